Context: an optimization exercise on an open-source flow, tuned for small area, a short achievable clock period and few clock cycles per item. The choices shown serve that exercise and are no tape-out recipe. Where RTL was checked, it was by simulation tests only, not by an equivalence proof against the original. The runs stand in the order in which they began. Some may have run side by side, so a run need not build on the results above it, and the first need not be the original design. Some runs may be left out. An edit can pass the tests and still lose a function that they never use. Only the layout flow was run in runs 3 to 10, 12 to 16, 20 to 22, 32, 42 and 45; the RTL was not checked for function there. No driver is modelled on the clock port, so clocking that relies on it looks cheaper here than on a real chip.

<file path="config.mk">
export PLATFORM = sky130hd
export DESIGN_NAME = fc_layer_mac
export DESIGN_NICKNAME = fc_layer_mac
export VERILOG_FILES = /design/flow/design.v
export SDC_FILE = /design/flow/constraint.sdc
export NUM_CORES = 4
export LEC_CHECK = 0
export CAP_MARGIN = 20
export CORE_MARGIN = 2
export CORE_UTILIZATION = 40
export SLEW_MARGIN = 20
</file>
<file path="constraint.sdc">
create_clock -name core_clock -period 9.0 [get_ports {clk}]
set_input_delay 1.8000 -clock core_clock [delete_from_list [all_inputs] [get_ports {clk}]]
set_output_delay 1.8000 -clock core_clock [all_outputs]
set_load 0.01 [all_outputs]
</file>
<file path="design.v">
module fc_layer_mac #(
    parameter int IN_DIM      = 256,
    parameter int OUT_DIM     = 32,
    parameter int IN_W        = 8,
    parameter int W_W         = 8,
    parameter int ACC_W       = 32,
    parameter int OUT_SHIFT   = 7,
    parameter int BIAS_LSHIFT = 7,
    parameter int RELU        = 1,
    parameter int OUT_W       = 8,
    parameter int WA_W        = $clog2(IN_DIM * OUT_DIM),
    parameter int BA_W        = (OUT_DIM > 1) ? $clog2(OUT_DIM) : 1
) (
    input  logic                    clk,
    input  logic                    rst_n,
    input  logic                    in_valid,
    output logic                    in_ready,
    input  logic signed [IN_W-1:0]  in_data,
    output logic [WA_W-1:0]         w_addr,
    input  logic signed [W_W-1:0]   w_q,
    output logic [BA_W-1:0]         b_addr,
    input  logic signed [W_W-1:0]   b_q,
    output logic                    out_valid,
    input  logic                    out_ready,
    output logic signed [OUT_W-1:0] out_data,
    output logic [BA_W-1:0]         out_idx,
    output logic                    out_last,
    output logic                    busy
);
    localparam int CNT_W = $clog2(IN_DIM);
    localparam logic [CNT_W-1:0] LAST_I = CNT_W'(IN_DIM - 1);
    localparam logic [BA_W-1:0]  LAST_O = BA_W'(OUT_DIM - 1);
    localparam logic signed [ACC_W-1:0] SAT_MAX = {{(ACC_W-OUT_W+1){1'b0}}, {(OUT_W-1){1'b1}}};
    localparam logic signed [ACC_W-1:0] SAT_MIN = {{(ACC_W-OUT_W+1){1'b1}}, {(OUT_W-1){1'b0}}};
    typedef enum logic [2:0] {ST_LOAD, ST_MAC, ST_DRAIN, ST_POST, ST_OUT} state_t;
    state_t                  state;
    state_t                  state_next;
    logic [CNT_W-1:0]        i_cnt;
    logic [BA_W-1:0]         o_cnt;
    logic [WA_W-1:0]         w_addr_q;
    logic signed [IN_W-1:0]  act_buf [IN_DIM];
    logic signed [IN_W-1:0]  act_q;
    logic                    mac_pend;
    logic                    mac_first;
    logic signed [ACC_W-1:0] acc;
    logic signed [OUT_W-1:0] out_data_q;
    logic [BA_W-1:0]         out_idx_q;
    logic                    out_last_q;
    logic                    in_ready_c;
    logic                    out_valid_c;
    logic                    busy_c;
    logic                    in_fire;
    logic                    out_fire;
    logic signed [W_W-1:0]   w_s;
    logic signed [W_W-1:0]   b_s;
    logic signed [ACC_W-1:0] prod;
    logic signed [ACC_W-1:0] bias_ext;
    logic signed [ACC_W-1:0] biased;
    logic signed [ACC_W-1:0] shifted;
    logic signed [ACC_W-1:0] clamped;
    assign in_fire  = in_valid & in_ready_c;
    assign out_fire = out_ready & out_valid_c;
    assign w_s      = w_q;
    assign b_s      = b_q;
    assign prod     = ACC_W'(act_q) * ACC_W'(w_s);
    assign bias_ext = ACC_W'(b_s);
    assign biased   = acc + (bias_ext <<< BIAS_LSHIFT);
    assign shifted  = biased >>> OUT_SHIFT;
    always_ff @(posedge clk or negedge rst_n) begin
        if (!rst_n) begin
            state <= ST_LOAD;
        end else begin
            state <= state_next;
        end
    end
    always_comb begin
        state_next = state;
        case (state)
            ST_LOAD:  if (in_fire && i_cnt == LAST_I) state_next = ST_MAC;
            ST_MAC:   if (i_cnt == LAST_I) state_next = ST_DRAIN;
            ST_DRAIN: state_next = ST_POST;
            ST_POST:  state_next = ST_OUT;
            ST_OUT:   if (out_fire) state_next = (o_cnt == LAST_O) ? ST_LOAD : ST_MAC;
            default:  state_next = ST_LOAD;
        endcase
    end
    always_comb begin
        in_ready_c  = (state == ST_LOAD);
        out_valid_c = (state == ST_OUT);
        busy_c      = (state != ST_LOAD);
    end
    always_ff @(posedge clk) begin
        if (in_fire) begin
            act_buf[i_cnt] <= in_data;
        end
    end
    always_ff @(posedge clk or negedge rst_n) begin
        if (!rst_n) begin
            i_cnt     <= '0;
            o_cnt     <= '0;
            w_addr_q  <= '0;
            act_q     <= '0;
            mac_pend  <= 1'b0;
            mac_first <= 1'b0;
        end else begin
            mac_pend <= 1'b0;
            case (state)
                ST_LOAD: begin
                    if (in_fire) begin
                        if (i_cnt == LAST_I) begin
                            i_cnt    <= '0;
                            o_cnt    <= '0;
                            w_addr_q <= '0;
                        end else begin
                            i_cnt <= i_cnt + CNT_W'(1);
                        end
                    end
                end
                ST_MAC: begin
                    act_q     <= act_buf[i_cnt];
                    mac_pend  <= 1'b1;
                    mac_first <= (i_cnt == '0);
                    if (i_cnt == LAST_I) begin
                        i_cnt <= '0;
                    end else begin
                        i_cnt    <= i_cnt + CNT_W'(1);
                        w_addr_q <= w_addr_q + WA_W'(1);
                    end
                end
                ST_OUT: begin
                    if (out_fire) begin
                        if (o_cnt == LAST_O) begin
                            o_cnt    <= '0;
                            w_addr_q <= '0;
                        end else begin
                            o_cnt    <= o_cnt + BA_W'(1);
                            w_addr_q <= w_addr_q + WA_W'(1);
                        end
                    end
                end
                default: ;
            endcase
        end
    end
    always_ff @(posedge clk or negedge rst_n) begin
        if (!rst_n) begin
            acc <= '0;
        end else if (mac_pend) begin
            acc <= mac_first ? prod : acc + prod;
        end
    end
    always_comb begin
        clamped = shifted;
        if (RELU != 0 && shifted[ACC_W-1]) begin
            clamped = '0;
        end else if (shifted > SAT_MAX) begin
            clamped = SAT_MAX;
        end else if (shifted < SAT_MIN) begin
            clamped = SAT_MIN;
        end
    end
    always_ff @(posedge clk or negedge rst_n) begin
        if (!rst_n) begin
            out_data_q <= '0;
            out_idx_q  <= '0;
            out_last_q <= 1'b0;
        end else if (state == ST_POST) begin
            out_data_q <= clamped[OUT_W-1:0];
            out_idx_q  <= o_cnt;
            out_last_q <= (o_cnt == LAST_O);
        end
    end
    assign in_ready  = in_ready_c;
    assign busy      = busy_c;
    assign out_valid = out_valid_c;
    assign out_data  = out_data_q;
    assign out_idx   = out_idx_q;
    assign out_last  = out_last_q;
    assign w_addr    = w_addr_q;
    assign b_addr    = o_cnt;
endmodule
</file>
<file path="run.sh">
#!/bin/bash
# synth_recipe.tcl (not shown) runs the flow's synth.tcl, then flattens the netlist and writes it again
# the make line also repeats each setting of config.mk as NAME=value (left out here)
make -C /OpenROAD-flow-scripts/flow DESIGN_CONFIG=/design/flow/config.mk WORK_HOME=/design/flow/orfs CLKGATE_MAP_FILE= SYNTH_SCRIPT=/design/flow/synth_recipe.tcl finish
</file>
==> summary.txt, run 1 <==
GRT Overall Usage=19.13%; Post-DP HPWL=127100 um; Worst Path Required=9.63 ns; YS warnings=1; vias per inst=5.709; worst setup path startpoint=w_q[1]; Mapped Cells=4405; DR pass1 iterations=5; core area=219500 sq um; post-synthesis compound-gate area fraction=2.405%; CP max FO=23; Setup CP Type=input port to flop; routed wire length=214600 um; Yosys reg bits=2133; hold wc startpoint=out_idx_q[0]$_DFFE_PN0P_; # setup viols final=0; largest family of logic cells by synthesized area=multiplexers; Post-CTS Setup Inserts=0; setup ws final=1.041 ns; simple-gate area share of the yosys netlist=3.713%; Post-synth top flop=edfxtp_1; Synth cell types=75; Most Crowded Layer GR=met2; CTS H-tree depth=4; drt drc=0; first-pass GRT wire length=312500 um; Worst-Skew Late Latency=0.84 ns; arrival time worst endpoint=8.59 ns; Place WS=0.2456 ns; worst hold path class=flop to flop; TritonCTS clock tree=done; root buffer cell=clkbuf_16; Die Y=473.6 um; post-synth net total=4581; Post-Route Hold Slack=0.4758 ns; Final Hold Viols=0; post-synthesis adder-cell area fraction=2.585%; CP endpoint kind=flop; Area Growth Syn to Fin=12.21%; Period minus WS final=7.959 ns; DRT antenna net count=0; antenna violations before repair=2; Synth Cell Area=88200 sq um; input/output buffers=62; vias post-DR=43220; r2r startpoint=act_q[7]$_DFFE_PN0P_; CTS-repair resized insts=0; Initial Util=40.18%; # IOs=63; # clock sinks=2133; filler instances=18390; CTS buffer count=209; commonest non-fill, non-tap cell in the layout=edfxtp_1; mux share of post-synthesis cell area=16.83%; commonest non-fill, non-tap cells in the layout=edfxtp_1 (2048), mux4_2 (647), nor2_1 (337); vias in the first global route=43630; total gr overflow=0; worst slew pin tran=1.217 ns; WL per Instance=28.35 um; row count=172; Max Clock Skew=0.05479 ns; RSZ-0062 raised after global routing=false; number of hold buffers added after CTS=0; Post-synth EDFFs=2048; fin nets=4698; maximum clock path buffer count=3; setup TNS=0 ns; Max Clock Freq=125.6 MHz; drt first-iter violations=4712; final core utilization=45.08%; Synth Area per Inst=20.02 sq um; met3 Use GR=3.238%; GR Util met1=27.61%; largest net degree at the start of global routing=189; post-synthesis xor/xnor area fraction=0.5660%; Max Cap Viol=0; Placer Congestion=0.8037; outcome=complete, no violations; fin. max-slew vios=0; crit share post-route=88.43%; Slew HR=18.86%; sequential-to-total area share from yosys stat=72.14%; share of cells above drive strength 1=22.64%; die width=473.6 um; Die ar.=224300 sq um; met2 usage in global routing=30.34%; Worst Setup Start Kind=input port; clock slew at reported path FFs=0.06 ns; FFs w/ async S/R, synth=3.985%
-- stage by stage --
| stage | instance area [sq um] | std cells |
|---|---|---|
| 2_1_floorplan | 88200 | 4405 |
| 4_1_cts | 98920 | 7569 |
| 3_3_place_gp | 92150 | 7181 |
| 6_report | 98960 | 7571 |
| 5_1_grt | 98960 | 7570 |
| 3_5_place_dp | 92150 | 7181 |
-- cells by family (layout without fill, tap and decap cells) --
kind of cell	Yosys count	count (layout)
flops	2133	2133
fa+ha+maj	148	148
compound gates	318	318
other cells	0	1
simple gates	721	721
mux	673	673
xor+xnor	57	57
buf+inv	355	649
-- routing by layer --
metal / vias to the layer above / share of wire (%)
met2: 1513 / 48
met4: 0 / 2.3
met3: 279 / 6.8
met1: 23180 / 43
li1: 18250 / -
met5: - / 0
-- synth_stat cells, types with 8 or more instances --
cell | n | area share, %
and3_1 | 14 | 0.099
o22ai_1 | 10 | 0.071
nand2_1 | 123 | 0.52
or3_1 | 8 | 0.057
mux4_2 | 647 | 17
nand2b_1 | 11 | 0.078
buf_4 | 18 | 0.15
nor3_1 | 29 | 0.16
clkbuf_1 | 123 | 0.52
edfxtp_1 | 2048 | 70
a32oi_1 | 9 | 0.089
buf_1 | 15 | 0.064
a31oi_1 | 19 | 0.13
ha_1 | 91 | 1.3
buf_6 | 9 | 0.11
a211oi_1 | 12 | 0.10
nand4_1 | 19 | 0.13
dfrtp_1 | 85 | 2.4
o21ai_0 | 65 | 0.37
xor2_1 | 29 | 0.29
o22a_1 | 9 | 0.089
nand3_1 | 64 | 0.36
fa_1 | 57 | 1.3
a21oi_1 | 78 | 0.44
nor2b_1 | 31 | 0.22
o21a_1 | 19 | 0.16
buf_2 | 69 | 0.39
mux2i_1 | 17 | 0.19
xnor2_1 | 28 | 0.28
o211ai_1 | 12 | 0.10
inv_1 | 120 | 0.51
nor2_1 | 339 | 1.4
a21o_1 | 19 | 0.16
and2_1 | 54 | 0.38
mux2_2 | 9 | 0.11
o21bai_1 | 8 | 0.068
-- worst max-delay path: stages --
cell and delay, ns:
clkdlybuf4s50_1 0.57, and2_1 0.26, fa_1 0.53, inv_1 0.06
fa_1 0.50, inv_1 0.06, fa_1 0.53, inv_1 0.05
fa_1 0.47, inv_1 0.04, ha_1 0.32, o21ai_0 0.13
o21a_1 0.21, o31ai_1 0.37, o31ai_1 0.16, xnor2_2 0.17
buf_4 0.30, ha_1 0.31, a21o_1 0.21, a31oi_1 0.21
a21oi_1 0.10, nor3_1 0.30, a21o_1 0.23, nand3_1 0.14
a311o_1 0.33, o311ai_0 0.10, a22oi_1 0.12
-- worst paths after layout --
path,end,depth (start not counted),slack [ns]
setup / recovery,acc[31]$_DFFE_PN0P_,27,1.04
hold / removal,out_idx_q[0]$_DFFE_PN0P_,2,0.48
setup reg to reg,acc[31]$_DFFE_PN0P_,25,1.98
hold reg to reg,out_idx_q[0]$_DFFE_PN0P_,2,0.48
max in group asynchronous,i_cnt[0]$_DFFE_PN0P_,2,6.86
min in group asynchronous,w_addr_q[0]$_DFFE_PN0P_,1,0.98
-- cell type report --
type	count	area, sq um	area share [%]
timing repair buffer	140	1399	1.413
inverter	121	454.2	0.4589
antenna	1	2.502	0.002529
sequential	2133	63640	64.31
clock buffer	250	5426	5.483
tap	2871	3592	3.630
clock inverter	138	1349	1.363
multi-input combinational	1917	23100	23.34
-- state kept, by name (all words and copies together) (netlist names), 3 cells and up --
name	cells
state	3
i_cnt	8
act_buf	2048
w_addr_q	13
out_idx_q	5
acc	32
o_cnt	5
out_data_q	8
act_q	8
Testbench counts, summed over its fixed seeds: cycles 273,408, vectors 32.
Power of run 1 is left out: the tool's default activity adds up to more than one toggle a clock period on the data nets, which glitch-free logic cannot reach.
==> inputs of run 2 (changes only) <==
==> design.v (replaced) <==
module fc_layer_mac #(
    parameter int IN_DIM      = 256,
    parameter int OUT_DIM     = 32,
    parameter int IN_W        = 8,
    parameter int W_W         = 8,
    parameter int ACC_W       = 32,
    parameter int OUT_SHIFT   = 7,
    parameter int BIAS_LSHIFT = 7,
    parameter int RELU        = 1,
    parameter int OUT_W       = 8,
    parameter int WA_W        = $clog2(IN_DIM * OUT_DIM),
    parameter int BA_W        = (OUT_DIM > 1) ? $clog2(OUT_DIM) : 1
) (
    input  logic                    clk,
    input  logic                    rst_n,
    input  logic                    in_valid,
    output logic                    in_ready,
    input  logic signed [IN_W-1:0]  in_data,
    output logic [WA_W-1:0]         w_addr,
    input  logic signed [W_W-1:0]   w_q,
    output logic [BA_W-1:0]         b_addr,
    input  logic signed [W_W-1:0]   b_q,
    output logic                    out_valid,
    input  logic                    out_ready,
    output logic signed [OUT_W-1:0] out_data,
    output logic [BA_W-1:0]         out_idx,
    output logic                    out_last,
    output logic                    busy
);
    localparam int CNT_W = $clog2(IN_DIM);
    localparam int SW    = 24;
    localparam int PW    = IN_W + W_W;
    localparam logic [CNT_W-1:0] LAST_I = CNT_W'(IN_DIM - 1);
    localparam logic [BA_W-1:0]  LAST_O = BA_W'(OUT_DIM - 1);
    localparam logic [BA_W-1:0]  PH_AMUL = BA_W'(1);   
    localparam logic [BA_W-1:0]  PH_ADD  = BA_W'(2);   
    localparam logic [BA_W-1:0]  PH_TAP  = BA_W'(4);   
    logic [BA_W-1:0]  oa;         
    logic [CNT_W-1:0] ia;         
    logic             pact0;      
    logic             pfirst0;    
    logic [BA_W-1:0]  ba_q;       
    logic                   a_valid;
    logic                   a_rdy;     
    logic signed [IN_W-1:0] a_data;
    logic                   a_last;    
    logic signed [IN_W-1:0] a_mul;
    logic signed [W_W-1:0]  w_r;
    logic signed [W_W-1:0]  b_r;
    logic signed [PW-1:0]   p_r;
    logic                   pact_x;
    logic                   pfirst_x;
    logic [SW-1:0]          ring [OUT_DIM];
    logic             vec_fin;    
    logic [BA_W-1:0]  ext_idx;    
    logic [1:0]       owed;       
    logic             busy_q;
    logic             ov_q;
    logic [OUT_W-1:0] od_q;
    logic [BA_W-1:0]  oi_q;
    logic             ol_q;
    logic in_fire;
    logic out_fire;
    logic start;
    logic consume;
    logic take;
    logic [BA_W-1:0] tap_n;
    logic [SW-1:0]   base;
    logic [SW-1:0]   sum;
    logic [OUT_W-1:0] res;
    assign in_fire  = in_valid & a_rdy;
    assign out_fire = out_ready & ov_q;
    assign start    = (oa == LAST_O) & a_valid & ~vec_fin;
    assign consume  = (oa == PH_AMUL) & pact0;
    always_ff @(posedge clk or negedge rst_n) begin
        if (!rst_n) begin
            oa      <= LAST_O - BA_W'(1);
            ia      <= LAST_I;
            pact0   <= 1'b0;
            pfirst0 <= 1'b0;
            vec_fin <= 1'b0;
        end else begin
            oa <= oa + BA_W'(1);
            if (oa == LAST_O) begin
                pact0 <= start;
                if (start) begin
                    ia      <= ia + CNT_W'(1);
                    pfirst0 <= (ia == LAST_I);
                end
            end
            if (start && a_last) begin
                vec_fin <= 1'b1;
            end else if (take && ext_idx == LAST_O) begin
                vec_fin <= 1'b0;
            end
        end
    end
    always_ff @(posedge clk) begin
        ba_q <= oa;
    end
    always_ff @(posedge clk or negedge rst_n) begin
        if (!rst_n) begin
            a_valid <= 1'b0;
            a_rdy   <= 1'b1;
        end else if (in_fire) begin
            a_valid <= 1'b1;
            a_rdy   <= 1'b0;
        end else if (consume) begin
            a_valid <= 1'b0;
            a_rdy   <= 1'b1;
        end
    end
    always_ff @(posedge clk) begin
        if (a_rdy) begin
            a_data <= in_data;
            a_last <= (ia == LAST_I - CNT_W'(1));
        end
        if (oa == PH_AMUL) begin
            a_mul <= a_data;
        end
    end
    always_ff @(posedge clk) begin
        w_r <= w_q;
        b_r <= b_q;
        p_r <= a_mul * w_r;
    end
    always_ff @(posedge clk or negedge rst_n) begin
        if (!rst_n) begin
            pact_x   <= 1'b0;
            pfirst_x <= 1'b0;
        end else if (oa == PH_ADD) begin
            pact_x   <= pact0;
            pfirst_x <= pact0 & pfirst0;
        end
    end
    assign base = pfirst_x ? {{(SW-W_W-BIAS_LSHIFT){b_r[W_W-1]}}, b_r, {BIAS_LSHIFT{1'b0}}}
                           : ring[OUT_DIM-1];
    assign sum  = base + (pact_x ? {{(SW-PW){p_r[PW-1]}}, p_r} : {SW{1'b0}});
    always_ff @(posedge clk) begin
        ring[0] <= sum;
        for (int k = 1; k < OUT_DIM; k++) begin
            ring[k] <= ring[k-1];
        end
    end
    always_comb begin
        if (ring[0][SW-1]) begin
            res = '0;
        end else if (|ring[0][SW-2:OUT_SHIFT+OUT_W-1]) begin
            res = {1'b0, {(OUT_W-1){1'b1}}};
        end else begin
            res = {1'b0, ring[0][OUT_SHIFT+OUT_W-2:OUT_SHIFT]};
        end
    end
    assign tap_n = oa - PH_TAP;
    assign take  = vec_fin & (tap_n == ext_idx) & (~ov_q | out_ready);
    always_ff @(posedge clk or negedge rst_n) begin
        if (!rst_n) begin
            ext_idx <= '0;
            ov_q    <= 1'b0;
            owed    <= 2'd0;
            busy_q  <= 1'b0;
        end else begin
            if (take) begin
                ext_idx <= ext_idx + BA_W'(1);
            end
            if (take) begin
                ov_q <= 1'b1;
            end else if (out_ready) begin
                ov_q <= 1'b0;
            end
            case ({in_fire & (ia == LAST_I - CNT_W'(1)), out_fire & ol_q})
                2'b10: begin owed <= owed + 2'd1; busy_q <= 1'b1; end
                2'b01: begin owed <= owed - 2'd1; busy_q <= (owed != 2'd1); end
                default: ;
            endcase
        end
    end
    always_ff @(posedge clk) begin
        if (take) begin
            od_q <= res;
            oi_q <= ext_idx;
            ol_q <= (ext_idx == LAST_O);
        end
    end
    assign in_ready  = a_rdy;
    assign w_addr    = {oa, ia};
    assign b_addr    = ba_q;
    assign out_valid = ov_q;
    assign out_data  = od_q;
    assign out_idx   = oi_q;
    assign out_last  = ol_q;
    assign busy      = busy_q;
endmodule
==> run 2 against run 1 <==
Setup slack better by 3.3 ns. Still clean. Maximum frequency is 71% higher. Sequential share of layout area is 1.5 points higher.
==> summary.txt, run 2 <==
post-synth net total=1631 (was 4581); core area=56060 sq um (was 219500 sq um); top-area cell type share of the netlist area=71.43% (was 69.73%); Mapped Cells=1483 (was 4405); TritonCTS clock tree=done (unchanged); Final Hold Viols=0 (unchanged); total gr overflow=0 (unchanged); die width=241.5 um (was 473.6 um); Worst Path Required=9.53 ns (was 9.63 ns); clock slew at reported path FFs=0.07 ns (was 0.06 ns); most common cell in the netlist=dfxtp_1 (was edfxtp_1); setup TNS=0 ns (unchanged); Area Growth Syn to Fin=19.60% (was 12.21%); antenna violations before repair=1 (was 2); # clock sinks=864 (was 2133); vias in the first global route=10240 (was 43630); DRT antenna net count=0 (unchanged); routed wire length=31150 um (was 214600 um); leading area contributor after synthesis=dfxtp_1 (was edfxtp_1); maximum clock path buffer count=3 (unchanged); largest net degree at the start of global routing=30 (was 189); Max Cap Viol=0 (unchanged); Yosys reg bits=864 (was 2133); FFs w/ async S/R, synth=3.356% (was 3.985%); outcome=complete, no violations (unchanged); fin. max-slew vios=0 (unchanged); GRT Overall Usage=11.29% (was 19.13%); flip-flop count of the largest register after layout=768 (was 2048); Period minus WS final=4.643 ns (was 7.959 ns); Post-DP HPWL=19830 um (was 127100 um); WL per Instance=12.76 um (was 28.35 um); antenna cells=0 (was 1); Post-CTS Setup Inserts=0 (unchanged); Die ar.=58320 sq um (was 224300 sq um); Worst Setup Start Kind=flop (was input port); DR pass1 iterations=6 (was 5); commonest non-fill, non-tap cell in the layout=dfxtp_1 (was edfxtp_1); r2r startpoint=a_mul[3]$_DFFE_PN_ (was act_q[7]$_DFFE_PN0P_); CTS buffer count=80 (was 209); Placer Congestion=0.7879 (was 0.8037); fin nets=1768 (was 4698); synth cell count leaders=dfxtp_1 (805), inv_1 (121), ha_1 (64) (was edfxtp_1 (2048), mux4_2 (647), nor2_1 (339)); Design Area, Final=26980 sq um (was 98960 sq um); R2R Setup Slk=4.36 ns (was 1.98 ns); Synth cell types=58 (was 75); first-pass GRT wire length=51460 um (was 312500 um); row count=87 (was 172); number of hold buffers added after CTS=0 (unchanged); drt first-iter violations=380 (was 4712); worst hold path class=flop to flop (unchanged); Max Clock Skew=0.03433 ns (was 0.05479 ns); r2r endpoint=p_r[14]$_DFF_P_ (was acc[31]$_DFFE_PN0P_); vias post-DR=9892 (was 43220); worst setup path startpoint=a_mul[3]$_DFFE_PN_ (was w_q[1]); # setup viols final=0 (unchanged); share of cells above drive strength 1=10.86% (was 22.64%); Initial Util=40.25% (was 40.18%); Die Y=241.5 um (was 473.6 um); input/output buffers=61 (was 62); root buffer cell=clkbuf_16 (unchanged); Synth Area per Inst=15.21 sq um (was 20.02 sq um); Worst-Skew Late Latency=0.62 ns (was 0.84 ns); crit share post-route=51.59% (was 88.43%); YS warnings=2 (was 1); cell depth of the worst flop-to-flop path=16 (was 25); Worst Setup EP=p_r[14]$_DFF_P_ (was acc[31]$_DFFE_PN0P_); arrival time worst endpoint=5.17 ns (was 8.59 ns); Max Clock Freq=215.4 MHz (was 125.6 MHz); Post-synth top flop=dfxtp_1 (was edfxtp_1); Top reg by flops=ring (was act_buf); RSZ-0062 raised after global routing=false (unchanged); Post-synth EDFFs=30 (was 2048); drt drc=0 (unchanged); CP endpoint kind=flop (unchanged); CTS H-tree depth=3 (was 4); Slew HR=31.29% (was 18.86%); Synth Cell Area=22560 sq um (was 88200 sq um); sequential-to-total area share from yosys stat=78.71% (was 72.14%); vias per inst=4.052 (was 5.709); worst slew pin tran=1.031 ns (was 1.217 ns); CTS-repair resized insts=0 (unchanged); CP max FO=8 (was 23); Synth area leaders=dfxtp_1 (71%), fa_1 (5.0%), edfxtp_1 (4.0%) (was edfxtp_1 (70%), mux4_2 (17%), dfrtp_1 (2.4%)); commonest non-fill, non-tap cells in the layout=dfxtp_1 (805), inv_1 (121), clkbuf_16 (83) (was edfxtp_1 (2048), mux4_2 (647), nor2_1 (337)); dpl cell area=24100 sq um (was 92150 sq um); # IOs=63 (unchanged); Setup CP Type=flop to flop (was input port to flop); Largest regs=ring (768), p_r (16) (was act_buf (2048), acc (32), w_addr_q (13))
==> run 2: cell count changes after synthesis, moves of 56 or more <==
cell,before,now
edfxtp_1,2048,30
dfxtp_1,0,805
mux4_2,647,0
nor2_1,339,23
clkbuf_1,123,7
nand2_1,123,46
buf_2,69,0
dfrtp_1,85,16
nand3_1,64,8
==> run 2: cells by family after synthesis <==
group | share of synthesized area (%)
and+or+nand+nor | 4.547
DFF | 78.71
adders and majority gates | 8.518
other | 0.01662
xor gates and xnor gates | 2.096
muxes | 0.7320
AOI/OAI and AO/OA | 3.194
buffers and inverters | 2.185
==> run 2: worst min-delay path by stage <==
stage	startpoint	endpoint	cells after the start
after floorplan	ring[9][0]$_DFF_P_	ring[10][0]$_DFF_P_	0
after detailed placement	ring[21][22]$_DFF_P_	ring[22][22]$_DFF_P_	0
after global placement	ring[9][13]$_DFF_P_	ring[10][13]$_DFF_P_	0
after CTS	ring[10][1]$_DFF_P_	ring[11][1]$_DFF_P_	0
after global routing	ring[25][0]$_DFF_P_	ring[26][0]$_DFF_P_	0
final	ring[19][2]$_DFF_P_	ring[20][2]$_DFF_P_	0
==> run 2: critical path, stage by stage (launching register included) <==
cell,delay (ns)
edfxtp_1,0.50
and2_1,0.23
fa_1,0.53
inv_1,0.07
fa_1,0.47
inv_1,0.05
fa_1,0.52
inv_1,0.05
fa_1,0.53
inv_1,0.04
ha_1,0.33
o21ai_0,0.12
a21boi_0,0.25
o21ai_0,0.15
a21oi_1,0.25
mux2_2,0.38
o2111ai_1,0.09
==> run 2: cell type report <==
type / count / area (sq um)
fillers: 4807 / 29080
flip-flops and latches: 864 / 17760
multi-input cells: 489 / 4310
clock buffers: 100 / 2291
well taps: 756 / 945.9
repair buffers: 64 / 633.1
clock inverters: 47 / 591.8
inverters: 121 / 454.2
==> run 2: through the flow <==
step	hold slack (ns)	util (%)	setup slack [ns]	instances
2_1_floorplan	0.3096	-	4.731	1483
3_3_place_gp	0.3097	42.99	4.430	2294
3_5_place_dp	0.3121	42.99	4.369	2294
6_report	0.3054	48.14	4.357	2441
4_1_cts	0.3017	48.14	4.373	2441
5_1_grt	0.3038	48.14	4.020	2441
==> run 2: layer usage <==
layer  vias up  track usage, %  wire, um
met5         -               0         0
met2       154           17.06     13150
met4         0           4.527       903
li1       4984               -         -
met3        79           3.350      1397
met1      4675           15.23     15700
Testbench counts for the RTL of run 2, summed over its fixed seeds: cycles 262,968, vectors 32.
Power of run 2 is not shown: the default activity estimate is doubtful for this run.
==> inputs of run 3 (changes only) <==
--- a/design.v
+++ b/design.v
@@ -28,8 +28,7 @@
     output logic                    busy
 );
     localparam int CNT_W = $clog2(IN_DIM);
-    localparam int SW    = 24;
-    localparam int PW    = IN_W + W_W;
+    localparam int SW    = 23;
     localparam logic [CNT_W-1:0] LAST_I = CNT_W'(IN_DIM - 1);
     localparam logic [BA_W-1:0]  LAST_O = BA_W'(OUT_DIM - 1);
     localparam logic [BA_W-1:0]  PH_AMUL = BA_W'(1);   
@@ -44,10 +43,13 @@
     logic                   a_rdy;     
     logic signed [IN_W-1:0] a_data;
     logic                   a_last;    
-    logic signed [IN_W-1:0] a_mul;
+    logic [3:0]             bd_one;    
+    logic [3:0]             bd_two;
+    logic [3:0]             bd_neg;
     logic signed [W_W-1:0]  w_r;
     logic signed [W_W-1:0]  b_r;
-    logic signed [PW-1:0]   p_r;
+    logic signed [11:0]     ph_lo;     
+    logic signed [12:0]     ph_hi;     
     logic                   pact_x;
     logic                   pfirst_x;
     logic [SW-1:0]          ring [OUT_DIM];
@@ -64,7 +66,7 @@
     logic start;
     logic consume;
     logic take;
-    logic [BA_W-1:0] tap_n;
+    logic            tap_match;
     logic [SW-1:0]   base;
     logic [SW-1:0]   sum;
     logic [OUT_W-1:0] res;
@@ -116,13 +118,32 @@
             a_last <= (ia == LAST_I - CNT_W'(1));
         end
         if (oa == PH_AMUL) begin
-            a_mul <= a_data;
-        end
-    end
-    always_ff @(posedge clk) begin
-        w_r <= w_q;
-        b_r <= b_q;
-        p_r <= a_mul * w_r;
+            for (int k = 0; k < 4; k++) begin
+                bd_one[k] <= a_data[2*k] ^ ((k == 0) ? 1'b0 : a_data[2*k-1]);
+                bd_two[k] <= (a_data[2*k+1] & ~a_data[2*k] & ~((k == 0) ? 1'b0 : a_data[2*k-1]))
+                           | (~a_data[2*k+1] & a_data[2*k] & ((k == 0) ? 1'b0 : a_data[2*k-1]));
+                bd_neg[k] <= a_data[2*k+1] & ~(a_data[2*k] & ((k == 0) ? 1'b0 : a_data[2*k-1]));
+            end
+        end
+    end
+    function automatic logic signed [9:0] bpp(input logic one, input logic two,
+                                              input logic neg,
+                                              input logic signed [7:0] w);
+        logic signed [9:0] m;
+        m = one ? {{2{w[7]}}, w} : two ? {w[7], w, 1'b0} : 10'sd0;
+        bpp = m ^ {10{neg}};
+    endfunction
+    logic signed [11:0] pp0, pp1;
+    logic signed [12:0] pp2, pp3;
+    assign pp0 = bpp(bd_one[0], bd_two[0], bd_neg[0], w_r);
+    assign pp1 = bpp(bd_one[1], bd_two[1], bd_neg[1], w_r);
+    assign pp2 = bpp(bd_one[2], bd_two[2], bd_neg[2], w_r);
+    assign pp3 = bpp(bd_one[3], bd_two[3], bd_neg[3], w_r);
+    always_ff @(posedge clk) begin
+        w_r   <= w_q;
+        b_r   <= b_q;
+        ph_lo <= pp0 + (pp1 <<< 2) + {9'd0, bd_neg[1], 1'b0, bd_neg[0]};
+        ph_hi <= pp2 + (pp3 <<< 2) + {10'd0, bd_neg[3], 1'b0, bd_neg[2]} + 13'sd1016;
     end
     always_ff @(posedge clk or negedge rst_n) begin
         if (!rst_n) begin
@@ -133,9 +154,9 @@
             pfirst_x <= pact0 & pfirst0;
         end
     end
-    assign base = pfirst_x ? {{(SW-W_W-BIAS_LSHIFT){b_r[W_W-1]}}, b_r, {BIAS_LSHIFT{1'b0}}}
+    assign base = pfirst_x ? {{(SW-W_W-BIAS_LSHIFT){1'b0}}, ~b_r[W_W-1], b_r[W_W-2:0], {BIAS_LSHIFT{1'b0}}}
                            : ring[OUT_DIM-1];
-    assign sum  = base + (pact_x ? {{(SW-PW){p_r[PW-1]}}, p_r} : {SW{1'b0}});
+    assign sum  = pact_x ? base + SW'(ph_lo) + (SW'(ph_hi) << 4) : base;
     always_ff @(posedge clk) begin
         ring[0] <= sum;
         for (int k = 1; k < OUT_DIM; k++) begin
@@ -144,25 +165,26 @@
     end
     always_comb begin
         if (ring[0][SW-1]) begin
+            res = {1'b0, {(OUT_W-1){1'b1}}};
+        end else if (&ring[0][SW-2:OUT_SHIFT+OUT_W-1]) begin
+            res = {1'b0, ring[0][OUT_SHIFT+OUT_W-2:OUT_SHIFT]};
+        end else begin
             res = '0;
-        end else if (|ring[0][SW-2:OUT_SHIFT+OUT_W-1]) begin
-            res = {1'b0, {(OUT_W-1){1'b1}}};
-        end else begin
-            res = {1'b0, ring[0][OUT_SHIFT+OUT_W-2:OUT_SHIFT]};
-        end
-    end
-    assign tap_n = oa - PH_TAP;
-    assign take  = vec_fin & (tap_n == ext_idx) & (~ov_q | out_ready);
-    always_ff @(posedge clk or negedge rst_n) begin
-        if (!rst_n) begin
-            ext_idx <= '0;
-            ov_q    <= 1'b0;
+        end
+    end
+    assign take  = vec_fin & tap_match & (~ov_q | out_ready);
+    always_ff @(posedge clk or negedge rst_n) begin
+        if (!rst_n) begin
+            ext_idx   <= '0;
+            tap_match <= 1'b0;
+            ov_q      <= 1'b0;
             owed    <= 2'd0;
             busy_q  <= 1'b0;
         end else begin
             if (take) begin
                 ext_idx <= ext_idx + BA_W'(1);
             end
+            tap_match <= take | (oa - (PH_TAP - BA_W'(1)) == ext_idx);
             if (take) begin
                 ov_q <= 1'b1;
             end else if (out_ready) begin
--- a/config.mk
+++ b/config.mk
@@ -5,7 +5,9 @@
 export SDC_FILE = /design/flow/constraint.sdc
 export NUM_CORES = 4
 export LEC_CHECK = 0
+export ABC_CLOCK_PERIOD_IN_PS = 3000
 export CAP_MARGIN = 20
 export CORE_MARGIN = 2
 export CORE_UTILIZATION = 40
+export SETUP_SLACK_MARGIN = 5
 export SLEW_MARGIN = 20
==> run 3 against run 2 <==
Wire length grew 2.2%. Maximum frequency grew 25%. Critical endpoint is now in_ready. Register-to-register slack gained 0.99 ns. Synthesized cell count shrank 0.40%. Die area shrank 1.6%. Via count grew 1.7%. Highest routed layer unchanged. Design area shrank 2.9%.
==> summary.txt, run 3 <==
outcome=complete, no violations (unchanged); Synth area leaders=dfxtp_1 (71%), edfxtp_1 (4.6%), ha_1 (4.4%) (was dfxtp_1 (71%), fa_1 (5.0%), edfxtp_1 (4.0%)); Placer Congestion=0.8325 (was 0.7879); Worst Path Required=7.20 ns (was 9.53 ns); root buffer cell=clkbuf_16 (unchanged); post-synth net total=1602 (was 1631); # setup viols final=0 (unchanged); row count=86 (was 87); CP endpoint kind=primary output (was flop); vias in the first global route=10280 (was 10240); Die ar.=57380 sq um (was 58320 sq um); TritonCTS clock tree=done (unchanged); arrival time worst endpoint=1.92 ns (was 5.17 ns); Period minus WS final=3.715 ns (was 4.643 ns); CP max stage delay=0.72 ns (was 0.53 ns); worst hold path class=flop to flop (unchanged); setup TNS=0 ns (unchanged); number of hold buffers added after CTS=0 (unchanged); YS warnings=2 (unchanged); Post-Route Hold Slack=0.3159 ns (was 0.3054 ns); core area=54990 sq um (was 56060 sq um); Max Cap Viol=0 (unchanged); fin. max-slew vios=0 (unchanged); r2r startpoint=pfirst_x$_DFFE_PN0N_ (was a_mul[3]$_DFFE_PN_); Synth cell types=65 (was 58); hold endpoint=ring[22][5]$_DFF_P_ (was ring[20][2]$_DFF_P_); Largest regs=ring (736), ph_hi (13), ph_lo (12) (was ring (768), p_r (16)); sequential-to-total area share from yosys stat=78.59% (was 78.71%); worst slew pin tran=0.9220 ns (was 1.031 ns); r2r endpoint=ring[0][22]$_DFF_P_ (was p_r[14]$_DFF_P_); input/output buffers=61 (unchanged); Mapped Cells=1477 (was 1483); most common cell in the netlist=dfxtp_1 (unchanged); Max Clock Freq=269.2 MHz (was 215.4 MHz); Register Area=17440 sq um (was 17760 sq um); WL per Instance=13.29 um (was 12.76 um); commonest non-fill, non-tap cell in the layout=dfxtp_1 (unchanged); # IOs=63 (unchanged); top-area cell type share of the netlist area=70.54% (was 71.43%); R2R Setup Slk=5.35 ns (was 4.36 ns); Worst Setup Start Kind=flop (unchanged); largest net degree at the start of global routing=31 (was 30); total gr overflow=0 (unchanged); area of the multi-input gates=4463 sq um (was 4310 sq um); Synth Cell Area=22190 sq um (was 22560 sq um); GRT Overall Usage=11.57% (was 11.29%); Post-DP HPWL=20070 um (was 19830 um); Top reg by flops=ring (unchanged); drt first-iter violations=353 (was 380); first-pass GRT wire length=52400 um (was 51460 um); commonest non-fill, non-tap cells in the layout=dfxtp_1 (782), clkbuf_16 (82), ha_1 (78) (was dfxtp_1 (805), inv_1 (121), clkbuf_16 (83)); # clock sinks=846 (was 864); CP cell instances=clkdlybuf4s50_1 (was and2_1 > fa_1 > inv_1 > fa_1 > inv_1 > fa_1 > inv_1 > fa_1 > inv_1 > ha_1 > o21ai_0 > a21boi_0 > o21ai_0 > a21oi_1 > mux2_2 > o2111ai_1); Post-synth top flop=dfxtp_1 (unchanged); clock slew at reported path FFs=0.06 ns (was 0.07 ns); Slew HR=38.45% (was 31.29%); Initial Util=40.36% (was 40.25%); Synth Area per Inst=15.03 sq um (was 15.21 sq um); Yosys reg bits=846 (was 864); antenna violations before repair=0 (was 1); drt drc=0 (unchanged); fin nets=1711 (was 1768); FFs w/ async S/R, synth=3.546% (was 3.356%); hold wc startpoint=ring[21][5]$_DFF_P_ (was ring[19][2]$_DFF_P_); DRT antenna net count=0 (unchanged); CP max FO=13 (was 8); RSZ-0062 raised after global routing=false (unchanged); hold depth=0 (unchanged); routed wire length=31820 um (was 31150 um); CTS-repair resized insts=0 (unchanged); maximum clock path buffer count=3 (unchanged); Top delay family on crit path=flip-flops (was adder cells); CP max stage cell=dfstp_2 (was fa_1); antenna cells=0 (unchanged); Setup CP Type=flop to primary output (was flop to flop); vias post-DR=10060 (was 9892); crit share post-route=41.28% (was 51.59%); Buf/Inv on CP=1 (was 4); Post-CTS Setup Inserts=0 (unchanged); Area Growth Syn to Fin=18.12% (was 19.60%); share of cells above drive strength 1=11.48% (was 10.86%); synth cell count leaders=dfxtp_1 (782), ha_1 (78), nand2_1 (68) (was dfxtp_1 (805), inv_1 (121), ha_1 (64)); DR pass1 iterations=5 (was 6); CTS buffer count=77 (was 80); leading area contributor after synthesis=dfxtp_1 (unchanged); vias per inst=4.203 (was 4.052); die width=239.6 um (was 241.5 um); flip-flop count of the largest register after layout=736 (was 768); Final Hold Viols=0 (unchanged); CTS H-tree depth=3 (unchanged); Die Y=239.6 um (was 241.5 um); cell depth of the worst flop-to-flop path=11 (was 16); filler instances=4757 (was 4807); Post-synth EDFFs=34 (was 30); Worst-Skew Late Latency=0.61 ns (was 0.62 ns); Max Clock Skew=0.01741 ns (was 0.03433 ns)
[run 3: cells by family (layout without fill, tap and decap cells)]
logic type      Yosys count  in the layout  synth area share (%)
fa+ha+maj                97             97                 6.111
flops                   846            846                 78.59
mux                      27             27                 1.387
other cells               1              1               0.01690
compound gates          172            172                 5.192
xor+xnor                 88             88                 3.473
simple gates            174            174                 3.896
buf+inv                  72            241                 1.330
[run 3: cell type report]
cell class                 count  area share (%)
sequential                   846           66.54
multi-input combinational    559           17.02
timing repair buffer          63           2.386
clock buffer                 115           9.064
clock inverter                24          0.8543
tap                          748           3.570
inverter                      39          0.5584
[run 3: how the worst max path moves through the flow]
stage / from / end / depth (start not counted)
CTS: a_rdy$_DFFE_PN1P_ / in_ready / 1
detailed placement: out_ready / ext_idx[1]$_DFFE_PN0P_ / 4
global route: pfirst_x$_DFFE_PN0N_ / ring[0][22]$_DFF_P_ / 11
floorplan: pfirst_x$_DFFE_PN0N_ / ring[0][22]$_DFF_P_ / 12
finish: a_rdy$_DFFE_PN1P_ / in_ready / 1
global placement: out_ready / ext_idx[4]$_DFFE_PN0P_ / 4
[run 3: per-stage QoR]
stage               cell area (sq um)  std cells  setup WS [ns]  util (%)
CTS                             26210       2394          5.228     47.67
global placement                23610       2255          5.149     42.94
floorplan                       22190       1477          5.686         -
finish                          26220       2394          5.285     47.68
detailed placement              23610       2255          5.139     42.94
global route                    26220       2394          5.160     47.68
[run 3: routing by layer]
metal	track usage, %	share of wire [%]	wire, um	vias up
li1	-	-	-	5102
met1	16.32	52	16460	4713
met5	0	0	0	-
met2	16.55	41	13000	180
met3	3.446	4.7	1503	67
met4	4.716	2.7	850	0
Power of run 3 is not shown: the default activity estimate is doubtful for this run.
==> inputs of run 4 (changes only) <==
--- a/config.mk
+++ b/config.mk
@@ -5,9 +5,7 @@
 export SDC_FILE = /design/flow/constraint.sdc
 export NUM_CORES = 4
 export LEC_CHECK = 0
-export ABC_CLOCK_PERIOD_IN_PS = 3000
 export CAP_MARGIN = 20
 export CORE_MARGIN = 2
 export CORE_UTILIZATION = 40
-export SETUP_SLACK_MARGIN = 5
 export SLEW_MARGIN = 20
==> run 4 against run 3 <==
Clock-buffer cell count is the same. Hold slack is the same. Non-clock buffer count is the same. Utilization is the same. Design area is the same. First-iteration DRC count is the same. Sequential share of layout area is the same. Setup slack is the same. Still clean on timing, DRC and antenna. Wire length is the same.
==> summary.txt, run 4 <==
clock slew at reported path FFs=0.06 ns (about the same); first-pass GRT wire length=52400 um (unchanged); Worst-Skew Late Latency=0.61 ns (about the same); RSZ-0062 raised after global routing=false (unchanged); CTS-repair resized insts=0 (unchanged); Max Clock Freq=269.2 MHz (unchanged); final core utilization=47.68% (unchanged); setup TNS=0 ns (unchanged); root buffer cell=clkbuf_16 (unchanged); Die ar.=57380 sq um (unchanged); input/output buffers=61 (unchanged); # setup viols final=0 (unchanged); share of cells above drive strength 1=11.48% (unchanged); vias in the first global route=10280 (unchanged); number of hold buffers added after CTS=0 (unchanged); WL per Instance=13.29 um (unchanged); Most Crowded Layer GR=met2 (unchanged); Setup CP Type=flop to primary output (unchanged); outcome=complete, no violations (unchanged); Synth Cell Area=22190 sq um (unchanged); antenna cells=0 (unchanged); Register Area=17440 sq um (unchanged); sequential-to-total area share from yosys stat=78.59% (unchanged); post-synth net total=1602 (unchanged); met2 usage in global routing=16.55% (unchanged); FFs w/ async S/R, synth=3.546% (unchanged); drt drc=0 (unchanged); vias per inst=4.203 (unchanged); Final Hold Viols=0 (unchanged); CP max stage cell=dfstp_2 (unchanged); drt first-iter violations=353 (unchanged); CP cell instances=clkdlybuf4s50_1 (unchanged); Initial Util=40.36% (unchanged); GRT Overall Usage=11.57% (unchanged); Die Y=239.6 um (unchanged); Placer Congestion=0.8325 (unchanged); die width=239.6 um (unchanged); commonest non-fill, non-tap cell in the layout=dfxtp_1 (unchanged); synth cell count leaders=dfxtp_1 (782), ha_1 (78), nand2_1 (68) (unchanged); Post-Route Hold Slack=0.3159 ns (unchanged); Yosys reg bits=846 (unchanged); Top delay family on crit path=flip-flops (unchanged); Top reg by flops=ring (unchanged); crit share post-route=41.28% (unchanged); flip-flop count of the largest register after layout=736 (unchanged); Place WS=5.139 ns (unchanged); Max Cap Viol=0 (unchanged); Post-synth EDFFs=34 (unchanged); YS warnings=2 (unchanged); Synth Area per Inst=15.03 sq um (unchanged); Max Clock Skew=0.01741 ns (unchanged); CP max FO=13 (unchanged); total gr overflow=0 (unchanged); TritonCTS clock tree=done (unchanged); Post-synth top flop=dfxtp_1 (unchanged); DR pass1 iterations=5 (unchanged); vias post-DR=10060 (unchanged); top-area cell type share of the netlist area=70.54% (unchanged); Slew HR=38.45% (unchanged); leading area contributor after synthesis=dfxtp_1 (unchanged); CP endpoint kind=primary output (unchanged); # IOs=63 (unchanged); worst hold path class=flop to flop (unchanged); maximum clock path buffer count=3 (unchanged); antenna violations before repair=0 (unchanged); Worst Setup Start Kind=flop (unchanged); met3 Use GR=3.446% (unchanged); commonest non-fill, non-tap cells in the layout=dfxtp_1 (782), clkbuf_16 (82), ha_1 (78) (unchanged); setup ws final=5.285 ns (unchanged); area of the multi-input gates=4463 sq um (unchanged); Buf/Inv on CP=1 (unchanged); fin nets=1711 (unchanged); Mapped Cells=1477 (unchanged); core area=54990 sq um (unchanged); Largest regs=ring (736), ph_hi (13), ph_lo (12) (unchanged); Period minus WS final=3.715 ns (unchanged); CP max stage delay=0.72 ns (about the same); DRT antenna net count=0 (unchanged); # clock sinks=846 (unchanged); Area Growth Syn to Fin=18.12% (unchanged); GR Util met1=16.32% (unchanged); routed wire length=31820 um (unchanged); Synth cell types=65 (unchanged); Post-DP HPWL=20070 um (unchanged); Synth area leaders=dfxtp_1 (71%), edfxtp_1 (4.6%), ha_1 (4.4%) (unchanged); CTS buffer count=77 (unchanged); CTS H-tree depth=3 (unchanged); arrival time worst endpoint=1.92 ns (about the same); most common cell in the netlist=dfxtp_1 (unchanged); filler instances=4757 (unchanged); row count=86 (unchanged); Worst Path Required=7.20 ns (about the same); largest net degree at the start of global routing=31 (unchanged); fin. max-slew vios=0 (unchanged); Post-CTS Setup Inserts=0 (unchanged); worst slew pin tran=0.9220 ns (unchanged)
run 4: area by class of cell:
type,instances,area share (%)
flip-flops and latches,846,66.54
multi-input cells,559,17.02
clock buffers,115,9.064
well taps,748,3.570
repair buffers,63,2.386
clock inverters,24,0.8543
inverters,39,0.5584
run 4: cell families after synthesis:
group	count (synthesis)	synth area share [%]
adders and majority gates	97	6.111
other	1	0.01690
buffers and inverters	72	1.330
AOI/OAI and AO/OA	172	5.192
xor gates and xnor gates	88	3.473
muxes	27	1.387
and+or+nand+nor	174	3.896
DFF	846	78.59
run 4: final timing paths:
check	start	endpoint	slack, ns	cells after the start
worst max register to register	pfirst_x$_DFFE_PN0N_	ring[0][22]$_DFF_P_	5.35	11
worst max-delay path	a_rdy$_DFFE_PN1P_	in_ready	5.28	1
worst min-delay path	ring[21][5]$_DFF_P_	ring[22][5]$_DFF_P_	0.32	0
worst min register to register	ring[21][5]$_DFF_P_	ring[22][5]$_DFF_P_	0.32	0
min in group asynchronous	rst_n	ext_idx[3]$_DFFE_PN0P_	1.61	2
max in group asynchronous	rst_n	a_rdy$_DFFE_PN1P_	7.06	2
run 4: per-layer routing:
layer  share of wire (%)  vias up
met4                 2.7        0
met1                  52     4713
met2                  41      180
met3                 4.7       67
li1                    -     5102
met5                   0        -
run 4: metrics by stage:
stage               cell area (sq um)  instances
finish                          26220       2394
global placement                23610       2255
detailed placement              23610       2255
CTS                             26210       2394
floorplan                       22190       1477
global route                    26220       2394
Power of run 4 is not shown: the default activity estimate is doubtful for this run.
==> inputs of run 5 (changes only) <==
==> flow/run.sh (new file) <==
#!/bin/bash
# Own layout flow: the standard ORFS flow (standard.sh), unchanged synthesis,
# with the extra ORFS make variables listed in flow/knobs.txt (timing-repair
# effort). Each tool's output stays in orfs/logs; make's own output goes to
# run_standard.log in this folder.
set -euo pipefail
KNOBS=$(grep -v '^#' flow/knobs.txt | tr '\n' ' ')
bash standard.sh $KNOBS finish > run_standard.log 2>&1
==> flow/knobs.txt (new file) <==
SETUP_SLACK_MARGIN=6.3
==> standard.sh (new file) <==
#!/bin/bash
# synth_recipe.tcl (not shown) runs the flow's synth.tcl, then flattens the netlist and writes it again
# the make line also repeats each setting of config.mk as NAME=value (left out here)
make -C /OpenROAD-flow-scripts/flow DESIGN_CONFIG=/design/flow/config.mk WORK_HOME=/design/flow/orfs CLKGATE_MAP_FILE= SYNTH_SCRIPT=/design/flow/synth_recipe.tcl "${@:-finish}"
removed: run.sh
==> run 5 against run 4 <==
Maximum frequency is 16% higher. Via count is 4.8% higher. Global-route usage is 1.0 points higher. Cell count is 4.1% higher. Sequential share of layout area is 3.8 points lower. Setup slack better by 0.52 ns. Hold slack worse by 0.0027 ns. Wire length is 8.7% higher. Highest routed layer is now met5. Sequential cell count stayed put. Synthesized cell count stayed put. First-iteration DRC count is 8.2% higher. Die area stayed put.
==> summary.txt, run 5 <==
Largest regs=ring (736), ph_hi (13), ph_lo (12) (unchanged); Worst-Skew Late Latency=0.62 ns (was 0.61 ns); Synth Area per Inst=15.03 sq um (unchanged); Period minus WS final=3.196 ns (was 3.715 ns); Worst Setup Start Kind=flop (unchanged); setup ws final=5.804 ns (was 5.285 ns); share of cells above drive strength 1=24.93% (was 11.48%); Place WS=5.248 ns (was 5.139 ns); met2 usage in global routing=18.97% (was 16.55%); fin nets=1809 (was 1711); Initial Util=40.36% (unchanged); commonest non-fill, non-tap cells in the layout=dfxtp_1 (773), clkbuf_16 (80), buf_4 (77) (was dfxtp_1 (782), clkbuf_16 (82), ha_1 (78)); vias per inst=4.231 (was 4.203); synth cell count leaders=dfxtp_1 (782), ha_1 (78), nand2_1 (68) (unchanged); final core utilization=50.65% (was 47.68%); cell depth of the worst flop-to-flop path=13 (was 11); Placer Congestion=0.7929 (was 0.8325); Worst Path Required=9.55 ns (was 7.20 ns); CTS H-tree depth=3 (unchanged); r2r startpoint=pfirst_x$_DFFE_PN0N_ (unchanged); leading area contributor after synthesis=dfxtp_1 (unchanged); crit share post-route=35.51% (was 41.28%); FFs w/ async S/R, synth=3.546% (unchanged); hold endpoint=ring[13][11]$_DFF_P_ (was ring[22][5]$_DFF_P_); worst slew pin tran=0.6573 ns (was 0.9220 ns); Post-synth top flop=dfxtp_1 (unchanged); most common cell in the netlist=dfxtp_1 (unchanged); R2R Setup Slk=5.80 ns (was 5.35 ns); Max Clock Freq=312.9 MHz (was 269.2 MHz); drt first-iter violations=382 (was 353); Final Hold Viols=0 (unchanged); input/output buffers=61 (unchanged); Synth area leaders=dfxtp_1 (71%), edfxtp_1 (4.6%), ha_1 (4.4%) (unchanged); Max Cap Viol=0 (unchanged); Die Y=239.6 um (unchanged); r2r endpoint=ring[0][22]$_DFF_P_ (unchanged); YS warnings=2 (unchanged); Area Growth Syn to Fin=25.48% (was 18.12%); CTS buffer count=78 (was 77); CP max stage cell=fa_1 (was dfstp_2); GRT Overall Usage=12.60% (was 11.57%); Post-synth EDFFs=34 (unchanged); Mapped Cells=1477 (unchanged); maximum clock path buffer count=3 (unchanged); Top reg by flops=ring (unchanged); drt drc=0 (unchanged); die width=239.6 um (unchanged); antenna cells=0 (unchanged); outcome=complete, no violations (unchanged); sequential-to-total area share from yosys stat=78.59% (unchanged); row count=86 (unchanged); Most Crowded Layer GR=met2 (unchanged); first-pass GRT wire length=56690 um (was 52400 um); commonest non-fill, non-tap cell in the layout=dfxtp_1 (unchanged); hold wc startpoint=ring[12][11]$_DFF_P_ (was ring[21][5]$_DFF_P_); Yosys reg bits=846 (unchanged); DR pass1 iterations=5 (unchanged); CP max FO=6 (was 13); GR Util met1=16.56% (was 16.32%); root buffer cell=clkbuf_16 (unchanged); Max Clock Skew=0.02497 ns (was 0.01741 ns); Top delay family on crit path=compound AO/OA/AOI/OAI gates (was flip-flops); core area=54990 sq um (unchanged); Buf/Inv on CP=3 (was 1); DRT antenna net count=0 (unchanged); Die ar.=57380 sq um (unchanged); # setup viols final=0 (unchanged); RSZ-0062 raised after global routing=true (was false); top-area cell type share of the netlist area=70.54% (unchanged); Setup CP Type=flop to flop (was flop to primary output); routed wire length=34590 um (was 31820 um); TritonCTS clock tree=done (unchanged); worst hold path class=flop to flop (unchanged); vias post-DR=10550 (was 10060); largest net degree at the start of global routing=31 (unchanged); WL per Instance=13.87 um (was 13.29 um); Post-DP HPWL=20650 um (was 20070 um); # clock sinks=846 (unchanged); post-synth net total=1602 (unchanged); arrival time worst endpoint=3.75 ns (was 1.92 ns); CP endpoint kind=flop (was primary output); CP cell instances=buf_12 > buf_12 > mux2_4 > fa_1 > ha_4 > a21oi_4 > buf_4 > a21oi_2 > a311oi_2 > a21oi_2 > mux2_4 > o21ai_2 > xnor2_1 (was clkdlybuf4s50_1); clock slew at reported path FFs=0.06 ns (about the same); Slew HR=56.02% (was 38.45%); # IOs=63 (unchanged); antenna violations before repair=3 (was 0); flip-flop count of the largest register after layout=736 (unchanged); setup TNS=0 ns (unchanged); total gr overflow=0 (unchanged); Synth Cell Area=22190 sq um (unchanged); vias in the first global route=10920 (was 10280); fin. max-slew vios=0 (unchanged); number of hold buffers added after CTS=0 (unchanged); hold depth=0 (unchanged); Synth cell types=65 (unchanged); CP max stage delay=0.52 ns (was 0.72 ns); met3 Use GR=3.895% (was 3.446%)
[run 5: worst max path at each step]
stage / start / to / slack [ns] / cells past startpoint
2_1_floorplan: pfirst_x$_DFFE_PN0N_ / ring[0][21]$_DFF_P_ / 6.02 / 12
3_3_place_gp: out_ready / ext_idx[1]$_DFFE_PN0P_ / 5.32 / 4
3_5_place_dp: out_ready / ext_idx[1]$_DFFE_PN0P_ / 5.25 / 4
4_1_cts: a_rdy$_DFFE_PN1P_ / in_ready / 5.81 / 1
5_1_grt: pfirst_x$_DFFE_PN0N_ / ring[0][21]$_DFF_P_ / 5.69 / 12
6_report: pfirst_x$_DFFE_PN0N_ / ring[0][22]$_DFF_P_ / 5.80 / 13
[run 5: cells by family (layout without fill, tap and decap cells)]
kind of cell	after synthesis	in the layout	share of synthesized area, %
flops	846	846	78.59
xor+xnor	88	88	3.473
compound gates	172	172	5.192
other cells	1	1	0.01690
simple gates	174	175	3.896
buf+inv	72	339	1.330
mux	27	27	1.387
fa+ha+maj	97	97	6.111
[run 5: final cells by class]
| class | instances | area [sq um] |
|---|---|---|
| fill | 4562 | 27140 |
| sequential | 846 | 17460 |
| multi-input combinational | 560 | 5261 |
| clock buffer | 111 | 2278 |
| timing repair buffer | 159 | 1426 |
| tap | 748 | 935.9 |
| clock inverter | 30 | 334.1 |
| inverter | 39 | 148.9 |
[run 5: per-stage QoR]
| stage | hold WS (ns) | area, sq um | cells |
|---|---|---|---|
| global route | 0.3231 | 27850 | 2493 |
| finish | 0.3131 | 27850 | 2493 |
| detailed placement | 0.3121 | 23780 | 2256 |
| global placement | 0.3096 | 23780 | 2256 |
| CTS | 0.3163 | 27400 | 2470 |
| floorplan | 0.3096 | 22450 | 1477 |
[run 5: worst register-to-register path, stage by stage (launching register included)]
cell and delay [ns]:
dfrtp_2 0.42, buf_12 0.14, buf_12 0.13, mux2_4 0.31
fa_1 0.53, ha_4 0.24, a21oi_4 0.20, buf_4 0.14
a21oi_2 0.05, a311oi_2 0.27, a21oi_2 0.14, mux2_4 0.33
o21ai_2 0.12, xnor2_1 0.12
[run 5: routing by layer]
| layer | wire length [um] | part of all wire (%) |
|---|---|---|
| met1 | 16680 | 48 |
| met5 | 13 | 0.038 |
| met4 | 1042 | 3.0 |
| met3 | 1993 | 5.8 |
| met2 | 14860 | 43 |
[run 5: what timing repair did]
item / 4_1_cts / 5_1_grt
setup buffers: 71 / 23
pin swaps: 67 / 54
resized for setup: 269 / 67
endpoints found under the setup margin: 76 / 70
cloned: 2 / 0
Power of run 5 is not shown: the default activity estimate is doubtful for this run.
==> inputs of run 6 (changes only) <==
==> flow/knobs.txt (replaced) <==
SETUP_SLACK_MARGIN=5.8
==> run 6 against run 5 <==
Clock skew decreased by 0.015 ns. Register-to-register slack improved by 0.08 ns. Wire length decreased by 4.7%. Global-route usage decreased by 0.50 points. Design area decreased by 3.3%. Still clean. Largest cell class unchanged. Synthesized cell count unchanged. Non-clock buffer count decreased by 53. Clock-buffer cell count increased by 4. Utilization decreased by 1.7 points. Die area unchanged. First-iteration DRC count increased by 6.5%. Sequential cell count unchanged.
==> summary.txt, run 6 <==
Max Cap Viol=0 (unchanged); setup ws final=5.842 ns (was 5.804 ns); Die ar.=57380 sq um (unchanged); routed wire length=32970 um (was 34590 um); Setup CP Type=flop to primary output (was flop to flop); Post-DP HPWL=19840 um (was 20650 um); Synth Cell Area=22190 sq um (unchanged); Post-synth top flop=dfxtp_1 (unchanged); dpl cell area=23610 sq um (was 23780 sq um); Design Area, Final=26940 sq um (was 27850 sq um); outcome=complete, no violations (unchanged); antenna violations before repair=1 (was 3); clock slew at reported path FFs=0.06 ns (about the same); post-placement cell count=2255 (was 2256); Placer Congestion=0.8128 (was 0.7929); worst slew pin tran=0.6567 ns (was 0.6573 ns); Yosys reg bits=846 (unchanged); die width=239.6 um (unchanged); TritonCTS clock tree=done (unchanged); Slew HR=56.13% (was 56.02%); core area=54990 sq um (unchanged); total gr overflow=0 (unchanged); drt drc=0 (unchanged); # setup viols final=0 (unchanged); # clock sinks=846 (unchanged); Synth area leaders=dfxtp_1 (71%), edfxtp_1 (4.6%), ha_1 (4.4%) (unchanged); Worst Path Required=7.20 ns (was 9.55 ns); Max Clock Freq=316.7 MHz (was 312.9 MHz); Top reg by flops=ring (unchanged); synth cell count leaders=dfxtp_1 (782), ha_1 (78), nand2_1 (68) (unchanged); post-synth net total=1602 (unchanged); vias post-DR=10310 (was 10550); first-pass GRT wire length=54740 um (was 56690 um); row count=86 (unchanged); Mapped Cells=1477 (unchanged); arrival time worst endpoint=1.36 ns (was 3.75 ns); CP max stage cell=dfstp_2 (was fa_1); Largest regs=ring (736), ph_hi (13), ph_lo (12) (unchanged); sequential-to-total area share from yosys stat=78.59% (unchanged); Place WS=5.102 ns (was 5.248 ns); DR pass1 iterations=4 (was 5); Post-synth EDFFs=34 (unchanged); CP max stage delay=0.54 ns (was 0.52 ns); WL per Instance=13.48 um (was 13.87 um); leading area contributor after synthesis=dfxtp_1 (unchanged); fin. max-slew vios=0 (unchanged); Worst-Skew Late Latency=0.61 ns (was 0.62 ns); commonest non-fill, non-tap cell in the layout=dfxtp_1 (unchanged); drt first-iter violations=407 (was 382); most common cell in the netlist=dfxtp_1 (unchanged); worst hold path class=flop to flop (unchanged); largest net degree at the start of global routing=31 (unchanged); # IOs=63 (unchanged); Worst Setup Start Kind=flop (unchanged); Synth cell types=65 (unchanged); CP endpoint kind=primary output (was flop); Area Growth Syn to Fin=21.38% (was 25.48%); vias per inst=4.213 (was 4.231); input/output buffers=61 (unchanged); CTS buffer count=79 (was 78); Synth Area per Inst=15.03 sq um (unchanged); Die Y=239.6 um (unchanged); vias in the first global route=10560 (was 10920); fin nets=1756 (was 1809); flip-flop count of the largest register after layout=736 (unchanged); CP max FO=2 (was 6); top-area cell type share of the netlist area=70.54% (unchanged); Layout Cells excl Fill=2446 (was 2493); root buffer cell=clkbuf_16 (unchanged); Period minus WS final=3.158 ns (was 3.196 ns); CP cell instances=clkdlybuf4s15_2 (was buf_12 > buf_12 > mux2_4 > fa_1 > ha_4 > a21oi_4 > buf_4 > a21oi_2 > a311oi_2 > a21oi_2 > mux2_4 > o21ai_2 > xnor2_1); FFs w/ async S/R, synth=3.546% (unchanged); Initial Util=40.36% (unchanged); crit share post-route=35.09% (was 35.51%); Buf/Inv on CP=1 (was 3); Final Hold Viols=0 (unchanged); CTS H-tree depth=3 (unchanged); Top delay family on crit path=flip-flops (was compound AO/OA/AOI/OAI gates); commonest non-fill, non-tap cells in the layout=dfxtp_1 (778), clkbuf_16 (81), nand2_1 (68), ha_1 (68) (was dfxtp_1 (773), clkbuf_16 (80), buf_4 (77)); maximum clock path buffer count=3 (unchanged); YS warnings=2 (unchanged); Max Clock Skew=0.01032 ns (was 0.02497 ns); share of cells above drive strength 1=17.09% (was 24.93%); setup TNS=0 ns (unchanged); DRT antenna net count=0 (unchanged); GRT Overall Usage=12.10% (was 12.60%); RSZ-0062 raised after global routing=true (unchanged)
## run 6: cell count changes in the layout (fill, tap and decap cells not counted), moves of 6 or more
cell / delta
dlygate4sd2_1: +15
buf_4: -36
nand2_1: +6
a21oi_1: +18
clkdlybuf4s15_1: +6
ha_4: -14
buf_6: -35
ha_1: +17
clkbuf_8: +6
a21oi_2: -14
o21ai_0: +16
inv_1: +6
o21ai_1: -12
## run 6: path summary, 6_finish.rpt
kind / endpoint / slack, ns / startpoint / depth (start not counted)
setup reg to reg: ring[0][21]$_DFF_P_ / 5.88 / pfirst_x$_DFFE_PN0N_ / 11
min in group asynchronous: ext_idx[4]$_DFFE_PN0P_ / 1.60 / rst_n / 2
max in group asynchronous: ia[6]$_DFFE_PN1P_ / 7.06 / rst_n / 2
hold reg to reg: ring[31][1]$_DFF_P_ / 0.32 / ring[30][1]$_DFF_P_ / 0
setup / recovery: w_addr[7] / 5.84 / ia[7]$_DFFE_PN1P_ / 1
hold / removal: ring[31][1]$_DFF_P_ / 0.32 / ring[30][1]$_DFF_P_ / 0
## run 6: repair_timing
action	4_1_cts	5_1_grt
setup buffers	29	14
resized for setup	90	41
hold buffers	0	0
endpoints found under the setup margin	52	19
pin swaps	7	14
## run 6: metrics by stage
step           util (%)  hold slack [ns]
4_1_cts           48.48           0.3174
3_3_place_gp      42.94           0.3095
3_5_place_dp      42.94           0.3121
6_report          48.99           0.3190
5_1_grt           48.99           0.3234
2_1_floorplan         -           0.3096
## run 6: logic make-up after synthesis
family          after synthesis  synth area share (%)
mux                          27                 1.387
buf+inv                      72                 1.330
simple gates                174                 3.896
fa+ha+maj                    97                 6.111
flops                       846                 78.59
other cells                   1               0.01690
compound gates              172                 5.192
xor+xnor                     88                 3.473
## run 6: cell type report
cell class,count,area (sq um)
diodes,1,2.502
repair buffers,106,904.6
well taps,748,935.9
inverters,39,146.4
fillers,4673,28050
clock inverters,32,430.4
multi-input cells,559,4688
clock buffers,115,2375
flip-flops and latches,846,17460
## run 6: routing by layer
layer | vias to the layer above | global-route usage (%) | part of all wire (%)
met1 | 4843 | 17.29 | 51
met5 | - | 0 | 0
met2 | 192 | 17.09 | 41
met4 | 0 | 5.265 | 3.2
li1 | 5190 | - | -
met3 | 80 | 3.319 | 5.2
## run 6: worst register-to-register path: cells and delay by family, from the launching register on
kind / cells / cell delay (ns)
compound gates: 5 / 1.00
xor+xnor: 1 / 0.09
fa+ha+maj: 2 / 0.74
buf+inv: 1 / 0.14
flops: 1 / 0.50
mux: 2 / 0.54
Power of run 6 is not shown: the default activity estimate is doubtful for this run.
==> inputs of run 7 (changes only) <==
--- a/design.v
+++ b/design.v
@@ -28,17 +28,16 @@
     output logic                    busy
 );
     localparam int CNT_W = $clog2(IN_DIM);
-    localparam int SW    = 23;
+    localparam int SW    = 23;    
     localparam logic [CNT_W-1:0] LAST_I = CNT_W'(IN_DIM - 1);
     localparam logic [BA_W-1:0]  LAST_O = BA_W'(OUT_DIM - 1);
-    localparam logic [BA_W-1:0]  PH_AMUL = BA_W'(1);   
-    localparam logic [BA_W-1:0]  PH_ADD  = BA_W'(2);   
-    localparam logic [BA_W-1:0]  PH_TAP  = BA_W'(4);   
+    localparam logic [BA_W-1:0]  PH_MUL = BA_W'(1);   
+    localparam logic [BA_W-1:0]  PH_TAP = BA_W'(4);   
+    logic             running;    
     logic [BA_W-1:0]  oa;         
     logic [CNT_W-1:0] ia;         
     logic             pact0;      
     logic             pfirst0;    
-    logic [BA_W-1:0]  ba_q;       
     logic                   a_valid;
     logic                   a_rdy;     
     logic signed [IN_W-1:0] a_data;
@@ -46,15 +45,16 @@
     logic [3:0]             bd_one;    
     logic [3:0]             bd_two;
     logic [3:0]             bd_neg;
+    logic                   pact_m;    
+    logic                   pfirst_m;
     logic signed [W_W-1:0]  w_r;
     logic signed [W_W-1:0]  b_r;
     logic signed [11:0]     ph_lo;     
     logic signed [12:0]     ph_hi;     
-    logic                   pact_x;
-    logic                   pfirst_x;
     logic [SW-1:0]          ring [OUT_DIM];
     logic             vec_fin;    
     logic [BA_W-1:0]  ext_idx;    
+    logic             tap_match;  
     logic [1:0]       owed;       
     logic             busy_q;
     logic             ov_q;
@@ -62,33 +62,42 @@
     logic [BA_W-1:0]  oi_q;
     logic             ol_q;
     logic in_fire;
+    logic in_last;
     logic out_fire;
+    logic decide;
+    logic pend;
     logic start;
     logic consume;
     logic take;
-    logic            tap_match;
-    logic [SW-1:0]   base;
-    logic [SW-1:0]   sum;
     logic [OUT_W-1:0] res;
     assign in_fire  = in_valid & a_rdy;
+    assign in_last  = pact0 ? (ia == LAST_I - CNT_W'(1)) : (ia == LAST_I);
     assign out_fire = out_ready & ov_q;
-    assign start    = (oa == LAST_O) & a_valid & ~vec_fin;
-    assign consume  = (oa == PH_AMUL) & pact0;
-    always_ff @(posedge clk or negedge rst_n) begin
-        if (!rst_n) begin
-            oa      <= LAST_O - BA_W'(1);
-            ia      <= LAST_I;
+    assign decide   = ~running | (oa == LAST_O);
+    assign pend     = running & (oa == LAST_O) & pact0;
+    assign start    = decide & a_valid & ~vec_fin;
+    assign consume  = running & (oa == PH_MUL) & pact0;
+    always_ff @(posedge clk or negedge rst_n) begin
+        if (!rst_n) begin
+            running <= 1'b0;
+            oa      <= '0;
+            ia      <= '0;
             pact0   <= 1'b0;
             pfirst0 <= 1'b0;
             vec_fin <= 1'b0;
         end else begin
-            oa <= oa + BA_W'(1);
-            if (oa == LAST_O) begin
-                pact0 <= start;
-                if (start) begin
-                    ia      <= ia + CNT_W'(1);
-                    pfirst0 <= (ia == LAST_I);
-                end
+            if (start) begin
+                running <= 1'b1;
+            end
+            if (running) begin
+                oa <= oa + BA_W'(1);
+            end
+            if (pend) begin
+                ia <= ia + CNT_W'(1);
+            end
+            if (decide) begin
+                pact0   <= start;
+                pfirst0 <= pend ? (ia == LAST_I) : (ia == '0);
             end
             if (start && a_last) begin
                 vec_fin <= 1'b1;
@@ -97,27 +106,37 @@
             end
         end
     end
-    always_ff @(posedge clk) begin
-        ba_q <= oa;
-    end
     always_ff @(posedge clk or negedge rst_n) begin
         if (!rst_n) begin
             a_valid <= 1'b0;
-            a_rdy   <= 1'b1;
+            a_rdy   <= 1'b0;
         end else if (in_fire) begin
             a_valid <= 1'b1;
             a_rdy   <= 1'b0;
         end else if (consume) begin
             a_valid <= 1'b0;
             a_rdy   <= 1'b1;
+        end else begin
+            a_rdy   <= ~a_valid;
         end
     end
     always_ff @(posedge clk) begin
         if (a_rdy) begin
             a_data <= in_data;
-            a_last <= (ia == LAST_I - CNT_W'(1));
-        end
-        if (oa == PH_AMUL) begin
+            a_last <= in_last;
+        end
+    end
+    always_ff @(posedge clk or negedge rst_n) begin
+        if (!rst_n) begin
+            pact_m   <= 1'b0;
+            pfirst_m <= 1'b0;
+        end else if (running && oa == PH_MUL) begin
+            pact_m   <= pact0;
+            pfirst_m <= pact0 & pfirst0;
+        end
+    end
+    always_ff @(posedge clk) begin
+        if (running && oa == PH_MUL) begin
             for (int k = 0; k < 4; k++) begin
                 bd_one[k] <= a_data[2*k] ^ ((k == 0) ? 1'b0 : a_data[2*k-1]);
                 bd_two[k] <= (a_data[2*k+1] & ~a_data[2*k] & ~((k == 0) ? 1'b0 : a_data[2*k-1]))
@@ -140,27 +159,26 @@
     assign pp2 = bpp(bd_one[2], bd_two[2], bd_neg[2], w_r);
     assign pp3 = bpp(bd_one[3], bd_two[3], bd_neg[3], w_r);
     always_ff @(posedge clk) begin
-        w_r   <= w_q;
-        b_r   <= b_q;
-        ph_lo <= pp0 + (pp1 <<< 2) + {9'd0, bd_neg[1], 1'b0, bd_neg[0]};
-        ph_hi <= pp2 + (pp3 <<< 2) + {10'd0, bd_neg[3], 1'b0, bd_neg[2]} + 13'sd1016;
-    end
-    always_ff @(posedge clk or negedge rst_n) begin
-        if (!rst_n) begin
-            pact_x   <= 1'b0;
-            pfirst_x <= 1'b0;
-        end else if (oa == PH_ADD) begin
-            pact_x   <= pact0;
-            pfirst_x <= pact0 & pfirst0;
-        end
-    end
-    assign base = pfirst_x ? {{(SW-W_W-BIAS_LSHIFT){1'b0}}, ~b_r[W_W-1], b_r[W_W-2:0], {BIAS_LSHIFT{1'b0}}}
-                           : ring[OUT_DIM-1];
-    assign sum  = pact_x ? base + SW'(ph_lo) + (SW'(ph_hi) << 4) : base;
-    always_ff @(posedge clk) begin
-        ring[0] <= sum;
-        for (int k = 1; k < OUT_DIM; k++) begin
+        w_r <= w_q;
+        b_r <= b_q;
+        if (pact_m) begin
+            ph_lo <= pp0 + (pp1 <<< 2) + {9'd0, bd_neg[1], 1'b0, bd_neg[0]};
+            ph_hi <= pp2 + (pp3 <<< 2) + {10'd0, bd_neg[3], 1'b0, bd_neg[2]} + 13'sd1016;
+        end else begin
+            ph_lo <= '0;
+            ph_hi <= '0;
+        end
+    end
+    always_ff @(posedge clk) begin
+        ring[0] <= ring[OUT_DIM-1] + SW'(ph_lo) + (SW'(ph_hi) << 4);
+        for (int k = 1; k < OUT_DIM - 1; k++) begin
             ring[k] <= ring[k-1];
+        end
+        if (pfirst_m) begin
+            ring[OUT_DIM-1] <= {{(SW-W_W-BIAS_LSHIFT){1'b0}}, ~b_r[W_W-1], b_r[W_W-2:0],
+                                {BIAS_LSHIFT{1'b0}}};
+        end else begin
+            ring[OUT_DIM-1] <= ring[OUT_DIM-2];
         end
     end
     always_comb begin
@@ -172,14 +190,14 @@
             res = '0;
         end
     end
-    assign take  = vec_fin & tap_match & (~ov_q | out_ready);
+    assign take = vec_fin & tap_match & (~ov_q | out_ready);
     always_ff @(posedge clk or negedge rst_n) begin
         if (!rst_n) begin
             ext_idx   <= '0;
             tap_match <= 1'b0;
             ov_q      <= 1'b0;
-            owed    <= 2'd0;
-            busy_q  <= 1'b0;
+            owed      <= 2'd0;
+            busy_q    <= 1'b0;
         end else begin
             if (take) begin
                 ext_idx <= ext_idx + BA_W'(1);
@@ -190,7 +208,7 @@
             end else if (out_ready) begin
                 ov_q <= 1'b0;
             end
-            case ({in_fire & (ia == LAST_I - CNT_W'(1)), out_fire & ol_q})
+            case ({in_fire & in_last, out_fire & ol_q})
                 2'b10: begin owed <= owed + 2'd1; busy_q <= 1'b1; end
                 2'b01: begin owed <= owed - 2'd1; busy_q <= (owed != 2'd1); end
                 default: ;
@@ -206,7 +224,7 @@
     end
     assign in_ready  = a_rdy;
     assign w_addr    = {oa, ia};
-    assign b_addr    = ba_q;
+    assign b_addr    = oa;
     assign out_valid = ov_q;
     assign out_data  = od_q;
     assign out_idx   = oi_q;
==> run 7 against run 6 <==
Still clean. Critical endpoint is now b_addr[1]. Synthesized cell count is 1.0% lower. Clock-buffer cell count is 11 lower. Hold slack worse by 0.0047 ns. Global-route usage is 0.99 points lower. Maximum frequency is 0.18% higher. Largest cell class unchanged.
==> summary.txt, run 7 <==
outcome=complete, no violations (unchanged); DR pass1 iterations=4 (unchanged); Max Cap Viol=0 (unchanged); Post-Route Hold Slack=0.3143 ns (was 0.3190 ns); FFs w/ async S/R, synth=3.682% (was 3.546%); hold wc startpoint=ring[8][7]$_DFF_P_ (was ring[30][1]$_DFF_P_); Placer Congestion=0.8048 (was 0.8128); post-placement cell count=2192 (was 2255); worst hold path class=flop to flop (unchanged); Synth area leaders=dfxtp_1 (71%), edfxtp_1 (4.7%), ha_1 (4.4%) (was dfxtp_1 (71%), edfxtp_1 (4.6%), ha_1 (4.4%)); hold endpoint=ring[9][7]$_DFF_P_ (was ring[31][1]$_DFF_P_); fin. max-slew vios=0 (unchanged); Met1 Routed Length=15220 um (was 16840 um); CP endpoint kind=primary output (unchanged); setup TNS=0 ns (unchanged); CP cell instances=dlygate4sd2_1 (was clkdlybuf4s15_2); synth cell count leaders=dfxtp_1 (777), ha_1 (78), nand2_1 (69) (was dfxtp_1 (782), ha_1 (78), nand2_1 (68)); top-area cell type share of the netlist area=70.88% (was 70.54%); # clock sinks=842 (was 846); largest net degree at the start of global routing=32 (was 31); drt first-iter violations=380 (was 407); Final Hold Viols=0 (unchanged); flip-flop count of the largest register after layout=736 (unchanged); CP max FO=3 (was 2); maximum clock path buffer count=3 (unchanged); core area=54030 sq um (was 54990 sq um); first-pass GRT wire length=50560 um (was 54740 um); CTS H-tree depth=3 (unchanged); worst slew pin tran=0.6538 ns (was 0.6567 ns); GRT Overall Usage=11.11% (was 12.10%); Post-DP HPWL=18720 um (was 19840 um); Worst Setup Start Kind=flop (unchanged); cell depth of the worst flop-to-flop path=9 (was 11); Top reg by flops=ring (unchanged); routed wire length=30350 um (was 32970 um); Post-synth top flop=dfxtp_1 (unchanged); crit share post-route=35.02% (was 35.09%); leading area contributor after synthesis=dfxtp_1 (unchanged); Max Clock Skew=0.03215 ns (was 0.01032 ns); total gr overflow=0 (unchanged); post-synth net total=1587 (was 1602); Worst Path Required=7.20 ns (about the same); Mapped Cells=1462 (was 1477); YS warnings=2 (unchanged); Initial Util=40.62% (was 40.36%); Highest Signal Layer=met4 (unchanged); Period minus WS final=3.152 ns (was 3.158 ns); R2R Setup Slk=5.94 ns (was 5.88 ns); Die Y=238.2 um (was 239.6 um); Layout Cells excl Fill=2348 (was 2446); Area Growth Syn to Fin=18.10% (was 21.38%); clock slew at reported path FFs=0.07 ns (was 0.06 ns); Top delay family on crit path=flip-flops (unchanged); Buf/Inv on CP=1 (unchanged); WL per Instance=12.92 um (was 13.48 um); # setup viols final=0 (unchanged); # IOs=63 (unchanged); Slew HR=56.26% (was 56.13%); CP max stage cell=dfrtp_2 (was dfstp_2); CP max stage delay=0.44 ns (was 0.54 ns); CTS buffer count=74 (was 79); final core utilization=47.97% (was 48.99%); commonest non-fill, non-tap cell in the layout=dfxtp_1 (unchanged); input/output buffers=61 (unchanged); Synth Cell Area=21940 sq um (was 22190 sq um); r2r startpoint=ph_lo[11]$_SDFF_PN0_ (was pfirst_x$_DFFE_PN0N_); vias per inst=4.278 (was 4.213); Max Clock Freq=317.2 MHz (was 316.7 MHz); fin nets=1717 (was 1756); DRT antenna net count=0 (unchanged); r2r endpoint=ring[0][22]$_DFF_P_ (was ring[0][21]$_DFF_P_); Synth Area per Inst=15.01 sq um (was 15.03 sq um); sequential-to-total area share from yosys stat=79.07% (was 78.59%); most common cell in the netlist=dfxtp_1 (unchanged); Post-synth EDFFs=34 (unchanged); commonest non-fill, non-tap cells in the layout=dfxtp_1 (775), ha_1 (77), clkbuf_16 (74) (was dfxtp_1 (778), clkbuf_16 (81), nand2_1 (68), ha_1 (68)); hold depth=0 (unchanged); Worst-Skew Late Latency=0.62 ns (was 0.61 ns); Setup CP Type=flop to primary output (unchanged); antenna violations before repair=0 (was 1); Yosys reg bits=842 (was 846); met2 routed wirelength=12830 um (was 13360 um); Met3 Wirelength=1580 um (was 1721 um); Largest regs=ring (736), ph_hi (13), ph_lo (12) (unchanged); share of cells above drive strength 1=10.90% (was 17.09%); Synth cell types=57 (was 65); vias in the first global route=10120 (was 10560); row count=85 (was 86); root buffer cell=clkbuf_16 (unchanged); drt drc=0 (unchanged); die width=238.2 um (was 239.6 um); Die ar.=56750 sq um (was 57380 sq um); TritonCTS clock tree=done (unchanged); vias post-DR=10040 (was 10310); RSZ-0062 raised after global routing=true (unchanged); arrival time worst endpoint=1.35 ns (was 1.36 ns)
==> run 7: cells by family (layout without fill, tap and decap cells) <==
logic type / Yosys count / in the layout / share of synthesized area [%]
flip-flops: 842 / 842 / 79.07
AND/OR/NAND/NOR: 202 / 202 / 4.584
AO/OA/AOI/OAI: 154 / 154 / 4.533
adder cells (fa/ha/maj): 97 / 97 / 6.181
XOR/XNOR: 86 / 86 / 3.581
buffers and inverters: 64 / 253 / 1.237
multiplexers: 16 / 16 / 0.7982
other: 1 / 2 / 0.01709
==> run 7: how the worst max path moves through the flow <==
| stage | startpoint | endpoint | slack, ns | cells after the start |
|---|---|---|---|---|
| final | oa[1]$_DFFE_PN0P_ | b_addr[1] | 5.85 | 1 |
| after global routing | bd_one[1]$_DFFE_PP_ | ph_lo[11]$_SDFF_PN0_ | 5.66 | 11 |
| after CTS | a_rdy$_DFF_PN0_ | in_ready | 5.69 | 1 |
| after detailed placement | ph_lo[11]$_SDFF_PN0_ | ring[0][22]$_DFF_P_ | 5.61 | 9 |
| after global placement | ph_lo[11]$_SDFF_PN0_ | ring[0][22]$_DFF_P_ | 5.70 | 9 |
| after floorplan | bd_one[2]$_DFFE_PP_ | ph_hi[11]$_SDFF_PN0_ | 5.89 | 14 |
==> run 7: per-stage QoR <==
| stage | worst slack [ns] | instance area, sq um |
|---|---|---|
| final | 5.848 | 25920 |
| after global routing | 5.656 | 25910 |
| after CTS | 5.690 | 25850 |
| after global placement | 5.705 | 23320 |
| after detailed placement | 5.614 | 23320 |
| after floorplan | 5.886 | 21940 |
==> run 7: repair_timing <==
| action | 4_1_cts | 5_1_grt |
|---|---|---|
| hold buffers | 0 | 0 |
| setup buffers | 14 | 6 |
| resized for setup | 44 | 8 |
| endpoints found under the setup margin | 41 | 10 |
==> run 7: metal layers <==
| metal | up-vias | GRT usage (%) |
|---|---|---|
| li1 | 5068 | - |
| met1 | 4710 | 15.28 |
| met2 | 203 | 16.43 |
| met3 | 63 | 3.135 |
| met4 | 0 | 4.697 |
| met5 | - | 0 |
==> run 7: area by class of cell <==
type	instances	area (sq um)
repair buffers	86	762.0
clock inverters	31	364.1
fillers	4668	28110
clock buffers	104	2085
well taps	696	870.8
flip-flops and latches	842	17370
diodes	1	2.502
multi-input cells	556	4348
inverters	32	120.1
Power of run 7 is not shown: the default activity estimate is doubtful for this run.
==> inputs of run 8 (changes only) <==
==> flow/knobs.txt (replaced) <==
SETUP_SLACK_MARGIN=6.1
==> run 8 against run 7 <==
Still clean on timing, DRC and antenna. Wire length is 3.2% higher. Clock-buffer cell count rose by 5. Setup slack better by 0.15 ns. Via count grew 1.5%. Utilization grew 1.1 points. Critical endpoint is now b_addr[3].
==> summary.txt, run 8 <==
Setup CP Type=flop to primary output (unchanged); Final Hold Viols=0 (unchanged); Top delay family on crit path=flip-flops (unchanged); CP max stage delay=0.45 ns (was 0.44 ns); YS warnings=2 (unchanged); GR Util met1=15.17% (was 15.28%); most common cell in the netlist=dfxtp_1 (unchanged); antenna cells=0 (was 1); Post-synth top flop=dfxtp_1 (unchanged); commonest non-fill, non-tap cells in the layout=dfxtp_1 (771), clkbuf_16 (81), ha_1 (74) (was dfxtp_1 (775), ha_1 (77), clkbuf_16 (74)); arrival time worst endpoint=1.21 ns (was 1.35 ns); Worst Setup Start Kind=flop (unchanged); largest net degree at the start of global routing=32 (unchanged); antenna violations before repair=1 (was 0); DRT antenna net count=0 (unchanged); Initial Util=40.62% (unchanged); Post-DP HPWL=18690 um (was 18720 um); clock slew at reported path FFs=0.06 ns (was 0.07 ns); Buf/Inv on CP=1 (unchanged); met2 usage in global routing=17.40% (was 16.43%); top-area cell type share of the netlist area=70.88% (unchanged); synth cell count leaders=dfxtp_1 (777), ha_1 (78), nand2_1 (69) (unchanged); CP endpoint kind=primary output (unchanged); vias post-DR=10190 (was 10040); Max Clock Skew=0.01960 ns (was 0.03215 ns); TritonCTS clock tree=done (unchanged); post-synth net total=1587 (unchanged); flip-flop count of the largest register after layout=736 (unchanged); Die Y=238.2 um (unchanged); met3 Use GR=3.124% (was 3.135%); core area=54030 sq um (unchanged); Die ar.=56750 sq um (unchanged); GRT Overall Usage=11.46% (was 11.11%); crit share post-route=33.40% (was 35.02%); drt drc=0 (unchanged); Max Cap Viol=0 (unchanged); Largest regs=ring (736), ph_hi (13), ph_lo (12) (unchanged); CP max stage cell=dfrtp_2 (unchanged); Synth Area per Inst=15.01 sq um (unchanged); DR pass1 iterations=5 (was 4); Worst-Skew Late Latency=0.61 ns (was 0.62 ns); fin. max-slew vios=0 (unchanged); worst hold path class=flop to flop (unchanged); setup TNS=0 ns (unchanged); die width=238.2 um (unchanged); routed wire length=31320 um (was 30350 um); first-pass GRT wire length=52190 um (was 50560 um); CP max FO=3 (unchanged); Post-synth EDFFs=34 (unchanged); FFs w/ async S/R, synth=3.682% (unchanged); row count=85 (unchanged); Synth Cell Area=21940 sq um (unchanged); CP cell instances=buf_6 (was dlygate4sd2_1); Worst Path Required=7.20 ns (about the same); filler instances=4591 (was 4668); setup ws final=5.994 ns (was 5.848 ns); Period minus WS final=3.006 ns (was 3.152 ns); outcome=complete, no violations (unchanged); Slew HR=64.99% (was 56.26%); # setup viols final=0 (unchanged); sequential-to-total area share from yosys stat=79.07% (unchanged); CTS H-tree depth=3 (unchanged); WL per Instance=13.12 um (was 12.92 um); worst slew pin tran=0.5232 ns (was 0.6538 ns); Mapped Cells=1462 (unchanged); vias per inst=4.272 (was 4.278); Top reg by flops=ring (unchanged); CTS buffer count=78 (was 74); Area Growth Syn to Fin=20.92% (was 18.10%); Place WS=5.718 ns (was 5.614 ns); number of hold buffers added after CTS=0 (unchanged); Synth area leaders=dfxtp_1 (71%), edfxtp_1 (4.7%), ha_1 (4.4%) (unchanged); fin nets=1750 (was 1717); # IOs=63 (unchanged); maximum clock path buffer count=3 (unchanged); total gr overflow=0 (unchanged); RSZ-0062 raised after global routing=true (unchanged); leading area contributor after synthesis=dfxtp_1 (unchanged); Max Clock Freq=332.7 MHz (was 317.2 MHz); Placer Congestion=0.8280 (was 0.8048); share of cells above drive strength 1=16.69% (was 10.90%); root buffer cell=clkbuf_16 (unchanged); # clock sinks=842 (unchanged); Most Crowded Layer GR=met2 (unchanged); drt first-iter violations=395 (was 380); Synth cell types=57 (unchanged); input/output buffers=61 (unchanged); Yosys reg bits=842 (unchanged); vias in the first global route=10420 (was 10120); commonest non-fill, non-tap cell in the layout=dfxtp_1 (unchanged)
[run 8: worst reg2reg max path, delay by kind of cell (launching register included)]
kind / cells / cell delay (ns)
compound gates: 6 / 1.13
xor+xnor: 1 / 0.16
fa+ha+maj: 2 / 0.49
buf+inv: 2 / 0.29
flops: 1 / 0.44
mux: 1 / 0.20
simple gates: 2 / 0.12
[run 8: per-layer routing]
layer	vias to the layer above	part of all wire, %	wire length [um]
met1	4807	49	15290
met3	71	5.0	1568
met5	-	0.042	13
li1	5141	-	-
met2	173	43	13550
met4	2	2.8	891
[run 8: final timing paths]
| kind | endpoint | depth (start not counted) | slack (ns) | startpoint |
|---|---|---|---|---|
| min in group asynchronous | ov_q$_DFFE_PN0P_ | 2 | 1.60 | rst_n |
| hold / removal | ring[15][9]$_DFF_P_ | 0 | 0.32 | ring[14][9]$_DFF_P_ |
| setup reg to reg | ph_hi[11]$_SDFF_PN0_ | 14 | 6.11 | bd_one[2]$_DFFE_PP_ |
| hold reg to reg | ring[15][9]$_DFF_P_ | 0 | 0.32 | ring[14][9]$_DFF_P_ |
| setup / recovery | b_addr[3] | 1 | 5.99 | oa[3]$_DFFE_PN0P_ |
| max in group asynchronous | ia[2]$_DFFE_PN0P_ | 2 | 7.07 | rst_n |
[run 8: layout make-up]
class                   count  area [sq um]  share of cell area [%]
repair buffers            115         940.9                   3.546
flip-flops and latches    842         17370                   65.46
clock inverters            36         480.5                   1.811
multi-input cells         556          4481                   16.88
well taps                 696         870.8                   3.282
clock buffers             109          2272                   8.562
inverters                  32         120.1                  0.4526
[run 8: per-stage QoR]
step	hold slack, ns	utilization, %	instances	area, sq um
2_1_floorplan	0.3096	-	1462	21950
3_3_place_gp	0.3097	43.18	2193	23330
3_5_place_dp	0.3121	43.18	2193	23330
4_1_cts	0.3142	48.52	2361	26220
5_1_grt	0.3179	49.12	2386	26540
6_report	0.3193	49.12	2386	26540
[run 8: timing repair]
| item | 4_1_cts | 5_1_grt |
|---|---|---|
| setup buffers | 23 | 25 |
| pin swaps | 5 | 5 |
| setup endpoints to repair | 44 | 50 |
| cloned | 0 | 0 |
| gates resized for setup | 166 | 32 |
[run 8: kinds of logic after synthesis]
| group | after synthesis | share of synthesized area (%) |
|---|---|---|
| flip-flops | 842 | 79.07 |
| AND/OR/NAND/NOR | 202 | 4.584 |
| AO/OA/AOI/OAI | 154 | 4.533 |
| adder cells (fa/ha/maj) | 97 | 6.181 |
| XOR/XNOR | 86 | 3.581 |
| buffers and inverters | 64 | 1.237 |
| multiplexers | 16 | 0.7982 |
| other | 1 | 0.01709 |
Power of run 8 is not shown: the default activity estimate is doubtful for this run.
==> inputs of run 9 (changes only) <==
==> flow/knobs.txt (replaced) <==
SETUP_SLACK_MARGIN=6.1
CTS_CLUSTER_SIZE=30
CTS_CLUSTER_DIAMETER=80
==> run 9 against run 8 <==
Via count shrank 4.1%. Sequential cell count is the same. Global-route usage shrank 0.62 points. Die area is the same. Sequential share of layout area grew 4.6 points. Clock-buffer cell count shrank 72. Setup slack gained 0.034 ns. Hold slack gained 0.0016 ns. Clock skew shrank 0.0036 ns. Maximum frequency grew 1.1%.
==> summary.txt, run 9 <==
simple-gate area share of the yosys netlist=4.584% (unchanged); TritonCTS clock tree=done (unchanged); area of the multi-input gates=4493 sq um (was 4481 sq um); number of hold buffers added after CTS=0 (unchanged); DRT antenna net count=0 (unchanged); total gr overflow=0 (unchanged); critical path depth in cells=1 (unchanged); first-pass GRT wire length=49780 um (was 52190 um); setup TNS=0 ns (unchanged); vias per inst=4.286 (was 4.272); Highest Signal Layer=met5 (unchanged); Area Growth Syn to Fin=12.91% (was 20.92%); sequential-to-total area share from yosys stat=79.07% (unchanged); commonest non-fill, non-tap cells in the layout=dfxtp_1 (771), ha_1 (72), nand2_1 (69) (was dfxtp_1 (771), clkbuf_16 (81), ha_1 (74)); antenna cells=0 (unchanged); met2 routed wirelength=12580 um (was 13550 um); fin nets=1701 (was 1750); arrival time worst endpoint=1.17 ns (was 1.21 ns); Register Area=17370 sq um (unchanged); Top delay family on crit path=flip-flops (unchanged); Synth Area per Inst=15.01 sq um (unchanged); CP cell instances=buf_6 (unchanged); Worst-Skew Late Latency=0.57 ns (was 0.61 ns); root buffer cell=clkbuf_16 (unchanged); share of cells above drive strength 1=11.93% (was 16.69%); antenna violations before repair=1 (unchanged); r2r endpoint=ph_hi[11]$_SDFF_PN0_ (unchanged); Max Cap Viol=0 (unchanged); routed wire length=29870 um (was 31320 um); drt drc=0 (unchanged); Die ar.=56750 sq um (unchanged); Placer Congestion=0.8280 (unchanged); post-synthesis adder-cell area fraction=6.181% (unchanged); RSZ-0062 raised after global routing=true (unchanged); vias post-DR=9773 (was 10190); maximum clock path buffer count=3 (unchanged); vias in the first global route=9900 (was 10420); row count=85 (unchanged); fin. max-slew vios=0 (unchanged); CP endpoint kind=primary output (unchanged); Worst Setup Start Kind=flop (unchanged); Max Clock Skew=0.01601 ns (was 0.01960 ns); CTS buffer count=35 (was 78); Post-synth top flop=dfxtp_1 (unchanged); input/output buffers=61 (unchanged); Period minus WS final=2.972 ns (was 3.006 ns); DR pass1 iterations=8 (was 5); worst slew pin tran=0.5614 ns (was 0.5232 ns); Synth Cell Area=21940 sq um (unchanged); Worst Setup EP=w_addr[8] (was b_addr[3]); Top reg by flops=ring (unchanged); largest net degree at the start of global routing=32 (unchanged); Place WS=5.718 ns (unchanged); outcome=complete, no violations (unchanged); WL per Instance=13.10 um (was 13.12 um); Largest regs=ring (736), ph_hi (13), ph_lo (12) (unchanged); mux share of post-synthesis cell area=0.7982% (unchanged); Met1 Routed Length=15170 um (was 15290 um); die width=238.2 um (unchanged); commonest non-fill, non-tap cell in the layout=dfxtp_1 (unchanged); Slew HR=62.57% (was 64.99%); Setup CP Type=flop to primary output (unchanged); leading area contributor after synthesis=dfxtp_1 (unchanged); Max Clock Freq=336.5 MHz (was 332.7 MHz); CP max stage delay=0.46 ns (was 0.45 ns); top-area cell type share of the netlist area=70.88% (unchanged); Die Y=238.2 um (unchanged); post-synth net total=1587 (unchanged); cell depth of the worst flop-to-flop path=13 (was 14); Buf/Inv on CP=1 (unchanged); drt first-iter violations=453 (was 395); YS warnings=2 (unchanged); Final Hold Viols=0 (unchanged); clock slew at reported path FFs=0.11 ns (was 0.06 ns); post-synthesis compound-gate area fraction=4.533% (unchanged); Synth area leaders=dfxtp_1 (71%), edfxtp_1 (4.7%), ha_1 (4.4%) (unchanged); GRT Overall Usage=10.84% (was 11.46%); setup ws final=6.028 ns (was 5.994 ns); Post-DP HPWL=18690 um (unchanged); post-synthesis xor/xnor area fraction=3.581% (unchanged); flip-flop count of the largest register after layout=736 (unchanged); crit share post-route=33.02% (was 33.40%); filler instances=4747 (was 4591); Worst Path Required=7.20 ns (about the same); FFs w/ async S/R, synth=3.682% (unchanged); # IOs=63 (unchanged); CP max stage cell=dfrtp_2 (unchanged); Post-synth EDFFs=34 (unchanged); most common cell in the netlist=dfxtp_1 (unchanged); Mapped Cells=1462 (unchanged); Initial Util=40.62% (unchanged); r2r startpoint=bd_one[2]$_DFFE_PP_ (unchanged); # clock sinks=842 (unchanged); CTS H-tree depth=2 (was 3); worst setup path startpoint=oa[0]$_DFFE_PN0P_ (was oa[3]$_DFFE_PN0P_); worst hold path class=flop to flop (unchanged); Met3 Wirelength=1422 um (was 1568 um); # setup viols final=0 (unchanged); R2R Setup Slk=6.12 ns (was 6.11 ns); Yosys reg bits=842 (unchanged); largest family of logic cells by synthesized area=adder cells (unchanged); core area=54030 sq um (unchanged); CP max FO=3 (unchanged); synth cell count leaders=dfxtp_1 (777), ha_1 (78), nand2_1 (69) (unchanged); Synth cell types=57 (unchanged)
[run 9: changes by cell type in the layout (fill, tap and decap cells not counted), moves of 2 or more]
cell       previous run  this run
bufinv_16             7         0
inv_16                2         0
ha_4                  2         5
clkbuf_1             14         1
clkinv_2             16         0
clkbuf_8             14         0
clkbuf_16            81        36
ha_1                 74        72
buf_4                52        47
inv_6                 3         1
[run 9: routing by layer]
metal	vias up	track usage (%)
met1	4621	15.07
li1	4978	-
met2	126	16.48
met5	-	0
met4	2	3.428
met3	46	2.938
[run 9: repair_timing]
| item | in CTS | in global routing |
|---|---|---|
| setup buffers | 24 | 18 |
| pin swaps | 6 | 10 |
| endpoints found under the setup margin | 45 | 49 |
| gates resized for setup | 168 | 30 |
| cloned | 0 | 0 |
[run 9: worst min-delay path by stage]
| stage | startpoint | end | cells after the start |
|---|---|---|---|
| 3_5_place_dp | ring[11][4]$_DFF_P_ | ring[12][4]$_DFF_P_ | 0 |
| 6_report | ring[7][19]$_DFF_P_ | ring[8][19]$_DFF_P_ | 0 |
| 2_1_floorplan | ring[9][0]$_DFF_P_ | ring[10][0]$_DFF_P_ | 0 |
| 4_1_cts | ring[5][19]$_DFF_P_ | ring[6][19]$_DFF_P_ | 0 |
| 5_1_grt | ring[25][16]$_DFF_P_ | ring[26][16]$_DFF_P_ | 0 |
| 3_3_place_gp | ring[25][11]$_DFF_P_ | ring[26][11]$_DFF_P_ | 0 |
[run 9: metrics by stage]
stage,cells,hold WS [ns],area (sq um),util [%]
2_1_floorplan,1462,0.3096,21950,-
3_5_place_dp,2193,0.3121,23330,43.18
6_report,2280,0.3209,24780,45.86
4_1_cts,2262,0.3282,24510,45.36
3_3_place_gp,2193,0.3097,23330,43.18
5_1_grt,2280,0.3318,24780,45.86
[run 9: logic make-up after synthesis]
kind of cell	count (synthesis)
AO/OA/AOI/OAI	154
buffers and inverters	64
adder cells (fa/ha/maj)	97
other	1
flip-flops	842
XOR/XNOR	86
AND/OR/NAND/NOR	202
multiplexers	16
[run 9: final cells by class]
| class | instances | share of cell area, % |
|---|---|---|
| Clock buffer | 37 | 3.651 |
| Clock inverter | 8 | 0.4847 |
| Inverter | 32 | 0.4847 |
| Multi-Input combinational cell | 556 | 18.13 |
| Sequential cell | 842 | 70.11 |
| Tap cell | 696 | 3.514 |
| Timing Repair Buffer | 109 | 3.626 |
[run 9: worst register-to-register path, cell delays in order (launching register included)]
cell and delay (ns):
edfxtp_1 0.45, buf_6 0.16, a22oi_2 0.16, xor2_1 0.17
ha_1 0.26, inv_2 0.08, ha_4 0.21, a21o_1 0.19
a21oi_2 0.14, nor2b_1 0.07, o21a_1 0.18, o41a_1 0.35
a31oi_2 0.20, mux2i_1 0.19
Power of run 9 is not shown: the default activity estimate is doubtful for this run.
==> inputs of run 10 (changes only) <==
--- a/design.v
+++ b/design.v
@@ -49,8 +49,8 @@
     logic                   pfirst_m;
     logic signed [W_W-1:0]  w_r;
     logic signed [W_W-1:0]  b_r;
-    logic signed [11:0]     ph_lo;     
-    logic signed [12:0]     ph_hi;     
+    logic [12:0]            ph_lo;     
+    logic [12:0]            ph_hi;     
     logic [SW-1:0]          ring [OUT_DIM];
     logic             vec_fin;    
     logic [BA_W-1:0]  ext_idx;    
@@ -145,38 +145,37 @@
             end
         end
     end
-    function automatic logic signed [9:0] bpp(input logic one, input logic two,
-                                              input logic neg,
-                                              input logic signed [7:0] w);
-        logic signed [9:0] m;
-        m = one ? {{2{w[7]}}, w} : two ? {w[7], w, 1'b0} : 10'sd0;
-        bpp = m ^ {10{neg}};
+    function automatic logic [9:0] brow(input logic one, input logic two,
+                                        input logic neg,
+                                        input logic signed [7:0] w);
+        logic [9:0] m;
+        m = one ? {{2{w[7]}}, w} : two ? {w[7], w, 1'b0} : 10'd0;
+        m = m ^ {10{neg}};
+        brow = {~m[9], m[8:0]};
     endfunction
-    logic signed [11:0] pp0, pp1;
-    logic signed [12:0] pp2, pp3;
-    assign pp0 = bpp(bd_one[0], bd_two[0], bd_neg[0], w_r);
-    assign pp1 = bpp(bd_one[1], bd_two[1], bd_neg[1], w_r);
-    assign pp2 = bpp(bd_one[2], bd_two[2], bd_neg[2], w_r);
-    assign pp3 = bpp(bd_one[3], bd_two[3], bd_neg[3], w_r);
+    logic [9:0] r0, r1, r2, r3;
+    assign r0 = brow(bd_one[0], bd_two[0], bd_neg[0], w_r);
+    assign r1 = brow(bd_one[1], bd_two[1], bd_neg[1], w_r);
+    assign r2 = brow(bd_one[2], bd_two[2], bd_neg[2], w_r);
+    assign r3 = brow(bd_one[3], bd_two[3], bd_neg[3], w_r);
     always_ff @(posedge clk) begin
         w_r <= w_q;
         b_r <= b_q;
         if (pact_m) begin
-            ph_lo <= pp0 + (pp1 <<< 2) + {9'd0, bd_neg[1], 1'b0, bd_neg[0]};
-            ph_hi <= pp2 + (pp3 <<< 2) + {10'd0, bd_neg[3], 1'b0, bd_neg[2]} + 13'sd1016;
+            ph_lo <= 13'(r0) + {1'b0, r1, 2'b00} + {10'd0, bd_neg[1], 1'b0, bd_neg[0]};
+            ph_hi <= 13'(r2) + {1'b0, r3, 2'b00} + {10'd0, bd_neg[3], 1'b0, bd_neg[2]};
         end else begin
             ph_lo <= '0;
             ph_hi <= '0;
         end
     end
     always_ff @(posedge clk) begin
-        ring[0] <= ring[OUT_DIM-1] + SW'(ph_lo) + (SW'(ph_hi) << 4);
+        ring[0] <= ring[OUT_DIM-1] + SW'(ph_lo) + {6'd0, ph_hi, 4'd0};
         for (int k = 1; k < OUT_DIM - 1; k++) begin
             ring[k] <= ring[k-1];
         end
         if (pfirst_m) begin
-            ring[OUT_DIM-1] <= {{(SW-W_W-BIAS_LSHIFT){1'b0}}, ~b_r[W_W-1], b_r[W_W-2:0],
-                                {BIAS_LSHIFT{1'b0}}};
+            ring[OUT_DIM-1] <= {8'd43, ~b_r[W_W-1], b_r[W_W-2:0], {BIAS_LSHIFT{1'b0}}};
         end else begin
             ring[OUT_DIM-1] <= ring[OUT_DIM-2];
         end
==> run 10 against run 9 <==
Still clean on timing, DRC and antenna. Maximum frequency about the same. Synthesized cell count up 0.75%. Via count rose by 1.5%. Sequential cell count increased by 1. Die area is essentially flat.
==> summary.txt, run 10 <==
vias in the first global route=9815 (was 9900); critical path depth in cells=1 (unchanged); Max Clock Skew=0.02159 ns (was 0.01601 ns); sequential-to-total area share from yosys stat=79.17% (was 79.07%); # IOs=63 (unchanged); Worst Path Required=7.20 ns (about the same); RSZ-0062 raised after global routing=true (unchanged); Buf/Inv on CP=1 (unchanged); Synth Area per Inst=14.90 sq um (was 15.01 sq um); post-synth net total=1587 (unchanged); routed wire length=30100 um (was 29870 um); cell depth of the worst flop-to-flop path=11 (was 13); Period minus WS final=2.973 ns (was 2.972 ns); CP max stage delay=0.43 ns (was 0.46 ns); Post-Route Hold Slack=0.3221 ns (was 0.3209 ns); drt drc=0 (unchanged); worst hold path class=flop to flop (unchanged); CP max FO=2 (was 3); worst slew pin tran=0.6704 ns (was 0.5614 ns); CP endpoint kind=primary output (unchanged); CP cell instances=buf_2 (was buf_6); Max Clock Freq=336.3 MHz (was 336.5 MHz); Top reg by flops=ring (unchanged); row count=85 (unchanged); fin. max-slew vios=0 (unchanged); Worst Setup Start Kind=flop (unchanged); crit share post-route=33.04% (was 33.02%); vias per inst=4.352 (was 4.286); CP max stage cell=edfxtp_1 (was dfrtp_2); Post-DP HPWL=18990 um (was 18690 um); Area Growth Syn to Fin=12.23% (was 12.91%); r2r startpoint=bd_one[2]$_DFFE_PP_ (unchanged); number of hold buffers added after CTS=0 (unchanged); Initial Util=40.62% (about the same); Top delay family on crit path=flip-flops (unchanged); commonest non-fill, non-tap cell in the layout=dfxtp_1 (unchanged); worst setup path startpoint=ol_q$_DFFE_PP_ (was oa[0]$_DFFE_PN0P_); flip-flop count of the largest register after layout=736 (unchanged); Final Hold Viols=0 (unchanged); Yosys reg bits=843 (was 842); Post-synth top flop=dfxtp_1 (unchanged); Design Area, Final=24630 sq um (was 24780 sq um); vias post-DR=9922 (was 9773); # clock sinks=843 (was 842); fin nets=1689 (was 1701); Largest regs=ring (736), ph_hi (13), ph_lo (13) (was ring (736), ph_hi (13), ph_lo (12)); Slew HR=54.83% (was 62.57%); WL per Instance=13.20 um (was 13.10 um); setup TNS=0 ns (unchanged); Place WS=5.222 ns (was 5.718 ns); GRT Overall Usage=10.90% (was 10.84%); # setup viols final=0 (unchanged); synth cell count leaders=dfxtp_1 (778), ha_1 (76), nand2_1 (73) (was dfxtp_1 (777), ha_1 (78), nand2_1 (69)); Die Y=238.2 um (about the same); input/output buffers=61 (unchanged); r2r endpoint=ph_hi[9]$_SDFF_PN0_ (was ph_hi[11]$_SDFF_PN0_); largest net degree at the start of global routing=32 (unchanged); share of cells above drive strength 1=11.62% (was 11.93%); core area=54030 sq um (unchanged); Worst-Skew Late Latency=0.57 ns (about the same); Die ar.=56750 sq um (about the same); dpl cell area=23270 sq um (was 23330 sq um); setup ws final=6.027 ns (was 6.028 ns); drt first-iter violations=376 (was 453); Synth cell types=62 (was 57); YS warnings=2 (unchanged); leading area contributor after synthesis=dfxtp_1 (unchanged); DR pass1 iterations=5 (was 8); most common cell in the netlist=dfxtp_1 (unchanged); Post-synth EDFFs=34 (unchanged); Mapped Cells=1473 (was 1462); commonest non-fill, non-tap cells in the layout=dfxtp_1 (772), nand2_1 (73), ha_1 (69) (was dfxtp_1 (771), ha_1 (72), nand2_1 (69)); CTS H-tree depth=2 (unchanged); clock slew at reported path FFs=0.11 ns (about the same); top-area cell type share of the netlist area=70.98% (was 70.88%); die width=238.2 um (about the same); first-pass GRT wire length=50230 um (was 49780 um); outcome=complete, no violations (unchanged); maximum clock path buffer count=3 (unchanged); R2R Setup Slk=6.20 ns (was 6.12 ns); antenna violations before repair=0 (was 1); CTS buffer count=35 (unchanged); DRT antenna net count=0 (unchanged); Setup CP Type=flop to primary output (unchanged); Max Cap Viol=0 (unchanged); TritonCTS clock tree=done (unchanged); arrival time worst endpoint=1.17 ns (about the same); root buffer cell=clkbuf_16 (unchanged); Synth area leaders=dfxtp_1 (71%), edfxtp_1 (4.7%), ha_1 (4.3%) (was dfxtp_1 (71%), edfxtp_1 (4.7%), ha_1 (4.4%)); Synth Cell Area=21940 sq um (about the same); FFs w/ async S/R, synth=3.677% (was 3.682%); Placer Congestion=0.8039 (was 0.8280); total gr overflow=0 (unchanged); Worst Setup EP=out_last (was w_addr[8]); antenna cells=0 (unchanged)
-- run 10: changes by cell type after synthesis, sizes merged, moves of 4 or more --
| cell | delta |
|---|---|
| or2 | +5 |
| nand3 | +10 |
| xor2 | -15 |
| nor2b | -6 |
| fa | -9 |
| inv | -5 |
| nand2 | +4 |
| nor2 | -7 |
| nor3b | +6 |
| xnor2 | +8 |
-- run 10: layout make-up --
type | count | area [sq um]
fillers | 4748 | 29400
flip-flops and latches | 843 | 17390
multi-input cells | 568 | 4423
clock buffers | 39 | 900.9
well taps | 696 | 870.8
repair buffers | 100 | 838.3
clock inverters | 7 | 103.9
inverters | 27 | 101.3
-- run 10: logic make-up after synthesis --
kind of cell               count (synthesis)  synth area share (%)
adders and majority gates                 86                 5.246
other                                      1               0.01709
AOI/OAI and AO/OA                        167                 5.018
xor gates and xnor gates                  77                 3.142
and+or+nand+nor                          219                 5.149
DFF                                      843                 79.17
muxes                                     18                0.9009
buffers and inverters                     62                 1.363
-- run 10: repair_timing --
item | in CTS | in global routing
setup endpoints to repair | 55 | 42
pin swaps | 0 | 9
gates resized for setup | 174 | 38
hold endpoints to repair | 0 | 0
setup buffers | 31 | 3
-- run 10: through the flow --
stage / std cells / util [%]
floorplan: 1473 / -
global placement: 2200 / 43.08
detailed placement: 2200 / 43.08
CTS: 2277 / 45.31
global route: 2280 / 45.58
finish: 2280 / 45.58
-- run 10: routing by layer --
metal	wire [um]	global-route usage, %	up-vias
met4	736	3.485	0
met3	1501	2.800	45
li1	-	-	5049
met5	0	0	-
met1	14990	15.10	4665
met2	12870	16.74	163
-- run 10: worst min path at each step --
stage,slack [ns],end,from,depth (start not counted)
4_1_cts,0.32,ring[29][12]$_DFF_P_,ring[28][12]$_DFF_P_,0
6_report,0.32,ring[4][8]$_DFF_P_,ring[3][8]$_DFF_P_,0
2_1_floorplan,0.31,ring[10][0]$_DFF_P_,ring[9][0]$_DFF_P_,0
5_1_grt,0.32,ring[8][8]$_DFF_P_,ring[7][8]$_DFF_P_,0
3_3_place_gp,0.31,ring[28][8]$_DFF_P_,ring[27][8]$_DFF_P_,0
3_5_place_dp,0.31,ring[16][16]$_DFF_P_,ring[15][16]$_DFF_P_,0
-- run 10: worst register-to-register path: stages (launching register included) --
cell and delay [ns]:
edfxtp_1 0.46, buf_4 0.19, and4b_1 0.30, a211oi_4 0.06, mux2_2 0.28, ha_1 0.31, a21o_1 0.18, a21oi_2 0.19
o21bai_2 0.10, a2111oi_2 0.37, a211oi_1 0.11, mux2i_1 0.13
Power of run 10 is not shown: the default activity estimate is doubtful for this run.
==> inputs of run 11 (changes only) <==
--- a/design.v
+++ b/design.v
@@ -190,6 +190,8 @@
         end
     end
     assign take = vec_fin & tap_match & (~ov_q | out_ready);
+    logic [BA_W-1:0] tap_nxt;
+    assign tap_nxt = oa - 5'd3;
     always_ff @(posedge clk or negedge rst_n) begin
         if (!rst_n) begin
             ext_idx   <= '0;
@@ -201,7 +203,7 @@
             if (take) begin
                 ext_idx <= ext_idx + BA_W'(1);
             end
-            tap_match <= take | (oa - (PH_TAP - BA_W'(1)) == ext_idx);
+            tap_match <= take | (tap_nxt == ext_idx);
             if (take) begin
                 ov_q <= 1'b1;
             end else if (out_ready) begin
==> run 11 against run 10 <==
Still clean on timing, DRC and antenna. Synthesized cell count is 2.0% lower. Sequential cell count stayed put. Register-to-register slack hardly changed. Cell count is 0.26% lower. Die area is 1.2% lower. Via count is 1.9% lower. Largest cell class unchanged.
==> summary.txt, run 11 <==
most used cell, CP=buf_6; leading area contributor after synthesis=dfxtp_1 (unchanged); Worst Setup Start Kind=flop (unchanged); fin. max-slew vios=0 (unchanged); Met1 Routed Length=15590 um (was 14990 um); antenna cells=0 (unchanged); dpl cell area=23010 sq um (was 23270 sq um); Yosys reg bits=843 (unchanged); root buffer cell=clkbuf_16 (unchanged); largest net degree at the start of global routing=32 (unchanged); routed wire length=30320 um (was 30100 um); Initial Util=40.34% (was 40.62%); arrival time worst endpoint=1.25 ns (was 1.17 ns); filler instances=4694 (was 4748); Highest Signal Layer=met4 (unchanged); CTS H-tree depth=2 (unchanged); Area Growth Syn to Fin=13.32% (was 12.23%); share of cells above drive strength 1=11.85% (was 11.62%); Post-synth EDFFs=34 (unchanged); Max Cap Viol=0 (unchanged); Top delay family on crit path=flip-flops (unchanged); commonest non-fill, non-tap cell in the layout=dfxtp_1 (unchanged); CP endpoint kind=primary output (unchanged); total gr overflow=0 (unchanged); area of the multi-input gates=4174 sq um (was 4423 sq um); die width=236.7 um (was 238.2 um); vias per inst=4.280 (was 4.352); Register Area=17390 sq um (unchanged); met2 routed wirelength=12540 um (was 12870 um); Die Y=236.7 um (was 238.2 um); post-synth net total=1557 (was 1587); # setup viols final=0 (unchanged); CTS buffer count=36 (was 35); Post-Route Hold Slack=0.3143 ns (was 0.3221 ns); clock slew at reported path FFs=0.11 ns (about the same); DR pass1 iterations=4 (was 5); Setup CP Type=flop to primary output (unchanged); top-area cell type share of the netlist area=71.88% (was 70.98%); Top reg by flops=ring (unchanged); drt drc=0 (unchanged); # IOs=63 (unchanged); Design Area, Final=24550 sq um (was 24630 sq um); input/output buffers=61 (unchanged); vias post-DR=9732 (was 9922); RSZ-0062 raised after global routing=true (unchanged); Buf/Inv on CP=2 (was 1); fin nets=1678 (was 1689); YS warnings=2 (unchanged); Slew HR=49.45% (was 54.83%); crit share post-route=33.88% (was 33.04%); synth cell count leaders=dfxtp_1 (778), ha_1 (76), nand2_1 (73) (unchanged); Final Hold Viols=0 (unchanged); most common cell in the netlist=dfxtp_1 (unchanged); Synth cell types=59 (was 62); Synth area leaders=dfxtp_1 (72%), edfxtp_1 (4.7%), ha_1 (4.4%) (was dfxtp_1 (71%), edfxtp_1 (4.7%), ha_1 (4.3%)); CP max stage cell=dfrtp_2 (was edfxtp_1); Post-synth top flop=dfxtp_1 (unchanged); CP max FO=3 (was 2); CP max stage delay=0.45 ns (was 0.43 ns); worst slew pin tran=0.7575 ns (was 0.6704 ns); vias in the first global route=9782 (was 9815); maximum clock path buffer count=3 (unchanged); Die ar.=56050 sq um (was 56750 sq um); Synth Area per Inst=15.02 sq um (was 14.90 sq um); CP cell instances=buf_6 > buf_6 (was buf_2); TritonCTS clock tree=done (unchanged); setup TNS=0 ns (unchanged); core area=53710 sq um (was 54030 sq um); # clock sinks=843 (unchanged); Synth Cell Area=21670 sq um (was 21940 sq um); worst hold path class=flop to flop (unchanged); Worst-Skew Late Latency=0.57 ns (about the same); FFs w/ async S/R, synth=3.677% (unchanged); sequential-to-total area share from yosys stat=80.18% (was 79.17%); Largest regs=ring (736), ph_hi (13), ph_lo (13) (unchanged); drt first-iter violations=449 (was 376); flip-flop count of the largest register after layout=736 (unchanged); WL per Instance=13.33 um (was 13.20 um); Max Clock Freq=327.9 MHz (was 336.3 MHz); GRT Overall Usage=11.04% (was 10.90%); outcome=complete, no violations (unchanged); Placer Congestion=0.7820 (was 0.8039); Met3 Wirelength=1333 um (was 1501 um); commonest non-fill, non-tap cells in the layout=dfxtp_1 (773), nand2_1 (73), ha_1 (73) (was dfxtp_1 (772), nand2_1 (73), ha_1 (69)); first-pass GRT wire length=49820 um (was 50230 um); Post-DP HPWL=18390 um (was 18990 um); Worst Path Required=7.20 ns (about the same); row count=85 (unchanged); Mapped Cells=1443 (was 1473); Period minus WS final=3.049 ns (was 2.973 ns); DRT antenna net count=0 (unchanged); Max Clock Skew=0.02377 ns (was 0.02159 ns); antenna violations before repair=1 (was 0)
==> run 11: changes by cell type after synthesis, moves of 4 or more <==
cell,change
nor2_1,+12
nand3_1,-10
xnor2_1,+9
nor3_1,+8
a21oi_1,-7
inv_1,-6
xor2_1,+6
nand2b_1,-5
a31oi_1,-4
nor3b_1,-4
o21a_1,+4
==> run 11: path summary, 6_finish.rpt <==
| check | from | to | slack, ns | cells past startpoint |
|---|---|---|---|---|
| worst min-delay path | ring[13][16]$_DFF_P_ | ring[14][16]$_DFF_P_ | 0.31 | 0 |
| worst max-delay path | oa[4]$_DFFE_PN0P_ | w_addr[12] | 5.95 | 2 |
| max in group asynchronous | rst_n | ia[6]$_DFFE_PN0P_ | 7.06 | 2 |
| worst max register to register | bd_neg[0]$_DFFE_PP_ | ph_lo[12]$_SDFF_PN0_ | 6.19 | 8 |
| worst min register to register | ring[13][16]$_DFF_P_ | ring[14][16]$_DFF_P_ | 0.31 | 0 |
| min in group asynchronous | rst_n | oa[0]$_DFFE_PN0P_ | 1.62 | 2 |
==> run 11: final cells by class <==
type / count / share of cell area (%)
Tap cell: 696 / 3.547
Inverter: 21 / 0.3211
Timing Repair Buffer: 115 / 3.848
Sequential cell: 843 / 70.83
Multi-Input combinational cell: 547 / 17.00
Clock inverter: 7 / 0.4790
Clock buffer: 45 / 3.980
==> run 11: layer usage <==
layer / up-vias / track usage, %
li1: 4939 / -
met1: 4595 / 15.49
met2: 141 / 16.66
met3: 57 / 2.495
met4: 0 / 4.200
met5: - / 0
==> run 11: logic make-up after synthesis <==
| logic type | share of synthesized area [%] |
|---|---|
| compound gates | 4.244 |
| mux | 0.7623 |
| flops | 80.18 |
| buf+inv | 1.138 |
| fa+ha+maj | 5.313 |
| simple gates | 4.712 |
| xor+xnor | 3.638 |
| other cells | 0.01731 |
==> run 11: stage by stage <==
stage                     worst slack (ns)  util [%]  std cells
after floorplan                      6.152         -       1443
after global placement               5.209     42.85       2170
after detailed placement             5.147     42.85       2170
after CTS                            5.870     45.35       2259
after global routing                 5.875     45.71       2274
final                                5.951     45.71       2274
==> run 11: worst register-to-register path, cell delays in order, from the launching register on <==
cell      delay [ns]
edfxtp_1        0.50
buf_4           0.21
xnor2_1         0.22
inv_1           0.08
ha_1            0.30
ha_1            0.35
a2111o_1        0.45
o31a_1          0.35
a31o_1          0.24
==> run 11: what timing repair did <==
item / in CTS / in global routing
setup endpoints to repair: 70 / 53
pin swaps: 2 / 7
endpoints found under the hold margin: 0 / 0
setup buffers: 37 / 13
gates cloned: 0 / 2
gates resized for setup: 164 / 33
hold buffers: 0 / 0
Testbench counts for the RTL of run 11, summed over its fixed seeds: cycles 262,976, vectors 32.
Power of run 11 is not shown: the default activity estimate is doubtful for this run.
==> inputs of run 12 (changes only) <==
==> design.v (replaced) <==
module fc_layer_mac #(
    parameter int IN_DIM      = 256,
    parameter int OUT_DIM     = 32,
    parameter int IN_W        = 8,
    parameter int W_W         = 8,
    parameter int ACC_W       = 32,
    parameter int OUT_SHIFT   = 7,
    parameter int BIAS_LSHIFT = 7,
    parameter int RELU        = 1,
    parameter int OUT_W       = 8,
    parameter int WA_W        = $clog2(IN_DIM * OUT_DIM),
    parameter int BA_W        = (OUT_DIM > 1) ? $clog2(OUT_DIM) : 1
) (
    input  logic                    clk,
    input  logic                    rst_n,
    input  logic                    in_valid,
    output logic                    in_ready,
    input  logic signed [IN_W-1:0]  in_data,
    output logic [WA_W-1:0]         w_addr,
    input  logic signed [W_W-1:0]   w_q,
    output logic [BA_W-1:0]         b_addr,
    input  logic signed [W_W-1:0]   b_q,
    output logic                    out_valid,
    input  logic                    out_ready,
    output logic signed [OUT_W-1:0] out_data,
    output logic [BA_W-1:0]         out_idx,
    output logic                    out_last,
    output logic                    busy
);
    localparam int CNT_W = $clog2(IN_DIM);
    localparam int SW    = 23;    
    localparam logic [CNT_W-1:0] LAST_I = CNT_W'(IN_DIM - 1);
    localparam logic [BA_W-1:0]  LAST_O = BA_W'(OUT_DIM - 1);
    logic [BA_W-1:0]  oa;         
    logic [BA_W-1:0]  q;          
    logic [CNT_W-1:0] ia;         
    logic             in_rdy;
    logic             z;          
    logic [3:0]             bd_one;    
    logic [3:0]             bd_two;
    logic [3:0]             bd_neg;
    logic                   pact_m;    
    logic signed [W_W-1:0]  w_r;
    logic [12:0]            ph_lo;     
    logic [12:0]            ph_hi;     
    logic [SW-1:0]          ring [OUT_DIM];
    logic             vec_fin;    
    logic [BA_W-1:0]  ext_idx;    
    logic             tap_match;  
    logic [1:0]       owed;       
    logic             busy_q;
    logic             ov_q;
    logic [OUT_W-1:0] od_q;
    logic [BA_W-1:0]  oi_q;
    logic             ol_q;
    logic             last_pend;  
    logic in_fire;
    logic out_fire;
    logic take;
    logic [BA_W-1:0]  tap_nxt;
    logic [OUT_W-1:0] res;
    assign in_fire  = in_valid & in_rdy;
    assign out_fire = out_ready & ov_q;
    always_ff @(posedge clk or negedge rst_n) begin
        if (!rst_n) begin
            oa      <= '0;
            q       <= BA_W'(1);
            ia      <= '0;
            in_rdy  <= 1'b0;
            z       <= 1'b0;
            pact_m  <= 1'b0;
            vec_fin <= 1'b0;
        end else begin
            oa     <= oa + BA_W'(1);
            q      <= q + BA_W'(1);
            in_rdy <= (q == BA_W'(1)) & ~vec_fin;
            z      <= (ia == '0) & ~vec_fin;
            if (q == '0 && pact_m) begin
                ia <= ia + CNT_W'(1);
            end
            if (q == BA_W'(2)) begin
                pact_m <= in_fire;
            end
            if (in_fire && ia == LAST_I) begin
                vec_fin <= 1'b1;
            end else if (take && ext_idx == LAST_O) begin
                vec_fin <= 1'b0;
            end
        end
    end
    always_ff @(posedge clk) begin
        if (in_fire) begin
            for (int k = 0; k < 4; k++) begin
                bd_one[k] <= in_data[2*k] ^ ((k == 0) ? 1'b0 : in_data[2*k-1]);
                bd_two[k] <= (in_data[2*k+1] & ~in_data[2*k] & ~((k == 0) ? 1'b0 : in_data[2*k-1]))
                           | (~in_data[2*k+1] & in_data[2*k] & ((k == 0) ? 1'b0 : in_data[2*k-1]));
                bd_neg[k] <= in_data[2*k+1] & ~(in_data[2*k] & ((k == 0) ? 1'b0 : in_data[2*k-1]));
            end
        end
    end
    function automatic logic [9:0] brow(input logic one, input logic two,
                                        input logic neg,
                                        input logic signed [7:0] w);
        logic [9:0] m;
        m = one ? {{2{w[7]}}, w} : two ? {w[7], w, 1'b0} : 10'd0;
        m = m ^ {10{neg}};
        brow = {~m[9], m[8:0]};
    endfunction
    logic [9:0] r0, r1, r2, r3;
    assign r0 = brow(bd_one[0], bd_two[0], bd_neg[0], w_r);
    assign r1 = brow(bd_one[1], bd_two[1], bd_neg[1], w_r);
    assign r2 = brow(bd_one[2], bd_two[2], bd_neg[2], w_r);
    assign r3 = brow(bd_one[3], bd_two[3], bd_neg[3], w_r);
    always_ff @(posedge clk) begin
        w_r <= w_q;
        if (pact_m) begin
            ph_lo <= 13'(r0) + {1'b0, r1, 2'b00} + {10'd0, bd_neg[1], 1'b0, bd_neg[0]};
            ph_hi <= 13'(r2) + {1'b0, r3, 2'b00} + {10'd0, bd_neg[3], 1'b0, bd_neg[2]};
        end else begin
            ph_lo <= '0;
            ph_hi <= '0;
        end
    end
    always_ff @(posedge clk) begin
        ring[0] <= ring[OUT_DIM-1] + SW'(ph_lo) + {6'd0, ph_hi, 4'd0};
        for (int k = 1; k < OUT_DIM; k++) begin
            if (k != OUT_DIM - 2) begin
                ring[k] <= ring[k-1];
            end
        end
        if (z) begin
            ring[OUT_DIM-2] <= {8'd43, ~b_q[W_W-1], b_q[W_W-2:0], {BIAS_LSHIFT{1'b0}}};
        end else begin
            ring[OUT_DIM-2] <= ring[OUT_DIM-3];
        end
    end
    always_comb begin
        if (ring[0][SW-1]) begin
            res = {1'b0, {(OUT_W-1){1'b1}}};
        end else if (&ring[0][SW-2:OUT_SHIFT+OUT_W-1]) begin
            res = {1'b0, ring[0][OUT_SHIFT+OUT_W-2:OUT_SHIFT]};
        end else begin
            res = '0;
        end
    end
    assign take = vec_fin & tap_match & (~ov_q | out_ready);
    assign tap_nxt = q - 5'd4;
    always_ff @(posedge clk or negedge rst_n) begin
        if (!rst_n) begin
            ext_idx   <= '0;
            tap_match <= 1'b0;
            ov_q      <= 1'b0;
            last_pend <= 1'b0;
            owed      <= 2'd0;
            busy_q    <= 1'b0;
        end else begin
            if (take) begin
                ext_idx <= ext_idx + BA_W'(1);
            end
            tap_match <= take | (tap_nxt == ext_idx);
            if (take) begin
                ov_q      <= 1'b1;
                last_pend <= (ext_idx == LAST_O);
            end else if (out_ready) begin
                ov_q      <= 1'b0;
                last_pend <= 1'b0;
            end
            case ({in_fire & (ia == LAST_I), out_fire & last_pend})
                2'b10: begin owed <= owed + 2'd1; busy_q <= 1'b1; end
                2'b01: begin owed <= owed - 2'd1; busy_q <= (owed != 2'd1); end
                default: ;
            endcase
        end
    end
    always_ff @(posedge clk) begin
        if (take) begin
            od_q <= res;
            oi_q <= ext_idx;
            ol_q <= (ext_idx == LAST_O);
        end
    end
    assign in_ready  = in_rdy;
    assign w_addr    = {oa, ia};
    assign b_addr    = oa;
    assign out_valid = ov_q;
    assign out_data  = od_q;
    assign out_idx   = oi_q;
    assign out_last  = ol_q;
    assign busy      = busy_q;
endmodule
==> run 12 against run 11 <==
Die area fell by 0.59%. Sequential cell count shrank 15. Setup slack improved by 0.084 ns. Hold slack better by 0.0013 ns. Register-to-register slack worse by 0.04 ns. Utilization is 0.22 points lower.
==> summary.txt, run 12 <==
core area=53500 sq um (was 53710 sq um); Top reg by flops=ring (unchanged); Post-DP HPWL=18660 um (was 18390 um); Layout Cells excl Fill=2283 (was 2274); Worst Path Required=7.20 ns (about the same); Synth area leaders=dfxtp_1 (72%), ha_1 (4.6%), dfrtp_1 (3.7%) (was dfxtp_1 (72%), edfxtp_1 (4.7%), ha_1 (4.4%)); share of cells above drive strength 1=12.16% (was 11.85%); input/output buffers=61 (unchanged); Slew HR=43.74% (was 49.45%); fin nets=1691 (was 1678); Post-Route Hold Slack=0.3156 ns (was 0.3143 ns); fin. max-slew vios=0 (unchanged); DR pass1 iterations=4 (unchanged); Final Hold Viols=0 (unchanged); Mapped Cells=1460 (was 1443); commonest non-fill, non-tap cell in the layout=dfxtp_1 (unchanged); GRT Overall Usage=10.87% (was 11.04%); DRT antenna net count=0 (unchanged); setup TNS=0 ns (unchanged); leading area contributor after synthesis=dfxtp_1 (unchanged); CTS buffer count=35 (was 36); post-synth net total=1577 (was 1557); Largest regs=ring (736), ph_hi (13), ph_lo (13) (unchanged); Top delay family on crit path=flip-flops (unchanged); clock slew at reported path FFs=0.11 ns (about the same); TritonCTS clock tree=done (unchanged); maximum clock path buffer count=3 (unchanged); RSZ-0062 raised after global routing=true (unchanged); Period minus WS final=2.965 ns (was 3.049 ns); row count=85 (unchanged); # setup viols final=0 (unchanged); Placer Congestion=0.8055 (was 0.7820); Initial Util=40.26% (was 40.34%); # clock sinks=828 (was 843); worst slew pin tran=0.8439 ns (was 0.7575 ns); Worst-Skew Late Latency=0.58 ns (was 0.57 ns); area of the multi-input gates=4482 sq um (was 4174 sq um); crit share post-route=32.95% (was 33.88%); Post-synth EDFFs=25 (was 34); Buf/Inv on CP=1 (was 2); antenna cells=0 (unchanged); total gr overflow=0 (unchanged); routed wire length=29910 um (was 30320 um); Die Y=236.0 um (was 236.7 um); number of hold buffers added after CTS=0 (unchanged); Synth cell types=61 (was 59); FFs w/ async S/R, synth=3.986% (was 3.677%); Max Clock Freq=337.2 MHz (was 327.9 MHz); CP max stage cell=dfrtp_1 (was dfrtp_2); Worst Setup Start Kind=flop (unchanged); post-placement cell count=2185 (was 2170); vias post-DR=9887 (was 9732); die width=236.0 um (was 236.7 um); root buffer cell=clkbuf_16 (unchanged); Max Clock Skew=0.02204 ns (was 0.02377 ns); sequential-to-total area share from yosys stat=78.90% (was 80.18%); Yosys reg bits=828 (was 843); most common cell in the netlist=dfxtp_1 (unchanged); drt drc=0 (unchanged); Register Area=17000 sq um (was 17390 sq um); first-pass GRT wire length=49400 um (was 49820 um); setup ws final=6.035 ns (was 5.951 ns); YS warnings=2 (unchanged); Synth Cell Area=21540 sq um (was 21670 sq um); worst hold path class=flop to flop (unchanged); synth cell count leaders=dfxtp_1 (770), nand2_1 (82), ha_1 (79) (was dfxtp_1 (778), ha_1 (76), nand2_1 (73)); arrival time worst endpoint=1.17 ns (was 1.25 ns); Setup CP Type=flop to primary output (unchanged); outcome=complete, no violations (unchanged); Area Growth Syn to Fin=13.01% (was 13.32%); CTS H-tree depth=2 (unchanged); # IOs=63 (unchanged); Post-synth top flop=dfxtp_1 (unchanged); Max Cap Viol=0 (unchanged); WL per Instance=13.10 um (was 13.33 um); CP max FO=4 (was 3); top-area cell type share of the netlist area=71.57% (was 71.88%); CP endpoint kind=primary output (unchanged); Place WS=5.336 ns (was 5.147 ns); drt first-iter violations=459 (was 449); vias per inst=4.331 (was 4.280); Synth Area per Inst=14.75 sq um (was 15.02 sq um); largest net degree at the start of global routing=34 (was 32); Die ar.=55720 sq um (was 56050 sq um); antenna violations before repair=0 (was 1); commonest non-fill, non-tap cells in the layout=dfxtp_1 (764), nand2_1 (82), ha_1 (70) (was dfxtp_1 (773), nand2_1 (73), ha_1 (73)); CP max stage delay=0.43 ns (was 0.45 ns); flip-flop count of the largest register after layout=736 (unchanged); vias in the first global route=9843 (was 9782); filler instances=4677 (was 4694); CP cell instances=buf_2 (was buf_6 > buf_6)
==> run 12: repair_timing <==
item                                    CTS  global route
gates cloned                              0             1
endpoints found under the setup margin   42            53
pin swaps                                 0            14
gates resized for setup                 147            62
setup buffers                            32            15
==> run 12: cells by family after synthesis <==
family                   count (synthesis)  share of synthesized area (%)
flip-flops                             828                          78.90
AND/OR/NAND/NOR                        225                          5.281
AO/OA/AOI/OAI                          150                          4.555
adder cells (fa/ha/maj)                 89                          5.519
XOR/XNOR                                80                          3.253
buffers and inverters                   63                          1.301
multiplexers                            24                          1.179
other                                    1                        0.01741
==> run 12: layer usage <==
metal	vias up	GRT usage [%]	routed length, um
li1	5005	-	-
met1	4681	14.71	14730
met2	148	16.80	12870
met3	53	3.043	1572
met4	0	3.667	739
met5	-	0	0
==> run 12: final cells by class <==
type	instances	area share (%)
Clock buffer	40	3.717
Clock inverter	10	0.4729
Inverter	28	0.4318
Multi-Input combinational cell	569	18.41
Sequential cell	828	69.86
Tap cell	696	3.578
Timing Repair Buffer	112	3.526
==> run 12: path summary, 6_finish.rpt <==
kind                                     start              endpoint  slack (ns)  cells after the start
min                         ring[2][9]$_DFF_P_    ring[3][9]$_DFF_P_        0.32                      0
max                            oa[3]$_DFF_PN0_            w_addr[11]        6.03                      1
max in group asynchronous                rst_n        q[0]$_DFF_PN1_        7.03                      2
max reg2reg                bd_one[1]$_DFFE_PP_  ph_lo[10]$_SDFF_PN0_        6.15                     12
min reg2reg                 ring[2][9]$_DFF_P_    ring[3][9]$_DFF_P_        0.32                      0
min in group asynchronous                rst_n      in_rdy$_DFF_PN0_        1.63                      2
==> run 12: through the flow <==
step	utilization [%]	instance area [sq um]
after floorplan	-	21540
after global placement	42.75	22870
after detailed placement	42.75	22870
after CTS	44.84	23990
after global routing	45.50	24340
final	45.50	24340
Power of run 12 is not shown: the default activity estimate is doubtful for this run.
==> inputs of run 13 (changes only) <==
==> flow/knobs.txt (replaced) <==
SETUP_SLACK_MARGIN=6.3
CTS_CLUSTER_SIZE=35
CTS_CLUSTER_DIAMETER=70
==> run 13 against run 12 <==
Still clean. First-iteration DRC count shrank 20%. Register-to-register slack gained 0.12 ns. Non-clock buffer count grew 19. Sequential share of layout area shrank 1.1 points. Clock skew grew 0.0090 ns. Die area is the same. Clock-buffer cell count shrank 6. Synthesized cell count is the same. Largest cell class unchanged.
==> summary.txt, run 13 <==
Initial Util=40.26% (unchanged); first-pass GRT wire length=50690 um (was 49400 um); mux share of post-synthesis cell area=1.179% (unchanged); Post-synth top flop=dfxtp_1 (unchanged); arrival time worst endpoint=1.29 ns (was 1.17 ns); antenna violations before repair=1 (was 0); Mapped Cells=1460 (unchanged); leading area contributor after synthesis=dfxtp_1 (unchanged); most common cell in the netlist=dfxtp_1 (unchanged); maximum clock path buffer count=3 (unchanged); post-synth net total=1577 (unchanged); Top reg by flops=ring (unchanged); Largest regs=ring (736), ph_hi (13), ph_lo (13) (unchanged); largest net degree at the start of global routing=37 (was 34); Max Clock Freq=323.9 MHz (was 337.2 MHz); number of hold buffers added after CTS=0 (unchanged); top-area cell type share of the netlist area=71.57% (unchanged); Layout Cells excl Fill=2298 (was 2283); sequential-to-total area share from yosys stat=78.90% (unchanged); CP max stage delay=0.43 ns (about the same); Placer Congestion=0.7797 (was 0.8055); # clock sinks=828 (unchanged); Post-DP HPWL=18730 um (was 18660 um); Max Clock Skew=0.03100 ns (was 0.02204 ns); commonest non-fill, non-tap cell in the layout=dfxtp_1 (unchanged); largest family of logic cells by synthesized area=adder cells (unchanged); share of cells above drive strength 1=15.17% (was 12.16%); # IOs=63 (unchanged); vias in the first global route=10020 (was 9843); Synth area leaders=dfxtp_1 (72%), ha_1 (4.6%), dfrtp_1 (3.7%) (unchanged); core area=53500 sq um (unchanged); YS warnings=2 (unchanged); crit share post-route=34.31% (was 32.95%); DR pass1 iterations=4 (unchanged); Worst Setup Start Kind=flop (unchanged); post-placement cell count=2184 (was 2185); FFs w/ async S/R, synth=3.986% (unchanged); worst hold path class=flop to flop (unchanged); most used cell, CP=buf_6; Yosys reg bits=828 (unchanged); post-synthesis adder-cell area fraction=5.519% (unchanged); drt drc=0 (unchanged); post-synthesis xor/xnor area fraction=3.253% (unchanged); Top delay family on crit path=flip-flops (unchanged); CP max stage cell=dfrtp_1 (unchanged); drt first-iter violations=366 (was 459); RSZ-0062 raised after global routing=true (unchanged); Synth cell types=61 (unchanged); CP endpoint kind=primary output (unchanged); Die Y=236.0 um (unchanged); synth cell count leaders=dfxtp_1 (770), nand2_1 (82), ha_1 (79) (unchanged); Die ar.=55720 sq um (unchanged); Setup CP Type=flop to primary output (unchanged); fin nets=1707 (was 1691); fin. max-slew vios=0 (unchanged); Period minus WS final=3.088 ns (was 2.965 ns); GRT Overall Usage=11.08% (was 10.87%); CP max FO=2 (was 4); antenna cells=0 (unchanged); commonest non-fill, non-tap cells in the layout=dfxtp_1 (763), nand2_1 (79), buf_4 (63) (was dfxtp_1 (764), nand2_1 (82), ha_1 (70)); row count=85 (unchanged); root buffer cell=clkbuf_16 (unchanged); DRT antenna net count=0 (unchanged); die width=236.0 um (unchanged); setup TNS=0 ns (unchanged); flip-flop count of the largest register after layout=736 (unchanged); Worst-Skew Late Latency=0.62 ns (was 0.58 ns); vias per inst=4.303 (was 4.331); filler instances=4677 (unchanged); outcome=complete, no violations (unchanged); WL per Instance=13.47 um (was 13.10 um); CP cell instances=buf_6 > buf_6 (was buf_2); post-synthesis compound-gate area fraction=4.554% (unchanged); Max Cap Viol=0 (unchanged); TritonCTS clock tree=done (unchanged); Area Growth Syn to Fin=14.87% (was 13.01%); total gr overflow=0 (unchanged); Buf/Inv on CP=2 (was 1); routed wire length=30950 um (was 29910 um); Slew HR=42.42% (was 43.74%); simple-gate area share of the yosys netlist=5.281% (unchanged); clock slew at reported path FFs=0.11 ns (about the same); CTS H-tree depth=1 (was 2); Final Hold Viols=0 (unchanged); worst slew pin tran=0.8636 ns (was 0.8439 ns); Synth Cell Area=21540 sq um (unchanged); Worst Path Required=7.20 ns (about the same); Post-synth EDFFs=25 (unchanged); Synth Area per Inst=14.75 sq um (unchanged); CTS buffer count=31 (was 35); # setup viols final=0 (unchanged); vias post-DR=9888 (was 9887); input/output buffers=61 (unchanged)
==> run 13: cell counts after synthesis <==
Identical to the previous run, type by type.
==> run 13: per-layer routing <==
| layer | vias to the layer above | GRT usage [%] | share of wire (%) |
|---|---|---|---|
| li1 | 5030 | - | - |
| met1 | 4676 | 15.12 | 49 |
| met2 | 134 | 17.51 | 44 |
| met3 | 48 | 2.212 | 4.3 |
| met4 | 0 | 4.073 | 2.7 |
| met5 | - | 0 | 0 |
==> run 13: worst reg2reg max path: stages (launching register included) <==
cell      delay (ns)
edfxtp_1        0.50
buf_6           0.17
buf_4           0.14
a22oi_2         0.17
xnor2_1         0.10
ha_1            0.33
ha_4            0.28
nand4_1         0.09
mux2i_1         0.10
buf_4           0.16
or2_4           0.24
a31oi_4         0.17
mux2i_1         0.22
==> run 13: cell families after synthesis <==
logic type               Yosys count
AND/OR/NAND/NOR                  225
adder cells (fa/ha/maj)           89
buffers and inverters             63
other                              1
XOR/XNOR                          80
multiplexers                      24
flip-flops                       828
AO/OA/AOI/OAI                    150
==> run 13: path summary, 6_finish.rpt <==
check | start | to | slack [ns] | cells past startpoint
worst max-delay path | oa[3]$_DFF_PN0_ | b_addr[3] | 5.91 | 2
worst min-delay path | ring[20][14]$_DFF_P_ | ring[21][14]$_DFF_P_ | 0.31 | 0
worst max register to register | bd_one[1]$_DFFE_PP_ | ph_lo[10]$_SDFF_PN0_ | 6.27 | 12
worst min register to register | ring[20][14]$_DFF_P_ | ring[21][14]$_DFF_P_ | 0.31 | 0
max in group asynchronous | rst_n | ia[1]$_DFFE_PN0P_ | 7.09 | 2
min in group asynchronous | rst_n | oa[3]$_DFF_PN0_ | 1.57 | 2
==> run 13: through the flow <==
| stage | util (%) | area [sq um] | hold WS [ns] | setup slack, ns |
|---|---|---|---|---|
| after global routing | 46.25 | 24740 | 0.3145 | 5.858 |
| final | 46.25 | 24740 | 0.3094 | 5.912 |
| after CTS | 45.48 | 24330 | 0.3136 | 5.877 |
| after detailed placement | 42.81 | 22900 | 0.3121 | 5.278 |
| after floorplan | - | 21590 | 0.3096 | 6.080 |
| after global placement | 42.81 | 22900 | 0.3097 | 5.309 |
==> run 13: final cells by class <==
| cell class | instances | area [sq um] | share of cell area (%) |
|---|---|---|---|
| inverter | 28 | 105.1 | 0.4248 |
| timing repair buffer | 131 | 1042 | 4.213 |
| clock buffer | 34 | 787.0 | 3.181 |
| clock inverter | 11 | 187.7 | 0.7586 |
| tap | 696 | 870.8 | 3.520 |
| multi-input combinational | 570 | 4741 | 19.16 |
| sequential | 828 | 17010 | 68.74 |
==> run 13: repair_timing <==
action,in CTS,in global routing
resized for setup,192,61
hold endpoints to repair,0,0
setup buffers,52,16
setup endpoints to repair,77,67
cloned,1,0
pin swaps,18,42
Power of run 13 is not shown: the default activity estimate is doubtful for this run.
==> inputs of run 14 (changes only) <==
--- a/design.v
+++ b/design.v
@@ -34,7 +34,9 @@
     logic [BA_W-1:0]  oa;         
     logic [BA_W-1:0]  q;          
     logic [CNT_W-1:0] ia;         
+    logic [CNT_W-1:0] ia_o;       
     logic             in_rdy;
+    logic             in_rdy_o;   
     logic             z;          
     logic [3:0]             bd_one;    
     logic [3:0]             bd_two;
@@ -50,6 +52,7 @@
     logic [1:0]       owed;       
     logic             busy_q;
     logic             ov_q;
+    logic             ov_o;       
     logic [OUT_W-1:0] od_q;
     logic [BA_W-1:0]  oi_q;
     logic             ol_q;
@@ -61,23 +64,28 @@
     logic [OUT_W-1:0] res;
     assign in_fire  = in_valid & in_rdy;
     assign out_fire = out_ready & ov_q;
+    logic [CNT_W-1:0] ia_nxt;
+    logic             in_rdy_nxt;
+    assign ia_nxt     = ia + CNT_W'(q == '0 && pact_m);
+    assign in_rdy_nxt = (q == BA_W'(1)) & ~vec_fin;
+    always_ff @(posedge clk) begin
+        oa       <= q;
+        ia_o     <= ia_nxt;
+        in_rdy_o <= in_rdy_nxt;
+    end
     always_ff @(posedge clk or negedge rst_n) begin
         if (!rst_n) begin
-            oa      <= '0;
-            q       <= BA_W'(1);
+            q       <= '0;
             ia      <= '0;
             in_rdy  <= 1'b0;
             z       <= 1'b0;
             pact_m  <= 1'b0;
             vec_fin <= 1'b0;
         end else begin
-            oa     <= oa + BA_W'(1);
             q      <= q + BA_W'(1);
-            in_rdy <= (q == BA_W'(1)) & ~vec_fin;
+            in_rdy <= in_rdy_nxt;
             z      <= (ia == '0) & ~vec_fin;
-            if (q == '0 && pact_m) begin
-                ia <= ia + CNT_W'(1);
-            end
+            ia     <= ia_nxt;
             if (q == BA_W'(2)) begin
                 pact_m <= in_fire;
             end
@@ -144,6 +152,9 @@
         end
     end
     assign take = vec_fin & tap_match & (~ov_q | out_ready);
+    always_ff @(posedge clk) begin
+        ov_o <= take | (ov_q & ~out_ready);
+    end
     assign tap_nxt = q - 5'd4;
     always_ff @(posedge clk or negedge rst_n) begin
         if (!rst_n) begin
@@ -179,10 +190,10 @@
             ol_q <= (ext_idx == LAST_O);
         end
     end
-    assign in_ready  = in_rdy;
-    assign w_addr    = {oa, ia};
+    assign in_ready  = in_rdy_o;
+    assign w_addr    = {oa, ia_o};
     assign b_addr    = oa;
-    assign out_valid = ov_q;
+    assign out_valid = ov_o;
     assign out_data  = od_q;
     assign out_idx   = oi_q;
     assign out_last  = ol_q;
==> flow/knobs.txt (replaced) <==
SETUP_SLACK_MARGIN=6.3
CTS_CLUSTER_SIZE=30
CTS_CLUSTER_DIAMETER=80
==> run 14 against run 13 <==
Design area is essentially flat. Clock skew shrank 0.0084 ns. Utilization shrank 0.073 points. Sequential share of layout area grew 0.70 points. Critical path depth shrank 1. Via count shrank 0.33%. Die area grew 0.46%. Hold slack gained 0.014 ns. Critical path type unchanged. Highest routed layer unchanged.
==> summary.txt, run 14 <==
# IOs=63 (unchanged); synth cell count leaders=dfxtp_1 (785), ha_1 (79), nand2_1 (61) (was dfxtp_1 (770), nand2_1 (82), ha_1 (79)); Yosys reg bits=838 (was 828); dpl cell area=23030 sq um (was 22900 sq um); Initial Util=40.37% (was 40.26%); first-pass GRT wire length=49020 um (was 50690 um); Synth area leaders=dfxtp_1 (73%), ha_1 (4.6%), edfxtp_1 (3.5%) (was dfxtp_1 (72%), ha_1 (4.6%), dfrtp_1 (3.7%)); row count=85 (unchanged); area of the multi-input gates=4636 sq um (was 4741 sq um); # clock sinks=838 (was 828); root buffer cell=clkbuf_16 (unchanged); routed wire length=30210 um (was 30950 um); Worst Path Required=7.20 ns (about the same); DRT antenna net count=0 (unchanged); Max Cap Viol=0 (unchanged); Die ar.=55970 sq um (was 55720 sq um); Largest regs=ring (736), ph_hi (13), ph_lo (13) (unchanged); CP max stage cell=edfxtp_1 (was dfrtp_1); Post-DP HPWL=18760 um (was 18730 um); hold depth=0 (unchanged); R2R Setup Slk=6.33 ns (was 6.27 ns); Final Hold Viols=0 (unchanged); Worst-Skew Late Latency=0.57 ns (was 0.62 ns); Buf/Inv on CP=1 (was 2); Register Area=17190 sq um (was 17010 sq um); Synth Cell Area=21640 sq um (was 21540 sq um); fin. max-slew vios=0 (unchanged); clock slew at reported path FFs=0.11 ns (about the same); maximum clock path buffer count=3 (unchanged); share of cells above drive strength 1=14.81% (was 15.17%); setup ws final=6.049 ns (was 5.912 ns); CTS buffer count=35 (was 31); number of hold buffers added after CTS=0 (unchanged); arrival time worst endpoint=1.15 ns (was 1.29 ns); worst setup path startpoint=od_q[4]$_SDFFCE_PP1P_ (was oa[3]$_DFF_PN0_); CP max FO=1 (was 2); top-area cell type share of the netlist area=72.63% (was 71.57%); most common cell in the netlist=dfxtp_1 (unchanged); DR pass1 iterations=5 (was 4); Area Growth Syn to Fin=14.39% (was 14.87%); die width=236.6 um (was 236.0 um); TritonCTS clock tree=done (unchanged); total gr overflow=0 (unchanged); r2r endpoint=ph_hi[6]$_SDFF_PN0_ (was ph_lo[10]$_SDFF_PN0_); FFs w/ async S/R, synth=3.341% (was 3.986%); filler instances=4710 (was 4677); antenna violations before repair=1 (unchanged); input/output buffers=61 (unchanged); Design Area, Final=24750 sq um (was 24740 sq um); setup TNS=0 ns (unchanged); outcome=complete, no violations (unchanged); worst slew pin tran=0.8728 ns (was 0.8636 ns); Place WS=5.199 ns (was 5.278 ns); Top reg by flops=ring (unchanged); vias post-DR=9855 (was 9888); Top delay family on crit path=flip-flops (unchanged); Synth Area per Inst=14.93 sq um (was 14.75 sq um); GRT Overall Usage=10.79% (was 11.08%); Slew HR=41.81% (was 42.42%); drt first-iter violations=321 (was 366); Worst Setup EP=out_data[4] (was b_addr[3]); # setup viols final=0 (unchanged); cell depth of the worst flop-to-flop path=12 (unchanged); leading area contributor after synthesis=dfxtp_1 (unchanged); Die Y=236.6 um (was 236.0 um); commonest non-fill, non-tap cell in the layout=dfxtp_1 (unchanged); Post-synth top flop=dfxtp_1 (unchanged); CP endpoint kind=primary output (unchanged); vias per inst=4.341 (was 4.303); critical path depth in cells=1 (was 2); CTS H-tree depth=2 (was 1); Setup CP Type=flop to primary output (unchanged); WL per Instance=13.31 um (was 13.47 um); Period minus WS final=2.951 ns (was 3.088 ns); largest net degree at the start of global routing=32 (was 37); Placer Congestion=0.7787 (was 0.7797); flip-flop count of the largest register after layout=736 (unchanged); worst hold path class=flop to flop (unchanged); Worst Setup Start Kind=flop (unchanged); core area=53600 sq um (was 53500 sq um); Max Clock Skew=0.02259 ns (was 0.03100 ns); RSZ-0062 raised after global routing=true (unchanged); YS warnings=2 (unchanged); Synth cell types=62 (was 61); r2r startpoint=bd_one[2]$_DFFE_PP_ (was bd_one[1]$_DFFE_PP_); Post-synth EDFFs=25 (unchanged); commonest non-fill, non-tap cells in the layout=dfxtp_1 (769), ha_1 (61), nand2_1 (60) (was dfxtp_1 (763), nand2_1 (79), buf_4 (63)); fin nets=1680 (was 1707); crit share post-route=32.79% (was 34.31%); Max Clock Freq=338.8 MHz (was 323.9 MHz); post-synth net total=1566 (was 1577); drt drc=0 (unchanged); CP cell instances=buf_2 (was buf_6 > buf_6); vias in the first global route=9767 (was 10020); sequential-to-total area share from yosys stat=79.33% (was 78.90%); Mapped Cells=1449 (was 1460); CP max stage delay=0.42 ns (was 0.43 ns)
==> run 14: layer usage <==
| layer | global-route usage (%) | wire length, um |
|---|---|---|
| met5 | 0 | 0 |
| met4 | 3.817 | 802 |
| met2 | 16.40 | 12860 |
| met1 | 14.58 | 14760 |
| met3 | 3.311 | 1783 |
==> run 14: worst min path at each step <==
stage	from	to	slack, ns
5_1_grt	ring[12][10]$_DFF_P_	ring[13][10]$_DFF_P_	0.31
2_1_floorplan	ring[9][0]$_DFF_P_	ring[10][0]$_DFF_P_	0.31
4_1_cts	ring[12][10]$_DFF_P_	ring[13][10]$_DFF_P_	0.33
3_5_place_dp	ring[30][19]$_SDFF_PP0_	ring[31][19]$_DFF_P_	0.31
3_3_place_gp	ring[24][9]$_DFF_P_	ring[25][9]$_DFF_P_	0.31
6_report	ring[12][10]$_DFF_P_	ring[13][10]$_DFF_P_	0.32
==> run 14: logic make-up (layout without fill, tap and decap cells) <==
family | after synthesis | in the layout | synth area share [%]
buf+inv | 64 | 187 | 1.342
other cells | 1 | 2 | 0.01733
fa+ha+maj | 89 | 89 | 5.493
simple gates | 199 | 200 | 4.701
mux | 19 | 19 | 0.9541
compound gates | 164 | 164 | 5.123
flops | 838 | 838 | 79.33
xor+xnor | 75 | 75 | 3.036
==> run 14: area by class of cell <==
type	count	area share, %
Antenna cell	1	0.01011
Clock buffer	42	3.817
Clock inverter	5	0.3286
Inverter	35	0.5308
Multi-Input combinational cell	548	18.73
Sequential cell	838	69.44
Tap cell	696	3.518
Timing Repair Buffer	105	3.630
==> run 14: timing repair <==
action                     in CTS  in global routing
setup endpoints to repair      77                 57
pin swaps                       8                 47
gates cloned                    1                  0
setup buffers                  24                 18
gates resized for setup       182                 79
==> run 14: metrics by stage <==
step                hold WS, ns  instances  utilization, %
floorplan                0.3096       1449               -
CTS                      0.3266       2251           45.32
global route             0.3147       2269           46.17
detailed placement       0.3121       2179           42.96
finish                   0.3235       2270           46.18
global placement         0.3095       2179           42.96
Power of run 14 is not shown: the default activity estimate is doubtful for this run.
==> inputs of run 15 (changes only) <==
--- a/design.v
+++ b/design.v
@@ -56,6 +56,10 @@
     logic [OUT_W-1:0] od_q;
     logic [BA_W-1:0]  oi_q;
     logic             ol_q;
+    logic [OUT_W-1:0] od_o;       
+    logic [BA_W-1:0]  oi_o;       
+    logic             ol_o;
+    logic             busy_o;
     logic             last_pend;  
     logic in_fire;
     logic out_fire;
@@ -176,26 +180,40 @@
                 ov_q      <= 1'b0;
                 last_pend <= 1'b0;
             end
-            case ({in_fire & (ia == LAST_I), out_fire & last_pend})
-                2'b10: begin owed <= owed + 2'd1; busy_q <= 1'b1; end
-                2'b01: begin owed <= owed - 2'd1; busy_q <= (owed != 2'd1); end
-                default: ;
-            endcase
-        end
+            owed   <= owed_nxt;
+            busy_q <= busy_nxt;
+        end
+    end
+    logic [1:0] owed_nxt;
+    logic       busy_nxt;
+    always_comb begin
+        owed_nxt = owed;
+        busy_nxt = busy_q;
+        case ({in_fire & (ia == LAST_I), out_fire & last_pend})
+            2'b10: begin owed_nxt = owed + 2'd1; busy_nxt = 1'b1; end
+            2'b01: begin owed_nxt = owed - 2'd1; busy_nxt = (owed != 2'd1); end
+            default: ;
+        endcase
     end
     always_ff @(posedge clk) begin
         if (take) begin
-            od_q <= res;
-            oi_q <= ext_idx;
-            ol_q <= (ext_idx == LAST_O);
-        end
+            od_q <= ~res;
+            oi_q <= ~ext_idx;
+            ol_q <= ~(ext_idx == LAST_O);
+        end
+    end
+    always_ff @(posedge clk) begin
+        od_o   <= take ? res : ~od_q;
+        oi_o   <= take ? ext_idx : ~oi_q;
+        ol_o   <= take ? (ext_idx == LAST_O) : ~ol_q;
+        busy_o <= busy_nxt;
     end
     assign in_ready  = in_rdy_o;
     assign w_addr    = {oa, ia_o};
     assign b_addr    = oa;
     assign out_valid = ov_o;
-    assign out_data  = od_q;
-    assign out_idx   = oi_q;
-    assign out_last  = ol_q;
-    assign busy      = busy_q;
+    assign out_data  = od_o;
+    assign out_idx   = oi_o;
+    assign out_last  = ol_o;
+    assign busy      = busy_o;
 endmodule
==> run 15 against run 14 <==
Clock-buffer cell count up 1. Clock skew up 0.016 ns. Wire length down 1.2%. Sequential cell count up 14. Via count down 1.6%. Synthesized cell count down 0.48%. Setup slack better by 0.093 ns. Maximum frequency up 3.3%. Critical path type unchanged. Critical endpoint is now out_data[6]. Highest routed layer unchanged.
==> summary.txt, run 15 <==
top-area cell type share of the netlist area=73.39% (was 72.63%); R2R Setup Slk=6.25 ns (was 6.33 ns); vias in the first global route=9562 (was 9767); Max Clock Skew=0.03848 ns (was 0.02259 ns); # IOs=63 (unchanged); Worst-Skew Late Latency=0.58 ns (was 0.57 ns); CP max FO=1 (unchanged); flip-flop count of the largest register after layout=736 (unchanged); Design Area, Final=25090 sq um (was 24750 sq um); arrival time worst endpoint=1.06 ns (was 1.15 ns); fin. max-slew vios=0 (unchanged); dpl cell area=23190 sq um (was 23030 sq um); total gr overflow=0 (unchanged); Synth area leaders=dfxtp_1 (73%), ha_1 (4.6%), edfxtp_1 (3.4%) (was dfxtp_1 (73%), ha_1 (4.6%), edfxtp_1 (3.5%)); root buffer cell=clkbuf_16 (unchanged); Max Clock Freq=349.9 MHz (was 338.8 MHz); share of cells above drive strength 1=15.05% (was 14.81%); outcome=complete, no violations (unchanged); FFs w/ async S/R, synth=3.286% (was 3.341%); Top delay family on crit path=flip-flops (unchanged); maximum clock path buffer count=3 (unchanged); setup TNS=0 ns (unchanged); Max Cap Viol=0 (unchanged); Worst Setup Start Kind=flop (unchanged); met3 Use GR=2.636% (was 3.311%); Largest regs=ring (736), ph_hi (13), ph_lo (13) (unchanged); vias post-DR=9695 (was 9855); routed wire length=29850 um (was 30210 um); antenna violations before repair=0 (was 1); Placer Congestion=0.7542 (was 0.7787); Synth Area per Inst=15.11 sq um (was 14.93 sq um); WL per Instance=13.18 um (was 13.31 um); Buf/Inv on CP=1 (unchanged); DRT antenna net count=0 (unchanged); Mapped Cells=1442 (was 1449); Initial Util=40.50% (was 40.37%); CP max stage cell=dfxtp_2 (was edfxtp_1); input/output buffers=61 (unchanged); core area=53810 sq um (was 53600 sq um); CP endpoint kind=primary output (unchanged); Most Crowded Layer GR=met2 (unchanged); first-pass GRT wire length=48640 um (was 49020 um); Place WS=5.321 ns (was 5.199 ns); DR pass1 iterations=6 (was 5); synth cell count leaders=dfxtp_1 (799), ha_1 (80), nand2_1 (63) (was dfxtp_1 (785), ha_1 (79), nand2_1 (61)); Post-synth EDFFs=25 (unchanged); setup ws final=6.142 ns (was 6.049 ns); clock slew at reported path FFs=0.10 ns (was 0.11 ns); Yosys reg bits=852 (was 838); Synth Cell Area=21790 sq um (was 21640 sq um); Die ar.=56370 sq um (was 55970 sq um); worst hold path class=flop to flop (unchanged); antenna cells=0 (was 1); vias per inst=4.282 (was 4.341); Final Hold Viols=0 (unchanged); CTS buffer count=38 (was 35); TritonCTS clock tree=done (unchanged); commonest non-fill, non-tap cells in the layout=dfxtp_1 (763), ha_1 (67), nand2_1 (62) (was dfxtp_1 (769), ha_1 (61), nand2_1 (60)); drt drc=0 (unchanged); # setup viols final=0 (unchanged); post-synth net total=1560 (was 1566); RSZ-0062 raised after global routing=true (unchanged); YS warnings=2 (unchanged); Die Y=237.4 um (was 236.6 um); Post-synth top flop=dfxtp_1 (unchanged); most common cell in the netlist=dfxtp_1 (unchanged); Post-DP HPWL=18410 um (was 18760 um); crit share post-route=31.76% (was 32.79%); filler instances=4699 (was 4710); Synth cell types=58 (was 62); GR Util met1=14.57% (was 14.58%); sequential-to-total area share from yosys stat=80.05% (was 79.33%); CP max stage delay=0.37 ns (was 0.42 ns); leading area contributor after synthesis=dfxtp_1 (unchanged); die width=237.4 um (was 236.6 um); worst setup path startpoint=od_o[6]$_DFF_P_ (was od_q[4]$_SDFFCE_PP1P_); Slew HR=36.93% (was 41.81%); # clock sinks=852 (was 838); row count=85 (unchanged); CTS H-tree depth=2 (unchanged); Setup CP Type=flop to primary output (unchanged); Area Growth Syn to Fin=15.13% (was 14.39%); met2 usage in global routing=16.83% (was 16.40%); worst slew pin tran=0.9460 ns (was 0.8728 ns); largest net degree at the start of global routing=36 (was 32); commonest non-fill, non-tap cell in the layout=dfxtp_1 (unchanged); Top reg by flops=ring (unchanged); fin nets=1671 (was 1680); r2r startpoint=bd_one[2]$_DFFE_PP_ (unchanged); CP cell instances=buf_6 (was buf_2); hold wc startpoint=ring[3][3]$_DFF_P_ (was ring[12][10]$_DFF_P_); drt first-iter violations=378 (was 321); GRT Overall Usage=10.69% (was 10.79%); Period minus WS final=2.858 ns (was 2.951 ns); Worst Path Required=7.20 ns (about the same)
-- run 15: layout make-up --
cell class | instances | area [sq um] | area share (%)
clock buffer | 43 | 991.0 | 3.949
clock inverter | 12 | 177.7 | 0.7081
inverter | 36 | 147.6 | 0.5884
multi-input combinational | 525 | 4453 | 17.75
sequential | 852 | 17490 | 69.71
tap | 696 | 870.8 | 3.471
timing repair buffer | 99 | 950.9 | 3.790
timing repair inverter | 1 | 8.758 | 0.03491
-- run 15: worst paths after layout --
check,cells past startpoint,to
worst max-delay path,1,out_data[6]
worst min-delay path,0,ring[4][3]$_DFF_P_
worst max register to register,13,ph_hi[11]$_SDFF_PN0_
worst min register to register,0,ring[4][3]$_DFF_P_
max in group asynchronous,2,z$_DFF_PN0_
min in group asynchronous,2,q[3]$_DFF_PN0_
-- run 15: kinds of logic (layout without fill, tap and decap cells) --
| logic type | count (synthesis) | after routing | share of synthesized area [%] |
|---|---|---|---|
| buffers and inverters | 65 | 191 | 1.326 |
| other | 1 | 1 | 0.01721 |
| adder cells (fa/ha/maj) | 90 | 90 | 5.511 |
| AND/OR/NAND/NOR | 186 | 186 | 4.375 |
| flip-flops | 852 | 852 | 80.05 |
| AO/OA/AOI/OAI | 142 | 142 | 4.197 |
| multiplexers | 23 | 23 | 1.114 |
| XOR/XNOR | 83 | 83 | 3.410 |
-- run 15: timing repair --
item                       4_1_cts  5_1_grt
gates resized for setup        206       73
cloned                           1        1
hold buffers                     0        0
setup buffers                   19       16
pin swaps                        9       25
setup endpoints to repair       84       56
-- run 15: routing by layer --
layer  vias to the layer above  wire [um]
met4                         0        627
met2                       117      13120
met1                      4625      14880
met3                        48       1216
met5                         -          0
li1                       4905          -
-- run 15: through the flow --
stage / instances / utilization [%] / hold slack (ns)
floorplan: 1442 / - / 0.3096
global placement: 2172 / 43.09 / 0.3098
detailed placement: 2172 / 43.09 / 0.3121
CTS: 2247 / 45.83 / 0.3069
global route: 2264 / 46.63 / 0.3178
finish: 2264 / 46.63 / 0.3087
-- run 15: worst register-to-register path: cells and delay by family, from the launching register on --
kind	cells	cell delay (ns)
AOI/OAI and AO/OA	6	0.97
adders and majority gates	2	0.56
buffers and inverters	2	0.28
and+or+nand+nor	1	0.14
muxes	1	0.14
xor gates and xnor gates	1	0.14
DFF	1	0.42
Power of run 15 is not shown: the default activity estimate is doubtful for this run.
==> inputs of run 16 (changes only) <==
==> flow/knobs.txt (replaced) <==
SETUP_SLACK_MARGIN=6.5
CTS_CLUSTER_SIZE=30
CTS_CLUSTER_DIAMETER=80
==> run 16 against run 15 <==
First-iteration DRC count rose by 19%. Sequential cell count did not move. Still clean. Maximum frequency rose by 0.11%. Critical path depth did not move. Cell count rose by 0.80%. Clock skew fell by 0.0012 ns. Sequential share of layout area fell by 1.4 points. Clock-buffer cell count fell by 1. Non-clock buffer count rose by 18. Utilization rose by 1.0 points.
==> summary.txt, run 16 <==
Slew HR=53.37% (was 36.93%); Largest regs=ring (736), ph_hi (13), ph_lo (13) (unchanged); Die ar.=56370 sq um (unchanged); Max Clock Freq=350.3 MHz (was 349.9 MHz); Synth area leaders=dfxtp_1 (73%), ha_1 (4.6%), edfxtp_1 (3.4%) (unchanged); Worst Path Required=7.20 ns (about the same); antenna violations before repair=0 (unchanged); critical path depth in cells=1 (unchanged); Met3 Wirelength=1770 um (was 1216 um); post-placement cell count=2173 (was 2172); total gr overflow=0 (unchanged); worst hold path class=flop to flop (unchanged); sequential-to-total area share from yosys stat=80.05% (unchanged); Post-synth EDFFs=25 (unchanged); share of cells above drive strength 1=19.74% (was 15.05%); Max Clock Skew=0.03724 ns (was 0.03848 ns); most common cell in the netlist=dfxtp_1 (unchanged); largest net degree at the start of global routing=35 (was 36); area of the multi-input gates=4817 sq um (was 4453 sq um); CP cell instances=buf_6 (unchanged); post-synth net total=1560 (unchanged); outcome=complete, no violations (unchanged); CP endpoint kind=primary output (unchanged); top-area cell type share of the netlist area=73.39% (unchanged); fin nets=1690 (was 1671); vias per inst=4.278 (was 4.282); synth cell count leaders=dfxtp_1 (799), ha_1 (80), nand2_1 (63) (unchanged); Setup CP Type=flop to primary output (unchanged); Yosys reg bits=852 (unchanged); number of hold buffers added after CTS=0 (unchanged); Met1 Routed Length=14690 um (was 14880 um); Layout Cells excl Fill=2282 (was 2264); Mapped Cells=1442 (unchanged); CTS H-tree depth=2 (unchanged); # setup viols final=0 (unchanged); arrival time worst endpoint=1.06 ns (about the same); setup TNS=0 ns (unchanged); routed wire length=30450 um (was 29850 um); drt first-iter violations=450 (was 378); commonest non-fill, non-tap cells in the layout=dfxtp_1 (760), nand2_1 (58), ha_1 (54) (was dfxtp_1 (763), ha_1 (67), nand2_1 (62)); # IOs=63 (unchanged); worst setup path startpoint=oa[0]$_DFF_P_ (was od_o[6]$_DFF_P_); Worst Setup EP=b_addr[0] (was out_data[6]); crit share post-route=31.72% (was 31.76%); filler instances=4603 (was 4699); Placer Congestion=0.7651 (was 0.7542); maximum clock path buffer count=3 (unchanged); vias post-DR=9762 (was 9695); Max Cap Viol=0 (unchanged); CP max stage delay=0.36 ns (was 0.37 ns); met2 routed wirelength=13180 um (was 13120 um); Synth Cell Area=21790 sq um (unchanged); clock slew at reported path FFs=0.10 ns (about the same); hold depth=0 (unchanged); final core utilization=47.62% (was 46.63%); r2r startpoint=bd_one[2]$_DFFE_PP_ (unchanged); Initial Util=40.50% (unchanged); worst slew pin tran=0.6969 ns (was 0.9460 ns); root buffer cell=clkbuf_16 (unchanged); Worst-Skew Late Latency=0.58 ns (about the same); DR pass1 iterations=6 (unchanged); FFs w/ async S/R, synth=3.286% (unchanged); # clock sinks=852 (unchanged); CP max stage cell=dfxtp_2 (unchanged); Top reg by flops=ring (unchanged); core area=53810 sq um (unchanged); first-pass GRT wire length=50450 um (was 48640 um); Post-synth top flop=dfxtp_1 (unchanged); leading area contributor after synthesis=dfxtp_1 (unchanged); Final Hold Viols=0 (unchanged); WL per Instance=13.34 um (was 13.18 um); GRT Overall Usage=11.07% (was 10.69%); commonest non-fill, non-tap cell in the layout=dfxtp_1 (unchanged); r2r endpoint=ph_hi[11]$_SDFF_PN0_ (unchanged); die width=237.4 um (unchanged); CP max FO=2 (was 1); Area Growth Syn to Fin=17.58% (was 15.13%); Worst Setup Start Kind=flop (unchanged); YS warnings=2 (unchanged); flip-flop count of the largest register after layout=736 (unchanged); cell depth of the worst flop-to-flop path=12 (was 13); Highest Signal Layer=met4 (unchanged); TritonCTS clock tree=done (unchanged); antenna cells=0 (unchanged); DRT antenna net count=0 (unchanged); Post-DP HPWL=18480 um (was 18410 um); Synth cell types=58 (unchanged); CTS buffer count=38 (unchanged); row count=85 (unchanged); drt drc=0 (unchanged); R2R Setup Slk=6.28 ns (was 6.25 ns); fin. max-slew vios=0 (unchanged); Die Y=237.4 um (unchanged); input/output buffers=61 (unchanged); Register Area=17500 sq um (was 17490 sq um); Synth Area per Inst=15.11 sq um (unchanged); RSZ-0062 raised after global routing=true (unchanged); vias in the first global route=9915 (was 9562); Buf/Inv on CP=1 (unchanged); Top delay family on crit path=flip-flops (unchanged); Period minus WS final=2.855 ns (was 2.858 ns)
run 16: cell families (layout without fill, tap and decap cells):
logic type               count (synthesis)  after routing  synth area share (%)
AO/OA/AOI/OAI                          142            142                 4.197
XOR/XNOR                                83             83                 3.410
adder cells (fa/ha/maj)                 90             90                 5.511
buffers and inverters                   65            209                 1.326
flip-flops                             852            852                 80.05
multiplexers                            23             23                 1.114
other                                    1              1               0.01721
AND/OR/NAND/NOR                        186            186                 4.375
run 16: repair_timing:
item / in CTS / in global routing
endpoints found under the setup margin: 90 / 61
hold endpoints to repair: 0 / 0
pin swaps: 57 / 44
setup buffers: 39 / 14
gates cloned: 2 / 0
resized for setup: 256 / 84
run 16: layer usage:
layer	track usage, %	vias to the layer above
li1	-	4942
met1	14.79	4612
met2	17.26	155
met3	3.217	53
met4	3.716	0
met5	0	-
run 16: final cells by class:
cell class                 count  share of cell area [%]
timing repair buffer         117                   4.336
multi-input combinational    525                   18.80
clock buffer                  42                   3.808
clock inverter                12                  0.7470
timing repair inverter         2                 0.06835
inverter                      36                  0.5761
tap                          696                   3.398
sequential                   852                   68.27
run 16: how the worst min path moves through the flow:
stage,from,slack (ns),endpoint
2_1_floorplan,ring[9][0]$_DFF_P_,0.31,ring[10][0]$_DFF_P_
3_5_place_dp,ring[18][6]$_DFF_P_,0.31,ring[19][6]$_DFF_P_
5_1_grt,ring[25][14]$_DFF_P_,0.31,ring[26][14]$_DFF_P_
6_report,ring[25][14]$_DFF_P_,0.31,ring[26][14]$_DFF_P_
4_1_cts,ring[25][14]$_DFF_P_,0.31,ring[26][14]$_DFF_P_
3_3_place_gp,ring[6][4]$_DFF_P_,0.31,ring[7][4]$_DFF_P_
run 16: through the flow:
| stage | worst slack [ns] | hold slack [ns] | instance area (sq um) |
|---|---|---|---|
| final | 6.145 | 0.3054 | 25630 |
| after global routing | 6.080 | 0.3123 | 25630 |
| after CTS | 6.098 | 0.3116 | 25140 |
| after detailed placement | 5.547 | 0.3121 | 23330 |
| after global placement | 5.579 | 0.3100 | 23330 |
| after floorplan | 6.188 | 0.3096 | 22040 |
Power of run 16 is not shown: the default activity estimate is doubtful for this run.
==> inputs of run 17 (changes only) <==
--- a/design.v
+++ b/design.v
@@ -101,37 +101,32 @@
         end
     end
     always_ff @(posedge clk) begin
-        if (in_fire) begin
+        if (q == BA_W'(2)) begin
             for (int k = 0; k < 4; k++) begin
-                bd_one[k] <= in_data[2*k] ^ ((k == 0) ? 1'b0 : in_data[2*k-1]);
-                bd_two[k] <= (in_data[2*k+1] & ~in_data[2*k] & ~((k == 0) ? 1'b0 : in_data[2*k-1]))
-                           | (~in_data[2*k+1] & in_data[2*k] & ((k == 0) ? 1'b0 : in_data[2*k-1]));
-                bd_neg[k] <= in_data[2*k+1] & ~(in_data[2*k] & ((k == 0) ? 1'b0 : in_data[2*k-1]));
+                bd_one[k] <= in_fire & (in_data[2*k] ^ ((k == 0) ? 1'b0 : in_data[2*k-1]));
+                bd_two[k] <= in_fire & ((in_data[2*k+1] & ~in_data[2*k] & ~((k == 0) ? 1'b0 : in_data[2*k-1]))
+                           | (~in_data[2*k+1] & in_data[2*k] & ((k == 0) ? 1'b0 : in_data[2*k-1])));
+                bd_neg[k] <= in_fire & in_data[2*k+1] & ~(in_data[2*k] & ((k == 0) ? 1'b0 : in_data[2*k-1]));
             end
         end
     end
     function automatic logic [9:0] brow(input logic one, input logic two,
-                                        input logic neg,
+                                        input logic neg, input logic act,
                                         input logic signed [7:0] w);
         logic [9:0] m;
         m = one ? {{2{w[7]}}, w} : two ? {w[7], w, 1'b0} : 10'd0;
         m = m ^ {10{neg}};
-        brow = {~m[9], m[8:0]};
+        brow = {~m[9] & act, m[8:0]};
     endfunction
     logic [9:0] r0, r1, r2, r3;
-    assign r0 = brow(bd_one[0], bd_two[0], bd_neg[0], w_r);
-    assign r1 = brow(bd_one[1], bd_two[1], bd_neg[1], w_r);
-    assign r2 = brow(bd_one[2], bd_two[2], bd_neg[2], w_r);
-    assign r3 = brow(bd_one[3], bd_two[3], bd_neg[3], w_r);
-    always_ff @(posedge clk) begin
-        w_r <= w_q;
-        if (pact_m) begin
-            ph_lo <= 13'(r0) + {1'b0, r1, 2'b00} + {10'd0, bd_neg[1], 1'b0, bd_neg[0]};
-            ph_hi <= 13'(r2) + {1'b0, r3, 2'b00} + {10'd0, bd_neg[3], 1'b0, bd_neg[2]};
-        end else begin
-            ph_lo <= '0;
-            ph_hi <= '0;
-        end
+    assign r0 = brow(bd_one[0], bd_two[0], bd_neg[0], pact_m, w_r);
+    assign r1 = brow(bd_one[1], bd_two[1], bd_neg[1], pact_m, w_r);
+    assign r2 = brow(bd_one[2], bd_two[2], bd_neg[2], pact_m, w_r);
+    assign r3 = brow(bd_one[3], bd_two[3], bd_neg[3], pact_m, w_r);
+    always_ff @(posedge clk) begin
+        w_r   <= w_q;
+        ph_lo <= 13'(r0) + {1'b0, r1, 2'b00} + {10'd0, bd_neg[1], 1'b0, bd_neg[0]};
+        ph_hi <= 13'(r2) + {1'b0, r3, 2'b00} + {10'd0, bd_neg[3], 1'b0, bd_neg[2]};
     end
     always_ff @(posedge clk) begin
         ring[0] <= ring[OUT_DIM-1] + SW'(ph_lo) + {6'd0, ph_hi, 4'd0};
==> flow/knobs.txt (replaced) <==
SETUP_SLACK_MARGIN=6.3
CTS_CLUSTER_SIZE=30
CTS_CLUSTER_DIAMETER=80
==> run 17 against run 16 <==
Wire length down 0.11%. Hold slack gained 0.015 ns. First-iteration DRC count rose by 3.8%. Clock-buffer cell count decreased by 3. Utilization is 1.3 points lower. Synthesized cell count increased by 0.97%. Register-to-register slack about the same. Setup slack lost 0.012 ns. Area after synthesis about the same. Die area about the same. Highest routed layer unchanged.
==> summary.txt, run 17 <==
Buf/Inv on CP=1 (unchanged); flip-flop count of the largest register after layout=736 (unchanged); # setup viols final=0 (unchanged); maximum clock path buffer count=3 (unchanged); Die ar.=56340 sq um (was 56370 sq um); Post-synth EDFFs=25 (unchanged); Synth cell types=59 (was 58); YS warnings=2 (unchanged); Setup CP Type=flop to primary output (unchanged); vias per inst=4.304 (was 4.278); Mapped Cells=1456 (was 1442); Die Y=237.4 um (about the same); setup TNS=0 ns (unchanged); CP max stage delay=0.37 ns (was 0.36 ns); sequential-to-total area share from yosys stat=80.10% (was 80.05%); fin. max-slew vios=0 (unchanged); Final Hold Viols=0 (unchanged); worst slew pin tran=0.5782 ns (was 0.6969 ns); Post-Route Hold Slack=0.3201 ns (was 0.3054 ns); Synth Area per Inst=14.96 sq um (was 15.11 sq um); GRT Overall Usage=10.93% (was 11.07%); # clock sinks=852 (unchanged); CTS H-tree depth=2 (unchanged); post-synthesis adder-cell area fraction=5.342% (was 5.511%); Synth Cell Area=21780 sq um (was 21790 sq um); Top delay family on crit path=flip-flops (unchanged); TritonCTS clock tree=done (unchanged); vias post-DR=9795 (was 9762); first-pass GRT wire length=49780 um (was 50450 um); commonest non-fill, non-tap cell in the layout=dfxtp_1 (unchanged); Top reg by flops=ring (unchanged); core area=53810 sq um (unchanged); mux share of post-synthesis cell area=0.8272% (was 1.114%); input/output buffers=61 (unchanged); largest net degree at the start of global routing=31 (was 35); Period minus WS final=2.867 ns (was 2.855 ns); routed wire length=30420 um (was 30450 um); Worst Path Required=7.20 ns (about the same); drt drc=0 (unchanged); Post-synth top flop=dfxtp_1 (unchanged); post-synthesis compound-gate area fraction=4.044% (was 4.197%); Largest regs=ring (736), ph_hi (13), ph_lo (13) (unchanged); Placer Congestion=0.8260 (was 0.7651); commonest non-fill, non-tap cells in the layout=dfxtp_1 (762), nand2_1 (69), ha_1 (67) (was dfxtp_1 (760), nand2_1 (58), ha_1 (54)); leading area contributor after synthesis=dfxtp_1 (unchanged); total gr overflow=0 (unchanged); # IOs=63 (unchanged); most common cell in the netlist=dfxtp_1 (unchanged); Worst-Skew Late Latency=0.59 ns (was 0.58 ns); Max Clock Skew=0.03175 ns (was 0.03724 ns); CP cell instances=buf_6 (unchanged); worst hold path class=flop to flop (unchanged); FFs w/ async S/R, synth=3.286% (unchanged); Worst Setup Start Kind=flop (unchanged); Yosys reg bits=852 (unchanged); antenna cells=0 (unchanged); arrival time worst endpoint=1.07 ns (was 1.06 ns); simple-gate area share of the yosys netlist=4.820% (was 4.375%); WL per Instance=13.36 um (was 13.34 um); clock slew at reported path FFs=0.11 ns (was 0.10 ns); fin nets=1682 (was 1690); synth cell count leaders=dfxtp_1 (799), ha_1 (77), nand2_1 (71) (was dfxtp_1 (799), ha_1 (80), nand2_1 (63)); antenna violations before repair=0 (unchanged); filler instances=4723 (was 4603); share of cells above drive strength 1=14.49% (was 19.74%); post-synthesis xor/xnor area fraction=3.567% (was 3.410%); Register Area=17500 sq um (unchanged); area of the multi-input gates=4388 sq um (was 4817 sq um); CP max FO=1 (was 2); row count=85 (unchanged); CTS buffer count=37 (was 38); drt first-iter violations=467 (was 450); Area Growth Syn to Fin=14.46% (was 17.58%); DR pass1 iterations=4 (was 6); Max Cap Viol=0 (unchanged); CP endpoint kind=primary output (unchanged); Synth area leaders=dfxtp_1 (73%), ha_1 (4.4%), edfxtp_1 (3.4%) (was dfxtp_1 (73%), ha_1 (4.6%), edfxtp_1 (3.4%)); outcome=complete, no violations (unchanged); Initial Util=40.47% (was 40.50%); RSZ-0062 raised after global routing=true (unchanged); CP max stage cell=dfxtp_2 (unchanged); DRT antenna net count=0 (unchanged); largest family of logic cells by synthesized area=adder cells (unchanged); Slew HR=61.45% (was 53.37%); vias in the first global route=9731 (was 9915); root buffer cell=clkbuf_16 (unchanged); Max Clock Freq=348.8 MHz (was 350.3 MHz); post-synth net total=1571 (was 1560); crit share post-route=31.85% (was 31.72%); number of hold buffers added after CTS=0 (unchanged); Post-DP HPWL=18830 um (was 18480 um); top-area cell type share of the netlist area=73.44% (was 73.39%); die width=237.4 um (about the same)
==> run 17: timing repair <==
item	4_1_cts	5_1_grt
setup buffers	21	16
gates resized for setup	215	51
endpoints found under the setup margin	86	61
pin swaps	14	32
cloned	0	2
==> run 17: stage by stage <==
step | instance area, sq um | std cells | setup WS [ns] | util (%)
floorplan | 21820 | 1456 | 6.325 | -
global placement | 23150 | 2185 | 5.440 | 43.03
detailed placement | 23150 | 2185 | 5.342 | 43.03
CTS | 24600 | 2258 | 6.092 | 45.72
global route | 24930 | 2276 | 6.076 | 46.33
finish | 24930 | 2276 | 6.133 | 46.33
==> run 17: area by class of cell <==
cell class,instances,area share (%)
multi-input cells,541,17.60
well taps,696,3.493
flip-flops and latches,852,70.17
repair buffers,100,3.573
clock inverters,13,0.7779
repair inverters,1,0.03513
inverters,34,0.5621
clock buffers,39,3.784
==> run 17: kinds of logic (layout without fill, tap and decap cells) <==
group | count (synthesis) | count (layout)
fa+ha+maj | 87 | 87
mux | 17 | 17
other cells | 1 | 1
compound gates | 136 | 136
xor+xnor | 87 | 87
simple gates | 212 | 213
flops | 852 | 852
buf+inv | 64 | 187
==> run 17: metal layers <==
metal	global-route usage, %	part of all wire [%]	wire (um)
met5	0	0	0
met4	3.907	2.4	743
met3	3.066	4.7	1424
met2	16.56	43	12960
met1	14.99	50	15290
==> run 17: final timing paths <==
check / startpoint / endpoint / slack [ns] / cells after the start
hold / removal: ring[17][12]$_DFF_P_ / ring[18][12]$_DFF_P_ / 0.32 / 0
max in group asynchronous: rst_n / pact_m$_DFFE_PN0N_ / 7.13 / 2
hold reg to reg: ring[17][12]$_DFF_P_ / ring[18][12]$_DFF_P_ / 0.32 / 0
setup / recovery: od_o[1]$_DFF_P_ / out_data[1] / 6.13 / 1
setup reg to reg: bd_one[2]$_DFFE_PN_ / ph_hi[11]$_DFF_P_ / 6.29 / 11
min in group asynchronous: rst_n / last_pend$_DFFE_PN0P_ / 1.58 / 2
Testbench counts for the RTL of run 17, summed over its fixed seeds: cycles 262,960, vectors 32.
Power of run 17 is not shown: the default activity estimate is doubtful for this run.
==> inputs of run 18 (changes only) <==
==> flow/knobs.txt (replaced) <==
SETUP_SLACK_MARGIN=6.3
CTS_CLUSTER_SIZE=20
CTS_CLUSTER_DIAMETER=60
CTS_BUF_LIST=sky130_fd_sc_hd__clkbuf_8
==> run 18 against run 17 <==
Clock-buffer cell count grew 15. Die area is the same. Register-to-register slack is essentially flat. Global-route usage grew 0.10 points. Wire length grew 0.45%. Sequential cell count is the same. Cell count grew 0.62%. First-iteration DRC count shrank 1.9%. Critical path depth is the same. Sequential share of layout area grew 0.48 points. Critical path type unchanged. Critical endpoint unchanged.
==> summary.txt, run 18 <==
drt first-iter violations=458 (was 467); CP max stage delay=0.38 ns (was 0.37 ns); setup ws final=6.034 ns (was 6.133 ns); routed wire length=30550 um (was 30420 um); input/output buffers=61 (unchanged); largest net degree at the start of global routing=29 (was 31); core area=53810 sq um (unchanged); total gr overflow=0 (unchanged); crit share post-route=32.95% (was 31.85%); Max Cap Viol=0 (unchanged); CTS H-tree depth=2 (unchanged); post-synthesis adder-cell area fraction=5.342% (unchanged); clock slew at reported path FFs=0.12 ns (was 0.11 ns); vias post-DR=9851 (was 9795); post-synthesis xor/xnor area fraction=3.567% (unchanged); Die Y=237.4 um (unchanged); Worst-Skew Late Latency=0.68 ns (was 0.59 ns); Synth Cell Area=21780 sq um (unchanged); post-synth net total=1571 (unchanged); Synth area leaders=dfxtp_1 (73%), ha_1 (4.4%), edfxtp_1 (3.4%) (unchanged); post-synthesis compound-gate area fraction=4.044% (unchanged); CP max FO=1 (unchanged); fin nets=1692 (was 1682); worst hold path class=flop to flop (unchanged); vias in the first global route=9832 (was 9731); Largest regs=ring (736), ph_hi (13), ph_lo (13) (unchanged); worst setup path startpoint=od_o[1]$_DFF_P_ (unchanged); first-pass GRT wire length=50050 um (was 49780 um); FFs w/ async S/R, synth=3.286% (unchanged); # setup viols final=0 (unchanged); share of cells above drive strength 1=15.93% (was 14.49%); mux share of post-synthesis cell area=0.8272% (unchanged); commonest non-fill, non-tap cell in the layout=dfxtp_1 (unchanged); DR pass1 iterations=4 (unchanged); row count=85 (unchanged); CP max stage cell=dfxtp_2 (unchanged); die width=237.4 um (unchanged); CP cell instances=buf_6 (unchanged); Initial Util=40.47% (unchanged); most common cell in the netlist=dfxtp_1 (unchanged); Synth Area per Inst=14.96 sq um (unchanged); sequential-to-total area share from yosys stat=80.10% (unchanged); top-area cell type share of the netlist area=73.44% (unchanged); critical path depth in cells=1 (unchanged); Area Growth Syn to Fin=13.71% (was 14.46%); r2r endpoint=ph_lo[11]$_DFF_P_ (was ph_hi[11]$_DFF_P_); Synth cell types=59 (unchanged); Worst Path Required=7.20 ns (about the same); outcome=complete, no violations (unchanged); Top reg by flops=ring (unchanged); fin. max-slew vios=0 (unchanged); DRT antenna net count=0 (unchanged); Final Hold Viols=0 (unchanged); CP endpoint kind=primary output (unchanged); Max Clock Freq=337.2 MHz (was 348.8 MHz); simple-gate area share of the yosys netlist=4.820% (unchanged); cell depth of the worst flop-to-flop path=11 (unchanged); Max Clock Skew=0.02911 ns (was 0.03175 ns); YS warnings=2 (unchanged); TritonCTS clock tree=done (unchanged); Die ar.=56340 sq um (unchanged); Post-synth top flop=dfxtp_1 (unchanged); CTS buffer count=52 (was 37); leading area contributor after synthesis=dfxtp_1 (unchanged); # IOs=63 (unchanged); arrival time worst endpoint=1.17 ns (was 1.07 ns); setup TNS=0 ns (unchanged); Place WS=5.342 ns (unchanged); antenna violations before repair=0 (unchanged); Period minus WS final=2.966 ns (was 2.867 ns); commonest non-fill, non-tap cells in the layout=dfxtp_1 (761), nand2_1 (68), ha_1 (61) (was dfxtp_1 (762), nand2_1 (69), ha_1 (67)); worst slew pin tran=0.5754 ns (was 0.5782 ns); drt drc=0 (unchanged); Placer Congestion=0.8260 (unchanged); R2R Setup Slk=6.28 ns (was 6.29 ns); flip-flop count of the largest register after layout=736 (unchanged); synth cell count leaders=dfxtp_1 (799), ha_1 (77), nand2_1 (71) (unchanged); Mapped Cells=1456 (unchanged); root buffer cell=clkbuf_8 (was clkbuf_16); Post-synth EDFFs=25 (unchanged); Top delay family on crit path=flip-flops (unchanged); maximum clock path buffer count=3 (unchanged); GRT Overall Usage=11.03% (was 10.93%); Yosys reg bits=852 (unchanged); vias per inst=4.302 (was 4.304); largest family of logic cells by synthesized area=adder cells (unchanged); Buf/Inv on CP=1 (unchanged); r2r startpoint=bd_one[0]$_DFFE_PN_ (was bd_one[2]$_DFFE_PN_); Setup CP Type=flop to primary output (unchanged); Worst Setup Start Kind=flop (unchanged); Post-DP HPWL=18830 um (unchanged); RSZ-0062 raised after global routing=true (unchanged); # clock sinks=852 (unchanged); Slew HR=61.64% (was 61.45%); Worst Setup EP=out_data[1] (unchanged); WL per Instance=13.34 um (was 13.36 um); antenna cells=0 (unchanged)
==> run 18: changes by cell type in the layout (fill, tap and decap cells not counted), sizes merged <==
cell / change
inv: +6
clkbuf: +15
buf: -3
clkinv: -3
nand3: -1
clkinvlp: +1
bufinv: -1
==> run 18: worst min path at each step <==
| stage | from | endpoint | slack [ns] | cells after the start |
|---|---|---|---|---|
| floorplan | ring[9][0]$_DFF_P_ | ring[10][0]$_DFF_P_ | 0.31 | 0 |
| global route | ring[15][21]$_DFF_P_ | ring[16][21]$_DFF_P_ | 0.32 | 0 |
| global placement | ring[4][21]$_DFF_P_ | ring[5][21]$_DFF_P_ | 0.31 | 0 |
| detailed placement | ring[26][21]$_DFF_P_ | ring[27][21]$_DFF_P_ | 0.31 | 0 |
| finish | ring[15][21]$_DFF_P_ | ring[16][21]$_DFF_P_ | 0.32 | 0 |
| CTS | ring[14][20]$_DFF_P_ | ring[15][20]$_DFF_P_ | 0.32 | 0 |
==> run 18: repair_timing <==
item / CTS / global route
pin swaps: 14 / 42
hold buffers: 0 / 0
endpoints found under the setup margin: 85 / 61
resized for setup: 222 / 73
setup buffers: 21 / 12
cloned: 0 / 1
==> run 18: final cells by class <==
type                       count  area, sq um
fill                        4754        29050
sequential                   852        17500
clock inverter                17        145.1
timing repair buffer          97        925.9
inverter                      34        140.1
tap                          696        870.8
multi-input combinational    540         4442
clock buffer                  54        743.2
==> run 18: metal layers <==
metal	share of wire, %	vias to the layer above	routed length (um)	track usage, %
met2	42	164	12830	16.47
met4	3.4	0	1054	4.917
met3	5.3	80	1607	3.205
met5	0	-	0	0
li1	-	4977	-	-
met1	49	4630	15060	14.89
==> run 18: cell families after synthesis <==
logic type,Yosys count
adder cells (fa/ha/maj),87
XOR/XNOR,87
AND/OR/NAND/NOR,212
AO/OA/AOI/OAI,136
other,1
buffers and inverters,64
multiplexers,17
flip-flops,852
==> run 18: metrics by stage <==
step / hold slack, ns / utilization (%) / instance area, sq um / instances
6_report: 0.3199 / 46.02 / 24770 / 2290
5_1_grt: 0.3208 / 46.02 / 24770 / 2290
4_1_cts: 0.3224 / 45.34 / 24400 / 2277
3_5_place_dp: 0.3121 / 43.03 / 23150 / 2185
3_3_place_gp: 0.3098 / 43.03 / 23150 / 2185
2_1_floorplan: 0.3096 / - / 21820 / 1456
Power of run 18 is not shown: the default activity estimate is doubtful for this run.
==> inputs of run 19 (changes only) <==
--- a/design.v
+++ b/design.v
@@ -53,14 +53,11 @@
     logic             busy_q;
     logic             ov_q;
     logic             ov_o;       
-    logic [OUT_W-1:0] od_q;
-    logic [BA_W-1:0]  oi_q;
-    logic             ol_q;
+    logic [OUT_W-1:0] od_q;       
     logic [OUT_W-1:0] od_o;       
     logic [BA_W-1:0]  oi_o;       
     logic             ol_o;
-    logic             busy_o;
-    logic             last_pend;  
+    logic             busy_o;     
     logic in_fire;
     logic out_fire;
     logic take;
@@ -160,7 +157,6 @@
             ext_idx   <= '0;
             tap_match <= 1'b0;
             ov_q      <= 1'b0;
-            last_pend <= 1'b0;
             owed      <= 2'd0;
             busy_q    <= 1'b0;
         end else begin
@@ -169,11 +165,9 @@
             end
             tap_match <= take | (tap_nxt == ext_idx);
             if (take) begin
-                ov_q      <= 1'b1;
-                last_pend <= (ext_idx == LAST_O);
+                ov_q <= 1'b1;
             end else if (out_ready) begin
-                ov_q      <= 1'b0;
-                last_pend <= 1'b0;
+                ov_q <= 1'b0;
             end
             owed   <= owed_nxt;
             busy_q <= busy_nxt;
@@ -184,7 +178,7 @@
     always_comb begin
         owed_nxt = owed;
         busy_nxt = busy_q;
-        case ({in_fire & (ia == LAST_I), out_fire & last_pend})
+        case ({in_fire & (ia == LAST_I), out_fire & (ext_idx == '0)})
             2'b10: begin owed_nxt = owed + 2'd1; busy_nxt = 1'b1; end
             2'b01: begin owed_nxt = owed - 2'd1; busy_nxt = (owed != 2'd1); end
             default: ;
@@ -193,14 +187,12 @@
     always_ff @(posedge clk) begin
         if (take) begin
             od_q <= ~res;
-            oi_q <= ~ext_idx;
-            ol_q <= ~(ext_idx == LAST_O);
         end
     end
     always_ff @(posedge clk) begin
         od_o   <= take ? res : ~od_q;
-        oi_o   <= take ? ext_idx : ~oi_q;
-        ol_o   <= take ? (ext_idx == LAST_O) : ~ol_q;
+        oi_o   <= take ? ext_idx : ext_idx - BA_W'(1);
+        ol_o   <= take ? (ext_idx == LAST_O) : (ext_idx == '0);
         busy_o <= busy_nxt;
     end
     assign in_ready  = in_rdy_o;
==> flow/knobs.txt (replaced) <==
SETUP_SLACK_MARGIN=6.3
CTS_CLUSTER_SIZE=30
CTS_CLUSTER_DIAMETER=80
==> run 19 against run 18 <==
First-iteration DRC count shrank 15%. Cell count shrank 1.0%. Hold slack gained 0.0024 ns. Highest routed layer unchanged. Register-to-register slack is essentially flat.
==> summary.txt, run 19 <==
share of cells above drive strength 1=14.64% (was 15.93%); hold wc startpoint=ring[3][14]$_DFF_P_ (was ring[15][21]$_DFF_P_); Area Growth Syn to Fin=14.71% (was 13.71%); Final Hold Viols=0 (unchanged); Placer Congestion=0.7926 (was 0.8260); CP max FO=1 (unchanged); DR pass1 iterations=5 (was 4); RSZ-0062 raised after global routing=true (unchanged); vias per inst=4.280 (was 4.302); crit share post-route=31.88% (was 32.95%); Initial Util=40.23% (was 40.47%); Slew HR=60.16% (was 61.64%); most common cell in the netlist=dfxtp_1 (unchanged); routed wire length=30260 um (was 30550 um); Max Clock Skew=0.02795 ns (was 0.02911 ns); Mapped Cells=1438 (was 1456); area of the multi-input gates=4423 sq um (was 4442 sq um); DRT antenna net count=0 (unchanged); # IOs=63 (unchanged); met2 usage in global routing=17.09% (was 16.47%); largest net degree at the start of global routing=32 (was 29); root buffer cell=clkbuf_16 (was clkbuf_8); CTS buffer count=36 (was 52); final core utilization=46.15% (was 46.02%); vias in the first global route=9816 (was 9832); cell depth of the worst flop-to-flop path=11 (unchanged); worst slew pin tran=0.5953 ns (was 0.5754 ns); maximum clock path buffer count=3 (unchanged); CP max stage delay=0.37 ns (was 0.38 ns); CTS H-tree depth=2 (unchanged); R2R Setup Slk=6.28 ns (about the same); Post-Route Hold Slack=0.3223 ns (was 0.3199 ns); drt first-iter violations=389 (was 458); input/output buffers=61 (unchanged); Max Cap Viol=0 (unchanged); TritonCTS clock tree=done (unchanged); r2r startpoint=bd_one[2]$_DFFE_PN_ (was bd_one[0]$_DFFE_PN_); Post-DP HPWL=18570 um (was 18830 um); GR Util met1=14.61% (was 14.89%); Buf/Inv on CP=1 (unchanged); clock slew at reported path FFs=0.10 ns (was 0.12 ns); CP max stage cell=dfxtp_4 (was dfxtp_2); first-pass GRT wire length=49400 um (was 50050 um); Worst Path Required=7.20 ns (about the same); antenna violations before repair=0 (unchanged); Largest regs=ring (736), ph_hi (13), ph_lo (13) (unchanged); filler instances=4710 (was 4754); Top reg by flops=ring (unchanged); Yosys reg bits=845 (was 852); leading area contributor after synthesis=dfxtp_1 (unchanged); # clock sinks=845 (was 852); Die Y=236.2 um (was 237.4 um); Top delay family on crit path=flip-flops (unchanged); Most Crowded Layer GR=met2 (unchanged); post-synth net total=1554 (was 1571); fin. max-slew vios=0 (unchanged); Worst-Skew Late Latency=0.59 ns (was 0.68 ns); hold endpoint=ring[4][14]$_DFF_P_ (was ring[16][21]$_DFF_P_); Post-synth EDFFs=19 (was 25); fin nets=1673 (was 1692); Synth cell types=59 (unchanged); sequential-to-total area share from yosys stat=79.95% (was 80.10%); flip-flop count of the largest register after layout=736 (unchanged); Post-synth top flop=dfxtp_1 (unchanged); met3 Use GR=2.539% (was 3.205%); Register Area=17280 sq um (was 17500 sq um); arrival time worst endpoint=1.07 ns (was 1.17 ns); Synth Area per Inst=15.00 sq um (was 14.96 sq um); GRT Overall Usage=10.94% (was 11.03%); WL per Instance=13.35 um (was 13.34 um); row count=85 (unchanged); CP cell instances=buf_6 (unchanged); # setup viols final=0 (unchanged); FFs w/ async S/R, synth=3.195% (was 3.286%); Synth Cell Area=21560 sq um (was 21780 sq um); outcome=complete, no violations (unchanged); top-area cell type share of the netlist area=74.17% (was 73.44%); worst hold path class=flop to flop (unchanged); r2r endpoint=ph_hi[10]$_DFF_P_ (was ph_lo[11]$_DFF_P_); Die ar.=55780 sq um (was 56340 sq um); hold depth=0 (unchanged); setup TNS=0 ns (unchanged); Worst Setup Start Kind=flop (unchanged); synth cell count leaders=dfxtp_1 (799), nand2_1 (81), ha_1 (78) (was dfxtp_1 (799), ha_1 (77), nand2_1 (71)); CP endpoint kind=primary output (unchanged); die width=236.2 um (was 237.4 um); YS warnings=2 (unchanged); Period minus WS final=2.869 ns (was 2.966 ns); antenna cells=0 (unchanged); vias post-DR=9702 (was 9851); Synth area leaders=dfxtp_1 (74%), ha_1 (4.5%), dfrtp_1 (3.1%) (was dfxtp_1 (73%), ha_1 (4.4%), edfxtp_1 (3.4%)); total gr overflow=0 (unchanged); commonest non-fill, non-tap cells in the layout=dfxtp_1 (770), nand2_1 (75), ha_1 (66) (was dfxtp_1 (761), nand2_1 (68), ha_1 (61)); commonest non-fill, non-tap cell in the layout=dfxtp_1 (unchanged); Setup CP Type=flop to primary output (unchanged); Max Clock Freq=348.6 MHz (was 337.2 MHz); drt drc=0 (unchanged); core area=53600 sq um (was 53810 sq um); number of hold buffers added after CTS=0 (unchanged)
## run 19: changes by cell type in the layout (fill, tap and decap cells not counted), sizes merged, moves of 6 or more
cell / delta
xor2: +9
inv: -17
buf: +13
edfxtp: -6
nand3: -9
nand2: +10
clkbuf: -13
## run 19: worst max-delay path by stage
stage,to,depth (start not counted),from,slack [ns]
4_1_cts,out_data[0],1,od_o[0]$_DFF_P_,6.08
2_1_floorplan,busy_q$_DFF_PN0_,6,in_valid,6.30
5_1_grt,out_data[0],1,od_o[0]$_DFF_P_,6.07
6_report,out_data[0],1,od_o[0]$_DFF_P_,6.13
3_3_place_gp,busy_q$_DFF_PN0_,6,in_valid,5.59
3_5_place_dp,busy_q$_DFF_PN0_,7,in_valid,5.58
## run 19: kinds of logic after synthesis
logic type | synth area share [%]
AO/OA/AOI/OAI | 4.027
XOR/XNOR | 3.655
adder cells (fa/ha/maj) | 5.454
buffers and inverters | 1.149
flip-flops | 79.95
multiplexers | 1.073
other | 0.01739
AND/OR/NAND/NOR | 4.671
## run 19: per-layer routing
metal,wire length (um),up-vias
li1,-,4924
met1,14700,4615
met2,13340,122
met3,1391,41
met4,824,0
met5,0,-
## run 19: per-stage QoR
stage / instance area, sq um / cells / setup slack (ns)
after floorplan: 21620 / 1438 / 6.299
after global placement: 22950 / 2168 / 5.594
after detailed placement: 22950 / 2168 / 5.584
after CTS: 24500 / 2255 / 6.080
after global routing: 24740 / 2267 / 6.072
final: 24740 / 2267 / 6.131
## run 19: what timing repair did
action                     in CTS  in global routing
pin swaps                      17                 33
resized for setup             230                 36
setup endpoints to repair      50                 48
gates cloned                    1                  0
setup buffers                  34                 12
## run 19: area by class of cell
cell class / instances / area share [%]
sequential: 845 / 69.85
multi-input combinational: 542 / 17.88
timing repair buffer: 110 / 4.102
clock buffer: 41 / 3.804
tap: 696 / 3.520
clock inverter: 11 / 0.4856
inverter: 22 / 0.3541
Testbench counts for the RTL of run 19, summed over its fixed seeds: cycles 262,960, vectors 32.
Power of run 19 is not shown: the default activity estimate is doubtful for this run.
==> inputs of run 20 (changes only) <==
--- a/design.v
+++ b/design.v
@@ -43,8 +43,8 @@
     logic [3:0]             bd_neg;
     logic                   pact_m;    
     logic signed [W_W-1:0]  w_r;
-    logic [12:0]            ph_lo;     
-    logic [12:0]            ph_hi;     
+    logic [17:0]            ps;        
+    logic [17:0]            pc;        
     logic [SW-1:0]          ring [OUT_DIM];
     logic             vec_fin;    
     logic [BA_W-1:0]  ext_idx;    
@@ -120,13 +120,26 @@
     assign r1 = brow(bd_one[1], bd_two[1], bd_neg[1], pact_m, w_r);
     assign r2 = brow(bd_one[2], bd_two[2], bd_neg[2], pact_m, w_r);
     assign r3 = brow(bd_one[3], bd_two[3], bd_neg[3], pact_m, w_r);
-    always_ff @(posedge clk) begin
-        w_r   <= w_q;
-        ph_lo <= 13'(r0) + {1'b0, r1, 2'b00} + {10'd0, bd_neg[1], 1'b0, bd_neg[0]};
-        ph_hi <= 13'(r2) + {1'b0, r3, 2'b00} + {10'd0, bd_neg[3], 1'b0, bd_neg[2]};
-    end
-    always_ff @(posedge clk) begin
-        ring[0] <= ring[OUT_DIM-1] + SW'(ph_lo) + {6'd0, ph_hi, 4'd0};
+    logic [17:0] x0, x1, x2, x3, s1, c1, s2, c2, s3, c3;
+    assign x0 = {8'd0, r0};
+    assign x1 = {6'd0, r1, 1'b0, bd_neg[0]};
+    assign x2 = {4'd0, r2, 1'b0, bd_neg[1], 2'd0};
+    assign x3 = {2'd0, r3, 1'b0, bd_neg[2], 4'd0};
+    assign s1 = x0 ^ x1 ^ x2;
+    assign c1 = {(x0[16:0] & x1[16:0]) | (x0[16:0] & x2[16:0]) | (x1[16:0] & x2[16:0]), 1'b0};
+    assign s2 = s1 ^ c1 ^ x3;
+    assign c2 = {(s1[16:0] & c1[16:0]) | (s1[16:0] & x3[16:0]) | (c1[16:0] & x3[16:0]), 1'b0};
+    assign s3 = {s2[17:7] ^ c2[17:7], s2[6] ^ c2[6] ^ bd_neg[3], s2[5:0]};
+    assign c3 = {(s2[16:7] & c2[16:7]),
+                 (s2[6] & c2[6]) | (s2[6] & bd_neg[3]) | (c2[6] & bd_neg[3]),
+                 1'b0, c2[5:0]};
+    always_ff @(posedge clk) begin
+        w_r <= w_q;
+        ps  <= s3;
+        pc  <= c3;
+    end
+    always_ff @(posedge clk) begin
+        ring[0] <= ring[OUT_DIM-1] + SW'(ps) + SW'(pc);
         for (int k = 1; k < OUT_DIM; k++) begin
             if (k != OUT_DIM - 2) begin
                 ring[k] <= ring[k-1];
==> run 20 against run 19 <==
Cell count decreased by 4.9%. Design area decreased by 3.1%. Hold slack got worse by 0.0018 ns. Clock skew decreased by 0.0034 ns. Critical path depth unchanged. Maximum frequency about the same. Wire length decreased by 6.7%. Via count decreased by 8.1%. Global-route usage decreased by 0.26 points. Area after synthesis decreased by 2.2%. Utilization decreased by 0.37 points. Highest routed layer unchanged.
==> summary.txt, run 20 <==
outcome=complete, no violations (unchanged); share of cells above drive strength 1=11.66% (was 14.64%); drt first-iter violations=479 (was 389); CP cell instances=buf_6 (unchanged); Buf/Inv on CP=1 (unchanged); Yosys reg bits=847 (was 845); Placer Congestion=0.7964 (was 0.7926); post-placement cell count=2084 (was 2168); sequential-to-total area share from yosys stat=81.90% (was 79.95%); vias post-DR=8912 (was 9702); post-synth net total=1471 (was 1554); routed wire length=28240 um (was 30260 um); drt drc=0 (unchanged); Worst-Skew Late Latency=0.58 ns (was 0.59 ns); Largest regs=ring (736), ps (16), pc (12) (was ring (736), ph_hi (13), ph_lo (13)); Setup CP Type=flop to primary output (unchanged); clock slew at reported path FFs=0.10 ns (about the same); R2R Setup Slk=6.35 ns (was 6.28 ns); synth cell count leaders=dfxtp_1 (801), nand2_1 (74), ha_1 (52) (was dfxtp_1 (799), nand2_1 (81), ha_1 (78)); Worst Path Required=7.20 ns (about the same); leading area contributor after synthesis=dfxtp_1 (unchanged); maximum clock path buffer count=3 (unchanged); total gr overflow=0 (unchanged); core area=52340 sq um (was 53600 sq um); commonest non-fill, non-tap cells in the layout=dfxtp_1 (775), nand2_1 (72), ha_1 (50) (was dfxtp_1 (770), nand2_1 (75), ha_1 (66)); FFs w/ async S/R, synth=3.188% (was 3.195%); Post-synth EDFFs=19 (unchanged); TritonCTS clock tree=done (unchanged); Max Clock Freq=348.3 MHz (was 348.6 MHz); Post-DP HPWL=17950 um (was 18570 um); CTS H-tree depth=2 (unchanged); most common cell in the netlist=dfxtp_1 (unchanged); Synth area leaders=dfxtp_1 (76%), dfrtp_1 (3.2%), ha_1 (3.1%) (was dfxtp_1 (74%), ha_1 (4.5%), dfrtp_1 (3.1%)); Mapped Cells=1363 (was 1438); row count=84 (was 85); met3 Use GR=2.209% (was 2.539%); first-pass GRT wire length=45780 um (was 49400 um); top-area cell type share of the netlist area=76.00% (was 74.17%); cell depth of the worst flop-to-flop path=7 (was 11); Synth Cell Area=21100 sq um (was 21560 sq um); DR pass1 iterations=4 (was 5); worst slew pin tran=0.6064 ns (was 0.5953 ns); Most Crowded Layer GR=met2 (unchanged); Max Clock Skew=0.02456 ns (was 0.02795 ns); Initial Util=40.31% (was 40.23%); Post-synth top flop=dfxtp_1 (unchanged); hold depth=0 (unchanged); Worst Setup Start Kind=flop (unchanged); CP max stage cell=dfxtp_2 (was dfxtp_4); input/output buffers=61 (unchanged); vias per inst=4.134 (was 4.280); WL per Instance=13.10 um (was 13.35 um); # clock sinks=847 (was 845); YS warnings=2 (unchanged); largest net degree at the start of global routing=32 (unchanged); GRT Overall Usage=10.68% (was 10.94%); CTS buffer count=37 (was 36); arrival time worst endpoint=1.07 ns (about the same); Die ar.=54600 sq um (was 55780 sq um); Top delay family on crit path=flip-flops (unchanged); critical path depth in cells=1 (unchanged); Synth cell types=56 (was 59); GR Util met1=15.56% (was 14.61%); commonest non-fill, non-tap cell in the layout=dfxtp_1 (unchanged); flip-flop count of the largest register after layout=736 (unchanged); CP max FO=2 (was 1); Layout Cells excl Fill=2156 (was 2267); setup TNS=0 ns (unchanged); # setup viols final=0 (unchanged); CP endpoint kind=primary output (unchanged); worst hold path class=flop to flop (unchanged); Die Y=233.7 um (was 236.2 um); antenna violations before repair=0 (unchanged); CP max stage delay=0.38 ns (was 0.37 ns); Area Growth Syn to Fin=13.57% (was 14.71%); die width=233.7 um (was 236.2 um); Slew HR=59.57% (was 60.16%); final core utilization=45.79% (was 46.15%); met2 usage in global routing=15.71% (was 17.09%); Final Hold Viols=0 (unchanged); Top reg by flops=ring (unchanged); RSZ-0062 raised after global routing=true (unchanged); Synth Area per Inst=15.48 sq um (was 15.00 sq um); root buffer cell=clkbuf_16 (unchanged); setup ws final=6.129 ns (was 6.131 ns); fin nets=1559 (was 1673); # IOs=63 (unchanged); Place WS=5.538 ns (was 5.584 ns); Max Cap Viol=0 (unchanged); DRT antenna net count=0 (unchanged); crit share post-route=31.90% (was 31.88%); Period minus WS final=2.871 ns (was 2.869 ns); fin. max-slew vios=0 (unchanged); vias in the first global route=8779 (was 9816)
==> run 20: changes by cell type in the layout (fill, tap and decap cells not counted), moves of 9 or more <==
cell and delta:
inv_1 +12, buf_4 -26, o21ai_1 -24, fa_1 +19, a21o_1 -9, nor2_1 -17
o21ai_0 +28, ha_1 -16, a21oi_2 -9
==> run 20: path summary, 6_finish.rpt <==
check	from	endpoint
min	ring[25][5]$_DFF_P_	ring[26][5]$_DFF_P_
max in group asynchronous	rst_n	pact_m$_DFFE_PN0N_
min reg2reg	ring[25][5]$_DFF_P_	ring[26][5]$_DFF_P_
max reg2reg	bd_one[2]$_DFFE_PN_	ps[7]$_DFF_P_
min in group asynchronous	rst_n	busy_q$_DFF_PN0_
max	oa[1]$_DFF_P_	b_addr[1]
==> run 20: final cells by class <==
class / instances / area (sq um)
fill: 4618 / 28380
sequential: 847 / 17320
multi-input combinational: 451 / 3675
clock buffer: 43 / 991.0
tap: 688 / 860.8
timing repair buffer: 79 / 750.7
clock inverter: 12 / 226.5
inverter: 35 / 136.4
antenna: 1 / 2.502
==> run 20: logic make-up after synthesis <==
| family | Yosys count | share of synthesized area, % |
|---|---|---|
| adder cells (fa/ha/maj) | 80 | 5.740 |
| buffers and inverters | 65 | 1.293 |
| multiplexers | 18 | 0.9014 |
| other | 1 | 0.01777 |
| AND/OR/NAND/NOR | 170 | 3.896 |
| AO/OA/AOI/OAI | 108 | 3.178 |
| XOR/XNOR | 74 | 3.072 |
| flip-flops | 847 | 81.90 |
==> run 20: metal layers <==
layer | part of all wire (%) | up-vias | routed length [um]
li1 | - | 4528 | -
met1 | 52 | 4221 | 14700
met2 | 41 | 125 | 11680
met3 | 4.4 | 38 | 1231
met4 | 2.2 | 0 | 620
met5 | 0 | - | 0
==> run 20: timing repair <==
item | CTS | global route
setup endpoints to repair | 53 | 44
hold buffers | 0 | 0
gates resized for setup | 186 | 30
gates cloned | 0 | 0
pin swaps | 1 | 9
setup buffers | 8 | 8
==> run 20: metrics by stage <==
stage | instance area, sq um | hold slack [ns]
floorplan | 21160 | 0.3096
global placement | 22500 | 0.3097
detailed placement | 22500 | 0.3121
CTS | 23780 | 0.3227
global route | 23960 | 0.3177
finish | 23960 | 0.3205
Power of run 20 is not shown: the default activity estimate is doubtful for this run.
==> inputs of run 21 (changes only) <==
==> flow/run.sh (replaced) <==
#!/bin/bash
# Own layout flow: the standard ORFS flow (standard.sh), unchanged
# synthesis, with extra ORFS make variables, one per line, from
# flow/knobs.txt (timing-repair target, clock-tree clustering, port buffer
# cell). ORFS keeps each tool's log under orfs/logs; make's own output goes
# to run_standard.log in this folder.
set -euo pipefail
mapfile -t KNOBS < <(grep -v '^#' flow/knobs.txt | grep -v '^[[:space:]]*$')
bash standard.sh "${KNOBS[@]}" finish > run_standard.log 2>&1
==> flow/knobs.txt (replaced) <==
SETUP_SLACK_MARGIN=6.3
CTS_CLUSTER_SIZE=30
CTS_CLUSTER_DIAMETER=80
BUFFER_PORTS_ARGS=-buffer_cell sky130_fd_sc_hd__buf_1
==> run 21 against run 20 <==
Critical path type unchanged. First-iteration DRC count is 1.3% lower. Sequential share of layout area is 1.3 points higher. Cell count is 0.46% lower. Highest routed layer unchanged. Register-to-register slack better by 0.05 ns. Still clean on timing, DRC and antenna.
==> summary.txt, run 21 <==
outcome=complete, no violations (unchanged); flip-flop count of the largest register after layout=736 (unchanged); r2r startpoint=bd_two[0]$_DFFE_PN_ (was bd_one[2]$_DFFE_PN_); Worst-Skew Late Latency=0.59 ns (was 0.58 ns); Max Clock Freq=349.0 MHz (was 348.3 MHz); Max Cap Viol=0 (unchanged); arrival time worst endpoint=1.07 ns (about the same); input/output buffers=61 (unchanged); Worst Path Required=7.20 ns (about the same); CP max stage cell=dfxtp_2 (unchanged); fin nets=1552 (was 1559); Final Hold Viols=0 (unchanged); cell depth of the worst flop-to-flop path=7 (unchanged); simple-gate area share of the yosys netlist=3.896% (unchanged); Mapped Cells=1363 (unchanged); Period minus WS final=2.866 ns (was 2.871 ns); crit share post-route=31.84% (was 31.90%); WL per Instance=13.02 um (was 13.10 um); dpl cell area=22120 sq um (was 22500 sq um); DRT antenna net count=0 (unchanged); root buffer cell=clkbuf_16 (unchanged); RSZ-0062 raised after global routing=true (unchanged); FFs w/ async S/R, synth=3.188% (unchanged); fin. max-slew vios=0 (unchanged); row count=84 (unchanged); Die ar.=54600 sq um (unchanged); Worst Setup EP=w_addr[9] (was b_addr[1]); Synth Cell Area=21100 sq um (unchanged); Synth Area per Inst=15.48 sq um (unchanged); CP endpoint kind=primary output (unchanged); drt drc=0 (unchanged); maximum clock path buffer count=3 (unchanged); vias per inst=4.162 (was 4.134); CP cell instances=buf_6 (unchanged); # IOs=63 (unchanged); Top reg by flops=ring (unchanged); leading area contributor after synthesis=dfxtp_1 (unchanged); vias in the first global route=8789 (was 8779); Met3 Wirelength=1235 um (was 1231 um); GRT Overall Usage=10.59% (was 10.68%); worst hold path class=flop to flop (unchanged); Slew HR=61.50% (was 59.57%); CP max stage delay=0.38 ns (about the same); DR pass1 iterations=5 (was 4); worst slew pin tran=0.5775 ns (was 0.6064 ns); Worst Setup Start Kind=flop (unchanged); post-synthesis adder-cell area fraction=5.740% (unchanged); most common cell in the netlist=dfxtp_1 (unchanged); Highest Signal Layer=met4 (unchanged); Design Area, Final=23510 sq um (was 23960 sq um); commonest non-fill, non-tap cells in the layout=dfxtp_1 (779), nand2_1 (72), ha_1 (51) (was dfxtp_1 (775), nand2_1 (72), ha_1 (50)); die width=233.7 um (unchanged); Yosys reg bits=847 (unchanged); Synth cell types=56 (unchanged); Largest regs=ring (736), ps (16), pc (12) (unchanged); top-area cell type share of the netlist area=76.00% (unchanged); commonest non-fill, non-tap cell in the layout=dfxtp_1 (unchanged); Placer Congestion=0.8003 (was 0.7964); Setup CP Type=flop to primary output (unchanged); r2r endpoint=ps[6]$_DFF_P_ (was ps[7]$_DFF_P_); CTS buffer count=36 (was 37); routed wire length=27950 um (was 28240 um); vias post-DR=8932 (was 8912); TritonCTS clock tree=done (unchanged); Met1 Routed Length=14350 um (was 14700 um); sequential-to-total area share from yosys stat=81.90% (unchanged); Buf/Inv on CP=1 (unchanged); critical path depth in cells=1 (unchanged); synth cell count leaders=dfxtp_1 (801), nand2_1 (74), ha_1 (52) (unchanged); Post-synth EDFFs=19 (unchanged); Area Growth Syn to Fin=11.43% (was 13.57%); Initial Util=40.31% (unchanged); # clock sinks=847 (unchanged); Max Clock Skew=0.03057 ns (was 0.02456 ns); Top delay family on crit path=flip-flops (unchanged); post-synthesis compound-gate area fraction=3.178% (unchanged); R2R Setup Slk=6.40 ns (was 6.35 ns); drt first-iter violations=473 (was 479); met2 routed wirelength=11790 um (was 11680 um); antenna violations before repair=1 (was 0); setup TNS=0 ns (unchanged); core area=52340 sq um (unchanged); post-synthesis xor/xnor area fraction=3.072% (unchanged); Post-DP HPWL=17890 um (was 17950 um); clock slew at reported path FFs=0.11 ns (was 0.10 ns); share of cells above drive strength 1=10.43% (was 11.66%); largest net degree at the start of global routing=32 (unchanged); CTS H-tree depth=2 (unchanged); post-synth net total=1471 (unchanged); antenna cells=0 (was 1); worst setup path startpoint=oa[1]$_DFF_P_ (unchanged); Post-synth top flop=dfxtp_1 (unchanged); final core utilization=44.92% (was 45.79%); YS warnings=2 (unchanged); total gr overflow=0 (unchanged); largest family of logic cells by synthesized area=adder cells (unchanged); CP max FO=2 (unchanged); Synth area leaders=dfxtp_1 (76%), dfrtp_1 (3.2%), ha_1 (3.1%) (unchanged); Die Y=233.7 um (unchanged); mux share of post-synthesis cell area=0.9013% (unchanged); first-pass GRT wire length=45710 um (was 45780 um); # setup viols final=0 (unchanged)
-- run 21: cell counts after synthesis --
Identical to the previous run, type by type.
-- run 21: worst min path at each step --
stage               cells past startpoint  slack, ns                 start              endpoint
floorplan                               0       0.31    ring[9][0]$_DFF_P_   ring[10][0]$_DFF_P_
global placement                        0       0.31   ring[2][14]$_DFF_P_   ring[3][14]$_DFF_P_
detailed placement                      0       0.31   ring[22][1]$_DFF_P_   ring[23][1]$_DFF_P_
CTS                                     0       0.32  ring[26][10]$_DFF_P_  ring[27][10]$_DFF_P_
global route                            0       0.33  ring[17][10]$_DFF_P_  ring[18][10]$_DFF_P_
finish                                  0       0.32  ring[26][10]$_DFF_P_  ring[27][10]$_DFF_P_
-- run 21: metrics by stage --
| stage | instances | setup WS (ns) | hold WS [ns] |
|---|---|---|---|
| 2_1_floorplan | 1363 | 6.297 | 0.3096 |
| 3_3_place_gp | 2084 | 5.990 | 0.3097 |
| 3_5_place_dp | 2084 | 5.893 | 0.3121 |
| 4_1_cts | 2138 | 6.101 | 0.3177 |
| 5_1_grt | 2146 | 6.078 | 0.3268 |
| 6_report | 2146 | 6.134 | 0.3191 |
-- run 21: kinds of logic after synthesis --
family	after synthesis
AO/OA/AOI/OAI	108
XOR/XNOR	74
adder cells (fa/ha/maj)	80
buffers and inverters	65
flip-flops	847
multiplexers	18
other	1
AND/OR/NAND/NOR	170
-- run 21: what timing repair did --
action / 4_1_cts / 5_1_grt
cloned: 0 / 0
hold buffers: 0 / 0
pin swaps: 0 / 1
setup buffers: 2 / 8
resized for setup: 73 / 20
setup endpoints to repair: 42 / 45
-- run 21: per-layer routing --
layer,up-vias,track usage (%)
met3,40,2.527
met4,0,3.184
met1,4248,15.24
li1,4506,-
met2,138,15.78
met5,-,0
-- run 21: area by class of cell --
| type | instances | area, sq um |
|---|---|---|
| timing repair buffer | 73 | 505.5 |
| fill | 4645 | 28830 |
| clock buffer | 42 | 923.4 |
| inverter | 35 | 132.6 |
| multi-input combinational | 451 | 3637 |
| clock inverter | 10 | 143.9 |
| sequential | 847 | 17310 |
| tap | 688 | 860.8 |
Power of run 21 is not shown: the default activity estimate is doubtful for this run.
==> inputs of run 22 (changes only) <==
==> flow/knobs.txt (replaced) <==
SETUP_SLACK_MARGIN=6.3
CTS_CLUSTER_SIZE=30
CTS_CLUSTER_DIAMETER=80
BUFFER_PORTS_ARGS=-buffer_cell sky130_fd_sc_hd__buf_2
==> run 22 against run 21 <==
Area after synthesis unchanged. Highest routed layer unchanged. Global-route usage up 0.060 points. Cell count unchanged. Critical path type unchanged. Critical path depth unchanged. Design area up 0.27%.
==> summary.txt, run 22 <==
outcome=complete, no violations (unchanged); CP endpoint kind=primary output (unchanged); largest net degree at the start of global routing=32 (unchanged); maximum clock path buffer count=3 (unchanged); mux share of post-synthesis cell area=0.9013% (unchanged); flip-flop count of the largest register after layout=736 (unchanged); FFs w/ async S/R, synth=3.188% (unchanged); antenna violations before repair=0 (was 1); CTS H-tree depth=2 (unchanged); Post-DP HPWL=17930 um (was 17890 um); Die ar.=54600 sq um (unchanged); Place WS=5.920 ns (was 5.893 ns); DR pass1 iterations=4 (was 5); # setup viols final=0 (unchanged); TritonCTS clock tree=done (unchanged); # IOs=63 (unchanged); worst hold path class=flop to flop (unchanged); # clock sinks=847 (unchanged); Post-Route Hold Slack=0.3190 ns (was 0.3191 ns); Synth cell types=56 (unchanged); Setup CP Type=flop to primary output (unchanged); Max Clock Freq=351.5 MHz (was 349.0 MHz); input/output buffers=61 (unchanged); hold wc startpoint=ring[5][12]$_DFF_P_ (was ring[26][10]$_DFF_P_); Mapped Cells=1363 (unchanged); area of the multi-input gates=3647 sq um (was 3637 sq um); setup ws final=6.155 ns (was 6.134 ns); Synth Area per Inst=15.48 sq um (unchanged); Synth area leaders=dfxtp_1 (76%), dfrtp_1 (3.2%), ha_1 (3.1%) (unchanged); commonest non-fill, non-tap cell in the layout=dfxtp_1 (unchanged); share of cells above drive strength 1=12.62% (was 10.43%); worst slew pin tran=0.6618 ns (was 0.5775 ns); cell depth of the worst flop-to-flop path=7 (unchanged); Post-synth EDFFs=19 (unchanged); top-area cell type share of the netlist area=76.00% (unchanged); vias in the first global route=8710 (was 8789); hold endpoint=ring[6][12]$_DFF_P_ (was ring[27][10]$_DFF_P_); leading area contributor after synthesis=dfxtp_1 (unchanged); Area Growth Syn to Fin=11.74% (was 11.43%); setup TNS=0 ns (unchanged); commonest non-fill, non-tap cells in the layout=dfxtp_1 (777), nand2_1 (72), ha_1 (51) (was dfxtp_1 (779), nand2_1 (72), ha_1 (51)); post-synth net total=1471 (unchanged); CP max stage delay=0.37 ns (was 0.38 ns); number of hold buffers added after CTS=0 (unchanged); total gr overflow=0 (unchanged); drt drc=0 (unchanged); CP cell instances=buf_6 (unchanged); CP max FO=2 (unchanged); post-synthesis xor/xnor area fraction=3.072% (unchanged); Top delay family on crit path=flip-flops (unchanged); arrival time worst endpoint=1.05 ns (was 1.07 ns); sequential-to-total area share from yosys stat=81.90% (unchanged); fin. max-slew vios=0 (unchanged); Yosys reg bits=847 (unchanged); die width=233.7 um (unchanged); WL per Instance=13.13 um (was 13.02 um); clock slew at reported path FFs=0.10 ns (was 0.11 ns); routed wire length=28170 um (was 27950 um); simple-gate area share of the yosys netlist=3.896% (unchanged); DRT antenna net count=0 (unchanged); post-synthesis adder-cell area fraction=5.740% (unchanged); core area=52340 sq um (unchanged); Max Cap Viol=0 (unchanged); filler instances=4656 (was 4645); antenna cells=0 (unchanged); Final Hold Viols=0 (unchanged); GRT Overall Usage=10.65% (was 10.59%); vias post-DR=8863 (was 8932); Initial Util=40.31% (unchanged); post-synthesis compound-gate area fraction=3.178% (unchanged); Placer Congestion=0.7911 (was 0.8003); drt first-iter violations=405 (was 473); CP max stage cell=dfxtp_2 (unchanged); Period minus WS final=2.845 ns (was 2.866 ns); R2R Setup Slk=6.40 ns (about the same); synth cell count leaders=dfxtp_1 (801), nand2_1 (74), ha_1 (52) (unchanged); hold depth=0 (unchanged); Die Y=233.7 um (unchanged); fin nets=1553 (was 1552); Buf/Inv on CP=1 (unchanged); CTS buffer count=36 (unchanged); Max Clock Skew=0.02609 ns (was 0.03057 ns); most common cell in the netlist=dfxtp_1 (unchanged); Register Area=17310 sq um (about the same); root buffer cell=clkbuf_16 (unchanged); Post-synth top flop=dfxtp_1 (unchanged); first-pass GRT wire length=45910 um (was 45710 um); Slew HR=55.88% (was 61.50%); Top reg by flops=ring (unchanged); vias per inst=4.130 (was 4.162); RSZ-0062 raised after global routing=true (unchanged); crit share post-route=31.61% (was 31.84%); r2r endpoint=ps[9]$_DFF_P_ (was ps[6]$_DFF_P_); YS warnings=2 (unchanged); Worst Setup Start Kind=flop (unchanged); row count=84 (unchanged); Synth Cell Area=21100 sq um (unchanged); r2r startpoint=bd_one[0]$_DFFE_PN_ (was bd_two[0]$_DFFE_PN_); Worst Path Required=7.20 ns (about the same); Largest regs=ring (736), ps (16), pc (12) (unchanged); Worst-Skew Late Latency=0.57 ns (was 0.59 ns); largest family of logic cells by synthesized area=adder cells (unchanged)
run 22: per-stage QoR:
stage          instance area (sq um)  instances  util (%)
6_report                       23580       2146     45.04
5_1_grt                        23580       2146     45.04
4_1_cts                        23410       2136     44.72
3_5_place_dp                   22190       2083     42.39
3_3_place_gp                   22190       2083     42.39
2_1_floorplan                  21160       1363         -
run 22: layer usage:
layer | vias to the layer above | part of all wire [%] | global-route usage [%]
met1 | 4194 | 53 | 15.70
met2 | 121 | 42 | 15.57
met3 | 43 | 3.5 | 1.965
met5 | - | 0 | 0
li1 | 4505 | - | -
met4 | 0 | 2.3 | 3.877
run 22: cell type report:
type,count,area share [%]
Timing Repair Buffer,74,2.362
Tap cell,688,3.651
Multi-Input combinational cell,451,15.47
Clock inverter,9,0.4776
Clock buffer,42,4.049
Sequential cell,847,73.43
Inverter,35,0.5625
run 22: how the worst max path moves through the flow:
stage | startpoint | to | slack, ns | cells after the start
2_1_floorplan | out_ready | oi_o[4]$_DFF_P_ | 6.30 | 5
3_3_place_gp | out_ready | oi_o[3]$_DFF_P_ | 6.01 | 6
3_5_place_dp | out_ready | oi_o[3]$_DFF_P_ | 5.92 | 6
4_1_cts | oa[1]$_DFF_P_ | w_addr[9] | 6.12 | 1
5_1_grt | oa[1]$_DFF_P_ | w_addr[9] | 6.11 | 1
6_report | oa[1]$_DFF_P_ | w_addr[9] | 6.15 | 1
run 22: logic make-up after synthesis:
group                      Yosys count
xor gates and xnor gates            74
DFF                                847
AOI/OAI and AO/OA                  108
adders and majority gates           80
muxes                               18
and+or+nand+nor                    170
other                                1
buffers and inverters               65
run 22: timing repair:
action                     CTS  global route
hold endpoints to repair     0             0
resized for setup           38            25
gates cloned                 0             0
pin swaps                    0             7
setup buffers                2            10
setup endpoints to repair   43            44
Power of run 22 is not shown: the default activity estimate is doubtful for this run.
==> inputs of run 23 (changes only) <==
--- a/design.v
+++ b/design.v
@@ -32,6 +32,7 @@
     localparam logic [CNT_W-1:0] LAST_I = CNT_W'(IN_DIM - 1);
     localparam logic [BA_W-1:0]  LAST_O = BA_W'(OUT_DIM - 1);
     logic [BA_W-1:0]  oa;         
+    logic [BA_W-1:0]  ob;         
     logic [BA_W-1:0]  q;          
     logic [CNT_W-1:0] ia;         
     logic [CNT_W-1:0] ia_o;       
@@ -69,14 +70,24 @@
     logic             in_rdy_nxt;
     assign ia_nxt     = ia + CNT_W'(q == '0 && pact_m);
     assign in_rdy_nxt = (q == BA_W'(1)) & ~vec_fin;
+    logic vec_fin_nxt;
+    always_comb begin
+        vec_fin_nxt = vec_fin;
+        if (in_fire && ia == LAST_I) begin
+            vec_fin_nxt = 1'b1;
+        end else if (take && ext_idx == LAST_O) begin
+            vec_fin_nxt = 1'b0;
+        end
+    end
     always_ff @(posedge clk) begin
         oa       <= q;
+        ob       <= q + BA_W'(1);
         ia_o     <= ia_nxt;
         in_rdy_o <= in_rdy_nxt;
     end
     always_ff @(posedge clk or negedge rst_n) begin
         if (!rst_n) begin
-            q       <= '0;
+            q       <= LAST_O;
             ia      <= '0;
             in_rdy  <= 1'b0;
             z       <= 1'b0;
@@ -85,16 +96,12 @@
         end else begin
             q      <= q + BA_W'(1);
             in_rdy <= in_rdy_nxt;
-            z      <= (ia == '0) & ~vec_fin;
+            z      <= (ia_nxt == '0) & ~vec_fin_nxt;
             ia     <= ia_nxt;
             if (q == BA_W'(2)) begin
                 pact_m <= in_fire;
             end
-            if (in_fire && ia == LAST_I) begin
-                vec_fin <= 1'b1;
-            end else if (take && ext_idx == LAST_O) begin
-                vec_fin <= 1'b0;
-            end
+            vec_fin <= vec_fin_nxt;
         end
     end
     always_ff @(posedge clk) begin
@@ -141,14 +148,14 @@
     always_ff @(posedge clk) begin
         ring[0] <= ring[OUT_DIM-1] + SW'(ps) + SW'(pc);
         for (int k = 1; k < OUT_DIM; k++) begin
-            if (k != OUT_DIM - 2) begin
+            if (k != OUT_DIM - 3) begin
                 ring[k] <= ring[k-1];
             end
         end
         if (z) begin
-            ring[OUT_DIM-2] <= {8'd43, ~b_q[W_W-1], b_q[W_W-2:0], {BIAS_LSHIFT{1'b0}}};
-        end else begin
-            ring[OUT_DIM-2] <= ring[OUT_DIM-3];
+            ring[OUT_DIM-3] <= {8'd43, ~b_q[W_W-1], b_q[W_W-2:0], {BIAS_LSHIFT{1'b0}}};
+        end else begin
+            ring[OUT_DIM-3] <= ring[OUT_DIM-4];
         end
     end
     always_comb begin
@@ -210,7 +217,7 @@
     end
     assign in_ready  = in_rdy_o;
     assign w_addr    = {oa, ia_o};
-    assign b_addr    = oa;
+    assign b_addr    = ob;
     assign out_valid = ov_o;
     assign out_data  = od_o;
     assign out_idx   = oi_o;
==> flow/knobs.txt (replaced) <==
SETUP_SLACK_MARGIN=6.3
CTS_CLUSTER_SIZE=30
CTS_CLUSTER_DIAMETER=80
BUFFER_PORTS_ARGS=-buffer_cell sky130_fd_sc_hd__buf_1
==> run 23 against run 22 <==
Hold slack improved by 0.0040 ns. Clock skew increased by 0.015 ns. Register-to-register slack about the same. Wire length decreased by 1.2%. Utilization up 0.072 points. Non-clock buffer count increased by 5. Setup slack got worse by 0.017 ns. Design area increased by 0.16%. Synthesized cell count is 0.88% lower. Die area is essentially flat. Global-route usage shrank 0.099 points. Critical endpoint is now out_data[0]. Highest routed layer unchanged.
==> summary.txt, run 23 <==
outcome=complete, no violations (unchanged); fin nets=1552 (was 1553); post-synthesis compound-gate area fraction=2.833% (was 3.178%); core area=52340 sq um (unchanged); post-synthesis xor/xnor area fraction=3.153% (was 3.072%); largest family of logic cells by synthesized area=adder cells (unchanged); worst slew pin tran=0.5997 ns (was 0.6618 ns); antenna cells=0 (unchanged); Yosys reg bits=852 (was 847); vias in the first global route=8811 (was 8710); CTS buffer count=36 (unchanged); antenna violations before repair=0 (unchanged); simple-gate area share of the yosys netlist=3.805% (was 3.896%); post-synth net total=1460 (was 1471); Top reg by flops=ring (unchanged); # setup viols final=0 (unchanged); largest net degree at the start of global routing=32 (unchanged); hold depth=0 (unchanged); Synth cell types=59 (was 56); Max Cap Viol=0 (unchanged); Die ar.=54630 sq um (was 54600 sq um); Synth area leaders=dfxtp_1 (76%), ha_1 (3.1%), edfxtp_1 (2.7%) (was dfxtp_1 (76%), dfrtp_1 (3.2%), ha_1 (3.1%)); Die Y=233.7 um (about the same); # IOs=63 (unchanged); cell depth of the worst flop-to-flop path=10 (was 7); Worst-Skew Late Latency=0.59 ns (was 0.57 ns); hold wc startpoint=ring[5][12]$_DFF_P_ (unchanged); TritonCTS clock tree=done (unchanged); RSZ-0062 raised after global routing=true (unchanged); fin. max-slew vios=0 (unchanged); CTS H-tree depth=2 (unchanged); CP max stage cell=dfxtp_2 (unchanged); number of hold buffers added after CTS=0 (unchanged); routed wire length=27830 um (was 28170 um); top-area cell type share of the netlist area=76.43% (was 76.00%); synth cell count leaders=dfxtp_1 (806), nand2_1 (72), ha_1 (53) (was dfxtp_1 (801), nand2_1 (74), ha_1 (52)); DRT antenna net count=0 (unchanged); Top delay family on crit path=flip-flops (unchanged); Post-DP HPWL=17500 um (was 17930 um); clock slew at reported path FFs=0.11 ns (was 0.10 ns); Period minus WS final=2.862 ns (was 2.845 ns); leading area contributor after synthesis=dfxtp_1 (unchanged); Initial Util=40.34% (was 40.31%); Post-synth EDFFs=19 (unchanged); share of cells above drive strength 1=11.82% (was 12.62%); GRT Overall Usage=10.55% (was 10.65%); Area Growth Syn to Fin=11.85% (was 11.74%); Synth Cell Area=21110 sq um (was 21100 sq um); input/output buffers=61 (unchanged); hold endpoint=ring[6][12]$_DFF_P_ (unchanged); Setup CP Type=flop to primary output (unchanged); Placer Congestion=0.8085 (was 0.7911); commonest non-fill, non-tap cells in the layout=dfxtp_1 (779), nand2_1 (70), ha_1 (51) (was dfxtp_1 (777), nand2_1 (72), ha_1 (51)); commonest non-fill, non-tap cell in the layout=dfxtp_1 (unchanged); row count=84 (unchanged); r2r endpoint=ring[0][22]$_DFF_P_ (was ps[9]$_DFF_P_); arrival time worst endpoint=1.06 ns (was 1.05 ns); # clock sinks=852 (was 847); vias per inst=4.125 (was 4.130); most common cell in the netlist=dfxtp_1 (unchanged); sequential-to-total area share from yosys stat=82.36% (was 81.90%); Synth Area per Inst=15.63 sq um (was 15.48 sq um); setup TNS=0 ns (unchanged); WL per Instance=12.99 um (was 13.13 um); drt drc=0 (unchanged); Max Clock Freq=349.4 MHz (was 351.5 MHz); crit share post-route=31.80% (was 31.61%); first-pass GRT wire length=45580 um (was 45910 um); CP max stage delay=0.37 ns (about the same); CP cell instances=buf_6 (unchanged); Mapped Cells=1351 (was 1363); total gr overflow=0 (unchanged); vias post-DR=8840 (was 8863); CP endpoint kind=primary output (unchanged); FFs w/ async S/R, synth=3.169% (was 3.188%); Slew HR=60.02% (was 55.88%); worst hold path class=flop to flop (unchanged); Worst Path Required=7.20 ns (about the same); Largest regs=ring (736), ps (16), pc (12) (unchanged); Final Hold Viols=0 (unchanged); post-synthesis adder-cell area fraction=5.796% (was 5.740%); root buffer cell=clkbuf_16 (unchanged); DR pass1 iterations=4 (unchanged); R2R Setup Slk=6.41 ns (was 6.40 ns); mux share of post-synthesis cell area=0.8534% (was 0.9013%); CP max FO=1 (was 2); YS warnings=2 (unchanged); drt first-iter violations=348 (was 405); r2r startpoint=ps[2]$_DFF_P_ (was bd_one[0]$_DFFE_PN_); die width=233.7 um (about the same); Post-synth top flop=dfxtp_1 (unchanged); Max Clock Skew=0.04158 ns (was 0.02609 ns); Worst Setup Start Kind=flop (unchanged); maximum clock path buffer count=3 (unchanged); Buf/Inv on CP=1 (unchanged); flip-flop count of the largest register after layout=736 (unchanged)
run 23: layout make-up:
| class | count | area, sq um |
|---|---|---|
| fillers | 4653 | 28730 |
| flip-flops and latches | 852 | 17420 |
| multi-input cells | 436 | 3578 |
| clock buffers | 42 | 944.7 |
| well taps | 688 | 860.8 |
| repair buffers | 79 | 556.8 |
| inverters | 38 | 147.6 |
| clock inverters | 8 | 103.9 |
run 23: metrics by stage:
stage	util [%]	setup slack, ns	hold WS, ns	area [sq um]	cells
final	45.12	6.138	0.3230	23610	2143
after global routing	45.12	6.070	0.3269	23610	2143
after CTS	44.70	6.091	0.3256	23390	2131
after detailed placement	42.32	5.802	0.3121	22150	2077
after global placement	42.32	5.815	0.3099	22150	2077
after floorplan	-	6.166	0.3096	21150	1351
run 23: kinds of logic (layout without fill, tap and decap cells):
group / Yosys count / in the layout
AND/OR/NAND/NOR: 163 / 163
flip-flops: 852 / 852
other: 1 / 1
adder cells (fa/ha/maj): 81 / 81
multiplexers: 17 / 17
buffers and inverters: 63 / 167
XOR/XNOR: 76 / 76
AO/OA/AOI/OAI: 98 / 98
run 23: worst max-delay path by stage:
stage | start | to | depth (start not counted) | slack, ns
floorplan | out_ready | z$_DFF_PN0_ | 7 | 6.17
global placement | out_ready | z$_DFF_PN0_ | 8 | 5.81
detailed placement | out_ready | z$_DFF_PN0_ | 8 | 5.80
CTS | od_o[6]$_DFF_P_ | out_data[6] | 1 | 6.09
global route | od_o[6]$_DFF_P_ | out_data[6] | 1 | 6.07
finish | od_o[0]$_DFF_P_ | out_data[0] | 1 | 6.14
run 23: metal layers:
layer | global-route usage, % | routed length [um]
met1 | 14.81 | 13970
met2 | 15.63 | 11640
met3 | 2.724 | 1330
met4 | 4.114 | 880
met5 | 0 | 0
run 23: what timing repair did:
| action | in CTS | in global routing |
|---|---|---|
| gates cloned | 0 | 0 |
| endpoints found under the setup margin | 38 | 49 |
| pin swaps | 1 | 9 |
| resized for setup | 69 | 35 |
| setup buffers | 4 | 12 |
Testbench counts for the RTL of run 23, summed over its fixed seeds: cycles 262,968, vectors 32.
Power of run 23 is not shown: the default activity estimate is doubtful for this run.
==> inputs of run 24 (changes only) <==
==> flow/knobs.txt (replaced) <==
SETUP_SLACK_MARGIN=6.3
CTS_CLUSTER_SIZE=30
CTS_CLUSTER_DIAMETER=80
BUFFER_PORTS_ARGS=-buffer_cell sky130_fd_sc_hd__buf_2
==> run 24 against run 23 <==
Hold slack better by 0.0034 ns. First-iteration DRC count down 13%. Wire length up 0.31%. Setup slack better by 0.026 ns. Sequential share of layout area down 0.27 points. Clock-buffer cell count unchanged. Cell count up 0.14%. Clock skew down 0.019 ns.
==> summary.txt, run 24 <==
WL per Instance=13.01 um (was 12.99 um); most common cell in the netlist=dfxtp_1 (unchanged); Max Clock Skew=0.02236 ns (was 0.04158 ns); TritonCTS clock tree=done (unchanged); Worst Path Required=7.20 ns (about the same); commonest non-fill, non-tap cells in the layout=dfxtp_1 (777), nand2_1 (70), ha_1 (51) (was dfxtp_1 (779), nand2_1 (70), ha_1 (51)); setup TNS=0 ns (unchanged); antenna cells=0 (unchanged); vias in the first global route=8847 (was 8811); drt first-iter violations=303 (was 348); Largest regs=ring (736), ps (16), pc (12) (unchanged); filler instances=4613 (was 4653); fin. max-slew vios=0 (unchanged); maximum clock path buffer count=3 (unchanged); Post-synth EDFFs=19 (unchanged); input/output buffers=61 (unchanged); worst setup path startpoint=od_o[3]$_DFF_P_ (was od_o[0]$_DFF_P_); Worst-Skew Late Latency=0.56 ns (was 0.59 ns); arrival time worst endpoint=1.04 ns (was 1.06 ns); Max Clock Freq=352.6 MHz (was 349.4 MHz); total gr overflow=0 (unchanged); Final Hold Viols=0 (unchanged); RSZ-0062 raised after global routing=true (unchanged); sequential-to-total area share from yosys stat=82.36% (unchanged); die width=233.7 um (unchanged); Top reg by flops=ring (unchanged); share of cells above drive strength 1=13.99% (was 11.82%); CP max stage cell=dfxtp_2 (unchanged); CP cell instances=buf_6 (unchanged); Synth area leaders=dfxtp_1 (76%), ha_1 (3.1%), edfxtp_1 (2.7%) (unchanged); Die ar.=54630 sq um (unchanged); Post-DP HPWL=17580 um (was 17500 um); Yosys reg bits=852 (unchanged); DR pass1 iterations=4 (unchanged); r2r endpoint=ring[0][20]$_DFF_P_ (was ring[0][22]$_DFF_P_); Area Growth Syn to Fin=12.28% (was 11.85%); hold endpoint=ring[20][13]$_DFF_P_ (was ring[6][12]$_DFF_P_); largest net degree at the start of global routing=32 (unchanged); Period minus WS final=2.836 ns (was 2.862 ns); clock slew at reported path FFs=0.11 ns (about the same); CTS H-tree depth=2 (unchanged); CP endpoint kind=primary output (unchanged); Setup CP Type=flop to primary output (unchanged); DRT antenna net count=0 (unchanged); core area=52340 sq um (unchanged); synth cell count leaders=dfxtp_1 (806), nand2_1 (72), ha_1 (53) (unchanged); hold depth=0 (unchanged); crit share post-route=31.51% (was 31.80%); vias post-DR=8924 (was 8840); worst slew pin tran=0.6798 ns (was 0.5997 ns); fin nets=1558 (was 1552); Die Y=233.7 um (unchanged); drt drc=0 (unchanged); commonest non-fill, non-tap cell in the layout=dfxtp_1 (unchanged); vias per inst=4.158 (was 4.125); root buffer cell=clkbuf_16 (unchanged); # setup viols final=0 (unchanged); outcome=complete, no violations (unchanged); Mapped Cells=1351 (unchanged); post-synth net total=1460 (unchanged); Initial Util=40.34% (unchanged); Worst Setup Start Kind=flop (unchanged); CP max FO=1 (unchanged); Post-synth top flop=dfxtp_1 (unchanged); hold wc startpoint=ring[19][13]$_DFF_P_ (was ring[5][12]$_DFF_P_); Synth Area per Inst=15.63 sq um (unchanged); CTS buffer count=35 (was 36); leading area contributor after synthesis=dfxtp_1 (unchanged); # IOs=63 (unchanged); flip-flop count of the largest register after layout=736 (unchanged); # clock sinks=852 (unchanged); GRT Overall Usage=10.32% (was 10.55%); worst hold path class=flop to flop (unchanged); row count=84 (unchanged); Synth Cell Area=21110 sq um (unchanged); cell depth of the worst flop-to-flop path=10 (unchanged); CP max stage delay=0.37 ns (about the same); Slew HR=54.68% (was 60.02%); Top delay family on crit path=flip-flops (unchanged); Buf/Inv on CP=1 (unchanged); top-area cell type share of the netlist area=76.43% (unchanged); R2R Setup Slk=6.35 ns (was 6.41 ns); Synth cell types=59 (unchanged); antenna violations before repair=0 (unchanged); first-pass GRT wire length=45110 um (was 45580 um); Placer Congestion=0.7910 (was 0.8085); routed wire length=27910 um (was 27830 um); YS warnings=2 (unchanged); r2r startpoint=ring[31][2]$_DFF_P_ (was ps[2]$_DFF_P_); Max Cap Viol=0 (unchanged); FFs w/ async S/R, synth=3.169% (unchanged); number of hold buffers added after CTS=0 (unchanged)
-- run 24: logic make-up after synthesis --
| kind of cell | after synthesis | share of synthesized area (%) |
|---|---|---|
| simple gates | 163 | 3.805 |
| mux | 17 | 0.8535 |
| fa+ha+maj | 81 | 5.796 |
| other cells | 1 | 0.01776 |
| flops | 852 | 82.36 |
| xor+xnor | 76 | 3.153 |
| compound gates | 98 | 2.833 |
| buf+inv | 63 | 1.179 |
-- run 24: repair_timing --
item	4_1_cts	5_1_grt
pin swaps	1	16
setup buffers	5	18
gates resized for setup	34	47
setup endpoints to repair	39	50
cloned	0	1
-- run 24: cell type report --
cell class              count  area [sq um]  share of cell area (%)
flip-flops and latches    852         17420                   73.51
multi-input cells         436          3586                   15.13
clock buffers              42         954.7                   4.027
well taps                 688         860.8                   3.632
repair buffers             85         655.6                   2.766
inverters                  38         155.1                  0.6545
clock inverters             4         58.81                  0.2481
repair inverters            1         8.758                 0.03695
-- run 24: metrics by stage --
step	utilization (%)	hold slack (ns)	setup slack, ns	instance area [sq um]	cells
detailed placement	42.45	0.3121	5.777	22220	2076
global placement	42.45	0.3103	5.839	22220	2076
CTS	44.67	0.3308	6.139	23380	2127
global route	45.29	0.3347	6.119	23700	2146
finish	45.29	0.3264	6.164	23700	2146
floorplan	-	0.3096	6.166	21150	1351
-- run 24: layer usage --
layer	track usage (%)	up-vias	wire length, um	part of all wire (%)
li1	-	4466	-	-
met1	14.70	4304	14110	51
met2	15.65	118	12100	43
met3	2.420	36	1178	4.2
met4	3.105	0	521	1.9
met5	0	-	0	0
-- run 24: worst max path at each step --
stage / endpoint / slack, ns / depth (start not counted)
2_1_floorplan: z$_DFF_PN0_ / 6.17 / 7
3_3_place_gp: z$_DFF_PN0_ / 5.84 / 8
3_5_place_dp: z$_DFF_PN0_ / 5.78 / 8
4_1_cts: out_data[3] / 6.14 / 1
5_1_grt: out_data[3] / 6.12 / 1
6_report: out_data[3] / 6.16 / 1
Power of run 24 is not shown: the default activity estimate is doubtful for this run.
==> inputs of run 25 (changes only) <==
--- a/config.mk
+++ b/config.mk
@@ -7,5 +7,5 @@
 export LEC_CHECK = 0
 export CAP_MARGIN = 20
 export CORE_MARGIN = 2
-export CORE_UTILIZATION = 40
+export CORE_UTILIZATION = 60
 export SLEW_MARGIN = 20
==> run 25 against run 24 <==
Still clean. Hold slack lost 0.00088 ns. Design area shrank 1.7%. Sequential cell count is the same. Sequential share of layout area grew 1.2 points. Area after synthesis is the same. Synthesized cell count is the same. Via count shrank 2.3%. Non-clock buffer count shrank 1. Wire length shrank 4.0%. Maximum frequency grew 0.66%. Clock-buffer cell count shrank 2. Clock skew shrank 0.0012 ns. Highest routed layer is now met5.
==> summary.txt, run 25 <==
Top reg by flops=ring (unchanged); Synth area leaders=dfxtp_1 (76%), ha_1 (3.1%), edfxtp_1 (2.7%) (unchanged); largest net degree at the start of global routing=32 (unchanged); Initial Util=60.97% (was 40.34%); CP max stage delay=0.36 ns (was 0.37 ns); Worst Setup Start Kind=flop (unchanged); Yosys reg bits=852 (unchanged); WL per Instance=14.03 um (was 13.01 um); DRT antenna net count=0 (unchanged); Mapped Cells=1351 (unchanged); share of cells above drive strength 1=13.68% (was 13.99%); commonest non-fill, non-tap cell in the layout=dfxtp_1 (unchanged); Post-synth top flop=dfxtp_1 (unchanged); most common cell in the netlist=dfxtp_1 (unchanged); arrival time worst endpoint=1.02 ns (was 1.04 ns); Placer Congestion=0.7963 (was 0.7910); post-synthesis adder-cell area fraction=5.796% (unchanged); input/output buffers=61 (unchanged); antenna cells=0 (unchanged); drt first-iter violations=308 (was 303); Synth Cell Area=21110 sq um (unchanged); # IOs=63 (unchanged); Die Y=191.6 um (was 233.7 um); # setup viols final=0 (unchanged); vias post-DR=8721 (was 8924); filler instances=2465 (was 4613); CP endpoint kind=primary output (unchanged); fin. max-slew vios=0 (unchanged); Worst Path Required=7.20 ns (about the same); post-synth net total=1460 (unchanged); Max Clock Skew=0.02112 ns (was 0.02236 ns); vias in the first global route=8578 (was 8847); routed wire length=26800 um (was 27910 um); FFs w/ async S/R, synth=3.169% (unchanged); sequential-to-total area share from yosys stat=82.36% (unchanged); RSZ-0062 raised after global routing=true (unchanged); post-synthesis compound-gate area fraction=2.833% (unchanged); Final Hold Viols=0 (unchanged); antenna violations before repair=1 (was 0); total gr overflow=0 (unchanged); GRT Overall Usage=14.81% (was 10.32%); outcome=complete, no violations (unchanged); first-pass GRT wire length=42910 um (was 45110 um); worst hold path class=flop to flop (unchanged); Buf/Inv on CP=1 (unchanged); row count=68 (was 84); Synth Area per Inst=15.63 sq um (unchanged); maximum clock path buffer count=3 (unchanged); vias per inst=4.566 (was 4.158); simple-gate area share of the yosys netlist=3.805% (unchanged); TritonCTS clock tree=done (unchanged); Die ar.=36700 sq um (was 54630 sq um); CTS buffer count=34 (was 35); Max Cap Viol=0 (unchanged); Max Clock Freq=355.0 MHz (was 352.6 MHz); clock slew at reported path FFs=0.11 ns (about the same); top-area cell type share of the netlist area=76.43% (unchanged); number of hold buffers added after CTS=0 (unchanged); Largest regs=ring (736), ps (16), pc (12) (unchanged); DR pass1 iterations=7 (was 4); post-synthesis xor/xnor area fraction=3.153% (unchanged); YS warnings=2 (unchanged); largest family of logic cells by synthesized area=adder cells (unchanged); Synth cell types=59 (unchanged); CP max stage cell=dfxtp_2 (unchanged); crit share post-route=31.30% (was 31.51%); fin nets=1556 (was 1558); Setup CP Type=flop to primary output (unchanged); mux share of post-synthesis cell area=0.8534% (unchanged); CP cell instances=buf_6 (unchanged); drt drc=0 (unchanged); die width=191.6 um (was 233.7 um); Period minus WS final=2.817 ns (was 2.836 ns); Layout Cells excl Fill=1910 (was 2146); # clock sinks=852 (unchanged); Worst-Skew Late Latency=0.55 ns (was 0.56 ns); Slew HR=50.47% (was 54.68%); post-placement cell count=1843 (was 2076); root buffer cell=clkbuf_16 (unchanged); Post-DP HPWL=16710 um (was 17580 um); CTS H-tree depth=2 (unchanged); worst slew pin tran=0.7402 ns (was 0.6798 ns); commonest non-fill, non-tap cells in the layout=dfxtp_1 (777), nand2_1 (70), ha_1 (50) (was dfxtp_1 (777), nand2_1 (70), ha_1 (51)); Top delay family on crit path=flip-flops (unchanged); leading area contributor after synthesis=dfxtp_1 (unchanged); flip-flop count of the largest register after layout=736 (unchanged); Area Growth Syn to Fin=10.42% (was 12.28%); synth cell count leaders=dfxtp_1 (806), nand2_1 (72), ha_1 (53) (unchanged); Post-synth EDFFs=19 (unchanged); core area=34630 sq um (was 52340 sq um); setup TNS=0 ns (unchanged); CP max FO=1 (unchanged)
==> run 25: cells by family after synthesis <==
| family | Yosys count |
|---|---|
| DFF | 852 |
| and+or+nand+nor | 163 |
| AOI/OAI and AO/OA | 98 |
| adders and majority gates | 81 |
| xor gates and xnor gates | 76 |
| buffers and inverters | 63 |
| muxes | 17 |
| other | 1 |
==> run 25: layout make-up <==
type	count	area (sq um)	share of cell area (%)
Clock buffer	40	894.6	3.838
Inverter	38	155.1	0.6656
Sequential cell	852	17420	74.75
Timing Repair inverter	1	8.758	0.03757
Multi-Input combinational cell	436	3577	15.35
Timing Repair Buffer	84	631.9	2.711
Clock inverter	4	50.05	0.2147
Tap cell	455	569.3	2.442
==> run 25: worst paths after layout <==
kind / start / end / slack, ns / cells after the start
hold / removal: ring[9][3]$_DFF_P_ / ring[10][3]$_DFF_P_ / 0.33 / 0
setup / recovery: od_o[4]$_DFF_P_ / out_data[4] / 6.18 / 1
hold reg to reg: ring[9][3]$_DFF_P_ / ring[10][3]$_DFF_P_ / 0.33 / 0
max in group asynchronous: rst_n / ext_idx[0]$_DFFE_PN0P_ / 7.34 / 1
min in group asynchronous: rst_n / ia[5]$_DFF_PN0_ / 1.25 / 1
setup reg to reg: ps[2]$_DFF_P_ / ring[0][13]$_DFF_P_ / 6.41 / 11
==> run 25: through the flow <==
stage,instance area (sq um),worst slack [ns],util (%),hold WS (ns)
after floorplan,21150,6.166,-,0.3096
after global placement,21930,5.863,63.32,0.3095
after detailed placement,21930,5.755,63.32,0.3121
after CTS,22970,6.156,66.34,0.3276
after global routing,23310,6.143,67.32,0.3221
final,23310,6.183,67.32,0.3255
==> run 25: per-layer routing <==
layer	share of wire, %	GRT usage, %	vias up
met5	0.045	0	-
met4	1.9	4.024	2
met3	4.8	3.581	40
met2	42	22.33	119
met1	51	21.54	4095
li1	-	-	4465
==> run 25: repair_timing <==
item | in CTS | in global routing
gates cloned | 0 | 1
setup buffers | 2 | 20
pin swaps | 0 | 12
setup endpoints to repair | 39 | 46
hold endpoints to repair | 0 | 0
gates resized for setup | 24 | 46
Power of run 25 is not shown: the default activity estimate is doubtful for this run.
==> inputs of run 26 (changes only) <==
--- a/config.mk
+++ b/config.mk
@@ -5,7 +5,8 @@
 export SDC_FILE = /design/flow/constraint.sdc
 export NUM_CORES = 4
 export LEC_CHECK = 0
+export ABC_AREA = 1
 export CAP_MARGIN = 20
 export CORE_MARGIN = 2
-export CORE_UTILIZATION = 60
+export CORE_UTILIZATION = 40
 export SLEW_MARGIN = 20
==> run 26 against run 25 <==
Clock skew increased by 0.0025 ns. Utilization fell by 22 points. Sequential share of layout area shrank 2.9 points. Cell count increased by 25%. Still clean.
==> summary.txt, run 26 <==
dpl cell area=22900 sq um (was 21930 sq um); Top delay family on crit path=flip-flops (unchanged); Worst-Skew Late Latency=0.58 ns (was 0.55 ns); outcome=complete, no violations (unchanged); largest family of logic cells by synthesized area=simple AND/OR/NAND/NOR gates (was adder cells); Area Growth Syn to Fin=11.30% (was 10.42%); CP max stage cell=dfxtp_4 (was dfxtp_2); Max Cap Viol=0 (unchanged); Worst Setup Start Kind=flop (unchanged); Final Hold Viols=0 (unchanged); CP endpoint kind=primary output (unchanged); # IOs=63 (unchanged); WL per Instance=13.01 um (was 14.03 um); Worst Path Required=7.20 ns (about the same); simple-gate area share of the yosys netlist=6.412% (was 3.805%); root buffer cell=clkbuf_16 (unchanged); Post-synth top flop=dfxtp_1 (unchanged); drt first-iter violations=458 (was 308); leading area contributor after synthesis=dfxtp_1 (unchanged); CTS H-tree depth=2 (unchanged); DRT antenna net count=0 (unchanged); antenna cells=0 (unchanged); CTS buffer count=36 (was 34); Top reg by flops=ring (unchanged); synth cell count leaders=dfxtp_1 (806), nand2_1 (174), inv_1 (163) (was dfxtp_1 (806), nand2_1 (72), ha_1 (53)); drt drc=0 (unchanged); Design Area, Final=24240 sq um (was 23310 sq um); Post-synth EDFFs=19 (unchanged); post-placement cell count=2338 (was 1843); worst slew pin tran=0.6660 ns (was 0.7402 ns); # setup viols final=0 (unchanged); Die Y=237.3 um (was 191.6 um); Yosys reg bits=852 (unchanged); CP cell instances=buf_6 (unchanged); Synth Area per Inst=13.66 sq um (was 15.63 sq um); first-pass GRT wire length=50620 um (was 42910 um); filler instances=4849 (was 2465); vias post-DR=9862 (was 8721); Initial Util=40.47% (was 60.97%); Post-DP HPWL=20730 um (was 16710 um); Layout Cells excl Fill=2394 (was 1910); total gr overflow=0 (unchanged); vias per inst=4.119 (was 4.566); DR pass1 iterations=5 (was 7); Post-Route Hold Slack=0.3212 ns (was 0.3255 ns); Setup CP Type=flop to primary output (unchanged); Placer Congestion=0.8411 (was 0.7963); row count=85 (was 68); commonest non-fill, non-tap cell in the layout=dfxtp_1 (unchanged); worst hold path class=flop to flop (unchanged); share of cells above drive strength 1=11.90% (was 13.68%); vias in the first global route=9743 (was 8578); YS warnings=2 (unchanged); post-synthesis xor/xnor area fraction=2.488% (was 3.153%); top-area cell type share of the netlist area=74.09% (was 76.43%); Synth Cell Area=21780 sq um (was 21110 sq um); maximum clock path buffer count=3 (unchanged); CP max stage delay=0.36 ns (about the same); Slew HR=55.55% (was 50.47%); area of the multi-input gates=3724 sq um (was 3577 sq um); post-synthesis compound-gate area fraction=2.425% (was 2.833%); FFs w/ async S/R, synth=3.169% (unchanged); Max Clock Freq=351.5 MHz (was 355.0 MHz); TritonCTS clock tree=done (unchanged); input/output buffers=61 (unchanged); most common cell in the netlist=dfxtp_1 (unchanged); post-synth net total=1703 (was 1460); fin. max-slew vios=0 (unchanged); R2R Setup Slk=6.31 ns (was 6.41 ns); clock slew at reported path FFs=0.10 ns (was 0.11 ns); Mapped Cells=1594 (was 1351); Period minus WS final=2.845 ns (was 2.817 ns); fin nets=1798 (was 1556); die width=237.3 um (was 191.6 um); post-synthesis adder-cell area fraction=5.619% (was 5.796%); Buf/Inv on CP=1 (unchanged); sequential-to-total area share from yosys stat=79.84% (was 82.36%); antenna violations before repair=1 (unchanged); crit share post-route=31.61% (was 31.30%); arrival time worst endpoint=1.05 ns (was 1.02 ns); commonest non-fill, non-tap cells in the layout=dfxtp_1 (779), nand2_1 (173), inv_1 (157) (was dfxtp_1 (777), nand2_1 (70), ha_1 (50)); mux share of post-synthesis cell area=0% (was 0.8534%); core area=53810 sq um (was 34630 sq um); Largest regs=ring (736), ps (16), pc (12) (unchanged); # clock sinks=852 (unchanged); flip-flop count of the largest register after layout=736 (unchanged); largest net degree at the start of global routing=32 (unchanged); setup TNS=0 ns (unchanged); Register Area=17420 sq um (unchanged); routed wire length=31140 um (was 26800 um); CP max FO=1 (unchanged); Max Clock Skew=0.02362 ns (was 0.02112 ns); RSZ-0062 raised after global routing=true (unchanged); Synth cell types=40 (was 59); GRT Overall Usage=11.33% (was 14.81%); Die ar.=56330 sq um (was 36700 sq um); Synth area leaders=dfxtp_1 (74%), ha_1 (3.0%), nand2_1 (3.0%) (was dfxtp_1 (76%), ha_1 (3.1%), edfxtp_1 (2.7%))
-- run 26: changes by cell type after synthesis, moves of 18 or more --
cell | before | now
nor2_1 | 25 | 56
o21ai_0 | 27 | 82
nand3_1 | 6 | 24
inv_1 | 36 | 163
xnor2_1 | 46 | 7
nand2_1 | 72 | 174
xor2_1 | 30 | 53
-- run 26: cells by family (layout without fill, tap and decap cells) --
family	after synthesis	after routing
xor+xnor	61	61
other cells	1	1
buf+inv	180	284
fa+ha+maj	81	81
simple gates	316	316
flops	852	852
compound gates	103	103
-- run 26: layer usage --
metal / routed length [um] / part of all wire [%] / up-vias / GRT usage [%]
met5: 0 / 0 / - / 0
met4: 759 / 2.4 / 0 / 3.678
met2: 12760 / 41 / 153 / 16.77
met1: 16230 / 52 / 4593 / 16.34
li1: - / - / 5068 / -
met3: 1395 / 4.5 / 48 / 2.729
-- run 26: final timing paths --
check                                         start                  to  cells after the start
worst max register to register  bd_one[2]$_DFFE_PN_       ps[6]$_DFF_P_                      9
worst min-delay path             ring[0][1]$_DFF_P_  ring[1][1]$_DFF_P_                      0
min in group asynchronous                     rst_n    ov_q$_DFFE_PN0P_                      1
worst min register to register   ring[0][1]$_DFF_P_  ring[1][1]$_DFF_P_                      0
worst max-delay path                 busy_o$_DFF_P_                busy                      1
max in group asynchronous                     rst_n    busy_q$_DFF_PN0_                      1
-- run 26: through the flow --
step	setup slack [ns]	util, %
3_3_place_gp	5.734	42.56
4_1_cts	6.112	44.73
6_report	6.155	45.04
2_1_floorplan	6.313	-
3_5_place_dp	5.643	42.56
5_1_grt	6.108	45.04
-- run 26: layout make-up --
class                   instances  share of cell area, %
inverters                     166                  2.607
well taps                     696                  3.593
clock inverters                 6                 0.2788
repair inverters                2                0.05162
repair buffers                 69                  2.204
clock buffers                  41                  4.011
multi-input cells             562                  15.36
flip-flops and latches        852                  71.89
-- run 26: repair_timing --
action | in CTS | in global routing
hold buffers | 0 | 0
gates cloned | 0 | 2
gates resized for setup | 36 | 38
pin swaps | 0 | 3
setup buffers | 1 | 6
endpoints found under the setup margin | 37 | 43
Power of run 26 is not shown: the default activity estimate is doubtful for this run.
==> inputs of run 27 (changes only) <==
==> flow/knobs.txt (replaced) <==
SETUP_SLACK_MARGIN=6.15
CTS_CLUSTER_SIZE=30
CTS_CLUSTER_DIAMETER=80
BUFFER_PORTS_ARGS=-buffer_cell sky130_fd_sc_hd__buf_2
--- a/config.mk
+++ b/config.mk
@@ -5,8 +5,7 @@
 export SDC_FILE = /design/flow/constraint.sdc
 export NUM_CORES = 4
 export LEC_CHECK = 0
-export ABC_AREA = 1
 export CAP_MARGIN = 20
 export CORE_MARGIN = 2
-export CORE_UTILIZATION = 40
+export CORE_UTILIZATION = 60
 export SLEW_MARGIN = 20
==> run 27 against run 26 <==
Sequential cell count stayed put. Clock skew decreased by 0.00073 ns. Critical path depth did not move. Non-clock buffer count decreased by 5. Cell count shrank 21%. Setup slack got worse by 0.0083 ns. Via count is 12% lower. Register-to-register slack got worse by 0.05 ns. Highest routed layer unchanged.
==> summary.txt, run 27 <==
RSZ-0062 raised after global routing=true (unchanged); Max Clock Skew=0.02290 ns (was 0.02362 ns); WL per Instance=14.14 um (was 13.01 um); CP max FO=1 (unchanged); antenna violations before repair=0 (was 1); synth cell count leaders=dfxtp_1 (806), nand2_1 (72), ha_1 (53) (was dfxtp_1 (806), nand2_1 (174), inv_1 (163)); most common cell in the netlist=dfxtp_1 (unchanged); top-area cell type share of the netlist area=76.43% (was 74.09%); Synth cell types=59 (was 40); worst hold path class=flop to flop (unchanged); CP max stage delay=0.38 ns (was 0.36 ns); Worst Path Required=7.20 ns (about the same); Largest regs=ring (736), ps (16), pc (12) (unchanged); post-synth net total=1460 (was 1703); drt drc=0 (unchanged); vias in the first global route=8632 (was 9743); setup ws final=6.146 ns (was 6.155 ns); Die ar.=36700 sq um (was 56330 sq um); Buf/Inv on CP=1 (unchanged); Synth Area per Inst=15.63 sq um (was 13.66 sq um); input/output buffers=61 (unchanged); DRT antenna net count=0 (unchanged); setup TNS=0 ns (unchanged); CTS buffer count=35 (was 36); Post-synth EDFFs=19 (unchanged); Period minus WS final=2.854 ns (was 2.845 ns); antenna cells=0 (unchanged); # IOs=63 (unchanged); Post-synth top flop=dfxtp_1 (unchanged); Initial Util=60.97% (was 40.47%); Mapped Cells=1351 (was 1594); largest net degree at the start of global routing=32 (unchanged); Yosys reg bits=852 (unchanged); Top reg by flops=ring (unchanged); Synth Cell Area=21110 sq um (was 21780 sq um); Top delay family on crit path=flip-flops (unchanged); share of cells above drive strength 1=11.20% (was 11.90%); flip-flop count of the largest register after layout=736 (unchanged); Die Y=191.6 um (was 237.3 um); fin. max-slew vios=0 (unchanged); TritonCTS clock tree=done (unchanged); sequential-to-total area share from yosys stat=82.36% (was 79.84%); Setup CP Type=flop to primary output (unchanged); routed wire length=26770 um (was 31140 um); leading area contributor after synthesis=dfxtp_1 (unchanged); arrival time worst endpoint=1.05 ns (about the same); Placer Congestion=0.7832 (was 0.8411); fin nets=1536 (was 1798); Synth area leaders=dfxtp_1 (76%), ha_1 (3.1%), edfxtp_1 (2.7%) (was dfxtp_1 (74%), ha_1 (3.0%), nand2_1 (3.0%)); worst slew pin tran=0.6626 ns (was 0.6660 ns); outcome=complete, no violations (unchanged); Area Growth Syn to Fin=9.459% (was 11.30%); Final Hold Viols=0 (unchanged); die width=191.6 um (was 237.3 um); Worst-Skew Late Latency=0.56 ns (was 0.58 ns); drt first-iter violations=315 (was 458); maximum clock path buffer count=3 (unchanged); final core utilization=66.73% (was 45.04%); Max Clock Freq=350.4 MHz (was 351.5 MHz); Max Cap Viol=0 (unchanged); GRT Overall Usage=15.11% (was 11.33%); total gr overflow=0 (unchanged); vias post-DR=8680 (was 9862); CTS H-tree depth=2 (unchanged); YS warnings=2 (unchanged); first-pass GRT wire length=43640 um (was 50620 um); CP cell instances=buf_6 (unchanged); Slew HR=55.66% (was 55.55%); Worst Setup Start Kind=flop (unchanged); core area=34630 sq um (was 53810 sq um); CP max stage cell=dfxtp_4 (unchanged); vias per inst=4.585 (was 4.119); # clock sinks=852 (unchanged); root buffer cell=clkbuf_16 (unchanged); CP endpoint kind=primary output (unchanged); number of hold buffers added after CTS=0 (unchanged); commonest non-fill, non-tap cells in the layout=dfxtp_1 (786), nand2_1 (72), ha_1 (53) (was dfxtp_1 (779), nand2_1 (173), inv_1 (157)); # setup viols final=0 (unchanged); commonest non-fill, non-tap cell in the layout=dfxtp_1 (unchanged); FFs w/ async S/R, synth=3.169% (unchanged); Place WS=5.776 ns (was 5.643 ns); crit share post-route=31.71% (was 31.61%); DR pass1 iterations=4 (was 5); clock slew at reported path FFs=0.11 ns (was 0.10 ns); row count=68 (was 85); Post-DP HPWL=17090 um (was 20730 um)
[run 27: layout make-up]
cell class	instances	area [sq um]
Clock buffer	42	954.7
Clock inverter	6	78.83
Fill cell	2428	11520
Inverter	38	147.6
Multi-Input combinational cell	436	3490
Sequential cell	852	17420
Tap cell	455	569.3
Timing Repair Buffer	64	452.9
[run 27: kinds of logic after synthesis]
| logic type | count (synthesis) | share of synthesized area [%] |
|---|---|---|
| fa+ha+maj | 81 | 5.796 |
| xor+xnor | 76 | 3.153 |
| flops | 852 | 82.36 |
| mux | 17 | 0.8535 |
| simple gates | 163 | 3.805 |
| compound gates | 98 | 2.833 |
| buf+inv | 63 | 1.179 |
| other cells | 1 | 0.01776 |
[run 27: routing by layer]
| layer | part of all wire [%] | GRT usage (%) | up-vias | wire, um |
|---|---|---|---|---|
| li1 | - | - | 4444 | - |
| met1 | 51 | 21.97 | 4073 | 13730 |
| met2 | 42 | 22.74 | 123 | 11330 |
| met3 | 4.1 | 3.179 | 40 | 1094 |
| met4 | 2.3 | 4.941 | 0 | 617 |
| met5 | 0 | 0 | - | 0 |
[run 27: through the flow]
stage / instances / hold WS, ns / instance area, sq um
after floorplan: 1351 / 0.3096 / 21130
after global placement: 1843 / 0.3098 / 21900
after detailed placement: 1843 / 0.3121 / 21900
after CTS: 1891 / 0.3202 / 23020
after global routing: 1893 / 0.3165 / 23110
final: 1893 / 0.3125 / 23110
[run 27: path summary, 6_finish.rpt]
kind | startpoint | end | slack [ns] | cells after the start
worst max-delay path | busy_o$_DFF_P_ | busy | 6.15 | 1
worst min-delay path | ring[11][9]$_DFF_P_ | ring[12][9]$_DFF_P_ | 0.31 | 0
worst max register to register | bd_one[0]$_DFFE_PN_ | ps[6]$_DFF_P_ | 6.26 | 7
worst min register to register | ring[11][9]$_DFF_P_ | ring[12][9]$_DFF_P_ | 0.31 | 0
max in group asynchronous | rst_n | ext_idx[2]$_DFFE_PN0P_ | 7.33 | 1
min in group asynchronous | rst_n | in_rdy$_DFF_PN0_ | 1.25 | 1
[run 27: timing repair]
item,in CTS,in global routing
setup endpoints to repair,13,30
pin swaps,0,1
gates resized for setup,23,22
setup buffers,0,2
Power of run 27 is not shown: the default activity estimate is doubtful for this run.
==> inputs of run 28 (changes only) <==
==> flow/knobs.txt (replaced) <==
SETUP_SLACK_MARGIN=6.20
CTS_CLUSTER_SIZE=30
CTS_CLUSTER_DIAMETER=80
BUFFER_PORTS_ARGS=-buffer_cell sky130_fd_sc_hd__buf_2
==> run 28 against run 27 <==
Maximum frequency increased by 1.3%. Setup slack improved by 0.036 ns. Still clean on timing, DRC and antenna. Area after synthesis is the same. Critical endpoint unchanged. Global-route usage decreased by 0.52 points. Die area unchanged. Largest cell class unchanged. Design area is essentially flat. Hold slack better by 0.014 ns.
==> summary.txt, run 28 <==
setup ws final=6.182 ns (was 6.146 ns); core area=34630 sq um (unchanged); Max Clock Freq=354.9 MHz (was 350.4 MHz); Worst-Skew Late Latency=0.54 ns (was 0.56 ns); Area Growth Syn to Fin=9.453% (was 9.459%); r2r startpoint=bd_one[0]$_DFFE_PN_ (unchanged); die width=191.6 um (unchanged); CP max stage cell=dfxtp_2 (was dfxtp_4); Largest regs=ring (736), ps (16), pc (12) (unchanged); Max Clock Skew=0.02166 ns (was 0.02290 ns); vias in the first global route=8385 (was 8632); Layout Cells excl Fill=1893 (unchanged); Synth Area per Inst=15.63 sq um (unchanged); Register Area=17420 sq um (about the same); # clock sinks=852 (unchanged); Slew HR=53.29% (was 55.66%); CP endpoint kind=primary output (unchanged); row count=68 (unchanged); worst slew pin tran=0.6980 ns (was 0.6626 ns); antenna violations before repair=0 (unchanged); drt drc=0 (unchanged); WL per Instance=13.88 um (was 14.14 um); GRT Overall Usage=14.59% (was 15.11%); Buf/Inv on CP=1 (unchanged); Top reg by flops=ring (unchanged); Placer Congestion=0.7823 (was 0.7832); leading area contributor after synthesis=dfxtp_1 (unchanged); arrival time worst endpoint=1.02 ns (was 1.05 ns); YS warnings=2 (unchanged); antenna cells=0 (unchanged); input/output buffers=61 (unchanged); CTS buffer count=35 (unchanged); drt first-iter violations=297 (was 315); TritonCTS clock tree=done (unchanged); commonest non-fill, non-tap cells in the layout=dfxtp_1 (780), nand2_1 (71), ha_1 (53) (was dfxtp_1 (786), nand2_1 (72), ha_1 (53)); Worst Setup Start Kind=flop (unchanged); outcome=complete, no violations (unchanged); routed wire length=26270 um (was 26770 um); final core utilization=66.73% (about the same); synth cell count leaders=dfxtp_1 (806), nand2_1 (72), ha_1 (53) (unchanged); number of hold buffers added after CTS=0 (unchanged); clock slew at reported path FFs=0.11 ns (about the same); CP cell instances=buf_6 (unchanged); root buffer cell=clkbuf_16 (unchanged); CTS H-tree depth=2 (unchanged); Final Hold Viols=0 (unchanged); CP max stage delay=0.37 ns (was 0.38 ns); post-placement cell count=1843 (unchanged); Synth area leaders=dfxtp_1 (76%), ha_1 (3.1%), edfxtp_1 (2.7%) (unchanged); Post-synth EDFFs=19 (unchanged); share of cells above drive strength 1=11.75% (was 11.20%); Die Y=191.6 um (unchanged); Place WS=5.826 ns (was 5.776 ns); sequential-to-total area share from yosys stat=82.36% (unchanged); flip-flop count of the largest register after layout=736 (unchanged); # setup viols final=0 (unchanged); commonest non-fill, non-tap cell in the layout=dfxtp_1 (unchanged); Setup CP Type=flop to primary output (unchanged); Synth cell types=59 (unchanged); FFs w/ async S/R, synth=3.169% (unchanged); most common cell in the netlist=dfxtp_1 (unchanged); Max Cap Viol=0 (unchanged); setup TNS=0 ns (unchanged); Period minus WS final=2.818 ns (was 2.854 ns); fin nets=1539 (was 1536); top-area cell type share of the netlist area=76.43% (unchanged); Yosys reg bits=852 (unchanged); crit share post-route=31.31% (was 31.71%); Top delay family on crit path=flip-flops (unchanged); total gr overflow=0 (unchanged); Die ar.=36700 sq um (unchanged); Synth Cell Area=21110 sq um (unchanged); filler instances=2435 (was 2428); vias post-DR=8617 (was 8680); DRT antenna net count=0 (unchanged); area of the multi-input gates=3501 sq um (was 3490 sq um); Post-synth top flop=dfxtp_1 (unchanged); maximum clock path buffer count=3 (unchanged); CP max FO=1 (unchanged); Mapped Cells=1351 (unchanged); DR pass1 iterations=4 (unchanged); hold wc startpoint=ring[7][7]$_DFF_P_ (was ring[11][9]$_DFF_P_); first-pass GRT wire length=42370 um (was 43640 um); largest net degree at the start of global routing=32 (unchanged); Initial Util=60.97% (unchanged); Worst Path Required=7.20 ns (about the same); # IOs=63 (unchanged); fin. max-slew vios=0 (unchanged); vias per inst=4.552 (was 4.585); Post-DP HPWL=16510 um (was 17090 um); RSZ-0062 raised after global routing=true (unchanged); worst hold path class=flop to flop (unchanged); worst setup path startpoint=busy_o$_DFF_P_ (unchanged); post-synth net total=1460 (unchanged)
-- run 28: cell counts after synthesis --
Identical to the previous run, type by type.
-- run 28: final cells by class --
type                       count  share of cell area, %
clock inverter                 6                 0.2816
clock buffer                  39                  3.855
timing repair buffer          67                  2.220
multi-input combinational    436                  15.15
inverter                      38                 0.6389
tap                          455                  2.464
sequential                   852                  75.39
-- run 28: metrics by stage --
stage	hold slack (ns)	instance area, sq um
after global routing	0.3261	23110
final	0.3264	23110
after floorplan	0.3096	21130
after CTS	0.3266	22950
after global placement	0.3099	21900
after detailed placement	0.3121	21900
-- run 28: logic make-up (layout without fill, tap and decap cells) --
logic type               Yosys count  count (layout)  synth area share (%)
multiplexers                      17              17                0.8535
AND/OR/NAND/NOR                  163             163                 3.805
flip-flops                       852             852                 82.36
buffers and inverters             63             150                 1.179
AO/OA/AOI/OAI                     98              98                 2.833
other                              1               1               0.01776
XOR/XNOR                          76              76                 3.153
adder cells (fa/ha/maj)           81              81                 5.796
-- run 28: layer usage --
layer  part of all wire (%)  global-route usage, %  routed length [um]  vias to the layer above
met5                      0                      0                   0                        -
met4                    1.7                  3.817                 459                        0
met3                    3.9                  3.015                1022                       36
met2                     41                  21.58               10820                      107
met1                     53                  22.01               13970                     4024
li1                       -                      -                   -                     4450
-- run 28: path summary, 6_finish.rpt --
path | endpoint | slack, ns | cells after the start
worst min-delay path | ring[8][7]$_DFF_P_ | 0.33 | 0
max in group asynchronous | ext_idx[4]$_DFFE_PN0P_ | 7.32 | 1
min in group asynchronous | ia[0]$_DFF_PN0_ | 1.26 | 1
worst min register to register | ring[8][7]$_DFF_P_ | 0.33 | 0
worst max register to register | ps[6]$_DFF_P_ | 6.32 | 7
worst max-delay path | busy | 6.18 | 1
-- run 28: what timing repair did --
action | CTS | global route
gates resized for setup | 19 | 37
pin swaps | 0 | 0
setup buffers | 2 | 3
setup endpoints to repair | 35 | 37
Power of run 28 is not shown: the default activity estimate is doubtful for this run.
==> inputs of run 29 (changes only) <==
--- a/config.mk
+++ b/config.mk
@@ -7,5 +7,5 @@
 export LEC_CHECK = 0
 export CAP_MARGIN = 20
 export CORE_MARGIN = 2
-export CORE_UTILIZATION = 60
+export CORE_UTILIZATION = 75
 export SLEW_MARGIN = 20
==> run 29 against run 28 <==
Die area is 20% lower. Still clean. Utilization is 16 points higher. Critical path depth stayed put. Largest cell class unchanged.
==> summary.txt, run 29 <==
top-area cell type share of the netlist area=76.43% (unchanged); Post-DP HPWL=19060 um (was 16510 um); antenna cells=0 (unchanged); CP endpoint kind=primary output (unchanged); YS warnings=2 (unchanged); Worst-Skew Late Latency=0.55 ns (was 0.54 ns); largest net degree at the start of global routing=32 (unchanged); CP max stage delay=0.38 ns (was 0.37 ns); die width=171.8 um (was 191.6 um); fin nets=1536 (was 1539); # clock sinks=852 (unchanged); Final Hold Viols=0 (unchanged); Max Cap Viol=0 (unchanged); Placer Congestion=0.8155 (was 0.7823); Max Clock Freq=352.2 MHz (was 354.9 MHz); Post-synth top flop=dfxtp_1 (unchanged); Register Area=17420 sq um (about the same); share of cells above drive strength 1=12.27% (was 11.75%); CP max FO=1 (unchanged); crit share post-route=31.55% (was 31.31%); Synth area leaders=dfxtp_1 (76%), ha_1 (3.1%), edfxtp_1 (2.7%) (unchanged); DR pass1 iterations=7 (was 4); worst slew pin tran=0.7138 ns (was 0.6980 ns); Top delay family on crit path=flip-flops (unchanged); drt drc=0 (unchanged); r2r endpoint=z$_DFF_PN0_ (was ps[6]$_DFF_P_); Area Growth Syn to Fin=9.180% (was 9.453%); Slew HR=52.24% (was 53.29%); clock slew at reported path FFs=0.11 ns (about the same); first-pass GRT wire length=52590 um (was 42370 um); Top reg by flops=ring (unchanged); vias in the first global route=9582 (was 8385); # setup viols final=0 (unchanged); arrival time worst endpoint=1.04 ns (was 1.02 ns); commonest non-fill, non-tap cells in the layout=dfxtp_1 (777), nand2_1 (71), ha_1 (51) (was dfxtp_1 (780), nand2_1 (71), ha_1 (53)); FFs w/ async S/R, synth=3.169% (unchanged); Yosys reg bits=852 (unchanged); critical path depth in cells=1 (unchanged); Max Clock Skew=0.01575 ns (was 0.02166 ns); worst setup path startpoint=od_o[2]$_DFF_P_ (was busy_o$_DFF_P_); DRT antenna net count=0 (unchanged); post-synth net total=1460 (unchanged); maximum clock path buffer count=3 (unchanged); Worst Setup EP=out_data[2] (was busy); # IOs=63 (unchanged); root buffer cell=clkbuf_16 (unchanged); R2R Setup Slk=6.21 ns (was 6.32 ns); CTS buffer count=34 (was 35); hold depth=0 (unchanged); filler instances=1316 (was 2435); Synth cell types=59 (unchanged); antenna violations before repair=0 (unchanged); row count=61 (was 68); worst hold path class=flop to flop (unchanged); Post-synth EDFFs=19 (unchanged); Buf/Inv on CP=1 (unchanged); Place WS=5.789 ns (was 5.826 ns); number of hold buffers added after CTS=0 (unchanged); Largest regs=ring (736), ps (16), pc (12) (unchanged); Synth Area per Inst=15.63 sq um (unchanged); Initial Util=75.99% (was 60.97%); GRT Overall Usage=23.71% (was 14.59%); Die ar.=29510 sq um (was 36700 sq um); outcome=complete, no violations (unchanged); WL per Instance=19.42 um (was 13.88 um); Die Y=171.8 um (was 191.6 um); vias post-DR=9120 (was 8617); setup ws final=6.161 ns (was 6.182 ns); setup TNS=0 ns (unchanged); leading area contributor after synthesis=dfxtp_1 (unchanged); Period minus WS final=2.839 ns (was 2.818 ns); input/output buffers=61 (unchanged); Worst Setup Start Kind=flop (unchanged); Setup CP Type=flop to primary output (unchanged); Mapped Cells=1351 (unchanged); synth cell count leaders=dfxtp_1 (806), nand2_1 (72), ha_1 (53) (unchanged); core area=27780 sq um (was 34630 sq um); area of the multi-input gates=3551 sq um (was 3501 sq um); r2r startpoint=q[2]$_DFF_PN1_ (was bd_one[0]$_DFFE_PN_); vias per inst=5.033 (was 4.552); TritonCTS clock tree=done (unchanged); drt first-iter violations=614 (was 297); flip-flop count of the largest register after layout=736 (unchanged); total gr overflow=0 (unchanged); sequential-to-total area share from yosys stat=82.36% (unchanged); most common cell in the netlist=dfxtp_1 (unchanged); commonest non-fill, non-tap cell in the layout=dfxtp_1 (unchanged); Worst Path Required=7.20 ns (about the same); fin. max-slew vios=0 (unchanged); CP cell instances=buf_6 (unchanged); CP max stage cell=dfxtp_2 (unchanged); cell depth of the worst flop-to-flop path=9 (was 7); Synth Cell Area=21110 sq um (unchanged); CTS H-tree depth=2 (unchanged); routed wire length=35200 um (was 26270 um); RSZ-0062 raised after global routing=true (unchanged)
## run 29: changes by cell type in the layout (fill, tap and decap cells not counted), moves of 2 or more
cell and delta:
a21oi_1 -3, dfxtp_1 -3, dfxtp_2 +3, a21oi_2 +2, buf_2 -2, buf_4 -2
buf_6 +2, ha_1 -2, inv_16 +2, inv_8 -2
## run 29: logic make-up (layout without fill, tap and decap cells)
kind of cell / after synthesis / after routing / share of synthesized area (%)
XOR/XNOR: 76 / 76 / 3.153
other: 1 / 1 / 0.01776
buffers and inverters: 63 / 146 / 1.179
AO/OA/AOI/OAI: 98 / 98 / 2.833
AND/OR/NAND/NOR: 163 / 163 / 3.805
adder cells (fa/ha/maj): 81 / 81 / 5.796
multiplexers: 17 / 17 / 0.8535
flip-flops: 852 / 852 / 82.36
## run 29: how the worst min path moves through the flow
stage / endpoint / slack (ns) / startpoint
5_1_grt: ring[9][6]$_DFF_P_ / 0.33 / ring[8][6]$_DFF_P_
3_5_place_dp: ring[25][2]$_DFF_P_ / 0.31 / ring[24][2]$_DFF_P_
4_1_cts: ring[3][17]$_DFF_P_ / 0.33 / ring[2][17]$_DFF_P_
3_3_place_gp: ring[15][12]$_DFF_P_ / 0.31 / ring[14][12]$_DFF_P_
6_report: ring[3][17]$_DFF_P_ / 0.32 / ring[2][17]$_DFF_P_
2_1_floorplan: ring[10][0]$_DFF_P_ / 0.31 / ring[9][0]$_DFF_P_
## run 29: area by class of cell
class | count | share of cell area (%)
tap | 378 | 2.052
clock inverter | 3 | 0.2117
multi-input combinational | 436 | 15.41
timing repair buffer | 65 | 2.215
clock buffer | 40 | 3.881
sequential | 852 | 75.59
inverter | 38 | 0.6405
## run 29: worst register-to-register path, stage by stage (launching register included)
cell and delay (ns):
dfstp_2 0.64, inv_1 0.10, ha_1 0.20, nor2b_1 0.16, and3_1 0.20, ha_1 0.23
ha_1 0.27, xor2_1 0.20, or4_1 0.48, nor4_2 0.24
## run 29: per-layer routing
metal | share of wire (%) | GRT usage (%) | wire length (um) | up-vias
met2 | 51 | 41.42 | 17930 | 214
met5 | 0 | 0 | 0 | -
li1 | - | - | - | 4420
met3 | 3.7 | 3.751 | 1292 | 61
met4 | 2.8 | 7.088 | 991 | 0
met1 | 43 | 30.80 | 14980 | 4425
## run 29: timing repair
action / CTS / global route
setup endpoints to repair: 36 / 48
setup buffers: 0 / 3
pin swaps: 0 / 5
hold endpoints to repair: 0 / 0
resized for setup: 29 / 42
## run 29: per-stage QoR
step                utilization (%)  cells  instance area [sq um]  hold WS [ns]
global route                  82.97   1812                  23050        0.3324
floorplan                         -   1351                  21130        0.3096
CTS                           82.28   1809                  22860        0.3272
detailed placement            78.50   1766                  21810        0.3121
global placement              78.50   1766                  21810        0.3098
finish                        82.97   1812                  23050        0.3228
Power of run 29 is not shown: the default activity estimate is doubtful for this run.
==> inputs of run 30 (changes only) <==
==> flow/knobs.txt (replaced) <==
SETUP_SLACK_MARGIN=6.20
CTS_CLUSTER_SIZE=25
CTS_CLUSTER_DIAMETER=60
BUFFER_PORTS_ARGS=-buffer_cell sky130_fd_sc_hd__buf_2
--- a/config.mk
+++ b/config.mk
@@ -7,5 +7,5 @@
 export LEC_CHECK = 0
 export CAP_MARGIN = 20
 export CORE_MARGIN = 2
-export CORE_UTILIZATION = 75
+export CORE_UTILIZATION = 60
 export SLEW_MARGIN = 20
==> run 30 against run 29 <==
Still clean. Utilization is 15 points lower. Register-to-register slack gained 0.10 ns. Critical path depth did not move. Wire length shrank 24%. Die area up 24%. Critical path type unchanged.
==> summary.txt, run 30 <==
Post-synth top flop=dfxtp_1 (unchanged); most common cell in the netlist=dfxtp_1 (unchanged); hold wc startpoint=ring[19][22]$_DFF_P_ (was ring[2][17]$_DFF_P_); CP cell instances=buf_6 (unchanged); arrival time worst endpoint=1.04 ns (about the same); Top delay family on crit path=flip-flops (unchanged); r2r startpoint=ps[2]$_DFF_P_ (was q[2]$_DFF_PN1_); DRT antenna net count=0 (unchanged); setup TNS=0 ns (unchanged); Synth area leaders=dfxtp_1 (76%), ha_1 (3.1%), edfxtp_1 (2.7%) (unchanged); Placer Congestion=0.7823 (was 0.8155); YS warnings=2 (unchanged); vias in the first global route=8527 (was 9582); CP max stage delay=0.36 ns (was 0.38 ns); Mapped Cells=1351 (unchanged); worst slew pin tran=0.6559 ns (was 0.7138 ns); Slew HR=56.11% (was 52.24%); fin. max-slew vios=0 (unchanged); GRT Overall Usage=15.02% (was 23.71%); row count=68 (was 61); # IOs=63 (unchanged); FFs w/ async S/R, synth=3.169% (unchanged); antenna violations before repair=0 (unchanged); commonest non-fill, non-tap cell in the layout=dfxtp_1 (unchanged); Buf/Inv on CP=1 (unchanged); CP max stage cell=dfxtp_2 (unchanged); die width=191.6 um (was 171.8 um); setup ws final=6.159 ns (was 6.161 ns); Max Cap Viol=0 (unchanged); drt first-iter violations=302 (was 614); clock slew at reported path FFs=0.09 ns (was 0.11 ns); sequential-to-total area share from yosys stat=82.36% (unchanged); total gr overflow=0 (unchanged); root buffer cell=clkbuf_16 (unchanged); Synth cell types=59 (unchanged); Place WS=5.826 ns (was 5.789 ns); Synth Cell Area=21110 sq um (unchanged); input/output buffers=61 (unchanged); Post-synth EDFFs=19 (unchanged); Max Clock Skew=0.01368 ns (was 0.01575 ns); largest net degree at the start of global routing=28 (was 32); CP endpoint kind=primary output (unchanged); core area=34630 sq um (was 27780 sq um); Yosys reg bits=852 (unchanged); Period minus WS final=2.841 ns (was 2.839 ns); R2R Setup Slk=6.31 ns (was 6.21 ns); leading area contributor after synthesis=dfxtp_1 (unchanged); first-pass GRT wire length=42950 um (was 52590 um); commonest non-fill, non-tap cells in the layout=dfxtp_1 (780), nand2_1 (71), ha_1 (53) (was dfxtp_1 (777), nand2_1 (71), ha_1 (51)); Worst Setup Start Kind=flop (unchanged); Die ar.=36700 sq um (was 29510 sq um); TritonCTS clock tree=done (unchanged); Top reg by flops=ring (unchanged); Max Clock Freq=352.0 MHz (was 352.2 MHz); number of hold buffers added after CTS=0 (unchanged); CP max FO=1 (unchanged); flip-flop count of the largest register after layout=736 (unchanged); outcome=complete, no violations (unchanged); DR pass1 iterations=4 (was 7); CTS buffer count=41 (was 34); vias post-DR=8645 (was 9120); filler instances=2408 (was 1316); routed wire length=26670 um (was 35200 um); Largest regs=ring (736), ps (16), pc (12) (unchanged); Post-DP HPWL=16510 um (was 19060 um); fin nets=1545 (was 1536); crit share post-route=31.56% (was 31.55%); Worst-Skew Late Latency=0.58 ns (was 0.55 ns); maximum clock path buffer count=3 (unchanged); Die Y=191.6 um (was 171.8 um); Synth Area per Inst=15.63 sq um (unchanged); vias per inst=4.538 (was 5.033); top-area cell type share of the netlist area=76.43% (unchanged); # setup viols final=0 (unchanged); Worst Path Required=7.20 ns (about the same); worst hold path class=flop to flop (unchanged); post-synth net total=1460 (unchanged); worst setup path startpoint=od_o[3]$_DFF_P_ (was od_o[2]$_DFF_P_); Area Growth Syn to Fin=10.81% (was 9.180%); synth cell count leaders=dfxtp_1 (806), nand2_1 (72), ha_1 (53) (unchanged); drt drc=0 (unchanged); share of cells above drive strength 1=12.42% (was 12.27%); Initial Util=60.97% (was 75.99%); Final Hold Viols=0 (unchanged); # clock sinks=852 (unchanged); RSZ-0062 raised after global routing=true (unchanged); WL per Instance=14.00 um (was 19.42 um); CTS H-tree depth=2 (unchanged); Setup CP Type=flop to primary output (unchanged)
==> run 30: cell counts after synthesis <==
Identical to the previous run, type by type.
==> run 30: kinds of logic (layout without fill, tap and decap cells) <==
| kind of cell | count (synthesis) | count (layout) | synth area share, % |
|---|---|---|---|
| mux | 17 | 17 | 0.8535 |
| other cells | 1 | 2 | 0.01776 |
| simple gates | 163 | 163 | 3.805 |
| compound gates | 98 | 98 | 2.833 |
| flops | 852 | 852 | 82.36 |
| xor+xnor | 76 | 76 | 3.153 |
| fa+ha+maj | 81 | 81 | 5.796 |
| buf+inv | 63 | 161 | 1.179 |
==> run 30: stage by stage <==
step	hold slack (ns)	cells	instance area, sq um	utilization [%]
3_5_place_dp	0.3121	1843	21900	63.26
6_report	0.3212	1905	23390	67.56
2_1_floorplan	0.3096	1351	21130	-
3_3_place_gp	0.3099	1843	21900	63.26
4_1_cts	0.3143	1901	23220	67.07
5_1_grt	0.3249	1904	23390	67.55
==> run 30: worst paths after layout <==
check | end | cells past startpoint
worst max-delay path | out_data[3] | 1
worst min-delay path | ring[20][22]$_DFF_P_ | 0
worst max register to register | ring[0][21]$_DFF_P_ | 10
worst min register to register | ring[20][22]$_DFF_P_ | 0
max in group asynchronous | ext_idx[1]$_DFFE_PN0P_ | 1
min in group asynchronous | ia[3]$_DFF_PN0_ | 1
==> run 30: layer usage <==
metal  GRT usage [%]  part of all wire [%]  up-vias
met2           21.98                    41      120
met5               0                     0        -
met3           3.545                   4.3       39
met4           5.473                   2.1        0
li1                -                     -     4457
met1           21.90                    52     4029
==> run 30: cell type report <==
cell class                 instances  area, sq um  area share [%]
clock buffer                      48         1084           4.632
timing repair buffer              67        513.0           2.193
tap                              455        569.3           2.434
clock inverter                     8        151.4          0.6472
multi-input combinational        436         3506           14.99
sequential                       852        17420           74.47
inverter                          38        147.6          0.6311
antenna                            1        2.502         0.01070
==> run 30: repair_timing <==
item / 4_1_cts / 5_1_grt
endpoints found under the setup margin: 36 / 37
setup buffers: 2 / 3
resized for setup: 19 / 38
Power of run 30 is not shown: the default activity estimate is doubtful for this run.
==> inputs of run 31 (changes only) <==
==> flow/knobs.txt (replaced) <==
SETUP_SLACK_MARGIN=6.20
CTS_CLUSTER_SIZE=35
CTS_CLUSTER_DIAMETER=70
BUFFER_PORTS_ARGS=-buffer_cell sky130_fd_sc_hd__buf_2
==> run 31 against run 30 <==
Cell count fell by 0.21%. Design area decreased by 0.58%. Still clean. Critical path depth stayed put. Global-route usage fell by 0.40 points.
==> summary.txt, run 31 <==
fin. max-slew vios=0 (unchanged); Max Clock Freq=354.9 MHz (was 352.0 MHz); total gr overflow=0 (unchanged); flip-flop count of the largest register after layout=736 (unchanged); CP cell instances=buf_6 (unchanged); Post-DP HPWL=16510 um (unchanged); worst slew pin tran=0.6780 ns (was 0.6559 ns); CTS buffer count=34 (was 41); synth cell count leaders=dfxtp_1 (806), nand2_1 (72), ha_1 (53) (unchanged); leading area contributor after synthesis=dfxtp_1 (unchanged); Post-synth top flop=dfxtp_1 (unchanged); Largest regs=ring (736), ps (16), pc (12) (unchanged); post-synth net total=1460 (unchanged); Die Y=191.6 um (unchanged); CTS H-tree depth=2 (unchanged); first-pass GRT wire length=42350 um (was 42950 um); Area Growth Syn to Fin=10.17% (was 10.81%); area of the multi-input gates=3506 sq um (unchanged); Worst Setup Start Kind=flop (unchanged); maximum clock path buffer count=3 (unchanged); top-area cell type share of the netlist area=76.43% (unchanged); # clock sinks=852 (unchanged); clock slew at reported path FFs=0.11 ns (was 0.09 ns); Worst-Skew Late Latency=0.55 ns (was 0.58 ns); drt first-iter violations=275 (was 302); CP max stage cell=dfxtp_2 (unchanged); filler instances=2420 (was 2408); number of hold buffers added after CTS=0 (unchanged); setup TNS=0 ns (unchanged); vias post-DR=8643 (was 8645); DRT antenna net count=0 (unchanged); WL per Instance=13.83 um (was 14.00 um); RSZ-0062 raised after global routing=true (unchanged); root buffer cell=clkbuf_16 (unchanged); commonest non-fill, non-tap cells in the layout=dfxtp_1 (780), nand2_1 (71), ha_1 (53) (unchanged); largest net degree at the start of global routing=37 (was 28); Slew HR=54.63% (was 56.11%); FFs w/ async S/R, synth=3.169% (unchanged); crit share post-route=31.31% (was 31.56%); antenna violations before repair=0 (unchanged); sequential-to-total area share from yosys stat=82.36% (unchanged); Die ar.=36700 sq um (unchanged); commonest non-fill, non-tap cell in the layout=dfxtp_1 (unchanged); Period minus WS final=2.818 ns (was 2.841 ns); Worst Path Required=7.20 ns (about the same); setup ws final=6.182 ns (was 6.159 ns); core area=34630 sq um (unchanged); Synth area leaders=dfxtp_1 (76%), ha_1 (3.1%), edfxtp_1 (2.7%) (unchanged); antenna cells=0 (was 1); vias per inst=4.547 (was 4.538); Synth Cell Area=21110 sq um (unchanged); input/output buffers=61 (unchanged); Buf/Inv on CP=1 (unchanged); Top delay family on crit path=flip-flops (unchanged); post-placement cell count=1843 (unchanged); die width=191.6 um (unchanged); Placer Congestion=0.7823 (unchanged); vias in the first global route=8386 (was 8527); drt drc=0 (unchanged); row count=68 (unchanged); CP endpoint kind=primary output (unchanged); Max Clock Skew=0.02449 ns (was 0.01368 ns); Place WS=5.826 ns (unchanged); DR pass1 iterations=4 (unchanged); CP max stage delay=0.35 ns (was 0.36 ns); TritonCTS clock tree=done (unchanged); CP max FO=1 (unchanged); fin nets=1538 (was 1545); worst hold path class=flop to flop (unchanged); Layout Cells excl Fill=1901 (was 1905); arrival time worst endpoint=1.02 ns (was 1.04 ns); YS warnings=2 (unchanged); Post-synth EDFFs=19 (unchanged); outcome=complete, no violations (unchanged); Top reg by flops=ring (unchanged); Initial Util=60.97% (unchanged); share of cells above drive strength 1=12.31% (was 12.42%); Setup CP Type=flop to primary output (unchanged); Max Cap Viol=0 (unchanged); Register Area=17420 sq um (unchanged); # IOs=63 (unchanged); Mapped Cells=1351 (unchanged); most common cell in the netlist=dfxtp_1 (unchanged); # setup viols final=0 (unchanged); Yosys reg bits=852 (unchanged); Synth cell types=59 (unchanged); routed wire length=26290 um (was 26670 um); Synth Area per Inst=15.63 sq um (unchanged); Final Hold Viols=0 (unchanged); GRT Overall Usage=14.61% (was 15.02%)
## run 31: routing by layer
layer,wire length [um],share of wire (%),vias up,track usage (%)
met1,13780,52,4053,22.08
li1,-,-,4444,-
met3,1084,4.1,38,2.796
met5,0,0,-,0
met2,10880,41,108,21.49
met4,551,2.1,0,4.320
## run 31: cell families (layout without fill, tap and decap cells)
kind of cell | after synthesis | after routing | share of synthesized area [%]
DFF | 852 | 852 | 82.36
muxes | 17 | 17 | 0.8535
other | 1 | 1 | 0.01776
AOI/OAI and AO/OA | 98 | 98 | 2.833
xor gates and xnor gates | 76 | 76 | 3.153
buffers and inverters | 63 | 158 | 1.179
and+or+nand+nor | 163 | 163 | 3.805
adders and majority gates | 81 | 81 | 5.796
## run 31: final timing paths
kind	start	to	slack [ns]	cells after the start
worst max-delay path	od_o[3]$_DFF_P_	out_data[3]	6.18	1
worst min register to register	ring[24][12]$_DFF_P_	ring[25][12]$_DFF_P_	0.32	0
worst min-delay path	ring[24][12]$_DFF_P_	ring[25][12]$_DFF_P_	0.32	0
max in group asynchronous	rst_n	ext_idx[4]$_DFFE_PN0P_	7.31	1
min in group asynchronous	rst_n	ext_idx[3]$_DFFE_PN0P_	1.26	1
worst max register to register	ps[2]$_DFF_P_	ring[0][21]$_DFF_P_	6.32	10
## run 31: through the flow
step | util [%] | instance area (sq um) | hold WS (ns)
detailed placement | 63.26 | 21900 | 0.3121
finish | 67.17 | 23260 | 0.3172
global route | 67.17 | 23260 | 0.3213
floorplan | - | 21130 | 0.3096
global placement | 63.26 | 21900 | 0.3099
CTS | 66.69 | 23090 | 0.3157
## run 31: area by class of cell
type	count	area share, %
Clock buffer	39	3.830
Clock inverter	14	0.9091
Inverter	38	0.6348
Multi-Input combinational cell	436	15.07
Sequential cell	852	74.90
Tap cell	455	2.448
Timing Repair Buffer	67	2.206
## run 31: repair_timing
item,in CTS,in global routing
setup buffers,2,3
endpoints found under the setup margin,31,38
endpoints found under the hold margin,0,0
resized for setup,20,38
Power of run 31 is not shown: the default activity estimate is doubtful for this run.
==> inputs of run 32 (changes only) <==
--- a/design.v
+++ b/design.v
@@ -44,8 +44,8 @@
     logic [3:0]             bd_neg;
     logic                   pact_m;    
     logic signed [W_W-1:0]  w_r;
-    logic [17:0]            ps;        
-    logic [17:0]            pc;        
+    logic [15:0]            ps;        
+    logic [15:0]            pc;        
     logic [SW-1:0]          ring [OUT_DIM];
     logic             vec_fin;    
     logic [BA_W-1:0]  ext_idx;    
@@ -142,12 +142,17 @@
                  1'b0, c2[5:0]};
     always_ff @(posedge clk) begin
         w_r <= w_q;
-        ps  <= s3;
-        pc  <= c3;
-    end
-    always_ff @(posedge clk) begin
-        ring[0] <= ring[OUT_DIM-1] + SW'(ps) + SW'(pc);
-        for (int k = 1; k < OUT_DIM; k++) begin
+        ps  <= s3[15:0];
+        pc  <= c3[15:0];
+    end
+    logic [16:0] lo_sum;
+    logic        lo_cy;
+    assign lo_sum = {1'b0, ring[OUT_DIM-1][15:0]} + 17'(ps) + 17'(pc);
+    always_ff @(posedge clk) begin
+        ring[0] <= {ring[OUT_DIM-1][SW-1:16], lo_sum[15:0]};
+        lo_cy   <= lo_sum[16];
+        ring[1] <= {ring[0][SW-1:16] + 7'(lo_cy), ring[0][15:0]};
+        for (int k = 2; k < OUT_DIM; k++) begin
             if (k != OUT_DIM - 3) begin
                 ring[k] <= ring[k-1];
             end
@@ -159,10 +164,10 @@
         end
     end
     always_comb begin
-        if (ring[0][SW-1]) begin
+        if (ring[1][SW-1]) begin
             res = {1'b0, {(OUT_W-1){1'b1}}};
-        end else if (&ring[0][SW-2:OUT_SHIFT+OUT_W-1]) begin
-            res = {1'b0, ring[0][OUT_SHIFT+OUT_W-2:OUT_SHIFT]};
+        end else if (&ring[1][SW-2:OUT_SHIFT+OUT_W-1]) begin
+            res = {1'b0, ring[1][OUT_SHIFT+OUT_W-2:OUT_SHIFT]};
         end else begin
             res = '0;
         end
@@ -171,7 +176,7 @@
     always_ff @(posedge clk) begin
         ov_o <= take | (ov_q & ~out_ready);
     end
-    assign tap_nxt = q - 5'd4;
+    assign tap_nxt = q - 5'd5;
     always_ff @(posedge clk or negedge rst_n) begin
         if (!rst_n) begin
             ext_idx   <= '0;
==> flow/knobs.txt (replaced) <==
SETUP_SLACK_MARGIN=6.20
CTS_CLUSTER_SIZE=30
CTS_CLUSTER_DIAMETER=80
BUFFER_PORTS_ARGS=-buffer_cell sky130_fd_sc_hd__buf_2
==> run 32 against run 31 <==
Still clean on timing, DRC and antenna. Hold slack better by 0.0041 ns. Maximum frequency hardly changed. Synthesized cell count down 1.2%. Wire length is 2.8% higher. Via count grew 0.56%. Clock-buffer cell count is 2 higher. Die area decreased by 0.13%. Sequential share of layout area increased by 0.30 points.
==> summary.txt, run 32 <==
sequential-to-total area share from yosys stat=82.56% (was 82.36%); WL per Instance=14.38 um (was 13.83 um); outcome=complete, no violations (unchanged); Period minus WS final=2.816 ns (was 2.818 ns); root buffer cell=clkbuf_16 (unchanged); worst slew pin tran=0.7981 ns (was 0.6780 ns); input/output buffers=61 (unchanged); Die Y=191.5 um (was 191.6 um); fin nets=1523 (was 1538); vias per inst=4.623 (was 4.547); RSZ-0062 raised after global routing=true (unchanged); Worst-Skew Late Latency=0.56 ns (was 0.55 ns); Post-synth EDFFs=19 (unchanged); vias post-DR=8691 (was 8643); total gr overflow=0 (unchanged); CP endpoint kind=primary output (unchanged); DR pass1 iterations=4 (unchanged); Worst Path Required=7.20 ns (about the same); DRT antenna net count=0 (unchanged); row count=68 (unchanged); CP max stage delay=0.37 ns (was 0.35 ns); Mapped Cells=1335 (was 1351); # IOs=63 (unchanged); number of hold buffers added after CTS=0 (unchanged); routed wire length=27040 um (was 26290 um); final core utilization=67.14% (was 67.17%); leading area contributor after synthesis=dfxtp_1 (unchanged); Top reg by flops=ring (unchanged); YS warnings=2 (unchanged); commonest non-fill, non-tap cells in the layout=dfxtp_1 (782), xnor2_1 (52), ha_1 (52) (was dfxtp_1 (780), nand2_1 (71), ha_1 (53)); commonest non-fill, non-tap cell in the layout=dfxtp_1 (unchanged); most common cell in the netlist=dfxtp_1 (unchanged); Synth area leaders=dfxtp_1 (77%), ha_1 (3.1%), edfxtp_1 (2.7%) (was dfxtp_1 (76%), ha_1 (3.1%), edfxtp_1 (2.7%)); antenna violations before repair=0 (unchanged); fin. max-slew vios=0 (unchanged); CP cell instances=buf_6 (unchanged); setup TNS=0 ns (unchanged); Area Growth Syn to Fin=9.999% (was 10.17%); top-area cell type share of the netlist area=76.62% (was 76.43%); core area=34540 sq um (was 34630 sq um); GRT Overall Usage=15.34% (was 14.61%); antenna cells=0 (unchanged); largest net degree at the start of global routing=32 (was 37); Placer Congestion=0.7950 (was 0.7823); Max Clock Skew=0.01713 ns (was 0.02449 ns); share of cells above drive strength 1=11.86% (was 12.31%); Post-DP HPWL=17090 um (was 16510 um); Register Area=17440 sq um (was 17420 sq um); Initial Util=61.04% (was 60.97%); TritonCTS clock tree=done (unchanged); drt first-iter violations=378 (was 275); vias in the first global route=8730 (was 8386); Largest regs=ring (736), ps (16), pc (12) (unchanged); post-placement cell count=1828 (was 1843); Synth Area per Inst=15.79 sq um (was 15.63 sq um); Slew HR=46.79% (was 54.63%); clock slew at reported path FFs=0.10 ns (was 0.11 ns); Buf/Inv on CP=1 (unchanged); Post-synth top flop=dfxtp_1 (unchanged); area of the multi-input gates=3426 sq um (was 3506 sq um); Synth Cell Area=21080 sq um (was 21110 sq um); drt drc=0 (unchanged); CP max FO=1 (unchanged); post-synth net total=1444 (was 1460); synth cell count leaders=dfxtp_1 (807), ha_1 (53), xnor2_1 (52) (was dfxtp_1 (806), nand2_1 (72), ha_1 (53)); # clock sinks=853 (was 852); flip-flop count of the largest register after layout=736 (unchanged); crit share post-route=31.29% (was 31.31%); CTS buffer count=36 (was 34); Top delay family on crit path=flip-flops (unchanged); worst hold path class=flop to flop (unchanged); filler instances=2471 (was 2420); Setup CP Type=flop to primary output (unchanged); FFs w/ async S/R, synth=3.165% (was 3.169%); maximum clock path buffer count=3 (unchanged); Final Hold Viols=0 (unchanged); Layout Cells excl Fill=1880 (was 1901); Worst Setup Start Kind=flop (unchanged); first-pass GRT wire length=44240 um (was 42350 um); die width=191.5 um (was 191.6 um); # setup viols final=0 (unchanged); CTS H-tree depth=2 (unchanged); Max Cap Viol=0 (unchanged); CP max stage cell=dfxtp_2 (unchanged); Die ar.=36660 sq um (was 36700 sq um); Synth cell types=53 (was 59); arrival time worst endpoint=1.02 ns (about the same); Yosys reg bits=853 (was 852); Max Clock Freq=355.1 MHz (was 354.9 MHz)
run 32: cell types whose count changed after synthesis, moves of 4 or more:
cell	change
o21ai_0	-9
nand2_1	-29
nor2_1	-6
o21ai_1	-4
xor2_1	-7
nand3_1	+6
a21o_1	-4
inv_1	+12
xnor2_1	+6
a22oi_1	+15
run 32: cell type report:
cell class,instances,area share (%)
flip-flops and latches,853,75.20
multi-input cells,407,14.77
clock buffers,41,4.192
well taps,455,2.455
repair buffers,64,2.088
inverters,52,0.8416
clock inverters,8,0.4532
run 32: per-layer routing:
metal  wire length, um  vias to the layer above  global-route usage (%)
li1                  -                     4404                       -
met1             13660                     4138                   22.04
met2             11700                      109                   23.56
met3              1127                       40                   3.507
met4               552                        0                   4.142
met5                 0                        -                       0
run 32: worst paths after layout:
path,slack [ns],start,end,cells past startpoint
max,6.18,oi_o[0]$_DFF_P_,out_idx[0],1
max reg2reg,6.25,bd_one[1]$_DFFE_PN_,ps[6]$_DFF_P_,7
min in group asynchronous,1.25,rst_n,ov_q$_DFFE_PN0P_,1
min,0.32,ring[30][7]$_DFF_P_,ring[31][7]$_DFF_P_,0
min reg2reg,0.32,ring[30][7]$_DFF_P_,ring[31][7]$_DFF_P_,0
max in group asynchronous,7.31,rst_n,z$_DFF_PN0_,1
run 32: logic make-up after synthesis:
group / Yosys count / share of synthesized area (%)
flops: 853 / 82.56
simple gates: 137 / 3.442
compound gates: 95 / 2.783
fa+ha+maj: 81 / 5.804
xor+xnor: 75 / 3.116
buf+inv: 75 / 1.371
mux: 18 / 0.9021
other cells: 1 / 0.01779
run 32: what timing repair did:
action | CTS | global route
resized for setup | 39 | 22
setup buffers | 0 | 3
setup endpoints to repair | 35 | 43
pin swaps | 0 | 0
cloned | 0 | 0
run 32: stage by stage:
step	area (sq um)	hold slack [ns]	worst slack, ns
global placement	21890	0.3106	5.902
CTS	23080	0.3204	6.126
finish	23190	0.3213	6.184
floorplan	21110	0.3096	6.222
detailed placement	21890	0.3121	5.842
global route	23190	0.3204	6.086
Power of run 32 is not shown: the default activity estimate is doubtful for this run.
==> inputs of run 33 (changes only) <==
--- a/design.v
+++ b/design.v
@@ -44,8 +44,8 @@
     logic [3:0]             bd_neg;
     logic                   pact_m;    
     logic signed [W_W-1:0]  w_r;
-    logic [15:0]            ps;        
-    logic [15:0]            pc;        
+    logic [17:0]            ps;        
+    logic [17:0]            pc;        
     logic [SW-1:0]          ring [OUT_DIM];
     logic             vec_fin;    
     logic [BA_W-1:0]  ext_idx;    
@@ -142,17 +142,12 @@
                  1'b0, c2[5:0]};
     always_ff @(posedge clk) begin
         w_r <= w_q;
-        ps  <= s3[15:0];
-        pc  <= c3[15:0];
-    end
-    logic [16:0] lo_sum;
-    logic        lo_cy;
-    assign lo_sum = {1'b0, ring[OUT_DIM-1][15:0]} + 17'(ps) + 17'(pc);
-    always_ff @(posedge clk) begin
-        ring[0] <= {ring[OUT_DIM-1][SW-1:16], lo_sum[15:0]};
-        lo_cy   <= lo_sum[16];
-        ring[1] <= {ring[0][SW-1:16] + 7'(lo_cy), ring[0][15:0]};
-        for (int k = 2; k < OUT_DIM; k++) begin
+        ps  <= s3;
+        pc  <= c3;
+    end
+    always_ff @(posedge clk) begin
+        ring[0] <= ring[OUT_DIM-1] + SW'(ps) + SW'(pc);
+        for (int k = 1; k < OUT_DIM; k++) begin
             if (k != OUT_DIM - 3) begin
                 ring[k] <= ring[k-1];
             end
@@ -164,10 +159,10 @@
         end
     end
     always_comb begin
-        if (ring[1][SW-1]) begin
+        if (ring[0][SW-1]) begin
             res = {1'b0, {(OUT_W-1){1'b1}}};
-        end else if (&ring[1][SW-2:OUT_SHIFT+OUT_W-1]) begin
-            res = {1'b0, ring[1][OUT_SHIFT+OUT_W-2:OUT_SHIFT]};
+        end else if (&ring[0][SW-2:OUT_SHIFT+OUT_W-1]) begin
+            res = {1'b0, ring[0][OUT_SHIFT+OUT_W-2:OUT_SHIFT]};
         end else begin
             res = '0;
         end
@@ -176,7 +171,7 @@
     always_ff @(posedge clk) begin
         ov_o <= take | (ov_q & ~out_ready);
     end
-    assign tap_nxt = q - 5'd5;
+    assign tap_nxt = q - 5'd4;
     always_ff @(posedge clk or negedge rst_n) begin
         if (!rst_n) begin
             ext_idx   <= '0;
==> flow/knobs.txt (replaced) <==
SETUP_SLACK_MARGIN=6.20
CTS_CLUSTER_SIZE=30
CTS_CLUSTER_DIAMETER=80
BUFFER_PORTS_ARGS=-buffer_cell sky130_fd_sc_hd__buf_2
CTS_ARGS=-sink_clustering_enable -repair_clock_nets -sink_clustering_size 30 -sink_clustering_max_diameter 80 -num_static_layers 1
==> run 33 against run 32 <==
Clock skew grew 0.0031 ns. Hold slack gained 0.0050 ns. Area after synthesis grew 0.13%. First-iteration DRC count shrank 12%. Synthesized cell count grew 1.2%. Clock-buffer cell count shrank 2. Critical path type unchanged. Critical endpoint is now busy. Largest cell class unchanged. Highest routed layer unchanged.
==> summary.txt, run 33 <==
outcome=complete, no violations (unchanged); setup TNS=0 ns (unchanged); drt drc=0 (unchanged); worst hold path class=flop to flop (unchanged); final core utilization=66.85% (was 67.14%); Top delay family on crit path=flip-flops (unchanged); crit share post-route=31.41% (was 31.29%); antenna violations before repair=0 (unchanged); Initial Util=60.97% (was 61.04%); Synth cell types=59 (was 53); total gr overflow=0 (unchanged); flip-flop count of the largest register after layout=736 (unchanged); TritonCTS clock tree=done (unchanged); Max Cap Viol=0 (unchanged); top-area cell type share of the netlist area=76.43% (was 76.62%); CP max FO=1 (unchanged); share of cells above drive strength 1=12.13% (was 11.86%); CP cell instances=buf_6 (unchanged); vias post-DR=8634 (was 8691); # IOs=63 (unchanged); routed wire length=26360 um (was 27040 um); Synth area leaders=dfxtp_1 (76%), ha_1 (3.1%), edfxtp_1 (2.7%) (was dfxtp_1 (77%), ha_1 (3.1%), edfxtp_1 (2.7%)); # setup viols final=0 (unchanged); Period minus WS final=2.826 ns (was 2.816 ns); Buf/Inv on CP=1 (unchanged); post-synth net total=1460 (was 1444); critical path depth in cells=1 (unchanged); Yosys reg bits=852 (was 853); synth cell count leaders=dfxtp_1 (806), nand2_1 (72), ha_1 (53) (was dfxtp_1 (807), ha_1 (53), xnor2_1 (52)); Synth Area per Inst=15.63 sq um (was 15.79 sq um); CTS buffer count=35 (was 36); Largest regs=ring (736), ps (16), pc (12) (unchanged); DRT antenna net count=0 (unchanged); YS warnings=2 (unchanged); vias per inst=4.549 (was 4.623); Post-synth EDFFs=19 (unchanged); Placer Congestion=0.7823 (was 0.7950); Post-DP HPWL=16510 um (was 17090 um); Setup CP Type=flop to primary output (unchanged); Post-synth top flop=dfxtp_1 (unchanged); core area=34630 sq um (was 34540 sq um); Final Hold Viols=0 (unchanged); worst slew pin tran=0.6644 ns (was 0.7981 ns); CP max stage cell=dfxtp_2 (unchanged); first-pass GRT wire length=42470 um (was 44240 um); GRT Overall Usage=14.67% (was 15.34%); Design Area, Final=23150 sq um (was 23190 sq um); CTS H-tree depth=2 (unchanged); antenna cells=0 (unchanged); largest net degree at the start of global routing=32 (unchanged); dpl cell area=21900 sq um (was 21890 sq um); sequential-to-total area share from yosys stat=82.36% (was 82.56%); RSZ-0062 raised after global routing=true (unchanged); Die ar.=36700 sq um (was 36660 sq um); commonest non-fill, non-tap cell in the layout=dfxtp_1 (unchanged); CP endpoint kind=primary output (unchanged); drt first-iter violations=332 (was 378); Slew HR=55.54% (was 46.79%); WL per Instance=13.89 um (was 14.38 um); number of hold buffers added after CTS=0 (unchanged); # clock sinks=852 (was 853); Area Growth Syn to Fin=9.654% (was 9.999%); row count=68 (unchanged); Mapped Cells=1351 (was 1335); clock slew at reported path FFs=0.11 ns (was 0.10 ns); fin nets=1544 (was 1523); most common cell in the netlist=dfxtp_1 (unchanged); Worst-Skew Late Latency=0.55 ns (was 0.56 ns); commonest non-fill, non-tap cells in the layout=dfxtp_1 (780), nand2_1 (71), ha_1 (53) (was dfxtp_1 (782), xnor2_1 (52), ha_1 (52)); Top reg by flops=ring (unchanged); leading area contributor after synthesis=dfxtp_1 (unchanged); hold depth=0 (unchanged); vias in the first global route=8399 (was 8730); Worst Path Required=7.20 ns (about the same); CP max stage delay=0.37 ns (about the same); fin. max-slew vios=0 (unchanged); arrival time worst endpoint=1.03 ns (was 1.02 ns); DR pass1 iterations=4 (unchanged); maximum clock path buffer count=3 (unchanged); Synth Cell Area=21110 sq um (was 21080 sq um); root buffer cell=clkbuf_16 (unchanged); die width=191.6 um (was 191.5 um); input/output buffers=61 (unchanged); Worst Setup Start Kind=flop (unchanged); Die Y=191.6 um (was 191.5 um); Max Clock Freq=353.8 MHz (was 355.1 MHz); Max Clock Skew=0.02025 ns (was 0.01713 ns); cell depth of the worst flop-to-flop path=10 (was 7); FFs w/ async S/R, synth=3.169% (was 3.165%)
==> run 33: kinds of logic after synthesis <==
kind of cell / after synthesis / share of synthesized area [%]
AOI/OAI and AO/OA: 98 / 2.833
xor gates and xnor gates: 76 / 3.153
adders and majority gates: 81 / 5.796
buffers and inverters: 63 / 1.179
DFF: 852 / 82.36
muxes: 17 / 0.8535
other: 1 / 0.01776
and+or+nand+nor: 163 / 3.805
==> run 33: per-layer routing <==
layer | vias to the layer above | track usage [%] | share of wire (%) | wire length, um
li1 | 4459 | - | - | -
met1 | 4018 | 22.01 | 53 | 13940
met2 | 118 | 21.62 | 41 | 10860
met3 | 39 | 2.997 | 3.9 | 1037
met4 | 0 | 4.290 | 2.0 | 524
met5 | - | 0 | 0 | 0
==> run 33: layout make-up <==
cell class	instances	area, sq um
fillers	2439	11480
clock inverters	6	65.06
multi-input cells	436	3506
well taps	455	569.3
clock buffers	39	890.9
flip-flops and latches	852	17420
repair buffers	72	550.5
inverters	38	147.6
==> run 33: repair_timing <==
| action | 4_1_cts | 5_1_grt |
|---|---|---|
| gates cloned | 0 | 0 |
| setup endpoints to repair | 36 | 37 |
| setup buffers | 2 | 8 |
| gates resized for setup | 19 | 38 |
==> run 33: metrics by stage <==
step / worst slack (ns) / cells / hold slack [ns]
after CTS: 6.163 / 1890 / 0.3266
after global placement: 5.859 / 1843 / 0.3099
final: 6.174 / 1898 / 0.3263
after detailed placement: 5.826 / 1843 / 0.3121
after global routing: 6.134 / 1898 / 0.3261
after floorplan: 6.166 / 1351 / 0.3096
==> run 33: worst paths after layout <==
| kind | start | endpoint | slack [ns] |
|---|---|---|---|
| worst max-delay path | busy_o$_DFF_P_ | busy | 6.17 |
| worst min-delay path | ring[7][7]$_DFF_P_ | ring[8][7]$_DFF_P_ | 0.33 |
| worst max register to register | ps[2]$_DFF_P_ | ring[0][21]$_DFF_P_ | 6.31 |
| worst min register to register | ring[7][7]$_DFF_P_ | ring[8][7]$_DFF_P_ | 0.33 |
| max in group asynchronous | rst_n | ext_idx[3]$_DFFE_PN0P_ | 7.33 |
| min in group asynchronous | rst_n | ia[0]$_DFF_PN0_ | 1.26 |
Testbench counts for the RTL of run 33, summed over its fixed seeds: cycles 262,968, vectors 32.
Power of run 33 is not shown: the default activity estimate is doubtful for this run.
==> inputs of run 34 (changes only) <==
==> flow/knobs.txt (replaced) <==
SETUP_SLACK_MARGIN=6.20
CTS_CLUSTER_SIZE=30
CTS_CLUSTER_DIAMETER=80
BUFFER_PORTS_ARGS=-buffer_cell sky130_fd_sc_hd__buf_2
CTS_BUF_DISTANCE=300
==> run 34 against run 33 <==
Setup slack improved by 0.0089 ns. Clock-buffer cell count is the same. Utilization is 0.12 points lower. Register-to-register slack about the same. First-iteration DRC count is 11% lower. Maximum frequency grew 0.32%. Global-route usage shrank 0.072 points. Area after synthesis stayed put. Non-clock buffer count is 5 lower. Critical path depth stayed put. Sequential share of layout area increased by 0.14 points. Synthesized cell count unchanged. Largest cell class unchanged.
==> summary.txt, run 34 <==
clock slew at reported path FFs=0.11 ns (about the same); Most Crowded Layer GR=met1 (unchanged); Post-DP HPWL=16510 um (unchanged); Max Clock Freq=354.9 MHz (was 353.8 MHz); Final Hold Viols=0 (unchanged); Area Growth Syn to Fin=9.453% (was 9.654%); vias in the first global route=8385 (was 8399); Period minus WS final=2.818 ns (was 2.826 ns); Die Y=191.6 um (unchanged); vias per inst=4.552 (was 4.549); arrival time worst endpoint=1.02 ns (was 1.03 ns); fin. max-slew vios=0 (unchanged); top-area cell type share of the netlist area=76.43% (unchanged); CP cell instances=buf_6 (unchanged); WL per Instance=13.88 um (was 13.89 um); Initial Util=60.97% (unchanged); met2 usage in global routing=21.58% (was 21.62%); YS warnings=2 (unchanged); Slew HR=53.29% (was 55.54%); Worst Path Required=7.20 ns (about the same); Worst Setup Start Kind=flop (unchanged); DR pass1 iterations=4 (unchanged); CP max stage delay=0.37 ns (about the same); commonest non-fill, non-tap cell in the layout=dfxtp_1 (unchanged); Buf/Inv on CP=1 (unchanged); # IOs=63 (unchanged); CP endpoint kind=primary output (unchanged); sequential-to-total area share from yosys stat=82.36% (unchanged); final core utilization=66.73% (was 66.85%); Setup CP Type=flop to primary output (unchanged); antenna violations before repair=0 (unchanged); Max Cap Viol=0 (unchanged); GRT Overall Usage=14.59% (was 14.67%); share of cells above drive strength 1=11.75% (was 12.13%); crit share post-route=31.31% (was 31.41%); flip-flop count of the largest register after layout=736 (unchanged); Synth Area per Inst=15.63 sq um (unchanged); CP max FO=1 (unchanged); CTS buffer count=35 (unchanged); outcome=complete, no violations (unchanged); routed wire length=26270 um (was 26360 um); commonest non-fill, non-tap cells in the layout=dfxtp_1 (780), nand2_1 (71), ha_1 (53) (unchanged); post-synth net total=1460 (unchanged); Top delay family on crit path=flip-flops (unchanged); row count=68 (unchanged); input/output buffers=61 (unchanged); vias post-DR=8617 (was 8634); maximum clock path buffer count=3 (unchanged); Synth area leaders=dfxtp_1 (76%), ha_1 (3.1%), edfxtp_1 (2.7%) (unchanged); Synth Cell Area=21110 sq um (unchanged); dpl cell area=21900 sq um (unchanged); Top reg by flops=ring (unchanged); setup TNS=0 ns (unchanged); leading area contributor after synthesis=dfxtp_1 (unchanged); Design Area, Final=23110 sq um (was 23150 sq um); antenna cells=0 (unchanged); CTS H-tree depth=2 (unchanged); Yosys reg bits=852 (unchanged); filler instances=2435 (was 2439); met3 Use GR=3.015% (was 2.997%); drt first-iter violations=297 (was 332); CP max stage cell=dfxtp_2 (unchanged); Post-synth EDFFs=19 (unchanged); core area=34630 sq um (unchanged); RSZ-0062 raised after global routing=true (unchanged); Largest regs=ring (736), ps (16), pc (12) (unchanged); total gr overflow=0 (unchanged); Die ar.=36700 sq um (unchanged); drt drc=0 (unchanged); Placer Congestion=0.7823 (unchanged); fin nets=1539 (was 1544); worst hold path class=flop to flop (unchanged); # setup viols final=0 (unchanged); Synth cell types=59 (unchanged); synth cell count leaders=dfxtp_1 (806), nand2_1 (72), ha_1 (53) (unchanged); Post-synth top flop=dfxtp_1 (unchanged); most common cell in the netlist=dfxtp_1 (unchanged); DRT antenna net count=0 (unchanged); Mapped Cells=1351 (unchanged); root buffer cell=clkbuf_16 (unchanged); FFs w/ async S/R, synth=3.169% (unchanged); first-pass GRT wire length=42370 um (was 42470 um); GR Util met1=22.01% (unchanged); # clock sinks=852 (unchanged); largest net degree at the start of global routing=32 (unchanged); worst slew pin tran=0.6980 ns (was 0.6644 ns); Max Clock Skew=0.02166 ns (was 0.02025 ns); die width=191.6 um (unchanged); Worst-Skew Late Latency=0.54 ns (was 0.55 ns); TritonCTS clock tree=done (unchanged)
run 34: changes by cell type in the layout (fill, tap and decap cells not counted), sizes merged:
cell and delta:
buf -5
run 34: area by class of cell:
type / instances / area (sq um) / share of cell area (%)
clock buffers: 39 / 890.9 / 3.855
clock inverters: 6 / 65.06 / 0.2816
inverters: 38 / 147.6 / 0.6389
multi-input cells: 436 / 3501 / 15.15
flip-flops and latches: 852 / 17420 / 75.39
well taps: 455 / 569.3 / 2.464
repair buffers: 67 / 513.0 / 2.220
run 34: kinds of logic (layout without fill, tap and decap cells):
family	after synthesis	in the layout	share of synthesized area, %
DFF	852	852	82.36
and+or+nand+nor	163	163	3.805
AOI/OAI and AO/OA	98	98	2.833
adders and majority gates	81	81	5.796
xor gates and xnor gates	76	76	3.153
buffers and inverters	63	150	1.179
muxes	17	17	0.8535
other	1	1	0.01776
run 34: path summary, 6_finish.rpt:
check	from	to	slack [ns]	depth (start not counted)
setup / recovery	busy_o$_DFF_P_	busy	6.18	1
hold / removal	ring[7][7]$_DFF_P_	ring[8][7]$_DFF_P_	0.33	0
setup reg to reg	bd_one[0]$_DFFE_PN_	ps[6]$_DFF_P_	6.32	7
hold reg to reg	ring[7][7]$_DFF_P_	ring[8][7]$_DFF_P_	0.33	0
max in group asynchronous	rst_n	ext_idx[4]$_DFFE_PN0P_	7.32	1
min in group asynchronous	rst_n	ia[0]$_DFF_PN0_	1.26	1
run 34: timing repair:
item | in CTS | in global routing
setup buffers | 2 | 3
hold buffers | 0 | 0
setup endpoints to repair | 35 | 37
resized for setup | 19 | 37
run 34: layer usage:
metal	vias up	wire [um]
met5	-	0
met4	0	459
met3	36	1022
met2	107	10820
met1	4024	13970
li1	4450	-
run 34: through the flow:
| step | cells | setup slack [ns] | hold slack (ns) |
|---|---|---|---|
| finish | 1893 | 6.182 | 0.3264 |
| global placement | 1843 | 5.859 | 0.3099 |
| CTS | 1890 | 6.167 | 0.3266 |
| detailed placement | 1843 | 5.826 | 0.3121 |
| global route | 1893 | 6.142 | 0.3261 |
| floorplan | 1351 | 6.166 | 0.3096 |
Power of run 34 is not shown: the default activity estimate is doubtful for this run.
==> inputs of run 35 (changes only) <==
==> flow/run.sh (replaced) <==
#!/bin/bash
# Own layout flow: the standard ORFS flow (standard.sh), unchanged
# synthesis, with extra ORFS make variables, one per line, from
# flow/knobs.txt (timing-repair target, clock-tree clustering, port buffer
# cell), and flow/post_cts.tcl run at the end of the CTS step to drop the
# clock tree's middle buffer level. ORFS keeps each tool's log under
# orfs/logs; make's own output goes to run_standard.log in this folder.
set -euo pipefail
mapfile -t KNOBS < <(grep -v '^#' flow/knobs.txt | grep -v '^[[:space:]]*$')
bash standard.sh "${KNOBS[@]}" "POST_CTS_TCL=$PWD/flow/post_cts.tcl" finish > run_standard.log 2>&1
==> flow/knobs.txt (replaced) <==
SETUP_SLACK_MARGIN=6.20
CTS_CLUSTER_SIZE=30
CTS_CLUSTER_DIAMETER=80
BUFFER_PORTS_ARGS=-buffer_cell sky130_fd_sc_hd__buf_2
==> flow/post_cts.tcl (new file) <==
# Sourced by ORFS's CTS step after clock tree synthesis and its timing repair
# (POST_CTS_TCL). Flattens the clock tree by one level: the leaf clock
# buffers are driven straight from the root buffer's net and the middle-level
# buffers that drove them are removed. Every register still gets its clock
# through the root buffer and its leaf buffer; only the common insertion delay
# shrinks.
set block [ord::get_db_block]
set root [$block findInst clkbuf_0_clk]
set root_net [[$root findITerm X] getNet]
set removed 0
foreach it [$root_net getITerms] {
  set inst [$it getInst]
  if {$inst == $root} { continue }
  set name [$inst getName]
  if {![string match "clkbuf_*__f_clk" $name]} { continue }
  set out_net [[$inst findITerm X] getNet]
  set loads {}
  foreach lt [$out_net getITerms] {
    if {[$lt getInst] != $inst} { lappend loads $lt }
  }
  foreach lt $loads {
    $lt disconnect
    $lt connect $root_net
  }
  [$inst findITerm X] disconnect
  [$inst findITerm A] disconnect
  odb::dbInst_destroy $inst
  odb::dbNet_destroy $out_net
  incr removed
}
puts "post_cts: removed $removed middle-level clock buffers; root net has [llength [$root_net getITerms]] pins"
estimate_parasitics -placement
report_clock_min_period
==> run 35 against run 34 <==
Maximum frequency down 3.4%. Global-route usage is 0.82 points higher. First-iteration DRC count up 3.7%. Hold slack lost 0.0029 ns. Critical path type unchanged.
==> summary.txt, run 35 <==
FFs w/ async S/R, synth=3.169% (unchanged); fin. max-slew vios=0 (unchanged); # clock sinks=852 (unchanged); Place WS=5.826 ns (unchanged); CP endpoint kind=primary output (unchanged); DRT antenna net count=0 (unchanged); flip-flop count of the largest register after layout=736 (unchanged); die width=191.6 um (unchanged); Top delay family on crit path=flip-flops (unchanged); core area=34630 sq um (unchanged); top-area cell type share of the netlist area=76.43% (unchanged); Synth Cell Area=21110 sq um (unchanged); Final Hold Viols=0 (unchanged); vias post-DR=8566 (was 8617); Max Clock Freq=342.9 MHz (was 354.9 MHz); filler instances=2440 (was 2435); GRT Overall Usage=15.41% (was 14.59%); Yosys reg bits=852 (unchanged); dpl cell area=21900 sq um (unchanged); Initial Util=60.97% (unchanged); Post-DP HPWL=16510 um (unchanged); setup TNS=0 ns (unchanged); Synth cell types=59 (unchanged); Max Clock Skew=0.01819 ns (was 0.02166 ns); # IOs=63 (unchanged); worst slew pin tran=0.6559 ns (was 0.6980 ns); antenna violations before repair=0 (unchanged); synth cell count leaders=dfxtp_1 (806), nand2_1 (72), ha_1 (53) (unchanged); sequential-to-total area share from yosys stat=82.36% (unchanged); Mapped Cells=1351 (unchanged); Largest regs=ring (736), ps (16), pc (12) (unchanged); drt drc=0 (unchanged); CP max stage cell=dfxtp_2 (unchanged); share of cells above drive strength 1=11.88% (was 11.75%); Slew HR=56.11% (was 53.29%); worst hold path class=flop to flop (unchanged); TritonCTS clock tree=done (unchanged); total gr overflow=0 (unchanged); setup ws final=6.084 ns (was 6.182 ns); worst setup path startpoint=busy_o$_DFF_P_ (unchanged); hold wc startpoint=ring[2][2]$_DFF_P_ (was ring[7][7]$_DFF_P_); hold depth=0 (unchanged); Top reg by flops=ring (unchanged); Max Cap Viol=0 (unchanged); clock slew at reported path FFs=0.11 ns (about the same); critical path depth in cells=1 (unchanged); leading area contributor after synthesis=dfxtp_1 (unchanged); YS warnings=2 (unchanged); most common cell in the netlist=dfxtp_1 (unchanged); CP max stage delay=0.37 ns (about the same); row count=68 (unchanged); first-pass GRT wire length=42210 um (was 42370 um); Worst Path Required=7.20 ns (about the same); R2R Setup Slk=6.32 ns (about the same); Synth area leaders=dfxtp_1 (76%), ha_1 (3.1%), edfxtp_1 (2.7%) (unchanged); Setup CP Type=flop to primary output (unchanged); commonest non-fill, non-tap cells in the layout=dfxtp_1 (780), nand2_1 (71), ha_1 (53) (unchanged); Worst-Skew Late Latency=0.65 ns (was 0.54 ns); Buf/Inv on CP=1 (unchanged); RSZ-0062 raised after global routing=true (unchanged); routed wire length=26180 um (was 26270 um); CP max FO=1 (unchanged); input/output buffers=61 (unchanged); Die Y=191.6 um (unchanged); Die ar.=36700 sq um (unchanged); vias per inst=4.523 (was 4.552); largest net degree at the start of global routing=32 (unchanged); Worst Setup Start Kind=flop (unchanged); final core utilization=66.56% (was 66.73%); outcome=complete, no violations (unchanged); Period minus WS final=2.916 ns (was 2.818 ns); Synth Area per Inst=15.63 sq um (unchanged); Area Growth Syn to Fin=9.180% (was 9.453%); fin nets=1540 (was 1539); DR pass1 iterations=4 (unchanged); antenna cells=0 (unchanged); r2r endpoint=ring[0][21]$_DFF_P_ (was ps[6]$_DFF_P_); cell depth of the worst flop-to-flop path=10 (was 7); drt first-iter violations=308 (was 297); Design Area, Final=23050 sq um (was 23110 sq um); # setup viols final=0 (unchanged); arrival time worst endpoint=1.12 ns (was 1.02 ns); Post-synth EDFFs=19 (unchanged); hold endpoint=ring[3][2]$_DFF_P_ (was ring[8][7]$_DFF_P_); CP cell instances=buf_6 (unchanged); crit share post-route=32.40% (was 31.31%); Post-synth top flop=dfxtp_1 (unchanged); WL per Instance=13.82 um (was 13.88 um); r2r startpoint=ps[2]$_DFF_P_ (was bd_one[0]$_DFFE_PN_); Placer Congestion=0.7823 (unchanged); vias in the first global route=8330 (was 8385); post-synth net total=1460 (unchanged); commonest non-fill, non-tap cell in the layout=dfxtp_1 (unchanged)
[run 35: how the worst max path moves through the flow]
stage | endpoint | slack [ns]
finish | busy | 6.08
global route | busy | 6.01
detailed placement | z$_DFF_PN0_ | 5.83
floorplan | z$_DFF_PN0_ | 6.17
global placement | z$_DFF_PN0_ | 5.86
[run 35: final cells by class]
cell class	instances	area [sq um]	area share, %
Tap cell	455	569.3	2.470
Clock buffer	35	790.8	3.431
Timing Repair Buffer	72	550.5	2.388
Multi-Input combinational cell	436	3506	15.21
Inverter	38	147.6	0.6405
Sequential cell	852	17420	75.58
Clock inverter	6	65.06	0.2823
[run 35: kinds of logic (layout without fill, tap and decap cells)]
family | Yosys count | after routing | share of synthesized area, %
mux | 17 | 17 | 0.8535
simple gates | 163 | 163 | 3.805
compound gates | 98 | 98 | 2.833
other cells | 1 | 1 | 0.01776
buf+inv | 63 | 151 | 1.179
xor+xnor | 76 | 76 | 3.153
flops | 852 | 852 | 82.36
fa+ha+maj | 81 | 81 | 5.796
[run 35: metal layers]
metal / global-route usage [%] / routed length, um / vias to the layer above / part of all wire [%]
met5: 0 / 0 / - / 0
met4: 6.834 / 522 / 0 / 2.0
met3: 4.878 / 957 / 35 / 3.7
met2: 21.58 / 10710 / 96 / 41
met1: 22.01 / 13990 / 3985 / 53
li1: - / - / 4450 / -
[run 35: metrics by stage]
stage	hold slack [ns]	cells
after floorplan	0.3096	1351
after global placement	0.3099	1843
after detailed placement	0.3121	1843
after global routing	0.3268	1894
final	0.3236	1894
Power of run 35 is not shown: the default activity estimate is doubtful for this run.
==> inputs of run 36 (changes only) <==
==> flow/run.sh (replaced) <==
#!/bin/bash
# Own layout flow: the standard ORFS flow (standard.sh), unchanged
# synthesis, with extra ORFS make variables, one per line, from
# flow/knobs.txt (timing-repair target, clock-tree clustering, port buffer
# cell). ORFS keeps each tool's log under orfs/logs; make's own output goes
# to run_standard.log in this folder.
set -euo pipefail
mapfile -t KNOBS < <(grep -v '^#' flow/knobs.txt | grep -v '^[[:space:]]*$')
bash standard.sh "${KNOBS[@]}" finish > run_standard.log 2>&1
==> flow/knobs.txt (replaced) <==
SETUP_SLACK_MARGIN=6.25
CTS_CLUSTER_SIZE=30
CTS_CLUSTER_DIAMETER=80
BUFFER_PORTS_ARGS=-buffer_cell sky130_fd_sc_hd__buf_2
removed: flow/post_cts.tcl
==> run 36 against run 35 <==
Still clean. Sequential share of layout area decreased by 0.73 points. Wire length increased by 0.78%. Utilization increased by 0.65 points. Via count increased by 1.9%. Hold slack improved by 0.0033 ns. Register-to-register slack improved by 0.02 ns. First-iteration DRC count increased by 21%. Non-clock buffer count increased by 3. Critical path type unchanged.
==> summary.txt, run 36 <==
outcome=complete, no violations (unchanged); Layout Cells excl Fill=1906 (was 1894); simple-gate area share of the yosys netlist=3.805% (unchanged); total gr overflow=0 (unchanged); # IOs=63 (unchanged); hold wc startpoint=ring[11][7]$_DFF_P_ (was ring[2][2]$_DFF_P_); largest family of logic cells by synthesized area=adder cells (unchanged); root buffer cell=clkbuf_16; Post-synth EDFFs=19 (unchanged); setup TNS=0 ns (unchanged); FFs w/ async S/R, synth=3.169% (unchanged); Period minus WS final=2.807 ns (was 2.916 ns); Buf/Inv on CP=1 (unchanged); post-synthesis adder-cell area fraction=5.796% (unchanged); vias per inst=4.579 (was 4.523); Placer Congestion=0.7946 (was 0.7823); GRT Overall Usage=14.77% (was 15.41%); first-pass GRT wire length=42780 um (was 42210 um); Die Y=191.6 um (unchanged); fin nets=1548 (was 1540); DRT antenna net count=0 (unchanged); vias in the first global route=8304 (was 8330); # setup viols final=0 (unchanged); CP cell instances=buf_6 (unchanged); DR pass1 iterations=5 (was 4); antenna violations before repair=0 (unchanged); CTS H-tree depth=2; top-area cell type share of the netlist area=76.43% (unchanged); Worst Setup Start Kind=flop (unchanged); die width=191.6 um (unchanged); sequential-to-total area share from yosys stat=82.36% (unchanged); Synth Cell Area=21110 sq um (unchanged); post-placement cell count=1843 (unchanged); Final Hold Viols=0 (unchanged); CP max stage cell=dfxtp_2 (unchanged); leading area contributor after synthesis=dfxtp_1 (unchanged); arrival time worst endpoint=1.01 ns (was 1.12 ns); post-synthesis xor/xnor area fraction=3.153% (unchanged); drt drc=0 (unchanged); Die ar.=36700 sq um (unchanged); r2r startpoint=bd_one[0]$_DFFE_PN_ (was ps[2]$_DFF_P_); Yosys reg bits=852 (unchanged); CP max stage delay=0.35 ns (was 0.37 ns); post-synth net total=1460 (unchanged); worst slew pin tran=0.6651 ns (was 0.6559 ns); post-synthesis compound-gate area fraction=2.833% (unchanged); crit share post-route=31.19% (was 32.40%); Initial Util=60.97% (unchanged); Top delay family on crit path=flip-flops (unchanged); Slew HR=55.50% (was 56.11%); # clock sinks=852 (unchanged); CP endpoint kind=primary output (unchanged); maximum clock path buffer count=3; commonest non-fill, non-tap cell in the layout=dfxtp_1 (unchanged); Worst-Skew Late Latency=0.54 ns (was 0.65 ns); RSZ-0062 raised after global routing=true (unchanged); drt first-iter violations=374 (was 308); TritonCTS clock tree=done (unchanged); flip-flop count of the largest register after layout=736 (unchanged); fin. max-slew vios=0 (unchanged); dpl cell area=21910 sq um (was 21900 sq um); mux share of post-synthesis cell area=0.8534% (unchanged); CP max FO=1 (unchanged); Top reg by flops=ring (unchanged); Design Area, Final=23270 sq um (was 23050 sq um); most common cell in the netlist=dfxtp_1 (unchanged); Max Cap Viol=0 (unchanged); core area=34630 sq um (unchanged); commonest non-fill, non-tap cells in the layout=dfxtp_1 (781), nand2_1 (70), ha_1 (53) (was dfxtp_1 (780), nand2_1 (71), ha_1 (53)); WL per Instance=13.85 um (was 13.82 um); Post-DP HPWL=16620 um (was 16510 um); largest net degree at the start of global routing=32 (unchanged); synth cell count leaders=dfxtp_1 (806), nand2_1 (72), ha_1 (53) (unchanged); Synth cell types=59 (unchanged); Max Clock Skew=0.01543 ns (was 0.01819 ns); Synth Area per Inst=15.63 sq um (unchanged); clock slew at reported path FFs=0.10 ns (was 0.11 ns); antenna cells=0 (unchanged); row count=68 (unchanged); share of cells above drive strength 1=12.75% (was 11.88%); CTS buffer count=36; worst setup path startpoint=od_o[5]$_DFF_P_ (was busy_o$_DFF_P_); Post-synth top flop=dfxtp_1 (unchanged); Synth area leaders=dfxtp_1 (76%), ha_1 (3.1%), edfxtp_1 (2.7%) (unchanged); filler instances=2465 (was 2440); routed wire length=26390 um (was 26180 um); Area Growth Syn to Fin=10.24% (was 9.180%); input/output buffers=61 (unchanged); Largest regs=ring (736), ps (16), pc (12) (unchanged); worst hold path class=flop to flop (unchanged); Mapped Cells=1351 (unchanged); vias post-DR=8727 (was 8566); Setup CP Type=flop to primary output (unchanged); YS warnings=2 (unchanged); Worst Path Required=7.20 ns (about the same); Max Clock Freq=356.2 MHz (was 342.9 MHz)
run 36: kinds of logic (layout without fill, tap and decap cells):
family | Yosys count | count (layout)
muxes | 17 | 17
DFF | 852 | 852
other | 1 | 1
AOI/OAI and AO/OA | 98 | 98
adders and majority gates | 81 | 81
xor gates and xnor gates | 76 | 76
and+or+nand+nor | 163 | 163
buffers and inverters | 63 | 163
run 36: what timing repair did:
item                                    4_1_cts  5_1_grt
endpoints found under the setup margin       37       43
resized for setup                            23       30
setup buffers                                 2       11
pin swaps                                     0        2
endpoints found under the hold margin         0        0
hold buffers                                  0        0
run 36: area by class of cell:
class	instances	area (sq um)	area share, %
clock buffers	41	972.2	4.177
clock inverters	9	110.1	0.4731
inverters	38	147.6	0.6344
multi-input cells	436	3501	15.04
flip-flops and latches	852	17420	74.85
well taps	455	569.3	2.446
repair buffers	75	554.3	2.382
run 36: per-layer routing:
layer / GRT usage, % / vias up / wire length, um
met5: 0 / - / 0
met4: 3.964 / 0 / 473
met3: 3.143 / 36 / 1136
met2: 21.84 / 115 / 11060
met1: 22.16 / 4124 / 13720
li1: - / 4452 / -
run 36: through the flow:
stage	hold slack (ns)	worst slack, ns	util, %
floorplan	0.3096	6.166	-
global placement	0.3096	5.861	63.26
detailed placement	0.3121	5.801	63.26
CTS	0.3254	6.174	66.68
global route	0.3319	6.154	67.21
finish	0.3269	6.193	67.21
run 36: path summary, 6_finish.rpt:
path,to,slack [ns],depth (start not counted)
hold reg to reg,ring[12][7]$_DFF_P_,0.33,0
max in group asynchronous,z$_DFF_PN0_,7.31,1
setup reg to reg,ps[6]$_DFF_P_,6.34,7
setup / recovery,out_data[5],6.19,1
hold / removal,ring[12][7]$_DFF_P_,0.33,0
min in group asynchronous,ext_idx[2]$_DFFE_PN0P_,1.27,1
Power of run 36 is not shown: the default activity estimate is doubtful for this run.
==> inputs of run 37 (changes only) <==
==> flow/knobs.txt (replaced) <==
SETUP_SLACK_MARGIN=6.10
CTS_CLUSTER_SIZE=30
CTS_CLUSTER_DIAMETER=80
BUFFER_PORTS_ARGS=-buffer_cell sky130_fd_sc_hd__buf_2
==> run 37 against run 36 <==
Critical path depth is the same. Largest cell class unchanged. Global-route usage up 0.15 points. Sequential cell count is the same. Still clean on timing, DRC and antenna. Clock skew shrank 0.0036 ns. Register-to-register slack got worse by 0.06 ns. First-iteration DRC count down 24%.
==> summary.txt, run 37 <==
vias per inst=4.556 (was 4.579); CTS H-tree depth=2 (unchanged); Slew HR=55.65% (was 55.50%); CP max stage cell=dfxtp_1 (was dfxtp_2); CP max FO=1 (unchanged); # IOs=63 (unchanged); Synth area leaders=dfxtp_1 (76%), ha_1 (3.1%), edfxtp_1 (2.7%) (unchanged); arrival time worst endpoint=1.04 ns (was 1.01 ns); antenna violations before repair=0 (unchanged); Top delay family on crit path=flip-flops (unchanged); Synth cell types=59 (unchanged); sequential-to-total area share from yosys stat=82.36% (unchanged); drt first-iter violations=283 (was 374); root buffer cell=clkbuf_16 (unchanged); filler instances=2465 (unchanged); YS warnings=2 (unchanged); Met3 Wirelength=1146 um (was 1136 um); Post-synth EDFFs=19 (unchanged); drt drc=0 (unchanged); Post-Route Hold Slack=0.3289 ns (was 0.3269 ns); TritonCTS clock tree=done (unchanged); first-pass GRT wire length=43260 um (was 42780 um); setup TNS=0 ns (unchanged); Worst Setup Start Kind=flop (unchanged); Max Clock Skew=0.01183 ns (was 0.01543 ns); top-area cell type share of the netlist area=76.43% (unchanged); synth cell count leaders=dfxtp_1 (806), nand2_1 (72), ha_1 (53) (unchanged); DRT antenna net count=0 (unchanged); commonest non-fill, non-tap cell in the layout=dfxtp_1 (unchanged); die width=191.6 um (unchanged); Mapped Cells=1351 (unchanged); clock slew at reported path FFs=0.10 ns (about the same); Layout Cells excl Fill=1891 (was 1906); CP max stage delay=0.35 ns (about the same); RSZ-0062 raised after global routing=false (was true); row count=68 (unchanged); Die ar.=36700 sq um (unchanged); Highest Signal Layer=met4 (unchanged); Post-DP HPWL=16840 um (was 16620 um); number of hold buffers added after CTS=0 (unchanged); # setup viols final=0 (unchanged); total gr overflow=0 (unchanged); Worst-Skew Late Latency=0.55 ns (was 0.54 ns); Synth Cell Area=21110 sq um (unchanged); CP endpoint kind=primary output (unchanged); Met1 Routed Length=13680 um (was 13720 um); Yosys reg bits=852 (unchanged); commonest non-fill, non-tap cells in the layout=dfxtp_1 (802), nand2_1 (72), buf_2 (61) (was dfxtp_1 (781), nand2_1 (70), ha_1 (53)); Worst Path Required=7.20 ns (about the same); # clock sinks=852 (unchanged); fin nets=1535 (was 1548); GRT Overall Usage=14.91% (was 14.77%); Post-synth top flop=dfxtp_1 (unchanged); post-placement cell count=1843 (unchanged); leading area contributor after synthesis=dfxtp_1 (unchanged); largest net degree at the start of global routing=32 (unchanged); CTS buffer count=35 (was 36); Buf/Inv on CP=1 (unchanged); maximum clock path buffer count=3 (unchanged); crit share post-route=31.52% (was 31.19%); Max Cap Viol=0 (unchanged); CP cell instances=buf_2 (was buf_6); input/output buffers=61 (unchanged); flip-flop count of the largest register after layout=736 (unchanged); outcome=complete, no violations (unchanged); worst slew pin tran=0.6627 ns (was 0.6651 ns); Die Y=191.6 um (unchanged); antenna cells=0 (unchanged); Period minus WS final=2.837 ns (was 2.807 ns); Top reg by flops=ring (unchanged); FFs w/ async S/R, synth=3.169% (unchanged); Max Clock Freq=352.5 MHz (was 356.2 MHz); vias post-DR=8616 (was 8727); Synth Area per Inst=15.63 sq um (unchanged); share of cells above drive strength 1=9.958% (was 12.75%); fin. max-slew vios=0 (unchanged); Largest regs=ring (736), ps (16), pc (12) (unchanged); Setup CP Type=flop to primary output (unchanged); Place WS=5.597 ns (was 5.801 ns); worst hold path class=flop to flop (unchanged); post-synth net total=1460 (unchanged); DR pass1 iterations=4 (was 5); vias in the first global route=8703 (was 8304); core area=34630 sq um (unchanged); met2 routed wirelength=10990 um (was 11060 um); Final Hold Viols=0 (unchanged); WL per Instance=14.01 um (was 13.85 um); Area Growth Syn to Fin=8.689% (was 10.24%); setup ws final=6.163 ns (was 6.193 ns); Placer Congestion=0.7969 (was 0.7946); Initial Util=60.97% (unchanged); most common cell in the netlist=dfxtp_1 (unchanged); routed wire length=26500 um (was 26390 um)
## run 37: changes by cell type in the layout (fill, tap and decap cells not counted), moves of 2 or more
cell / before / now
nand2_2: 2 / 0
inv_6: 2 / 0
buf_4: 14 / 2
buf_6: 23 / 0
dfxtp_1: 781 / 802
inv_12: 2 / 0
dfxtp_2: 25 / 4
inv_8: 1 / 4
buf_2: 38 / 61
nand2_1: 70 / 72
## run 37: worst paths after layout
check / startpoint / to / slack [ns] / depth (start not counted)
max in group asynchronous: rst_n / ov_q$_DFFE_PN0P_ / 7.32 / 1
hold / removal: ring[6][5]$_DFF_P_ / ring[7][5]$_DFF_P_ / 0.33 / 0
min in group asynchronous: rst_n / ia[5]$_DFF_PN0_ / 1.26 / 1
hold reg to reg: ring[6][5]$_DFF_P_ / ring[7][5]$_DFF_P_ / 0.33 / 0
setup / recovery: od_o[0]$_DFF_P_ / out_data[0] / 6.16 / 1
setup reg to reg: bd_one[0]$_DFFE_PN_ / ps[6]$_DFF_P_ / 6.28 / 7
## run 37: repair_timing
action | 4_1_cts | 5_1_grt
setup buffers | 0 | 1
resized for setup | 0 | 6
setup endpoints to repair | 0 | 7
## run 37: layer usage
metal	global-route usage [%]	up-vias
met5	0	-
met1	21.45	4037
met4	5.385	0
met3	3.417	39
met2	22.27	115
li1	-	4425
## run 37: cells by family after synthesis
| logic type | Yosys count | share of synthesized area [%] |
|---|---|---|
| flip-flops | 852 | 82.36 |
| AND/OR/NAND/NOR | 163 | 3.805 |
| AO/OA/AOI/OAI | 98 | 2.833 |
| adder cells (fa/ha/maj) | 81 | 5.796 |
| XOR/XNOR | 76 | 3.153 |
| buffers and inverters | 63 | 1.179 |
| multiplexers | 17 | 0.8535 |
| other | 1 | 0.01776 |
## run 37: metrics by stage
stage                     area, sq um  util [%]
after floorplan                 21110         -
after global placement          21890     63.21
after detailed placement        21890     63.21
after CTS                       22930     66.22
after global routing            22950     66.26
final                           22950     66.26
## run 37: layout make-up
type	instances	area, sq um	area share, %
inverters	38	145.1	0.6325
well taps	455	569.3	2.481
multi-input cells	436	3477	15.15
clock inverters	7	103.9	0.4526
repair buffers	63	320.3	1.396
flip-flops and latches	852	17390	75.80
clock buffers	40	937.1	4.084
Power of run 37 is not shown: the default activity estimate is doubtful for this run.
==> inputs of run 38 (changes only) <==
==> flow/knobs.txt (replaced) <==
SETUP_SLACK_MARGIN=6.20
CTS_CLUSTER_SIZE=30
CTS_CLUSTER_DIAMETER=80
BUFFER_PORTS_ARGS=-buffer_cell sky130_fd_sc_hd__buf_2
CTS_ARGS=-sink_clustering_enable -repair_clock_nets -sink_clustering_size 30 -sink_clustering_max_diameter 80 -dont_use_dummy_load
==> run 38 against run 37 <==
Highest routed layer unchanged. Critical path depth unchanged. Non-clock buffer count up 4. Global-route usage decreased by 0.34 points. First-iteration DRC count shrank 11%. Wire length is 1.1% lower. Register-to-register slack gained 0.04 ns. Critical path type unchanged.
==> summary.txt, run 38 <==
Synth Area per Inst=15.63 sq um (unchanged); Worst-Skew Late Latency=0.53 ns (was 0.55 ns); DRT antenna net count=0 (unchanged); vias in the first global route=8372 (was 8703); WL per Instance=13.92 um (was 14.01 um); DR pass1 iterations=4 (unchanged); crit share post-route=31.12% (was 31.52%); routed wire length=26220 um (was 26500 um); fin nets=1539 (was 1535); arrival time worst endpoint=1.00 ns (was 1.04 ns); Post-DP HPWL=16510 um (was 16840 um); Synth Cell Area=21110 sq um (unchanged); Slew HR=55.65% (about the same); # IOs=63 (unchanged); CP max stage cell=dfxtp_2 (was dfxtp_1); Top delay family on crit path=flip-flops (unchanged); Period minus WS final=2.801 ns (was 2.837 ns); CP max FO=1 (unchanged); first-pass GRT wire length=42280 um (was 43260 um); synth cell count leaders=dfxtp_1 (806), nand2_1 (72), ha_1 (53) (unchanged); Synth cell types=59 (unchanged); # setup viols final=0 (unchanged); Buf/Inv on CP=1 (unchanged); Max Cap Viol=0 (unchanged); Max Clock Freq=357.1 MHz (was 352.5 MHz); TritonCTS clock tree=done (unchanged); top-area cell type share of the netlist area=76.43% (unchanged); antenna violations before repair=0 (unchanged); largest net degree at the start of global routing=31 (was 32); leading area contributor after synthesis=dfxtp_1 (unchanged); vias per inst=4.549 (was 4.556); antenna cells=0 (unchanged); maximum clock path buffer count=3 (unchanged); clock slew at reported path FFs=0.10 ns (about the same); CTS H-tree depth=2 (unchanged); row count=68 (unchanged); Die Y=191.6 um (unchanged); Die ar.=36700 sq um (unchanged); drt drc=0 (unchanged); Area Growth Syn to Fin=9.038% (was 8.689%); total gr overflow=0 (unchanged); CP max stage delay=0.36 ns (was 0.35 ns); GRT Overall Usage=14.57% (was 14.91%); Final Hold Viols=0 (unchanged); commonest non-fill, non-tap cell in the layout=dfxtp_1 (unchanged); Mapped Cells=1351 (unchanged); Placer Congestion=0.7823 (was 0.7969); CP endpoint kind=primary output (unchanged); Setup CP Type=flop to primary output (unchanged); fin. max-slew vios=0 (unchanged); Initial Util=60.97% (unchanged); input/output buffers=61 (unchanged); die width=191.6 um (unchanged); core area=34630 sq um (unchanged); FFs w/ async S/R, synth=3.169% (unchanged); outcome=complete, no violations (unchanged); dpl cell area=21900 sq um (was 21890 sq um); RSZ-0062 raised after global routing=true (was false); vias post-DR=8566 (was 8616); most common cell in the netlist=dfxtp_1 (unchanged); Top reg by flops=ring (unchanged); CTS buffer count=35 (unchanged); Worst Setup Start Kind=flop (unchanged); Synth area leaders=dfxtp_1 (76%), ha_1 (3.1%), edfxtp_1 (2.7%) (unchanged); CP cell instances=buf_6 (was buf_2); Worst Path Required=7.20 ns (about the same); flip-flop count of the largest register after layout=736 (unchanged); worst slew pin tran=0.6628 ns (was 0.6627 ns); setup TNS=0 ns (unchanged); # clock sinks=852 (unchanged); YS warnings=2 (unchanged); root buffer cell=clkbuf_16 (unchanged); sequential-to-total area share from yosys stat=82.36% (unchanged); drt first-iter violations=253 (was 283); commonest non-fill, non-tap cells in the layout=dfxtp_1 (780), nand2_1 (71), ha_1 (53) (was dfxtp_1 (802), nand2_1 (72), buf_2 (61)); Design Area, Final=23020 sq um (was 22950 sq um); Post-synth top flop=dfxtp_1 (unchanged); Max Clock Skew=0.04084 ns (was 0.01183 ns); Largest regs=ring (736), ps (16), pc (12) (unchanged); Post-synth EDFFs=19 (unchanged); Yosys reg bits=852 (unchanged); post-synth net total=1460 (unchanged); worst hold path class=flop to flop (unchanged); share of cells above drive strength 1=11.48% (was 9.958%)
[run 38: cell counts after synthesis]
Identical to the previous run, type by type.
[run 38: final cells by class]
class | instances | area (sq um)
Sequential cell | 852 | 17420
Inverter | 38 | 147.6
Timing Repair Buffer | 67 | 500.5
Clock buffer | 35 | 875.8
Fill cell | 2448 | 11610
Multi-Input combinational cell | 436 | 3506
Tap cell | 455 | 569.3
[run 38: worst register-to-register path: cells and delay by family, from the launching register on]
family	cells	cell delay, ns
flip-flops	1	0.59
buffers and inverters	1	0.06
XOR/XNOR	1	0.17
AND/OR/NAND/NOR	1	0.13
adder cells (fa/ha/maj)	3	1.46
AO/OA/AOI/OAI	1	0.11
[run 38: path summary, 6_finish.rpt]
path                                      start                      to  slack (ns)  cells after the start
max                             od_o[0]$_DFF_P_             out_data[0]        6.20                      1
min reg2reg                ring[24][12]$_DFF_P_    ring[25][12]$_DFF_P_        0.30                      0
min in group asynchronous                 rst_n         ia[3]$_DFF_PN0_        1.27                      1
min                        ring[24][12]$_DFF_P_    ring[25][12]$_DFF_P_        0.30                      0
max reg2reg                 bd_one[2]$_DFFE_PN_           ps[6]$_DFF_P_        6.32                      7
max in group asynchronous                 rst_n  ext_idx[4]$_DFFE_PN0P_        7.30                      1
[run 38: logic make-up after synthesis]
logic type	synth area share, %
simple gates	3.805
fa+ha+maj	5.796
other cells	0.01776
compound gates	2.833
buf+inv	1.179
flops	82.36
xor+xnor	3.153
mux	0.8535
[run 38: metrics by stage]
stage	hold WS, ns	setup WS [ns]	cells	util, %
2_1_floorplan	0.3096	6.166	1351	-
3_3_place_gp	0.3099	5.859	1843	63.26
3_5_place_dp	0.3121	5.826	1843	63.26
4_1_cts	0.3027	6.175	1880	66.02
5_1_grt	0.3033	6.161	1883	66.48
6_report	0.2982	6.199	1883	66.48
[run 38: routing by layer]
layer  vias up  part of all wire (%)  global-route usage (%)  wire length [um]
met5         -                     0                       0                 0
met4         0                   2.0                   3.964               529
met3        41                   3.9                   2.960              1031
met2       107                    41                   21.49             10710
met1      3982                    53                   22.00             13940
li1       4436                     -                       -                 -
[run 38: what timing repair did]
action	CTS	global route
hold buffers	0	0
setup buffers	2	3
hold endpoints to repair	0	0
resized for setup	17	38
endpoints found under the setup margin	30	38
Power of run 38 is not shown: the default activity estimate is doubtful for this run.
==> inputs of run 39 (changes only) <==
--- a/flow/knobs.txt
+++ b/flow/knobs.txt
@@ -1,4 +1,4 @@
-SETUP_SLACK_MARGIN=6.20
+SETUP_SLACK_MARGIN=6.27
 CTS_CLUSTER_SIZE=30
 CTS_CLUSTER_DIAMETER=80
 BUFFER_PORTS_ARGS=-buffer_cell sky130_fd_sc_hd__buf_2
==> run 39 against run 38 <==
Still clean on timing, DRC and antenna. Critical path depth unchanged. Synthesized cell count unchanged. Clock-buffer cell count rose by 1. Die area did not move. Sequential cell count is the same. Wire length grew 0.74%. Critical path type unchanged.
==> summary.txt, run 39 <==
final core utilization=66.74% (was 66.48%); root buffer cell=clkbuf_16 (unchanged); vias post-DR=8716 (was 8566); Top delay family on crit path=flip-flops (unchanged); CP cell instances=buf_6 (unchanged); Worst-Skew Late Latency=0.54 ns (was 0.53 ns); share of cells above drive strength 1=12.11% (was 11.48%); worst slew pin tran=0.6446 ns (was 0.6628 ns); CP max stage cell=dfxtp_2 (unchanged); Worst Setup Start Kind=flop (unchanged); maximum clock path buffer count=3 (unchanged); commonest non-fill, non-tap cells in the layout=dfxtp_1 (781), nand2_1 (70), ha_1 (53) (was dfxtp_1 (780), nand2_1 (71), ha_1 (53)); total gr overflow=0 (unchanged); Setup CP Type=flop to primary output (unchanged); flip-flop count of the largest register after layout=736 (unchanged); fin. max-slew vios=0 (unchanged); leading area contributor after synthesis=dfxtp_1 (unchanged); clock slew at reported path FFs=0.10 ns (about the same); FFs w/ async S/R, synth=3.169% (unchanged); DRT antenna net count=0 (unchanged); core area=34630 sq um (unchanged); vias in the first global route=8285 (was 8372); outcome=complete, no violations (unchanged); Post-synth top flop=dfxtp_1 (unchanged); commonest non-fill, non-tap cell in the layout=dfxtp_1 (unchanged); post-synth net total=1460 (unchanged); antenna violations before repair=0 (unchanged); YS warnings=2 (unchanged); first-pass GRT wire length=42520 um (was 42280 um); Yosys reg bits=852 (unchanged); Synth Cell Area=21110 sq um (unchanged); die width=191.6 um (unchanged); crit share post-route=31.02% (was 31.12%); synth cell count leaders=dfxtp_1 (806), nand2_1 (72), ha_1 (53) (unchanged); vias per inst=4.607 (was 4.549); Initial Util=60.97% (unchanged); Buf/Inv on CP=1 (unchanged); Largest regs=ring (736), ps (16), pc (12) (unchanged); routed wire length=26410 um (was 26220 um); Top reg by flops=ring (unchanged); Area Growth Syn to Fin=9.477% (was 9.038%); CTS buffer count=36 (was 35); GRT Overall Usage=14.68% (was 14.57%); # setup viols final=0 (unchanged); dpl cell area=21910 sq um (was 21900 sq um); Die Y=191.6 um (unchanged); TritonCTS clock tree=done (unchanged); fin nets=1548 (was 1539); Design Area, Final=23110 sq um (was 23020 sq um); antenna cells=0 (unchanged); most common cell in the netlist=dfxtp_1 (unchanged); RSZ-0062 raised after global routing=true (unchanged); Synth cell types=59 (unchanged); Synth Area per Inst=15.63 sq um (unchanged); largest net degree at the start of global routing=31 (unchanged); drt first-iter violations=342 (was 253); Post-DP HPWL=16620 um (was 16510 um); setup TNS=0 ns (unchanged); CP max FO=1 (unchanged); Period minus WS final=2.791 ns (was 2.801 ns); R2R Setup Slk=6.34 ns (was 6.32 ns); arrival time worst endpoint=0.99 ns (was 1.00 ns); Post-synth EDFFs=19 (unchanged); Worst Path Required=7.20 ns (about the same); Mapped Cells=1351 (unchanged); sequential-to-total area share from yosys stat=82.36% (unchanged); CP endpoint kind=primary output (unchanged); Max Cap Viol=0 (unchanged); Synth area leaders=dfxtp_1 (76%), ha_1 (3.1%), edfxtp_1 (2.7%) (unchanged); input/output buffers=61 (unchanged); WL per Instance=13.96 um (was 13.92 um); CTS H-tree depth=2 (unchanged); row count=68 (unchanged); Slew HR=57.03% (was 55.65%); Die ar.=36700 sq um (unchanged); worst hold path class=flop to flop (unchanged); Final Hold Viols=0 (unchanged); number of hold buffers added after CTS=0 (unchanged); # IOs=63 (unchanged); Placer Congestion=0.7946 (was 0.7823); Max Clock Freq=358.2 MHz (was 357.1 MHz); # clock sinks=852 (unchanged); drt drc=0 (unchanged); top-area cell type share of the netlist area=76.43% (unchanged); DR pass1 iterations=4 (unchanged); CP max stage delay=0.34 ns (was 0.36 ns); Max Clock Skew=0.06825 ns (was 0.04084 ns)
==> run 39: cell counts after synthesis <==
Identical to the previous run, type by type.
==> run 39: worst paths after layout <==
| path | endpoint | startpoint | cells past startpoint |
|---|---|---|---|
| hold reg to reg | ring[3][0]$_DFF_P_ | ring[2][0]$_DFF_P_ | 0 |
| max in group asynchronous | ia[6]$_DFF_PN0_ | rst_n | 1 |
| setup reg to reg | z$_DFF_PN0_ | q[2]$_DFF_PN1_ | 9 |
| min in group asynchronous | ext_idx[2]$_DFFE_PN0P_ | rst_n | 1 |
| setup / recovery | out_data[5] | od_o[5]$_DFF_P_ | 1 |
| hold / removal | ring[3][0]$_DFF_P_ | ring[2][0]$_DFF_P_ | 0 |
==> run 39: logic make-up (layout without fill, tap and decap cells) <==
family	Yosys count	in the layout	share of synthesized area, %
flops	852	852	82.36
simple gates	163	163	3.805
compound gates	98	98	2.833
fa+ha+maj	81	81	5.796
xor+xnor	76	76	3.153
buf+inv	63	149	1.179
mux	17	17	0.8535
other cells	1	1	0.01776
==> run 39: metal layers <==
metal | GRT usage [%] | vias up | wire length (um)
met2 | 21.92 | 105 | 11050
met5 | 0 | - | 0
met3 | 3.015 | 36 | 1069
met4 | 3.905 | 0 | 530
li1 | - | 4433 | -
met1 | 21.94 | 4142 | 13760
==> run 39: repair_timing <==
| item | 4_1_cts | 5_1_grt |
|---|---|---|
| setup endpoints to repair | 37 | 45 |
| resized for setup | 23 | 34 |
| pin swaps | 0 | 4 |
| setup buffers | 2 | 11 |
==> run 39: cell type report <==
cell class                 count  area (sq um)
clock buffer                  36         900.9
fill                        2481         11520
inverter                      38         147.6
multi-input combinational    436          3511
sequential                   852         17420
tap                          455         569.3
timing repair buffer          75         564.3
==> run 39: through the flow <==
step | hold WS [ns] | setup slack, ns | instances
2_1_floorplan | 0.3096 | 6.166 | 1351
4_1_cts | 0.2978 | 6.184 | 1881
5_1_grt | 0.2916 | 6.169 | 1892
3_3_place_gp | 0.3096 | 5.861 | 1843
3_5_place_dp | 0.3121 | 5.801 | 1843
6_report | 0.2934 | 6.209 | 1892
Power of run 39 is not shown: the default activity estimate is doubtful for this run.
==> inputs of run 40 (changes only) <==
==> flow/knobs.txt (replaced) <==
SETUP_SLACK_MARGIN=6.20
CTS_CLUSTER_SIZE=35
CTS_CLUSTER_DIAMETER=70
BUFFER_PORTS_ARGS=-buffer_cell sky130_fd_sc_hd__buf_2
CTS_ARGS=-sink_clustering_enable -repair_clock_nets -sink_clustering_size 35 -sink_clustering_max_diameter 70 -dont_use_dummy_load
==> run 40 against run 39 <==
Synthesized cell count did not move. Setup slack got worse by 0.0073 ns. Critical path depth did not move. Utilization fell by 0.65 points. Non-clock buffer count fell by 6. Wire length fell by 1.2%. Clock-buffer cell count fell by 2. Hold slack got worse by 0.027 ns. Cell count fell by 0.42%. Sequential cell count did not move. Critical path type unchanged. Critical endpoint is now out_data[0].
==> summary.txt, run 40 <==
# clock sinks=852 (unchanged); Largest regs=ring (736), ps (16), pc (12) (unchanged); filler instances=2459 (was 2481); CTS buffer count=34 (was 36); Top delay family on crit path=flip-flops (unchanged); antenna violations before repair=0 (unchanged); clock slew at reported path FFs=0.11 ns (was 0.10 ns); post-synthesis xor/xnor area fraction=3.153% (unchanged); CP cell instances=buf_6 (unchanged); Worst Setup Start Kind=flop (unchanged); commonest non-fill, non-tap cell in the layout=dfxtp_1 (unchanged); Max Clock Freq=357.3 MHz (was 358.2 MHz); leading area contributor after synthesis=dfxtp_1 (unchanged); Yosys reg bits=852 (unchanged); Slew HR=55.37% (was 57.03%); GRT Overall Usage=14.58% (was 14.68%); CP max FO=1 (unchanged); post-synthesis compound-gate area fraction=2.833% (unchanged); Placer Congestion=0.7823 (was 0.7946); outcome=complete, no violations (unchanged); Register Area=17400 sq um (was 17420 sq um); setup TNS=0 ns (unchanged); Buf/Inv on CP=1 (unchanged); row count=68 (unchanged); Area Growth Syn to Fin=8.410% (was 9.477%); Post-synth top flop=dfxtp_1 (unchanged); largest family of logic cells by synthesized area=adder cells (unchanged); post-synthesis adder-cell area fraction=5.796% (unchanged); RSZ-0062 raised after global routing=true (unchanged); # IOs=63 (unchanged); Synth area leaders=dfxtp_1 (76%), ha_1 (3.1%), edfxtp_1 (2.7%) (unchanged); simple-gate area share of the yosys netlist=3.805% (unchanged); drt drc=0 (unchanged); vias in the first global route=8378 (was 8285); # setup viols final=0 (unchanged); total gr overflow=0 (unchanged); fin nets=1540 (was 1548); largest net degree at the start of global routing=36 (was 31); share of cells above drive strength 1=10.29% (was 12.11%); YS warnings=2 (unchanged); CP max stage delay=0.37 ns (was 0.34 ns); Initial Util=60.97% (unchanged); CP max stage cell=dfxtp_2 (unchanged); input/output buffers=61 (unchanged); Die Y=191.6 um (unchanged); arrival time worst endpoint=1.00 ns (was 0.99 ns); mux share of post-synthesis cell area=0.8534% (unchanged); routed wire length=26090 um (was 26410 um); maximum clock path buffer count=3 (unchanged); fin. max-slew vios=0 (unchanged); vias per inst=4.557 (was 4.607); Setup CP Type=flop to primary output (unchanged); CTS H-tree depth=2 (unchanged); worst slew pin tran=0.6670 ns (was 0.6446 ns); Top reg by flops=ring (unchanged); Mapped Cells=1351 (unchanged); vias post-DR=8586 (was 8716); Die ar.=36700 sq um (unchanged); crit share post-route=31.10% (was 31.02%); FFs w/ async S/R, synth=3.169% (unchanged); post-synth net total=1460 (unchanged); area of the multi-input gates=3506 sq um (was 3511 sq um); first-pass GRT wire length=42270 um (was 42520 um); Synth Area per Inst=15.63 sq um (unchanged); Worst-Skew Late Latency=0.54 ns (about the same); top-area cell type share of the netlist area=76.43% (unchanged); die width=191.6 um (unchanged); antenna cells=0 (unchanged); Worst Path Required=7.20 ns (about the same); WL per Instance=13.85 um (was 13.96 um); CP endpoint kind=primary output (unchanged); Final Hold Viols=0 (unchanged); Max Cap Viol=0 (unchanged); synth cell count leaders=dfxtp_1 (806), nand2_1 (72), ha_1 (53) (unchanged); root buffer cell=clkbuf_16 (unchanged); worst hold path class=flop to flop (unchanged); Synth Cell Area=21110 sq um (unchanged); drt first-iter violations=264 (was 342); Post-DP HPWL=16510 um (was 16620 um); TritonCTS clock tree=done (unchanged); Synth cell types=59 (unchanged); flip-flop count of the largest register after layout=736 (unchanged); DR pass1 iterations=4 (unchanged); core area=34630 sq um (unchanged); R2R Setup Slk=6.34 ns (about the same); Max Clock Skew=0.06683 ns (was 0.06825 ns); Post-synth EDFFs=19 (unchanged); DRT antenna net count=0 (unchanged); Period minus WS final=2.799 ns (was 2.791 ns); most common cell in the netlist=dfxtp_1 (unchanged); commonest non-fill, non-tap cells in the layout=dfxtp_1 (798), nand2_1 (71), ha_1 (53), buf_2 (53), xnor2_1 (46) (was dfxtp_1 (781), nand2_1 (70), ha_1 (53)); sequential-to-total area share from yosys stat=82.36% (unchanged)
-- run 40: layout make-up --
type / count / area share [%]
timing repair buffer: 69 / 1.815
sequential: 852 / 76.02
inverter: 38 / 0.6451
clock buffer: 34 / 3.717
multi-input combinational: 436 / 15.32
tap: 455 / 2.487
-- run 40: final timing paths --
kind	start	endpoint	cells past startpoint
max	od_o[0]$_DFF_P_	out_data[0]	1
min in group asynchronous	rst_n	ext_idx[2]$_DFFE_PN0P_	1
min reg2reg	ring[24][12]$_DFF_P_	ring[25][12]$_DFF_P_	0
min	ring[24][12]$_DFF_P_	ring[25][12]$_DFF_P_	0
max reg2reg	ps[2]$_DFF_P_	ring[0][21]$_DFF_P_	10
max in group asynchronous	rst_n	owed[0]$_DFFE_PN0N_	1
-- run 40: through the flow --
step                std cells  utilization (%)  setup WS [ns]  cell area (sq um)  hold slack, ns
floorplan                1351                -          6.166              21130          0.3096
global placement         1843            63.26          5.859              21900          0.3099
detailed placement       1843            63.26          5.826              21900          0.3121
CTS                      1879            65.87          6.173              22810          0.2660
global route             1884            66.09          6.153              22890          0.2749
finish                   1884            66.09          6.201              22890          0.2666
-- run 40: kinds of logic after synthesis --
| group | after synthesis |
|---|---|
| compound gates | 98 |
| xor+xnor | 76 |
| fa+ha+maj | 81 |
| buf+inv | 63 |
| flops | 852 |
| mux | 17 |
| other cells | 1 |
| simple gates | 163 |
-- run 40: metal layers --
metal  vias to the layer above  GRT usage (%)  share of wire (%)
met3                        37          2.796                3.8
met2                       108          21.47                 41
met1                      4014          22.06                 53
met5                         -              0                  0
li1                       4427              -                  -
met4                         0          4.142                2.1
-- run 40: timing repair --
item                       4_1_cts  5_1_grt
gates resized for setup         12       10
hold buffers                     0        0
setup endpoints to repair        9       12
setup buffers                    2        5
Power of run 40 is not shown: the default activity estimate is doubtful for this run.
==> inputs of run 41 (changes only) <==
--- a/flow/run.sh
+++ b/flow/run.sh
@@ -1,7 +1,8 @@
 #!/bin/bash
 # Own layout flow: the standard ORFS flow (standard.sh), unchanged
 # synthesis, with extra ORFS make variables, one per line, from
-# flow/knobs.txt (timing-repair target, clock-tree clustering, port buffer
+# flow/knobs.txt (timing-repair target, clock-tree clustering and options,
+# port buffer
 # cell). ORFS keeps each tool's log under orfs/logs; make's own output goes
 # to run_standard.log in this folder.
 set -euo pipefail
==> run 41 against run 40 <==
Design area stayed put. Wire length stayed put. Synthesized cell count stayed put. Register-to-register slack hardly changed. Still clean. Clock-buffer cell count stayed put. Hold slack stayed put. Die area stayed put. Via count stayed put. Largest cell class unchanged.
==> summary.txt, run 41 <==
outcome=complete, no violations (unchanged); Worst Setup Start Kind=flop (unchanged); R2R Setup Slk=6.34 ns (about the same); YS warnings=2 (unchanged); share of cells above drive strength 1=10.29% (unchanged); Post-Route Hold Slack=0.2666 ns (unchanged); Top reg by flops=ring (unchanged); sequential-to-total area share from yosys stat=82.36% (unchanged); CTS H-tree depth=2 (unchanged); setup TNS=0 ns (unchanged); Period minus WS final=2.799 ns (unchanged); number of hold buffers added after CTS=0 (unchanged); core area=34630 sq um (unchanged); total gr overflow=0 (unchanged); Worst Path Required=7.20 ns (about the same); fin. max-slew vios=0 (unchanged); first-pass GRT wire length=42270 um (unchanged); Buf/Inv on CP=1 (unchanged); hold endpoint=ring[25][12]$_DFF_P_ (unchanged); hold wc startpoint=ring[24][12]$_DFF_P_ (unchanged); Post-DP HPWL=16510 um (unchanged); arrival time worst endpoint=1.00 ns (about the same); dpl cell area=21900 sq um (unchanged); vias per inst=4.557 (unchanged); fin nets=1540 (unchanged); commonest non-fill, non-tap cell in the layout=dfxtp_1 (unchanged); Synth cell types=59 (unchanged); Yosys reg bits=852 (unchanged); maximum clock path buffer count=3 (unchanged); Slew HR=55.37% (unchanged); CP max stage cell=dfxtp_2 (unchanged); row count=68 (unchanged); Post-synth EDFFs=19 (unchanged); # IOs=63 (unchanged); Final Hold Viols=0 (unchanged); Synth area leaders=dfxtp_1 (76%), ha_1 (3.1%), edfxtp_1 (2.7%) (unchanged); routed wire length=26090 um (unchanged); Max Cap Viol=0 (unchanged); FFs w/ async S/R, synth=3.169% (unchanged); Post-synth top flop=dfxtp_1 (unchanged); Synth Area per Inst=15.63 sq um (unchanged); Synth Cell Area=21110 sq um (unchanged); synth cell count leaders=dfxtp_1 (806), nand2_1 (72), ha_1 (53) (unchanged); RSZ-0062 raised after global routing=true (unchanged); Worst-Skew Late Latency=0.54 ns (about the same); Setup CP Type=flop to primary output (unchanged); commonest non-fill, non-tap cells in the layout=dfxtp_1 (798), nand2_1 (71), ha_1 (53), buf_2 (53), xnor2_1 (46) (unchanged); # setup viols final=0 (unchanged); root buffer cell=clkbuf_16 (unchanged); leading area contributor after synthesis=dfxtp_1 (unchanged); most common cell in the netlist=dfxtp_1 (unchanged); DRT antenna net count=0 (unchanged); Die ar.=36700 sq um (unchanged); TritonCTS clock tree=done (unchanged); Max Clock Skew=0.06683 ns (unchanged); antenna violations before repair=0 (unchanged); flip-flop count of the largest register after layout=736 (unchanged); Initial Util=60.97% (unchanged); hold depth=0 (unchanged); input/output buffers=61 (unchanged); vias in the first global route=8378 (unchanged); CP endpoint kind=primary output (unchanged); # clock sinks=852 (unchanged); Max Clock Freq=357.3 MHz (unchanged); WL per Instance=13.85 um (unchanged); GRT Overall Usage=14.58% (unchanged); worst slew pin tran=0.6670 ns (unchanged); die width=191.6 um (unchanged); CP cell instances=buf_6 (unchanged); vias post-DR=8586 (unchanged); Largest regs=ring (736), ps (16), pc (12) (unchanged); Mapped Cells=1351 (unchanged); Design Area, Final=22890 sq um (unchanged); Top delay family on crit path=flip-flops (unchanged); worst hold path class=flop to flop (unchanged); CP max stage delay=0.37 ns (about the same); drt first-iter violations=264 (unchanged); crit share post-route=31.10% (unchanged); r2r startpoint=ps[2]$_DFF_P_ (unchanged); clock slew at reported path FFs=0.11 ns (about the same); post-synth net total=1460 (unchanged); Placer Congestion=0.7823 (unchanged); CTS buffer count=34 (unchanged); cell depth of the worst flop-to-flop path=10 (unchanged); final core utilization=66.09% (unchanged); antenna cells=0 (unchanged); CP max FO=1 (unchanged); Area Growth Syn to Fin=8.410% (unchanged); top-area cell type share of the netlist area=76.43% (unchanged); largest net degree at the start of global routing=36 (unchanged); critical path depth in cells=1 (unchanged); drt drc=0 (unchanged); DR pass1 iterations=4 (unchanged); r2r endpoint=ring[0][21]$_DFF_P_ (unchanged); Die Y=191.6 um (unchanged)
-- run 41: per-stage QoR --
| step | cells | worst slack [ns] |
|---|---|---|
| 2_1_floorplan | 1351 | 6.166 |
| 3_3_place_gp | 1843 | 5.859 |
| 3_5_place_dp | 1843 | 5.826 |
| 4_1_cts | 1879 | 6.173 |
| 5_1_grt | 1884 | 6.153 |
| 6_report | 1884 | 6.201 |
-- run 41: worst reg2reg max path, cell delays in order (launching register included) --
cell	delay (ns)
dfxtp_1	0.31
inv_1	0.05
fa_1	0.53
inv_1	0.07
fa_1	0.50
a211oi_2	0.28
o21ai_2	0.15
o211ai_2	0.24
a21boi_2	0.12
o2111ai_2	0.24
xnor2_1	0.14
-- run 41: area by class of cell --
cell class	instances	area, sq um
Sequential cell	852	17400
Fill cell	2459	11740
Multi-Input combinational cell	436	3506
Clock buffer	34	850.8
Tap cell	455	569.3
Timing Repair Buffer	69	415.4
Inverter	38	147.6
-- run 41: cell families (layout without fill, tap and decap cells) --
kind of cell	count (synthesis)	after routing	share of synthesized area [%]
xor gates and xnor gates	76	76	3.153
AOI/OAI and AO/OA	98	98	2.833
and+or+nand+nor	163	163	3.805
DFF	852	852	82.36
muxes	17	17	0.8535
buffers and inverters	63	141	1.179
adders and majority gates	81	81	5.796
other	1	1	0.01776
-- run 41: what timing repair did --
| action | 4_1_cts | 5_1_grt |
|---|---|---|
| gates resized for setup | 12 | 10 |
| pin swaps | 0 | 0 |
| setup buffers | 2 | 5 |
| hold endpoints to repair | 0 | 0 |
| setup endpoints to repair | 9 | 12 |
-- run 41: metal layers --
metal	vias up	share of wire, %	track usage, %	wire length (um)
met2	108	41	21.47	10770
li1	4427	-	-	-
met1	4014	53	22.06	13770
met4	0	2.1	4.142	555
met5	-	0	0	0
met3	37	3.8	2.796	989
-- run 41: worst max-delay path by stage --
stage / from / slack [ns] / to
2_1_floorplan: out_ready / 6.17 / z$_DFF_PN0_
4_1_cts: od_o[3]$_DFF_P_ / 6.17 / out_data[3]
3_5_place_dp: out_ready / 5.83 / z$_DFF_PN0_
6_report: od_o[0]$_DFF_P_ / 6.20 / out_data[0]
3_3_place_gp: out_ready / 5.86 / z$_DFF_PN0_
5_1_grt: od_o[3]$_DFF_P_ / 6.15 / out_data[3]
Power of run 41 is not shown: the default activity estimate is doubtful for this run.
==> inputs of run 42 (changes only) <==
--- a/design.v
+++ b/design.v
@@ -32,7 +32,6 @@
     localparam logic [CNT_W-1:0] LAST_I = CNT_W'(IN_DIM - 1);
     localparam logic [BA_W-1:0]  LAST_O = BA_W'(OUT_DIM - 1);
     logic [BA_W-1:0]  oa;         
-    logic [BA_W-1:0]  ob;         
     logic [BA_W-1:0]  q;          
     logic [CNT_W-1:0] ia;         
     logic [CNT_W-1:0] ia_o;       
@@ -81,13 +80,12 @@
     end
     always_ff @(posedge clk) begin
         oa       <= q;
-        ob       <= q + BA_W'(1);
         ia_o     <= ia_nxt;
         in_rdy_o <= in_rdy_nxt;
     end
     always_ff @(posedge clk or negedge rst_n) begin
         if (!rst_n) begin
-            q       <= LAST_O;
+            q       <= '0;
             ia      <= '0;
             in_rdy  <= 1'b0;
             z       <= 1'b0;
@@ -96,7 +94,7 @@
         end else begin
             q      <= q + BA_W'(1);
             in_rdy <= in_rdy_nxt;
-            z      <= (ia_nxt == '0) & ~vec_fin_nxt;
+            z      <= (ia == '0) & ~vec_fin;
             ia     <= ia_nxt;
             if (q == BA_W'(2)) begin
                 pact_m <= in_fire;
@@ -148,14 +146,14 @@
     always_ff @(posedge clk) begin
         ring[0] <= ring[OUT_DIM-1] + SW'(ps) + SW'(pc);
         for (int k = 1; k < OUT_DIM; k++) begin
-            if (k != OUT_DIM - 3) begin
+            if (k != OUT_DIM - 2) begin
                 ring[k] <= ring[k-1];
             end
         end
         if (z) begin
-            ring[OUT_DIM-3] <= {8'd43, ~b_q[W_W-1], b_q[W_W-2:0], {BIAS_LSHIFT{1'b0}}};
-        end else begin
-            ring[OUT_DIM-3] <= ring[OUT_DIM-4];
+            ring[OUT_DIM-2] <= {8'd43, ~b_q[W_W-1], b_q[W_W-2:0], {BIAS_LSHIFT{1'b0}}};
+        end else begin
+            ring[OUT_DIM-2] <= ring[OUT_DIM-3];
         end
     end
     always_comb begin
@@ -217,7 +215,7 @@
     end
     assign in_ready  = in_rdy_o;
     assign w_addr    = {oa, ia_o};
-    assign b_addr    = ob;
+    assign b_addr    = oa;
     assign out_valid = ov_o;
     assign out_data  = od_o;
     assign out_idx   = oi_o;
==> run 42 against run 41 <==
Clock skew is 0.012 ns higher. Via count is 4.3% higher. Utilization hardly changed. Global-route usage is 0.66 points higher. Synthesized cell count is 2.7% higher. Cell count is 1.1% higher. Design area is 0.32% higher. Clock-buffer cell count stayed put. Sequential cell count is 5 lower. Maximum frequency is 0.16% lower. Hold slack worse by 0.0061 ns. Critical path type unchanged.
==> summary.txt, run 42 <==
simple-gate area share of the yosys netlist=4.249% (was 3.805%); flip-flop count of the largest register after layout=736 (unchanged); # clock sinks=847 (was 852); post-synthesis compound-gate area fraction=3.231% (was 2.833%); CP max stage cell=dfxtp_2 (unchanged); Top delay family on crit path=flip-flops (unchanged); maximum clock path buffer count=3 (unchanged); post-synth net total=1496 (was 1460); Post-synth EDFFs=19 (unchanged); Synth Area per Inst=15.32 sq um (was 15.63 sq um); total gr overflow=0 (unchanged); Design Area, Final=22960 sq um (was 22890 sq um); Most Crowded Layer GR=met2 (was met1); routed wire length=27250 um (was 26090 um); Slew HR=49.02% (was 55.37%); GR Util met1=22.69% (was 22.06%); Top reg by flops=ring (unchanged); DR pass1 iterations=4 (unchanged); commonest non-fill, non-tap cell in the layout=dfxtp_1 (unchanged); worst slew pin tran=0.7647 ns (was 0.6670 ns); Synth Cell Area=21260 sq um (was 21110 sq um); FFs w/ async S/R, synth=3.188% (was 3.169%); sequential-to-total area share from yosys stat=81.29% (was 82.36%); Mapped Cells=1388 (was 1351); Post-Route Hold Slack=0.2605 ns (was 0.2666 ns); dpl cell area=21980 sq um (was 21900 sq um); Yosys reg bits=847 (was 852); largest family of logic cells by synthesized area=adder cells (unchanged); die width=192.2 um (was 191.6 um); root buffer cell=clkbuf_16 (unchanged); top-area cell type share of the netlist area=75.42% (was 76.43%); largest net degree at the start of global routing=36 (unchanged); TritonCTS clock tree=done (unchanged); Placer Congestion=0.8069 (was 0.7823); input/output buffers=61 (unchanged); Worst Path Required=7.20 ns (about the same); Worst-Skew Late Latency=0.55 ns (was 0.54 ns); Final Hold Viols=0 (unchanged); first-pass GRT wire length=44280 um (was 42270 um); clock slew at reported path FFs=0.11 ns (about the same); Period minus WS final=2.803 ns (was 2.799 ns); Largest regs=ring (736), ps (16), pc (12) (unchanged); Post-DP HPWL=17280 um (was 16510 um); Max Cap Viol=0 (unchanged); RSZ-0062 raised after global routing=true (unchanged); most common cell in the netlist=dfxtp_1 (unchanged); met3 Use GR=2.540% (was 2.796%); crit share post-route=31.15% (was 31.10%); Setup CP Type=flop to primary output (unchanged); Area Growth Syn to Fin=7.992% (was 8.410%); Max Clock Freq=356.7 MHz (was 357.3 MHz); GRT Overall Usage=15.24% (was 14.58%); setup TNS=0 ns (unchanged); Buf/Inv on CP=1 (unchanged); CTS buffer count=34 (unchanged); CP max stage delay=0.34 ns (was 0.37 ns); CP max FO=1 (unchanged); met2 usage in global routing=22.98% (was 21.47%); # IOs=63 (unchanged); commonest non-fill, non-tap cells in the layout=dfxtp_1 (787), nand2_1 (76), buf_2 (53) (was dfxtp_1 (798), nand2_1 (71), ha_1 (53), buf_2 (53), xnor2_1 (46)); Synth area leaders=dfxtp_1 (75%), dfrtp_1 (3.2%), ha_1 (3.1%) (was dfxtp_1 (76%), ha_1 (3.1%), edfxtp_1 (2.7%)); # setup viols final=0 (unchanged); mux share of post-synthesis cell area=0.9475% (was 0.8534%); fin nets=1559 (was 1540); fin. max-slew vios=0 (unchanged); YS warnings=2 (unchanged); vias per inst=4.699 (was 4.557); post-synthesis xor/xnor area fraction=3.048% (was 3.153%); WL per Instance=14.30 um (was 13.85 um); share of cells above drive strength 1=9.938% (was 10.29%); CP endpoint kind=primary output (unchanged); Die ar.=36960 sq um (was 36700 sq um); CTS H-tree depth=2 (unchanged); post-synthesis adder-cell area fraction=5.697% (was 5.796%); Post-synth top flop=dfxtp_1 (unchanged); worst hold path class=flop to flop (unchanged); drt first-iter violations=320 (was 264); Die Y=192.2 um (was 191.6 um); leading area contributor after synthesis=dfxtp_1 (unchanged); outcome=complete, no violations (unchanged); Worst Setup Start Kind=flop (unchanged); Synth cell types=61 (was 59); drt drc=0 (unchanged); arrival time worst endpoint=1.00 ns (about the same); vias in the first global route=8709 (was 8378); vias post-DR=8951 (was 8586); Initial Util=61.25% (was 60.97%); synth cell count leaders=dfxtp_1 (801), nand2_1 (76), ha_1 (52) (was dfxtp_1 (806), nand2_1 (72), ha_1 (53)); core area=34710 sq um (was 34630 sq um); Max Clock Skew=0.07843 ns (was 0.06683 ns); CP cell instances=buf_6 (unchanged); DRT antenna net count=0 (unchanged); antenna violations before repair=0 (unchanged); row count=68 (unchanged)
run 42: metal layers:
| metal | part of all wire (%) | vias up |
|---|---|---|
| li1 | - | 4561 |
| met1 | 52 | 4219 |
| met2 | 42 | 123 |
| met3 | 3.6 | 48 |
| met4 | 2.4 | 0 |
| met5 | 0 | - |
run 42: cells by family (layout without fill, tap and decap cells):
kind of cell / Yosys count / count (layout)
DFF: 847 / 847
and+or+nand+nor: 183 / 183
AOI/OAI and AO/OA: 107 / 107
adders and majority gates: 80 / 80
buffers and inverters: 77 / 138
xor gates and xnor gates: 74 / 74
muxes: 19 / 19
other: 1 / 2
run 42: cell type report:
| class | count | area [sq um] |
|---|---|---|
| diodes | 1 | 2.502 |
| clock buffers | 34 | 850.8 |
| fillers | 2477 | 11750 |
| inverters | 40 | 152.6 |
| multi-input cells | 464 | 3706 |
| flip-flops and latches | 847 | 17300 |
| well taps | 455 | 569.3 |
| repair buffers | 64 | 377.9 |
run 42: final timing paths:
kind	startpoint	cells past startpoint	to	slack (ns)
max in group asynchronous	rst_n	1	z$_DFF_PN0_	7.27
hold reg to reg	ring[21][11]$_DFF_P_	0	ring[22][11]$_DFF_P_	0.26
hold / removal	ring[21][11]$_DFF_P_	0	ring[22][11]$_DFF_P_	0.26
setup reg to reg	bd_one[0]$_DFFE_PN_	7	ps[6]$_DFF_P_	6.27
setup / recovery	od_o[5]$_DFF_P_	1	out_data[5]	6.20
min in group asynchronous	rst_n	1	ext_idx[2]$_DFFE_PN0P_	1.26
run 42: through the flow:
stage | worst slack, ns | utilization (%) | std cells
after floorplan | 6.197 | - | 1388
after global placement | 5.815 | 63.32 | 1867
after detailed placement | 5.734 | 63.32 | 1867
after CTS | 6.165 | 65.92 | 1901
after global routing | 6.151 | 66.13 | 1904
final | 6.197 | 66.14 | 1905
run 42: what timing repair did:
action                     in CTS  in global routing
hold buffers                    0                  0
gates resized for setup        12                 19
setup buffers                   0                  3
pin swaps                       0                  1
setup endpoints to repair      10                 26
Power of run 42 is not shown: the default activity estimate is doubtful for this run.
==> inputs of run 43 (changes only) <==
--- a/design.v
+++ b/design.v
@@ -32,6 +32,7 @@
     localparam logic [CNT_W-1:0] LAST_I = CNT_W'(IN_DIM - 1);
     localparam logic [BA_W-1:0]  LAST_O = BA_W'(OUT_DIM - 1);
     logic [BA_W-1:0]  oa;         
+    logic [BA_W-1:0]  ob;         
     logic [BA_W-1:0]  q;          
     logic [CNT_W-1:0] ia;         
     logic [CNT_W-1:0] ia_o;       
@@ -80,12 +81,13 @@
     end
     always_ff @(posedge clk) begin
         oa       <= q;
+        ob       <= q + BA_W'(1);
         ia_o     <= ia_nxt;
         in_rdy_o <= in_rdy_nxt;
     end
     always_ff @(posedge clk or negedge rst_n) begin
         if (!rst_n) begin
-            q       <= '0;
+            q       <= LAST_O;
             ia      <= '0;
             in_rdy  <= 1'b0;
             z       <= 1'b0;
@@ -94,7 +96,7 @@
         end else begin
             q      <= q + BA_W'(1);
             in_rdy <= in_rdy_nxt;
-            z      <= (ia == '0) & ~vec_fin;
+            z      <= (ia_nxt == '0) & ~vec_fin_nxt;
             ia     <= ia_nxt;
             if (q == BA_W'(2)) begin
                 pact_m <= in_fire;
@@ -146,14 +148,14 @@
     always_ff @(posedge clk) begin
         ring[0] <= ring[OUT_DIM-1] + SW'(ps) + SW'(pc);
         for (int k = 1; k < OUT_DIM; k++) begin
-            if (k != OUT_DIM - 2) begin
+            if (k != OUT_DIM - 3) begin
                 ring[k] <= ring[k-1];
             end
         end
         if (z) begin
-            ring[OUT_DIM-2] <= {8'd43, ~b_q[W_W-1], b_q[W_W-2:0], {BIAS_LSHIFT{1'b0}}};
-        end else begin
-            ring[OUT_DIM-2] <= ring[OUT_DIM-3];
+            ring[OUT_DIM-3] <= {8'd43, ~b_q[W_W-1], b_q[W_W-2:0], {BIAS_LSHIFT{1'b0}}};
+        end else begin
+            ring[OUT_DIM-3] <= ring[OUT_DIM-4];
         end
     end
     always_comb begin
@@ -215,7 +217,7 @@
     end
     assign in_ready  = in_rdy_o;
     assign w_addr    = {oa, ia_o};
-    assign b_addr    = oa;
+    assign b_addr    = ob;
     assign out_valid = ov_o;
     assign out_data  = od_o;
     assign out_idx   = oi_o;
==> flow/knobs.txt (replaced) <==
SETUP_SLACK_MARGIN=6.20
CTS_CLUSTER_SIZE=35
CTS_CLUSTER_DIAMETER=70
BUFFER_PORTS_ARGS=-buffer_cell sky130_fd_sc_hd__buf_2
CTS_ARGS=-sink_clustering_enable -repair_clock_nets -sink_clustering_size 35 -sink_clustering_max_diameter 70 -dont_use_dummy_load -sink_clustering_levels 2
==> run 43 against run 42 <==
Non-clock buffer count grew 5. Setup slack better by 0.0044 ns. Still clean. Clock-buffer cell count did not move. Die area decreased by 0.69%. Utilization about the same. Clock skew down 0.012 ns. First-iteration DRC count decreased by 18%. Sequential cell count grew 5. Area after synthesis decreased by 0.70%. Wire length fell by 4.3%.
==> summary.txt, run 43 <==
CP cell instances=buf_6 (unchanged); post-synthesis adder-cell area fraction=5.796% (was 5.697%); Design Area, Final=22890 sq um (was 22960 sq um); Final Hold Viols=0 (unchanged); commonest non-fill, non-tap cells in the layout=dfxtp_1 (798), nand2_1 (71), ha_1 (53), buf_2 (53), xnor2_1 (46) (was dfxtp_1 (787), nand2_1 (76), buf_2 (53)); Period minus WS final=2.799 ns (was 2.803 ns); Yosys reg bits=852 (was 847); post-synth net total=1460 (was 1496); # clock sinks=852 (was 847); Top reg by flops=ring (unchanged); hold wc startpoint=ring[24][12]$_DFF_P_ (was ring[21][11]$_DFF_P_); Post-DP HPWL=16510 um (was 17280 um); number of hold buffers added after CTS=0 (unchanged); simple-gate area share of the yosys netlist=3.805% (was 4.249%); Synth cell types=59 (was 61); Top delay family on crit path=flip-flops (unchanged); DR pass1 iterations=4 (unchanged); input/output buffers=61 (unchanged); synth cell count leaders=dfxtp_1 (806), nand2_1 (72), ha_1 (53) (was dfxtp_1 (801), nand2_1 (76), ha_1 (52)); dpl cell area=21900 sq um (was 21980 sq um); RSZ-0062 raised after global routing=true (unchanged); Synth Cell Area=21110 sq um (was 21260 sq um); Register Area=17400 sq um (was 17300 sq um); Area Growth Syn to Fin=8.410% (was 7.992%); # setup viols final=0 (unchanged); routed wire length=26090 um (was 27250 um); share of cells above drive strength 1=10.29% (was 9.938%); Highest Signal Layer=met4 (unchanged); first-pass GRT wire length=42270 um (was 44280 um); total gr overflow=0 (unchanged); Synth Area per Inst=15.63 sq um (was 15.32 sq um); Synth area leaders=dfxtp_1 (76%), ha_1 (3.1%), edfxtp_1 (2.7%) (was dfxtp_1 (75%), dfrtp_1 (3.2%), ha_1 (3.1%)); Max Clock Skew=0.06683 ns (was 0.07843 ns); vias in the first global route=8378 (was 8709); final core utilization=66.09% (was 66.14%); fin. max-slew vios=0 (unchanged); Die Y=191.6 um (was 192.2 um); vias post-DR=8586 (was 8951); YS warnings=2 (unchanged); Slew HR=55.37% (was 49.02%); worst hold path class=flop to flop (unchanged); Worst-Skew Late Latency=0.54 ns (was 0.55 ns); die width=191.6 um (was 192.2 um); WL per Instance=13.85 um (was 14.30 um); vias per inst=4.557 (was 4.699); DRT antenna net count=0 (unchanged); arrival time worst endpoint=1.00 ns (about the same); CTS buffer count=34 (unchanged); CP max FO=1 (unchanged); maximum clock path buffer count=3 (unchanged); Initial Util=60.97% (was 61.25%); flip-flop count of the largest register after layout=736 (unchanged); Placer Congestion=0.7823 (was 0.8069); antenna cells=0 (was 1); clock slew at reported path FFs=0.11 ns (about the same); fin nets=1540 (was 1559); Max Clock Freq=357.3 MHz (was 356.7 MHz); mux share of post-synthesis cell area=0.8534% (was 0.9475%); commonest non-fill, non-tap cell in the layout=dfxtp_1 (unchanged); root buffer cell=clkbuf_16 (unchanged); most common cell in the netlist=dfxtp_1 (unchanged); area of the multi-input gates=3506 sq um (was 3706 sq um); crit share post-route=31.10% (was 31.15%); setup TNS=0 ns (unchanged); # IOs=63 (unchanged); row count=68 (unchanged); CTS H-tree depth=2 (unchanged); largest family of logic cells by synthesized area=adder cells (unchanged); Setup CP Type=flop to primary output (unchanged); Max Cap Viol=0 (unchanged); Post-synth EDFFs=19 (unchanged); worst slew pin tran=0.6670 ns (was 0.7647 ns); r2r startpoint=ps[2]$_DFF_P_ (was bd_one[0]$_DFFE_PN_); CP endpoint kind=primary output (unchanged); drt first-iter violations=264 (was 320); CP max stage cell=dfxtp_2 (unchanged); GRT Overall Usage=14.58% (was 15.24%); largest net degree at the start of global routing=36 (unchanged); met2 routed wirelength=10770 um (was 11390 um); top-area cell type share of the netlist area=76.43% (was 75.42%); outcome=complete, no violations (unchanged); Die ar.=36700 sq um (was 36960 sq um); FFs w/ async S/R, synth=3.169% (was 3.188%); Buf/Inv on CP=1 (unchanged); filler instances=2459 (was 2477); Mapped Cells=1351 (was 1388); Post-synth top flop=dfxtp_1 (unchanged); post-synthesis xor/xnor area fraction=3.153% (was 3.048%); Worst Setup Start Kind=flop (unchanged); core area=34630 sq um (was 34710 sq um); Largest regs=ring (736), ps (16), pc (12) (unchanged); antenna violations before repair=0 (unchanged); Worst Path Required=7.20 ns (about the same); Met3 Wirelength=989 um (was 976 um); drt drc=0 (unchanged); post-synthesis compound-gate area fraction=2.833% (was 3.231%); worst setup path startpoint=od_o[0]$_DFF_P_ (was od_o[5]$_DFF_P_); sequential-to-total area share from yosys stat=82.36% (was 81.29%); Met1 Routed Length=13770 um (was 14230 um); CP max stage delay=0.37 ns (was 0.34 ns); TritonCTS clock tree=done (unchanged); leading area contributor after synthesis=dfxtp_1 (unchanged)
[run 43: metal layers]
layer  GRT usage, %  vias up
met5              0        -
met4          4.142        0
met3          2.796       37
met2          21.47      108
met1          22.06     4014
li1               -     4427
[run 43: worst paths after layout]
| kind | end | slack [ns] | cells after the start |
|---|---|---|---|
| worst max-delay path | out_data[0] | 6.20 | 1 |
| worst min-delay path | ring[25][12]$_DFF_P_ | 0.27 | 0 |
| worst max register to register | ring[0][21]$_DFF_P_ | 6.34 | 10 |
| worst min register to register | ring[25][12]$_DFF_P_ | 0.27 | 0 |
| max in group asynchronous | owed[0]$_DFFE_PN0N_ | 7.25 | 1 |
| min in group asynchronous | ext_idx[2]$_DFFE_PN0P_ | 1.28 | 1 |
[run 43: area by class of cell]
cell class	count	share of cell area [%]
Multi-Input combinational cell	436	15.32
Sequential cell	852	76.02
Timing Repair Buffer	69	1.815
Tap cell	455	2.487
Inverter	38	0.6451
Clock buffer	34	3.717
[run 43: timing repair]
action / 4_1_cts / 5_1_grt
hold endpoints to repair: 0 / 0
setup buffers: 2 / 5
gates resized for setup: 12 / 10
setup endpoints to repair: 9 / 12
pin swaps: 0 / 0
[run 43: metrics by stage]
stage                     setup slack (ns)  cells  hold slack, ns
final                                6.201   1884          0.2666
after floorplan                      6.166   1351          0.3096
after CTS                            6.173   1879          0.2660
after global routing                 6.153   1884          0.2749
after detailed placement             5.826   1843          0.3121
after global placement               5.859   1843          0.3099
[run 43: cells by family after synthesis]
family | after synthesis
xor gates and xnor gates | 76
AOI/OAI and AO/OA | 98
buffers and inverters | 63
and+or+nand+nor | 163
DFF | 852
muxes | 17
other | 1
adders and majority gates | 81
Testbench counts for the RTL of run 43, summed over its fixed seeds: cycles 262,968, vectors 32.
Power of run 43 is not shown: the default activity estimate is doubtful for this run.
==> inputs of run 44 (changes only) <==
==> flow/knobs.txt (replaced) <==
SETUP_SLACK_MARGIN=6.20
CTS_CLUSTER_SIZE=35
CTS_CLUSTER_DIAMETER=70
BUFFER_PORTS_ARGS=-buffer_cell sky130_fd_sc_hd__buf_2
CTS_ARGS=-sink_clustering_enable -repair_clock_nets -sink_clustering_size 35 -sink_clustering_max_diameter 70 -dont_use_dummy_load -balance_levels
==> run 44 against run 43 <==
Wire length stayed put. Non-clock buffer count stayed put. Hold slack stayed put. Setup slack stayed put. Via count stayed put. Clock-buffer cell count stayed put. Area after synthesis stayed put. Critical path depth stayed put. Synthesized cell count stayed put. Highest routed layer unchanged. Clock skew stayed put. Maximum frequency stayed put. Utilization stayed put.
==> summary.txt, run 44 <==
outcome=complete, no violations (unchanged); number of hold buffers added after CTS=0 (unchanged); # clock sinks=852 (unchanged); DR pass1 iterations=4 (unchanged); Buf/Inv on CP=1 (unchanged); total gr overflow=0 (unchanged); Max Cap Viol=0 (unchanged); Worst-Skew Late Latency=0.54 ns (about the same); Register Area=17400 sq um (unchanged); Worst Setup Start Kind=flop (unchanged); Post-synth EDFFs=19 (unchanged); Yosys reg bits=852 (unchanged); post-placement cell count=1843 (unchanged); setup ws final=6.201 ns (unchanged); Post-synth top flop=dfxtp_1 (unchanged); maximum clock path buffer count=3 (unchanged); drt drc=0 (unchanged); WL per Instance=13.85 um (unchanged); Final Hold Viols=0 (unchanged); most common cell in the netlist=dfxtp_1 (unchanged); vias post-DR=8586 (unchanged); # setup viols final=0 (unchanged); R2R Setup Slk=6.34 ns (about the same); TritonCTS clock tree=done (unchanged); GRT Overall Usage=14.58% (unchanged); top-area cell type share of the netlist area=76.43% (unchanged); commonest non-fill, non-tap cell in the layout=dfxtp_1 (unchanged); Synth Cell Area=21110 sq um (unchanged); CP max FO=1 (unchanged); leading area contributor after synthesis=dfxtp_1 (unchanged); largest net degree at the start of global routing=36 (unchanged); flip-flop count of the largest register after layout=736 (unchanged); CP max stage delay=0.37 ns (about the same); Die Y=191.6 um (unchanged); Period minus WS final=2.799 ns (unchanged); # IOs=63 (unchanged); worst hold path class=flop to flop (unchanged); first-pass GRT wire length=42270 um (unchanged); Max Clock Freq=357.3 MHz (unchanged); CTS buffer count=34 (unchanged); input/output buffers=61 (unchanged); routed wire length=26090 um (unchanged); root buffer cell=clkbuf_16 (unchanged); Setup CP Type=flop to primary output (unchanged); DRT antenna net count=0 (unchanged); core area=34630 sq um (unchanged); Top delay family on crit path=flip-flops (unchanged); Slew HR=55.37% (unchanged); Die ar.=36700 sq um (unchanged); Place WS=5.826 ns (unchanged); CTS H-tree depth=2 (unchanged); Post-DP HPWL=16510 um (unchanged); antenna violations before repair=0 (unchanged); RSZ-0062 raised after global routing=true (unchanged); sequential-to-total area share from yosys stat=82.36% (unchanged); Largest regs=ring (736), ps (16), pc (12) (unchanged); setup TNS=0 ns (unchanged); Worst Path Required=7.20 ns (about the same); antenna cells=0 (unchanged); Initial Util=60.97% (unchanged); Area Growth Syn to Fin=8.410% (unchanged); fin nets=1540 (unchanged); worst slew pin tran=0.6670 ns (unchanged); worst setup path startpoint=od_o[0]$_DFF_P_ (unchanged); Mapped Cells=1351 (unchanged); row count=68 (unchanged); hold wc startpoint=ring[24][12]$_DFF_P_ (unchanged); CP endpoint kind=primary output (unchanged); vias in the first global route=8378 (unchanged); FFs w/ async S/R, synth=3.169% (unchanged); crit share post-route=31.10% (unchanged); YS warnings=2 (unchanged); clock slew at reported path FFs=0.11 ns (about the same); fin. max-slew vios=0 (unchanged); arrival time worst endpoint=1.00 ns (about the same); r2r startpoint=ps[2]$_DFF_P_ (unchanged); Max Clock Skew=0.06683 ns (unchanged); Synth cell types=59 (unchanged); Placer Congestion=0.7823 (unchanged); post-synth net total=1460 (unchanged); area of the multi-input gates=3506 sq um (unchanged); Synth Area per Inst=15.63 sq um (unchanged); Synth area leaders=dfxtp_1 (76%), ha_1 (3.1%), edfxtp_1 (2.7%) (unchanged); CP max stage cell=dfxtp_2 (unchanged); share of cells above drive strength 1=10.29% (unchanged); CP cell instances=buf_6 (unchanged); commonest non-fill, non-tap cells in the layout=dfxtp_1 (798), nand2_1 (71), ha_1 (53), buf_2 (53), xnor2_1 (46) (unchanged); drt first-iter violations=264 (unchanged); synth cell count leaders=dfxtp_1 (806), nand2_1 (72), ha_1 (53) (unchanged); Top reg by flops=ring (unchanged); die width=191.6 um (unchanged); Layout Cells excl Fill=1884 (unchanged); vias per inst=4.557 (unchanged); filler instances=2459 (unchanged)
-- run 44: metal layers --
layer	share of wire [%]	wire length, um	GRT usage [%]
met1	53	13770	22.06
met2	41	10770	21.47
met5	0	0	0
met3	3.8	989	2.796
met4	2.1	555	4.142
-- run 44: final cells by class --
type                    instances  area share [%]
flip-flops and latches        852           76.02
repair buffers                 69           1.815
well taps                     455           2.487
inverters                      38          0.6451
clock buffers                  34           3.717
multi-input cells             436           15.32
-- run 44: worst reg2reg max path, cell delays in order (launching register included) --
cell       delay, ns
dfxtp_1         0.31
inv_1           0.05
fa_1            0.53
inv_1           0.07
fa_1            0.50
a211oi_2        0.28
o21ai_2         0.15
o211ai_2        0.24
a21boi_2        0.12
o2111ai_2       0.24
xnor2_1         0.14
-- run 44: cells by family (layout without fill, tap and decap cells) --
kind of cell	Yosys count	after routing	share of synthesized area [%]
DFF	852	852	82.36
AOI/OAI and AO/OA	98	98	2.833
muxes	17	17	0.8535
buffers and inverters	63	141	1.179
xor gates and xnor gates	76	76	3.153
adders and majority gates	81	81	5.796
and+or+nand+nor	163	163	3.805
other	1	1	0.01776
-- run 44: repair_timing --
| action | 4_1_cts | 5_1_grt |
|---|---|---|
| hold endpoints to repair | 0 | 0 |
| gates resized for setup | 12 | 10 |
| setup buffers | 2 | 5 |
| endpoints found under the setup margin | 9 | 12 |
-- run 44: path summary, 6_finish.rpt --
path / endpoint / cells after the start
worst max-delay path: out_data[0] / 1
worst max register to register: ring[0][21]$_DFF_P_ / 10
max in group asynchronous: owed[0]$_DFFE_PN0N_ / 1
min in group asynchronous: ext_idx[2]$_DFFE_PN0P_ / 1
worst min-delay path: ring[25][12]$_DFF_P_ / 0
worst min register to register: ring[25][12]$_DFF_P_ / 0
-- run 44: stage by stage --
step / utilization [%] / cell area [sq um] / hold WS (ns)
3_5_place_dp: 63.26 / 21900 / 0.3121
5_1_grt: 66.09 / 22890 / 0.2749
2_1_floorplan: - / 21130 / 0.3096
4_1_cts: 65.87 / 22810 / 0.2660
3_3_place_gp: 63.26 / 21900 / 0.3099
6_report: 66.09 / 22890 / 0.2666
Power of run 44 is not shown: the default activity estimate is doubtful for this run.
==> inputs of run 45 (changes only) <==
--- a/design.v
+++ b/design.v
@@ -44,8 +44,8 @@
     logic [3:0]             bd_neg;
     logic                   pact_m;    
     logic signed [W_W-1:0]  w_r;
-    logic [17:0]            ps;        
-    logic [17:0]            pc;        
+    logic [15:0]            ps;        
+    logic [15:0]            pc;        
     logic [SW-1:0]          ring [OUT_DIM];
     logic             vec_fin;    
     logic [BA_W-1:0]  ext_idx;    
@@ -142,12 +142,17 @@
                  1'b0, c2[5:0]};
     always_ff @(posedge clk) begin
         w_r <= w_q;
-        ps  <= s3;
-        pc  <= c3;
-    end
-    always_ff @(posedge clk) begin
-        ring[0] <= ring[OUT_DIM-1] + SW'(ps) + SW'(pc);
-        for (int k = 1; k < OUT_DIM; k++) begin
+        ps  <= s3[15:0];
+        pc  <= c3[15:0];
+    end
+    logic [16:0] lo_sum;
+    logic        lo_cy;
+    assign lo_sum = {1'b0, ring[OUT_DIM-1][15:0]} + 17'(ps) + 17'(pc);
+    always_ff @(posedge clk) begin
+        ring[0] <= {ring[OUT_DIM-1][SW-1:16], lo_sum[15:0]};
+        lo_cy   <= lo_sum[16];
+        ring[1] <= {ring[0][SW-1:16] + 7'(lo_cy), ring[0][15:0]};
+        for (int k = 2; k < OUT_DIM; k++) begin
             if (k != OUT_DIM - 3) begin
                 ring[k] <= ring[k-1];
             end
@@ -159,10 +164,10 @@
         end
     end
     always_comb begin
-        if (ring[0][SW-1]) begin
+        if (ring[1][SW-1]) begin
             res = {1'b0, {(OUT_W-1){1'b1}}};
-        end else if (&ring[0][SW-2:OUT_SHIFT+OUT_W-1]) begin
-            res = {1'b0, ring[0][OUT_SHIFT+OUT_W-2:OUT_SHIFT]};
+        end else if (&ring[1][SW-2:OUT_SHIFT+OUT_W-1]) begin
+            res = {1'b0, ring[1][OUT_SHIFT+OUT_W-2:OUT_SHIFT]};
         end else begin
             res = '0;
         end
@@ -171,7 +176,7 @@
     always_ff @(posedge clk) begin
         ov_o <= take | (ov_q & ~out_ready);
     end
-    assign tap_nxt = q - 5'd4;
+    assign tap_nxt = q - 5'd5;
     always_ff @(posedge clk or negedge rst_n) begin
         if (!rst_n) begin
             ext_idx   <= '0;
==> flow/knobs.txt (replaced) <==
SETUP_SLACK_MARGIN=6.20
CTS_CLUSTER_SIZE=35
CTS_CLUSTER_DIAMETER=70
BUFFER_PORTS_ARGS=-buffer_cell sky130_fd_sc_hd__buf_2
CTS_ARGS=-sink_clustering_enable -repair_clock_nets -sink_clustering_size 35 -sink_clustering_max_diameter 70 -dont_use_dummy_load
==> run 45 against run 44 <==
Still clean. Non-clock buffer count decreased by 3. Via count increased by 0.97%. Synthesized cell count decreased by 1.2%. Wire length up 2.8%. Clock-buffer cell count stayed put. Die area down 0.13%. Sequential share of layout area is essentially flat. Clock skew fell by 0.021 ns. Utilization grew 0.35 points. Cell count decreased by 0.90%. Maximum frequency rose by 0.18%. Critical path depth stayed put. Critical path type unchanged. Critical endpoint is now w_addr[4].
==> summary.txt, run 45 <==
outcome=complete, no violations (unchanged); Worst Path Required=7.20 ns (about the same); Mapped Cells=1335 (was 1351); fin. max-slew vios=0 (unchanged); antenna violations before repair=0 (unchanged); number of hold buffers added after CTS=0 (unchanged); r2r startpoint=bd_one[1]$_DFFE_PN_ (was ps[2]$_DFF_P_); CP endpoint kind=primary output (unchanged); Placer Congestion=0.7950 (was 0.7823); commonest non-fill, non-tap cell in the layout=dfxtp_1 (unchanged); largest net degree at the start of global routing=36 (unchanged); Yosys reg bits=853 (was 852); antenna cells=0 (unchanged); worst hold path class=flop to flop (unchanged); # setup viols final=0 (unchanged); drt drc=0 (unchanged); commonest non-fill, non-tap cells in the layout=dfxtp_1 (785), xnor2_1 (52), ha_1 (52) (was dfxtp_1 (798), nand2_1 (71), ha_1 (53), buf_2 (53), xnor2_1 (46)); Worst-Skew Late Latency=0.54 ns (about the same); CP max stage delay=0.33 ns (was 0.37 ns); Final Hold Viols=0 (unchanged); vias per inst=4.643 (was 4.557); Top delay family on crit path=flip-flops (unchanged); cell depth of the worst flop-to-flop path=7 (was 10); post-synth net total=1444 (was 1460); r2r endpoint=ps[6]$_DFF_P_ (was ring[0][21]$_DFF_P_); worst setup path startpoint=ia_o[4]$_DFF_P_ (was od_o[0]$_DFF_P_); CP cell instances=buf_2 (was buf_6); drt first-iter violations=296 (was 264); Top reg by flops=ring (unchanged); arrival time worst endpoint=0.99 ns (was 1.00 ns); Slew HR=47.64% (was 55.37%); Largest regs=ring (736), ps (16), pc (12) (unchanged); vias post-DR=8669 (was 8586); DR pass1 iterations=4 (unchanged); Die ar.=36660 sq um (was 36700 sq um); Worst Setup Start Kind=flop (unchanged); critical path depth in cells=1 (unchanged); FFs w/ async S/R, synth=3.165% (was 3.169%); share of cells above drive strength 1=10.98% (was 10.29%); leading area contributor after synthesis=dfxtp_1 (unchanged); Synth Area per Inst=15.79 sq um (was 15.63 sq um); Die Y=191.5 um (was 191.6 um); row count=68 (unchanged); CP max stage cell=dfxtp_1 (was dfxtp_2); CTS H-tree depth=2 (unchanged); Buf/Inv on CP=1 (unchanged); # clock sinks=853 (was 852); DRT antenna net count=0 (unchanged); Synth Cell Area=21080 sq um (was 21110 sq um); # IOs=63 (unchanged); first-pass GRT wire length=44040 um (was 42270 um); top-area cell type share of the netlist area=76.62% (was 76.43%); root buffer cell=clkbuf_16 (unchanged); routed wire length=26810 um (was 26090 um); Area Growth Syn to Fin=8.854% (was 8.410%); CTS buffer count=34 (unchanged); total gr overflow=0 (unchanged); clock slew at reported path FFs=0.12 ns (was 0.11 ns); synth cell count leaders=dfxtp_1 (807), ha_1 (53), xnor2_1 (52) (was dfxtp_1 (806), nand2_1 (72), ha_1 (53)); Synth cell types=53 (was 59); filler instances=2462 (was 2459); vias in the first global route=8697 (was 8378); TritonCTS clock tree=done (unchanged); crit share post-route=31.04% (was 31.10%); Initial Util=61.04% (was 60.97%); YS warnings=2 (unchanged); Max Cap Viol=0 (unchanged); fin nets=1523 (was 1540); Setup CP Type=flop to primary output (unchanged); RSZ-0062 raised after global routing=true (unchanged); R2R Setup Slk=6.29 ns (was 6.34 ns); Post-DP HPWL=17090 um (was 16510 um); Worst Setup EP=w_addr[4] (was out_data[0]); core area=34540 sq um (was 34630 sq um); Post-synth EDFFs=19 (unchanged); Post-synth top flop=dfxtp_1 (unchanged); WL per Instance=14.36 um (was 13.85 um); worst slew pin tran=0.7854 ns (was 0.6670 ns); maximum clock path buffer count=3 (unchanged); Max Clock Freq=357.9 MHz (was 357.3 MHz); Period minus WS final=2.794 ns (was 2.799 ns); Synth area leaders=dfxtp_1 (77%), ha_1 (3.1%), edfxtp_1 (2.7%) (was dfxtp_1 (76%), ha_1 (3.1%), edfxtp_1 (2.7%)); die width=191.5 um (was 191.6 um); setup TNS=0 ns (unchanged); most common cell in the netlist=dfxtp_1 (unchanged); hold wc startpoint=ring[3][10]$_DFF_P_ (was ring[24][12]$_DFF_P_); sequential-to-total area share from yosys stat=82.56% (was 82.36%); flip-flop count of the largest register after layout=736 (unchanged); GRT Overall Usage=15.23% (was 14.58%); hold depth=0 (unchanged); Max Clock Skew=0.04617 ns (was 0.06683 ns); input/output buffers=61 (unchanged); CP max FO=1 (unchanged)
[run 45: cell types whose count changed after synthesis, moves of 4 or more]
cell,previous run,this run
xor2_1,30,23
nand2_1,72,43
a21o_1,7,3
a22oi_1,8,23
xnor2_1,46,52
nand3_1,6,12
inv_1,36,48
o21ai_1,8,4
o21ai_0,27,18
nor2_1,25,19
[run 45: cell type report]
class,instances,area (sq um),share of cell area (%)
repair buffers,66,473.0,2.061
inverters,52,195.2,0.8505
multi-input cells,407,3426,14.93
flip-flops and latches,853,17440,75.97
well taps,455,569.3,2.481
clock buffers,34,850.8,3.707
[run 45: per-stage QoR]
step | hold WS (ns) | setup slack (ns) | cells | area, sq um | util [%]
2_1_floorplan | 0.3096 | 6.222 | 1335 | 21110 | -
6_report | 0.2808 | 6.206 | 1867 | 22950 | 66.44
5_1_grt | 0.2907 | 6.151 | 1867 | 22950 | 66.44
3_5_place_dp | 0.3121 | 5.842 | 1828 | 21890 | 63.36
4_1_cts | 0.2860 | 6.171 | 1863 | 22810 | 66.04
3_3_place_gp | 0.3106 | 5.902 | 1828 | 21890 | 63.36
[run 45: cell families after synthesis]
| kind of cell | Yosys count | share of synthesized area, % |
|---|---|---|
| flip-flops | 853 | 82.56 |
| AND/OR/NAND/NOR | 137 | 3.442 |
| AO/OA/AOI/OAI | 95 | 2.783 |
| adder cells (fa/ha/maj) | 81 | 5.804 |
| XOR/XNOR | 75 | 3.116 |
| buffers and inverters | 75 | 1.371 |
| multiplexers | 18 | 0.9021 |
| other | 1 | 0.01779 |
[run 45: routing by layer]
metal	track usage (%)	wire [um]	part of all wire (%)	up-vias
met5	0	0	0	-
met4	3.994	577	2.2	0
met3	3.231	1130	4.2	44
met2	23.56	11620	43	109
met1	21.95	13490	50	4130
li1	-	-	-	4386
[run 45: how the worst min path moves through the flow]
stage and endpoint:
2_1_floorplan ring[0][16]$_DFF_P_, 3_3_place_gp ring[3][17]$_DFF_P_, 3_5_place_dp ring[31][16]$_DFF_P_, 4_1_cts ring[4][10]$_DFF_P_, 5_1_grt ring[4][10]$_DFF_P_, 6_report ring[4][10]$_DFF_P_
[run 45: timing repair]
action                                  in CTS  in global routing
resized for setup                           23                 31
endpoints found under the setup margin      21                 35
cloned                                       0                  0
setup buffers                                1                  4
Power of run 45 is not shown: the default activity estimate is doubtful for this run.

==> static timing again, ports no longer ideal <==
The results above use ideal ports. As a check the final layouts listed here were re-extracted and re-timed, cells and wires unchanged. Step 1 (the two cells are an assumption about what drives the block):
set clk [get_ports {clk}]
set_driving_cell -lib_cell sky130_fd_sc_hd__clkbuf_16 $clk
set_driving_cell -lib_cell sky130_fd_sc_hd__buf_2 [delete_from_list [all_inputs] $clk]
Step 2 moves the port delays by t, midway between the first and last clock arrival at a register: inputs arrive t later, outputs are due t later. That takes back most of the time a late clock gives input paths. Slacks: no drivers / after step 1 / after step 2; pairs: no drivers / after step 1.
run | t (ns) | setup WS [ns] | hold WS [ns] | worst register clock-pin slew, ns
run 1 | 0.912 | 1.041 / 1.112 / 0.200 | 0.476 / 0.476 / 0.476 | 0.07 / 0.07
run 2 | 0.655 | 4.357 / 4.357 / 4.357 | 0.305 / 0.305 / 0.305 | 0.07 / 0.07
run 3 | 0.651 | 5.285 / 5.229 / 5.351 | 0.316 / 0.316 / 0.316 | 0.07 / 0.07
run 4 | 0.651 | 5.285 / 5.229 / 5.351 | 0.316 / 0.316 / 0.316 | 0.07 / 0.07
run 5 | 0.662 | 5.804 / 5.804 / 5.761 | 0.313 / 0.313 / 0.313 | 0.07 / 0.07
run 6 | 0.655 | 5.842 / 5.788 / 5.489 | 0.319 / 0.319 / 0.319 | 0.07 / 0.07
run 7 | 0.651 | 5.848 / 5.798 / 5.733 | 0.314 / 0.314 / 0.314 | 0.07 / 0.07
run 8 | 0.657 | 5.994 / 5.942 / 5.715 | 0.319 / 0.319 / 0.319 | 0.07 / 0.07
run 9 | 0.617 | 6.028 / 5.978 / 5.731 | 0.321 / 0.321 / 0.321 | 0.11 / 0.11
run 10 | 0.615 | 6.027 / 5.976 / 5.588 | 0.322 / 0.322 / 0.322 | 0.11 / 0.11
run 11 | 0.613 | 5.951 / 5.898 / 5.562 | 0.314 / 0.314 / 0.314 | 0.11 / 0.11
run 12 | 0.619 | 6.035 / 5.984 / 5.632 | 0.316 / 0.316 / 0.316 | 0.11 / 0.11
run 13 | 0.661 | 5.912 / 5.860 / 5.660 | 0.309 / 0.309 / 0.309 | 0.12 / 0.12
run 14 | 0.613 | 6.049 / 5.999 / 5.782 | 0.323 / 0.323 / 0.323 | 0.11 / 0.11
run 15 | 0.613 | 6.142 / 6.089 / 5.764 | 0.309 / 0.309 / 0.309 | 0.11 / 0.11
run 16 | 0.621 | 6.145 / 6.091 / 6.073 | 0.305 / 0.305 / 0.305 | 0.11 / 0.11
run 17 | 0.629 | 6.133 / 6.082 / 5.773 | 0.320 / 0.320 / 0.320 | 0.11 / 0.11
run 18 | 0.713 | 6.034 / 5.986 / 5.676 | 0.320 / 0.320 / 0.320 | 0.12 / 0.12
run 19 | 0.627 | 6.131 / 6.075 / 5.788 | 0.322 / 0.322 / 0.322 | 0.11 / 0.11
run 20 | 0.616 | 6.129 / 6.079 / 5.791 | 0.321 / 0.321 / 0.321 | 0.11 / 0.11
run 21 | 0.629 | 6.134 / 6.082 / 5.910 | 0.319 / 0.319 / 0.319 | 0.11 / 0.11
run 22 | 0.611 | 6.155 / 6.102 / 5.922 | 0.319 / 0.319 / 0.319 | 0.11 / 0.11
run 23 | 0.617 | 6.138 / 6.086 / 5.812 | 0.323 / 0.323 / 0.323 | 0.11 / 0.11
run 24 | 0.598 | 6.164 / 6.112 / 5.816 | 0.326 / 0.326 / 0.326 | 0.11 / 0.11
run 25 | 0.595 | 6.183 / 6.128 / 5.857 | 0.325 / 0.325 / 0.325 | 0.11 / 0.11
run 26 | 0.619 | 6.155 / 6.100 / 5.816 | 0.321 / 0.321 / 0.321 | 0.10 / 0.10
run 27 | 0.598 | 6.146 / 6.095 / 5.793 | 0.312 / 0.312 / 0.312 | 0.11 / 0.11
run 28 | 0.588 | 6.182 / 6.127 / 5.828 | 0.326 / 0.326 / 0.326 | 0.11 / 0.11
run 29 | 0.599 | 6.161 / 6.109 / 5.692 | 0.323 / 0.323 / 0.323 | 0.11 / 0.11
run 30 | 0.628 | 6.159 / 6.106 / 5.815 | 0.321 / 0.321 / 0.321 | 0.09 / 0.09
run 31 | 0.594 | 6.182 / 6.126 / 5.809 | 0.317 / 0.317 / 0.317 | 0.12 / 0.12
run 32 | 0.597 | 6.184 / 6.134 / 5.851 | 0.321 / 0.321 / 0.321 | 0.10 / 0.10
run 33 | 0.593 | 6.174 / 6.119 / 5.826 | 0.326 / 0.326 / 0.326 | 0.11 / 0.11
run 34 | 0.588 | 6.182 / 6.127 / 5.828 | 0.326 / 0.326 / 0.326 | 0.11 / 0.11
run 35 | 0.694 | 6.084 / 6.029 / 5.826 | 0.324 / 0.324 / 0.324 | 0.11 / 0.11
run 36 | 0.592 | 6.193 / 6.138 / 5.809 | 0.327 / 0.327 / 0.327 | 0.10 / 0.10
run 37 | 0.605 | 6.163 / 6.106 / 5.671 | 0.329 / 0.329 / 0.329 | 0.11 / 0.11
run 38 | 0.572 | 6.199 / 6.144 / 5.836 | 0.298 / 0.298 / 0.298 | 0.11 / 0.11
run 39 | 0.567 | 6.209 / 6.153 / 5.781 | 0.293 / 0.293 / 0.293 | 0.10 / 0.10
run 40 | 0.568 | 6.201 / 6.145 / 5.780 | 0.267 / 0.267 / 0.267 | 0.12 / 0.12
run 41 | 0.568 | 6.201 / 6.145 / 5.780 | 0.267 / 0.267 / 0.267 | 0.12 / 0.12
run 42 | 0.570 | 6.197 / 6.141 / 5.808 | 0.261 / 0.261 / 0.261 | 0.12 / 0.12
run 43 | 0.568 | 6.201 / 6.145 / 5.780 | 0.267 / 0.267 / 0.267 | 0.12 / 0.12
run 44 | 0.568 | 6.201 / 6.145 / 5.780 | 0.267 / 0.267 / 0.267 | 0.12 / 0.12
run 45 | 0.570 | 6.206 / 6.157 / 5.847 | 0.281 / 0.281 / 0.281 | 0.12 / 0.12
After both steps every run listed still meets setup and hold. For run 1, which loses most, drivers alone change the setup slack by +0.071 ns; drivers and shift together by -0.841 ns.
